Context: an optimization exercise on an open-source flow, tuned for small area, a short achievable clock period and few clock cycles per item. The choices shown serve that exercise and are no tape-out recipe.
Function was checked by simulation only, so behaviour that the tests miss may differ from the original.
The runs stand in the order in which they began. Some may have run side by side, so a run need not build on the results above it, and the first need not be the original design.
Some runs may be left out. An edit can pass the tests and still lose a function that they never use.
Power figures rest on the tool's default switching activity, not on a simulated workload.

<file path="design/flow/run.sh">
#!/bin/bash
# synth_recipe.tcl (not shown) runs the flow's synth.tcl, then flattens the netlist and writes it again
# the make line also repeats each setting of config.mk as NAME=value (left out here)
make -C /OpenROAD-flow-scripts/flow DESIGN_CONFIG=/design/flow/config.mk WORK_HOME=/design/flow/orfs CLKGATE_MAP_FILE= SYNTH_SCRIPT=/design/flow/synth_recipe.tcl finish
</file>
<file path="design/flow/config.mk">
export PLATFORM = sky130hd
export DESIGN_NAME = piecewise_cosine_curve_eval
export DESIGN_NICKNAME = piecewise_cosine_curve_eval
export VERILOG_FILES = /design/flow/design.v
export SDC_FILE = /design/flow/constraint.sdc
export NUM_CORES = 4
export LEC_CHECK = 0
export CAP_MARGIN = 20
export CORE_MARGIN = 2
export CORE_UTILIZATION = 40
export SLEW_MARGIN = 20
</file>
<file path="design/flow/constraint.sdc">
create_clock -name core_clock -period 13.0 [get_ports {clk_i}]
set_input_delay 2.6000 -clock core_clock [delete_from_list [all_inputs] [get_ports {clk_i}]]
set_output_delay 2.6000 -clock core_clock [all_outputs]
set_load 0.01 [all_outputs]
</file>
<file path="design/flow/design.v">
package pcc_pkg;
  localparam logic [31:0] PI_Q30 = 32'd3373259426;
  localparam logic [14:0] WEIGHT_ONE = 15'd16384;
  localparam logic [3:0] TAYLOR_TERMS = 4'd8;
  typedef enum logic {
    KIND_WRITE = 1'b0,
    KIND_EVAL  = 1'b1
  } pcc_kind_e;
  typedef enum logic {
    REG_KNOT_COUNT  = 1'b0,
    REG_BASE_HEIGHT = 1'b1
  } pcc_reg_e;
  typedef enum logic [3:0] {
    ST_IDLE,
    ST_FIRST,
    ST_SCAN,
    ST_DIV,
    ST_XMUL,
    ST_X2MUL,
    ST_X2GET,
    ST_TMUL,
    ST_TRCP,
    ST_TCHK,
    ST_TUPD,
    ST_SQR,
    ST_SQGET,
    ST_YGET
  } pcc_state_e;
  typedef struct packed {
    logic busy;
    logic done;
  } pcc_div_stat_t;
  function automatic logic [8:0] taylor_div(input logic [3:0] k);
    case (k)
      4'd1:    taylor_div = 9'd6;
      4'd2:    taylor_div = 9'd20;
      4'd3:    taylor_div = 9'd42;
      4'd4:    taylor_div = 9'd72;
      4'd5:    taylor_div = 9'd110;
      4'd6:    taylor_div = 9'd156;
      4'd7:    taylor_div = 9'd210;
      4'd8:    taylor_div = 9'd272;
      default: taylor_div = 9'd6;
    endcase
  endfunction
  function automatic logic [5:0] taylor_shift(input logic [3:0] k);
    case (k)
      4'd1:    taylor_shift = 6'd34;
      4'd2:    taylor_shift = 6'd36;
      4'd3:    taylor_shift = 6'd37;
      4'd4:    taylor_shift = 6'd38;
      4'd5:    taylor_shift = 6'd38;
      4'd6:    taylor_shift = 6'd39;
      4'd7:    taylor_shift = 6'd39;
      4'd8:    taylor_shift = 6'd40;
      default: taylor_shift = 6'd34;
    endcase
  endfunction
  function automatic logic [31:0] taylor_recip(input logic [3:0] k);
    case (k)
      4'd1:    taylor_recip = 32'd2863311530;   
      4'd2:    taylor_recip = 32'd3435973836;   
      4'd3:    taylor_recip = 32'd3272356035;   
      4'd4:    taylor_recip = 32'd3817748707;   
      4'd5:    taylor_recip = 32'd2498890063;   
      4'd6:    taylor_recip = 32'd3524075730;   
      4'd7:    taylor_recip = 32'd2617884828;   
      4'd8:    taylor_recip = 32'd4042322160;   
      default: taylor_recip = 32'd2863311530;   
    endcase
  endfunction
endpackage
module pcc_ram #(
  parameter int WIDTH = 32,
  parameter int DEPTH = 8
) (
  input  logic                     clk_i,
  input  logic                     we_i,
  input  logic [$clog2(DEPTH)-1:0] waddr_i,
  input  logic [WIDTH-1:0]         wdata_i,
  input  logic [$clog2(DEPTH)-1:0] raddr_i,
  output logic [WIDTH-1:0]         rdata_o
);
  logic [WIDTH-1:0] mem_q [DEPTH];
  logic [WIDTH-1:0] rdata_q;
  always_ff @(posedge clk_i) begin
    if (we_i) begin
      mem_q[waddr_i] <= wdata_i;
    end
    rdata_q <= mem_q[raddr_i];
  end
  assign rdata_o = rdata_q;
endmodule
module pcc_div
#(
  parameter int PHASE_BITS = 10
) (
  input  logic                  clk_i,
  input  logic                  rst_ni,
  input  logic                  start_i,
  input  logic [15:0]           dx_i,
  input  logic [15:0]           width_i,
  output logic [PHASE_BITS:0]   quo_o,
  output pcc_pkg::pcc_div_stat_t         stat_o
);
  localparam int CW = $clog2(PHASE_BITS + 2);
  logic [16:0]         rem_q;
  logic [16:0]         rem_d;
  logic [16:0]         rem_sh;
  logic [15:0]         width_q;
  logic [PHASE_BITS:0] quo_q;
  logic [CW-1:0]       cnt_q;
  logic                busy_q;
  logic                done_q;
  logic                first_q;
  logic                bit_ge;
  always_comb begin
    rem_sh = first_q ? rem_q : {rem_q[15:0], 1'b0};
    bit_ge = rem_sh >= {1'b0, width_q};
    rem_d  = bit_ge ? (rem_sh - {1'b0, width_q}) : rem_sh;
  end
  always_ff @(posedge clk_i or negedge rst_ni) begin
    if (!rst_ni) begin
      busy_q  <= 1'b0;
      done_q  <= 1'b0;
      first_q <= 1'b0;
      cnt_q   <= '0;
    end else begin
      done_q <= 1'b0;
      if (start_i) begin
        busy_q  <= 1'b1;
        first_q <= 1'b1;
        cnt_q   <= CW'(PHASE_BITS + 1);
      end else if (busy_q) begin
        first_q <= 1'b0;
        cnt_q   <= cnt_q - CW'(1);
        if (cnt_q == CW'(1)) begin
          busy_q <= 1'b0;
          done_q <= 1'b1;
        end
      end
    end
  end
  always_ff @(posedge clk_i) begin
    if (start_i) begin
      rem_q   <= {1'b0, dx_i};
      width_q <= width_i;
      quo_q   <= '0;
    end else if (busy_q) begin
      rem_q <= rem_d;
      quo_q <= {quo_q[PHASE_BITS-1:0], bit_ge};
    end
  end
  assign quo_o       = quo_q;
  assign stat_o.busy = busy_q;
  assign stat_o.done = done_q;
endmodule
module pcc_mul (
  input  logic        clk_i,
  input  logic [31:0] a_i,
  input  logic [31:0] b_i,
  output logic [63:0] prod_o
);
  logic [63:0] prod_q;
  always_ff @(posedge clk_i) begin
    prod_q <= 64'(a_i) * 64'(b_i);
  end
  assign prod_o = prod_q;
endmodule
module piecewise_cosine_curve_eval
#(
  parameter int MAX_KNOTS  = 8,
  parameter int PHASE_BITS = 10
) (
  input  logic               clk_i,
  input  logic               rst_ni,
  input  logic               in_valid_i,
  output logic               in_stall_o,
  input  logic               kind_i,
  input  logic [2:0]         knot_index_i,
  input  logic signed [15:0] knot_x_i,
  input  logic signed [15:0] knot_y_i,
  input  logic signed [15:0] query_x_i,
  output logic               out_valid_o,
  input  logic               out_stall_i,
  output logic signed [15:0] height_o,
  output logic               in_segment_o,
  input  logic               psel,
  input  logic               penable,
  input  logic               pwrite,
  input  logic [2:0]         paddr,
  input  logic [31:0]        pwdata,
  output logic [31:0]        prdata,
  output logic               pready
);
  localparam int          IDX_W  = $clog2(MAX_KNOTS);
  localparam int          CNT_W  = $clog2(MAX_KNOTS + 1);
  localparam logic [63:0] SPAN64 = 64'd1 << PHASE_BITS;
  logic [3:0]         knot_count_q;
  logic signed [15:0] base_height_q;
  logic               cfg_wr;
  pcc_pkg::pcc_state_e         state_q, state_d;
  logic               out_valid_q;
  logic [IDX_W-1:0]   idx_q;
  logic [IDX_W-1:0]   last_q;
  logic [3:0]         k_q;
  logic               in_acc;
  logic               is_eval;
  logic [CNT_W-1:0]   n_eff;
  logic               enough_knots;
  logic               ram_we;
  logic [IDX_W-1:0]   ram_waddr;
  logic [IDX_W-1:0]   ram_raddr;
  logic [31:0]        ram_rdata;
  logic signed [15:0] rd_x;
  logic signed [15:0] rd_y;
  logic signed [15:0] q_q;
  logic signed [15:0] prev_x_q;
  logic signed [15:0] prev_y_q;
  logic signed [15:0] y0_q;
  logic               neg_q;
  logic [15:0]        mag_q;
  logic               hit;
  logic [16:0]        dx_full;
  logic [16:0]        w_full;
  logic signed [16:0] dy_full;
  logic [16:0]        dy_abs;
  logic               div_start;
  logic [PHASE_BITS:0] div_quo;
  pcc_pkg::pcc_div_stat_t      div_stat;
  logic [PHASE_BITS:0] t_q;
  logic [31:0]        mul_a;
  logic [31:0]        mul_b;
  logic [63:0]        prod;
  logic [31:0]        x_calc;
  logic [31:0]        x2_calc;
  logic [31:0]        v_calc;
  logic [31:0]        est_calc;
  logic [31:0]        x_q;
  logic [31:0]        x2_q;
  logic [31:0]        term_q;
  logic [31:0]        v_q;
  logic [31:0]        est_q;
  logic signed [33:0] sum_q;
  logic [31:0]        fix_rem;
  logic               fix_up;
  logic [31:0]        term_next;
  logic signed [33:0] sum_next;
  logic [31:0]        sum_clamp;
  logic [63:0]        f_raw;
  logic [14:0]        f_calc;
  logic [16:0]        pos_delta;
  logic [16:0]        neg_delta;
  logic signed [17:0] delta;
  logic signed [17:0] height_sum;
  logic signed [15:0] height_q;
  logic               in_seg_q;
  assign pready = 1'b1;
  assign cfg_wr = psel && penable && pwrite;
  always_comb begin
    unique case (paddr[2])
      pcc_pkg::REG_KNOT_COUNT:  prdata = {28'd0, knot_count_q};
      pcc_pkg::REG_BASE_HEIGHT: prdata = {{16{base_height_q[15]}}, base_height_q};
      default:         prdata = '0;
    endcase
  end
  always_ff @(posedge clk_i or negedge rst_ni) begin
    if (!rst_ni) begin
      knot_count_q  <= '0;
      base_height_q <= '0;
    end else if (cfg_wr) begin
      unique case (paddr[2])
        pcc_pkg::REG_KNOT_COUNT:  knot_count_q  <= pwdata[3:0];
        pcc_pkg::REG_BASE_HEIGHT: base_height_q <= pwdata[15:0];
        default:         ;
      endcase
    end
  end
  assign in_stall_o   = (state_q != pcc_pkg::ST_IDLE) || out_valid_q;
  assign in_acc       = in_valid_i && !in_stall_o;
  assign is_eval      = (kind_i == pcc_pkg::KIND_EVAL);
  assign n_eff        = (32'(knot_count_q) > MAX_KNOTS) ? CNT_W'(MAX_KNOTS)
                                                        : CNT_W'(knot_count_q);
  assign enough_knots = (n_eff >= CNT_W'(2));
  assign ram_we    = in_acc && !is_eval && (32'(knot_index_i) < MAX_KNOTS);
  assign ram_waddr = IDX_W'(knot_index_i);
  pcc_ram #(
    .WIDTH (32),
    .DEPTH (MAX_KNOTS)
  ) u_knot_ram (
    .clk_i   (clk_i),
    .we_i    (ram_we),
    .waddr_i (ram_waddr),
    .wdata_i ({knot_x_i, knot_y_i}),
    .raddr_i (ram_raddr),
    .rdata_o (ram_rdata)
  );
  assign rd_x = ram_rdata[31:16];
  assign rd_y = ram_rdata[15:0];
  assign hit     = (q_q >= prev_x_q) && (q_q <= rd_x);
  assign dx_full = {q_q[15], q_q} - {prev_x_q[15], prev_x_q};
  assign w_full  = {rd_x[15], rd_x} - {prev_x_q[15], prev_x_q};
  assign dy_full = {rd_y[15], rd_y} - {prev_y_q[15], prev_y_q};
  assign dy_abs  = dy_full[16] ? 17'(-dy_full) : 17'(dy_full);
  pcc_div #(
    .PHASE_BITS (PHASE_BITS)
  ) u_div (
    .clk_i   (clk_i),
    .rst_ni  (rst_ni),
    .start_i (div_start),
    .dx_i    (dx_full[15:0]),
    .width_i (w_full[15:0]),
    .quo_o   (div_quo),
    .stat_o  (div_stat)
  );
  pcc_mul u_mul (
    .clk_i  (clk_i),
    .a_i    (mul_a),
    .b_i    (mul_b),
    .prod_o (prod)
  );
  assign x_calc   = 32'((prod + SPAN64) >> (PHASE_BITS + 1));
  assign x2_calc  = 32'((prod + (64'd1 << 29)) >> 30);
  assign v_calc   = 32'(prod >> 30);
  assign est_calc = 32'(prod >> pcc_pkg::taylor_shift(k_q));
  assign fix_rem   = v_q - prod[31:0];
  assign fix_up    = fix_rem >= {23'd0, pcc_pkg::taylor_div(k_q)};
  assign term_next = est_q + {31'd0, fix_up};
  assign sum_next  = k_q[0] ? (sum_q - $signed({2'b00, term_next}))
                            : (sum_q + $signed({2'b00, term_next}));
  always_comb begin
    if (sum_q < 34'sd0) begin
      sum_clamp = '0;
    end else if (sum_q > 34'sd1073741824) begin
      sum_clamp = 32'd1 << 30;
    end else begin
      sum_clamp = sum_q[31:0];
    end
  end
  assign f_raw  = (prod + (64'd1 << 45)) >> 46;
  assign f_calc = (f_raw > 64'(pcc_pkg::WEIGHT_ONE)) ? pcc_pkg::WEIGHT_ONE : f_raw[14:0];
  assign pos_delta  = prod[30:14];
  assign neg_delta  = 17'((prod + 64'd16383) >> 14);
  assign delta      = neg_q ? -$signed({1'b0, neg_delta}) : $signed({1'b0, pos_delta});
  assign height_sum = $signed({{2{y0_q[15]}}, y0_q}) + delta;
  always_comb begin
    state_d   = state_q;
    ram_raddr = '0;
    div_start = 1'b0;
    mul_a     = '0;
    mul_b     = '0;
    unique case (state_q)
      pcc_pkg::ST_IDLE: begin
        if (in_acc && is_eval && enough_knots) begin
          state_d = pcc_pkg::ST_FIRST;
        end
      end
      pcc_pkg::ST_FIRST: begin
        ram_raddr = IDX_W'(1);
        state_d   = pcc_pkg::ST_SCAN;
      end
      pcc_pkg::ST_SCAN: begin
        ram_raddr = idx_q + IDX_W'(1);
        if (hit) begin
          if (w_full == '0) begin
            state_d = pcc_pkg::ST_XMUL;
          end else begin
            div_start = 1'b1;
            state_d   = pcc_pkg::ST_DIV;
          end
        end else if (idx_q == last_q) begin
          state_d = pcc_pkg::ST_IDLE;
        end
      end
      pcc_pkg::ST_DIV: begin
        if (div_stat.done) begin
          state_d = pcc_pkg::ST_XMUL;
        end
      end
      pcc_pkg::ST_XMUL: begin
        mul_a   = pcc_pkg::PI_Q30;
        mul_b   = 32'(t_q);
        state_d = pcc_pkg::ST_X2MUL;
      end
      pcc_pkg::ST_X2MUL: begin
        mul_a   = x_calc;
        mul_b   = x_calc;
        state_d = pcc_pkg::ST_X2GET;
      end
      pcc_pkg::ST_X2GET: begin
        state_d = pcc_pkg::ST_TMUL;
      end
      pcc_pkg::ST_TMUL: begin
        mul_a   = term_q;
        mul_b   = x2_q;
        state_d = pcc_pkg::ST_TRCP;
      end
      pcc_pkg::ST_TRCP: begin
        mul_a   = v_calc;
        mul_b   = pcc_pkg::taylor_recip(k_q);
        state_d = pcc_pkg::ST_TCHK;
      end
      pcc_pkg::ST_TCHK: begin
        mul_a   = est_calc;
        mul_b   = {23'd0, pcc_pkg::taylor_div(k_q)};
        state_d = pcc_pkg::ST_TUPD;
      end
      pcc_pkg::ST_TUPD: begin
        state_d = (k_q == pcc_pkg::TAYLOR_TERMS) ? pcc_pkg::ST_SQR : pcc_pkg::ST_TMUL;
      end
      pcc_pkg::ST_SQR: begin
        mul_a   = sum_clamp;
        mul_b   = sum_clamp;
        state_d = pcc_pkg::ST_SQGET;
      end
      pcc_pkg::ST_SQGET: begin
        mul_a   = {16'd0, mag_q};
        mul_b   = {17'd0, f_calc};
        state_d = pcc_pkg::ST_YGET;
      end
      pcc_pkg::ST_YGET: begin
        state_d = pcc_pkg::ST_IDLE;
      end
      default: begin
        state_d = pcc_pkg::ST_IDLE;
      end
    endcase
  end
  always_ff @(posedge clk_i or negedge rst_ni) begin
    if (!rst_ni) begin
      state_q <= pcc_pkg::ST_IDLE;
    end else begin
      state_q <= state_d;
    end
  end
  always_ff @(posedge clk_i or negedge rst_ni) begin
    if (!rst_ni) begin
      out_valid_q <= 1'b0;
      idx_q       <= '0;
      last_q      <= '0;
      k_q         <= '0;
    end else begin
      if (out_valid_q && !out_stall_i) begin
        out_valid_q <= 1'b0;
      end
      case (state_q)
        pcc_pkg::ST_IDLE: begin
          if (in_acc && is_eval) begin
            last_q <= IDX_W'(n_eff - CNT_W'(1));
            if (!enough_knots) begin
              out_valid_q <= 1'b1;
            end
          end
        end
        pcc_pkg::ST_FIRST: idx_q <= IDX_W'(1);
        pcc_pkg::ST_SCAN: begin
          if (!hit) begin
            idx_q <= idx_q + IDX_W'(1);
            if (idx_q == last_q) begin
              out_valid_q <= 1'b1;
            end
          end
        end
        pcc_pkg::ST_X2GET: k_q <= 4'd1;
        pcc_pkg::ST_TUPD:  k_q <= k_q + 4'd1;
        pcc_pkg::ST_YGET:  out_valid_q <= 1'b1;
        default:  ;
      endcase
    end
  end
  always_ff @(posedge clk_i) begin
    case (state_q)
      pcc_pkg::ST_IDLE: begin
        if (in_acc && is_eval) begin
          q_q      <= query_x_i;
          height_q <= base_height_q;
          in_seg_q <= 1'b0;
        end
      end
      pcc_pkg::ST_FIRST: begin
        prev_x_q <= rd_x;
        prev_y_q <= rd_y;
      end
      pcc_pkg::ST_SCAN: begin
        prev_x_q <= rd_x;
        prev_y_q <= rd_y;
        if (hit) begin
          y0_q  <= prev_y_q;
          neg_q <= dy_full[16];
          mag_q <= dy_abs[15:0];
          t_q   <= '0;
        end else begin
          height_q <= base_height_q;
          in_seg_q <= 1'b0;
        end
      end
      pcc_pkg::ST_DIV: begin
        if (div_stat.done) begin
          t_q <= div_quo;
        end
      end
      pcc_pkg::ST_X2MUL: x_q <= x_calc;
      pcc_pkg::ST_X2GET: begin
        x2_q   <= x2_calc;
        term_q <= x_q;
        sum_q  <= $signed({2'b00, x_q});
      end
      pcc_pkg::ST_TRCP: v_q   <= v_calc;
      pcc_pkg::ST_TCHK: est_q <= est_calc;
      pcc_pkg::ST_TUPD: begin
        term_q <= term_next;
        sum_q  <= sum_next;
      end
      pcc_pkg::ST_YGET: begin
        height_q <= height_sum[15:0];
        in_seg_q <= 1'b1;
      end
      default: ;
    endcase
  end
  assign out_valid_o  = out_valid_q;
  assign height_o     = height_q;
  assign in_segment_o = in_seg_q;
endmodule
</file>
==> results of run 1 <==
## logic make-up after synthesis
family	after synthesis
multiplexers	264
buffers and inverters	1470
other	2
adder cells (fa/ha/maj)	1354
flip-flops	741
XOR/XNOR	342
AO/OA/AOI/OAI	954
AND/OR/NAND/NOR	2148
## layout make-up
type / instances / area, um^2
inverters: 1121 / 4210
multi-input cells: 5065 / 46400
clock inverters: 41 / 558
well taps: 2370 / 2970
flip-flops and latches: 741 / 21000
fillers: 17000 / 101000
clock buffers: 107 / 2230
diodes: 4 / 10.0
repair buffers: 315 / 2710
## worst min path at each step
stage,startpoint,depth (start not counted),to,slack [ns]
global route,u_knot_ram.rdata_q[3],0,prev_y_q[3],0.47
global placement,prev_y_q[8],0,y0_q[8],0.43
floorplan,u_mul.prod_q[50],0,v_q[20],0.40
detailed placement,u_knot_ram.rdata_q[3],0,prev_y_q[3],0.43
finish,u_knot_ram.rdata_q[3],0,prev_y_q[3],0.45
CTS,prev_y_q[6],0,y0_q[6],0.45
## metrics by stage
stage	utilization	instances	total power [mW]
2_1_floorplan	-	7276	7.25
3_3_place_gp	0.427	9608	9.01
3_5_place_dp	0.428	9610	9.09
4_1_cts	0.443	9758	11.5
5_1_grt	0.443	9760	12.2
6_report	0.443	9764	11.5
## power by group through the flow
stage | clock (mW) | combinational (mW) | sequential [mW]
after floorplan | 0 | 3.87 | 3.38
after global placement | 0 | 5.45 | 3.56
after detailed placement | 0 | 5.52 | 3.57
after CTS | 2.46 | 5.56 | 3.52
after global routing | 2.54 | 6.09 | 3.56
final | 2.41 | 5.57 | 3.53
## placed cells by master (no fill, tap or decap), drive strengths merged, types with 78 or more instances in the layout
cell           instances
a21o                  91
a21oi                251
buf                  190
clkbuf               107
clkdlybuf4s50        125
dfxtp                108
edfxtp               591
fa                   903
ha                   451
inv                 1119
mux2                  82
mux2i                115
nand2                830
nand2b                78
nand3                 98
nor2                 696
nor3                  84
o21ai                246
xnor2                221
xor2                 121
## cell usage after synthesis (11+ instances only)
master and n:
inv_1 1116, nand3_1 96, nand4_1 37, o211ai_1 20, o21ai_0 239, a21boi_0 11
mux4_2 67, nand2b_1 78, a41oi_1 11, a221oi_1 21, or3_1 29, nor2_1 695
a31oi_1 36, a211o_1 20, buf_4 21, nor3_1 82, or2_2 39, a22o_1 20
nand2_1 830, dfrtp_1 42, nor4_1 31, and3_1 50, nor2b_1 41, o21bai_1 26
buf_1 12, o21a_1 33, dfxtp_1 108, mux2_2 82, mux2i_1 115, a211oi_1 33
a22oi_1 34, buf_2 34, ha_1 451, a222oi_1 11, a21oi_1 251, clkbuf_1 279
o31ai_1 14, edfxtp_1 591, fa_1 903, a21o_1 91, xnor2_1 221, xor2_1 121
and2_1 77
## worst max-delay path: cells and delay by family, from the launching register on
kind,cells,cell delay [ns]
flops,1,0.72
fa+ha+maj,10,4.79
buf+inv,5,0.56
compound gates,11,3.10
simple gates,10,3.00
## flip-flops by register name (all words and copies together), names as in the netlist, 11 cells and up
name,flops
u_div.rem_q,17
u_div.width_q,16
mag_q,16
prev_x_q,16
x_q,32
u_knot_ram.mem_q,256
y0_q,16
u_mul.prod_q,64
est_q,32
u_div.quo_q,11
x2_q,32
t_q,11
q_q,16
v_q,32
sum_q,34
prev_y_q,16
term_q,32
height_q,16
u_knot_ram.rdata_q,32
base_height_q,16
## layer usage
metal | vias to the layer above | global-route usage | share of wire
met1 | 27200 | 0.335 | 0.42
met4 | 2 | 0.104 | 0.048
met3 | 422 | 0.0378 | 0.063
met5 | - | 0 | 0.000047
li1 | 23900 | - | -
met2 | 1784 | 0.427 | 0.47
==> impl_metrics.env, run 1 <==
export IMPL_power_density_mw_per_mm2=144
export IMPL_synth_edf_count=591
export IMPL_swShare=0.413
export IMPL_synth_mux_area_frac=0.0493
export IMPL_crit_type="flop to flop"
export IMPL_hold_viol=0
export IMPL_numPortBuffers=126
export IMPL_post_cts_setup_buffer_count=0
export IMPL_avgSynthCellArea_um2=9.99
export IMPL_period_share=0.948
export IMPL_slew_headroom=0.123
export IMPL_synth_area_top_cells="fa_1 (25%), edfxtp_1 (24%), ha_1 (7.8%)"
export IMPL_yosys_cell_types_count=96
export IMPL_max_freq_ghz=0.0811
export IMPL_critPathMaxFanout=21
export IMPL_synth_area_leader_cell="fa_1"
export IMPL_num_vias=53300
export IMPL_num_rows=156
export IMPL_clockBufferDepth=3
export IMPL_p_seq_frac=0.306
export IMPL_crit_path_start_kind="flop"
export IMPL_grt_pass1_vias=55700
export IMPL_synthesis_area_mm2=0.0727
export IMPL_worstReg2RegStart="u_mul.prod_q[46]"
export IMPL_wl_per_cell_um=24.2
export IMPL_intPower_mw=6.76
export IMPL_layout_drive_gt1_share=0.0793
export IMPL_setup_viol=0
export IMPL_synth_seq_cells=741
export IMPL_insertion_delay_ns=0.71
export IMPL_ctsResizeCount=0
export IMPL_clock_skew_final_ns=0.0486
export IMPL_irDropWorstVdd_uv=144
export IMPL_fin_crit_ns=12.32
export IMPL_antenna_found_initial=4
export IMPL_grt_pass1_wl_um=355000
export IMPL_area_delta_synth_final_pct=10.1
export IMPL_p_leak_nw=34.0
export IMPL_syn_inst=7275
export IMPL_hold_path_class="flop to flop"
export IMPL_gp_congestion=0.984
export IMPL_drc_errors=0
export IMPL_drv_slew=0
export IMPL_ctsHtreeMaxLevel=3
export IMPL_tritoncts="built"
export IMPL_fin_area_mm2=0.0800
export IMPL_p_sw_mw=4.76
export IMPL_r2r_end="u_mul.prod_q[57]"
export IMPL_drt_iter0_drc=4285
export IMPL_worstMarginPinSlew_ns=1.31
export IMPL_cp_end_kind="flop"
export IMPL_cts_reportedPaths_clkPinSlew_ns=0.06
export IMPL_yosysSeqAreaShare=0.288
export IMPL_ys_flop_type="edfxtp_1"
export IMPL_grt_max_degree=69
export IMPL_dpl_worst_slack_ns=0.910
export IMPL_hpwl_um=189000
export IMPL_reg2reg_slack_ns=0.68
export IMPL_synth_comb_area_leader="adder cells"
export IMPL_cp_common_cell="fa_1"
export IMPL_grt_overflow_total=0
export IMPL_cp_required_ns=13.56
export IMPL_dr_pass1_iters=6
export IMPL_cp_startpoint="u_mul.prod_q[46]"
export IMPL_synth_xor_area_share=0.0412
export IMPL_synth_top_area_frac=0.249
export IMPL_setup_tns_ns=0
export IMPL_synth_compound_area_frac=0.0849
export IMPL_die_w_um=430
export IMPL_ant_nets=0
export IMPL_cts_buffers_inserted=80
export IMPL_maxCapViolCount=0
export IMPL_ys_warn_count=4
export IMPL_status="finished clean"
export IMPL_reg2reg_depth=36
export IMPL_worst_slack_ns=0.675
export IMPL_dieArea_mm2=0.185
export IMPL_holdBufCountCts=0
export IMPL_die_h_um=430
export IMPL_synth_simple_area_share=0.132
export IMPL_ioPinCount=146
export IMPL_core_mm2=0.181
export IMPL_crit_path_top_delay_cell="o2111a_1"
export IMPL_arrival_ns=12.88
export IMPL_start_util=0.403
export IMPL_timing_critical_path_to="u_mul.prod_q[57]"
export IMPL_synthArstFlopShare=0.0567
export IMPL_power_frac_clock=0.209
export IMPL_cp_slowest_stage_delay_ns=0.81
export IMPL_clock_sinks=741
export IMPL_hold_ws_ns=0.447
export IMPL_wirelength_um=236000
export IMPL_track_usage=0.256
export IMPL_fin_nets=8772
export IMPL_rsz0062_at_grt="false"
export IMPL_viasPerCell=5.46
export IMPL_dpl_instance_area_mm2=0.0772
export IMPL_p_comb_frac=0.484
export IMPL_synthAdderAreaFrac=0.326
export IMPL_clockRootBuffer="clkbuf_16"
Testbench counts, summed over its fixed seeds: cycles 100,370, items 1,920.
==> run 2, diff against run 1 <==
==> design/flow/design.v (replaced) <==
package pcc_pkg;
  localparam logic [14:0] WEIGHT_ONE = 15'd16384;
endpackage
module pcc_ram (
  input  logic          clk_i,
  input  logic          we_i,
  input  logic [2:0]    waddr_i,
  input  logic [15:0]   wx_i,
  input  logic [15:0]   wy_i,
  output logic [127:0]  x_o,
  output logic [127:0]  y_o
);
  for (genvar k = 0; k < 8; k++) begin : g_slot
    logic [15:0] x_q;
    logic [15:0] y_q;
    always_ff @(posedge clk_i) begin
      if (we_i && (waddr_i == 3'(k))) begin
        x_q <= wx_i;
        y_q <= wy_i;
      end
    end
    assign x_o[16*k +: 16] = x_q;
    assign y_o[16*k +: 16] = y_q;
  end
endmodule
module pcc_div #(
  parameter int STEPS = 3
) (
  input  logic [15:0]      r_i,
  input  logic [15:0]      w_i,
  output logic [15:0]      r_o,
  output logic [STEPS-1:0] q_o
);
  logic [15:0] r [STEPS+1];
  assign r[0] = r_i;
  for (genvar s = 0; s < STEPS; s++) begin : g_step
    logic [16:0] dbl;
    logic [17:0] dif;
    assign dbl = {r[s], 1'b0};
    assign dif = {1'b0, dbl} - {2'b00, w_i};
    assign q_o[STEPS-1-s] = !dif[17];
    assign r[s+1] = dif[17] ? dbl[15:0] : dif[15:0];
  end
  assign r_o = r[STEPS];
endmodule
module pcc_wrom (
  input  logic [9:0]  p_i,
  output logic [13:0] w_o
);
  always_comb begin
    case (p_i)
      10'd0: w_o = 14'd0;
      10'd1: w_o = 14'd0;
      10'd2: w_o = 14'd0;
      10'd3: w_o = 14'd0;
      10'd4: w_o = 14'd1;
      10'd5: w_o = 14'd1;
      10'd6: w_o = 14'd1;
      10'd7: w_o = 14'd2;
      10'd8: w_o = 14'd2;
      10'd9: w_o = 14'd3;
      10'd10: w_o = 14'd4;
      10'd11: w_o = 14'd5;
      10'd12: w_o = 14'd6;
      10'd13: w_o = 14'd7;
      10'd14: w_o = 14'd8;
      10'd15: w_o = 14'd9;
      10'd16: w_o = 14'd10;
      10'd17: w_o = 14'd11;
      10'd18: w_o = 14'd12;
      10'd19: w_o = 14'd14;
      10'd20: w_o = 14'd15;
      10'd21: w_o = 14'd17;
      10'd22: w_o = 14'd19;
      10'd23: w_o = 14'd20;
      10'd24: w_o = 14'd22;
      10'd25: w_o = 14'd24;
      10'd26: w_o = 14'd26;
      10'd27: w_o = 14'd28;
      10'd28: w_o = 14'd30;
      10'd29: w_o = 14'd32;
      10'd30: w_o = 14'd35;
      10'd31: w_o = 14'd37;
      10'd32: w_o = 14'd39;
      10'd33: w_o = 14'd42;
      10'd34: w_o = 14'd45;
      10'd35: w_o = 14'd47;
      10'd36: w_o = 14'd50;
      10'd37: w_o = 14'd53;
      10'd38: w_o = 14'd56;
      10'd39: w_o = 14'd59;
      10'd40: w_o = 14'd62;
      10'd41: w_o = 14'd65;
      10'd42: w_o = 14'd68;
      10'd43: w_o = 14'd71;
      10'd44: w_o = 14'd75;
      10'd45: w_o = 14'd78;
      10'd46: w_o = 14'd81;
      10'd47: w_o = 14'd85;
      10'd48: w_o = 14'd89;
      10'd49: w_o = 14'd92;
      10'd50: w_o = 14'd96;
      10'd51: w_o = 14'd100;
      10'd52: w_o = 14'd104;
      10'd53: w_o = 14'd108;
      10'd54: w_o = 14'd112;
      10'd55: w_o = 14'd116;
      10'd56: w_o = 14'd121;
      10'd57: w_o = 14'd125;
      10'd58: w_o = 14'd129;
      10'd59: w_o = 14'd134;
      10'd60: w_o = 14'd138;
      10'd61: w_o = 14'd143;
      10'd62: w_o = 14'd148;
      10'd63: w_o = 14'd153;
      10'd64: w_o = 14'd157;
      10'd65: w_o = 14'd162;
      10'd66: w_o = 14'd167;
      10'd67: w_o = 14'd172;
      10'd68: w_o = 14'd178;
      10'd69: w_o = 14'd183;
      10'd70: w_o = 14'd188;
      10'd71: w_o = 14'd194;
      10'd72: w_o = 14'd199;
      10'd73: w_o = 14'd205;
      10'd74: w_o = 14'd210;
      10'd75: w_o = 14'd216;
      10'd76: w_o = 14'd222;
      10'd77: w_o = 14'd228;
      10'd78: w_o = 14'd233;
      10'd79: w_o = 14'd239;
      10'd80: w_o = 14'd246;
      10'd81: w_o = 14'd252;
      10'd82: w_o = 14'd258;
      10'd83: w_o = 14'd264;
      10'd84: w_o = 14'd271;
      10'd85: w_o = 14'd277;
      10'd86: w_o = 14'd283;
      10'd87: w_o = 14'd290;
      10'd88: w_o = 14'd297;
      10'd89: w_o = 14'd303;
      10'd90: w_o = 14'd310;
      10'd91: w_o = 14'd317;
      10'd92: w_o = 14'd324;
      10'd93: w_o = 14'd331;
      10'd94: w_o = 14'd338;
      10'd95: w_o = 14'd345;
      10'd96: w_o = 14'd353;
      10'd97: w_o = 14'd360;
      10'd98: w_o = 14'd367;
      10'd99: w_o = 14'd375;
      10'd100: w_o = 14'd383;
      10'd101: w_o = 14'd390;
      10'd102: w_o = 14'd398;
      10'd103: w_o = 14'd406;
      10'd104: w_o = 14'd413;
      10'd105: w_o = 14'd421;
      10'd106: w_o = 14'd429;
      10'd107: w_o = 14'd437;
      10'd108: w_o = 14'd446;
      10'd109: w_o = 14'd454;
      10'd110: w_o = 14'd462;
      10'd111: w_o = 14'd470;
      10'd112: w_o = 14'd479;
      10'd113: w_o = 14'd487;
      10'd114: w_o = 14'd496;
      10'd115: w_o = 14'd505;
      10'd116: w_o = 14'd513;
      10'd117: w_o = 14'd522;
      10'd118: w_o = 14'd531;
      10'd119: w_o = 14'd540;
      10'd120: w_o = 14'd549;
      10'd121: w_o = 14'd558;
      10'd122: w_o = 14'd567;
      10'd123: w_o = 14'd576;
      10'd124: w_o = 14'd586;
      10'd125: w_o = 14'd595;
      10'd126: w_o = 14'd604;
      10'd127: w_o = 14'd614;
      10'd128: w_o = 14'd624;
      10'd129: w_o = 14'd633;
      10'd130: w_o = 14'd643;
      10'd131: w_o = 14'd653;
      10'd132: w_o = 14'd663;
      10'd133: w_o = 14'd673;
      10'd134: w_o = 14'd683;
      10'd135: w_o = 14'd693;
      10'd136: w_o = 14'd703;
      10'd137: w_o = 14'd713;
      10'd138: w_o = 14'd723;
      10'd139: w_o = 14'd734;
      10'd140: w_o = 14'd744;
      10'd141: w_o = 14'd755;
      10'd142: w_o = 14'd765;
      10'd143: w_o = 14'd776;
      10'd144: w_o = 14'd787;
      10'd145: w_o = 14'd797;
      10'd146: w_o = 14'd808;
      10'd147: w_o = 14'd819;
      10'd148: w_o = 14'd830;
      10'd149: w_o = 14'd841;
      10'd150: w_o = 14'd852;
      10'd151: w_o = 14'd863;
      10'd152: w_o = 14'd875;
      10'd153: w_o = 14'd886;
      10'd154: w_o = 14'd897;
      10'd155: w_o = 14'd909;
      10'd156: w_o = 14'd920;
      10'd157: w_o = 14'd932;
      10'd158: w_o = 14'd944;
      10'd159: w_o = 14'd955;
      10'd160: w_o = 14'd967;
      10'd161: w_o = 14'd979;
      10'd162: w_o = 14'd991;
      10'd163: w_o = 14'd1003;
      10'd164: w_o = 14'd1015;
      10'd165: w_o = 14'd1027;
      10'd166: w_o = 14'd1040;
      10'd167: w_o = 14'd1052;
      10'd168: w_o = 14'd1064;
      10'd169: w_o = 14'd1077;
      10'd170: w_o = 14'd1089;
      10'd171: w_o = 14'd1102;
      10'd172: w_o = 14'd1114;
      10'd173: w_o = 14'd1127;
      10'd174: w_o = 14'd1140;
      10'd175: w_o = 14'd1153;
      10'd176: w_o = 14'd1165;
      10'd177: w_o = 14'd1178;
      10'd178: w_o = 14'd1191;
      10'd179: w_o = 14'd1205;
      10'd180: w_o = 14'd1218;
      10'd181: w_o = 14'd1231;
      10'd182: w_o = 14'd1244;
      10'd183: w_o = 14'd1258;
      10'd184: w_o = 14'd1271;
      10'd185: w_o = 14'd1284;
      10'd186: w_o = 14'd1298;
      10'd187: w_o = 14'd1312;
      10'd188: w_o = 14'd1325;
      10'd189: w_o = 14'd1339;
      10'd190: w_o = 14'd1353;
      10'd191: w_o = 14'd1367;
      10'd192: w_o = 14'd1381;
      10'd193: w_o = 14'd1395;
      10'd194: w_o = 14'd1409;
      10'd195: w_o = 14'd1423;
      10'd196: w_o = 14'd1437;
      10'd197: w_o = 14'd1451;
      10'd198: w_o = 14'd1466;
      10'd199: w_o = 14'd1480;
      10'd200: w_o = 14'd1494;
      10'd201: w_o = 14'd1509;
      10'd202: w_o = 14'd1523;
      10'd203: w_o = 14'd1538;
      10'd204: w_o = 14'd1553;
      10'd205: w_o = 14'd1567;
      10'd206: w_o = 14'd1582;
      10'd207: w_o = 14'd1597;
      10'd208: w_o = 14'd1612;
      10'd209: w_o = 14'd1627;
      10'd210: w_o = 14'd1642;
      10'd211: w_o = 14'd1657;
      10'd212: w_o = 14'd1673;
      10'd213: w_o = 14'd1688;
      10'd214: w_o = 14'd1703;
      10'd215: w_o = 14'd1718;
      10'd216: w_o = 14'd1734;
      10'd217: w_o = 14'd1749;
      10'd218: w_o = 14'd1765;
      10'd219: w_o = 14'd1781;
      10'd220: w_o = 14'd1796;
      10'd221: w_o = 14'd1812;
      10'd222: w_o = 14'd1828;
      10'd223: w_o = 14'd1844;
      10'd224: w_o = 14'd1859;
      10'd225: w_o = 14'd1875;
      10'd226: w_o = 14'd1892;
      10'd227: w_o = 14'd1908;
      10'd228: w_o = 14'd1924;
      10'd229: w_o = 14'd1940;
      10'd230: w_o = 14'd1956;
      10'd231: w_o = 14'd1973;
      10'd232: w_o = 14'd1989;
      10'd233: w_o = 14'd2005;
      10'd234: w_o = 14'd2022;
      10'd235: w_o = 14'd2038;
      10'd236: w_o = 14'd2055;
      10'd237: w_o = 14'd2072;
      10'd238: w_o = 14'd2088;
      10'd239: w_o = 14'd2105;
      10'd240: w_o = 14'd2122;
      10'd241: w_o = 14'd2139;
      10'd242: w_o = 14'd2156;
      10'd243: w_o = 14'd2173;
      10'd244: w_o = 14'd2190;
      10'd245: w_o = 14'd2207;
      10'd246: w_o = 14'd2224;
      10'd247: w_o = 14'd2242;
      10'd248: w_o = 14'd2259;
      10'd249: w_o = 14'd2276;
      10'd250: w_o = 14'd2294;
      10'd251: w_o = 14'd2311;
      10'd252: w_o = 14'd2329;
      10'd253: w_o = 14'd2346;
      10'd254: w_o = 14'd2364;
      10'd255: w_o = 14'd2382;
      10'd256: w_o = 14'd2399;
      10'd257: w_o = 14'd2417;
      10'd258: w_o = 14'd2435;
      10'd259: w_o = 14'd2453;
      10'd260: w_o = 14'd2471;
      10'd261: w_o = 14'd2489;
      10'd262: w_o = 14'd2507;
      10'd263: w_o = 14'd2525;
      10'd264: w_o = 14'd2543;
      10'd265: w_o = 14'd2562;
      10'd266: w_o = 14'd2580;
      10'd267: w_o = 14'd2598;
      10'd268: w_o = 14'd2617;
      10'd269: w_o = 14'd2635;
      10'd270: w_o = 14'd2653;
      10'd271: w_o = 14'd2672;
      10'd272: w_o = 14'd2691;
      10'd273: w_o = 14'd2709;
      10'd274: w_o = 14'd2728;
      10'd275: w_o = 14'd2747;
      10'd276: w_o = 14'd2765;
      10'd277: w_o = 14'd2784;
      10'd278: w_o = 14'd2803;
      10'd279: w_o = 14'd2822;
      10'd280: w_o = 14'd2841;
      10'd281: w_o = 14'd2860;
      10'd282: w_o = 14'd2879;
      10'd283: w_o = 14'd2899;
      10'd284: w_o = 14'd2918;
      10'd285: w_o = 14'd2937;
      10'd286: w_o = 14'd2956;
      10'd287: w_o = 14'd2976;
      10'd288: w_o = 14'd2995;
      10'd289: w_o = 14'd3015;
      10'd290: w_o = 14'd3034;
      10'd291: w_o = 14'd3054;
      10'd292: w_o = 14'd3073;
      10'd293: w_o = 14'd3093;
      10'd294: w_o = 14'd3112;
      10'd295: w_o = 14'd3132;
      10'd296: w_o = 14'd3152;
      10'd297: w_o = 14'd3172;
      10'd298: w_o = 14'd3192;
      10'd299: w_o = 14'd3212;
      10'd300: w_o = 14'd3232;
      10'd301: w_o = 14'd3252;
      10'd302: w_o = 14'd3272;
      10'd303: w_o = 14'd3292;
      10'd304: w_o = 14'd3312;
      10'd305: w_o = 14'd3332;
      10'd306: w_o = 14'd3352;
      10'd307: w_o = 14'd3373;
      10'd308: w_o = 14'd3393;
      10'd309: w_o = 14'd3414;
      10'd310: w_o = 14'd3434;
      10'd311: w_o = 14'd3454;
      10'd312: w_o = 14'd3475;
      10'd313: w_o = 14'd3496;
      10'd314: w_o = 14'd3516;
      10'd315: w_o = 14'd3537;
      10'd316: w_o = 14'd3558;
      10'd317: w_o = 14'd3578;
      10'd318: w_o = 14'd3599;
      10'd319: w_o = 14'd3620;
      10'd320: w_o = 14'd3641;
      10'd321: w_o = 14'd3662;
      10'd322: w_o = 14'd3683;
      10'd323: w_o = 14'd3704;
      10'd324: w_o = 14'd3725;
      10'd325: w_o = 14'd3746;
      10'd326: w_o = 14'd3767;
      10'd327: w_o = 14'd3788;
      10'd328: w_o = 14'd3809;
      10'd329: w_o = 14'd3831;
      10'd330: w_o = 14'd3852;
      10'd331: w_o = 14'd3873;
      10'd332: w_o = 14'd3895;
      10'd333: w_o = 14'd3916;
      10'd334: w_o = 14'd3937;
      10'd335: w_o = 14'd3959;
      10'd336: w_o = 14'd3980;
      10'd337: w_o = 14'd4002;
      10'd338: w_o = 14'd4024;
      10'd339: w_o = 14'd4045;
      10'd340: w_o = 14'd4067;
      10'd341: w_o = 14'd4089;
      10'd342: w_o = 14'd4111;
      10'd343: w_o = 14'd4132;
      10'd344: w_o = 14'd4154;
      10'd345: w_o = 14'd4176;
      10'd346: w_o = 14'd4198;
      10'd347: w_o = 14'd4220;
      10'd348: w_o = 14'd4242;
      10'd349: w_o = 14'd4264;
      10'd350: w_o = 14'd4286;
      10'd351: w_o = 14'd4308;
      10'd352: w_o = 14'd4330;
      10'd353: w_o = 14'd4353;
      10'd354: w_o = 14'd4375;
      10'd355: w_o = 14'd4397;
      10'd356: w_o = 14'd4419;
      10'd357: w_o = 14'd4442;
      10'd358: w_o = 14'd4464;
      10'd359: w_o = 14'd4486;
      10'd360: w_o = 14'd4509;
      10'd361: w_o = 14'd4531;
      10'd362: w_o = 14'd4554;
      10'd363: w_o = 14'd4576;
      10'd364: w_o = 14'd4599;
      10'd365: w_o = 14'd4621;
      10'd366: w_o = 14'd4644;
      10'd367: w_o = 14'd4667;
      10'd368: w_o = 14'd4689;
      10'd369: w_o = 14'd4712;
      10'd370: w_o = 14'd4735;
      10'd371: w_o = 14'd4758;
      10'd372: w_o = 14'd4781;
      10'd373: w_o = 14'd4803;
      10'd374: w_o = 14'd4826;
      10'd375: w_o = 14'd4849;
      10'd376: w_o = 14'd4872;
      10'd377: w_o = 14'd4895;
      10'd378: w_o = 14'd4918;
      10'd379: w_o = 14'd4941;
      10'd380: w_o = 14'd4964;
      10'd381: w_o = 14'd4988;
      10'd382: w_o = 14'd5011;
      10'd383: w_o = 14'd5034;
      10'd384: w_o = 14'd5057;
      10'd385: w_o = 14'd5080;
      10'd386: w_o = 14'd5104;
      10'd387: w_o = 14'd5127;
      10'd388: w_o = 14'd5150;
      10'd389: w_o = 14'd5174;
      10'd390: w_o = 14'd5197;
      10'd391: w_o = 14'd5220;
      10'd392: w_o = 14'd5244;
      10'd393: w_o = 14'd5267;
      10'd394: w_o = 14'd5291;
      10'd395: w_o = 14'd5314;
      10'd396: w_o = 14'd5338;
      10'd397: w_o = 14'd5361;
      10'd398: w_o = 14'd5385;
      10'd399: w_o = 14'd5409;
      10'd400: w_o = 14'd5432;
      10'd401: w_o = 14'd5456;
      10'd402: w_o = 14'd5480;
      10'd403: w_o = 14'd5503;
      10'd404: w_o = 14'd5527;
      10'd405: w_o = 14'd5551;
      10'd406: w_o = 14'd5575;
      10'd407: w_o = 14'd5598;
      10'd408: w_o = 14'd5622;
      10'd409: w_o = 14'd5646;
      10'd410: w_o = 14'd5670;
      10'd411: w_o = 14'd5694;
      10'd412: w_o = 14'd5718;
      10'd413: w_o = 14'd5742;
      10'd414: w_o = 14'd5766;
      10'd415: w_o = 14'd5790;
      10'd416: w_o = 14'd5814;
      10'd417: w_o = 14'd5838;
      10'd418: w_o = 14'd5862;
      10'd419: w_o = 14'd5886;
      10'd420: w_o = 14'd5910;
      10'd421: w_o = 14'd5935;
      10'd422: w_o = 14'd5959;
      10'd423: w_o = 14'd5983;
      10'd424: w_o = 14'd6007;
      10'd425: w_o = 14'd6031;
      10'd426: w_o = 14'd6056;
      10'd427: w_o = 14'd6080;
      10'd428: w_o = 14'd6104;
      10'd429: w_o = 14'd6128;
      10'd430: w_o = 14'd6153;
      10'd431: w_o = 14'd6177;
      10'd432: w_o = 14'd6202;
      10'd433: w_o = 14'd6226;
      10'd434: w_o = 14'd6250;
      10'd435: w_o = 14'd6275;
      10'd436: w_o = 14'd6299;
      10'd437: w_o = 14'd6324;
      10'd438: w_o = 14'd6348;
      10'd439: w_o = 14'd6373;
      10'd440: w_o = 14'd6397;
      10'd441: w_o = 14'd6422;
      10'd442: w_o = 14'd6446;
      10'd443: w_o = 14'd6471;
      10'd444: w_o = 14'd6495;
      10'd445: w_o = 14'd6520;
      10'd446: w_o = 14'd6545;
      10'd447: w_o = 14'd6569;
      10'd448: w_o = 14'd6594;
      10'd449: w_o = 14'd6618;
      10'd450: w_o = 14'd6643;
      10'd451: w_o = 14'd6668;
      10'd452: w_o = 14'd6693;
      10'd453: w_o = 14'd6717;
      10'd454: w_o = 14'd6742;
      10'd455: w_o = 14'd6767;
      10'd456: w_o = 14'd6791;
      10'd457: w_o = 14'd6816;
      10'd458: w_o = 14'd6841;
      10'd459: w_o = 14'd6866;
      10'd460: w_o = 14'd6891;
      10'd461: w_o = 14'd6915;
      10'd462: w_o = 14'd6940;
      10'd463: w_o = 14'd6965;
      10'd464: w_o = 14'd6990;
      10'd465: w_o = 14'd7015;
      10'd466: w_o = 14'd7040;
      10'd467: w_o = 14'd7065;
      10'd468: w_o = 14'd7090;
      10'd469: w_o = 14'd7114;
      10'd470: w_o = 14'd7139;
      10'd471: w_o = 14'd7164;
      10'd472: w_o = 14'd7189;
      10'd473: w_o = 14'd7214;
      10'd474: w_o = 14'd7239;
      10'd475: w_o = 14'd7264;
      10'd476: w_o = 14'd7289;
      10'd477: w_o = 14'd7314;
      10'd478: w_o = 14'd7339;
      10'd479: w_o = 14'd7364;
      10'd480: w_o = 14'd7389;
      10'd481: w_o = 14'd7414;
      10'd482: w_o = 14'd7439;
      10'd483: w_o = 14'd7464;
      10'd484: w_o = 14'd7489;
      10'd485: w_o = 14'd7514;
      10'd486: w_o = 14'd7539;
      10'd487: w_o = 14'd7564;
      10'd488: w_o = 14'd7589;
      10'd489: w_o = 14'd7614;
      10'd490: w_o = 14'd7639;
      10'd491: w_o = 14'd7665;
      10'd492: w_o = 14'd7690;
      10'd493: w_o = 14'd7715;
      10'd494: w_o = 14'd7740;
      10'd495: w_o = 14'd7765;
      10'd496: w_o = 14'd7790;
      10'd497: w_o = 14'd7815;
      10'd498: w_o = 14'd7840;
      10'd499: w_o = 14'd7865;
      10'd500: w_o = 14'd7890;
      10'd501: w_o = 14'd7916;
      10'd502: w_o = 14'd7941;
      10'd503: w_o = 14'd7966;
      10'd504: w_o = 14'd7991;
      10'd505: w_o = 14'd8016;
      10'd506: w_o = 14'd8041;
      10'd507: w_o = 14'd8066;
      10'd508: w_o = 14'd8091;
      10'd509: w_o = 14'd8117;
      10'd510: w_o = 14'd8142;
      10'd511: w_o = 14'd8167;
      10'd512: w_o = 14'd8192;
      default: w_o = 14'd0;
    endcase
  end
endmodule
module pcc_blend (
  input  logic signed [16:0] d_i,
  input  logic [13:0]        t_i,
  input  logic [15:0]        base_i,
  output logic [15:0]        h_o
);
  logic signed [31:0] prod;
  assign prod = d_i * $signed({1'b0, t_i});
  assign h_o  = base_i + prod[29:14];
endmodule
module piecewise_cosine_curve_eval
#(
  parameter int MAX_KNOTS  = 8,
  parameter int PHASE_BITS = 10
) (
  input  logic               clk_i,
  input  logic               rst_ni,
  input  logic               in_valid_i,
  output logic               in_stall_o,
  input  logic               kind_i,
  input  logic [2:0]         knot_index_i,
  input  logic signed [15:0] knot_x_i,
  input  logic signed [15:0] knot_y_i,
  input  logic signed [15:0] query_x_i,
  output logic               out_valid_o,
  input  logic               out_stall_i,
  output logic signed [15:0] height_o,
  output logic               in_segment_o,
  input  logic               psel,
  input  logic               penable,
  input  logic               pwrite,
  input  logic [2:0]         paddr,
  input  logic [31:0]        pwdata,
  output logic [31:0]        prdata,
  output logic               pready
);
  logic [3:0]  knot_count_q;
  logic [15:0] base_height_q;
  logic [31:0] prdata_q;
  assign pready = 1'b1;
  always_ff @(posedge clk_i or negedge rst_ni) begin
    if (!rst_ni) begin
      knot_count_q  <= '0;
      base_height_q <= '0;
    end else if (psel && penable && pwrite) begin
      if (paddr[2]) base_height_q <= pwdata[15:0];
      else          knot_count_q  <= pwdata[3:0];
    end
  end
  always_ff @(posedge clk_i) begin
    prdata_q <= paddr[2] ? {{16{base_height_q[15]}}, base_height_q} : {28'd0, knot_count_q};
  end
  assign prdata = prdata_q;
  logic         freeze_q;
  logic         adv;
  logic         take;
  logic [127:0] kx;
  logic [127:0] ky;
  assign in_stall_o = freeze_q;
  assign adv        = !freeze_q;
  assign take       = in_valid_i && adv;
  pcc_ram u_ram (
    .clk_i   (clk_i),
    .we_i    (take && !kind_i),
    .waddr_i (knot_index_i),
    .wx_i    (knot_x_i),
    .wy_i    (knot_y_i),
    .x_o     (kx),
    .y_o     (ky)
  );
  logic        v0_q;
  logic [15:0] q0_q;
  always_ff @(posedge clk_i or negedge rst_ni) begin
    if (!rst_ni)  v0_q <= 1'b0;
    else if (adv) v0_q <= take && kind_i;
  end
  always_ff @(posedge clk_i) begin
    if (adv) q0_q <= query_x_i;
  end
  logic [7:0]  ge;
  logic [7:0]  le;
  logic [6:0]  hit;
  logic [6:0]  first;
  logic [15:0] sx0, sx1, sy0, sy1;
  always_comb begin
    for (int i = 0; i < 8; i++) begin
      ge[i] = $signed(q0_q) >= $signed(kx[16*i +: 16]);
      le[i] = $signed(q0_q) <= $signed(kx[16*i +: 16]);
    end
    for (int i = 0; i < 7; i++) begin
      hit[i] = ge[i] && le[i+1] && (knot_count_q >= 4'(i + 2));
    end
    first = hit & ~{hit[5:0] | {hit[4:0], 1'b0} | {hit[3:0], 2'b0} | {hit[2:0], 3'b0} |
                    {hit[1:0], 4'b0} | {hit[0], 5'b0}, 1'b0};
    sx0 = '0;
    sx1 = '0;
    sy0 = '0;
    sy1 = '0;
    for (int i = 0; i < 7; i++) begin
      sx0 |= {16{first[i]}} & kx[16*i +: 16];
      sx1 |= {16{first[i]}} & kx[16*(i+1) +: 16];
      sy0 |= {16{first[i]}} & ky[16*i +: 16];
      sy1 |= {16{first[i]}} & ky[16*(i+1) +: 16];
    end
  end
  logic        v1_q, h1_q;
  logic [15:0] ofs1_q, w1_q, ya1_q, yb1_q;
  always_ff @(posedge clk_i or negedge rst_ni) begin
    if (!rst_ni)  v1_q <= 1'b0;
    else if (adv) v1_q <= v0_q;
  end
  always_ff @(posedge clk_i) begin
    if (adv) begin
      h1_q   <= |hit;
      ofs1_q <= q0_q - sx0;
      w1_q   <= sx1 - sx0;
      ya1_q  <= sy0;
      yb1_q  <= sy1;
    end
  end
  logic        full1, upf1;
  logic [15:0] r2_d, r3_d, r4_d, r5_d;
  logic [2:0]  qb2_d, qb3_d, qb4_d;
  logic        qb5_d;
  assign full1 = (ofs1_q == w1_q);
  assign upf1  = full1 && (w1_q != '0);
  pcc_div #(.STEPS(3)) u_div2 (.r_i(ofs1_q), .w_i(w1_q), .r_o(r2_d), .q_o(qb2_d));
  logic        v2_q, h2_q, full2_q, upf2_q;
  logic [15:0] r2_q, w2_q, ya2_q, yb2_q;
  logic [2:0]  p2_q;
  always_ff @(posedge clk_i or negedge rst_ni) begin
    if (!rst_ni)  v2_q <= 1'b0;
    else if (adv) v2_q <= v1_q;
  end
  always_ff @(posedge clk_i) begin
    if (adv) begin
      h2_q    <= h1_q;
      full2_q <= full1;
      upf2_q  <= upf1;
      r2_q    <= r2_d;
      w2_q    <= w1_q;
      p2_q    <= qb2_d;
      ya2_q   <= ya1_q;
      yb2_q   <= yb1_q;
    end
  end
  pcc_div #(.STEPS(3)) u_div3 (.r_i(r2_q), .w_i(w2_q), .r_o(r3_d), .q_o(qb3_d));
  logic        v3_q, h3_q, full3_q, upf3_q;
  logic [15:0] r3_q, w3_q, ya3_q, yb3_q;
  logic [5:0]  p3_q;
  always_ff @(posedge clk_i or negedge rst_ni) begin
    if (!rst_ni)  v3_q <= 1'b0;
    else if (adv) v3_q <= v2_q;
  end
  always_ff @(posedge clk_i) begin
    if (adv) begin
      h3_q    <= h2_q;
      full3_q <= full2_q;
      upf3_q  <= upf2_q;
      r3_q    <= r3_d;
      w3_q    <= w2_q;
      p3_q    <= {p2_q, qb3_d};
      ya3_q   <= ya2_q;
      yb3_q   <= yb2_q;
    end
  end
  pcc_div #(.STEPS(3)) u_div4 (.r_i(r3_q), .w_i(w3_q), .r_o(r4_d), .q_o(qb4_d));
  logic        v4_q, h4_q, full4_q, upf4_q;
  logic [15:0] r4_q, w4_q, ya4_q, yb4_q;
  logic [8:0]  p4_q;
  always_ff @(posedge clk_i or negedge rst_ni) begin
    if (!rst_ni)  v4_q <= 1'b0;
    else if (adv) v4_q <= v3_q;
  end
  always_ff @(posedge clk_i) begin
    if (adv) begin
      h4_q    <= h3_q;
      full4_q <= full3_q;
      upf4_q  <= upf3_q;
      r4_q    <= r4_d;
      w4_q    <= w3_q;
      p4_q    <= {p3_q, qb4_d};
      ya4_q   <= ya3_q;
      yb4_q   <= yb3_q;
    end
  end
  logic [9:0]  ph;
  logic        up;
  logic [9:0]  pf;
  logic [13:0] wt;
  pcc_div #(.STEPS(1)) u_div5 (.r_i(r4_q), .w_i(w4_q), .r_o(r5_d), .q_o(qb5_d));
  assign ph = {p4_q, qb5_d};
  assign up = full4_q ? upf4_q : ph[9];
  assign pf = full4_q ? 10'd0 : (ph[9] ? (10'd512 - {1'b0, ph[8:0]}) : ph);
  pcc_wrom u_wrom (.p_i(pf), .w_o(wt));
  logic        v5_q, h5_q;
  logic [13:0] wt5_q;
  logic [16:0] d5_q;
  logic [15:0] b5_q;
  always_ff @(posedge clk_i or negedge rst_ni) begin
    if (!rst_ni)  v5_q <= 1'b0;
    else if (adv) v5_q <= v4_q;
  end
  always_ff @(posedge clk_i) begin
    if (adv) begin
      h5_q  <= h4_q;
      wt5_q <= wt;
      d5_q  <= up ? ({ya4_q[15], ya4_q} - {yb4_q[15], yb4_q})
                  : ({yb4_q[15], yb4_q} - {ya4_q[15], ya4_q});
      b5_q  <= up ? yb4_q : ya4_q;
    end
  end
  logic [15:0] blend;
  logic [16:0] res;
  pcc_blend u_blend (.d_i(d5_q), .t_i(wt5_q), .base_i(b5_q), .h_o(blend));
  assign res = h5_q ? {1'b1, blend} : {1'b0, base_height_q};
  logic        hv_q, sv_q;
  logic [16:0] hd_q, sd_q;
  logic        push, pop;
  assign push = adv && v5_q;
  assign pop  = hv_q && !out_stall_i;
  always_ff @(posedge clk_i or negedge rst_ni) begin
    if (!rst_ni) begin
      hv_q     <= 1'b0;
      sv_q     <= 1'b0;
      freeze_q <= 1'b0;
    end else begin
      if (!hv_q || pop) begin
        hv_q <= sv_q || push;
        sv_q <= 1'b0;
      end else if (push) begin
        sv_q <= 1'b1;
      end
      freeze_q <= hv_q && !pop && (sv_q || push);
    end
  end
  always_ff @(posedge clk_i) begin
    if (!hv_q || pop) begin
      hd_q <= sv_q ? sd_q : res;
    end
    if (hv_q && !pop && push) begin
      sd_q <= res;
    end
  end
  assign out_valid_o  = hv_q;
  assign height_o     = hd_q[15:0];
  assign in_segment_o = hd_q[16];
endmodule
==> impl_metrics.env, run 2 <==
export IMPL_error="ERROR: TCL interpreter returned an error: Source files actually used in the design:"
export IMPL_status="did not finish"
export IMPL_haltStage="synthesis (1_2_yosys)"
export IMPL_ys_warn_count=7
Testbench counts for the RTL of run 2, summed over its fixed seeds: cycles 2,296, items 1,920.
==> run 3, diff against run 2 <==
--- a/design/flow/config.mk
+++ b/design/flow/config.mk
@@ -10,2 +10,3 @@
 export CORE_UTILIZATION = 40
 export SLEW_MARGIN = 20
+export SYNTH_MEMORY_MAX_BITS = 16384
==> impl_metrics.env, run 3 <==
export IMPL_crit_path_top_delay_cell="and2_1"
export IMPL_track_usage=0.234
export IMPL_slew_headroom=0.180
export IMPL_drc_errors=0
export IMPL_max_freq_ghz=0.102
export IMPL_worst_slack_ns=3.16
export IMPL_synth_top_area_frac=0.358
export IMPL_cts_buffers_inserted=79
export IMPL_clockBufferDepth=3
export IMPL_wirelength_um=162000
export IMPL_die_h_um=370
export IMPL_dieArea_mm2=0.137
export IMPL_wl_per_cell_um=22.5
export IMPL_area_delta_synth_final_pct=10.8
export IMPL_synth_seq_cells=683
export IMPL_gp_congestion=0.977
export IMPL_cts_reportedPaths_clkPinSlew_ns=0.06
export IMPL_dr_pass1_iters=6
export IMPL_post_cts_setup_buffer_count=0
export IMPL_status="finished clean"
export IMPL_clock_skew_final_ns=0.0454
export IMPL_dpl_worst_slack_ns=3.22
export IMPL_worstMarginPinSlew_ns=1.22
export IMPL_viasPerCell=5.84
export IMPL_period_share=0.757
export IMPL_hold_ws_ns=0.414
export IMPL_cp_end_kind="flop"
export IMPL_synthTopCellsByCount="edfxtp_1 (638), inv_1 (548), ha_1 (443), nand2_1 (434), nor2_1 (355)"
export IMPL_yosysSeqAreaShare=0.377
export IMPL_ctsHtreeMaxLevel=3
export IMPL_critPathMaxFanout=21
export IMPL_ys_warn_count=7
export IMPL_yosys_cell_types_count=105
export IMPL_crit_path_start_kind="flop"
export IMPL_synth_area_top_cells="edfxtp_1 (36%), ha_1 (10%), fa_1 (8.5%)"
export IMPL_synth_most_common_cell="edfxtp_1"
export IMPL_ant_nets=0
export IMPL_hold_viol=0
export IMPL_holdBufCountCts=0
export IMPL_crit_type="flop to flop"
export IMPL_setup_tns_ns=0
export IMPL_ctsResizeCount=0
export IMPL_clock_sinks=683
export IMPL_grt_pass1_vias=40900
export IMPL_cp_slowest_stage_delay_ns=0.70
export IMPL_fin_nets=6156
export IMPL_ys_flop_type="edfxtp_1"
export IMPL_hold_path_class="flop to flop"
export IMPL_syn_inst=5388
export IMPL_setup_viol=0
export IMPL_synth_area_leader_cell="edfxtp_1"
export IMPL_hpwl_um=115000
export IMPL_ioPinCount=146
export IMPL_grt_overflow_total=0
export IMPL_mostFrequentLayoutCell="edfxtp_1"
export IMPL_grt_max_degree=172
export IMPL_die_w_um=370
export IMPL_grt_pass1_wl_um=247000
export IMPL_avgSynthCellArea_um2=9.94
export IMPL_clockRootBuffer="clkbuf_16"
export IMPL_tritoncts="built"
export IMPL_num_vias=42200
export IMPL_maxCapViolCount=0
export IMPL_largestRegisters="u_ram.g_slot.x_q x128, u_ram.g_slot.y_q x128"
export IMPL_critical_path_buf_inv_count=2
export IMPL_crit_family="compound AO/OA/AOI/OAI gates"
export IMPL_fin_crit_ns=9.84
export IMPL_final_core_util=0.446
export IMPL_drv_slew=0
export IMPL_rsz0062_at_grt="false"
export IMPL_antenna_found_initial=8
export IMPL_numPortBuffers=126
export IMPL_insertion_delay_ns=0.69
export IMPL_synth_edf_count=638
export IMPL_start_util=0.402
export IMPL_cp_required_ns=13.41
export IMPL_synthArstFlopShare=0.0425
export IMPL_core_mm2=0.133
export IMPL_final_cell_mix="edfxtp_1 (638), inv_1 (546), ha_1 (443)"
export IMPL_layout_drive_gt1_share=0.0728
export IMPL_num_rows=134
export IMPL_drt_iter0_drc=4451
export IMPL_synthesis_area_mm2=0.0535
export IMPL_arrival_ns=10.26
[run 3: layout make-up]
type                       instances  area, um^2
multi-input combinational       3869       30300
inverter                         552        2080
fill                           12700       73800
clock buffer                      99        2090
timing repair buffer             207        1880
antenna                            3        7.51
clock inverter                    43         577
sequential                       683       20200
tap                             1768        2210
[run 3: cells by family (layout without fill, tap and decap cells)]
logic type               after synthesis  in the layout  share of synthesized area
multiplexers                         158            158                     0.0333
buffers and inverters                836            901                     0.0611
AND/OR/NAND/NOR                     1482           1482                      0.133
flip-flops                           683            683                      0.377
adder cells (fa/ha/maj)              672            672                      0.189
AO/OA/AOI/OAI                       1347           1347                      0.172
XOR/XNOR                             209            209                     0.0342
other                                  1              4                  0.0000700
[run 3: worst paths after layout]
path | start | slack [ns] | cells past startpoint | end
max | w3_q[10] | 3.16 | 31 | r4_q[8]
min | ya2_q[12] | 0.41 | 0 | ya3_q[12]
max reg2reg | w3_q[10] | 3.16 | 31 | r4_q[8]
min reg2reg | ya2_q[12] | 0.41 | 0 | ya3_q[12]
max in group asynchronous | rst_ni | 10.60 | 1 | base_height_q[3]
min in group asynchronous | rst_ni | 1.95 | 1 | v1_q
[run 3: stage by stage]
step           std cells  area [um^2]
2_1_floorplan       5388        53500
3_3_place_gp        7078        56600
3_5_place_dp        7078        56600
4_1_cts             7220        59300
5_1_grt             7222        59300
6_report            7224        59300
[run 3: layer usage]
metal	vias to the layer above	GRT usage	wire (um)
met4	0	0.0804	5930
met1	20400	0.326	70800
met2	1879	0.360	70800
li1	19500	-	-
met5	-	0	0
met3	402	0.0496	14900
Power of run 3 is not shown: default switching activity piles up to over one toggle a cycle in this logic, so the estimate is an artifact.
==> run 4, diff against run 3 <==
--- a/design/flow/design.v
+++ b/design/flow/design.v
@@ -567,13 +567,744 @@
   end
 endmodule
-module pcc_blend (
-  input  logic signed [16:0] d_i,
-  input  logic [13:0]        t_i,
-  input  logic [15:0]        base_i,
-  output logic [15:0]        h_o
+module pcc_mac_tree (
+  input  logic [16:0] d_i,
+  input  logic [13:0] t_i,
+  input  logic [15:0] base_i,
+  output logic [29:0] s_o,
+  output logic [29:0] c_o
 );
-  logic signed [31:0] prod;
-  assign prod = d_i * $signed({1'b0, t_i});
-  assign h_o  = base_i + prod[29:14];
+  logic n1, n2, n3, n4, n5, n6, n7, n8, n9, n10, n11, n12, n13, n14, n15, n16, n17, n18, n19, n20, n21, n22, n23, n24, n25, n26, n27, n28, n29, n30, n31, n32, n33, n34, n35, n36, n37, n38, n39, n40, n41, n42, n43, n44, n45, n46, n47, n48, n49, n50, n51, n52, n53, n54, n55, n56, n57, n58, n59, n60, n61, n62, n63, n64, n65, n66, n67, n68, n69, n70, n71, n72, n73, n74, n75, n76, n77, n78, n79, n80, n81, n82, n83, n84, n85, n86, n87, n88, n89, n90, n91, n92, n93, n94, n95, n96, n97, n98, n99, n100, n101, n102, n103, n104, n105, n106, n107, n108, n109, n110, n111, n112, n113, n114, n115, n116, n117, n118, n119, n120, n121, n122, n123, n124, n125, n126, n127, n128, n129, n130, n131, n132, n133, n134, n135, n136, n137, n138, n139, n140, n141, n142, n143, n144, n145, n146, n147, n148, n149, n150, n151, n152, n153, n154, n155, n156, n157, n158, n159, n160, n161, n162, n163, n164, n165, n166, n167, n168, n169, n170, n171, n172, n173, n174, n175, n176, n177, n178, n179, n180, n181, n182, n183, n184, n185, n186, n187, n188, n189, n190, n191, n192, n193, n194, n195, n196, n197, n198, n199, n200, n201, n202, n203, n204, n205, n206, n207, n208, n209, n210, n211, n212, n213, n214, n215, n216, n217, n218, n219, n220, n221, n222, n223, n224, n225, n226, n227, n228, n229, n230, n231, n232, n233, n234, n235, n236, n237, n238, n239, n240, n241, n242, n243, n244, n245, n246, n247, n248, n249, n250, n251, n252, n253, n254, n255, n256, n257, n258, n259, n260, n261, n262, n263, n264, n265, n266, n267, n268, n269, n270, n271, n272, n273, n274, n275, n276, n277, n278, n279, n280, n281, n282, n283, n284, n285, n286, n287, n288, n289, n290, n291, n292, n293, n294, n295, n296, n297, n298, n299, n300, n301, n302, n303, n304, n305, n306, n307, n308, n309, n310, n311, n312, n313, n314, n315, n316, n317, n318, n319, n320, n321, n322, n323, n324, n325, n326, n327, n328, n329, n330, n331, n332, n333, n334, n335, n336, n337, n338, n339, n340, n341, n342, n343, n344, n345, n346, n347, n348, n349, n350, n351, n352, n353, n354, n355, n356, n357, n358, n359, n360, n361, n362, n363, n364, n365, n366, n367, n368, n369, n370, n371, n372, n373, n374, n375, n376, n377, n378, n379, n380, n381, n382, n383, n384, n385, n386, n387, n388, n389, n390, n391, n392, n393, n394, n395, n396, n397, n398, n399, n400, n401, n402, n403, n404, n405, n406, n407, n408, n409, n410, n411, n412, n413, n414, n415, n416, n417, n418, n419, n420, n421, n422, n423, n424, n425, n426, n427, n428, n429, n430, n431, n432, n433, n434, n435, n436, n437, n438, n439, n440, n441, n442, n443, n444, n445, n446, n447, n448, n449, n450, n451, n452, n453, n454, n455, n456, n457, n458, n459, n460, n461, n462, n463, n464, n465, n466, n467, n468, n469, n470, n471, n472, n473, n474, n475, n476, n477, n478, n479, n480, n481, n482, n483, n484, n485, n486, n487, n488, n489, n490, n491, n492, n493, n494, n495, n496, n497, n498, n499, n500, n501, n502, n503, n504, n505, n506, n507, n508, n509, n510, n511, n512, n513, n514, n515, n516, n517, n518, n519, n520, n521, n522, n523, n524, n525, n526, n527, n528, n529, n530, n531, n532, n533, n534, n535, n536, n537, n538, n539, n540, n541, n542, n543, n544, n545, n546, n547, n548, n549, n550, n551, n552, n553, n554, n555, n556, n557, n558, n559, n560, n561, n562, n563, n564, n565, n566, n567, n568, n569, n570, n571, n572, n573, n574, n575, n576, n577, n578, n579, n580, n581, n582, n583, n584, n585, n586, n587, n588, n589, n590, n591, n592, n593, n594, n595, n596, n597, n598, n599, n600, n601, n602, n603, n604, n605, n606, n607, n608, n609, n610, n611, n612, n613, n614, n615, n616, n617, n618, n619, n620, n621, n622, n623, n624, n625, n626, n627, n628, n629, n630, n631, n632, n633, n634, n635, n636, n637, n638, n639, n640, n641, n642, n643, n644, n645, n646, n647, n648, n649, n650, n651, n652, n653, n654, n655, n656, n657, n658, n659, n660, n661, n662, n663, n664, n665, n666, n667, n668, n669, n670, n671, n672;
+  assign n1 = (d_i[0] & t_i[0]);
+  assign n2 = (d_i[1] & t_i[0]);
+  assign n3 = (d_i[0] & t_i[1]);
+  assign n4 = (d_i[2] & t_i[0]);
+  assign n5 = (d_i[1] & t_i[1]);
+  assign n6 = (d_i[0] & t_i[2]);
+  assign n7 = (d_i[3] & t_i[0]);
+  assign n8 = (d_i[2] & t_i[1]);
+  assign n9 = (d_i[1] & t_i[2]);
+  assign n10 = (d_i[0] & t_i[3]);
+  assign n11 = (d_i[4] & t_i[0]);
+  assign n12 = (d_i[3] & t_i[1]);
+  assign n13 = (d_i[2] & t_i[2]);
+  assign n14 = (d_i[1] & t_i[3]);
+  assign n15 = (d_i[0] & t_i[4]);
+  assign n16 = (d_i[5] & t_i[0]);
+  assign n17 = (d_i[4] & t_i[1]);
+  assign n18 = (d_i[3] & t_i[2]);
+  assign n19 = (d_i[2] & t_i[3]);
+  assign n20 = (d_i[1] & t_i[4]);
+  assign n21 = (d_i[0] & t_i[5]);
+  assign n22 = (d_i[6] & t_i[0]);
+  assign n23 = (d_i[5] & t_i[1]);
+  assign n24 = (d_i[4] & t_i[2]);
+  assign n25 = (d_i[3] & t_i[3]);
+  assign n26 = (d_i[2] & t_i[4]);
+  assign n27 = (d_i[1] & t_i[5]);
+  assign n28 = (d_i[0] & t_i[6]);
+  assign n29 = (d_i[7] & t_i[0]);
+  assign n30 = (d_i[6] & t_i[1]);
+  assign n31 = (d_i[5] & t_i[2]);
+  assign n32 = (d_i[4] & t_i[3]);
+  assign n33 = (d_i[3] & t_i[4]);
+  assign n34 = (d_i[2] & t_i[5]);
+  assign n35 = (d_i[1] & t_i[6]);
+  assign n36 = (d_i[0] & t_i[7]);
+  assign n37 = (d_i[8] & t_i[0]);
+  assign n38 = (d_i[7] & t_i[1]);
+  assign n39 = (d_i[6] & t_i[2]);
+  assign n40 = (d_i[5] & t_i[3]);
+  assign n41 = (d_i[4] & t_i[4]);
+  assign n42 = (d_i[3] & t_i[5]);
+  assign n43 = (d_i[2] & t_i[6]);
+  assign n44 = (d_i[1] & t_i[7]);
+  assign n45 = (d_i[0] & t_i[8]);
+  assign n46 = (d_i[9] & t_i[0]);
+  assign n47 = (d_i[8] & t_i[1]);
+  assign n48 = (d_i[7] & t_i[2]);
+  assign n49 = (d_i[6] & t_i[3]);
+  assign n50 = (d_i[5] & t_i[4]);
+  assign n51 = (d_i[4] & t_i[5]);
+  assign n52 = (d_i[3] & t_i[6]);
+  assign n53 = (d_i[2] & t_i[7]);
+  assign n54 = (d_i[1] & t_i[8]);
+  assign n55 = (d_i[0] & t_i[9]);
+  assign n56 = (d_i[10] & t_i[0]);
+  assign n57 = (d_i[9] & t_i[1]);
+  assign n58 = (d_i[8] & t_i[2]);
+  assign n59 = (d_i[7] & t_i[3]);
+  assign n60 = (d_i[6] & t_i[4]);
+  assign n61 = (d_i[5] & t_i[5]);
+  assign n62 = (d_i[4] & t_i[6]);
+  assign n63 = (d_i[3] & t_i[7]);
+  assign n64 = (d_i[2] & t_i[8]);
+  assign n65 = (d_i[1] & t_i[9]);
+  assign n66 = (d_i[0] & t_i[10]);
+  assign n67 = (d_i[11] & t_i[0]);
+  assign n68 = (d_i[10] & t_i[1]);
+  assign n69 = (d_i[9] & t_i[2]);
+  assign n70 = (d_i[8] & t_i[3]);
+  assign n71 = (d_i[7] & t_i[4]);
+  assign n72 = (d_i[6] & t_i[5]);
+  assign n73 = (d_i[5] & t_i[6]);
+  assign n74 = (d_i[4] & t_i[7]);
+  assign n75 = (d_i[3] & t_i[8]);
+  assign n76 = (d_i[2] & t_i[9]);
+  assign n77 = (d_i[1] & t_i[10]);
+  assign n78 = (d_i[0] & t_i[11]);
+  assign n79 = (d_i[12] & t_i[0]);
+  assign n80 = (d_i[11] & t_i[1]);
+  assign n81 = (d_i[10] & t_i[2]);
+  assign n82 = (d_i[9] & t_i[3]);
+  assign n83 = (d_i[8] & t_i[4]);
+  assign n84 = (d_i[7] & t_i[5]);
+  assign n85 = (d_i[6] & t_i[6]);
+  assign n86 = (d_i[5] & t_i[7]);
+  assign n87 = (d_i[4] & t_i[8]);
+  assign n88 = (d_i[3] & t_i[9]);
+  assign n89 = (d_i[2] & t_i[10]);
+  assign n90 = (d_i[1] & t_i[11]);
+  assign n91 = (d_i[0] & t_i[12]);
+  assign n92 = (d_i[13] & t_i[0]);
+  assign n93 = (d_i[12] & t_i[1]);
+  assign n94 = (d_i[11] & t_i[2]);
+  assign n95 = (d_i[10] & t_i[3]);
+  assign n96 = (d_i[9] & t_i[4]);
+  assign n97 = (d_i[8] & t_i[5]);
+  assign n98 = (d_i[7] & t_i[6]);
+  assign n99 = (d_i[6] & t_i[7]);
+  assign n100 = (d_i[5] & t_i[8]);
+  assign n101 = (d_i[4] & t_i[9]);
+  assign n102 = (d_i[3] & t_i[10]);
+  assign n103 = (d_i[2] & t_i[11]);
+  assign n104 = (d_i[1] & t_i[12]);
+  assign n105 = (d_i[0] & t_i[13]);
+  assign n106 = (d_i[14] & t_i[0]);
+  assign n107 = (d_i[13] & t_i[1]);
+  assign n108 = (d_i[12] & t_i[2]);
+  assign n109 = (d_i[11] & t_i[3]);
+  assign n110 = (d_i[10] & t_i[4]);
+  assign n111 = (d_i[9] & t_i[5]);
+  assign n112 = (d_i[8] & t_i[6]);
+  assign n113 = (d_i[7] & t_i[7]);
+  assign n114 = (d_i[6] & t_i[8]);
+  assign n115 = (d_i[5] & t_i[9]);
+  assign n116 = (d_i[4] & t_i[10]);
+  assign n117 = (d_i[3] & t_i[11]);
+  assign n118 = (d_i[2] & t_i[12]);
+  assign n119 = (d_i[1] & t_i[13]);
+  assign n120 = base_i[0];
+  assign n121 = (d_i[15] & t_i[0]);
+  assign n122 = (d_i[14] & t_i[1]);
+  assign n123 = (d_i[13] & t_i[2]);
+  assign n124 = (d_i[12] & t_i[3]);
+  assign n125 = (d_i[11] & t_i[4]);
+  assign n126 = (d_i[10] & t_i[5]);
+  assign n127 = (d_i[9] & t_i[6]);
+  assign n128 = (d_i[8] & t_i[7]);
+  assign n129 = (d_i[7] & t_i[8]);
+  assign n130 = (d_i[6] & t_i[9]);
+  assign n131 = (d_i[5] & t_i[10]);
+  assign n132 = (d_i[4] & t_i[11]);
+  assign n133 = (d_i[3] & t_i[12]);
+  assign n134 = (d_i[2] & t_i[13]);
+  assign n135 = base_i[1];
+  assign n136 = ~(d_i[16] & t_i[0]);
+  assign n137 = (d_i[15] & t_i[1]);
+  assign n138 = (d_i[14] & t_i[2]);
+  assign n139 = (d_i[13] & t_i[3]);
+  assign n140 = (d_i[12] & t_i[4]);
+  assign n141 = (d_i[11] & t_i[5]);
+  assign n142 = (d_i[10] & t_i[6]);
+  assign n143 = (d_i[9] & t_i[7]);
+  assign n144 = (d_i[8] & t_i[8]);
+  assign n145 = (d_i[7] & t_i[9]);
+  assign n146 = (d_i[6] & t_i[10]);
+  assign n147 = (d_i[5] & t_i[11]);
+  assign n148 = (d_i[4] & t_i[12]);
+  assign n149 = (d_i[3] & t_i[13]);
+  assign n150 = base_i[2];
+  assign n151 = ~(d_i[16] & t_i[1]);
+  assign n152 = (d_i[15] & t_i[2]);
+  assign n153 = (d_i[14] & t_i[3]);
+  assign n154 = (d_i[13] & t_i[4]);
+  assign n155 = (d_i[12] & t_i[5]);
+  assign n156 = (d_i[11] & t_i[6]);
+  assign n157 = (d_i[10] & t_i[7]);
+  assign n158 = (d_i[9] & t_i[8]);
+  assign n159 = (d_i[8] & t_i[9]);
+  assign n160 = (d_i[7] & t_i[10]);
+  assign n161 = (d_i[6] & t_i[11]);
+  assign n162 = (d_i[5] & t_i[12]);
+  assign n163 = (d_i[4] & t_i[13]);
+  assign n164 = base_i[3];
+  assign n165 = ~(d_i[16] & t_i[2]);
+  assign n166 = (d_i[15] & t_i[3]);
+  assign n167 = (d_i[14] & t_i[4]);
+  assign n168 = (d_i[13] & t_i[5]);
+  assign n169 = (d_i[12] & t_i[6]);
+  assign n170 = (d_i[11] & t_i[7]);
+  assign n171 = (d_i[10] & t_i[8]);
+  assign n172 = (d_i[9] & t_i[9]);
+  assign n173 = (d_i[8] & t_i[10]);
+  assign n174 = (d_i[7] & t_i[11]);
+  assign n175 = (d_i[6] & t_i[12]);
+  assign n176 = (d_i[5] & t_i[13]);
+  assign n177 = base_i[4];
+  assign n178 = ~(d_i[16] & t_i[3]);
+  assign n179 = (d_i[15] & t_i[4]);
+  assign n180 = (d_i[14] & t_i[5]);
+  assign n181 = (d_i[13] & t_i[6]);
+  assign n182 = (d_i[12] & t_i[7]);
+  assign n183 = (d_i[11] & t_i[8]);
+  assign n184 = (d_i[10] & t_i[9]);
+  assign n185 = (d_i[9] & t_i[10]);
+  assign n186 = (d_i[8] & t_i[11]);
+  assign n187 = (d_i[7] & t_i[12]);
+  assign n188 = (d_i[6] & t_i[13]);
+  assign n189 = base_i[5];
+  assign n190 = ~(d_i[16] & t_i[4]);
+  assign n191 = (d_i[15] & t_i[5]);
+  assign n192 = (d_i[14] & t_i[6]);
+  assign n193 = (d_i[13] & t_i[7]);
+  assign n194 = (d_i[12] & t_i[8]);
+  assign n195 = (d_i[11] & t_i[9]);
+  assign n196 = (d_i[10] & t_i[10]);
+  assign n197 = (d_i[9] & t_i[11]);
+  assign n198 = (d_i[8] & t_i[12]);
+  assign n199 = (d_i[7] & t_i[13]);
+  assign n200 = base_i[6];
+  assign n201 = ~(d_i[16] & t_i[5]);
+  assign n202 = (d_i[15] & t_i[6]);
+  assign n203 = (d_i[14] & t_i[7]);
+  assign n204 = (d_i[13] & t_i[8]);
+  assign n205 = (d_i[12] & t_i[9]);
+  assign n206 = (d_i[11] & t_i[10]);
+  assign n207 = (d_i[10] & t_i[11]);
+  assign n208 = (d_i[9] & t_i[12]);
+  assign n209 = (d_i[8] & t_i[13]);
+  assign n210 = base_i[7];
+  assign n211 = ~(d_i[16] & t_i[6]);
+  assign n212 = (d_i[15] & t_i[7]);
+  assign n213 = (d_i[14] & t_i[8]);
+  assign n214 = (d_i[13] & t_i[9]);
+  assign n215 = (d_i[12] & t_i[10]);
+  assign n216 = (d_i[11] & t_i[11]);
+  assign n217 = (d_i[10] & t_i[12]);
+  assign n218 = (d_i[9] & t_i[13]);
+  assign n219 = base_i[8];
+  assign n220 = ~(d_i[16] & t_i[7]);
+  assign n221 = (d_i[15] & t_i[8]);
+  assign n222 = (d_i[14] & t_i[9]);
+  assign n223 = (d_i[13] & t_i[10]);
+  assign n224 = (d_i[12] & t_i[11]);
+  assign n225 = (d_i[11] & t_i[12]);
+  assign n226 = (d_i[10] & t_i[13]);
+  assign n227 = base_i[9];
+  assign n228 = ~(d_i[16] & t_i[8]);
+  assign n229 = (d_i[15] & t_i[9]);
+  assign n230 = (d_i[14] & t_i[10]);
+  assign n231 = (d_i[13] & t_i[11]);
+  assign n232 = (d_i[12] & t_i[12]);
+  assign n233 = (d_i[11] & t_i[13]);
+  assign n234 = base_i[10];
+  assign n235 = ~(d_i[16] & t_i[9]);
+  assign n236 = (d_i[15] & t_i[10]);
+  assign n237 = (d_i[14] & t_i[11]);
+  assign n238 = (d_i[13] & t_i[12]);
+  assign n239 = (d_i[12] & t_i[13]);
+  assign n240 = base_i[11];
+  assign n241 = ~(d_i[16] & t_i[10]);
+  assign n242 = (d_i[15] & t_i[11]);
+  assign n243 = (d_i[14] & t_i[12]);
+  assign n244 = (d_i[13] & t_i[13]);
+  assign n245 = base_i[12];
+  assign n246 = ~(d_i[16] & t_i[11]);
+  assign n247 = (d_i[15] & t_i[12]);
+  assign n248 = (d_i[14] & t_i[13]);
+  assign n249 = base_i[13];
+  assign n250 = ~(d_i[16] & t_i[12]);
+  assign n251 = (d_i[15] & t_i[13]);
+  assign n252 = base_i[14];
+  assign n253 = ~(d_i[16] & t_i[13]);
+  assign n254 = base_i[15];
+  assign n255 = n92 ^ n93;
+  assign n256 = n92 & n93;
+  assign n257 = n106 ^ n107 ^ n108;
+  assign n258 = (n106 & n107) | (n108 & (n106 ^ n107));
+  assign n259 = n109 ^ n110;
+  assign n260 = n109 & n110;
+  assign n261 = n121 ^ n122 ^ n123;
+  assign n262 = (n121 & n122) | (n123 & (n121 ^ n122));
+  assign n263 = n124 ^ n125 ^ n126;
+  assign n264 = (n124 & n125) | (n126 & (n124 ^ n125));
+  assign n265 = n136 ^ n137 ^ n138;
+  assign n266 = (n136 & n137) | (n138 & (n136 ^ n137));
+  assign n267 = n139 ^ n140 ^ n141;
+  assign n268 = (n139 & n140) | (n141 & (n139 ^ n140));
+  assign n269 = n142 ^ n143;
+  assign n270 = n142 & n143;
+  assign n271 = n151 ^ n152 ^ n153;
+  assign n272 = (n151 & n152) | (n153 & (n151 ^ n152));
+  assign n273 = n154 ^ n155 ^ n156;
+  assign n274 = (n154 & n155) | (n156 & (n154 ^ n155));
+  assign n275 = n165 ^ n166 ^ n167;
+  assign n276 = (n165 & n166) | (n167 & (n165 ^ n166));
+  assign n277 = n46 ^ n47;
+  assign n278 = n46 & n47;
+  assign n279 = n56 ^ n57 ^ n58;
+  assign n280 = (n56 & n57) | (n58 & (n56 ^ n57));
+  assign n281 = n59 ^ n60;
+  assign n282 = n59 & n60;
+  assign n283 = n67 ^ n68 ^ n69;
+  assign n284 = (n67 & n68) | (n69 & (n67 ^ n68));
+  assign n285 = n70 ^ n71 ^ n72;
+  assign n286 = (n70 & n71) | (n72 & (n70 ^ n71));
+  assign n287 = n73 ^ n74;
+  assign n288 = n73 & n74;
+  assign n289 = n79 ^ n80 ^ n81;
+  assign n290 = (n79 & n80) | (n81 & (n79 ^ n80));
+  assign n291 = n82 ^ n83 ^ n84;
+  assign n292 = (n82 & n83) | (n84 & (n82 ^ n83));
+  assign n293 = n85 ^ n86 ^ n87;
+  assign n294 = (n85 & n86) | (n87 & (n85 ^ n86));
+  assign n295 = n88 ^ n89;
+  assign n296 = n88 & n89;
+  assign n297 = n94 ^ n95 ^ n96;
+  assign n298 = (n94 & n95) | (n96 & (n94 ^ n95));
+  assign n299 = n97 ^ n98 ^ n99;
+  assign n300 = (n97 & n98) | (n99 & (n97 ^ n98));
+  assign n301 = n100 ^ n101 ^ n102;
+  assign n302 = (n100 & n101) | (n102 & (n100 ^ n101));
+  assign n303 = n103 ^ n104 ^ n105;
+  assign n304 = (n103 & n104) | (n105 & (n103 ^ n104));
+  assign n305 = n111 ^ n112 ^ n113;
+  assign n306 = (n111 & n112) | (n113 & (n111 ^ n112));
+  assign n307 = n114 ^ n115 ^ n116;
+  assign n308 = (n114 & n115) | (n116 & (n114 ^ n115));
+  assign n309 = n117 ^ n118 ^ n119;
+  assign n310 = (n117 & n118) | (n119 & (n117 ^ n118));
+  assign n311 = n120 ^ n257 ^ n259;
+  assign n312 = (n120 & n257) | (n259 & (n120 ^ n257));
+  assign n313 = n127 ^ n128 ^ n129;
+  assign n314 = (n127 & n128) | (n129 & (n127 ^ n128));
+  assign n315 = n130 ^ n131 ^ n132;
+  assign n316 = (n130 & n131) | (n132 & (n130 ^ n131));
+  assign n317 = n133 ^ n134 ^ n135;
+  assign n318 = (n133 & n134) | (n135 & (n133 ^ n134));
+  assign n319 = n261 ^ n263 ^ n258;
+  assign n320 = (n261 & n263) | (n258 & (n261 ^ n263));
+  assign n321 = n144 ^ n145 ^ n146;
+  assign n322 = (n144 & n145) | (n146 & (n144 ^ n145));
+  assign n323 = n147 ^ n148 ^ n149;
+  assign n324 = (n147 & n148) | (n149 & (n147 ^ n148));
+  assign n325 = ~(n150 ^ n265);
+  assign n326 = n150 | n265;
+  assign n327 = n267 ^ n269 ^ n262;
+  assign n328 = (n267 & n269) | (n262 & (n267 ^ n269));
+  assign n329 = n157 ^ n158 ^ n159;
+  assign n330 = (n157 & n158) | (n159 & (n157 ^ n158));
+  assign n331 = n160 ^ n161 ^ n162;
+  assign n332 = (n160 & n161) | (n162 & (n160 ^ n161));
+  assign n333 = n163 ^ n164 ^ n271;
+  assign n334 = (n163 & n164) | (n271 & (n163 ^ n164));
+  assign n335 = n273 ^ n266 ^ n268;
+  assign n336 = (n273 & n266) | (n268 & (n273 ^ n266));
+  assign n337 = n168 ^ n169 ^ n170;
+  assign n338 = (n168 & n169) | (n170 & (n168 ^ n169));
+  assign n339 = n171 ^ n172 ^ n173;
+  assign n340 = (n171 & n172) | (n173 & (n171 ^ n172));
+  assign n341 = n174 ^ n175 ^ n176;
+  assign n342 = (n174 & n175) | (n176 & (n174 ^ n175));
+  assign n343 = n177 ^ n275 ^ n272;
+  assign n344 = (n177 & n275) | (n272 & (n177 ^ n275));
+  assign n345 = n178 ^ n179 ^ n180;
+  assign n346 = (n178 & n179) | (n180 & (n178 ^ n179));
+  assign n347 = n181 ^ n182 ^ n183;
+  assign n348 = (n181 & n182) | (n183 & (n181 ^ n182));
+  assign n349 = n184 ^ n185 ^ n186;
+  assign n350 = (n184 & n185) | (n186 & (n184 ^ n185));
+  assign n351 = n187 ^ n188 ^ n189;
+  assign n352 = (n187 & n188) | (n189 & (n187 ^ n188));
+  assign n353 = n190 ^ n191 ^ n192;
+  assign n354 = (n190 & n191) | (n192 & (n190 ^ n191));
+  assign n355 = n193 ^ n194 ^ n195;
+  assign n356 = (n193 & n194) | (n195 & (n193 ^ n194));
+  assign n357 = n196 ^ n197 ^ n198;
+  assign n358 = (n196 & n197) | (n198 & (n196 ^ n197));
+  assign n359 = n201 ^ n202 ^ n203;
+  assign n360 = (n201 & n202) | (n203 & (n201 ^ n202));
+  assign n361 = n204 ^ n205 ^ n206;
+  assign n362 = (n204 & n205) | (n206 & (n204 ^ n205));
+  assign n363 = n211 ^ n212 ^ n213;
+  assign n364 = (n211 & n212) | (n213 & (n211 ^ n212));
+  assign n365 = n22 ^ n23;
+  assign n366 = n22 & n23;
+  assign n367 = n29 ^ n30 ^ n31;
+  assign n368 = (n29 & n30) | (n31 & (n29 ^ n30));
+  assign n369 = n32 ^ n33;
+  assign n370 = n32 & n33;
+  assign n371 = n37 ^ n38 ^ n39;
+  assign n372 = (n37 & n38) | (n39 & (n37 ^ n38));
+  assign n373 = n40 ^ n41 ^ n42;
+  assign n374 = (n40 & n41) | (n42 & (n40 ^ n41));
+  assign n375 = n43 ^ n44;
+  assign n376 = n43 & n44;
+  assign n377 = n48 ^ n49 ^ n50;
+  assign n378 = (n48 & n49) | (n50 & (n48 ^ n49));
+  assign n379 = n51 ^ n52 ^ n53;
+  assign n380 = (n51 & n52) | (n53 & (n51 ^ n52));
+  assign n381 = n54 ^ n55 ^ n277;
+  assign n382 = (n54 & n55) | (n277 & (n54 ^ n55));
+  assign n383 = n61 ^ n62 ^ n63;
+  assign n384 = (n61 & n62) | (n63 & (n61 ^ n62));
+  assign n385 = n64 ^ n65 ^ n66;
+  assign n386 = (n64 & n65) | (n66 & (n64 ^ n65));
+  assign n387 = n279 ^ n281 ^ n278;
+  assign n388 = (n279 & n281) | (n278 & (n279 ^ n281));
+  assign n389 = n75 ^ n76 ^ n77;
+  assign n390 = (n75 & n76) | (n77 & (n75 ^ n76));
+  assign n391 = n78 ^ n283 ^ n285;
+  assign n392 = (n78 & n283) | (n285 & (n78 ^ n283));
+  assign n393 = n287 ^ n280 ^ n282;
+  assign n394 = (n287 & n280) | (n282 & (n287 ^ n280));
+  assign n395 = n90 ^ n91 ^ n289;
+  assign n396 = (n90 & n91) | (n289 & (n90 ^ n91));
+  assign n397 = n291 ^ n293 ^ n295;
+  assign n398 = (n291 & n293) | (n295 & (n291 ^ n293));
+  assign n399 = n284 ^ n286 ^ n288;
+  assign n400 = (n284 & n286) | (n288 & (n284 ^ n286));
+  assign n401 = n255 ^ n297 ^ n299;
+  assign n402 = (n255 & n297) | (n299 & (n255 ^ n297));
+  assign n403 = n301 ^ n303 ^ n290;
+  assign n404 = (n301 & n303) | (n290 & (n301 ^ n303));
+  assign n405 = n292 ^ n294 ^ n296;
+  assign n406 = (n292 & n294) | (n296 & (n292 ^ n294));
+  assign n407 = n256 ^ n305 ^ n307;
+  assign n408 = (n256 & n305) | (n307 & (n256 ^ n305));
+  assign n409 = n309 ^ n311 ^ n298;
+  assign n410 = (n309 & n311) | (n298 & (n309 ^ n311));
+  assign n411 = n300 ^ n302 ^ n304;
+  assign n412 = (n300 & n302) | (n304 & (n300 ^ n302));
+  assign n413 = n260 ^ n313 ^ n315;
+  assign n414 = (n260 & n313) | (n315 & (n260 ^ n313));
+  assign n415 = n317 ^ n319 ^ n306;
+  assign n416 = (n317 & n319) | (n306 & (n317 ^ n319));
+  assign n417 = n308 ^ n310 ^ n312;
+  assign n418 = (n308 & n310) | (n312 & (n308 ^ n310));
+  assign n419 = n264 ^ n321 ^ n323;
+  assign n420 = (n264 & n321) | (n323 & (n264 ^ n321));
+  assign n421 = n325 ^ n327 ^ n314;
+  assign n422 = (n325 & n327) | (n314 & (n325 ^ n327));
+  assign n423 = n316 ^ n318 ^ n320;
+  assign n424 = (n316 & n318) | (n320 & (n316 ^ n318));
+  assign n425 = n270 ^ n329 ^ n331;
+  assign n426 = (n270 & n329) | (n331 & (n270 ^ n329));
+  assign n427 = n333 ^ n335 ^ n322;
+  assign n428 = (n333 & n335) | (n322 & (n333 ^ n335));
+  assign n429 = n324 ^ n326 ^ n328;
+  assign n430 = (n324 & n326) | (n328 & (n324 ^ n326));
+  assign n431 = n274 ^ n337 ^ n339;
+  assign n432 = (n274 & n337) | (n339 & (n274 ^ n337));
+  assign n433 = n341 ^ n343 ^ n330;
+  assign n434 = (n341 & n343) | (n330 & (n341 ^ n343));
+  assign n435 = n332 ^ n334 ^ n336;
+  assign n436 = (n332 & n334) | (n336 & (n332 ^ n334));
+  assign n437 = n276 ^ n345 ^ n347;
+  assign n438 = (n276 & n345) | (n347 & (n276 ^ n345));
+  assign n439 = n349 ^ n351 ^ n338;
+  assign n440 = (n349 & n351) | (n338 & (n349 ^ n351));
+  assign n441 = n340 ^ n342 ^ n344;
+  assign n442 = (n340 & n342) | (n344 & (n340 ^ n342));
+  assign n443 = n199 ^ n200 ^ n353;
+  assign n444 = (n199 & n200) | (n353 & (n199 ^ n200));
+  assign n445 = n355 ^ n357 ^ n346;
+  assign n446 = (n355 & n357) | (n346 & (n355 ^ n357));
+  assign n447 = n348 ^ n350 ^ n352;
+  assign n448 = (n348 & n350) | (n352 & (n348 ^ n350));
+  assign n449 = n207 ^ n208 ^ n209;
+  assign n450 = (n207 & n208) | (n209 & (n207 ^ n208));
+  assign n451 = n210 ^ n359 ^ n361;
+  assign n452 = (n210 & n359) | (n361 & (n210 ^ n359));
+  assign n453 = n354 ^ n356 ^ n358;
+  assign n454 = (n354 & n356) | (n358 & (n354 ^ n356));
+  assign n455 = n214 ^ n215 ^ n216;
+  assign n456 = (n214 & n215) | (n216 & (n214 ^ n215));
+  assign n457 = n217 ^ n218 ^ n219;
+  assign n458 = (n217 & n218) | (n219 & (n217 ^ n218));
+  assign n459 = n363 ^ n360 ^ n362;
+  assign n460 = (n363 & n360) | (n362 & (n363 ^ n360));
+  assign n461 = n220 ^ n221 ^ n222;
+  assign n462 = (n220 & n221) | (n222 & (n220 ^ n221));
+  assign n463 = n223 ^ n224 ^ n225;
+  assign n464 = (n223 & n224) | (n225 & (n223 ^ n224));
+  assign n465 = n226 ^ n227 ^ n364;
+  assign n466 = (n226 & n227) | (n364 & (n226 ^ n227));
+  assign n467 = n228 ^ n229 ^ n230;
+  assign n468 = (n228 & n229) | (n230 & (n228 ^ n229));
+  assign n469 = n231 ^ n232 ^ n233;
+  assign n470 = (n231 & n232) | (n233 & (n231 ^ n232));
+  assign n471 = n235 ^ n236 ^ n237;
+  assign n472 = (n235 & n236) | (n237 & (n235 ^ n236));
+  assign n473 = n11 ^ n12;
+  assign n474 = n11 & n12;
+  assign n475 = n16 ^ n17 ^ n18;
+  assign n476 = (n16 & n17) | (n18 & (n16 ^ n17));
+  assign n477 = n19 ^ n20;
+  assign n478 = n19 & n20;
+  assign n479 = n24 ^ n25 ^ n26;
+  assign n480 = (n24 & n25) | (n26 & (n24 ^ n25));
+  assign n481 = n27 ^ n28 ^ n365;
+  assign n482 = (n27 & n28) | (n365 & (n27 ^ n28));
+  assign n483 = n34 ^ n35 ^ n36;
+  assign n484 = (n34 & n35) | (n36 & (n34 ^ n35));
+  assign n485 = n367 ^ n369 ^ n366;
+  assign n486 = (n367 & n369) | (n366 & (n367 ^ n369));
+  assign n487 = n45 ^ n371 ^ n373;
+  assign n488 = (n45 & n371) | (n373 & (n45 ^ n371));
+  assign n489 = n375 ^ n368 ^ n370;
+  assign n490 = (n375 & n368) | (n370 & (n375 ^ n368));
+  assign n491 = n377 ^ n379 ^ n381;
+  assign n492 = (n377 & n379) | (n381 & (n377 ^ n379));
+  assign n493 = n372 ^ n374 ^ n376;
+  assign n494 = (n372 & n374) | (n376 & (n372 ^ n374));
+  assign n495 = n383 ^ n385 ^ n387;
+  assign n496 = (n383 & n385) | (n387 & (n383 ^ n385));
+  assign n497 = n378 ^ n380 ^ n382;
+  assign n498 = (n378 & n380) | (n382 & (n378 ^ n380));
+  assign n499 = n389 ^ n391 ^ n393;
+  assign n500 = (n389 & n391) | (n393 & (n389 ^ n391));
+  assign n501 = n384 ^ n386 ^ n388;
+  assign n502 = (n384 & n386) | (n388 & (n384 ^ n386));
+  assign n503 = n395 ^ n397 ^ n399;
+  assign n504 = (n395 & n397) | (n399 & (n395 ^ n397));
+  assign n505 = n390 ^ n392 ^ n394;
+  assign n506 = (n390 & n392) | (n394 & (n390 ^ n392));
+  assign n507 = n401 ^ n403 ^ n405;
+  assign n508 = (n401 & n403) | (n405 & (n401 ^ n403));
+  assign n509 = n396 ^ n398 ^ n400;
+  assign n510 = (n396 & n398) | (n400 & (n396 ^ n398));
+  assign n511 = n407 ^ n409 ^ n411;
+  assign n512 = (n407 & n409) | (n411 & (n407 ^ n409));
+  assign n513 = n402 ^ n404 ^ n406;
+  assign n514 = (n402 & n404) | (n406 & (n402 ^ n404));
+  assign n515 = n413 ^ n415 ^ n417;
+  assign n516 = (n413 & n415) | (n417 & (n413 ^ n415));
+  assign n517 = n408 ^ n410 ^ n412;
+  assign n518 = (n408 & n410) | (n412 & (n408 ^ n410));
+  assign n519 = n419 ^ n421 ^ n423;
+  assign n520 = (n419 & n421) | (n423 & (n419 ^ n421));
+  assign n521 = n414 ^ n416 ^ n418;
+  assign n522 = (n414 & n416) | (n418 & (n414 ^ n416));
+  assign n523 = n425 ^ n427 ^ n429;
+  assign n524 = (n425 & n427) | (n429 & (n425 ^ n427));
+  assign n525 = n420 ^ n422 ^ n424;
+  assign n526 = (n420 & n422) | (n424 & (n420 ^ n422));
+  assign n527 = n431 ^ n433 ^ n435;
+  assign n528 = (n431 & n433) | (n435 & (n431 ^ n433));
+  assign n529 = n426 ^ n428 ^ n430;
+  assign n530 = (n426 & n428) | (n430 & (n426 ^ n428));
+  assign n531 = n437 ^ n439 ^ n441;
+  assign n532 = (n437 & n439) | (n441 & (n437 ^ n439));
+  assign n533 = n432 ^ n434 ^ n436;
+  assign n534 = (n432 & n434) | (n436 & (n432 ^ n434));
+  assign n535 = n443 ^ n445 ^ n447;
+  assign n536 = (n443 & n445) | (n447 & (n443 ^ n445));
+  assign n537 = n438 ^ n440 ^ n442;
+  assign n538 = (n438 & n440) | (n442 & (n438 ^ n440));
+  assign n539 = n449 ^ n451 ^ n453;
+  assign n540 = (n449 & n451) | (n453 & (n449 ^ n451));
+  assign n541 = n444 ^ n446 ^ n448;
+  assign n542 = (n444 & n446) | (n448 & (n444 ^ n446));
+  assign n543 = n455 ^ n457 ^ n459;
+  assign n544 = (n455 & n457) | (n459 & (n455 ^ n457));
+  assign n545 = n450 ^ n452 ^ n454;
+  assign n546 = (n450 & n452) | (n454 & (n450 ^ n452));
+  assign n547 = n461 ^ n463 ^ n465;
+  assign n548 = (n461 & n463) | (n465 & (n461 ^ n463));
+  assign n549 = n456 ^ n458 ^ n460;
+  assign n550 = (n456 & n458) | (n460 & (n456 ^ n458));
+  assign n551 = n234 ^ n467 ^ n469;
+  assign n552 = (n234 & n467) | (n469 & (n234 ^ n467));
+  assign n553 = n462 ^ n464 ^ n466;
+  assign n554 = (n462 & n464) | (n466 & (n462 ^ n464));
+  assign n555 = n238 ^ n239 ^ n240;
+  assign n556 = (n238 & n239) | (n240 & (n238 ^ n239));
+  assign n557 = n471 ^ n468 ^ n470;
+  assign n558 = (n471 & n468) | (n470 & (n471 ^ n468));
+  assign n559 = n241 ^ n242 ^ n243;
+  assign n560 = (n241 & n242) | (n243 & (n241 ^ n242));
+  assign n561 = n244 ^ n245 ^ n472;
+  assign n562 = (n244 & n245) | (n472 & (n244 ^ n245));
+  assign n563 = n246 ^ n247 ^ n248;
+  assign n564 = (n246 & n247) | (n248 & (n246 ^ n247));
+  assign n565 = n7 ^ n8;
+  assign n566 = n7 & n8;
+  assign n567 = n13 ^ n14 ^ n15;
+  assign n568 = (n13 & n14) | (n15 & (n13 ^ n14));
+  assign n569 = n21 ^ n475 ^ n477;
+  assign n570 = (n21 & n475) | (n477 & (n21 ^ n475));
+  assign n571 = n479 ^ n481 ^ n476;
+  assign n572 = (n479 & n481) | (n476 & (n479 ^ n481));
+  assign n573 = n483 ^ n485 ^ n480;
+  assign n574 = (n483 & n485) | (n480 & (n483 ^ n485));
+  assign n575 = n487 ^ n489 ^ n484;
+  assign n576 = (n487 & n489) | (n484 & (n487 ^ n489));
+  assign n577 = n491 ^ n493 ^ n488;
+  assign n578 = (n491 & n493) | (n488 & (n491 ^ n493));
+  assign n579 = n495 ^ n497 ^ n492;
+  assign n580 = (n495 & n497) | (n492 & (n495 ^ n497));
+  assign n581 = n499 ^ n501 ^ n496;
+  assign n582 = (n499 & n501) | (n496 & (n499 ^ n501));
+  assign n583 = n503 ^ n505 ^ n500;
+  assign n584 = (n503 & n505) | (n500 & (n503 ^ n505));
+  assign n585 = n507 ^ n509 ^ n504;
+  assign n586 = (n507 & n509) | (n504 & (n507 ^ n509));
+  assign n587 = n511 ^ n513 ^ n508;
+  assign n588 = (n511 & n513) | (n508 & (n511 ^ n513));
+  assign n589 = n515 ^ n517 ^ n512;
+  assign n590 = (n515 & n517) | (n512 & (n515 ^ n517));
+  assign n591 = n519 ^ n521 ^ n516;
+  assign n592 = (n519 & n521) | (n516 & (n519 ^ n521));
+  assign n593 = n523 ^ n525 ^ n520;
+  assign n594 = (n523 & n525) | (n520 & (n523 ^ n525));
+  assign n595 = n527 ^ n529 ^ n524;
+  assign n596 = (n527 & n529) | (n524 & (n527 ^ n529));
+  assign n597 = n531 ^ n533 ^ n528;
+  assign n598 = (n531 & n533) | (n528 & (n531 ^ n533));
+  assign n599 = n535 ^ n537 ^ n532;
+  assign n600 = (n535 & n537) | (n532 & (n535 ^ n537));
+  assign n601 = n539 ^ n541 ^ n536;
+  assign n602 = (n539 & n541) | (n536 & (n539 ^ n541));
+  assign n603 = n543 ^ n545 ^ n540;
+  assign n604 = (n543 & n545) | (n540 & (n543 ^ n545));
+  assign n605 = n547 ^ n549 ^ n544;
+  assign n606 = (n547 & n549) | (n544 & (n547 ^ n549));
+  assign n607 = n551 ^ n553 ^ n548;
+  assign n608 = (n551 & n553) | (n548 & (n551 ^ n553));
+  assign n609 = n555 ^ n557 ^ n552;
+  assign n610 = (n555 & n557) | (n552 & (n555 ^ n557));
+  assign n611 = n559 ^ n561 ^ n556;
+  assign n612 = (n559 & n561) | (n556 & (n559 ^ n561));
+  assign n613 = n249 ^ n563 ^ n560;
+  assign n614 = (n249 & n563) | (n560 & (n249 ^ n563));
+  assign n615 = n250 ^ n251 ^ n252;
+  assign n616 = (n250 & n251) | (n252 & (n250 ^ n251));
+  assign n617 = n4 ^ n5;
+  assign n618 = n4 & n5;
+  assign n619 = n9 ^ n10 ^ n565;
+  assign n620 = (n9 & n10) | (n565 & (n9 ^ n10));
+  assign n621 = n473 ^ n567 ^ n566;
+  assign n622 = (n473 & n567) | (n566 & (n473 ^ n567));
+  assign n623 = n474 ^ n569 ^ n568;
+  assign n624 = (n474 & n569) | (n568 & (n474 ^ n569));
+  assign n625 = n478 ^ n571 ^ n570;
+  assign n626 = (n478 & n571) | (n570 & (n478 ^ n571));
+  assign n627 = n482 ^ n573 ^ n572;
+  assign n628 = (n482 & n573) | (n572 & (n482 ^ n573));
+  assign n629 = n486 ^ n575 ^ n574;
+  assign n630 = (n486 & n575) | (n574 & (n486 ^ n575));
+  assign n631 = n490 ^ n577 ^ n576;
+  assign n632 = (n490 & n577) | (n576 & (n490 ^ n577));
+  assign n633 = n494 ^ n579 ^ n578;
+  assign n634 = (n494 & n579) | (n578 & (n494 ^ n579));
+  assign n635 = n498 ^ n581 ^ n580;
+  assign n636 = (n498 & n581) | (n580 & (n498 ^ n581));
+  assign n637 = n502 ^ n583 ^ n582;
+  assign n638 = (n502 & n583) | (n582 & (n502 ^ n583));
+  assign n639 = n506 ^ n585 ^ n584;
+  assign n640 = (n506 & n585) | (n584 & (n506 ^ n585));
+  assign n641 = n510 ^ n587 ^ n586;
+  assign n642 = (n510 & n587) | (n586 & (n510 ^ n587));
+  assign n643 = n514 ^ n589 ^ n588;
+  assign n644 = (n514 & n589) | (n588 & (n514 ^ n589));
+  assign n645 = n518 ^ n591 ^ n590;
+  assign n646 = (n518 & n591) | (n590 & (n518 ^ n591));
+  assign n647 = n522 ^ n593 ^ n592;
+  assign n648 = (n522 & n593) | (n592 & (n522 ^ n593));
+  assign n649 = n526 ^ n595 ^ n594;
+  assign n650 = (n526 & n595) | (n594 & (n526 ^ n595));
+  assign n651 = n530 ^ n597 ^ n596;
+  assign n652 = (n530 & n597) | (n596 & (n530 ^ n597));
+  assign n653 = n534 ^ n599 ^ n598;
+  assign n654 = (n534 & n599) | (n598 & (n534 ^ n599));
+  assign n655 = n538 ^ n601 ^ n600;
+  assign n656 = (n538 & n601) | (n600 & (n538 ^ n601));
+  assign n657 = n542 ^ n603 ^ n602;
+  assign n658 = (n542 & n603) | (n602 & (n542 ^ n603));
+  assign n659 = n546 ^ n605 ^ n604;
+  assign n660 = (n546 & n605) | (n604 & (n546 ^ n605));
+  assign n661 = n550 ^ n607 ^ n606;
+  assign n662 = (n550 & n607) | (n606 & (n550 ^ n607));
+  assign n663 = n554 ^ n609 ^ n608;
+  assign n664 = (n554 & n609) | (n608 & (n554 ^ n609));
+  assign n665 = n558 ^ n611 ^ n610;
+  assign n666 = (n558 & n611) | (n610 & (n558 ^ n611));
+  assign n667 = n562 ^ n613 ^ n612;
+  assign n668 = (n562 & n613) | (n612 & (n562 ^ n613));
+  assign n669 = n564 ^ n615 ^ n614;
+  assign n670 = (n564 & n615) | (n614 & (n564 ^ n615));
+  assign n671 = n253 ^ n254 ^ n616;
+  assign n672 = (n253 & n254) | (n616 & (n253 ^ n254));
+  assign s_o[0] = n1;
+  assign c_o[0] = 1'b0;
+  assign s_o[1] = n2;
+  assign c_o[1] = n3;
+  assign s_o[2] = n6;
+  assign c_o[2] = n617;
+  assign s_o[3] = n619;
+  assign c_o[3] = n618;
+  assign s_o[4] = n621;
+  assign c_o[4] = n620;
+  assign s_o[5] = n623;
+  assign c_o[5] = n622;
+  assign s_o[6] = n625;
+  assign c_o[6] = n624;
+  assign s_o[7] = n627;
+  assign c_o[7] = n626;
+  assign s_o[8] = n629;
+  assign c_o[8] = n628;
+  assign s_o[9] = n631;
+  assign c_o[9] = n630;
+  assign s_o[10] = n633;
+  assign c_o[10] = n632;
+  assign s_o[11] = n635;
+  assign c_o[11] = n634;
+  assign s_o[12] = n637;
+  assign c_o[12] = n636;
+  assign s_o[13] = n639;
+  assign c_o[13] = n638;
+  assign s_o[14] = n641;
+  assign c_o[14] = n640;
+  assign s_o[15] = n643;
+  assign c_o[15] = n642;
+  assign s_o[16] = n645;
+  assign c_o[16] = n644;
+  assign s_o[17] = n647;
+  assign c_o[17] = n646;
+  assign s_o[18] = n649;
+  assign c_o[18] = n648;
+  assign s_o[19] = n651;
+  assign c_o[19] = n650;
+  assign s_o[20] = n653;
+  assign c_o[20] = n652;
+  assign s_o[21] = n655;
+  assign c_o[21] = n654;
+  assign s_o[22] = n657;
+  assign c_o[22] = n656;
+  assign s_o[23] = n659;
+  assign c_o[23] = n658;
+  assign s_o[24] = n661;
+  assign c_o[24] = n660;
+  assign s_o[25] = n663;
+  assign c_o[25] = n662;
+  assign s_o[26] = n665;
+  assign c_o[26] = n664;
+  assign s_o[27] = n667;
+  assign c_o[27] = n666;
+  assign s_o[28] = n669;
+  assign c_o[28] = n668;
+  assign s_o[29] = n671;
+  assign c_o[29] = n670;
 endmodule
 module piecewise_cosine_curve_eval
@@ -603,4 +1334,6 @@
   output logic               pready
 );
+  localparam int DSTG = 5;   
+  localparam int DBIT = 2;   
   logic [3:0]  knot_count_q;
   logic [15:0] base_height_q;
@@ -637,6 +1370,19 @@
     .y_o     (ky)
   );
+  logic [7:0] ge;
+  logic [7:0] le;
+  logic [6:0] hit;
+  always_comb begin
+    for (int i = 0; i < 8; i++) begin
+      ge[i] = $signed(query_x_i) >= $signed(kx[16*i +: 16]);
+      le[i] = $signed(query_x_i) <= $signed(kx[16*i +: 16]);
+    end
+    for (int i = 0; i < 7; i++) begin
+      hit[i] = ge[i] && le[i+1] && (knot_count_q >= 4'(i + 2));
+    end
+  end
   logic        v0_q;
   logic [15:0] q0_q;
+  logic [6:0]  hit0_q;
   always_ff @(posedge clk_i or negedge rst_ni) begin
     if (!rst_ni)  v0_q <= 1'b0;
@@ -644,21 +1390,14 @@
   end
   always_ff @(posedge clk_i) begin
-    if (adv) q0_q <= query_x_i;
+    if (adv) begin
+      q0_q   <= query_x_i;
+      hit0_q <= hit;
+    end
   end
-  logic [7:0]  ge;
-  logic [7:0]  le;
-  logic [6:0]  hit;
   logic [6:0]  first;
   logic [15:0] sx0, sx1, sy0, sy1;
   always_comb begin
-    for (int i = 0; i < 8; i++) begin
-      ge[i] = $signed(q0_q) >= $signed(kx[16*i +: 16]);
-      le[i] = $signed(q0_q) <= $signed(kx[16*i +: 16]);
-    end
-    for (int i = 0; i < 7; i++) begin
-      hit[i] = ge[i] && le[i+1] && (knot_count_q >= 4'(i + 2));
-    end
-    first = hit & ~{hit[5:0] | {hit[4:0], 1'b0} | {hit[3:0], 2'b0} | {hit[2:0], 3'b0} |
-                    {hit[1:0], 4'b0} | {hit[0], 5'b0}, 1'b0};
+    first = hit0_q & ~{hit0_q[5:0] | {hit0_q[4:0], 1'b0} | {hit0_q[3:0], 2'b0} |
+                       {hit0_q[2:0], 3'b0} | {hit0_q[1:0], 4'b0} | {hit0_q[0], 5'b0}, 1'b0};
     sx0 = '0;
     sx1 = '0;
@@ -680,5 +1419,5 @@
   always_ff @(posedge clk_i) begin
     if (adv) begin
-      h1_q   <= |hit;
+      h1_q   <= |hit0_q;
       ofs1_q <= q0_q - sx0;
       w1_q   <= sx1 - sx0;
@@ -688,103 +1427,109 @@
   end
   logic        full1, upf1;
-  logic [15:0] r2_d, r3_d, r4_d, r5_d;
-  logic [2:0]  qb2_d, qb3_d, qb4_d;
-  logic        qb5_d;
   assign full1 = (ofs1_q == w1_q);
   assign upf1  = full1 && (w1_q != '0);
-  pcc_div #(.STEPS(3)) u_div2 (.r_i(ofs1_q), .w_i(w1_q), .r_o(r2_d), .q_o(qb2_d));
-  logic        v2_q, h2_q, full2_q, upf2_q;
-  logic [15:0] r2_q, w2_q, ya2_q, yb2_q;
-  logic [2:0]  p2_q;
-  always_ff @(posedge clk_i or negedge rst_ni) begin
-    if (!rst_ni)  v2_q <= 1'b0;
-    else if (adv) v2_q <= v1_q;
-  end
-  always_ff @(posedge clk_i) begin
-    if (adv) begin
-      h2_q    <= h1_q;
-      full2_q <= full1;
-      upf2_q  <= upf1;
-      r2_q    <= r2_d;
-      w2_q    <= w1_q;
-      p2_q    <= qb2_d;
-      ya2_q   <= ya1_q;
-      yb2_q   <= yb1_q;
-    end
-  end
-  pcc_div #(.STEPS(3)) u_div3 (.r_i(r2_q), .w_i(w2_q), .r_o(r3_d), .q_o(qb3_d));
-  logic        v3_q, h3_q, full3_q, upf3_q;
-  logic [15:0] r3_q, w3_q, ya3_q, yb3_q;
-  logic [5:0]  p3_q;
-  always_ff @(posedge clk_i or negedge rst_ni) begin
-    if (!rst_ni)  v3_q <= 1'b0;
-    else if (adv) v3_q <= v2_q;
-  end
-  always_ff @(posedge clk_i) begin
-    if (adv) begin
-      h3_q    <= h2_q;
-      full3_q <= full2_q;
-      upf3_q  <= upf2_q;
-      r3_q    <= r3_d;
-      w3_q    <= w2_q;
-      p3_q    <= {p2_q, qb3_d};
-      ya3_q   <= ya2_q;
-      yb3_q   <= yb2_q;
-    end
-  end
-  pcc_div #(.STEPS(3)) u_div4 (.r_i(r3_q), .w_i(w3_q), .r_o(r4_d), .q_o(qb4_d));
-  logic        v4_q, h4_q, full4_q, upf4_q;
-  logic [15:0] r4_q, w4_q, ya4_q, yb4_q;
-  logic [8:0]  p4_q;
-  always_ff @(posedge clk_i or negedge rst_ni) begin
-    if (!rst_ni)  v4_q <= 1'b0;
-    else if (adv) v4_q <= v3_q;
-  end
-  always_ff @(posedge clk_i) begin
-    if (adv) begin
-      h4_q    <= h3_q;
-      full4_q <= full3_q;
-      upf4_q  <= upf3_q;
-      r4_q    <= r4_d;
-      w4_q    <= w3_q;
-      p4_q    <= {p3_q, qb4_d};
-      ya4_q   <= ya3_q;
-      yb4_q   <= yb3_q;
+  logic                 dv_q   [DSTG];
+  logic                 dh_q   [DSTG];
+  logic                 dful_q [DSTG];
+  logic                 dupf_q [DSTG];
+  logic [15:0]          dr_q   [DSTG];
+  logic [15:0]          dw_q   [DSTG];
+  logic [15:0]          dya_q  [DSTG];
+  logic [15:0]          dyb_q  [DSTG];
+  logic [DBIT*DSTG-1:0] dp_q   [DSTG];
+  for (genvar g = 0; g < DSTG; g++) begin : g_div
+    logic            v_in, h_in, ful_in, upf_in;
+    logic [15:0]     r_in, w_in, ya_in, yb_in;
+    logic [DBIT*DSTG-1:0] p_in;
+    logic [15:0]     r_out;
+    logic [DBIT-1:0] qb;
+    if (g == 0) begin : g_first
+      assign v_in   = v1_q;
+      assign h_in   = h1_q;
+      assign ful_in = full1;
+      assign upf_in = upf1;
+      assign r_in   = ofs1_q;
+      assign w_in   = w1_q;
+      assign ya_in  = ya1_q;
+      assign yb_in  = yb1_q;
+      assign p_in   = '0;
+    end else begin : g_next
+      assign v_in   = dv_q[g-1];
+      assign h_in   = dh_q[g-1];
+      assign ful_in = dful_q[g-1];
+      assign upf_in = dupf_q[g-1];
+      assign r_in   = dr_q[g-1];
+      assign w_in   = dw_q[g-1];
+      assign ya_in  = dya_q[g-1];
+      assign yb_in  = dyb_q[g-1];
+      assign p_in   = dp_q[g-1];
+    end
+    pcc_div #(.STEPS(DBIT)) u_div (.r_i(r_in), .w_i(w_in), .r_o(r_out), .q_o(qb));
+    always_ff @(posedge clk_i or negedge rst_ni) begin
+      if (!rst_ni)  dv_q[g] <= 1'b0;
+      else if (adv) dv_q[g] <= v_in;
+    end
+    always_ff @(posedge clk_i) begin
+      if (adv) begin
+        dh_q[g]   <= h_in;
+        dful_q[g] <= ful_in;
+        dupf_q[g] <= upf_in;
+        dr_q[g]   <= r_out;
+        dw_q[g]   <= w_in;
+        dya_q[g]  <= ya_in;
+        dyb_q[g]  <= yb_in;
+        dp_q[g]   <= {p_in[DBIT*DSTG-DBIT-1:0], qb};
+      end
     end
   end
+  localparam int L = DSTG - 1;
   logic [9:0]  ph;
   logic        up;
   logic [9:0]  pf;
   logic [13:0] wt;
-  pcc_div #(.STEPS(1)) u_div5 (.r_i(r4_q), .w_i(w4_q), .r_o(r5_d), .q_o(qb5_d));
-  assign ph = {p4_q, qb5_d};
-  assign up = full4_q ? upf4_q : ph[9];
-  assign pf = full4_q ? 10'd0 : (ph[9] ? (10'd512 - {1'b0, ph[8:0]}) : ph);
+  assign ph = dp_q[L];
+  assign up = dful_q[L] ? dupf_q[L] : ph[9];
+  assign pf = dful_q[L] ? 10'd0 : (ph[9] ? (10'd512 - {1'b0, ph[8:0]}) : ph);
   pcc_wrom u_wrom (.p_i(pf), .w_o(wt));
-  logic        v5_q, h5_q;
-  logic [13:0] wt5_q;
-  logic [16:0] d5_q;
-  logic [15:0] b5_q;
+  logic        v7_q, h7_q;
+  logic [13:0] wt7_q;
+  logic [16:0] d7_q;
+  logic [15:0] b7_q;
+  always_ff @(posedge clk_i or negedge rst_ni) begin
+    if (!rst_ni)  v7_q <= 1'b0;
+    else if (adv) v7_q <= dv_q[L];
+  end
+  always_ff @(posedge clk_i) begin
+    if (adv) begin
+      h7_q  <= dh_q[L];
+      wt7_q <= wt;
+      d7_q  <= up ? ({dya_q[L][15], dya_q[L]} - {dyb_q[L][15], dyb_q[L]})
+                  : ({dyb_q[L][15], dyb_q[L]} - {dya_q[L][15], dya_q[L]});
+      b7_q  <= up ? dyb_q[L] : dya_q[L];
+    end
+  end
+  logic [29:0] ms, mc;
+  pcc_mac_tree u_mac (.d_i(d7_q), .t_i(wt7_q), .base_i(b7_q), .s_o(ms), .c_o(mc));
+  logic        v8_q, h8_q;
+  logic [29:0] ms8_q, mc8_q;
   always_ff @(posedge clk_i or negedge rst_ni) begin
-    if (!rst_ni)  v5_q <= 1'b0;
-    else if (adv) v5_q <= v4_q;
+    if (!rst_ni)  v8_q <= 1'b0;
+    else if (adv) v8_q <= v7_q;
   end
   always_ff @(posedge clk_i) begin
     if (adv) begin
-      h5_q  <= h4_q;
-      wt5_q <= wt;
-      d5_q  <= up ? ({ya4_q[15], ya4_q} - {yb4_q[15], yb4_q})
-                  : ({yb4_q[15], yb4_q} - {ya4_q[15], ya4_q});
-      b5_q  <= up ? yb4_q : ya4_q;
+      h8_q  <= h7_q;
+      ms8_q <= ms;
+      mc8_q <= mc;
     end
   end
-  logic [15:0] blend;
+  logic [29:0] msum;
   logic [16:0] res;
-  pcc_blend u_blend (.d_i(d5_q), .t_i(wt5_q), .base_i(b5_q), .h_o(blend));
-  assign res = h5_q ? {1'b1, blend} : {1'b0, base_height_q};
+  assign msum = ms8_q + mc8_q;
+  assign res  = h8_q ? {1'b1, msum[29:14]} : {1'b0, base_height_q};
   logic        hv_q, sv_q;
   logic [16:0] hd_q, sd_q;
   logic        push, pop;
-  assign push = adv && v5_q;
+  assign push = adv && v8_q;
   assign pop  = hv_q && !out_stall_i;
   always_ff @(posedge clk_i or negedge rst_ni) begin
==> impl_metrics.env, run 4 <==
export IMPL_numPortBuffers=126
export IMPL_post_cts_setup_buffer_count=0
export IMPL_synth_seq_cells=866
export IMPL_start_util=0.402
export IMPL_critical_path_buf_inv_count=4
export IMPL_core_mm2=0.143
export IMPL_tritoncts="built"
export IMPL_ctsResizeCount=0
export IMPL_crit_path_top_delay_cell="a2111oi_0"
export IMPL_dieArea_mm2=0.147
export IMPL_drc_errors=0
export IMPL_reg2reg_slack_ns=6.35
export IMPL_cts_buffers_inserted=96
export IMPL_synth_edf_count=818
export IMPL_worstMarginPinSlew_ns=1.26
export IMPL_num_rows=139
export IMPL_hold_viol=0
export IMPL_reg2reg_depth=14
export IMPL_antenna_found_initial=12
export IMPL_dr_pass1_iters=10
export IMPL_ioPinCount=146
export IMPL_hold_end="dp_q[4][3]"
export IMPL_grt_max_degree=179
export IMPL_ant_nets=0
export IMPL_max_freq_ghz=0.150
export IMPL_syn_inst=5402
export IMPL_crit_path_start_kind="flop"
export IMPL_gp_congestion=0.971
export IMPL_grt_overflow_total=0
export IMPL_setup_viol=0
export IMPL_synth_most_common_cell="edfxtp_1"
export IMPL_avgSynthCellArea_um2=10.6
export IMPL_cp_slowest_stage_delay_ns=0.91
export IMPL_hold_path_class="flop to flop"
export IMPL_period_share=0.512
export IMPL_clock_skew_final_ns=0.0556
export IMPL_drt_iter0_drc=4796
export IMPL_wl_per_cell_um=22.7
export IMPL_hold_path_depth=0
export IMPL_holdBufCountCts=0
export IMPL_setup_tns_ns=0
export IMPL_synth_area_leader_cell="edfxtp_1"
export IMPL_ys_flop_type="edfxtp_1"
export IMPL_r2r_end="wt7_q[5]"
export IMPL_synth_area_top_cells="edfxtp_1 (43%), ha_1 (8.7%), fa_1 (7.0%)"
export IMPL_synth_xor_area_share=0.0297
export IMPL_viasPerCell=5.74
export IMPL_arrival_ns=6.98
export IMPL_track_usage=0.228
export IMPL_grt_pass1_vias=41800
export IMPL_largestRegisters="u_ram.g_slot.x_q x128, u_ram.g_slot.y_q x128"
export IMPL_num_vias=42700
export IMPL_drv_slew=0
export IMPL_crit_type="flop to flop"
export IMPL_mostFrequentLayoutCell="edfxtp_1"
export IMPL_path_cells="buf_4, clkinv_1, buf_4, ha_1, mux2_2, nand2_1, clkinv_1, ha_1, and3_1, o21ai_0, nand4_1, and3_1, a2111oi_0, o22ai_1"
export IMPL_cp_end_kind="flop"
export IMPL_synthAdderAreaFrac=0.157
export IMPL_insertion_delay_ns=0.72
export IMPL_critPathMaxFanout=21
export IMPL_status="finished clean"
export IMPL_fin_nets=6140
export IMPL_yosys_cell_types_count=112
export IMPL_nFillCells=13300
export IMPL_crit_family="compound AO/OA/AOI/OAI gates"
export IMPL_synth_compound_area_frac=0.157
export IMPL_layout_drive_gt1_share=0.0796
export IMPL_clockBufferDepth=3
export IMPL_grt_pass1_wl_um=258000
export IMPL_ys_warn_count=14
export IMPL_hpwl_um=121000
export IMPL_synth_mux_area_frac=0.0300
export IMPL_synth_simple_area_share=0.125
export IMPL_worstReg2RegStart="dp_q[4][0]"
export IMPL_area_delta_synth_final_pct=11.2
export IMPL_rsz0062_at_grt="false"
export IMPL_yosysSeqAreaShare=0.447
export IMPL_synthArstFlopShare=0.0370
export IMPL_fin_crit_ns=6.65
export IMPL_die_w_um=383
export IMPL_synth_top_area_frac=0.427
export IMPL_wirelength_um=169000
export IMPL_clockRootBuffer="clkbuf_16"
export IMPL_slew_headroom=0.138
export IMPL_ctsHtreeMaxLevel=3
export IMPL_hold_path_startpoint="dp_q[3][1]"
export IMPL_cp_required_ns=13.33
export IMPL_synthTopCellsByCount="edfxtp_1 (818), inv_1 (507), nand2_1 (399), ha_1 (398), a21oi_1 (364)"
export IMPL_clock_sinks=866
export IMPL_maxCapViolCount=0
export IMPL_die_h_um=383
export IMPL_final_cell_mix="edfxtp_1 (818), inv_1 (505), nand2_1 (399)"
export IMPL_synthesis_area_mm2=0.0575
export IMPL_synth_comb_area_leader="compound AO/OA/AOI/OAI gates"
export IMPL_cts_reportedPaths_clkPinSlew_ns=0.06
run 4: changes by cell type in the layout (fill, tap and decap cells not counted), moves of 24 or more:
| cell | change |
|---|---|
| o21a_1 | +27 |
| inv_1 | -41 |
| and2_1 | +41 |
| a21o_1 | -24 |
| a222oi_1 | +64 |
| a221oi_1 | -75 |
| fa_1 | -25 |
| a22oi_1 | -36 |
| edfxtp_1 | +180 |
| nand2_1 | -32 |
| ha_1 | -45 |
| a21oi_1 | +75 |
run 4: routing by layer:
metal	wire length, um	share of wire	track usage
met1	69500	0.41	0.300
met4	7680	0.045	0.0975
met3	13100	0.077	0.0375
met5	70	0.00041	0
met2	78800	0.47	0.372
run 4: cells by family after synthesis:
group                    Yosys count
other                              1
flip-flops                       866
AO/OA/AOI/OAI                   1356
adder cells (fa/ha/maj)          601
XOR/XNOR                         191
buffers and inverters            777
AND/OR/NAND/NOR                 1461
multiplexers                     149
run 4: through the flow:
step / worst slack (ns) / instances / cell area (um^2) / hold WS [ns] / util
after floorplan: 0.895 / 5402 / 57500 / 0.400 / -
after global placement: 6.68 / 7251 / 60800 / 0.401 / 0.425
after detailed placement: 6.78 / 7251 / 60800 / 0.405 / 0.425
after CTS: 6.77 / 7433 / 64000 / 0.401 / 0.447
after global routing: 6.41 / 7435 / 64000 / 0.406 / 0.447
final: 6.35 / 7437 / 64000 / 0.403 / 0.447
run 4: how the worst max path moves through the flow:
stage / from / to / slack [ns] / cells past startpoint
2_1_floorplan: freeze_q / freeze_q / 0.89 / 3
3_3_place_gp: dp_q[4][0] / wt7_q[0] / 6.68 / 15
3_5_place_dp: dp_q[4][0] / wt7_q[5] / 6.78 / 14
4_1_cts: dp_q[4][0] / wt7_q[5] / 6.77 / 14
5_1_grt: w1_q[10] / dr_q[0][12] / 6.41 / 20
6_report: dp_q[4][0] / wt7_q[5] / 6.35 / 14
run 4: area by class of cell:
type	instances	area [um^2]	area share
diodes	4	10.0	0.000156
clock buffers	121	2600	0.0406
clock inverters	61	591	0.00923
inverters	509	1920	0.0300
multi-input cells	3759	28900	0.451
flip-flops and latches	866	25700	0.401
well taps	1903	2380	0.0372
repair buffers	214	1930	0.0302
run 4: worst register-to-register path, stage by stage (launching register included):
cell,delay [ns]
edfxtp_1,0.32
buf_4,0.29
clkinv_1,0.12
buf_4,0.22
ha_1,0.33
mux2_2,0.32
nand2_1,0.62
clkinv_1,0.85
ha_1,0.72
and3_1,0.35
o21ai_0,0.48
nand4_1,0.14
and3_1,0.24
a2111oi_0,0.91
o22ai_1,0.38
Testbench counts for the RTL of run 4, summed over its fixed seeds: cycles 2,320, items 1,920.
Power of run 4 is left out for the same reason.
==> run 5, diff against run 4 <==
--- a/design/flow/config.mk
+++ b/design/flow/config.mk
@@ -6,7 +6,7 @@
 export NUM_CORES = 4
 export LEC_CHECK = 0
-export CAP_MARGIN = 20
+export CAP_MARGIN = 50
 export CORE_MARGIN = 2
 export CORE_UTILIZATION = 40
-export SLEW_MARGIN = 20
+export SLEW_MARGIN = 70
 export SYNTH_MEMORY_MAX_BITS = 16384
==> impl_metrics.env, run 5 <==
export IMPL_ys_flop_type="edfxtp_1"
export IMPL_setup_tns_ns=0
export IMPL_status="finished clean"
export IMPL_grt_overflow_total=0
export IMPL_syn_inst=5402
export IMPL_crit_type="flop to flop"
export IMPL_grt_pass1_vias=42900
export IMPL_final_cell_mix="edfxtp_1 (818), inv_1 (503), nand2_1 (392)"
export IMPL_synthAdderAreaFrac=0.157
export IMPL_gp_congestion=0.971
export IMPL_hold_ws_ns=0.413
export IMPL_synth_area_leader_cell="edfxtp_1"
export IMPL_slew_headroom=0.652
export IMPL_wirelength_um=171000
export IMPL_clock_skew_final_ns=0.0779
export IMPL_synth_compound_area_frac=0.157
export IMPL_crit_family="compound AO/OA/AOI/OAI gates"
export IMPL_hold_path_startpoint="dh_q[0]"
export IMPL_synthesis_area_mm2=0.0575
export IMPL_max_freq_ghz=0.177
export IMPL_cp_end_kind="flop"
export IMPL_synth_top_area_frac=0.427
export IMPL_holdBufCountCts=0
export IMPL_mostFrequentLayoutCell="edfxtp_1"
export IMPL_clock_sinks=866
export IMPL_synth_edf_count=818
export IMPL_worstMarginPinSlew_ns=0.518
export IMPL_hold_viol=0
export IMPL_numPortBuffers=126
export IMPL_cp_required_ns=13.44
export IMPL_start_util=0.402
export IMPL_synth_xor_area_share=0.0297
export IMPL_synth_mux_area_frac=0.0300
export IMPL_critPathMaxFanout=19
export IMPL_die_w_um=383
export IMPL_period_share=0.435
export IMPL_largestRegisters="u_ram.g_slot.x_q x128, u_ram.g_slot.y_q x128"
export IMPL_maxCapViolCount=0
export IMPL_yosys_cell_types_count=112
export IMPL_fin_crit_ns=5.65
export IMPL_track_usage=0.232
export IMPL_antenna_found_initial=9
export IMPL_crit_path_top_delay_cell="edfxtp_1"
export IMPL_grt_pass1_wl_um=261000
export IMPL_synthTopCellsByCount="edfxtp_1 (818), inv_1 (507), nand2_1 (399), ha_1 (398), a21oi_1 (364)"
export IMPL_clockBufferDepth=3
export IMPL_worstReg2RegStart="w1_q[10]"
export IMPL_post_cts_setup_buffer_count=0
export IMPL_wl_per_cell_um=22.7
export IMPL_critical_path_buf_inv_count=2
export IMPL_drv_slew=0
export IMPL_cp_startpoint="w1_q[10]"
export IMPL_synth_comb_area_leader="compound AO/OA/AOI/OAI gates"
export IMPL_insertion_delay_ns=0.74
export IMPL_dieArea_mm2=0.147
export IMPL_area_delta_synth_final_pct=14.2
export IMPL_grt_max_degree=64
export IMPL_crit_path_start_kind="flop"
export IMPL_yosysSeqAreaShare=0.447
export IMPL_hold_path_class="flop to flop"
export IMPL_num_vias=43000
export IMPL_drc_errors=0
export IMPL_synthArstFlopShare=0.0370
export IMPL_synth_simple_area_share=0.125
export IMPL_ctsHtreeMaxLevel=3
export IMPL_cts_buffers_inserted=98
export IMPL_drt_iter0_drc=4467
export IMPL_ant_nets=0
export IMPL_path_cells="inv_1, ha_1, a21oi_1, o21ai_0, a21oi_1, o21ai_0, and2b_2, inv_2, nor2_1, a21oi_1, ha_1, o21a_1, o31a_1, o211ai_2, a21oi_1, a311oi_2, o21ai_1, o211ai_4, nand2_4, mux2_4"
export IMPL_synth_area_top_cells="edfxtp_1 (43%), ha_1 (8.7%), fa_1 (7.0%)"
export IMPL_num_rows=139
export IMPL_hpwl_um=126000
export IMPL_viasPerCell=5.71
export IMPL_ioPinCount=146
export IMPL_clockRootBuffer="clkbuf_16"
export IMPL_arrival_ns=6.10
export IMPL_avgSynthCellArea_um2=10.6
export IMPL_layout_drive_gt1_share=0.119
export IMPL_fin_nets=6248
export IMPL_cp_common_cell="a21oi_1"
export IMPL_synth_most_common_cell="edfxtp_1"
export IMPL_ctsResizeCount=0
export IMPL_tritoncts="built"
export IMPL_final_core_util=0.459
export IMPL_setup_viol=0
export IMPL_ys_warn_count=14
export IMPL_die_h_um=383
export IMPL_dr_pass1_iters=7
export IMPL_synth_seq_cells=866
export IMPL_core_mm2=0.143
export IMPL_cp_slowest_stage_delay_ns=0.57
export IMPL_rsz0062_at_grt="false"
export IMPL_cts_reportedPaths_clkPinSlew_ns=0.06
[run 5: cell types whose count changed in the layout (fill, tap and decap cells not counted), sizes merged]
| cell | change |
|---|---|
| bufinv | -1 |
| inv | +1 |
| clkdlybuf4s15 | +1 |
| clkdlybuf4s50 | -15 |
| buf | +115 |
| clkinvlp | -1 |
| clkbuf | +8 |
[run 5: worst paths after layout]
kind                       slack [ns]  depth (start not counted)                end
hold / removal                   0.41                          0            dh_q[1]
hold reg to reg                  0.41                          0            dh_q[1]
min in group asynchronous        1.76                          2  base_height_q[10]
setup / recovery                 7.35                         20         dr_q[0][5]
setup reg to reg                 7.35                         20         dr_q[0][5]
max in group asynchronous       10.74                          3               sv_q
[run 5: cell families after synthesis]
kind of cell | Yosys count
simple gates | 1461
compound gates | 1356
flops | 866
buf+inv | 777
fa+ha+maj | 601
xor+xnor | 191
mux | 149
other cells | 1
[run 5: final cells by class]
| type | count | area [um^2] |
|---|---|---|
| Clock inverter | 60 | 561 |
| Tap cell | 1903 | 2380 |
| Sequential cell | 866 | 25700 |
| Antenna cell | 4 | 10.0 |
| Clock buffer | 124 | 2580 |
| Multi-Input combinational cell | 3759 | 29500 |
| Fill cell | 13100 | 77500 |
| Timing Repair Buffer | 320 | 2980 |
| Inverter | 509 | 1930 |
[run 5: metal layers]
layer  share of wire  wire, um  vias up  GRT usage
met5         0.00033        56        -          0
met4           0.047      8000       10      0.100
met3           0.074     12700      461     0.0439
met2            0.47     80400     1729      0.378
met1            0.41     70000    20800      0.300
li1                -         -    20000          -
[run 5: through the flow]
stage                     instance area (um^2)  std cells  setup slack, ns
final                                    65700       7545             7.35
after global routing                     65600       7541             7.04
after CTS                                65400       7533             7.25
after detailed placement                 62200       7349             7.28
after global placement                   60800       7251             6.68
after floorplan                          57500       5402            0.895
Power of run 5 is left out for the same reason.
==> run 6, diff against run 5 <==
--- a/design/flow/design.v
+++ b/design/flow/design.v
@@ -4,4 +4,6 @@
 module pcc_ram (
   input  logic          clk_i,
+  input  logic          rst_ni,
+  input  logic          adv_i,
   input  logic          we_i,
   input  logic [2:0]    waddr_i,
@@ -11,11 +13,26 @@
   output logic [127:0]  y_o
 );
+  logic        we_q;
+  logic [2:0]  waddr_q;
+  logic [15:0] wx_q;
+  logic [15:0] wy_q;
+  always_ff @(posedge clk_i or negedge rst_ni) begin
+    if (!rst_ni)    we_q <= 1'b0;
+    else if (adv_i) we_q <= we_i;
+  end
+  always_ff @(posedge clk_i) begin
+    if (adv_i) begin
+      waddr_q <= waddr_i;
+      wx_q    <= wx_i;
+      wy_q    <= wy_i;
+    end
+  end
   for (genvar k = 0; k < 8; k++) begin : g_slot
     logic [15:0] x_q;
     logic [15:0] y_q;
     always_ff @(posedge clk_i) begin
-      if (we_i && (waddr_i == 3'(k))) begin
-        x_q <= wx_i;
-        y_q <= wy_i;
+      if (adv_i && we_q && (waddr_q == 3'(k))) begin
+        x_q <= wx_q;
+        y_q <= wy_q;
       end
     end
@@ -24,23 +41,35 @@
   end
 endmodule
-module pcc_div #(
-  parameter int STEPS = 3
-) (
-  input  logic [15:0]      r_i,
-  input  logic [15:0]      w_i,
-  output logic [15:0]      r_o,
-  output logic [STEPS-1:0] q_o
+module pcc_div (
+  input  logic [15:0] r_i,
+  input  logic [15:0] w_i,
+  output logic [15:0] r_o,
+  output logic [1:0]  q_o
 );
-  logic [15:0] r [STEPS+1];
-  assign r[0] = r_i;
-  for (genvar s = 0; s < STEPS; s++) begin : g_step
-    logic [16:0] dbl;
-    logic [17:0] dif;
-    assign dbl = {r[s], 1'b0};
-    assign dif = {1'b0, dbl} - {2'b00, w_i};
-    assign q_o[STEPS-1-s] = !dif[17];
-    assign r[s+1] = dif[17] ? dbl[15:0] : dif[15:0];
+  logic signed [19:0] r4, w1, w2, a1, a2, a3;
+  logic [19:0]        cs, cc;
+  assign r4 = {2'b00, r_i, 2'b00};
+  assign w1 = {4'd0, w_i};
+  assign w2 = {3'd0, w_i, 1'b0};
+  assign a1 = r4 - w1;
+  assign a2 = r4 - w2;
+  assign cs = r4 ^ ~w2 ^ ~w1;
+  assign cc = (r4 & ~w2) | (r4 & ~w1) | (~w2 & ~w1);
+  assign a3 = $signed(cs + {cc[18:0], 1'b1} + 20'd1);
+  always_comb begin
+    if (!a3[19]) begin
+      q_o = 2'd3;
+      r_o = a3[15:0];
+    end else if (!a2[19]) begin
+      q_o = 2'd2;
+      r_o = a2[15:0];
+    end else if (!a1[19]) begin
+      q_o = 2'd1;
+      r_o = a1[15:0];
+    end else begin
+      q_o = 2'd0;
+      r_o = r4[15:0];
+    end
   end
-  assign r_o = r[STEPS];
 endmodule
 module pcc_wrom (
@@ -1335,5 +1364,4 @@
 );
   localparam int DSTG = 5;   
-  localparam int DBIT = 2;   
   logic [3:0]  knot_count_q;
   logic [15:0] base_height_q;
@@ -1363,5 +1391,7 @@
   pcc_ram u_ram (
     .clk_i   (clk_i),
-    .we_i    (take && !kind_i),
+    .rst_ni  (rst_ni),
+    .adv_i   (adv),
+    .we_i    (in_valid_i && !kind_i),
     .waddr_i (knot_index_i),
     .wx_i    (knot_x_i),
@@ -1370,34 +1400,43 @@
     .y_o     (ky)
   );
+  logic        v0_q;
+  logic [15:0] q0_q;
+  always_ff @(posedge clk_i or negedge rst_ni) begin
+    if (!rst_ni)  v0_q <= 1'b0;
+    else if (adv) v0_q <= take && kind_i;
+  end
+  always_ff @(posedge clk_i) begin
+    if (adv) q0_q <= query_x_i;
+  end
   logic [7:0] ge;
   logic [7:0] le;
   logic [6:0] hit;
+  logic [6:0] first;
   always_comb begin
     for (int i = 0; i < 8; i++) begin
-      ge[i] = $signed(query_x_i) >= $signed(kx[16*i +: 16]);
-      le[i] = $signed(query_x_i) <= $signed(kx[16*i +: 16]);
+      ge[i] = $signed(q0_q) >= $signed(kx[16*i +: 16]);
+      le[i] = $signed(q0_q) <= $signed(kx[16*i +: 16]);
     end
     for (int i = 0; i < 7; i++) begin
       hit[i] = ge[i] && le[i+1] && (knot_count_q >= 4'(i + 2));
     end
+    first = hit & ~{hit[5:0] | {hit[4:0], 1'b0} | {hit[3:0], 2'b0} | {hit[2:0], 3'b0} |
+                    {hit[1:0], 4'b0} | {hit[0], 5'b0}, 1'b0};
   end
-  logic        v0_q;
-  logic [15:0] q0_q;
-  logic [6:0]  hit0_q;
+  logic        v1_q;
+  logic [15:0] q1_q;
+  logic [6:0]  first1_q;
   always_ff @(posedge clk_i or negedge rst_ni) begin
-    if (!rst_ni)  v0_q <= 1'b0;
-    else if (adv) v0_q <= take && kind_i;
+    if (!rst_ni)  v1_q <= 1'b0;
+    else if (adv) v1_q <= v0_q;
   end
   always_ff @(posedge clk_i) begin
     if (adv) begin
-      q0_q   <= query_x_i;
-      hit0_q <= hit;
+      q1_q     <= q0_q;
+      first1_q <= first;
     end
   end
-  logic [6:0]  first;
   logic [15:0] sx0, sx1, sy0, sy1;
   always_comb begin
-    first = hit0_q & ~{hit0_q[5:0] | {hit0_q[4:0], 1'b0} | {hit0_q[3:0], 2'b0} |
-                       {hit0_q[2:0], 3'b0} | {hit0_q[1:0], 4'b0} | {hit0_q[0], 5'b0}, 1'b0};
     sx0 = '0;
     sx1 = '0;
@@ -1405,28 +1444,28 @@
     sy1 = '0;
     for (int i = 0; i < 7; i++) begin
-      sx0 |= {16{first[i]}} & kx[16*i +: 16];
-      sx1 |= {16{first[i]}} & kx[16*(i+1) +: 16];
-      sy0 |= {16{first[i]}} & ky[16*i +: 16];
-      sy1 |= {16{first[i]}} & ky[16*(i+1) +: 16];
+      sx0 |= {16{first1_q[i]}} & kx[16*i +: 16];
+      sx1 |= {16{first1_q[i]}} & kx[16*(i+1) +: 16];
+      sy0 |= {16{first1_q[i]}} & ky[16*i +: 16];
+      sy1 |= {16{first1_q[i]}} & ky[16*(i+1) +: 16];
     end
   end
-  logic        v1_q, h1_q;
-  logic [15:0] ofs1_q, w1_q, ya1_q, yb1_q;
+  logic        v2_q, h2_q;
+  logic [15:0] ofs2_q, w2_q, ya2_q, yb2_q;
   always_ff @(posedge clk_i or negedge rst_ni) begin
-    if (!rst_ni)  v1_q <= 1'b0;
-    else if (adv) v1_q <= v0_q;
+    if (!rst_ni)  v2_q <= 1'b0;
+    else if (adv) v2_q <= v1_q;
   end
   always_ff @(posedge clk_i) begin
     if (adv) begin
-      h1_q   <= |hit0_q;
-      ofs1_q <= q0_q - sx0;
-      w1_q   <= sx1 - sx0;
-      ya1_q  <= sy0;
-      yb1_q  <= sy1;
+      h2_q   <= |first1_q;
+      ofs2_q <= q1_q - sx0;
+      w2_q   <= sx1 - sx0;
+      ya2_q  <= sy0;
+      yb2_q  <= sy1;
     end
   end
-  logic        full1, upf1;
-  assign full1 = (ofs1_q == w1_q);
-  assign upf1  = full1 && (w1_q != '0);
+  logic        full2, upf2;
+  assign full2 = (ofs2_q == w2_q);
+  assign upf2  = full2 && (w2_q != '0);
   logic                 dv_q   [DSTG];
   logic                 dh_q   [DSTG];
@@ -1437,20 +1476,20 @@
   logic [15:0]          dya_q  [DSTG];
   logic [15:0]          dyb_q  [DSTG];
-  logic [DBIT*DSTG-1:0] dp_q   [DSTG];
+  logic [2*DSTG-1:0]    dp_q   [DSTG];
   for (genvar g = 0; g < DSTG; g++) begin : g_div
-    logic            v_in, h_in, ful_in, upf_in;
-    logic [15:0]     r_in, w_in, ya_in, yb_in;
-    logic [DBIT*DSTG-1:0] p_in;
-    logic [15:0]     r_out;
-    logic [DBIT-1:0] qb;
+    logic              v_in, h_in, ful_in, upf_in;
+    logic [15:0]       r_in, w_in, ya_in, yb_in;
+    logic [2*DSTG-1:0] p_in;
+    logic [15:0]       r_out;
+    logic [1:0]        qb;
     if (g == 0) begin : g_first
-      assign v_in   = v1_q;
-      assign h_in   = h1_q;
-      assign ful_in = full1;
-      assign upf_in = upf1;
-      assign r_in   = ofs1_q;
-      assign w_in   = w1_q;
-      assign ya_in  = ya1_q;
-      assign yb_in  = yb1_q;
+      assign v_in   = v2_q;
+      assign h_in   = h2_q;
+      assign ful_in = full2;
+      assign upf_in = upf2;
+      assign r_in   = ofs2_q;
+      assign w_in   = w2_q;
+      assign ya_in  = ya2_q;
+      assign yb_in  = yb2_q;
       assign p_in   = '0;
     end else begin : g_next
@@ -1465,5 +1504,5 @@
       assign p_in   = dp_q[g-1];
     end
-    pcc_div #(.STEPS(DBIT)) u_div (.r_i(r_in), .w_i(w_in), .r_o(r_out), .q_o(qb));
+    pcc_div u_div (.r_i(r_in), .w_i(w_in), .r_o(r_out), .q_o(qb));
     always_ff @(posedge clk_i or negedge rst_ni) begin
       if (!rst_ni)  dv_q[g] <= 1'b0;
@@ -1479,57 +1518,73 @@
         dya_q[g]  <= ya_in;
         dyb_q[g]  <= yb_in;
-        dp_q[g]   <= {p_in[DBIT*DSTG-DBIT-1:0], qb};
+        dp_q[g]   <= {p_in[2*DSTG-3:0], qb};
       end
     end
   end
   localparam int L = DSTG - 1;
-  logic [9:0]  ph;
-  logic        up;
-  logic [9:0]  pf;
-  logic [13:0] wt;
+  logic [9:0] ph;
+  logic       up;
+  logic [9:0] pf;
   assign ph = dp_q[L];
   assign up = dful_q[L] ? dupf_q[L] : ph[9];
   assign pf = dful_q[L] ? 10'd0 : (ph[9] ? (10'd512 - {1'b0, ph[8:0]}) : ph);
-  pcc_wrom u_wrom (.p_i(pf), .w_o(wt));
-  logic        v7_q, h7_q;
-  logic [13:0] wt7_q;
-  logic [16:0] d7_q;
-  logic [15:0] b7_q;
+  logic        v8_q, h8_q;
+  logic [9:0]  pf8_q;
+  logic [16:0] d8_q;
+  logic [15:0] b8_q;
   always_ff @(posedge clk_i or negedge rst_ni) begin
-    if (!rst_ni)  v7_q <= 1'b0;
-    else if (adv) v7_q <= dv_q[L];
+    if (!rst_ni)  v8_q <= 1'b0;
+    else if (adv) v8_q <= dv_q[L];
   end
   always_ff @(posedge clk_i) begin
     if (adv) begin
-      h7_q  <= dh_q[L];
-      wt7_q <= wt;
-      d7_q  <= up ? ({dya_q[L][15], dya_q[L]} - {dyb_q[L][15], dyb_q[L]})
+      h8_q  <= dh_q[L];
+      pf8_q <= pf;
+      d8_q  <= up ? ({dya_q[L][15], dya_q[L]} - {dyb_q[L][15], dyb_q[L]})
                   : ({dyb_q[L][15], dyb_q[L]} - {dya_q[L][15], dya_q[L]});
-      b7_q  <= up ? dyb_q[L] : dya_q[L];
+      b8_q  <= up ? dyb_q[L] : dya_q[L];
+    end
+  end
+  logic [13:0] wt;
+  pcc_wrom u_wrom (.p_i(pf8_q), .w_o(wt));
+  logic        v9_q, h9_q;
+  logic [13:0] wt9_q;
+  logic [16:0] d9_q;
+  logic [15:0] b9_q;
+  always_ff @(posedge clk_i or negedge rst_ni) begin
+    if (!rst_ni)  v9_q <= 1'b0;
+    else if (adv) v9_q <= v8_q;
+  end
+  always_ff @(posedge clk_i) begin
+    if (adv) begin
+      h9_q  <= h8_q;
+      wt9_q <= wt;
+      d9_q  <= d8_q;
+      b9_q  <= b8_q;
     end
   end
   logic [29:0] ms, mc;
-  pcc_mac_tree u_mac (.d_i(d7_q), .t_i(wt7_q), .base_i(b7_q), .s_o(ms), .c_o(mc));
-  logic        v8_q, h8_q;
-  logic [29:0] ms8_q, mc8_q;
+  pcc_mac_tree u_mac (.d_i(d9_q), .t_i(wt9_q), .base_i(b9_q), .s_o(ms), .c_o(mc));
+  logic        v10_q, h10_q;
+  logic [29:0] ms10_q, mc10_q;
   always_ff @(posedge clk_i or negedge rst_ni) begin
-    if (!rst_ni)  v8_q <= 1'b0;
-    else if (adv) v8_q <= v7_q;
+    if (!rst_ni)  v10_q <= 1'b0;
+    else if (adv) v10_q <= v9_q;
   end
   always_ff @(posedge clk_i) begin
     if (adv) begin
-      h8_q  <= h7_q;
-      ms8_q <= ms;
-      mc8_q <= mc;
+      h10_q  <= h9_q;
+      ms10_q <= ms;
+      mc10_q <= mc;
     end
   end
   logic [29:0] msum;
   logic [16:0] res;
-  assign msum = ms8_q + mc8_q;
-  assign res  = h8_q ? {1'b1, msum[29:14]} : {1'b0, base_height_q};
+  assign msum = ms10_q + mc10_q;
+  assign res  = h10_q ? {1'b1, msum[29:14]} : {1'b0, base_height_q};
   logic        hv_q, sv_q;
   logic [16:0] hd_q, sd_q;
   logic        push, pop;
-  assign push = adv && v8_q;
+  assign push = adv && v10_q;
   assign pop  = hv_q && !out_stall_i;
   always_ff @(posedge clk_i or negedge rst_ni) begin
--- a/design/flow/config.mk
+++ b/design/flow/config.mk
@@ -6,7 +6,7 @@
 export NUM_CORES = 4
 export LEC_CHECK = 0
-export CAP_MARGIN = 50
+export CAP_MARGIN = 20
 export CORE_MARGIN = 2
 export CORE_UTILIZATION = 40
-export SLEW_MARGIN = 70
+export SLEW_MARGIN = 20
 export SYNTH_MEMORY_MAX_BITS = 16384
==> impl_metrics.env, run 6 <==
export IMPL_status="finished clean"
export IMPL_num_vias=43900
export IMPL_slew_headroom=0.257
export IMPL_die_w_um=402
export IMPL_track_usage=0.195
export IMPL_period_share=0.365
export IMPL_cts_reportedPaths_clkPinSlew_ns=0.06
export IMPL_post_cts_setup_buffer_count=0
export IMPL_area_delta_synth_final_pct=10.4
export IMPL_ys_warn_count=13
export IMPL_hold_viol=0
export IMPL_num_rows=145
export IMPL_crit_path_start_kind="flop"
export IMPL_clockRootBuffer="clkbuf_16"
export IMPL_hold_path_class="flop to flop"
export IMPL_crit_type="flop to primary output"
export IMPL_clock_sinks=964
export IMPL_ioPinCount=146
export IMPL_grt_pass1_wl_um=250000
export IMPL_hpwl_um=113000
export IMPL_maxCapViolCount=0
export IMPL_synth_area_top_cells="edfxtp_1 (43%), ha_1 (9.6%), fa_1 (8.7%)"
export IMPL_critPathMaxFanout=17
export IMPL_ys_flop_type="edfxtp_1"
export IMPL_clockBufferDepth=3
export IMPL_ctsHtreeMaxLevel=3
export IMPL_cp_required_ns=10.40
export IMPL_critical_path_buf_inv_count=1
export IMPL_mostFrequentLayoutCell="edfxtp_1"
export IMPL_clock_skew_final_ns=0.0664
export IMPL_setup_tns_ns=0
export IMPL_fin_crit_ns=4.74
export IMPL_multi_input_area_mm2=0.0315
export IMPL_dr_pass1_iters=9
export IMPL_max_freq_ghz=0.211
export IMPL_viasPerCell=5.60
export IMPL_start_util=0.404
export IMPL_cp_slowest_stage_delay_ns=0.78
export IMPL_final_cell_mix="edfxtp_1 (913), inv_1 (549), ha_1 (487)"
export IMPL_synth_top_area_frac=0.433
export IMPL_synth_edf_count=913
export IMPL_wirelength_um=159000
export IMPL_cts_buffers_inserted=102
export IMPL_largestRegisters="u_ram.g_slot.x_q x128, u_ram.g_slot.y_q x128"
export IMPL_drv_slew=0
export IMPL_synthTopCellsByCount="edfxtp_1 (913), inv_1 (550), ha_1 (487), nand2_1 (377), nor2_1 (301)"
export IMPL_crit_path_top_delay_cell="dfrtp_1"
export IMPL_grt_overflow_total=0
export IMPL_die_h_um=402
export IMPL_wl_per_cell_um=20.2
export IMPL_synthesis_area_mm2=0.0632
export IMPL_rsz0062_at_grt="false"
export IMPL_crit_family="flip-flops"
export IMPL_ant_nets=0
export IMPL_fin_nets=6550
export IMPL_synth_most_common_cell="edfxtp_1"
export IMPL_gp_congestion=0.941
export IMPL_syn_inst=5673
export IMPL_ctsResizeCount=0
export IMPL_grt_max_degree=184
export IMPL_grt_pass1_vias=44200
export IMPL_synth_area_leader_cell="edfxtp_1"
export IMPL_insertion_delay_ns=0.75
export IMPL_tritoncts="built"
export IMPL_synthArstFlopShare=0.0363
export IMPL_yosysSeqAreaShare=0.452
export IMPL_yosys_cell_types_count=100
export IMPL_layout_drive_gt1_share=0.0644
export IMPL_synth_seq_cells=964
export IMPL_dieArea_mm2=0.161
export IMPL_cp_end_kind="primary output"
export IMPL_setup_viol=0
export IMPL_regArea_mm2=0.0286
export IMPL_nFillCells=14400
export IMPL_drt_iter0_drc=4175
export IMPL_path_cells="clkdlybuf4s50_1"
export IMPL_drc_errors=0
export IMPL_holdBufCountCts=0
export IMPL_arrival_ns=2.14
export IMPL_numPortBuffers=126
export IMPL_avgSynthCellArea_um2=11.1
export IMPL_antenna_found_initial=6
export IMPL_worstMarginPinSlew_ns=1.11
export IMPL_core_mm2=0.157
-- run 6: changes by cell type in the layout (fill, tap and decap cells not counted), sizes merged, moves of 44 or more --
cell / delta
buf: -149
edfxtp: +95
ha: +89
a21oi: -86
fa: +73
a22oi: +69
mux2i: +44
-- run 6: final timing paths --
kind	slack, ns	end	start	cells past startpoint
max	8.26	in_stall_o	freeze_q	1
min	0.38	dya_q[4][3]	dya_q[3][3]	0
max reg2reg	8.40	wt9_q[1]	pf8_q[1]	12
min reg2reg	0.38	dya_q[4][3]	dya_q[3][3]	0
max in group asynchronous	10.51	u_ram.we_q	rst_ni	1
min in group asynchronous	1.96	v0_q	rst_ni	1
-- run 6: metal layers --
metal | vias to the layer above | track usage | routed length, um
met5 | - | 0 | 54
met4 | 8 | 0.0612 | 4800
met3 | 282 | 0.0296 | 9740
met2 | 1467 | 0.330 | 76200
met1 | 21400 | 0.256 | 67900
li1 | 20700 | - | -
-- run 6: stage by stage --
step            util  setup WS, ns  std cells  hold slack [ns]  instance area [um^2]
2_1_floorplan      -          2.44       5673            0.400                 63300
3_3_place_gp   0.424          7.84       7647            0.400                 66500
3_5_place_dp   0.425          7.83       7648            0.405                 66500
4_1_cts        0.446          8.17       7837            0.385                 69800
5_1_grt        0.446          8.14       7837            0.390                 69800
6_report       0.446          8.26       7838            0.381                 69800
-- run 6: cell type report --
| class | instances | share of cell area |
|---|---|---|
| Multi-Input combinational cell | 3894 | 0.451 |
| Sequential cell | 964 | 0.410 |
| Clock buffer | 134 | 0.0387 |
| Tap cell | 2058 | 0.0369 |
| Inverter | 552 | 0.0297 |
| Timing Repair Buffer | 180 | 0.0244 |
| Clock inverter | 55 | 0.00953 |
| Antenna cell | 1 | 0.0000358 |
-- run 6: cells by family after synthesis --
group           count (synthesis)  synth area share
compound gates               1341             0.146
xor+xnor                      209            0.0289
fa+ha+maj                     762             0.183
buf+inv                       815            0.0505
flops                         964             0.452
mux                           159            0.0282
other cells                     1         0.0000593
simple gates                 1422             0.111
Testbench counts for the RTL of run 6, summed over its fixed seeds: cycles 2,336, items 1,920.
Power of run 6 is left out for the same reason.
==> run 7, diff against run 6 <==
--- a/design/flow/design.v
+++ b/design/flow/design.v
@@ -47,27 +47,29 @@
   output logic [1:0]  q_o
 );
-  logic signed [19:0] r4, w1, w2, a1, a2, a3;
-  logic [19:0]        cs, cc;
-  assign r4 = {2'b00, r_i, 2'b00};
-  assign w1 = {4'd0, w_i};
-  assign w2 = {3'd0, w_i, 1'b0};
-  assign a1 = r4 - w1;
-  assign a2 = r4 - w2;
-  assign cs = r4 ^ ~w2 ^ ~w1;
-  assign cc = (r4 & ~w2) | (r4 & ~w1) | (~w2 & ~w1);
-  assign a3 = $signed(cs + {cc[18:0], 1'b1} + 20'd1);
+  logic [17:0] r4, a2;
+  logic [16:0] a1, a3, cs, cc;
+  assign r4 = {r_i, 2'b00};
+  assign a2 = r4 - {1'b0, w_i, 1'b0};
+  assign a1 = r4[16:0] - {1'b0, w_i};
+  assign cs = r4[16:0] ^ ~{w_i, 1'b0} ^ ~{1'b0, w_i};
+  assign cc = (r4[16:0] & ~{w_i, 1'b0}) | (r4[16:0] & ~{1'b0, w_i}) | (~{w_i, 1'b0} & ~{1'b0, w_i});
+  assign a3 = cs + {cc[15:0], 1'b1} + 17'd1;
   always_comb begin
-    if (!a3[19]) begin
-      q_o = 2'd3;
-      r_o = a3[15:0];
-    end else if (!a2[19]) begin
-      q_o = 2'd2;
-      r_o = a2[15:0];
-    end else if (!a1[19]) begin
-      q_o = 2'd1;
-      r_o = a1[15:0];
+    if (!a2[17]) begin
+      if (!a3[16]) begin
+        q_o = 2'd3;
+        r_o = a3[15:0];
+      end else begin
+        q_o = 2'd2;
+        r_o = a2[15:0];
+      end
     end else begin
-      q_o = 2'd0;
-      r_o = r4[15:0];
+      if (!a1[16]) begin
+        q_o = 2'd1;
+        r_o = a1[15:0];
+      end else begin
+        q_o = 2'd0;
+        r_o = r4[15:0];
+      end
     end
   end
@@ -1386,5 +1388,6 @@
   logic [127:0] kx;
   logic [127:0] ky;
-  assign in_stall_o = freeze_q;
+  logic         go_q;
+  assign in_stall_o = !go_q;
   assign adv        = !freeze_q;
   assign take       = in_valid_i && adv;
@@ -1468,17 +1471,17 @@
   assign full2 = (ofs2_q == w2_q);
   assign upf2  = full2 && (w2_q != '0);
-  logic                 dv_q   [DSTG];
-  logic                 dh_q   [DSTG];
-  logic                 dful_q [DSTG];
-  logic                 dupf_q [DSTG];
-  logic [15:0]          dr_q   [DSTG];
-  logic [15:0]          dw_q   [DSTG];
-  logic [15:0]          dya_q  [DSTG];
-  logic [15:0]          dyb_q  [DSTG];
-  logic [2*DSTG-1:0]    dp_q   [DSTG];
-  for (genvar g = 0; g < DSTG; g++) begin : g_div
+  logic                 dv_q   [DSTG-1];
+  logic                 dh_q   [DSTG-1];
+  logic                 dful_q [DSTG-1];
+  logic                 dupf_q [DSTG-1];
+  logic [15:0]          dr_q   [DSTG-1];
+  logic [15:0]          dw_q   [DSTG-1];
+  logic [15:0]          dya_q  [DSTG-1];
+  logic [15:0]          dyb_q  [DSTG-1];
+  logic [2*DSTG-3:0]    dp_q   [DSTG-1];
+  for (genvar g = 0; g < DSTG - 1; g++) begin : g_div
     logic              v_in, h_in, ful_in, upf_in;
     logic [15:0]       r_in, w_in, ya_in, yb_in;
-    logic [2*DSTG-1:0] p_in;
+    logic [2*DSTG-3:0] p_in;
     logic [15:0]       r_out;
     logic [1:0]        qb;
@@ -1518,34 +1521,50 @@
         dya_q[g]  <= ya_in;
         dyb_q[g]  <= yb_in;
-        dp_q[g]   <= {p_in[2*DSTG-3:0], qb};
+        dp_q[g]   <= (g == 0) ? {6'd0, qb} : {p_in[2*DSTG-5:0], qb};
       end
     end
   end
-  localparam int L = DSTG - 1;
-  logic [9:0] ph;
-  logic       up;
-  logic [9:0] pf;
-  assign ph = dp_q[L];
-  assign up = dful_q[L] ? dupf_q[L] : ph[9];
-  assign pf = dful_q[L] ? 10'd0 : (ph[9] ? (10'd512 - {1'b0, ph[8:0]}) : ph);
-  logic        v8_q, h8_q;
-  logic [9:0]  pf8_q;
-  logic [16:0] d8_q;
-  logic [15:0] b8_q;
+  localparam int L = DSTG - 2;
+  logic [15:0] r_unused;
+  logic [1:0]  qlast;
+  logic [7:0]  phi;
+  logic        p9;
+  logic [7:0]  nhi_inc;
+  logic [9:0]  pf;
+  logic        up;
+  pcc_div u_div_last (.r_i(dr_q[L]), .w_i(dw_q[L]), .r_o(r_unused), .q_o(qlast));
+  assign phi     = dp_q[L];
+  assign p9      = phi[7];
+  assign nhi_inc = {1'b0, ~phi[6:0]} + 8'd1;
+  always_comb begin
+    if (dful_q[L]) begin
+      pf = 10'd0;
+    end else if (p9) begin
+      pf[1:0] = ~qlast + 2'd1;
+      pf[9:2] = (qlast == 2'd0) ? nhi_inc : {1'b0, ~phi[6:0]};
+    end else begin
+      pf = {1'b0, phi[6:0], qlast};
+    end
+  end
+  assign up = dful_q[L] ? dupf_q[L] : p9;
+  logic        v7_q, h7_q;
+  logic [9:0]  pf7_q;
+  logic [16:0] d7_q;
+  logic [15:0] b7_q;
   always_ff @(posedge clk_i or negedge rst_ni) begin
-    if (!rst_ni)  v8_q <= 1'b0;
-    else if (adv) v8_q <= dv_q[L];
+    if (!rst_ni)  v7_q <= 1'b0;
+    else if (adv) v7_q <= dv_q[L];
   end
   always_ff @(posedge clk_i) begin
     if (adv) begin
-      h8_q  <= dh_q[L];
-      pf8_q <= pf;
-      d8_q  <= up ? ({dya_q[L][15], dya_q[L]} - {dyb_q[L][15], dyb_q[L]})
+      h7_q  <= dh_q[L];
+      pf7_q <= pf;
+      d7_q  <= up ? ({dya_q[L][15], dya_q[L]} - {dyb_q[L][15], dyb_q[L]})
                   : ({dyb_q[L][15], dyb_q[L]} - {dya_q[L][15], dya_q[L]});
-      b8_q  <= up ? dyb_q[L] : dya_q[L];
+      b7_q  <= up ? dyb_q[L] : dya_q[L];
     end
   end
   logic [13:0] wt;
-  pcc_wrom u_wrom (.p_i(pf8_q), .w_o(wt));
+  pcc_wrom u_wrom (.p_i(pf7_q), .w_o(wt));
   logic        v9_q, h9_q;
   logic [13:0] wt9_q;
@@ -1554,12 +1573,12 @@
   always_ff @(posedge clk_i or negedge rst_ni) begin
     if (!rst_ni)  v9_q <= 1'b0;
-    else if (adv) v9_q <= v8_q;
+    else if (adv) v9_q <= v7_q;
   end
   always_ff @(posedge clk_i) begin
     if (adv) begin
-      h9_q  <= h8_q;
+      h9_q  <= h7_q;
       wt9_q <= wt;
-      d9_q  <= d8_q;
-      b9_q  <= b8_q;
+      d9_q  <= d7_q;
+      b9_q  <= b7_q;
     end
   end
@@ -1593,4 +1612,5 @@
       sv_q     <= 1'b0;
       freeze_q <= 1'b0;
+      go_q     <= 1'b1;
     end else begin
       if (!hv_q || pop) begin
@@ -1601,4 +1621,5 @@
       end
       freeze_q <= hv_q && !pop && (sv_q || push);
+      go_q     <= !(hv_q && !pop && (sv_q || push));
     end
   end
==> impl_metrics.env, run 7 <==
export IMPL_path_cells="inv_1, ha_1, buf_4, and2_0, nor2_1, o31ai_1, a2111oi_0, a31oi_1, o211ai_1, o21ai_0, o21ai_0, a21oi_1"
export IMPL_hpwl_um=114000
export IMPL_nFillCells=14000
export IMPL_wirelength_um=160000
export IMPL_slew_headroom=0.304
export IMPL_setup_tns_ns=0
export IMPL_grt_pass1_vias=43400
export IMPL_cts_buffers_inserted=99
export IMPL_period_share=0.371
export IMPL_dieArea_mm2=0.157
export IMPL_ctsResizeCount=0
export IMPL_status="finished clean"
export IMPL_rsz0062_at_grt="false"
export IMPL_dpl_instance_area_mm2=0.0649
export IMPL_num_rows=143
export IMPL_viasPerCell=5.63
export IMPL_instances_no_fill=7712
export IMPL_grt_busiest_layer="met2"
export IMPL_syn_inst=5562
export IMPL_fin_crit_ns=4.82
export IMPL_cp_slowest_stage_delay_ns=0.93
export IMPL_die_h_um=396
export IMPL_drc_errors=0
export IMPL_grt_max_degree=184
export IMPL_fin_nets=6447
export IMPL_synthArstFlopShare=0.0381
export IMPL_die_w_um=396
export IMPL_hold_path_class="flop to flop"
export IMPL_ys_warn_count=22
export IMPL_ioPinCount=146
export IMPL_cts_reportedPaths_clkPinSlew_ns=0.06
export IMPL_start_util=0.404
export IMPL_ys_flop_type="edfxtp_1"
export IMPL_fin_area_mm2=0.0681
export IMPL_critPathMaxFanout=20
export IMPL_mostFrequentLayoutCell="edfxtp_1"
export IMPL_clock_sinks=919
export IMPL_use_met1=0.278
export IMPL_track_usage=0.201
export IMPL_clockRootBuffer="clkbuf_16"
export IMPL_cp_common_cell="o21ai_0"
export IMPL_hold_viol=0
export IMPL_final_cell_mix="edfxtp_1 (868), inv_1 (558), ha_1 (473)"
export IMPL_grt_use_met3=0.0291
export IMPL_num_vias=43500
export IMPL_tritoncts="built"
export IMPL_synth_seq_cells=919
export IMPL_cp_required_ns=13.43
export IMPL_maxCapViolCount=0
export IMPL_synth_area_leader_cell="edfxtp_1"
export IMPL_antenna_found_initial=3
export IMPL_clock_skew_final_ns=0.0525
export IMPL_synth_area_top_cells="edfxtp_1 (42%), ha_1 (9.6%), fa_1 (9.0%)"
export IMPL_synth_top_area_frac=0.424
export IMPL_worstMarginPinSlew_ns=1.04
export IMPL_dr_pass1_iters=7
export IMPL_ant_nets=0
export IMPL_crit_path_top_delay_cell="edfxtp_1"
export IMPL_synth_most_common_cell="edfxtp_1"
export IMPL_synthTopCellsByCount="edfxtp_1 (868), inv_1 (559), ha_1 (473), nand2_1 (317), nor2_1 (312)"
export IMPL_synthesis_area_mm2=0.0615
export IMPL_post_cts_setup_buffer_count=0
export IMPL_insertion_delay_ns=0.73
export IMPL_drv_slew=0
export IMPL_cp_end_kind="flop"
export IMPL_crit_path_start_kind="flop"
export IMPL_layout_drive_gt1_share=0.0581
export IMPL_clockBufferDepth=3
export IMPL_numPortBuffers=126
export IMPL_largestRegisters="u_ram.g_slot.x_q x128, u_ram.g_slot.y_q x128"
export IMPL_core_mm2=0.152
export IMPL_area_delta_synth_final_pct=10.7
export IMPL_avgSynthCellArea_um2=11.1
export IMPL_dp_cells=7534
export IMPL_setup_viol=0
export IMPL_max_freq_ghz=0.208
export IMPL_crit_type="flop to flop"
export IMPL_grt_overflow_total=0
export IMPL_gp_congestion=0.955
export IMPL_wl_per_cell_um=20.8
export IMPL_yosys_cell_types_count=88
export IMPL_grt_pass1_wl_um=249000
export IMPL_final_core_util=0.447
export IMPL_drt_iter0_drc=4736
export IMPL_holdBufCountCts=0
export IMPL_arrival_ns=5.25
export IMPL_met2_usage=0.322
export IMPL_ctsHtreeMaxLevel=3
export IMPL_yosysSeqAreaShare=0.443
export IMPL_synth_edf_count=868
==> run 7: cell count changes in the layout (fill, tap and decap cells not counted), sizes merged, moves of 13 or more <==
| cell | previous run | this run |
|---|---|---|
| nand2 | 377 | 317 |
| mux2i | 63 | 110 |
| edfxtp | 913 | 868 |
| a211oi | 58 | 82 |
| nand3 | 128 | 113 |
| clkbuf | 134 | 120 |
| ha | 487 | 473 |
| mux2 | 90 | 77 |
| o31ai | 29 | 16 |
==> run 7: cell families after synthesis <==
kind of cell | Yosys count | synth area share
compound gates | 1321 | 0.145
mux | 196 | 0.0354
buf+inv | 803 | 0.0503
fa+ha+maj | 748 | 0.186
xor+xnor | 217 | 0.0313
other cells | 1 | 0.0000610
simple gates | 1357 | 0.109
flops | 919 | 0.443
==> run 7: per-stage QoR <==
step | setup WS, ns | hold WS, ns
2_1_floorplan | 2.73 | 0.400
3_3_place_gp | 7.82 | 0.400
3_5_place_dp | 7.80 | 0.405
4_1_cts | 8.07 | 0.390
5_1_grt | 7.86 | 0.396
6_report | 8.18 | 0.401
==> run 7: path summary, 6_finish.rpt <==
check	startpoint	to	slack [ns]	cells after the start
setup / recovery	pf7_q[0]	wt9_q[5]	8.18	12
hold / removal	yb2_q[0]	dyb_q[0][0]	0.40	0
setup reg to reg	pf7_q[0]	wt9_q[5]	8.18	12
hold reg to reg	yb2_q[0]	dyb_q[0][0]	0.40	0
max in group asynchronous	rst_ni	dv_q[0]	10.52	1
min in group asynchronous	rst_ni	base_height_q[10]	1.95	1
==> run 7: per-layer routing <==
layer  wire length (um)  share of wire
met1              72000           0.45
met2              73100           0.46
met3               9930          0.062
met4               5320          0.033
met5                 30        0.00019
==> run 7: layout make-up <==
type	instances	area (um^2)	share of cell area
Clock inverter	57	554	0.00814
Antenna cell	1	2.50	0.0000368
Sequential cell	919	27300	0.401
Clock buffer	120	2590	0.0380
Timing Repair Buffer	182	1710	0.0252
Tap cell	2030	2540	0.0373
Inverter	563	2120	0.0311
Multi-Input combinational cell	3840	31300	0.460
==> run 7: critical path: cells and delay by family, from the launching register on <==
kind,cells,cell delay [ns]
AND/OR/NAND/NOR,2,0.76
adder cells (fa/ha/maj),1,0.62
buffers and inverters,2,0.75
AO/OA/AOI/OAI,7,1.48
flip-flops,1,0.93
Testbench counts for the RTL of run 7, summed over its fixed seeds: cycles 2,328, items 1,920.
Power of run 7 is left out for the same reason.
==> run 8, diff against run 7 <==
--- a/design/flow/config.mk
+++ b/design/flow/config.mk
@@ -6,7 +6,7 @@
 export NUM_CORES = 4
 export LEC_CHECK = 0
-export CAP_MARGIN = 20
+export CAP_MARGIN = 50
 export CORE_MARGIN = 2
 export CORE_UTILIZATION = 40
-export SLEW_MARGIN = 20
+export SLEW_MARGIN = 70
 export SYNTH_MEMORY_MAX_BITS = 16384
==> impl_metrics.env, run 8 <==
export IMPL_grt_overflow_total=0
export IMPL_cp_slowest_stage_delay_ns=0.56
export IMPL_maxCapViolCount=0
export IMPL_period_share=0.344
export IMPL_synthesis_area_mm2=0.0615
export IMPL_nFillCells=13800
export IMPL_synth_area_leader_cell="edfxtp_1"
export IMPL_core_mm2=0.152
export IMPL_ant_nets=0
export IMPL_gp_congestion=0.955
export IMPL_dieArea_mm2=0.157
export IMPL_start_util=0.404
export IMPL_setup_viol=0
export IMPL_rsz0062_at_grt="false"
export IMPL_num_rows=143
export IMPL_die_w_um=396
export IMPL_cts_buffers_inserted=101
export IMPL_synth_seq_cells=919
export IMPL_crit_family="adder cells"
export IMPL_insertion_delay_ns=0.76
export IMPL_yosysSeqAreaShare=0.443
export IMPL_cp_common_cell="fa_1"
export IMPL_fin_crit_ns=4.47
export IMPL_synth_most_common_cell="edfxtp_1"
export IMPL_mostFrequentLayoutCell="edfxtp_1"
export IMPL_synth_top_area_frac=0.424
export IMPL_critPathMaxFanout=8
export IMPL_avgSynthCellArea_um2=11.1
export IMPL_ctsHtreeMaxLevel=3
export IMPL_dp_cells=7661
export IMPL_synthArstFlopShare=0.0381
export IMPL_syn_inst=5562
export IMPL_tritoncts="built"
export IMPL_antenna_found_initial=3
export IMPL_hold_path_class="flop to flop"
export IMPL_drt_iter0_drc=4930
export IMPL_num_vias=44200
export IMPL_dr_pass1_iters=13
export IMPL_worstMarginPinSlew_ns=0.509
export IMPL_path_cells="buf_4, buf_4, and2_1, fa_1, inv_1, fa_1, inv_1, fa_1, fa_1, fa_1, fa_1, inv_1"
export IMPL_cp_end_kind="flop"
export IMPL_clock_skew_final_ns=0.0852
export IMPL_track_usage=0.204
export IMPL_area_delta_synth_final_pct=14.2
export IMPL_arrival_ns=4.97
export IMPL_hpwl_um=119000
export IMPL_largestRegisters="u_ram.g_slot.x_q x128, u_ram.g_slot.y_q x128"
export IMPL_synth_edf_count=868
export IMPL_fin_nets=6584
export IMPL_worst_slack_ns=8.53
export IMPL_max_freq_ghz=0.224
export IMPL_grt_max_degree=76
export IMPL_grt_pass1_vias=44200
export IMPL_wl_per_cell_um=20.6
export IMPL_drv_slew=0
export IMPL_yosys_cell_types_count=88
export IMPL_crit_type="flop to flop"
export IMPL_holdBufCountCts=0
export IMPL_ctsResizeCount=0
export IMPL_synth_area_top_cells="edfxtp_1 (42%), ha_1 (9.6%), fa_1 (9.0%)"
export IMPL_instances_no_fill=7859
export IMPL_post_cts_setup_buffer_count=0
export IMPL_grt_pass1_wl_um=253000
export IMPL_ioPinCount=146
export IMPL_hold_viol=0
export IMPL_status="finished clean"
export IMPL_numPortBuffers=126
export IMPL_viasPerCell=5.62
export IMPL_layout_drive_gt1_share=0.0944
export IMPL_cts_reportedPaths_clkPinSlew_ns=0.06
export IMPL_slew_headroom=0.657
export IMPL_final_cell_mix="edfxtp_1 (868), inv_1 (555), ha_1 (470)"
export IMPL_ys_warn_count=22
export IMPL_crit_path_top_delay_cell="fa_1"
export IMPL_wirelength_um=162000
export IMPL_crit_path_start_kind="flop"
export IMPL_die_h_um=396
export IMPL_ys_flop_type="edfxtp_1"
export IMPL_setup_tns_ns=0
export IMPL_dpl_worst_slack_ns=8.50
export IMPL_drc_errors=0
export IMPL_clockRootBuffer="clkbuf_16"
export IMPL_cp_required_ns=13.49
export IMPL_clock_sinks=919
export IMPL_critical_path_buf_inv_count=5
export IMPL_synthTopCellsByCount="edfxtp_1 (868), inv_1 (559), ha_1 (473), nand2_1 (317), nor2_1 (312)"
export IMPL_clockBufferDepth=3
==> run 8: final timing paths <==
kind	depth (start not counted)	slack, ns	startpoint	end
min reg2reg	0	0.38	b7_q[8]	b9_q[8]
min in group asynchronous	1	1.71	rst_ni	base_height_q[10]
max	12	8.53	wt9_q[2]	ms10_q[18]
min	0	0.38	b7_q[8]	b9_q[8]
max reg2reg	12	8.53	wt9_q[2]	ms10_q[18]
max in group asynchronous	1	10.98	rst_ni	go_q
==> run 8: cells by family after synthesis <==
group / count (synthesis) / synth area share
AO/OA/AOI/OAI: 1321 / 0.145
XOR/XNOR: 217 / 0.0313
adder cells (fa/ha/maj): 748 / 0.186
buffers and inverters: 803 / 0.0503
flip-flops: 919 / 0.443
multiplexers: 196 / 0.0354
other: 1 / 0.0000610
AND/OR/NAND/NOR: 1357 / 0.109
==> run 8: metrics by stage <==
stage	util	area, um^2	hold WS, ns
2_1_floorplan	-	61500	0.400
3_3_place_gp	0.426	64900	0.400
3_5_place_dp	0.436	66400	0.405
4_1_cts	0.460	70000	0.367
5_1_grt	0.461	70200	0.386
6_report	0.461	70200	0.380
==> run 8: worst register-to-register path, delay by kind of cell (launching register included) <==
family | cells | cell delay [ns]
DFF | 1 | 0.45
and+or+nand+nor | 1 | 0.16
adders and majority gates | 6 | 3.10
buffers and inverters | 5 | 0.53
==> run 8: layout make-up <==
type | count | area (um^2) | area share
clock inverters | 61 | 838 | 0.0119
flip-flops and latches | 919 | 27300 | 0.389
well taps | 2030 | 2540 | 0.0362
repair buffers | 317 | 3010 | 0.0429
clock buffers | 127 | 2690 | 0.0383
inverters | 563 | 2120 | 0.0302
diodes | 2 | 5.00 | 0.0000713
multi-input cells | 3840 | 31700 | 0.452
==> run 8: routing by layer <==
| metal | global-route usage | vias to the layer above | routed length (um) |
|---|---|---|---|
| li1 | - | 20700 | - |
| met1 | 0.282 | 21600 | 71200 |
| met2 | 0.327 | 1584 | 74000 |
| met3 | 0.0295 | 313 | 11200 |
| met4 | 0.0705 | 2 | 5330 |
| met5 | 0 | - | 12 |
Power of run 8 is left out for the same reason.
==> run 9, diff against run 8 <==
--- a/design/flow/design.v
+++ b/design/flow/design.v
@@ -10,5 +10,5 @@
   input  logic [15:0]   wx_i,
   input  logic [15:0]   wy_i,
-  output logic [127:0]  x_o,
+  output logic [127:0]  nx_o,
   output logic [127:0]  y_o
 );
@@ -24,5 +24,5 @@
     if (adv_i) begin
       waddr_q <= waddr_i;
-      wx_q    <= wx_i;
+      wx_q    <= ~wx_i;
       wy_q    <= wy_i;
     end
@@ -37,5 +37,5 @@
       end
     end
-    assign x_o[16*k +: 16] = x_q;
+    assign nx_o[16*k +: 16] = x_q;
     assign y_o[16*k +: 16] = y_q;
   end
@@ -43,16 +43,18 @@
 module pcc_div (
   input  logic [15:0] r_i,
-  input  logic [15:0] w_i,
+  input  logic [15:0] nw_i,
   output logic [15:0] r_o,
-  output logic [1:0]  q_o
+  output logic [1:0]  q_o,
+  output logic        z_o
 );
   logic [17:0] r4, a2;
   logic [16:0] a1, a3, cs, cc;
   assign r4 = {r_i, 2'b00};
-  assign a2 = r4 - {1'b0, w_i, 1'b0};
-  assign a1 = r4[16:0] - {1'b0, w_i};
-  assign cs = r4[16:0] ^ ~{w_i, 1'b0} ^ ~{1'b0, w_i};
-  assign cc = (r4[16:0] & ~{w_i, 1'b0}) | (r4[16:0] & ~{1'b0, w_i}) | (~{w_i, 1'b0} & ~{1'b0, w_i});
+  assign a2 = r4 + {1'b1, nw_i, 1'b1} + 18'd1;
+  assign a1 = r4[16:0] + {1'b1, nw_i} + 17'd1;
+  assign cs = r4[16:0] ^ {nw_i, 1'b1} ^ {1'b1, nw_i};
+  assign cc = (r4[16:0] & {nw_i, 1'b1}) | (r4[16:0] & {1'b1, nw_i}) | ({nw_i, 1'b1} & {1'b1, nw_i});
   assign a3 = cs + {cc[15:0], 1'b1} + 17'd1;
+  assign z_o = a2[17] && a1[16];
   always_comb begin
     if (!a2[17]) begin
@@ -1386,5 +1388,5 @@
   logic         adv;
   logic         take;
-  logic [127:0] kx;
+  logic [127:0] knx;
   logic [127:0] ky;
   logic         go_q;
@@ -1400,5 +1402,5 @@
     .wx_i    (knot_x_i),
     .wy_i    (knot_y_i),
-    .x_o     (kx),
+    .nx_o    (knx),
     .y_o     (ky)
   );
@@ -1412,4 +1414,7 @@
     if (adv) q0_q <= query_x_i;
   end
+  logic [16:0] sm [8];
+  logic [7:0] gt;
+  logic [7:0] eq;
   logic [7:0] ge;
   logic [7:0] le;
@@ -1418,6 +1423,9 @@
   always_comb begin
     for (int i = 0; i < 8; i++) begin
-      ge[i] = $signed(q0_q) >= $signed(kx[16*i +: 16]);
-      le[i] = $signed(q0_q) <= $signed(kx[16*i +: 16]);
+      sm[i] = {q0_q[15], q0_q} + {knx[16*i+15], knx[16*i +: 16]};
+      gt[i] = !sm[i][16];
+      eq[i] = &(q0_q ^ knx[16*i +: 16]);
+      ge[i] = gt[i] || eq[i];
+      le[i] = !gt[i];
     end
     for (int i = 0; i < 7; i++) begin
@@ -1440,19 +1448,19 @@
     end
   end
-  logic [15:0] sx0, sx1, sy0, sy1;
+  logic [15:0] snx0, snx1, sy0, sy1;
   always_comb begin
-    sx0 = '0;
-    sx1 = '0;
-    sy0 = '0;
-    sy1 = '0;
+    snx0 = '0;
+    snx1 = '0;
+    sy0  = '0;
+    sy1  = '0;
     for (int i = 0; i < 7; i++) begin
-      sx0 |= {16{first1_q[i]}} & kx[16*i +: 16];
-      sx1 |= {16{first1_q[i]}} & kx[16*(i+1) +: 16];
-      sy0 |= {16{first1_q[i]}} & ky[16*i +: 16];
-      sy1 |= {16{first1_q[i]}} & ky[16*(i+1) +: 16];
+      snx0 |= {16{first1_q[i]}} & knx[16*i +: 16];
+      snx1 |= {16{first1_q[i]}} & knx[16*(i+1) +: 16];
+      sy0  |= {16{first1_q[i]}} & ky[16*i +: 16];
+      sy1  |= {16{first1_q[i]}} & ky[16*(i+1) +: 16];
     end
   end
   logic        v2_q, h2_q;
-  logic [15:0] ofs2_q, w2_q, ya2_q, yb2_q;
+  logic [15:0] ofs2_q, nw2_q, ya2_q, yb2_q;
   always_ff @(posedge clk_i or negedge rst_ni) begin
     if (!rst_ni)  v2_q <= 1'b0;
@@ -1462,6 +1470,6 @@
     if (adv) begin
       h2_q   <= |first1_q;
-      ofs2_q <= q1_q - sx0;
-      w2_q   <= sx1 - sx0;
+      ofs2_q <= q1_q + snx0 + 16'd1;
+      nw2_q  <= snx1 + ~snx0;
       ya2_q  <= sy0;
       yb2_q  <= sy1;
@@ -1469,6 +1477,6 @@
   end
   logic        full2, upf2;
-  assign full2 = (ofs2_q == w2_q);
-  assign upf2  = full2 && (w2_q != '0);
+  assign full2 = &(ofs2_q ^ nw2_q);
+  assign upf2  = full2 && (nw2_q != 16'hffff);
   logic                 dv_q   [DSTG-1];
   logic                 dh_q   [DSTG-1];
@@ -1476,5 +1484,5 @@
   logic                 dupf_q [DSTG-1];
   logic [15:0]          dr_q   [DSTG-1];
-  logic [15:0]          dw_q   [DSTG-1];
+  logic [15:0]          dnw_q  [DSTG-1];
   logic [15:0]          dya_q  [DSTG-1];
   logic [15:0]          dyb_q  [DSTG-1];
@@ -1482,5 +1490,5 @@
   for (genvar g = 0; g < DSTG - 1; g++) begin : g_div
     logic              v_in, h_in, ful_in, upf_in;
-    logic [15:0]       r_in, w_in, ya_in, yb_in;
+    logic [15:0]       r_in, nw_in, ya_in, yb_in;
     logic [2*DSTG-3:0] p_in;
     logic [15:0]       r_out;
@@ -1492,5 +1500,5 @@
       assign upf_in = upf2;
       assign r_in   = ofs2_q;
-      assign w_in   = w2_q;
+      assign nw_in  = nw2_q;
       assign ya_in  = ya2_q;
       assign yb_in  = yb2_q;
@@ -1502,10 +1510,10 @@
       assign upf_in = dupf_q[g-1];
       assign r_in   = dr_q[g-1];
-      assign w_in   = dw_q[g-1];
+      assign nw_in  = dnw_q[g-1];
       assign ya_in  = dya_q[g-1];
       assign yb_in  = dyb_q[g-1];
       assign p_in   = dp_q[g-1];
     end
-    pcc_div u_div (.r_i(r_in), .w_i(w_in), .r_o(r_out), .q_o(qb));
+    pcc_div u_div (.r_i(r_in), .nw_i(nw_in), .r_o(r_out), .q_o(qb), .z_o());
     always_ff @(posedge clk_i or negedge rst_ni) begin
       if (!rst_ni)  dv_q[g] <= 1'b0;
@@ -1518,5 +1526,5 @@
         dupf_q[g] <= upf_in;
         dr_q[g]   <= r_out;
-        dw_q[g]   <= w_in;
+        dnw_q[g]  <= nw_in;
         dya_q[g]  <= ya_in;
         dyb_q[g]  <= yb_in;
@@ -1528,4 +1536,5 @@
   logic [15:0] r_unused;
   logic [1:0]  qlast;
+  logic        qzero;
   logic [7:0]  phi;
   logic        p9;
@@ -1533,5 +1542,5 @@
   logic [9:0]  pf;
   logic        up;
-  pcc_div u_div_last (.r_i(dr_q[L]), .w_i(dw_q[L]), .r_o(r_unused), .q_o(qlast));
+  pcc_div u_div_last (.r_i(dr_q[L]), .nw_i(dnw_q[L]), .r_o(r_unused), .q_o(qlast), .z_o(qzero));
   assign phi     = dp_q[L];
   assign p9      = phi[7];
@@ -1541,6 +1550,6 @@
       pf = 10'd0;
     end else if (p9) begin
-      pf[1:0] = ~qlast + 2'd1;
-      pf[9:2] = (qlast == 2'd0) ? nhi_inc : {1'b0, ~phi[6:0]};
+      pf[1:0] = {qlast[1] ^ qlast[0], qlast[0]};
+      pf[9:2] = qzero ? nhi_inc : {1'b0, ~phi[6:0]};
     end else begin
       pf = {1'b0, phi[6:0], qlast};
@@ -1548,4 +1557,7 @@
   end
   assign up = dful_q[L] ? dupf_q[L] : p9;
+  logic [15:0] ybase, yfar;
+  assign ybase = up ? dyb_q[L] : dya_q[L];
+  assign yfar  = up ? dya_q[L] : dyb_q[L];
   logic        v7_q, h7_q;
   logic [9:0]  pf7_q;
@@ -1560,7 +1572,6 @@
       h7_q  <= dh_q[L];
       pf7_q <= pf;
-      d7_q  <= up ? ({dya_q[L][15], dya_q[L]} - {dyb_q[L][15], dyb_q[L]})
-                  : ({dyb_q[L][15], dyb_q[L]} - {dya_q[L][15], dya_q[L]});
-      b7_q  <= up ? dyb_q[L] : dya_q[L];
+      d7_q  <= {yfar[15], yfar} - {ybase[15], ybase};
+      b7_q  <= ybase;
     end
   end
--- a/design/flow/config.mk
+++ b/design/flow/config.mk
@@ -6,7 +6,7 @@
 export NUM_CORES = 4
 export LEC_CHECK = 0
-export CAP_MARGIN = 50
+export CAP_MARGIN = 20
 export CORE_MARGIN = 2
 export CORE_UTILIZATION = 40
-export SLEW_MARGIN = 70
+export SLEW_MARGIN = 20
 export SYNTH_MEMORY_MAX_BITS = 16384
==> impl_metrics.env, run 9 <==
export IMPL_synthArstFlopShare=0.0381
export IMPL_path_cells="buf_4, a22oi_1, nand3_1, inv_1, ha_1, a21o_1, a21oi_1, o21ai_1, a21oi_1, o21ai_1, a221o_1, or4_1, a2111o_1, nand4_1"
export IMPL_largestRegisters="u_ram.g_slot.x_q x128, u_ram.g_slot.y_q x128"
export IMPL_num_rows=144
export IMPL_wl_per_cell_um=21.0
export IMPL_start_util=0.402
export IMPL_drv_slew=0
export IMPL_viasPerCell=5.71
export IMPL_rsz0062_at_grt="false"
export IMPL_dieArea_mm2=0.158
export IMPL_synth_edf_count=868
export IMPL_holdBufCountCts=0
export IMPL_grt_pass1_vias=44500
export IMPL_grt_overflow_total=0
export IMPL_reg2reg_slack_ns=8.09
export IMPL_cp_required_ns=13.53
export IMPL_maxCapViolCount=0
export IMPL_ioPinCount=146
export IMPL_cts_reportedPaths_clkPinSlew_ns=0.06
export IMPL_drt_iter0_drc=3841
export IMPL_setup_tns_ns=0
export IMPL_synth_area_leader_cell="edfxtp_1"
export IMPL_die_h_um=397
export IMPL_ys_warn_count=24
export IMPL_grt_max_degree=160
export IMPL_clockRootBuffer="clkbuf_16"
export IMPL_setup_viol=0
export IMPL_worstMarginPinSlew_ns=1.05
export IMPL_hold_path_class="flop to flop"
export IMPL_wirelength_um=161000
export IMPL_clock_sinks=919
export IMPL_synthTopCellsByCount="edfxtp_1 (868), ha_1 (440), inv_1 (363), nand2_1 (344), a21oi_1 (306)"
export IMPL_synthesis_area_mm2=0.0618
export IMPL_layout_drive_gt1_share=0.0690
export IMPL_post_cts_setup_buffer_count=0
export IMPL_antenna_cells=0
export IMPL_final_cell_mix="edfxtp_1 (868), ha_1 (440), inv_1 (361)"
export IMPL_ctsResizeCount=0
export IMPL_crit_path_start_kind="flop"
export IMPL_avgSynthCellArea_um2=11.3
export IMPL_clockBufferDepth=3
export IMPL_synth_most_common_cell="edfxtp_1"
export IMPL_critPathMaxFanout=48
export IMPL_cp_slowest_stage_delay_ns=0.86
export IMPL_crit_path_top_delay_cell="edfxtp_1"
export IMPL_die_w_um=397
export IMPL_insertion_delay_ns=0.74
export IMPL_syn_inst=5487
export IMPL_cts_buffers_inserted=100
export IMPL_period_share=0.378
export IMPL_arrival_ns=5.45
export IMPL_clock_skew_final_ns=0.0652
export IMPL_fin_crit_ns=4.91
export IMPL_cp_end_kind="flop"
export IMPL_crit_type="flop to flop"
export IMPL_ctsHtreeMaxLevel=3
export IMPL_antenna_found_initial=2
export IMPL_core_mm2=0.154
export IMPL_grt_pass1_wl_um=252000
export IMPL_tritoncts="built"
export IMPL_synth_seq_cells=919
export IMPL_hpwl_um=113000
export IMPL_drc_errors=0
export IMPL_status="finished clean"
export IMPL_ant_nets=0
export IMPL_ys_flop_type="edfxtp_1"
export IMPL_track_usage=0.202
export IMPL_synth_area_top_cells="edfxtp_1 (42%), ha_1 (8.9%), fa_1 (8.8%)"
export IMPL_num_vias=43700
export IMPL_slew_headroom=0.299
export IMPL_yosysSeqAreaShare=0.441
export IMPL_dr_pass1_iters=8
export IMPL_numPortBuffers=126
export IMPL_synth_top_area_frac=0.422
export IMPL_hold_viol=0
export IMPL_max_freq_ghz=0.204
export IMPL_mostFrequentLayoutCell="edfxtp_1"
export IMPL_gp_congestion=0.969
export IMPL_nFillCells=14100
export IMPL_fin_nets=6326
export IMPL_area_delta_synth_final_pct=11.1
export IMPL_yosys_cell_types_count=102
[run 9: cell types whose count changed after synthesis, moves of 25 or more]
cell	previous run	this run
a21oi_1	281	306
ha_1	473	440
inv_1	559	363
mux2i_1	109	160
nand2_1	317	344
nand3_1	113	149
nor2_1	312	284
[run 9: stage by stage]
step	util	worst slack [ns]	instances	area [um^2]	hold WS, ns
final	0.447	8.09	7649	68600	0.375
after floorplan	-	3.42	5487	61800	0.400
after CTS	0.446	8.15	7649	68600	0.369
after global placement	0.423	7.89	7461	65000	0.401
after global routing	0.447	7.92	7649	68600	0.388
after detailed placement	0.423	7.92	7461	65000	0.405
[run 9: worst paths after layout]
check                            startpoint  depth (start not counted)               end
min in group asynchronous            rst_ni                          1  base_height_q[7]
worst max register to register  first1_q[2]                         14         nw2_q[15]
worst min register to register  dya_q[1][1]                          0       dya_q[2][1]
max in group asynchronous            rst_ni                          1              v1_q
worst max-delay path            first1_q[2]                         14         nw2_q[15]
worst min-delay path            dya_q[1][1]                          0       dya_q[2][1]
[run 9: cells by family after synthesis]
group           count (synthesis)  synth area share
buf+inv                       628            0.0406
simple gates                 1380             0.111
other cells                     1         0.0000607
mux                           256            0.0462
xor+xnor                      219            0.0319
compound gates               1353             0.149
fa+ha+maj                     731             0.181
flops                         919             0.441
[run 9: cell type report]
type | count | area [um^2] | share of cell area
multi-input cells | 3940 | 32100 | 0.467
flip-flops and latches | 919 | 27300 | 0.397
well taps | 2044 | 2560 | 0.0373
clock buffers | 107 | 2530 | 0.0368
repair buffers | 188 | 1750 | 0.0254
inverters | 370 | 1390 | 0.0203
clock inverters | 81 | 1070 | 0.0155
[run 9: worst max-delay path, delay by kind of cell (launching register included)]
kind / cells / cell delay (ns)
and+or+nand+nor: 3 / 0.90
AOI/OAI and AO/OA: 8 / 1.83
adders and majority gates: 1 / 0.28
buffers and inverters: 2 / 0.78
DFF: 1 / 0.86
[run 9: routing by layer]
metal | up-vias | wire length (um) | track usage
met3 | 312 | 9620 | 0.0293
met5 | - | 27 | 0
met1 | 21400 | 68500 | 0.262
li1 | 20500 | - | -
met2 | 1450 | 77200 | 0.341
met4 | 4 | 5500 | 0.0773
Testbench counts for the RTL of run 9, summed over its fixed seeds: cycles 2,328, items 1,920.
Power of run 9 is left out for the same reason.
==> run 10, diff against run 9 <==
--- a/design/flow/config.mk
+++ b/design/flow/config.mk
@@ -6,7 +6,7 @@
 export NUM_CORES = 4
 export LEC_CHECK = 0
-export CAP_MARGIN = 20
+export CAP_MARGIN = 50
 export CORE_MARGIN = 2
 export CORE_UTILIZATION = 40
-export SLEW_MARGIN = 20
+export SLEW_MARGIN = 70
 export SYNTH_MEMORY_MAX_BITS = 16384
==> impl_metrics.env, run 10 <==
export IMPL_status="finished clean"
export IMPL_start_util=0.402
export IMPL_cp_required_ns=13.55
export IMPL_tritoncts="built"
export IMPL_ctsHtreeMaxLevel=3
export IMPL_dr_pass1_iters=7
export IMPL_arrival_ns=5.22
export IMPL_core_mm2=0.154
export IMPL_crit_family="compound AO/OA/AOI/OAI gates"
export IMPL_wirelength_um=161000
export IMPL_synthTopCellsByCount="edfxtp_1 (868), ha_1 (440), inv_1 (363), nand2_1 (344), a21oi_1 (306)"
export IMPL_crit_type="flop to flop"
export IMPL_cp_slowest_stage_delay_ns=0.55
export IMPL_synthesis_area_mm2=0.0618
export IMPL_ys_warn_count=24
export IMPL_avgSynthCellArea_um2=11.3
export IMPL_period_share=0.359
export IMPL_track_usage=0.203
export IMPL_synth_seq_cells=919
export IMPL_final_cell_mix="edfxtp_1 (868), ha_1 (430), inv_1 (361)"
export IMPL_synth_top_area_frac=0.422
export IMPL_clock_skew_final_ns=0.0657
export IMPL_post_cts_setup_buffer_count=0
export IMPL_yosysSeqAreaShare=0.441
export IMPL_rsz0062_at_grt="false"
export IMPL_antenna_found_initial=2
export IMPL_hold_path_class="flop to flop"
export IMPL_num_rows=144
export IMPL_ctsResizeCount=0
export IMPL_setup_viol=0
export IMPL_synth_area_top_cells="edfxtp_1 (42%), ha_1 (8.9%), fa_1 (8.8%)"
export IMPL_synth_area_leader_cell="edfxtp_1"
export IMPL_drv_slew=0
export IMPL_critical_path_buf_inv_count=4
export IMPL_grt_max_degree=73
export IMPL_drt_iter0_drc=3950
export IMPL_critPathMaxFanout=50
export IMPL_crit_path_top_delay_cell="or4_1"
export IMPL_maxCapViolCount=0
export IMPL_clockRootBuffer="clkbuf_16"
export IMPL_cts_reportedPaths_clkPinSlew_ns=0.06
export IMPL_ant_nets=0
export IMPL_dpl_instance_area_mm2=0.0665
export IMPL_syn_inst=5487
export IMPL_path_cells="buf_4, buf_2, buf_8, a222oi_1, nand3_1, inv_1, ha_1, a21o_1, a21oi_1, o21ai_1, a21oi_1, o21ai_1, a221o_1, or4_1, a2111o_1, nand4_1"
export IMPL_hpwl_um=117000
export IMPL_grt_pass1_wl_um=254000
export IMPL_setup_tns_ns=0
export IMPL_hold_viol=0
export IMPL_synthArstFlopShare=0.0381
export IMPL_grt_pass1_vias=45100
export IMPL_synth_edf_count=868
export IMPL_area_delta_synth_final_pct=13.9
export IMPL_ioPinCount=146
export IMPL_die_h_um=397
export IMPL_synth_most_common_cell="edfxtp_1"
export IMPL_ys_flop_type="edfxtp_1"
export IMPL_num_vias=44300
export IMPL_gp_congestion=0.969
export IMPL_crit_path_start_kind="flop"
export IMPL_cts_buffers_inserted=100
export IMPL_clockBufferDepth=3
export IMPL_grt_overflow_total=0
export IMPL_layout_drive_gt1_share=0.102
export IMPL_largestRegisters="u_ram.g_slot.x_q x128, u_ram.g_slot.y_q x128"
export IMPL_fin_area_mm2=0.0703
export IMPL_die_w_um=397
export IMPL_dieArea_mm2=0.158
export IMPL_clock_sinks=919
export IMPL_mostFrequentLayoutCell="edfxtp_1"
export IMPL_max_freq_ghz=0.214
export IMPL_fin_crit_ns=4.67
export IMPL_yosys_cell_types_count=102
export IMPL_holdBufCountCts=0
export IMPL_drc_errors=0
export IMPL_wl_per_cell_um=20.7
export IMPL_fin_nets=6450
export IMPL_viasPerCell=5.70
export IMPL_insertion_delay_ns=0.72
export IMPL_cp_end_kind="flop"
export IMPL_numPortBuffers=126
## run 10: worst paths after layout
| check | startpoint | endpoint | slack (ns) | cells past startpoint |
|---|---|---|---|---|
| max in group asynchronous | rst_ni | go_q | 10.94 | 1 |
| max reg2reg | first1_q[3] | nw2_q[15] | 8.33 | 16 |
| min in group asynchronous | rst_ni | base_height_q[5] | 1.76 | 1 |
| max | first1_q[3] | nw2_q[15] | 8.33 | 16 |
| min | b7_q[1] | b9_q[1] | 0.36 | 0 |
| min reg2reg | b7_q[1] | b9_q[1] | 0.36 | 0 |
## run 10: area by class of cell
type / count / area, um^2
Inverter: 370 / 1400
Sequential cell: 919 / 27300
Timing Repair Buffer: 312 / 3010
Clock buffer: 122 / 2690
Clock inverter: 64 / 831
Tap cell: 2044 / 2560
Fill cell: 13900 / 83300
Multi-Input combinational cell: 3940 / 32600
Antenna cell: 1 / 2.50
## run 10: kinds of logic (layout without fill, tap and decap cells)
kind of cell,Yosys count,in the layout,share of synthesized area
simple gates,1380,1380,0.111
fa+ha+maj,731,731,0.181
mux,256,256,0.0462
xor+xnor,219,219,0.0319
other cells,1,2,0.0000607
buf+inv,628,868,0.0406
flops,919,919,0.441
compound gates,1353,1353,0.149
## run 10: metrics by stage
step | hold WS, ns | std cells | worst slack, ns | util
after floorplan | 0.400 | 5487 | 3.42 | -
after global placement | 0.401 | 7461 | 7.89 | 0.423
after detailed placement | 0.405 | 7567 | 8.43 | 0.432
after CTS | 0.363 | 7753 | 8.33 | 0.455
after global routing | 0.371 | 7771 | 8.13 | 0.458
final | 0.358 | 7772 | 8.33 | 0.458
## run 10: per-layer routing
layer  routed length [um]  GRT usage  vias to the layer above  part of all wire
met5                   13          0                        -          0.000081
met4                 5310     0.0742                        2             0.033
met3                10100     0.0285                      312             0.063
met2                77300      0.343                     1509              0.48
met1                68500      0.265                    21700              0.42
li1                     -          -                    20800                 -
## run 10: worst reg2reg max path: cells and delay by family, from the launching register on
family,cells,cell delay (ns)
flops,1,0.48
simple gates,3,0.92
fa+ha+maj,1,0.23
compound gates,8,2.07
buf+inv,4,0.78
Power of run 10 is left out for the same reason.
==> run 11, diff against run 10 <==
--- a/design/flow/design.v
+++ b/design/flow/design.v
@@ -1438,4 +1438,5 @@
   logic [15:0] q1_q;
   logic [6:0]  first1_q;
+  logic [6:0]  hit1_q;
   always_ff @(posedge clk_i or negedge rst_ni) begin
     if (!rst_ni)  v1_q <= 1'b0;
@@ -1446,8 +1447,12 @@
       q1_q     <= q0_q;
       first1_q <= first;
+      hit1_q   <= hit;
     end
   end
   logic [15:0] snx0, snx1, sy0, sy1;
+  logic [6:0]  firsty;
   always_comb begin
+    firsty = hit1_q & ~{hit1_q[5:0] | {hit1_q[4:0], 1'b0} | {hit1_q[3:0], 2'b0} |
+                        {hit1_q[2:0], 3'b0} | {hit1_q[1:0], 4'b0} | {hit1_q[0], 5'b0}, 1'b0};
     snx0 = '0;
     snx1 = '0;
@@ -1457,6 +1462,6 @@
       snx0 |= {16{first1_q[i]}} & knx[16*i +: 16];
       snx1 |= {16{first1_q[i]}} & knx[16*(i+1) +: 16];
-      sy0  |= {16{first1_q[i]}} & ky[16*i +: 16];
-      sy1  |= {16{first1_q[i]}} & ky[16*(i+1) +: 16];
+      sy0  |= {16{firsty[i]}} & ky[16*i +: 16];
+      sy1  |= {16{firsty[i]}} & ky[16*(i+1) +: 16];
     end
   end
@@ -1469,5 +1474,5 @@
   always_ff @(posedge clk_i) begin
     if (adv) begin
-      h2_q   <= |first1_q;
+      h2_q   <= |hit1_q;
       ofs2_q <= q1_q + snx0 + 16'd1;
       nw2_q  <= snx1 + ~snx0;
--- a/design/flow/config.mk
+++ b/design/flow/config.mk
@@ -8,5 +8,6 @@
 export CAP_MARGIN = 50
 export CORE_MARGIN = 2
-export CORE_UTILIZATION = 40
+export CORE_UTILIZATION = 60
+export PLACE_DENSITY = 0.7
 export SLEW_MARGIN = 70
 export SYNTH_MEMORY_MAX_BITS = 16384
==> impl_metrics.env, run 11 <==
export IMPL_ctsHtreeMaxLevel=3
export IMPL_max_freq_ghz=0.228
export IMPL_synth_area_top_cells="edfxtp_1 (42%), ha_1 (8.8%), fa_1 (8.7%)"
export IMPL_critPathMaxFanout=7
export IMPL_num_vias=46200
export IMPL_antenna_found_initial=2
export IMPL_wl_per_cell_um=22.6
export IMPL_fin_crit_ns=4.40
export IMPL_ant_nets=0
export IMPL_crit_type="flop to flop"
export IMPL_synth_most_common_cell="edfxtp_1"
export IMPL_yosys_cell_types_count=94
export IMPL_cts_buffers_inserted=95
export IMPL_avgSynthCellArea_um2=11.0
export IMPL_synth_top_area_frac=0.419
export IMPL_fin_nets=6631
export IMPL_setup_tns_ns=0
export IMPL_numPortBuffers=126
export IMPL_multi_input_area_mm2=0.0333
export IMPL_area_delta_synth_final_pct=12.0
export IMPL_setup_viol=0
export IMPL_ioPinCount=146
export IMPL_hold_path_startpoint="dyb_q[1][1]"
export IMPL_drt_iter0_drc=4922
export IMPL_antenna_cells=0
export IMPL_dieArea_mm2=0.107
export IMPL_clockRootBuffer="clkbuf_16"
export IMPL_arrival_ns=4.82
export IMPL_final_cell_mix="edfxtp_1 (874), ha_1 (430), nand2_1 (383)"
export IMPL_regArea_mm2=0.0275
export IMPL_grt_overflow_total=0
export IMPL_cts_reportedPaths_clkPinSlew_ns=0.06
export IMPL_gp_congestion=0.974
export IMPL_grt_pass1_wl_um=256000
export IMPL_insertion_delay_ns=0.72
export IMPL_ctsResizeCount=0
export IMPL_period_share=0.338
export IMPL_reg2reg_slack_ns=8.60
export IMPL_nFillCells=7800
export IMPL_synthArstFlopShare=0.0378
export IMPL_synth_area_leader_cell="edfxtp_1"
export IMPL_tritoncts="built"
export IMPL_synthTopCellsByCount="edfxtp_1 (874), ha_1 (440), nand2_1 (390), inv_1 (375), a21oi_1 (354)"
export IMPL_mostFrequentLayoutCell="edfxtp_1"
export IMPL_core_mm2=0.103
export IMPL_hpwl_um=120000
export IMPL_holdBufCountCts=0
export IMPL_crit_path_start_kind="flop"
export IMPL_clockBufferDepth=3
export IMPL_layout_drive_gt1_share=0.100
export IMPL_synthesis_area_mm2=0.0626
export IMPL_wirelength_um=164000
export IMPL_grt_max_degree=73
export IMPL_start_util=0.605
export IMPL_clock_skew_final_ns=0.0366
export IMPL_worstReg2RegStart="wt9_q[1]"
export IMPL_status="finished clean"
export IMPL_num_rows=118
export IMPL_largestRegisters="u_ram.g_slot.x_q x128, u_ram.g_slot.y_q x128"
export IMPL_hold_end="dyb_q[2][1]"
export IMPL_maxCapViolCount=0
export IMPL_hold_viol=0
export IMPL_yosysSeqAreaShare=0.439
export IMPL_hold_path_depth=0
export IMPL_viasPerCell=6.34
export IMPL_r2r_end="ms10_q[14]"
export IMPL_rsz0062_at_grt="false"
export IMPL_drc_errors=0
export IMPL_cp_required_ns=13.42
export IMPL_ys_warn_count=24
export IMPL_syn_inst=5686
export IMPL_cp_end_kind="flop"
export IMPL_drv_slew=0
export IMPL_hold_path_class="flop to flop"
export IMPL_post_cts_setup_buffer_count=0
export IMPL_synth_edf_count=874
export IMPL_clock_sinks=925
export IMPL_die_w_um=327
export IMPL_synth_seq_cells=925
export IMPL_track_usage=0.306
export IMPL_grt_pass1_vias=45100
export IMPL_reg2reg_depth=11
export IMPL_dr_pass1_iters=9
export IMPL_die_h_um=327
export IMPL_ys_flop_type="edfxtp_1"
## run 11: cell count changes in the layout (fill, tap and decap cells not counted), moves of 20 or more
cell       delta
mux2i_1      -59
a21oi_1      +50
nor2b_1      +45
nand2_1      +43
a211oi_1     +27
a22oi_1      -26
nor2_1       +25
o21ai_0      -25
nand3b_1     +21
o2111ai_1    +20
## run 11: area by class of cell
class	count	area share
flip-flops and latches	925	0.392
inverters	379	0.0204
multi-input cells	4110	0.475
repair buffers	313	0.0439
clock buffers	113	0.0352
well taps	1380	0.0246
clock inverters	60	0.00944
## run 11: cells by family after synthesis
logic type                 count (synthesis)  share of synthesized area
xor gates and xnor gates                 225                     0.0321
muxes                                    180                     0.0320
adders and majority gates                727                      0.178
buffers and inverters                    651                     0.0407
and+or+nand+nor                         1567                      0.126
AOI/OAI and AO/OA                       1410                      0.154
other                                      1                  0.0000599
DFF                                      925                      0.439
## run 11: how the worst max path moves through the flow
stage	startpoint	end	slack [ns]	cells after the start
floorplan	freeze_q	b7_q[0]	3.32	1
global placement	paddr[2]	base_height_q[10]	7.77	3
detailed placement	wt9_q[1]	ms10_q[14]	8.62	11
CTS	prdata_q[15]	prdata[26]	8.40	1
global route	wt9_q[1]	ms10_q[14]	8.45	11
finish	wt9_q[1]	ms10_q[14]	8.60	11
## run 11: per-layer routing
layer,vias to the layer above,share of wire,global-route usage
met1,22500,0.42,0.419
met3,391,0.073,0.0488
li1,21400,-,-
met2,1884,0.47,0.497
met5,-,0.000079,0
met4,2,0.035,0.109
## run 11: metrics by stage
step                 util  std cells  worst slack [ns]  instance area, um^2  hold slack (ns)
floorplan               -       5686              3.32                62600            0.400
global placement    0.629       6980              7.77                65100            0.401
detailed placement  0.644       7087              8.62                66600            0.405
CTS                 0.674       7260              8.40                69800            0.413
global route        0.677       7280              8.45                70100            0.417
finish              0.677       7280              8.60                70100            0.412
## run 11: critical path, stage by stage (launching register included)
cell and delay [ns]:
edfxtp_1 0.54, buf_2 0.28, nand2_1 0.10, fa_1 0.52, inv_1 0.06, fa_1 0.50, inv_1 0.05, fa_1 0.49
fa_1 0.53, fa_1 0.57, inv_1 0.07, fa_1 0.44
Testbench counts for the RTL of run 11, summed over its fixed seeds: cycles 2,328, items 1,920.
Power of run 11 is left out for the same reason.
==> run 12, diff against run 11 <==
--- a/design/flow/config.mk
+++ b/design/flow/config.mk
@@ -8,6 +8,7 @@
 export CAP_MARGIN = 50
 export CORE_MARGIN = 2
-export CORE_UTILIZATION = 60
-export PLACE_DENSITY = 0.7
+export CORE_UTILIZATION = 40
+export CTS_CLUSTER_DIAMETER = 120
+export CTS_CLUSTER_SIZE = 22
 export SLEW_MARGIN = 70
 export SYNTH_MEMORY_MAX_BITS = 16384
==> impl_metrics.env, run 12 <==
export IMPL_period_share=0.344
export IMPL_setup_viol=0
export IMPL_setup_tns_ns=0
export IMPL_core_mm2=0.156
export IMPL_synth_xor_area_share=0.0321
export IMPL_ioPinCount=146
export IMPL_wl_per_cell_um=21.3
export IMPL_synth_seq_cells=925
export IMPL_nFillCells=14300
export IMPL_clock_sinks=925
export IMPL_r2r_end="ms10_q[18]"
export IMPL_ant_nets=0
export IMPL_rsz0062_at_grt="false"
export IMPL_synthesis_area_mm2=0.0626
export IMPL_synth_compound_area_frac=0.154
export IMPL_grt_pass1_vias=45200
export IMPL_drt_iter0_drc=4066
export IMPL_ys_warn_count=24
export IMPL_worst_slack_ns=8.52
export IMPL_synth_edf_count=874
export IMPL_fin_crit_ns=4.48
export IMPL_hpwl_um=125000
export IMPL_grt_pass1_wl_um=261000
export IMPL_fin_area_mm2=0.0694
export IMPL_numPortBuffers=126
export IMPL_regArea_mm2=0.0275
export IMPL_avgSynthCellArea_um2=11.0
export IMPL_synth_most_common_cell="edfxtp_1"
export IMPL_wirelength_um=167000
export IMPL_arrival_ns=4.90
export IMPL_maxCapViolCount=0
export IMPL_synth_area_top_cells="edfxtp_1 (42%), ha_1 (8.8%), fa_1 (8.7%)"
export IMPL_viasPerCell=5.76
export IMPL_track_usage=0.208
export IMPL_crit_type="flop to flop"
export IMPL_gp_congestion=0.934
export IMPL_synth_comb_area_leader="adder cells"
export IMPL_slew_headroom=0.648
export IMPL_synth_simple_area_share=0.126
export IMPL_drc_errors=0
export IMPL_cp_required_ns=13.42
export IMPL_start_util=0.402
export IMPL_die_w_um=400
export IMPL_ys_flop_type="edfxtp_1"
export IMPL_cts_reportedPaths_clkPinSlew_ns=0.09
export IMPL_cts_buffers_inserted=50
export IMPL_grt_max_degree=71
export IMPL_synth_top_area_frac=0.419
export IMPL_clockBufferDepth=3
export IMPL_reg2reg_depth=11
export IMPL_mostFrequentLayoutCell="edfxtp_1"
export IMPL_clock_skew_final_ns=0.0362
export IMPL_hold_viol=0
export IMPL_cp_startpoint="d9_q[16]"
export IMPL_largestRegisters="u_ram.g_slot.x_q x128, u_ram.g_slot.y_q x128"
export IMPL_insertion_delay_ns=0.69
export IMPL_critPathMaxFanout=9
export IMPL_ctsHtreeMaxLevel=2
export IMPL_area_delta_synth_final_pct=10.9
export IMPL_reg2reg_slack_ns=8.52
export IMPL_drv_slew=0
export IMPL_layout_drive_gt1_share=0.0904
export IMPL_yosys_cell_types_count=94
export IMPL_crit_path_start_kind="flop"
export IMPL_final_core_util=0.445
export IMPL_fin_nets=6596
export IMPL_synth_area_leader_cell="edfxtp_1"
export IMPL_hold_path_class="flop to flop"
export IMPL_final_cell_mix="edfxtp_1 (874), ha_1 (430), nand2_1 (383)"
export IMPL_synth_mux_area_frac=0.0320
export IMPL_cp_end_kind="flop"
export IMPL_max_freq_ghz=0.223
export IMPL_antenna_found_initial=2
export IMPL_worstMarginPinSlew_ns=0.523
export IMPL_worstReg2RegStart="d9_q[16]"
export IMPL_multi_input_area_mm2=0.0333
export IMPL_clockRootBuffer="clkbuf_16"
export IMPL_grt_overflow_total=0
export IMPL_synthAdderAreaFrac=0.178
export IMPL_num_vias=45300
export IMPL_dr_pass1_iters=9
export IMPL_post_cts_setup_buffer_count=0
export IMPL_syn_inst=5686
export IMPL_status="finished clean"
export IMPL_dpl_instance_area_mm2=0.0677
export IMPL_die_h_um=400
export IMPL_tritoncts="built"
export IMPL_timing_critical_path_to="ms10_q[18]"
export IMPL_ctsResizeCount=0
export IMPL_yosysSeqAreaShare=0.439
export IMPL_synthArstFlopShare=0.0378
export IMPL_synthTopCellsByCount="edfxtp_1 (874), ha_1 (440), nand2_1 (390), inv_1 (375), a21oi_1 (354)"
export IMPL_holdBufCountCts=0
export IMPL_dieArea_mm2=0.160
export IMPL_dpl_worst_slack_ns=8.52
export IMPL_num_rows=145
==> run 12: worst min path at each step <==
stage	start	endpoint	slack, ns	cells past startpoint
after floorplan	b7_q[0]	b9_q[0]	0.40	0
after global placement	h9_q	h10_q	0.40	0
after detailed placement	b7_q[10]	b9_q[10]	0.40	0
after CTS	yb2_q[4]	dyb_q[0][4]	0.41	0
after global routing	dp_q[2][2]	dp_q[3][4]	0.41	0
final	yb2_q[4]	dyb_q[0][4]	0.40	0
==> run 12: area by class of cell <==
type	count	area share
inverters	379	0.0206
repair buffers	323	0.0455
clock inverters	13	0.00218
diodes	1	0.0000361
flip-flops and latches	925	0.396
clock buffers	58	0.0185
multi-input cells	4110	0.480
well taps	2058	0.0371
==> run 12: critical path, stage by stage (launching register included) <==
cell	delay, ns
edfxtp_1	0.50
buf_2	0.24
and2_1	0.19
fa_1	0.54
inv_1	0.06
fa_1	0.51
inv_1	0.06
fa_1	0.53
fa_1	0.45
fa_1	0.51
fa_1	0.59
inv_1	0.06
==> run 12: logic make-up (layout without fill, tap and decap cells) <==
group,count (synthesis),after routing
compound gates,1410,1410
xor+xnor,225,225
fa+ha+maj,727,727
buf+inv,651,773
flops,925,925
mux,180,180
other cells,1,2
simple gates,1567,1567
==> run 12: through the flow <==
step | instances | hold WS [ns]
2_1_floorplan | 5686 | 0.400
6_report | 7867 | 0.405
4_1_cts | 7855 | 0.408
5_1_grt | 7866 | 0.409
3_3_place_gp | 7661 | 0.402
3_5_place_dp | 7784 | 0.405
==> run 12: metal layers <==
metal	wire (um)	track usage	vias to the layer above
li1	-	-	21200
met4	6010	0.0708	2
met2	78300	0.339	1490
met1	73000	0.286	22300
met3	9950	0.0248	280
met5	13	0	-
Power of run 12 is left out for the same reason.
==> run 13, diff against run 12 <==
==> design/flow/design.v (replaced) <==
package pcc_pkg;
  localparam logic [14:0] WEIGHT_ONE = 15'd16384;
endpackage
module pcc_ram (
  input  logic          clk_i,
  input  logic          rst_ni,
  input  logic          adv_i,
  input  logic          we_i,
  input  logic [2:0]    waddr_i,
  input  logic [15:0]   wx_i,
  input  logic [15:0]   wy_i,
  output logic [127:0]  nx_o,
  output logic [127:0]  y_o
);
  logic        we_q;
  logic [2:0]  waddr_q;
  logic [15:0] wx_q;
  logic [15:0] wy_q;
  always_ff @(posedge clk_i or negedge rst_ni) begin
    if (!rst_ni)    we_q <= 1'b0;
    else if (adv_i) we_q <= we_i;
  end
  always_ff @(posedge clk_i) begin
    if (adv_i) begin
      waddr_q <= waddr_i;
      wx_q    <= ~wx_i;
      wy_q    <= wy_i;
    end
  end
  for (genvar k = 0; k < 8; k++) begin : g_slot
    logic [15:0] x_q;
    logic [15:0] y_q;
    always_ff @(posedge clk_i) begin
      if (adv_i && we_q && (waddr_q == 3'(k))) begin
        x_q <= wx_q;
        y_q <= wy_q;
      end
    end
    assign nx_o[16*k +: 16] = x_q;
    assign y_o[16*k +: 16] = y_q;
  end
endmodule
module pcc_div (
  input  logic [15:0] r_i,
  input  logic [15:0] nw_i,
  output logic [15:0] r_o,
  output logic [1:0]  q_o,
  output logic        z_o
);
  logic [17:0] r4, a2;
  logic [16:0] a1, a3, cs, cc;
  assign r4 = {r_i, 2'b00};
  assign a2 = r4 + {1'b1, nw_i, 1'b1} + 18'd1;
  assign a1 = r4[16:0] + {1'b1, nw_i} + 17'd1;
  assign cs = r4[16:0] ^ {nw_i, 1'b1} ^ {1'b1, nw_i};
  assign cc = (r4[16:0] & {nw_i, 1'b1}) | (r4[16:0] & {1'b1, nw_i}) | ({nw_i, 1'b1} & {1'b1, nw_i});
  assign a3 = cs + {cc[15:0], 1'b1} + 17'd1;
  assign z_o = a2[17] && a1[16];
  always_comb begin
    if (!a2[17]) begin
      if (!a3[16]) begin
        q_o = 2'd3;
        r_o = a3[15:0];
      end else begin
        q_o = 2'd2;
        r_o = a2[15:0];
      end
    end else begin
      if (!a1[16]) begin
        q_o = 2'd1;
        r_o = a1[15:0];
      end else begin
        q_o = 2'd0;
        r_o = r4[15:0];
      end
    end
  end
endmodule
module pcc_wrom (
  input  logic [9:0]  p_i,
  output logic [13:0] w_o
);
  always_comb begin
    case (p_i)
      10'd0: w_o = 14'd0;
      10'd1: w_o = 14'd0;
      10'd2: w_o = 14'd0;
      10'd3: w_o = 14'd0;
      10'd4: w_o = 14'd1;
      10'd5: w_o = 14'd1;
      10'd6: w_o = 14'd1;
      10'd7: w_o = 14'd2;
      10'd8: w_o = 14'd2;
      10'd9: w_o = 14'd3;
      10'd10: w_o = 14'd4;
      10'd11: w_o = 14'd5;
      10'd12: w_o = 14'd6;
      10'd13: w_o = 14'd7;
      10'd14: w_o = 14'd8;
      10'd15: w_o = 14'd9;
      10'd16: w_o = 14'd10;
      10'd17: w_o = 14'd11;
      10'd18: w_o = 14'd12;
      10'd19: w_o = 14'd14;
      10'd20: w_o = 14'd15;
      10'd21: w_o = 14'd17;
      10'd22: w_o = 14'd19;
      10'd23: w_o = 14'd20;
      10'd24: w_o = 14'd22;
      10'd25: w_o = 14'd24;
      10'd26: w_o = 14'd26;
      10'd27: w_o = 14'd28;
      10'd28: w_o = 14'd30;
      10'd29: w_o = 14'd32;
      10'd30: w_o = 14'd35;
      10'd31: w_o = 14'd37;
      10'd32: w_o = 14'd39;
      10'd33: w_o = 14'd42;
      10'd34: w_o = 14'd45;
      10'd35: w_o = 14'd47;
      10'd36: w_o = 14'd50;
      10'd37: w_o = 14'd53;
      10'd38: w_o = 14'd56;
      10'd39: w_o = 14'd59;
      10'd40: w_o = 14'd62;
      10'd41: w_o = 14'd65;
      10'd42: w_o = 14'd68;
      10'd43: w_o = 14'd71;
      10'd44: w_o = 14'd75;
      10'd45: w_o = 14'd78;
      10'd46: w_o = 14'd81;
      10'd47: w_o = 14'd85;
      10'd48: w_o = 14'd89;
      10'd49: w_o = 14'd92;
      10'd50: w_o = 14'd96;
      10'd51: w_o = 14'd100;
      10'd52: w_o = 14'd104;
      10'd53: w_o = 14'd108;
      10'd54: w_o = 14'd112;
      10'd55: w_o = 14'd116;
      10'd56: w_o = 14'd121;
      10'd57: w_o = 14'd125;
      10'd58: w_o = 14'd129;
      10'd59: w_o = 14'd134;
      10'd60: w_o = 14'd138;
      10'd61: w_o = 14'd143;
      10'd62: w_o = 14'd148;
      10'd63: w_o = 14'd153;
      10'd64: w_o = 14'd157;
      10'd65: w_o = 14'd162;
      10'd66: w_o = 14'd167;
      10'd67: w_o = 14'd172;
      10'd68: w_o = 14'd178;
      10'd69: w_o = 14'd183;
      10'd70: w_o = 14'd188;
      10'd71: w_o = 14'd194;
      10'd72: w_o = 14'd199;
      10'd73: w_o = 14'd205;
      10'd74: w_o = 14'd210;
      10'd75: w_o = 14'd216;
      10'd76: w_o = 14'd222;
      10'd77: w_o = 14'd228;
      10'd78: w_o = 14'd233;
      10'd79: w_o = 14'd239;
      10'd80: w_o = 14'd246;
      10'd81: w_o = 14'd252;
      10'd82: w_o = 14'd258;
      10'd83: w_o = 14'd264;
      10'd84: w_o = 14'd271;
      10'd85: w_o = 14'd277;
      10'd86: w_o = 14'd283;
      10'd87: w_o = 14'd290;
      10'd88: w_o = 14'd297;
      10'd89: w_o = 14'd303;
      10'd90: w_o = 14'd310;
      10'd91: w_o = 14'd317;
      10'd92: w_o = 14'd324;
      10'd93: w_o = 14'd331;
      10'd94: w_o = 14'd338;
      10'd95: w_o = 14'd345;
      10'd96: w_o = 14'd353;
      10'd97: w_o = 14'd360;
      10'd98: w_o = 14'd367;
      10'd99: w_o = 14'd375;
      10'd100: w_o = 14'd383;
      10'd101: w_o = 14'd390;
      10'd102: w_o = 14'd398;
      10'd103: w_o = 14'd406;
      10'd104: w_o = 14'd413;
      10'd105: w_o = 14'd421;
      10'd106: w_o = 14'd429;
      10'd107: w_o = 14'd437;
      10'd108: w_o = 14'd446;
      10'd109: w_o = 14'd454;
      10'd110: w_o = 14'd462;
      10'd111: w_o = 14'd470;
      10'd112: w_o = 14'd479;
      10'd113: w_o = 14'd487;
      10'd114: w_o = 14'd496;
      10'd115: w_o = 14'd505;
      10'd116: w_o = 14'd513;
      10'd117: w_o = 14'd522;
      10'd118: w_o = 14'd531;
      10'd119: w_o = 14'd540;
      10'd120: w_o = 14'd549;
      10'd121: w_o = 14'd558;
      10'd122: w_o = 14'd567;
      10'd123: w_o = 14'd576;
      10'd124: w_o = 14'd586;
      10'd125: w_o = 14'd595;
      10'd126: w_o = 14'd604;
      10'd127: w_o = 14'd614;
      10'd128: w_o = 14'd624;
      10'd129: w_o = 14'd633;
      10'd130: w_o = 14'd643;
      10'd131: w_o = 14'd653;
      10'd132: w_o = 14'd663;
      10'd133: w_o = 14'd673;
      10'd134: w_o = 14'd683;
      10'd135: w_o = 14'd693;
      10'd136: w_o = 14'd703;
      10'd137: w_o = 14'd713;
      10'd138: w_o = 14'd723;
      10'd139: w_o = 14'd734;
      10'd140: w_o = 14'd744;
      10'd141: w_o = 14'd755;
      10'd142: w_o = 14'd765;
      10'd143: w_o = 14'd776;
      10'd144: w_o = 14'd787;
      10'd145: w_o = 14'd797;
      10'd146: w_o = 14'd808;
      10'd147: w_o = 14'd819;
      10'd148: w_o = 14'd830;
      10'd149: w_o = 14'd841;
      10'd150: w_o = 14'd852;
      10'd151: w_o = 14'd863;
      10'd152: w_o = 14'd875;
      10'd153: w_o = 14'd886;
      10'd154: w_o = 14'd897;
      10'd155: w_o = 14'd909;
      10'd156: w_o = 14'd920;
      10'd157: w_o = 14'd932;
      10'd158: w_o = 14'd944;
      10'd159: w_o = 14'd955;
      10'd160: w_o = 14'd967;
      10'd161: w_o = 14'd979;
      10'd162: w_o = 14'd991;
      10'd163: w_o = 14'd1003;
      10'd164: w_o = 14'd1015;
      10'd165: w_o = 14'd1027;
      10'd166: w_o = 14'd1040;
      10'd167: w_o = 14'd1052;
      10'd168: w_o = 14'd1064;
      10'd169: w_o = 14'd1077;
      10'd170: w_o = 14'd1089;
      10'd171: w_o = 14'd1102;
      10'd172: w_o = 14'd1114;
      10'd173: w_o = 14'd1127;
      10'd174: w_o = 14'd1140;
      10'd175: w_o = 14'd1153;
      10'd176: w_o = 14'd1165;
      10'd177: w_o = 14'd1178;
      10'd178: w_o = 14'd1191;
      10'd179: w_o = 14'd1205;
      10'd180: w_o = 14'd1218;
      10'd181: w_o = 14'd1231;
      10'd182: w_o = 14'd1244;
      10'd183: w_o = 14'd1258;
      10'd184: w_o = 14'd1271;
      10'd185: w_o = 14'd1284;
      10'd186: w_o = 14'd1298;
      10'd187: w_o = 14'd1312;
      10'd188: w_o = 14'd1325;
      10'd189: w_o = 14'd1339;
      10'd190: w_o = 14'd1353;
      10'd191: w_o = 14'd1367;
      10'd192: w_o = 14'd1381;
      10'd193: w_o = 14'd1395;
      10'd194: w_o = 14'd1409;
      10'd195: w_o = 14'd1423;
      10'd196: w_o = 14'd1437;
      10'd197: w_o = 14'd1451;
      10'd198: w_o = 14'd1466;
      10'd199: w_o = 14'd1480;
      10'd200: w_o = 14'd1494;
      10'd201: w_o = 14'd1509;
      10'd202: w_o = 14'd1523;
      10'd203: w_o = 14'd1538;
      10'd204: w_o = 14'd1553;
      10'd205: w_o = 14'd1567;
      10'd206: w_o = 14'd1582;
      10'd207: w_o = 14'd1597;
      10'd208: w_o = 14'd1612;
      10'd209: w_o = 14'd1627;
      10'd210: w_o = 14'd1642;
      10'd211: w_o = 14'd1657;
      10'd212: w_o = 14'd1673;
      10'd213: w_o = 14'd1688;
      10'd214: w_o = 14'd1703;
      10'd215: w_o = 14'd1718;
      10'd216: w_o = 14'd1734;
      10'd217: w_o = 14'd1749;
      10'd218: w_o = 14'd1765;
      10'd219: w_o = 14'd1781;
      10'd220: w_o = 14'd1796;
      10'd221: w_o = 14'd1812;
      10'd222: w_o = 14'd1828;
      10'd223: w_o = 14'd1844;
      10'd224: w_o = 14'd1859;
      10'd225: w_o = 14'd1875;
      10'd226: w_o = 14'd1892;
      10'd227: w_o = 14'd1908;
      10'd228: w_o = 14'd1924;
      10'd229: w_o = 14'd1940;
      10'd230: w_o = 14'd1956;
      10'd231: w_o = 14'd1973;
      10'd232: w_o = 14'd1989;
      10'd233: w_o = 14'd2005;
      10'd234: w_o = 14'd2022;
      10'd235: w_o = 14'd2038;
      10'd236: w_o = 14'd2055;
      10'd237: w_o = 14'd2072;
      10'd238: w_o = 14'd2088;
      10'd239: w_o = 14'd2105;
      10'd240: w_o = 14'd2122;
      10'd241: w_o = 14'd2139;
      10'd242: w_o = 14'd2156;
      10'd243: w_o = 14'd2173;
      10'd244: w_o = 14'd2190;
      10'd245: w_o = 14'd2207;
      10'd246: w_o = 14'd2224;
      10'd247: w_o = 14'd2242;
      10'd248: w_o = 14'd2259;
      10'd249: w_o = 14'd2276;
      10'd250: w_o = 14'd2294;
      10'd251: w_o = 14'd2311;
      10'd252: w_o = 14'd2329;
      10'd253: w_o = 14'd2346;
      10'd254: w_o = 14'd2364;
      10'd255: w_o = 14'd2382;
      10'd256: w_o = 14'd2399;
      10'd257: w_o = 14'd2417;
      10'd258: w_o = 14'd2435;
      10'd259: w_o = 14'd2453;
      10'd260: w_o = 14'd2471;
      10'd261: w_o = 14'd2489;
      10'd262: w_o = 14'd2507;
      10'd263: w_o = 14'd2525;
      10'd264: w_o = 14'd2543;
      10'd265: w_o = 14'd2562;
      10'd266: w_o = 14'd2580;
      10'd267: w_o = 14'd2598;
      10'd268: w_o = 14'd2617;
      10'd269: w_o = 14'd2635;
      10'd270: w_o = 14'd2653;
      10'd271: w_o = 14'd2672;
      10'd272: w_o = 14'd2691;
      10'd273: w_o = 14'd2709;
      10'd274: w_o = 14'd2728;
      10'd275: w_o = 14'd2747;
      10'd276: w_o = 14'd2765;
      10'd277: w_o = 14'd2784;
      10'd278: w_o = 14'd2803;
      10'd279: w_o = 14'd2822;
      10'd280: w_o = 14'd2841;
      10'd281: w_o = 14'd2860;
      10'd282: w_o = 14'd2879;
      10'd283: w_o = 14'd2899;
      10'd284: w_o = 14'd2918;
      10'd285: w_o = 14'd2937;
      10'd286: w_o = 14'd2956;
      10'd287: w_o = 14'd2976;
      10'd288: w_o = 14'd2995;
      10'd289: w_o = 14'd3015;
      10'd290: w_o = 14'd3034;
      10'd291: w_o = 14'd3054;
      10'd292: w_o = 14'd3073;
      10'd293: w_o = 14'd3093;
      10'd294: w_o = 14'd3112;
      10'd295: w_o = 14'd3132;
      10'd296: w_o = 14'd3152;
      10'd297: w_o = 14'd3172;
      10'd298: w_o = 14'd3192;
      10'd299: w_o = 14'd3212;
      10'd300: w_o = 14'd3232;
      10'd301: w_o = 14'd3252;
      10'd302: w_o = 14'd3272;
      10'd303: w_o = 14'd3292;
      10'd304: w_o = 14'd3312;
      10'd305: w_o = 14'd3332;
      10'd306: w_o = 14'd3352;
      10'd307: w_o = 14'd3373;
      10'd308: w_o = 14'd3393;
      10'd309: w_o = 14'd3414;
      10'd310: w_o = 14'd3434;
      10'd311: w_o = 14'd3454;
      10'd312: w_o = 14'd3475;
      10'd313: w_o = 14'd3496;
      10'd314: w_o = 14'd3516;
      10'd315: w_o = 14'd3537;
      10'd316: w_o = 14'd3558;
      10'd317: w_o = 14'd3578;
      10'd318: w_o = 14'd3599;
      10'd319: w_o = 14'd3620;
      10'd320: w_o = 14'd3641;
      10'd321: w_o = 14'd3662;
      10'd322: w_o = 14'd3683;
      10'd323: w_o = 14'd3704;
      10'd324: w_o = 14'd3725;
      10'd325: w_o = 14'd3746;
      10'd326: w_o = 14'd3767;
      10'd327: w_o = 14'd3788;
      10'd328: w_o = 14'd3809;
      10'd329: w_o = 14'd3831;
      10'd330: w_o = 14'd3852;
      10'd331: w_o = 14'd3873;
      10'd332: w_o = 14'd3895;
      10'd333: w_o = 14'd3916;
      10'd334: w_o = 14'd3937;
      10'd335: w_o = 14'd3959;
      10'd336: w_o = 14'd3980;
      10'd337: w_o = 14'd4002;
      10'd338: w_o = 14'd4024;
      10'd339: w_o = 14'd4045;
      10'd340: w_o = 14'd4067;
      10'd341: w_o = 14'd4089;
      10'd342: w_o = 14'd4111;
      10'd343: w_o = 14'd4132;
      10'd344: w_o = 14'd4154;
      10'd345: w_o = 14'd4176;
      10'd346: w_o = 14'd4198;
      10'd347: w_o = 14'd4220;
      10'd348: w_o = 14'd4242;
      10'd349: w_o = 14'd4264;
      10'd350: w_o = 14'd4286;
      10'd351: w_o = 14'd4308;
      10'd352: w_o = 14'd4330;
      10'd353: w_o = 14'd4353;
      10'd354: w_o = 14'd4375;
      10'd355: w_o = 14'd4397;
      10'd356: w_o = 14'd4419;
      10'd357: w_o = 14'd4442;
      10'd358: w_o = 14'd4464;
      10'd359: w_o = 14'd4486;
      10'd360: w_o = 14'd4509;
      10'd361: w_o = 14'd4531;
      10'd362: w_o = 14'd4554;
      10'd363: w_o = 14'd4576;
      10'd364: w_o = 14'd4599;
      10'd365: w_o = 14'd4621;
      10'd366: w_o = 14'd4644;
      10'd367: w_o = 14'd4667;
      10'd368: w_o = 14'd4689;
      10'd369: w_o = 14'd4712;
      10'd370: w_o = 14'd4735;
      10'd371: w_o = 14'd4758;
      10'd372: w_o = 14'd4781;
      10'd373: w_o = 14'd4803;
      10'd374: w_o = 14'd4826;
      10'd375: w_o = 14'd4849;
      10'd376: w_o = 14'd4872;
      10'd377: w_o = 14'd4895;
      10'd378: w_o = 14'd4918;
      10'd379: w_o = 14'd4941;
      10'd380: w_o = 14'd4964;
      10'd381: w_o = 14'd4988;
      10'd382: w_o = 14'd5011;
      10'd383: w_o = 14'd5034;
      10'd384: w_o = 14'd5057;
      10'd385: w_o = 14'd5080;
      10'd386: w_o = 14'd5104;
      10'd387: w_o = 14'd5127;
      10'd388: w_o = 14'd5150;
      10'd389: w_o = 14'd5174;
      10'd390: w_o = 14'd5197;
      10'd391: w_o = 14'd5220;
      10'd392: w_o = 14'd5244;
      10'd393: w_o = 14'd5267;
      10'd394: w_o = 14'd5291;
      10'd395: w_o = 14'd5314;
      10'd396: w_o = 14'd5338;
      10'd397: w_o = 14'd5361;
      10'd398: w_o = 14'd5385;
      10'd399: w_o = 14'd5409;
      10'd400: w_o = 14'd5432;
      10'd401: w_o = 14'd5456;
      10'd402: w_o = 14'd5480;
      10'd403: w_o = 14'd5503;
      10'd404: w_o = 14'd5527;
      10'd405: w_o = 14'd5551;
      10'd406: w_o = 14'd5575;
      10'd407: w_o = 14'd5598;
      10'd408: w_o = 14'd5622;
      10'd409: w_o = 14'd5646;
      10'd410: w_o = 14'd5670;
      10'd411: w_o = 14'd5694;
      10'd412: w_o = 14'd5718;
      10'd413: w_o = 14'd5742;
      10'd414: w_o = 14'd5766;
      10'd415: w_o = 14'd5790;
      10'd416: w_o = 14'd5814;
      10'd417: w_o = 14'd5838;
      10'd418: w_o = 14'd5862;
      10'd419: w_o = 14'd5886;
      10'd420: w_o = 14'd5910;
      10'd421: w_o = 14'd5935;
      10'd422: w_o = 14'd5959;
      10'd423: w_o = 14'd5983;
      10'd424: w_o = 14'd6007;
      10'd425: w_o = 14'd6031;
      10'd426: w_o = 14'd6056;
      10'd427: w_o = 14'd6080;
      10'd428: w_o = 14'd6104;
      10'd429: w_o = 14'd6128;
      10'd430: w_o = 14'd6153;
      10'd431: w_o = 14'd6177;
      10'd432: w_o = 14'd6202;
      10'd433: w_o = 14'd6226;
      10'd434: w_o = 14'd6250;
      10'd435: w_o = 14'd6275;
      10'd436: w_o = 14'd6299;
      10'd437: w_o = 14'd6324;
      10'd438: w_o = 14'd6348;
      10'd439: w_o = 14'd6373;
      10'd440: w_o = 14'd6397;
      10'd441: w_o = 14'd6422;
      10'd442: w_o = 14'd6446;
      10'd443: w_o = 14'd6471;
      10'd444: w_o = 14'd6495;
      10'd445: w_o = 14'd6520;
      10'd446: w_o = 14'd6545;
      10'd447: w_o = 14'd6569;
      10'd448: w_o = 14'd6594;
      10'd449: w_o = 14'd6618;
      10'd450: w_o = 14'd6643;
      10'd451: w_o = 14'd6668;
      10'd452: w_o = 14'd6693;
      10'd453: w_o = 14'd6717;
      10'd454: w_o = 14'd6742;
      10'd455: w_o = 14'd6767;
      10'd456: w_o = 14'd6791;
      10'd457: w_o = 14'd6816;
      10'd458: w_o = 14'd6841;
      10'd459: w_o = 14'd6866;
      10'd460: w_o = 14'd6891;
      10'd461: w_o = 14'd6915;
      10'd462: w_o = 14'd6940;
      10'd463: w_o = 14'd6965;
      10'd464: w_o = 14'd6990;
      10'd465: w_o = 14'd7015;
      10'd466: w_o = 14'd7040;
      10'd467: w_o = 14'd7065;
      10'd468: w_o = 14'd7090;
      10'd469: w_o = 14'd7114;
      10'd470: w_o = 14'd7139;
      10'd471: w_o = 14'd7164;
      10'd472: w_o = 14'd7189;
      10'd473: w_o = 14'd7214;
      10'd474: w_o = 14'd7239;
      10'd475: w_o = 14'd7264;
      10'd476: w_o = 14'd7289;
      10'd477: w_o = 14'd7314;
      10'd478: w_o = 14'd7339;
      10'd479: w_o = 14'd7364;
      10'd480: w_o = 14'd7389;
      10'd481: w_o = 14'd7414;
      10'd482: w_o = 14'd7439;
      10'd483: w_o = 14'd7464;
      10'd484: w_o = 14'd7489;
      10'd485: w_o = 14'd7514;
      10'd486: w_o = 14'd7539;
      10'd487: w_o = 14'd7564;
      10'd488: w_o = 14'd7589;
      10'd489: w_o = 14'd7614;
      10'd490: w_o = 14'd7639;
      10'd491: w_o = 14'd7665;
      10'd492: w_o = 14'd7690;
      10'd493: w_o = 14'd7715;
      10'd494: w_o = 14'd7740;
      10'd495: w_o = 14'd7765;
      10'd496: w_o = 14'd7790;
      10'd497: w_o = 14'd7815;
      10'd498: w_o = 14'd7840;
      10'd499: w_o = 14'd7865;
      10'd500: w_o = 14'd7890;
      10'd501: w_o = 14'd7916;
      10'd502: w_o = 14'd7941;
      10'd503: w_o = 14'd7966;
      10'd504: w_o = 14'd7991;
      10'd505: w_o = 14'd8016;
      10'd506: w_o = 14'd8041;
      10'd507: w_o = 14'd8066;
      10'd508: w_o = 14'd8091;
      10'd509: w_o = 14'd8117;
      10'd510: w_o = 14'd8142;
      10'd511: w_o = 14'd8167;
      10'd512: w_o = 14'd8192;
      default: w_o = 14'd0;
    endcase
  end
endmodule
module pcc_mac_tree (
  input  logic [16:0] d_i,
  input  logic [18:0] d3_i,
  input  logic [13:0] t_i,
  input  logic [15:0] base_i,
  output logic [29:0] s_o,
  output logic [29:0] c_o
);
  logic s1_0, s2_0, s3_0, s1_1, s2_1, s3_1, s1_2, s2_2, s3_2, s1_3, s2_3, s3_3, s1_4, s2_4, s3_4, s1_5, s2_5, s3_5, s1_6, s2_6, s3_6;
  logic n1, n2, n3, n4, n5, n6, n7, n8, n9, n10, n11, n12, n13, n14, n15, n16, n17, n18, n19, n20, n21, n22, n23, n24, n25, n26, n27, n28, n29, n30, n31, n32, n33, n34, n35, n36, n37, n38, n39, n40, n41, n42, n43, n44, n45, n46, n47, n48, n49, n50, n51, n52, n53, n54, n55, n56, n57, n58, n59, n60, n61, n62, n63, n64, n65, n66, n67, n68, n69, n70, n71, n72, n73, n74, n75, n76, n77, n78, n79, n80, n81, n82, n83, n84, n85, n86, n87, n88, n89, n90, n91, n92, n93, n94, n95, n96, n97, n98, n99, n100, n101, n102, n103, n104, n105, n106, n107, n108, n109, n110, n111, n112, n113, n114, n115, n116, n117, n118, n119, n120, n121, n122, n123, n124, n125, n126, n127, n128, n129, n130, n131, n132, n133, n134, n135, n136, n137, n138, n139, n140, n141, n142, n143, n144, n145, n146, n147, n148, n149, n150, n151, n152, n153, n154, n155, n156, n157, n158, n159, n160, n161, n162, n163, n164, n165, n166, n167, n168, n169, n170, n171, n172, n173, n174, n175, n176, n177, n178, n179, n180, n181, n182, n183, n184, n185, n186, n187, n188, n189, n190, n191, n192, n193, n194, n195, n196, n197, n198, n199, n200, n201, n202, n203, n204, n205, n206, n207, n208, n209, n210, n211, n212, n213, n214, n215, n216, n217, n218, n219, n220, n221, n222, n223, n224, n225, n226, n227, n228, n229, n230, n231, n232, n233, n234, n235, n236, n237, n238, n239, n240, n241, n242, n243, n244, n245, n246, n247, n248, n249, n250, n251, n252, n253, n254, n255, n256, n257, n258, n259, n260, n261, n262, n263, n264, n265, n266, n267, n268, n269, n270, n271, n272, n273, n274, n275, n276, n277, n278, n279, n280, n281, n282, n283, n284, n285, n286, n287, n288, n289, n290, n291, n292, n293, n294, n295, n296, n297, n298, n299, n300, n301, n302, n303, n304, n305, n306, n307, n308, n309, n310, n311, n312, n313, n314, n315, n316, n317, n318, n319, n320, n321, n322, n323, n324, n325, n326, n327, n328, n329, n330, n331, n332, n333, n334, n335, n336, n337, n338, n339, n340, n341, n342, n343, n344, n345, n346, n347, n348;
  assign s1_0 = (t_i[1:0] == 2'd1);
  assign s2_0 = (t_i[1:0] == 2'd2);
  assign s3_0 = (t_i[1:0] == 2'd3);
  assign n1 = (s1_0 & d_i[0]) | (s2_0 & 1'b0) | (s3_0 & d3_i[0]);
  assign n2 = (s1_0 & d_i[1]) | (s2_0 & d_i[0]) | (s3_0 & d3_i[1]);
  assign n3 = (s1_0 & d_i[2]) | (s2_0 & d_i[1]) | (s3_0 & d3_i[2]);
  assign n4 = (s1_0 & d_i[3]) | (s2_0 & d_i[2]) | (s3_0 & d3_i[3]);
  assign n5 = (s1_0 & d_i[4]) | (s2_0 & d_i[3]) | (s3_0 & d3_i[4]);
  assign n6 = (s1_0 & d_i[5]) | (s2_0 & d_i[4]) | (s3_0 & d3_i[5]);
  assign n7 = (s1_0 & d_i[6]) | (s2_0 & d_i[5]) | (s3_0 & d3_i[6]);
  assign n8 = (s1_0 & d_i[7]) | (s2_0 & d_i[6]) | (s3_0 & d3_i[7]);
  assign n9 = (s1_0 & d_i[8]) | (s2_0 & d_i[7]) | (s3_0 & d3_i[8]);
  assign n10 = (s1_0 & d_i[9]) | (s2_0 & d_i[8]) | (s3_0 & d3_i[9]);
  assign n11 = (s1_0 & d_i[10]) | (s2_0 & d_i[9]) | (s3_0 & d3_i[10]);
  assign n12 = (s1_0 & d_i[11]) | (s2_0 & d_i[10]) | (s3_0 & d3_i[11]);
  assign n13 = (s1_0 & d_i[12]) | (s2_0 & d_i[11]) | (s3_0 & d3_i[12]);
  assign n14 = (s1_0 & d_i[13]) | (s2_0 & d_i[12]) | (s3_0 & d3_i[13]);
  assign n15 = (s1_0 & d_i[14]) | (s2_0 & d_i[13]) | (s3_0 & d3_i[14]);
  assign n16 = (s1_0 & d_i[15]) | (s2_0 & d_i[14]) | (s3_0 & d3_i[15]);
  assign n17 = (s1_0 & d_i[16]) | (s2_0 & d_i[15]) | (s3_0 & d3_i[16]);
  assign n18 = (s1_0 & d_i[16]) | (s2_0 & d_i[16]) | (s3_0 & d3_i[17]);
  assign n19 = ~((s1_0 & d_i[16]) | (s2_0 & d_i[16]) | (s3_0 & d3_i[18]));
  assign s1_1 = (t_i[3:2] == 2'd1);
  assign s2_1 = (t_i[3:2] == 2'd2);
  assign s3_1 = (t_i[3:2] == 2'd3);
  assign n20 = (s1_1 & d_i[0]) | (s2_1 & 1'b0) | (s3_1 & d3_i[0]);
  assign n21 = (s1_1 & d_i[1]) | (s2_1 & d_i[0]) | (s3_1 & d3_i[1]);
  assign n22 = (s1_1 & d_i[2]) | (s2_1 & d_i[1]) | (s3_1 & d3_i[2]);
  assign n23 = (s1_1 & d_i[3]) | (s2_1 & d_i[2]) | (s3_1 & d3_i[3]);
  assign n24 = (s1_1 & d_i[4]) | (s2_1 & d_i[3]) | (s3_1 & d3_i[4]);
  assign n25 = (s1_1 & d_i[5]) | (s2_1 & d_i[4]) | (s3_1 & d3_i[5]);
  assign n26 = (s1_1 & d_i[6]) | (s2_1 & d_i[5]) | (s3_1 & d3_i[6]);
  assign n27 = (s1_1 & d_i[7]) | (s2_1 & d_i[6]) | (s3_1 & d3_i[7]);
  assign n28 = (s1_1 & d_i[8]) | (s2_1 & d_i[7]) | (s3_1 & d3_i[8]);
  assign n29 = (s1_1 & d_i[9]) | (s2_1 & d_i[8]) | (s3_1 & d3_i[9]);
  assign n30 = (s1_1 & d_i[10]) | (s2_1 & d_i[9]) | (s3_1 & d3_i[10]);
  assign n31 = (s1_1 & d_i[11]) | (s2_1 & d_i[10]) | (s3_1 & d3_i[11]);
  assign n32 = (s1_1 & d_i[12]) | (s2_1 & d_i[11]) | (s3_1 & d3_i[12]);
  assign n33 = (s1_1 & d_i[13]) | (s2_1 & d_i[12]) | (s3_1 & d3_i[13]);
  assign n34 = (s1_1 & d_i[14]) | (s2_1 & d_i[13]) | (s3_1 & d3_i[14]);
  assign n35 = (s1_1 & d_i[15]) | (s2_1 & d_i[14]) | (s3_1 & d3_i[15]);
  assign n36 = (s1_1 & d_i[16]) | (s2_1 & d_i[15]) | (s3_1 & d3_i[16]);
  assign n37 = (s1_1 & d_i[16]) | (s2_1 & d_i[16]) | (s3_1 & d3_i[17]);
  assign n38 = ~((s1_1 & d_i[16]) | (s2_1 & d_i[16]) | (s3_1 & d3_i[18]));
  assign s1_2 = (t_i[5:4] == 2'd1);
  assign s2_2 = (t_i[5:4] == 2'd2);
  assign s3_2 = (t_i[5:4] == 2'd3);
  assign n39 = (s1_2 & d_i[0]) | (s2_2 & 1'b0) | (s3_2 & d3_i[0]);
  assign n40 = (s1_2 & d_i[1]) | (s2_2 & d_i[0]) | (s3_2 & d3_i[1]);
  assign n41 = (s1_2 & d_i[2]) | (s2_2 & d_i[1]) | (s3_2 & d3_i[2]);
  assign n42 = (s1_2 & d_i[3]) | (s2_2 & d_i[2]) | (s3_2 & d3_i[3]);
  assign n43 = (s1_2 & d_i[4]) | (s2_2 & d_i[3]) | (s3_2 & d3_i[4]);
  assign n44 = (s1_2 & d_i[5]) | (s2_2 & d_i[4]) | (s3_2 & d3_i[5]);
  assign n45 = (s1_2 & d_i[6]) | (s2_2 & d_i[5]) | (s3_2 & d3_i[6]);
  assign n46 = (s1_2 & d_i[7]) | (s2_2 & d_i[6]) | (s3_2 & d3_i[7]);
  assign n47 = (s1_2 & d_i[8]) | (s2_2 & d_i[7]) | (s3_2 & d3_i[8]);
  assign n48 = (s1_2 & d_i[9]) | (s2_2 & d_i[8]) | (s3_2 & d3_i[9]);
  assign n49 = (s1_2 & d_i[10]) | (s2_2 & d_i[9]) | (s3_2 & d3_i[10]);
  assign n50 = (s1_2 & d_i[11]) | (s2_2 & d_i[10]) | (s3_2 & d3_i[11]);
  assign n51 = (s1_2 & d_i[12]) | (s2_2 & d_i[11]) | (s3_2 & d3_i[12]);
  assign n52 = (s1_2 & d_i[13]) | (s2_2 & d_i[12]) | (s3_2 & d3_i[13]);
  assign n53 = (s1_2 & d_i[14]) | (s2_2 & d_i[13]) | (s3_2 & d3_i[14]);
  assign n54 = (s1_2 & d_i[15]) | (s2_2 & d_i[14]) | (s3_2 & d3_i[15]);
  assign n55 = (s1_2 & d_i[16]) | (s2_2 & d_i[15]) | (s3_2 & d3_i[16]);
  assign n56 = (s1_2 & d_i[16]) | (s2_2 & d_i[16]) | (s3_2 & d3_i[17]);
  assign n57 = ~((s1_2 & d_i[16]) | (s2_2 & d_i[16]) | (s3_2 & d3_i[18]));
  assign s1_3 = (t_i[7:6] == 2'd1);
  assign s2_3 = (t_i[7:6] == 2'd2);
  assign s3_3 = (t_i[7:6] == 2'd3);
  assign n58 = (s1_3 & d_i[0]) | (s2_3 & 1'b0) | (s3_3 & d3_i[0]);
  assign n59 = (s1_3 & d_i[1]) | (s2_3 & d_i[0]) | (s3_3 & d3_i[1]);
  assign n60 = (s1_3 & d_i[2]) | (s2_3 & d_i[1]) | (s3_3 & d3_i[2]);
  assign n61 = (s1_3 & d_i[3]) | (s2_3 & d_i[2]) | (s3_3 & d3_i[3]);
  assign n62 = (s1_3 & d_i[4]) | (s2_3 & d_i[3]) | (s3_3 & d3_i[4]);
  assign n63 = (s1_3 & d_i[5]) | (s2_3 & d_i[4]) | (s3_3 & d3_i[5]);
  assign n64 = (s1_3 & d_i[6]) | (s2_3 & d_i[5]) | (s3_3 & d3_i[6]);
  assign n65 = (s1_3 & d_i[7]) | (s2_3 & d_i[6]) | (s3_3 & d3_i[7]);
  assign n66 = (s1_3 & d_i[8]) | (s2_3 & d_i[7]) | (s3_3 & d3_i[8]);
  assign n67 = (s1_3 & d_i[9]) | (s2_3 & d_i[8]) | (s3_3 & d3_i[9]);
  assign n68 = (s1_3 & d_i[10]) | (s2_3 & d_i[9]) | (s3_3 & d3_i[10]);
  assign n69 = (s1_3 & d_i[11]) | (s2_3 & d_i[10]) | (s3_3 & d3_i[11]);
  assign n70 = (s1_3 & d_i[12]) | (s2_3 & d_i[11]) | (s3_3 & d3_i[12]);
  assign n71 = (s1_3 & d_i[13]) | (s2_3 & d_i[12]) | (s3_3 & d3_i[13]);
  assign n72 = (s1_3 & d_i[14]) | (s2_3 & d_i[13]) | (s3_3 & d3_i[14]);
  assign n73 = (s1_3 & d_i[15]) | (s2_3 & d_i[14]) | (s3_3 & d3_i[15]);
  assign n74 = (s1_3 & d_i[16]) | (s2_3 & d_i[15]) | (s3_3 & d3_i[16]);
  assign n75 = (s1_3 & d_i[16]) | (s2_3 & d_i[16]) | (s3_3 & d3_i[17]);
  assign n76 = ~((s1_3 & d_i[16]) | (s2_3 & d_i[16]) | (s3_3 & d3_i[18]));
  assign s1_4 = (t_i[9:8] == 2'd1);
  assign s2_4 = (t_i[9:8] == 2'd2);
  assign s3_4 = (t_i[9:8] == 2'd3);
  assign n77 = (s1_4 & d_i[0]) | (s2_4 & 1'b0) | (s3_4 & d3_i[0]);
  assign n78 = (s1_4 & d_i[1]) | (s2_4 & d_i[0]) | (s3_4 & d3_i[1]);
  assign n79 = (s1_4 & d_i[2]) | (s2_4 & d_i[1]) | (s3_4 & d3_i[2]);
  assign n80 = (s1_4 & d_i[3]) | (s2_4 & d_i[2]) | (s3_4 & d3_i[3]);
  assign n81 = (s1_4 & d_i[4]) | (s2_4 & d_i[3]) | (s3_4 & d3_i[4]);
  assign n82 = (s1_4 & d_i[5]) | (s2_4 & d_i[4]) | (s3_4 & d3_i[5]);
  assign n83 = (s1_4 & d_i[6]) | (s2_4 & d_i[5]) | (s3_4 & d3_i[6]);
  assign n84 = (s1_4 & d_i[7]) | (s2_4 & d_i[6]) | (s3_4 & d3_i[7]);
  assign n85 = (s1_4 & d_i[8]) | (s2_4 & d_i[7]) | (s3_4 & d3_i[8]);
  assign n86 = (s1_4 & d_i[9]) | (s2_4 & d_i[8]) | (s3_4 & d3_i[9]);
  assign n87 = (s1_4 & d_i[10]) | (s2_4 & d_i[9]) | (s3_4 & d3_i[10]);
  assign n88 = (s1_4 & d_i[11]) | (s2_4 & d_i[10]) | (s3_4 & d3_i[11]);
  assign n89 = (s1_4 & d_i[12]) | (s2_4 & d_i[11]) | (s3_4 & d3_i[12]);
  assign n90 = (s1_4 & d_i[13]) | (s2_4 & d_i[12]) | (s3_4 & d3_i[13]);
  assign n91 = (s1_4 & d_i[14]) | (s2_4 & d_i[13]) | (s3_4 & d3_i[14]);
  assign n92 = (s1_4 & d_i[15]) | (s2_4 & d_i[14]) | (s3_4 & d3_i[15]);
  assign n93 = (s1_4 & d_i[16]) | (s2_4 & d_i[15]) | (s3_4 & d3_i[16]);
  assign n94 = (s1_4 & d_i[16]) | (s2_4 & d_i[16]) | (s3_4 & d3_i[17]);
  assign n95 = ~((s1_4 & d_i[16]) | (s2_4 & d_i[16]) | (s3_4 & d3_i[18]));
  assign s1_5 = (t_i[11:10] == 2'd1);
  assign s2_5 = (t_i[11:10] == 2'd2);
  assign s3_5 = (t_i[11:10] == 2'd3);
  assign n96 = (s1_5 & d_i[0]) | (s2_5 & 1'b0) | (s3_5 & d3_i[0]);
  assign n97 = (s1_5 & d_i[1]) | (s2_5 & d_i[0]) | (s3_5 & d3_i[1]);
  assign n98 = (s1_5 & d_i[2]) | (s2_5 & d_i[1]) | (s3_5 & d3_i[2]);
  assign n99 = (s1_5 & d_i[3]) | (s2_5 & d_i[2]) | (s3_5 & d3_i[3]);
  assign n100 = (s1_5 & d_i[4]) | (s2_5 & d_i[3]) | (s3_5 & d3_i[4]);
  assign n101 = (s1_5 & d_i[5]) | (s2_5 & d_i[4]) | (s3_5 & d3_i[5]);
  assign n102 = (s1_5 & d_i[6]) | (s2_5 & d_i[5]) | (s3_5 & d3_i[6]);
  assign n103 = (s1_5 & d_i[7]) | (s2_5 & d_i[6]) | (s3_5 & d3_i[7]);
  assign n104 = (s1_5 & d_i[8]) | (s2_5 & d_i[7]) | (s3_5 & d3_i[8]);
  assign n105 = (s1_5 & d_i[9]) | (s2_5 & d_i[8]) | (s3_5 & d3_i[9]);
  assign n106 = (s1_5 & d_i[10]) | (s2_5 & d_i[9]) | (s3_5 & d3_i[10]);
  assign n107 = (s1_5 & d_i[11]) | (s2_5 & d_i[10]) | (s3_5 & d3_i[11]);
  assign n108 = (s1_5 & d_i[12]) | (s2_5 & d_i[11]) | (s3_5 & d3_i[12]);
  assign n109 = (s1_5 & d_i[13]) | (s2_5 & d_i[12]) | (s3_5 & d3_i[13]);
  assign n110 = (s1_5 & d_i[14]) | (s2_5 & d_i[13]) | (s3_5 & d3_i[14]);
  assign n111 = (s1_5 & d_i[15]) | (s2_5 & d_i[14]) | (s3_5 & d3_i[15]);
  assign n112 = (s1_5 & d_i[16]) | (s2_5 & d_i[15]) | (s3_5 & d3_i[16]);
  assign n113 = (s1_5 & d_i[16]) | (s2_5 & d_i[16]) | (s3_5 & d3_i[17]);
  assign n114 = ~((s1_5 & d_i[16]) | (s2_5 & d_i[16]) | (s3_5 & d3_i[18]));
  assign s1_6 = (t_i[13:12] == 2'd1);
  assign s2_6 = (t_i[13:12] == 2'd2);
  assign s3_6 = (t_i[13:12] == 2'd3);
  assign n115 = (s1_6 & d_i[0]) | (s2_6 & 1'b0) | (s3_6 & d3_i[0]);
  assign n116 = (s1_6 & d_i[1]) | (s2_6 & d_i[0]) | (s3_6 & d3_i[1]);
  assign n117 = (s1_6 & d_i[2]) | (s2_6 & d_i[1]) | (s3_6 & d3_i[2]);
  assign n118 = (s1_6 & d_i[3]) | (s2_6 & d_i[2]) | (s3_6 & d3_i[3]);
  assign n119 = (s1_6 & d_i[4]) | (s2_6 & d_i[3]) | (s3_6 & d3_i[4]);
  assign n120 = (s1_6 & d_i[5]) | (s2_6 & d_i[4]) | (s3_6 & d3_i[5]);
  assign n121 = (s1_6 & d_i[6]) | (s2_6 & d_i[5]) | (s3_6 & d3_i[6]);
  assign n122 = (s1_6 & d_i[7]) | (s2_6 & d_i[6]) | (s3_6 & d3_i[7]);
  assign n123 = (s1_6 & d_i[8]) | (s2_6 & d_i[7]) | (s3_6 & d3_i[8]);
  assign n124 = (s1_6 & d_i[9]) | (s2_6 & d_i[8]) | (s3_6 & d3_i[9]);
  assign n125 = (s1_6 & d_i[10]) | (s2_6 & d_i[9]) | (s3_6 & d3_i[10]);
  assign n126 = (s1_6 & d_i[11]) | (s2_6 & d_i[10]) | (s3_6 & d3_i[11]);
  assign n127 = (s1_6 & d_i[12]) | (s2_6 & d_i[11]) | (s3_6 & d3_i[12]);
  assign n128 = (s1_6 & d_i[13]) | (s2_6 & d_i[12]) | (s3_6 & d3_i[13]);
  assign n129 = (s1_6 & d_i[14]) | (s2_6 & d_i[13]) | (s3_6 & d3_i[14]);
  assign n130 = (s1_6 & d_i[15]) | (s2_6 & d_i[14]) | (s3_6 & d3_i[15]);
  assign n131 = (s1_6 & d_i[16]) | (s2_6 & d_i[15]) | (s3_6 & d3_i[16]);
  assign n132 = (s1_6 & d_i[16]) | (s2_6 & d_i[16]) | (s3_6 & d3_i[17]);
  assign n133 = n13 ^ n30;
  assign n134 = n13 & n30;
  assign n135 = n14 ^ n31 ^ n48;
  assign n136 = (n14 & n31) | (n48 & (n14 ^ n31));
  assign n137 = n15 ^ n32 ^ n49;
  assign n138 = (n15 & n32) | (n49 & (n15 ^ n32));
  assign n139 = n66 ^ n83;
  assign n140 = n66 & n83;
  assign n141 = n16 ^ n33 ^ n50;
  assign n142 = (n16 & n33) | (n50 & (n16 ^ n33));
  assign n143 = n67 ^ n84 ^ n101;
  assign n144 = (n67 & n84) | (n101 & (n67 ^ n84));
  assign n145 = n17 ^ n34 ^ n51;
  assign n146 = (n17 & n34) | (n51 & (n17 ^ n34));
  assign n147 = n68 ^ n85 ^ n102;
  assign n148 = (n68 & n85) | (n102 & (n68 ^ n85));
  assign n149 = n18 ^ n35 ^ n52;
  assign n150 = (n18 & n35) | (n52 & (n18 ^ n35));
  assign n151 = n69 ^ n86 ^ n103;
  assign n152 = (n69 & n86) | (n103 & (n69 ^ n86));
  assign n153 = n19 ^ n36 ^ n53;
  assign n154 = (n19 & n36) | (n53 & (n19 ^ n36));
  assign n155 = n70 ^ n87 ^ n104;
  assign n156 = (n70 & n87) | (n104 & (n70 ^ n87));
  assign n157 = n121 ^ base_i[4];
  assign n158 = n121 & base_i[4];
  assign n159 = n37 ^ n54 ^ n71;
  assign n160 = (n37 & n54) | (n71 & (n37 ^ n54));
  assign n161 = n88 ^ n105 ^ n122;
  assign n162 = (n88 & n105) | (n122 & (n88 ^ n105));
  assign n163 = base_i[5] ^ 1'b1;
  assign n164 = base_i[5] & 1'b1;
  assign n165 = n38 ^ n55 ^ n72;
  assign n166 = (n38 & n55) | (n72 & (n38 ^ n55));
  assign n167 = n89 ^ n106 ^ n123;
  assign n168 = (n89 & n106) | (n123 & (n89 ^ n106));
  assign n169 = n56 ^ n73 ^ n90;
  assign n170 = (n56 & n73) | (n90 & (n56 ^ n73));
  assign n171 = n107 ^ n124;
  assign n172 = n107 & n124;
  assign n173 = n57 ^ n74 ^ n91;
  assign n174 = (n57 & n74) | (n91 & (n57 ^ n74));
  assign n175 = n75 ^ n92;
  assign n176 = n75 & n92;
  assign n177 = n9 ^ n26;
  assign n178 = n9 & n26;
  assign n179 = n10 ^ n27 ^ n44;
  assign n180 = (n10 & n27) | (n44 & (n10 ^ n27));
  assign n181 = n11 ^ n28 ^ n45;
  assign n182 = (n11 & n28) | (n45 & (n11 ^ n28));
  assign n183 = n62 ^ n79;
  assign n184 = n62 & n79;
  assign n185 = n12 ^ n29 ^ n46;
  assign n186 = (n12 & n29) | (n46 & (n12 ^ n29));
  assign n187 = n63 ^ n80 ^ n97;
  assign n188 = (n63 & n80) | (n97 & (n63 ^ n80));
  assign n189 = n47 ^ n64 ^ n81;
  assign n190 = (n47 & n64) | (n81 & (n47 ^ n64));
  assign n191 = n98 ^ n115 ^ n133;
  assign n192 = (n98 & n115) | (n133 & (n98 ^ n115));
  assign n193 = n65 ^ n82 ^ n99;
  assign n194 = (n65 & n82) | (n99 & (n65 ^ n82));
  assign n195 = n116 ^ n135 ^ n134;
  assign n196 = (n116 & n135) | (n134 & (n116 ^ n135));
  assign n197 = n100 ^ n117 ^ base_i[0];
  assign n198 = (n100 & n117) | (base_i[0] & (n100 ^ n117));
  assign n199 = n137 ^ n139 ^ n136;
  assign n200 = (n137 & n139) | (n136 & (n137 ^ n139));
  assign n201 = n118 ^ base_i[1] ^ n141;
  assign n202 = (n118 & base_i[1]) | (n141 & (n118 ^ base_i[1]));
  assign n203 = n143 ^ n138 ^ n140;
  assign n204 = (n143 & n138) | (n140 & (n143 ^ n138));
  assign n205 = n119 ^ base_i[2] ^ n145;
  assign n206 = (n119 & base_i[2]) | (n145 & (n119 ^ base_i[2]));
  assign n207 = n147 ^ n142 ^ n144;
  assign n208 = (n147 & n142) | (n144 & (n147 ^ n142));
  assign n209 = n120 ^ base_i[3] ^ n149;
  assign n210 = (n120 & base_i[3]) | (n149 & (n120 ^ base_i[3]));
  assign n211 = n151 ^ n146 ^ n148;
  assign n212 = (n151 & n146) | (n148 & (n151 ^ n146));
  assign n213 = 1'b1 ^ n153 ^ n155;
  assign n214 = (1'b1 & n153) | (n155 & (1'b1 ^ n153));
  assign n215 = n157 ^ n150 ^ n152;
  assign n216 = (n157 & n150) | (n152 & (n157 ^ n150));
  assign n217 = n159 ^ n161 ^ n163;
  assign n218 = (n159 & n161) | (n163 & (n159 ^ n161));
  assign n219 = n154 ^ n156 ^ n158;
  assign n220 = (n154 & n156) | (n158 & (n154 ^ n156));
  assign n221 = base_i[6] ^ n165 ^ n167;
  assign n222 = (base_i[6] & n165) | (n167 & (base_i[6] ^ n165));
  assign n223 = n160 ^ n162 ^ n164;
  assign n224 = (n160 & n162) | (n164 & (n160 ^ n162));
  assign n225 = base_i[7] ^ 1'b1 ^ n169;
  assign n226 = (base_i[7] & 1'b1) | (n169 & (base_i[7] ^ 1'b1));
  assign n227 = n171 ^ n166 ^ n168;
  assign n228 = (n171 & n166) | (n168 & (n171 ^ n166));
  assign n229 = n108 ^ n125 ^ base_i[8];
  assign n230 = (n108 & n125) | (base_i[8] & (n108 ^ n125));
  assign n231 = n173 ^ n170 ^ n172;
  assign n232 = (n173 & n170) | (n172 & (n173 ^ n170));
  assign n233 = n109 ^ n126 ^ base_i[9];
  assign n234 = (n109 & n126) | (base_i[9] & (n109 ^ n126));
  assign n235 = 1'b1 ^ n175 ^ n174;
  assign n236 = (1'b1 & n175) | (n174 & (1'b1 ^ n175));
  assign n237 = n76 ^ n93 ^ n110;
  assign n238 = (n76 & n93) | (n110 & (n76 ^ n93));
  assign n239 = n127 ^ base_i[10] ^ n176;
  assign n240 = (n127 & base_i[10]) | (n176 & (n127 ^ base_i[10]));
  assign n241 = n94 ^ n111 ^ n128;
  assign n242 = (n94 & n111) | (n128 & (n94 ^ n111));
  assign n243 = base_i[11] ^ 1'b1;
  assign n244 = base_i[11] & 1'b1;
  assign n245 = n95 ^ n112 ^ n129;
  assign n246 = (n95 & n112) | (n129 & (n95 ^ n112));
  assign n247 = n113 ^ n130;
  assign n248 = n113 & n130;
  assign n249 = n7 ^ n24;
  assign n250 = n7 & n24;
  assign n251 = n8 ^ n25 ^ n42;
  assign n252 = (n8 & n25) | (n42 & (n8 ^ n25));
  assign n253 = n43 ^ n60 ^ n77;
  assign n254 = (n43 & n60) | (n77 & (n43 ^ n60));
  assign n255 = n61 ^ n78 ^ n179;
  assign n256 = (n61 & n78) | (n179 & (n61 ^ n78));
  assign n257 = n96 ^ n181 ^ n183;
  assign n258 = (n96 & n181) | (n183 & (n96 ^ n181));
  assign n259 = n185 ^ n187 ^ n182;
  assign n260 = (n185 & n187) | (n182 & (n185 ^ n187));
  assign n261 = n189 ^ n191 ^ n186;
  assign n262 = (n189 & n191) | (n186 & (n189 ^ n191));
  assign n263 = n193 ^ n195 ^ n190;
  assign n264 = (n193 & n195) | (n190 & (n193 ^ n195));
  assign n265 = n197 ^ n199 ^ n194;
  assign n266 = (n197 & n199) | (n194 & (n197 ^ n199));
  assign n267 = n201 ^ n203 ^ n198;
  assign n268 = (n201 & n203) | (n198 & (n201 ^ n203));
  assign n269 = n205 ^ n207 ^ n202;
  assign n270 = (n205 & n207) | (n202 & (n205 ^ n207));
  assign n271 = n209 ^ n211 ^ n206;
  assign n272 = (n209 & n211) | (n206 & (n209 ^ n211));
  assign n273 = n213 ^ n215 ^ n210;
  assign n274 = (n213 & n215) | (n210 & (n213 ^ n215));
  assign n275 = n217 ^ n219 ^ n214;
  assign n276 = (n217 & n219) | (n214 & (n217 ^ n219));
  assign n277 = n221 ^ n223 ^ n218;
  assign n278 = (n221 & n223) | (n218 & (n221 ^ n223));
  assign n279 = n225 ^ n227 ^ n222;
  assign n280 = (n225 & n227) | (n222 & (n225 ^ n227));
  assign n281 = n229 ^ n231 ^ n226;
  assign n282 = (n229 & n231) | (n226 & (n229 ^ n231));
  assign n283 = n233 ^ n235 ^ n230;
  assign n284 = (n233 & n235) | (n230 & (n233 ^ n235));
  assign n285 = n237 ^ n239 ^ n234;
  assign n286 = (n237 & n239) | (n234 & (n237 ^ n239));
  assign n287 = n241 ^ n243 ^ n238;
  assign n288 = (n241 & n243) | (n238 & (n241 ^ n243));
  assign n289 = base_i[12] ^ n245 ^ n242;
  assign n290 = (base_i[12] & n245) | (n242 & (base_i[12] ^ n245));
  assign n291 = base_i[13] ^ 1'b1 ^ n247;
  assign n292 = (base_i[13] & 1'b1) | (n247 & (base_i[13] ^ 1'b1));
  assign n293 = n114 ^ n131 ^ base_i[14];
  assign n294 = (n114 & n131) | (base_i[14] & (n114 ^ n131));
  assign n295 = n132 ^ base_i[15];
  assign n296 = n132 & base_i[15];
  assign n297 = n5 ^ n22;
  assign n298 = n5 & n22;
  assign n299 = n6 ^ n23 ^ n40;
  assign n300 = (n6 & n23) | (n40 & (n6 ^ n23));
  assign n301 = n41 ^ n58 ^ n249;
  assign n302 = (n41 & n58) | (n249 & (n41 ^ n58));
  assign n303 = n59 ^ n251 ^ n250;
  assign n304 = (n59 & n251) | (n250 & (n59 ^ n251));
  assign n305 = n177 ^ n253 ^ n252;
  assign n306 = (n177 & n253) | (n252 & (n177 ^ n253));
  assign n307 = n178 ^ n255 ^ n254;
  assign n308 = (n178 & n255) | (n254 & (n178 ^ n255));
  assign n309 = n180 ^ n257 ^ n256;
  assign n310 = (n180 & n257) | (n256 & (n180 ^ n257));
  assign n311 = n184 ^ n259 ^ n258;
  assign n312 = (n184 & n259) | (n258 & (n184 ^ n259));
  assign n313 = n188 ^ n261 ^ n260;
  assign n314 = (n188 & n261) | (n260 & (n188 ^ n261));
  assign n315 = n192 ^ n263 ^ n262;
  assign n316 = (n192 & n263) | (n262 & (n192 ^ n263));
  assign n317 = n196 ^ n265 ^ n264;
  assign n318 = (n196 & n265) | (n264 & (n196 ^ n265));
  assign n319 = n200 ^ n267 ^ n266;
  assign n320 = (n200 & n267) | (n266 & (n200 ^ n267));
  assign n321 = n204 ^ n269 ^ n268;
  assign n322 = (n204 & n269) | (n268 & (n204 ^ n269));
  assign n323 = n208 ^ n271 ^ n270;
  assign n324 = (n208 & n271) | (n270 & (n208 ^ n271));
  assign n325 = n212 ^ n273 ^ n272;
  assign n326 = (n212 & n273) | (n272 & (n212 ^ n273));
  assign n327 = n216 ^ n275 ^ n274;
  assign n328 = (n216 & n275) | (n274 & (n216 ^ n275));
  assign n329 = n220 ^ n277 ^ n276;
  assign n330 = (n220 & n277) | (n276 & (n220 ^ n277));
  assign n331 = n224 ^ n279 ^ n278;
  assign n332 = (n224 & n279) | (n278 & (n224 ^ n279));
  assign n333 = n228 ^ n281 ^ n280;
  assign n334 = (n228 & n281) | (n280 & (n228 ^ n281));
  assign n335 = n232 ^ n283 ^ n282;
  assign n336 = (n232 & n283) | (n282 & (n232 ^ n283));
  assign n337 = n236 ^ n285 ^ n284;
  assign n338 = (n236 & n285) | (n284 & (n236 ^ n285));
  assign n339 = n240 ^ n287 ^ n286;
  assign n340 = (n240 & n287) | (n286 & (n240 ^ n287));
  assign n341 = n244 ^ n289 ^ n288;
  assign n342 = (n244 & n289) | (n288 & (n244 ^ n289));
  assign n343 = n246 ^ n291 ^ n290;
  assign n344 = (n246 & n291) | (n290 & (n246 ^ n291));
  assign n345 = n248 ^ n293 ^ n292;
  assign n346 = (n248 & n293) | (n292 & (n248 ^ n293));
  assign n347 = 1'b1 ^ n295 ^ n294;
  assign n348 = (1'b1 & n295) | (n294 & (1'b1 ^ n295));
  assign s_o[0] = n1;
  assign c_o[0] = 1'b0;
  assign s_o[1] = n2;
  assign c_o[1] = 1'b0;
  assign s_o[2] = n3;
  assign c_o[2] = n20;
  assign s_o[3] = n4;
  assign c_o[3] = n21;
  assign s_o[4] = n39;
  assign c_o[4] = n297;
  assign s_o[5] = n299;
  assign c_o[5] = n298;
  assign s_o[6] = n301;
  assign c_o[6] = n300;
  assign s_o[7] = n303;
  assign c_o[7] = n302;
  assign s_o[8] = n305;
  assign c_o[8] = n304;
  assign s_o[9] = n307;
  assign c_o[9] = n306;
  assign s_o[10] = n309;
  assign c_o[10] = n308;
  assign s_o[11] = n311;
  assign c_o[11] = n310;
  assign s_o[12] = n313;
  assign c_o[12] = n312;
  assign s_o[13] = n315;
  assign c_o[13] = n314;
  assign s_o[14] = n317;
  assign c_o[14] = n316;
  assign s_o[15] = n319;
  assign c_o[15] = n318;
  assign s_o[16] = n321;
  assign c_o[16] = n320;
  assign s_o[17] = n323;
  assign c_o[17] = n322;
  assign s_o[18] = n325;
  assign c_o[18] = n324;
  assign s_o[19] = n327;
  assign c_o[19] = n326;
  assign s_o[20] = n329;
  assign c_o[20] = n328;
  assign s_o[21] = n331;
  assign c_o[21] = n330;
  assign s_o[22] = n333;
  assign c_o[22] = n332;
  assign s_o[23] = n335;
  assign c_o[23] = n334;
  assign s_o[24] = n337;
  assign c_o[24] = n336;
  assign s_o[25] = n339;
  assign c_o[25] = n338;
  assign s_o[26] = n341;
  assign c_o[26] = n340;
  assign s_o[27] = n343;
  assign c_o[27] = n342;
  assign s_o[28] = n345;
  assign c_o[28] = n344;
  assign s_o[29] = n347;
  assign c_o[29] = n346;
endmodule
module piecewise_cosine_curve_eval
#(
  parameter int MAX_KNOTS  = 8,
  parameter int PHASE_BITS = 10
) (
  input  logic               clk_i,
  input  logic               rst_ni,
  input  logic               in_valid_i,
  output logic               in_stall_o,
  input  logic               kind_i,
  input  logic [2:0]         knot_index_i,
  input  logic signed [15:0] knot_x_i,
  input  logic signed [15:0] knot_y_i,
  input  logic signed [15:0] query_x_i,
  output logic               out_valid_o,
  input  logic               out_stall_i,
  output logic signed [15:0] height_o,
  output logic               in_segment_o,
  input  logic               psel,
  input  logic               penable,
  input  logic               pwrite,
  input  logic [2:0]         paddr,
  input  logic [31:0]        pwdata,
  output logic [31:0]        prdata,
  output logic               pready
);
  localparam int DSTG = 5;   
  logic [3:0]  knot_count_q;
  logic [15:0] base_height_q;
  logic [31:0] prdata_q;
  assign pready = 1'b1;
  always_ff @(posedge clk_i or negedge rst_ni) begin
    if (!rst_ni) begin
      knot_count_q  <= '0;
      base_height_q <= '0;
    end else if (psel && penable && pwrite) begin
      if (paddr[2]) base_height_q <= pwdata[15:0];
      else          knot_count_q  <= pwdata[3:0];
    end
  end
  always_ff @(posedge clk_i) begin
    prdata_q <= paddr[2] ? {{16{base_height_q[15]}}, base_height_q} : {28'd0, knot_count_q};
  end
  assign prdata = prdata_q;
  logic         freeze_q;
  logic         adv;
  logic         take;
  logic [127:0] knx;
  logic [127:0] ky;
  logic         go_q;
  assign in_stall_o = !go_q;
  assign adv        = !freeze_q;
  assign take       = in_valid_i && adv;
  pcc_ram u_ram (
    .clk_i   (clk_i),
    .rst_ni  (rst_ni),
    .adv_i   (adv),
    .we_i    (in_valid_i && !kind_i),
    .waddr_i (knot_index_i),
    .wx_i    (knot_x_i),
    .wy_i    (knot_y_i),
    .nx_o    (knx),
    .y_o     (ky)
  );
  logic        v0_q;
  logic [15:0] q0_q;
  always_ff @(posedge clk_i or negedge rst_ni) begin
    if (!rst_ni)  v0_q <= 1'b0;
    else if (adv) v0_q <= take && kind_i;
  end
  always_ff @(posedge clk_i) begin
    if (adv) q0_q <= query_x_i;
  end
  logic [16:0] sm [8];
  logic [7:0] gt;
  logic [7:0] eq;
  logic [7:0] ge;
  logic [7:0] le;
  logic [6:0] hit;
  logic [6:0] first;
  always_comb begin
    for (int i = 0; i < 8; i++) begin
      sm[i] = {q0_q[15], q0_q} + {knx[16*i+15], knx[16*i +: 16]};
      gt[i] = !sm[i][16];
      eq[i] = &(q0_q ^ knx[16*i +: 16]);
      ge[i] = gt[i] || eq[i];
      le[i] = !gt[i];
    end
    for (int i = 0; i < 7; i++) begin
      hit[i] = ge[i] && le[i+1] && (knot_count_q >= 4'(i + 2));
    end
    first = hit & ~{hit[5:0] | {hit[4:0], 1'b0} | {hit[3:0], 2'b0} | {hit[2:0], 3'b0} |
                    {hit[1:0], 4'b0} | {hit[0], 5'b0}, 1'b0};
  end
  logic        v1_q;
  logic [15:0] q1_q;
  logic [6:0]  first1_q;
  logic [6:0]  hit1_q;
  always_ff @(posedge clk_i or negedge rst_ni) begin
    if (!rst_ni)  v1_q <= 1'b0;
    else if (adv) v1_q <= v0_q;
  end
  always_ff @(posedge clk_i) begin
    if (adv) begin
      q1_q     <= q0_q;
      first1_q <= first;
      hit1_q   <= hit;
    end
  end
  logic [15:0] snx0, snx1, sy0, sy1;
  logic [6:0]  firsty;
  always_comb begin
    firsty = hit1_q & ~{hit1_q[5:0] | {hit1_q[4:0], 1'b0} | {hit1_q[3:0], 2'b0} |
                        {hit1_q[2:0], 3'b0} | {hit1_q[1:0], 4'b0} | {hit1_q[0], 5'b0}, 1'b0};
    snx0 = '0;
    snx1 = '0;
    sy0  = '0;
    sy1  = '0;
    for (int i = 0; i < 7; i++) begin
      snx0 |= {16{first1_q[i]}} & knx[16*i +: 16];
      snx1 |= {16{first1_q[i]}} & knx[16*(i+1) +: 16];
      sy0  |= {16{firsty[i]}} & ky[16*i +: 16];
      sy1  |= {16{firsty[i]}} & ky[16*(i+1) +: 16];
    end
  end
  logic        v2_q, h2_q;
  logic [15:0] ofs2_q, nw2_q, ya2_q, yb2_q;
  always_ff @(posedge clk_i or negedge rst_ni) begin
    if (!rst_ni)  v2_q <= 1'b0;
    else if (adv) v2_q <= v1_q;
  end
  always_ff @(posedge clk_i) begin
    if (adv) begin
      h2_q   <= |hit1_q;
      ofs2_q <= q1_q + snx0 + 16'd1;
      nw2_q  <= snx1 + ~snx0;
      ya2_q  <= sy0;
      yb2_q  <= sy1;
    end
  end
  logic        full2, upf2;
  assign full2 = &(ofs2_q ^ nw2_q);
  assign upf2  = full2 && (nw2_q != 16'hffff);
  logic                 dv_q   [DSTG-1];
  logic                 dh_q   [DSTG-1];
  logic                 dful_q [DSTG-1];
  logic                 dupf_q [DSTG-1];
  logic [15:0]          dr_q   [DSTG-1];
  logic [15:0]          dnw_q  [DSTG-1];
  logic [15:0]          dya_q  [DSTG-1];
  logic [15:0]          dyb_q  [DSTG-1];
  logic [2*DSTG-3:0]    dp_q   [DSTG-1];
  for (genvar g = 0; g < DSTG - 1; g++) begin : g_div
    logic              v_in, h_in, ful_in, upf_in;
    logic [15:0]       r_in, nw_in, ya_in, yb_in;
    logic [2*DSTG-3:0] p_in;
    logic [15:0]       r_out;
    logic [1:0]        qb;
    if (g == 0) begin : g_first
      assign v_in   = v2_q;
      assign h_in   = h2_q;
      assign ful_in = full2;
      assign upf_in = upf2;
      assign r_in   = ofs2_q;
      assign nw_in  = nw2_q;
      assign ya_in  = ya2_q;
      assign yb_in  = yb2_q;
      assign p_in   = '0;
    end else begin : g_next
      assign v_in   = dv_q[g-1];
      assign h_in   = dh_q[g-1];
      assign ful_in = dful_q[g-1];
      assign upf_in = dupf_q[g-1];
      assign r_in   = dr_q[g-1];
      assign nw_in  = dnw_q[g-1];
      assign ya_in  = dya_q[g-1];
      assign yb_in  = dyb_q[g-1];
      assign p_in   = dp_q[g-1];
    end
    pcc_div u_div (.r_i(r_in), .nw_i(nw_in), .r_o(r_out), .q_o(qb), .z_o());
    always_ff @(posedge clk_i or negedge rst_ni) begin
      if (!rst_ni)  dv_q[g] <= 1'b0;
      else if (adv) dv_q[g] <= v_in;
    end
    always_ff @(posedge clk_i) begin
      if (adv) begin
        dh_q[g]   <= h_in;
        dful_q[g] <= ful_in;
        dupf_q[g] <= upf_in;
        dr_q[g]   <= r_out;
        dnw_q[g]  <= nw_in;
        dya_q[g]  <= ya_in;
        dyb_q[g]  <= yb_in;
        dp_q[g]   <= (g == 0) ? {6'd0, qb} : {p_in[2*DSTG-5:0], qb};
      end
    end
  end
  localparam int L = DSTG - 2;
  logic [15:0] r_unused;
  logic [1:0]  qlast;
  logic        qzero;
  logic [7:0]  phi;
  logic        p9;
  logic [7:0]  nhi_inc;
  logic [9:0]  pf;
  logic        up;
  pcc_div u_div_last (.r_i(dr_q[L]), .nw_i(dnw_q[L]), .r_o(r_unused), .q_o(qlast), .z_o(qzero));
  assign phi     = dp_q[L];
  assign p9      = phi[7];
  assign nhi_inc = {1'b0, ~phi[6:0]} + 8'd1;
  always_comb begin
    if (dful_q[L]) begin
      pf = 10'd0;
    end else if (p9) begin
      pf[1:0] = {qlast[1] ^ qlast[0], qlast[0]};
      pf[9:2] = qzero ? nhi_inc : {1'b0, ~phi[6:0]};
    end else begin
      pf = {1'b0, phi[6:0], qlast};
    end
  end
  assign up = dful_q[L] ? dupf_q[L] : p9;
  logic [15:0] ybase, yfar;
  assign ybase = up ? dyb_q[L] : dya_q[L];
  assign yfar  = up ? dya_q[L] : dyb_q[L];
  logic        v7_q, h7_q;
  logic [9:0]  pf7_q;
  logic [16:0] d7_q;
  logic [15:0] b7_q;
  always_ff @(posedge clk_i or negedge rst_ni) begin
    if (!rst_ni)  v7_q <= 1'b0;
    else if (adv) v7_q <= dv_q[L];
  end
  always_ff @(posedge clk_i) begin
    if (adv) begin
      h7_q  <= dh_q[L];
      pf7_q <= pf;
      d7_q  <= {yfar[15], yfar} - {ybase[15], ybase};
      b7_q  <= ybase;
    end
  end
  logic [13:0] wt;
  pcc_wrom u_wrom (.p_i(pf7_q), .w_o(wt));
  logic        v9_q, h9_q;
  logic [13:0] wt9_q;
  logic [16:0] d9_q;
  logic [18:0] d39_q;
  logic [15:0] b9_q;
  always_ff @(posedge clk_i or negedge rst_ni) begin
    if (!rst_ni)  v9_q <= 1'b0;
    else if (adv) v9_q <= v7_q;
  end
  always_ff @(posedge clk_i) begin
    if (adv) begin
      h9_q  <= h7_q;
      wt9_q <= wt;
      d9_q  <= d7_q;
      d39_q <= {d7_q[16], d7_q, 1'b0} + {{2{d7_q[16]}}, d7_q};
      b9_q  <= b7_q;
    end
  end
  logic [29:0] ms, mc;
  pcc_mac_tree u_mac (.d_i(d9_q), .d3_i(d39_q), .t_i(wt9_q), .base_i(b9_q), .s_o(ms), .c_o(mc));
  logic        v10_q, h10_q;
  logic [29:0] ms10_q, mc10_q;
  always_ff @(posedge clk_i or negedge rst_ni) begin
    if (!rst_ni)  v10_q <= 1'b0;
    else if (adv) v10_q <= v9_q;
  end
  always_ff @(posedge clk_i) begin
    if (adv) begin
      h10_q  <= h9_q;
      ms10_q <= ms;
      mc10_q <= mc;
    end
  end
  logic [29:0] msum;
  logic [16:0] res;
  assign msum = ms10_q + mc10_q;
  assign res  = h10_q ? {1'b1, msum[29:14]} : {1'b0, base_height_q};
  logic        hv_q, sv_q;
  logic [16:0] hd_q, sd_q;
  logic        push, pop;
  assign push = adv && v10_q;
  assign pop  = hv_q && !out_stall_i;
  always_ff @(posedge clk_i or negedge rst_ni) begin
    if (!rst_ni) begin
      hv_q     <= 1'b0;
      sv_q     <= 1'b0;
      freeze_q <= 1'b0;
      go_q     <= 1'b1;
    end else begin
      if (!hv_q || pop) begin
        hv_q <= sv_q || push;
        sv_q <= 1'b0;
      end else if (push) begin
        sv_q <= 1'b1;
      end
      freeze_q <= hv_q && !pop && (sv_q || push);
      go_q     <= !(hv_q && !pop && (sv_q || push));
    end
  end
  always_ff @(posedge clk_i) begin
    if (!hv_q || pop) begin
      hd_q <= sv_q ? sd_q : res;
    end
    if (hv_q && !pop && push) begin
      sd_q <= res;
    end
  end
  assign out_valid_o  = hv_q;
  assign height_o     = hd_q[15:0];
  assign in_segment_o = hd_q[16];
endmodule
--- a/design/flow/config.mk
+++ b/design/flow/config.mk
@@ -8,7 +8,8 @@
 export CAP_MARGIN = 50
 export CORE_MARGIN = 2
-export CORE_UTILIZATION = 40
+export CORE_UTILIZATION = 60
 export CTS_CLUSTER_DIAMETER = 120
 export CTS_CLUSTER_SIZE = 22
+export PLACE_DENSITY = 0.7
 export SLEW_MARGIN = 70
 export SYNTH_MEMORY_MAX_BITS = 16384
==> impl_metrics.env, run 13 <==
export IMPL_ys_flop_type="edfxtp_1"
export IMPL_dieArea_mm2=0.104
export IMPL_gp_congestion=0.957
export IMPL_largestRegisters="u_ram.g_slot.x_q x128, u_ram.g_slot.y_q x128"
export IMPL_synth_area_top_cells="edfxtp_1 (44%), ha_1 (9.3%), fa_1 (5.6%)"
export IMPL_crit_type="flop to flop"
export IMPL_clock_sinks=940
export IMPL_drt_iter0_drc=4764
export IMPL_die_w_um=323
export IMPL_final_core_util=0.663
export IMPL_ant_nets=0
export IMPL_final_cell_mix="edfxtp_1 (889), ha_1 (450), nor2_1 (315)"
export IMPL_grt_pass1_wl_um=245000
export IMPL_crit_path_start_kind="flop"
export IMPL_area_delta_synth_final_pct=9.17
export IMPL_num_vias=44300
export IMPL_cp_common_cell="buf_4"
export IMPL_reg2reg_depth=16
export IMPL_max_freq_ghz=0.221
export IMPL_status="finished clean"
export IMPL_crit_path_top_delay_cell="mux4_2"
export IMPL_fin_nets=6171
export IMPL_die_h_um=323
export IMPL_maxCapViolCount=0
export IMPL_wl_per_cell_um=23.2
export IMPL_path_cells="buf_4, clkinv_1, buf_4, ha_2, buf_4, inv_1, nand2_1, a21oi_1, buf_1, a311oi_2, a31oi_1, mux4_2, nor2_1, a311oi_1, a21oi_1, nor2_1"
export IMPL_grt_max_degree=78
export IMPL_grt_pass1_vias=43300
export IMPL_cp_end_kind="flop"
export IMPL_start_util=0.607
export IMPL_wirelength_um=159000
export IMPL_clockRootBuffer="clkbuf_16"
export IMPL_grt_overflow_total=0
export IMPL_synth_top_area_frac=0.438
export IMPL_ys_warn_count=24
export IMPL_yosys_cell_types_count=88
export IMPL_track_usage=0.301
export IMPL_hold_viol=0
export IMPL_synth_edf_count=889
export IMPL_arrival_ns=4.94
export IMPL_synthArstFlopShare=0.0372
export IMPL_viasPerCell=6.50
export IMPL_synth_area_leader_cell="edfxtp_1"
export IMPL_avgSynthCellArea_um2=11.4
export IMPL_ioPinCount=146
export IMPL_antenna_cells=0
export IMPL_synthTopCellsByCount="edfxtp_1 (889), ha_1 (454), nor2_1 (333), a21oi_1 (305), nand2_1 (304)"
export IMPL_dr_pass1_iters=9
export IMPL_cts_reportedPaths_clkPinSlew_ns=0.09
export IMPL_insertion_delay_ns=0.68
export IMPL_hold_path_depth=0
export IMPL_numPortBuffers=126
export IMPL_core_mm2=0.100
export IMPL_setup_viol=0
export IMPL_ctsHtreeMaxLevel=2
export IMPL_synth_seq_cells=940
export IMPL_holdBufCountCts=0
export IMPL_drc_errors=0
export IMPL_synth_most_common_cell="edfxtp_1"
export IMPL_synthesis_area_mm2=0.0610
export IMPL_cts_buffers_inserted=49
export IMPL_antenna_found_initial=2
export IMPL_cp_slowest_stage_delay_ns=0.48
export IMPL_ctsResizeCount=0
export IMPL_setup_tns_ns=0
export IMPL_yosysSeqAreaShare=0.457
export IMPL_syn_inst=5365
export IMPL_period_share=0.349
export IMPL_tritoncts="built"
export IMPL_hpwl_um=117000
export IMPL_layout_drive_gt1_share=0.109
export IMPL_clock_skew_final_ns=0.0465
export IMPL_rsz0062_at_grt="false"
export IMPL_hold_ws_ns=0.396
export IMPL_post_cts_setup_buffer_count=0
export IMPL_critPathMaxFanout=18
export IMPL_clockBufferDepth=3
export IMPL_hold_path_class="flop to flop"
export IMPL_num_rows=116
export IMPL_drv_slew=0
export IMPL_fin_crit_ns=4.53
export IMPL_cp_required_ns=13.41
export IMPL_mostFrequentLayoutCell="edfxtp_1"
[run 13: cell count changes after synthesis, sizes merged, moves of 49 or more]
cell   before  now
nand2     390  304
a22oi     106  178
a21oi     355  306
mux2       71  198
and2      207   29
inv       375  267
mux2i     100  160
fa        273  171
[run 13: worst max-delay path: cells and delay by family (launching register included)]
kind,cells,cell delay [ns]
adders and majority gates,1,0.33
muxes,1,0.48
DFF,1,0.34
and+or+nand+nor,3,0.63
buffers and inverters,6,1.45
AOI/OAI and AO/OA,5,1.01
[run 13: layout make-up]
class                   instances  area [um^2]
multi-input cells            3885        31600
inverters                     271         1030
flip-flops and latches        940        27900
well taps                    1357         1700
clock buffers                  59         1280
clock inverters                 6         75.1
fillers                      7703        33900
repair buffers                305         2950
[run 13: final timing paths]
path,start,endpoint,slack (ns)
setup / recovery,pf7_q[1],wt9_q[3],8.47
hold / removal,ya2_q[3],dya_q[0][3],0.40
setup reg to reg,pf7_q[1],wt9_q[3],8.47
hold reg to reg,ya2_q[3],dya_q[0][3],0.40
max in group asynchronous,rst_ni,go_q,10.87
min in group asynchronous,rst_ni,base_height_q[5],1.81
[run 13: routing by layer]
layer | GRT usage | routed length [um] | vias up
li1 | - | - | 20500
met5 | 0 | 8 | -
met1 | 0.410 | 66300 | 21600
met3 | 0.0463 | 12000 | 332
met4 | 0.106 | 5500 | 2
met2 | 0.492 | 74700 | 1917
[run 13: logic make-up after synthesis]
kind of cell,Yosys count,synth area share
buffers and inverters,540,0.0347
other,1,0.0000615
adders and majority gates,640,0.152
AOI/OAI and AO/OA,1433,0.162
muxes,367,0.0661
and+or+nand+nor,1198,0.0925
xor gates and xnor gates,246,0.0355
DFF,940,0.457
[run 13: stage by stage]
step | std cells | instance area (um^2) | setup WS, ns
CTS | 6816 | 66300 | 8.43
global route | 6823 | 66600 | 8.37
floorplan | 5365 | 61000 | 2.41
global placement | 6653 | 63600 | 7.76
finish | 6823 | 66600 | 8.47
detailed placement | 6751 | 65000 | 8.61
Testbench counts for the RTL of run 13, summed over its fixed seeds: cycles 2,328, items 1,920.
Power of run 13 is left out for the same reason.
==> run 14, diff against run 13 <==
--- a/design/flow/config.mk
+++ b/design/flow/config.mk
@@ -8,8 +8,8 @@
 export CAP_MARGIN = 50
 export CORE_MARGIN = 2
-export CORE_UTILIZATION = 60
-export CTS_CLUSTER_DIAMETER = 120
-export CTS_CLUSTER_SIZE = 22
-export PLACE_DENSITY = 0.7
+export CORE_UTILIZATION = 65
+export CTS_CLUSTER_DIAMETER = 140
+export CTS_CLUSTER_SIZE = 26
+export PLACE_DENSITY = 0.75
 export SLEW_MARGIN = 70
 export SYNTH_MEMORY_MAX_BITS = 16384
==> impl_metrics.env, run 14 <==
export IMPL_hold_path_depth=0
export IMPL_cts_reportedPaths_clkPinSlew_ns=0.11
export IMPL_fin_crit_ns=4.42
export IMPL_viasPerCell=6.66
export IMPL_cts_buffers_inserted=42
export IMPL_tritoncts="built"
export IMPL_largestRegisters="u_ram.g_slot.x_q x128, u_ram.g_slot.y_q x128"
export IMPL_maxCapViolCount=0
export IMPL_num_rows=112
export IMPL_track_usage=0.329
export IMPL_hold_ws_ns=0.407
export IMPL_die_h_um=310
export IMPL_synth_seq_cells=940
export IMPL_slew_headroom=0.665
export IMPL_final_cell_mix="edfxtp_1 (889), ha_1 (450), nor2_1 (316)"
export IMPL_fin_nets=6176
export IMPL_grt_pass1_vias=43100
export IMPL_hpwl_um=116000
export IMPL_rsz0062_at_grt="false"
export IMPL_dr_pass1_iters=9
export IMPL_wl_per_cell_um=23.7
export IMPL_synthArstFlopShare=0.0372
export IMPL_clockRootBuffer="clkbuf_16"
export IMPL_ctsResizeCount=0
export IMPL_yosysSeqAreaShare=0.457
export IMPL_setup_tns_ns=0
export IMPL_ant_nets=0
export IMPL_wirelength_um=159000
export IMPL_grt_overflow_total=0
export IMPL_core_mm2=0.0932
export IMPL_nFillCells=6617
export IMPL_drv_slew=0
export IMPL_crit_type="flop to flop"
export IMPL_avgSynthCellArea_um2=11.4
export IMPL_cp_end_kind="flop"
export IMPL_area_delta_synth_final_pct=8.64
export IMPL_grt_max_degree=70
export IMPL_start_util=0.654
export IMPL_cp_required_ns=13.42
export IMPL_setup_viol=0
export IMPL_reg2reg_depth=17
export IMPL_hold_path_class="flop to flop"
export IMPL_clockBufferDepth=3
export IMPL_synth_top_area_frac=0.438
export IMPL_synthTopCellsByCount="edfxtp_1 (889), ha_1 (454), nor2_1 (333), a21oi_1 (305), nand2_1 (304)"
export IMPL_synth_most_common_cell="edfxtp_1"
export IMPL_syn_inst=5365
export IMPL_drt_iter0_drc=5547
export IMPL_crit_path_start_kind="flop"
export IMPL_insertion_delay_ns=0.67
export IMPL_drc_errors=0
export IMPL_synthesis_area_mm2=0.0610
export IMPL_num_vias=44800
export IMPL_mostFrequentLayoutCell="edfxtp_1"
export IMPL_synth_area_top_cells="edfxtp_1 (44%), ha_1 (9.3%), fa_1 (5.6%)"
export IMPL_dieArea_mm2=0.0963
export IMPL_post_cts_setup_buffer_count=0
export IMPL_grt_pass1_wl_um=245000
export IMPL_period_share=0.340
export IMPL_clock_skew_final_ns=0.0473
export IMPL_synth_area_leader_cell="edfxtp_1"
export IMPL_ctsHtreeMaxLevel=2
export IMPL_antenna_found_initial=4
export IMPL_critPathMaxFanout=18
export IMPL_max_freq_ghz=0.226
export IMPL_status="finished clean"
export IMPL_layout_drive_gt1_share=0.110
export IMPL_synth_edf_count=889
export IMPL_hold_viol=0
export IMPL_worstMarginPinSlew_ns=0.497
export IMPL_gp_congestion=1.01
export IMPL_holdBufCountCts=0
export IMPL_ys_warn_count=24
export IMPL_yosys_cell_types_count=88
export IMPL_ys_flop_type="edfxtp_1"
export IMPL_die_w_um=310
export IMPL_numPortBuffers=126
export IMPL_clock_sinks=940
export IMPL_arrival_ns=4.83
export IMPL_ioPinCount=146
run 14: cell types whose count changed in the layout (fill, tap and decap cells not counted), sizes merged:
cell / before / now
buf: 177 / 186
clkbuf: 63 / 57
clkinv: 6 / 7
clkinvlp: 2 / 1
diode: 0 / 2
inv: 269 / 267
run 14: per-stage QoR:
step           area (um^2)   util  setup WS, ns  cells
2_1_floorplan        61000      -          2.41   5365
3_3_place_gp         63400  0.681          7.92   6549
3_5_place_dp         64800  0.696          8.70   6658
4_1_cts              66000  0.708          8.40   6712
5_1_grt              66300  0.711          8.31   6721
6_report             66300  0.711          8.58   6723
run 14: critical path, stage by stage, from the launching register on:
cell and delay, ns:
edfxtp_1 0.53, buf_2 0.24, buf_4 0.18, buf_4 0.23
a22oi_1 0.22, nand3_1 0.12, ha_1 0.25, fa_1 0.41
a21o_1 0.18, a21oi_1 0.27, o21bai_1 0.14, a21o_1 0.26
a21oi_1 0.23, o21ai_0 0.16, a21oi_1 0.18, nor2b_1 0.08
o41ai_1 0.38, xnor2_1 0.10
run 14: path summary, 6_finish.rpt:
kind                         startpoint  slack [ns]          endpoint
max                         first1_q[0]        8.58         nw2_q[14]
min reg2reg                dya_q[2][15]        0.41      dya_q[3][15]
min in group asynchronous        rst_ni        1.86  base_height_q[7]
max in group asynchronous        rst_ni       10.83              go_q
min                        dya_q[2][15]        0.41      dya_q[3][15]
max reg2reg                 first1_q[0]        8.58         nw2_q[14]
run 14: cell families after synthesis:
family,share of synthesized area
other cells,0.0000615
mux,0.0661
buf+inv,0.0347
flops,0.457
xor+xnor,0.0355
fa+ha+maj,0.152
simple gates,0.0925
compound gates,0.162
run 14: cell type report:
class | instances | area [um^2] | area share
inverter | 271 | 1020 | 0.0155
tap | 1254 | 1570 | 0.0237
timing repair buffer | 317 | 2920 | 0.0440
antenna | 2 | 5.00 | 0.0000755
clock inverter | 4 | 56.3 | 0.000850
clock buffer | 50 | 1100 | 0.0166
multi-input combinational | 3885 | 31700 | 0.478
sequential | 940 | 27900 | 0.421
run 14: routing by layer:
layer  part of all wire  vias to the layer above  GRT usage
li1                   -                    20600          -
met1               0.41                    21700      0.445
met2               0.47                     2129      0.534
met3              0.083                      425     0.0546
met4              0.040                        6      0.129
met5            0.00021                        -          0
Power of run 14 is left out for the same reason.
==> run 15, diff against run 14 <==
--- a/design/flow/config.mk
+++ b/design/flow/config.mk
@@ -8,8 +8,7 @@
 export CAP_MARGIN = 50
 export CORE_MARGIN = 2
-export CORE_UTILIZATION = 65
-export CTS_CLUSTER_DIAMETER = 140
-export CTS_CLUSTER_SIZE = 26
-export PLACE_DENSITY = 0.75
+export CORE_UTILIZATION = 40
+export CTS_CLUSTER_DIAMETER = 120
+export CTS_CLUSTER_SIZE = 22
 export SLEW_MARGIN = 70
 export SYNTH_MEMORY_MAX_BITS = 16384
==> impl_metrics.env, run 15 <==
export IMPL_cts_reportedPaths_clkPinSlew_ns=0.10
export IMPL_ys_flop_type="edfxtp_1"
export IMPL_use_met1=0.267
export IMPL_synth_seq_cells=940
export IMPL_synthesis_area_mm2=0.0610
export IMPL_clockBufferDepth=3
export IMPL_ctsHtreeMaxLevel=2
export IMPL_period_share=0.344
export IMPL_synth_xor_area_share=0.0355
export IMPL_synthTopCellsByCount="edfxtp_1 (889), ha_1 (454), nor2_1 (333), a21oi_1 (305), nand2_1 (304)"
export IMPL_viasPerCell=5.79
export IMPL_avgSynthCellArea_um2=11.4
export IMPL_syn_inst=5365
export IMPL_hold_path_startpoint="dp_q[0][1]"
export IMPL_grt_busiest_layer="met2"
export IMPL_numPortBuffers=126
export IMPL_post_cts_setup_buffer_count=0
export IMPL_ys_warn_count=24
export IMPL_largestRegisters="u_ram.g_slot.x_q x128, u_ram.g_slot.y_q x128"
export IMPL_ioPinCount=146
export IMPL_synthAdderAreaFrac=0.152
export IMPL_synth_mux_area_frac=0.0661
export IMPL_cp_end_kind="flop"
export IMPL_wirelength_um=159000
export IMPL_critPathMaxFanout=7
export IMPL_status="finished clean"
export IMPL_crit_type="flop to flop"
export IMPL_fin_nets=6185
export IMPL_nFillCells=14000
export IMPL_final_cell_mix="edfxtp_1 (889), ha_1 (449), nor2_1 (311)"
export IMPL_track_usage=0.199
export IMPL_worstReg2RegStart="first1_q[0]"
export IMPL_mostFrequentLayoutCell="edfxtp_1"
export IMPL_hold_path_class="flop to flop"
export IMPL_setup_viol=0
export IMPL_yosysSeqAreaShare=0.457
export IMPL_clock_sinks=940
export IMPL_hpwl_um=116000
export IMPL_drc_errors=0
export IMPL_synth_area_top_cells="edfxtp_1 (44%), ha_1 (9.3%), fa_1 (5.6%)"
export IMPL_cts_buffers_inserted=51
export IMPL_crit_path_start_kind="flop"
export IMPL_synth_simple_area_share=0.0925
export IMPL_setup_tns_ns=0
export IMPL_slew_headroom=0.661
export IMPL_drt_iter0_drc=3930
export IMPL_die_w_um=394
export IMPL_num_vias=43600
export IMPL_dr_pass1_iters=9
export IMPL_maxCapViolCount=0
export IMPL_reg2reg_depth=16
export IMPL_layout_drive_gt1_share=0.112
export IMPL_grt_max_degree=76
export IMPL_insertion_delay_ns=0.71
export IMPL_num_rows=143
export IMPL_antenna_cells=0
export IMPL_hold_path_depth=0
export IMPL_synth_compound_area_frac=0.162
export IMPL_ant_nets=0
export IMPL_tritoncts="built"
export IMPL_r2r_end="ofs2_q[14]"
export IMPL_reg2reg_slack_ns=8.53
export IMPL_core_mm2=0.152
export IMPL_rsz0062_at_grt="false"
export IMPL_arrival_ns=5.00
export IMPL_clockRootBuffer="clkbuf_16"
export IMPL_synth_comb_area_leader="compound AO/OA/AOI/OAI gates"
export IMPL_fin_crit_ns=4.47
export IMPL_hold_end="dp_q[1][3]"
export IMPL_met2_usage=0.338
export IMPL_holdBufCountCts=0
export IMPL_synthArstFlopShare=0.0372
export IMPL_die_h_um=394
export IMPL_antenna_found_initial=5
export IMPL_cp_startpoint="first1_q[0]"
export IMPL_synth_area_leader_cell="edfxtp_1"
export IMPL_synth_top_area_frac=0.438
export IMPL_synth_edf_count=889
export IMPL_ctsResizeCount=0
export IMPL_dieArea_mm2=0.156
export IMPL_drv_slew=0
export IMPL_start_util=0.402
export IMPL_max_freq_ghz=0.224
export IMPL_gp_congestion=0.930
export IMPL_grt_pass1_wl_um=249000
export IMPL_hold_viol=0
export IMPL_area_delta_synth_final_pct=10.9
export IMPL_synth_most_common_cell="edfxtp_1"
export IMPL_worstMarginPinSlew_ns=0.508
export IMPL_yosys_cell_types_count=88
export IMPL_grt_overflow_total=0
export IMPL_grt_pass1_vias=43600
export IMPL_grt_use_met3=0.0242
export IMPL_cp_required_ns=13.54
export IMPL_clock_skew_final_ns=0.0619
export IMPL_wl_per_cell_um=21.1
[run 15: cell counts after synthesis]
No cell type changed its count.
[run 15: metrics by stage]
stage               hold slack, ns  cells  utilization  worst slack (ns)  cell area, um^2
detailed placement           0.405   7428        0.434              8.51            65800
global placement             0.400   7325        0.424              7.83            64400
CTS                          0.391   7513        0.444              8.40            67300
floorplan                    0.400   5365            -              2.41            61000
global route                 0.398   7528        0.446              8.09            67700
finish                       0.391   7528        0.446              8.53            67700
[run 15: layout make-up]
cell class | count | area (um^2) | share of cell area
Inverter | 271 | 1030 | 0.0153
Multi-Input combinational cell | 3885 | 31600 | 0.467
Clock buffer | 74 | 1360 | 0.0201
Tap cell | 2030 | 2540 | 0.0375
Clock inverter | 11 | 180 | 0.00266
Timing Repair Buffer | 317 | 3040 | 0.0449
Sequential cell | 940 | 27900 | 0.412
[run 15: worst max path at each step]
stage / end / slack [ns]
2_1_floorplan: u_ram.g_slot[2].x_q[0] / 2.41
3_3_place_gp: base_height_q[10] / 7.83
3_5_place_dp: ofs2_q[14] / 8.51
4_1_cts: prdata[16] / 8.40
5_1_grt: ofs2_q[14] / 8.09
6_report: ofs2_q[14] / 8.53
[run 15: cell families (layout without fill, tap and decap cells)]
group / count (synthesis) / in the layout
and+or+nand+nor: 1198 / 1198
adders and majority gates: 640 / 640
other: 1 / 1
xor gates and xnor gates: 246 / 246
buffers and inverters: 540 / 673
AOI/OAI and AO/OA: 1433 / 1433
muxes: 367 / 367
DFF: 940 / 940
[run 15: per-layer routing]
| layer | vias up | wire length [um] |
|---|---|---|
| met5 | - | 27 |
| met4 | 4 | 4800 |
| met3 | 283 | 9750 |
| met2 | 1491 | 75400 |
| met1 | 21200 | 68600 |
| li1 | 20600 | - |
[run 15: critical path, stage by stage, from the launching register on]
cell and delay (ns):
edfxtp_1 0.54, buf_4 0.23, buf_2 0.18, a222oi_1 0.33, nand3_1 0.20, ha_1 0.37
nor2b_1 0.14, o21ai_0 0.21, a21boi_0 0.17, o21ai_0 0.21, a21boi_0 0.14, o21ai_0 0.26
a21oi_1 0.15, o41ai_2 0.25, buf_1 0.21, or4b_2 0.59, o211ai_1 0.11
Power of run 15 is left out for the same reason.
==> run 16, diff against run 15 <==
--- a/design/flow/design.v
+++ b/design/flow/design.v
@@ -81,522 +81,523 @@
   output logic [13:0] w_o
 );
+  logic [13:0] t;
   always_comb begin
-    case (p_i)
-      10'd0: w_o = 14'd0;
-      10'd1: w_o = 14'd0;
-      10'd2: w_o = 14'd0;
-      10'd3: w_o = 14'd0;
-      10'd4: w_o = 14'd1;
-      10'd5: w_o = 14'd1;
-      10'd6: w_o = 14'd1;
-      10'd7: w_o = 14'd2;
-      10'd8: w_o = 14'd2;
-      10'd9: w_o = 14'd3;
-      10'd10: w_o = 14'd4;
-      10'd11: w_o = 14'd5;
-      10'd12: w_o = 14'd6;
-      10'd13: w_o = 14'd7;
-      10'd14: w_o = 14'd8;
-      10'd15: w_o = 14'd9;
-      10'd16: w_o = 14'd10;
-      10'd17: w_o = 14'd11;
-      10'd18: w_o = 14'd12;
-      10'd19: w_o = 14'd14;
-      10'd20: w_o = 14'd15;
-      10'd21: w_o = 14'd17;
-      10'd22: w_o = 14'd19;
-      10'd23: w_o = 14'd20;
-      10'd24: w_o = 14'd22;
-      10'd25: w_o = 14'd24;
-      10'd26: w_o = 14'd26;
-      10'd27: w_o = 14'd28;
-      10'd28: w_o = 14'd30;
-      10'd29: w_o = 14'd32;
-      10'd30: w_o = 14'd35;
-      10'd31: w_o = 14'd37;
-      10'd32: w_o = 14'd39;
-      10'd33: w_o = 14'd42;
-      10'd34: w_o = 14'd45;
-      10'd35: w_o = 14'd47;
-      10'd36: w_o = 14'd50;
-      10'd37: w_o = 14'd53;
-      10'd38: w_o = 14'd56;
-      10'd39: w_o = 14'd59;
-      10'd40: w_o = 14'd62;
-      10'd41: w_o = 14'd65;
-      10'd42: w_o = 14'd68;
-      10'd43: w_o = 14'd71;
-      10'd44: w_o = 14'd75;
-      10'd45: w_o = 14'd78;
-      10'd46: w_o = 14'd81;
-      10'd47: w_o = 14'd85;
-      10'd48: w_o = 14'd89;
-      10'd49: w_o = 14'd92;
-      10'd50: w_o = 14'd96;
-      10'd51: w_o = 14'd100;
-      10'd52: w_o = 14'd104;
-      10'd53: w_o = 14'd108;
-      10'd54: w_o = 14'd112;
-      10'd55: w_o = 14'd116;
-      10'd56: w_o = 14'd121;
-      10'd57: w_o = 14'd125;
-      10'd58: w_o = 14'd129;
-      10'd59: w_o = 14'd134;
-      10'd60: w_o = 14'd138;
-      10'd61: w_o = 14'd143;
-      10'd62: w_o = 14'd148;
-      10'd63: w_o = 14'd153;
-      10'd64: w_o = 14'd157;
-      10'd65: w_o = 14'd162;
-      10'd66: w_o = 14'd167;
-      10'd67: w_o = 14'd172;
-      10'd68: w_o = 14'd178;
-      10'd69: w_o = 14'd183;
-      10'd70: w_o = 14'd188;
-      10'd71: w_o = 14'd194;
-      10'd72: w_o = 14'd199;
-      10'd73: w_o = 14'd205;
-      10'd74: w_o = 14'd210;
-      10'd75: w_o = 14'd216;
-      10'd76: w_o = 14'd222;
-      10'd77: w_o = 14'd228;
-      10'd78: w_o = 14'd233;
-      10'd79: w_o = 14'd239;
-      10'd80: w_o = 14'd246;
-      10'd81: w_o = 14'd252;
-      10'd82: w_o = 14'd258;
-      10'd83: w_o = 14'd264;
-      10'd84: w_o = 14'd271;
-      10'd85: w_o = 14'd277;
-      10'd86: w_o = 14'd283;
-      10'd87: w_o = 14'd290;
-      10'd88: w_o = 14'd297;
-      10'd89: w_o = 14'd303;
-      10'd90: w_o = 14'd310;
-      10'd91: w_o = 14'd317;
-      10'd92: w_o = 14'd324;
-      10'd93: w_o = 14'd331;
-      10'd94: w_o = 14'd338;
-      10'd95: w_o = 14'd345;
-      10'd96: w_o = 14'd353;
-      10'd97: w_o = 14'd360;
-      10'd98: w_o = 14'd367;
-      10'd99: w_o = 14'd375;
-      10'd100: w_o = 14'd383;
-      10'd101: w_o = 14'd390;
-      10'd102: w_o = 14'd398;
-      10'd103: w_o = 14'd406;
-      10'd104: w_o = 14'd413;
-      10'd105: w_o = 14'd421;
-      10'd106: w_o = 14'd429;
-      10'd107: w_o = 14'd437;
-      10'd108: w_o = 14'd446;
-      10'd109: w_o = 14'd454;
-      10'd110: w_o = 14'd462;
-      10'd111: w_o = 14'd470;
-      10'd112: w_o = 14'd479;
-      10'd113: w_o = 14'd487;
-      10'd114: w_o = 14'd496;
-      10'd115: w_o = 14'd505;
-      10'd116: w_o = 14'd513;
-      10'd117: w_o = 14'd522;
-      10'd118: w_o = 14'd531;
-      10'd119: w_o = 14'd540;
-      10'd120: w_o = 14'd549;
-      10'd121: w_o = 14'd558;
-      10'd122: w_o = 14'd567;
-      10'd123: w_o = 14'd576;
-      10'd124: w_o = 14'd586;
-      10'd125: w_o = 14'd595;
-      10'd126: w_o = 14'd604;
-      10'd127: w_o = 14'd614;
-      10'd128: w_o = 14'd624;
-      10'd129: w_o = 14'd633;
-      10'd130: w_o = 14'd643;
-      10'd131: w_o = 14'd653;
-      10'd132: w_o = 14'd663;
-      10'd133: w_o = 14'd673;
-      10'd134: w_o = 14'd683;
-      10'd135: w_o = 14'd693;
-      10'd136: w_o = 14'd703;
-      10'd137: w_o = 14'd713;
-      10'd138: w_o = 14'd723;
-      10'd139: w_o = 14'd734;
-      10'd140: w_o = 14'd744;
-      10'd141: w_o = 14'd755;
-      10'd142: w_o = 14'd765;
-      10'd143: w_o = 14'd776;
-      10'd144: w_o = 14'd787;
-      10'd145: w_o = 14'd797;
-      10'd146: w_o = 14'd808;
-      10'd147: w_o = 14'd819;
-      10'd148: w_o = 14'd830;
-      10'd149: w_o = 14'd841;
-      10'd150: w_o = 14'd852;
-      10'd151: w_o = 14'd863;
-      10'd152: w_o = 14'd875;
-      10'd153: w_o = 14'd886;
-      10'd154: w_o = 14'd897;
-      10'd155: w_o = 14'd909;
-      10'd156: w_o = 14'd920;
-      10'd157: w_o = 14'd932;
-      10'd158: w_o = 14'd944;
-      10'd159: w_o = 14'd955;
-      10'd160: w_o = 14'd967;
-      10'd161: w_o = 14'd979;
-      10'd162: w_o = 14'd991;
-      10'd163: w_o = 14'd1003;
-      10'd164: w_o = 14'd1015;
-      10'd165: w_o = 14'd1027;
-      10'd166: w_o = 14'd1040;
-      10'd167: w_o = 14'd1052;
-      10'd168: w_o = 14'd1064;
-      10'd169: w_o = 14'd1077;
-      10'd170: w_o = 14'd1089;
-      10'd171: w_o = 14'd1102;
-      10'd172: w_o = 14'd1114;
-      10'd173: w_o = 14'd1127;
-      10'd174: w_o = 14'd1140;
-      10'd175: w_o = 14'd1153;
-      10'd176: w_o = 14'd1165;
-      10'd177: w_o = 14'd1178;
-      10'd178: w_o = 14'd1191;
-      10'd179: w_o = 14'd1205;
-      10'd180: w_o = 14'd1218;
-      10'd181: w_o = 14'd1231;
-      10'd182: w_o = 14'd1244;
-      10'd183: w_o = 14'd1258;
-      10'd184: w_o = 14'd1271;
-      10'd185: w_o = 14'd1284;
-      10'd186: w_o = 14'd1298;
-      10'd187: w_o = 14'd1312;
-      10'd188: w_o = 14'd1325;
-      10'd189: w_o = 14'd1339;
-      10'd190: w_o = 14'd1353;
-      10'd191: w_o = 14'd1367;
-      10'd192: w_o = 14'd1381;
-      10'd193: w_o = 14'd1395;
-      10'd194: w_o = 14'd1409;
-      10'd195: w_o = 14'd1423;
-      10'd196: w_o = 14'd1437;
-      10'd197: w_o = 14'd1451;
-      10'd198: w_o = 14'd1466;
-      10'd199: w_o = 14'd1480;
-      10'd200: w_o = 14'd1494;
-      10'd201: w_o = 14'd1509;
-      10'd202: w_o = 14'd1523;
-      10'd203: w_o = 14'd1538;
-      10'd204: w_o = 14'd1553;
-      10'd205: w_o = 14'd1567;
-      10'd206: w_o = 14'd1582;
-      10'd207: w_o = 14'd1597;
-      10'd208: w_o = 14'd1612;
-      10'd209: w_o = 14'd1627;
-      10'd210: w_o = 14'd1642;
-      10'd211: w_o = 14'd1657;
-      10'd212: w_o = 14'd1673;
-      10'd213: w_o = 14'd1688;
-      10'd214: w_o = 14'd1703;
-      10'd215: w_o = 14'd1718;
-      10'd216: w_o = 14'd1734;
-      10'd217: w_o = 14'd1749;
-      10'd218: w_o = 14'd1765;
-      10'd219: w_o = 14'd1781;
-      10'd220: w_o = 14'd1796;
-      10'd221: w_o = 14'd1812;
-      10'd222: w_o = 14'd1828;
-      10'd223: w_o = 14'd1844;
-      10'd224: w_o = 14'd1859;
-      10'd225: w_o = 14'd1875;
-      10'd226: w_o = 14'd1892;
-      10'd227: w_o = 14'd1908;
-      10'd228: w_o = 14'd1924;
-      10'd229: w_o = 14'd1940;
-      10'd230: w_o = 14'd1956;
-      10'd231: w_o = 14'd1973;
-      10'd232: w_o = 14'd1989;
-      10'd233: w_o = 14'd2005;
-      10'd234: w_o = 14'd2022;
-      10'd235: w_o = 14'd2038;
-      10'd236: w_o = 14'd2055;
-      10'd237: w_o = 14'd2072;
-      10'd238: w_o = 14'd2088;
-      10'd239: w_o = 14'd2105;
-      10'd240: w_o = 14'd2122;
-      10'd241: w_o = 14'd2139;
-      10'd242: w_o = 14'd2156;
-      10'd243: w_o = 14'd2173;
-      10'd244: w_o = 14'd2190;
-      10'd245: w_o = 14'd2207;
-      10'd246: w_o = 14'd2224;
-      10'd247: w_o = 14'd2242;
-      10'd248: w_o = 14'd2259;
-      10'd249: w_o = 14'd2276;
-      10'd250: w_o = 14'd2294;
-      10'd251: w_o = 14'd2311;
-      10'd252: w_o = 14'd2329;
-      10'd253: w_o = 14'd2346;
-      10'd254: w_o = 14'd2364;
-      10'd255: w_o = 14'd2382;
-      10'd256: w_o = 14'd2399;
-      10'd257: w_o = 14'd2417;
-      10'd258: w_o = 14'd2435;
-      10'd259: w_o = 14'd2453;
-      10'd260: w_o = 14'd2471;
-      10'd261: w_o = 14'd2489;
-      10'd262: w_o = 14'd2507;
-      10'd263: w_o = 14'd2525;
-      10'd264: w_o = 14'd2543;
-      10'd265: w_o = 14'd2562;
-      10'd266: w_o = 14'd2580;
-      10'd267: w_o = 14'd2598;
-      10'd268: w_o = 14'd2617;
-      10'd269: w_o = 14'd2635;
-      10'd270: w_o = 14'd2653;
-      10'd271: w_o = 14'd2672;
-      10'd272: w_o = 14'd2691;
-      10'd273: w_o = 14'd2709;
-      10'd274: w_o = 14'd2728;
-      10'd275: w_o = 14'd2747;
-      10'd276: w_o = 14'd2765;
-      10'd277: w_o = 14'd2784;
-      10'd278: w_o = 14'd2803;
-      10'd279: w_o = 14'd2822;
-      10'd280: w_o = 14'd2841;
-      10'd281: w_o = 14'd2860;
-      10'd282: w_o = 14'd2879;
-      10'd283: w_o = 14'd2899;
-      10'd284: w_o = 14'd2918;
-      10'd285: w_o = 14'd2937;
-      10'd286: w_o = 14'd2956;
-      10'd287: w_o = 14'd2976;
-      10'd288: w_o = 14'd2995;
-      10'd289: w_o = 14'd3015;
-      10'd290: w_o = 14'd3034;
-      10'd291: w_o = 14'd3054;
-      10'd292: w_o = 14'd3073;
-      10'd293: w_o = 14'd3093;
-      10'd294: w_o = 14'd3112;
-      10'd295: w_o = 14'd3132;
-      10'd296: w_o = 14'd3152;
-      10'd297: w_o = 14'd3172;
-      10'd298: w_o = 14'd3192;
-      10'd299: w_o = 14'd3212;
-      10'd300: w_o = 14'd3232;
-      10'd301: w_o = 14'd3252;
-      10'd302: w_o = 14'd3272;
-      10'd303: w_o = 14'd3292;
-      10'd304: w_o = 14'd3312;
-      10'd305: w_o = 14'd3332;
-      10'd306: w_o = 14'd3352;
-      10'd307: w_o = 14'd3373;
-      10'd308: w_o = 14'd3393;
-      10'd309: w_o = 14'd3414;
-      10'd310: w_o = 14'd3434;
-      10'd311: w_o = 14'd3454;
-      10'd312: w_o = 14'd3475;
-      10'd313: w_o = 14'd3496;
-      10'd314: w_o = 14'd3516;
-      10'd315: w_o = 14'd3537;
-      10'd316: w_o = 14'd3558;
-      10'd317: w_o = 14'd3578;
-      10'd318: w_o = 14'd3599;
-      10'd319: w_o = 14'd3620;
-      10'd320: w_o = 14'd3641;
-      10'd321: w_o = 14'd3662;
-      10'd322: w_o = 14'd3683;
-      10'd323: w_o = 14'd3704;
-      10'd324: w_o = 14'd3725;
-      10'd325: w_o = 14'd3746;
-      10'd326: w_o = 14'd3767;
-      10'd327: w_o = 14'd3788;
-      10'd328: w_o = 14'd3809;
-      10'd329: w_o = 14'd3831;
-      10'd330: w_o = 14'd3852;
-      10'd331: w_o = 14'd3873;
-      10'd332: w_o = 14'd3895;
-      10'd333: w_o = 14'd3916;
-      10'd334: w_o = 14'd3937;
-      10'd335: w_o = 14'd3959;
-      10'd336: w_o = 14'd3980;
-      10'd337: w_o = 14'd4002;
-      10'd338: w_o = 14'd4024;
-      10'd339: w_o = 14'd4045;
-      10'd340: w_o = 14'd4067;
-      10'd341: w_o = 14'd4089;
-      10'd342: w_o = 14'd4111;
-      10'd343: w_o = 14'd4132;
-      10'd344: w_o = 14'd4154;
-      10'd345: w_o = 14'd4176;
-      10'd346: w_o = 14'd4198;
-      10'd347: w_o = 14'd4220;
-      10'd348: w_o = 14'd4242;
-      10'd349: w_o = 14'd4264;
-      10'd350: w_o = 14'd4286;
-      10'd351: w_o = 14'd4308;
-      10'd352: w_o = 14'd4330;
-      10'd353: w_o = 14'd4353;
-      10'd354: w_o = 14'd4375;
-      10'd355: w_o = 14'd4397;
-      10'd356: w_o = 14'd4419;
-      10'd357: w_o = 14'd4442;
-      10'd358: w_o = 14'd4464;
-      10'd359: w_o = 14'd4486;
-      10'd360: w_o = 14'd4509;
-      10'd361: w_o = 14'd4531;
-      10'd362: w_o = 14'd4554;
-      10'd363: w_o = 14'd4576;
-      10'd364: w_o = 14'd4599;
-      10'd365: w_o = 14'd4621;
-      10'd366: w_o = 14'd4644;
-      10'd367: w_o = 14'd4667;
-      10'd368: w_o = 14'd4689;
-      10'd369: w_o = 14'd4712;
-      10'd370: w_o = 14'd4735;
-      10'd371: w_o = 14'd4758;
-      10'd372: w_o = 14'd4781;
-      10'd373: w_o = 14'd4803;
-      10'd374: w_o = 14'd4826;
-      10'd375: w_o = 14'd4849;
-      10'd376: w_o = 14'd4872;
-      10'd377: w_o = 14'd4895;
-      10'd378: w_o = 14'd4918;
-      10'd379: w_o = 14'd4941;
-      10'd380: w_o = 14'd4964;
-      10'd381: w_o = 14'd4988;
-      10'd382: w_o = 14'd5011;
-      10'd383: w_o = 14'd5034;
-      10'd384: w_o = 14'd5057;
-      10'd385: w_o = 14'd5080;
-      10'd386: w_o = 14'd5104;
-      10'd387: w_o = 14'd5127;
-      10'd388: w_o = 14'd5150;
-      10'd389: w_o = 14'd5174;
-      10'd390: w_o = 14'd5197;
-      10'd391: w_o = 14'd5220;
-      10'd392: w_o = 14'd5244;
-      10'd393: w_o = 14'd5267;
-      10'd394: w_o = 14'd5291;
-      10'd395: w_o = 14'd5314;
-      10'd396: w_o = 14'd5338;
-      10'd397: w_o = 14'd5361;
-      10'd398: w_o = 14'd5385;
-      10'd399: w_o = 14'd5409;
-      10'd400: w_o = 14'd5432;
-      10'd401: w_o = 14'd5456;
-      10'd402: w_o = 14'd5480;
-      10'd403: w_o = 14'd5503;
-      10'd404: w_o = 14'd5527;
-      10'd405: w_o = 14'd5551;
-      10'd406: w_o = 14'd5575;
-      10'd407: w_o = 14'd5598;
-      10'd408: w_o = 14'd5622;
-      10'd409: w_o = 14'd5646;
-      10'd410: w_o = 14'd5670;
-      10'd411: w_o = 14'd5694;
-      10'd412: w_o = 14'd5718;
-      10'd413: w_o = 14'd5742;
-      10'd414: w_o = 14'd5766;
-      10'd415: w_o = 14'd5790;
-      10'd416: w_o = 14'd5814;
-      10'd417: w_o = 14'd5838;
-      10'd418: w_o = 14'd5862;
-      10'd419: w_o = 14'd5886;
-      10'd420: w_o = 14'd5910;
-      10'd421: w_o = 14'd5935;
-      10'd422: w_o = 14'd5959;
-      10'd423: w_o = 14'd5983;
-      10'd424: w_o = 14'd6007;
-      10'd425: w_o = 14'd6031;
-      10'd426: w_o = 14'd6056;
-      10'd427: w_o = 14'd6080;
-      10'd428: w_o = 14'd6104;
-      10'd429: w_o = 14'd6128;
-      10'd430: w_o = 14'd6153;
-      10'd431: w_o = 14'd6177;
-      10'd432: w_o = 14'd6202;
-      10'd433: w_o = 14'd6226;
-      10'd434: w_o = 14'd6250;
-      10'd435: w_o = 14'd6275;
-      10'd436: w_o = 14'd6299;
-      10'd437: w_o = 14'd6324;
-      10'd438: w_o = 14'd6348;
-      10'd439: w_o = 14'd6373;
-      10'd440: w_o = 14'd6397;
-      10'd441: w_o = 14'd6422;
-      10'd442: w_o = 14'd6446;
-      10'd443: w_o = 14'd6471;
-      10'd444: w_o = 14'd6495;
-      10'd445: w_o = 14'd6520;
-      10'd446: w_o = 14'd6545;
-      10'd447: w_o = 14'd6569;
-      10'd448: w_o = 14'd6594;
-      10'd449: w_o = 14'd6618;
-      10'd450: w_o = 14'd6643;
-      10'd451: w_o = 14'd6668;
-      10'd452: w_o = 14'd6693;
-      10'd453: w_o = 14'd6717;
-      10'd454: w_o = 14'd6742;
-      10'd455: w_o = 14'd6767;
-      10'd456: w_o = 14'd6791;
-      10'd457: w_o = 14'd6816;
-      10'd458: w_o = 14'd6841;
-      10'd459: w_o = 14'd6866;
-      10'd460: w_o = 14'd6891;
-      10'd461: w_o = 14'd6915;
-      10'd462: w_o = 14'd6940;
-      10'd463: w_o = 14'd6965;
-      10'd464: w_o = 14'd6990;
-      10'd465: w_o = 14'd7015;
-      10'd466: w_o = 14'd7040;
-      10'd467: w_o = 14'd7065;
-      10'd468: w_o = 14'd7090;
-      10'd469: w_o = 14'd7114;
-      10'd470: w_o = 14'd7139;
-      10'd471: w_o = 14'd7164;
-      10'd472: w_o = 14'd7189;
-      10'd473: w_o = 14'd7214;
-      10'd474: w_o = 14'd7239;
-      10'd475: w_o = 14'd7264;
-      10'd476: w_o = 14'd7289;
-      10'd477: w_o = 14'd7314;
-      10'd478: w_o = 14'd7339;
-      10'd479: w_o = 14'd7364;
-      10'd480: w_o = 14'd7389;
-      10'd481: w_o = 14'd7414;
-      10'd482: w_o = 14'd7439;
-      10'd483: w_o = 14'd7464;
-      10'd484: w_o = 14'd7489;
-      10'd485: w_o = 14'd7514;
-      10'd486: w_o = 14'd7539;
-      10'd487: w_o = 14'd7564;
-      10'd488: w_o = 14'd7589;
-      10'd489: w_o = 14'd7614;
-      10'd490: w_o = 14'd7639;
-      10'd491: w_o = 14'd7665;
-      10'd492: w_o = 14'd7690;
-      10'd493: w_o = 14'd7715;
-      10'd494: w_o = 14'd7740;
-      10'd495: w_o = 14'd7765;
-      10'd496: w_o = 14'd7790;
-      10'd497: w_o = 14'd7815;
-      10'd498: w_o = 14'd7840;
-      10'd499: w_o = 14'd7865;
-      10'd500: w_o = 14'd7890;
-      10'd501: w_o = 14'd7916;
-      10'd502: w_o = 14'd7941;
-      10'd503: w_o = 14'd7966;
-      10'd504: w_o = 14'd7991;
-      10'd505: w_o = 14'd8016;
-      10'd506: w_o = 14'd8041;
-      10'd507: w_o = 14'd8066;
-      10'd508: w_o = 14'd8091;
-      10'd509: w_o = 14'd8117;
-      10'd510: w_o = 14'd8142;
-      10'd511: w_o = 14'd8167;
-      10'd512: w_o = 14'd8192;
-      default: w_o = 14'd0;
+    case (p_i[8:0])
+      9'd0: t = 14'd0;
+      9'd1: t = 14'd0;
+      9'd2: t = 14'd0;
+      9'd3: t = 14'd0;
+      9'd4: t = 14'd1;
+      9'd5: t = 14'd1;
+      9'd6: t = 14'd1;
+      9'd7: t = 14'd2;
+      9'd8: t = 14'd2;
+      9'd9: t = 14'd3;
+      9'd10: t = 14'd4;
+      9'd11: t = 14'd5;
+      9'd12: t = 14'd6;
+      9'd13: t = 14'd7;
+      9'd14: t = 14'd8;
+      9'd15: t = 14'd9;
+      9'd16: t = 14'd10;
+      9'd17: t = 14'd11;
+      9'd18: t = 14'd12;
+      9'd19: t = 14'd14;
+      9'd20: t = 14'd15;
+      9'd21: t = 14'd17;
+      9'd22: t = 14'd19;
+      9'd23: t = 14'd20;
+      9'd24: t = 14'd22;
+      9'd25: t = 14'd24;
+      9'd26: t = 14'd26;
+      9'd27: t = 14'd28;
+      9'd28: t = 14'd30;
+      9'd29: t = 14'd32;
+      9'd30: t = 14'd35;
+      9'd31: t = 14'd37;
+      9'd32: t = 14'd39;
+      9'd33: t = 14'd42;
+      9'd34: t = 14'd45;
+      9'd35: t = 14'd47;
+      9'd36: t = 14'd50;
+      9'd37: t = 14'd53;
+      9'd38: t = 14'd56;
+      9'd39: t = 14'd59;
+      9'd40: t = 14'd62;
+      9'd41: t = 14'd65;
+      9'd42: t = 14'd68;
+      9'd43: t = 14'd71;
+      9'd44: t = 14'd75;
+      9'd45: t = 14'd78;
+      9'd46: t = 14'd81;
+      9'd47: t = 14'd85;
+      9'd48: t = 14'd89;
+      9'd49: t = 14'd92;
+      9'd50: t = 14'd96;
+      9'd51: t = 14'd100;
+      9'd52: t = 14'd104;
+      9'd53: t = 14'd108;
+      9'd54: t = 14'd112;
+      9'd55: t = 14'd116;
+      9'd56: t = 14'd121;
+      9'd57: t = 14'd125;
+      9'd58: t = 14'd129;
+      9'd59: t = 14'd134;
+      9'd60: t = 14'd138;
+      9'd61: t = 14'd143;
+      9'd62: t = 14'd148;
+      9'd63: t = 14'd153;
+      9'd64: t = 14'd157;
+      9'd65: t = 14'd162;
+      9'd66: t = 14'd167;
+      9'd67: t = 14'd172;
+      9'd68: t = 14'd178;
+      9'd69: t = 14'd183;
+      9'd70: t = 14'd188;
+      9'd71: t = 14'd194;
+      9'd72: t = 14'd199;
+      9'd73: t = 14'd205;
+      9'd74: t = 14'd210;
+      9'd75: t = 14'd216;
+      9'd76: t = 14'd222;
+      9'd77: t = 14'd228;
+      9'd78: t = 14'd233;
+      9'd79: t = 14'd239;
+      9'd80: t = 14'd246;
+      9'd81: t = 14'd252;
+      9'd82: t = 14'd258;
+      9'd83: t = 14'd264;
+      9'd84: t = 14'd271;
+      9'd85: t = 14'd277;
+      9'd86: t = 14'd283;
+      9'd87: t = 14'd290;
+      9'd88: t = 14'd297;
+      9'd89: t = 14'd303;
+      9'd90: t = 14'd310;
+      9'd91: t = 14'd317;
+      9'd92: t = 14'd324;
+      9'd93: t = 14'd331;
+      9'd94: t = 14'd338;
+      9'd95: t = 14'd345;
+      9'd96: t = 14'd353;
+      9'd97: t = 14'd360;
+      9'd98: t = 14'd367;
+      9'd99: t = 14'd375;
+      9'd100: t = 14'd383;
+      9'd101: t = 14'd390;
+      9'd102: t = 14'd398;
+      9'd103: t = 14'd406;
+      9'd104: t = 14'd413;
+      9'd105: t = 14'd421;
+      9'd106: t = 14'd429;
+      9'd107: t = 14'd437;
+      9'd108: t = 14'd446;
+      9'd109: t = 14'd454;
+      9'd110: t = 14'd462;
+      9'd111: t = 14'd470;
+      9'd112: t = 14'd479;
+      9'd113: t = 14'd487;
+      9'd114: t = 14'd496;
+      9'd115: t = 14'd505;
+      9'd116: t = 14'd513;
+      9'd117: t = 14'd522;
+      9'd118: t = 14'd531;
+      9'd119: t = 14'd540;
+      9'd120: t = 14'd549;
+      9'd121: t = 14'd558;
+      9'd122: t = 14'd567;
+      9'd123: t = 14'd576;
+      9'd124: t = 14'd586;
+      9'd125: t = 14'd595;
+      9'd126: t = 14'd604;
+      9'd127: t = 14'd614;
+      9'd128: t = 14'd624;
+      9'd129: t = 14'd633;
+      9'd130: t = 14'd643;
+      9'd131: t = 14'd653;
+      9'd132: t = 14'd663;
+      9'd133: t = 14'd673;
+      9'd134: t = 14'd683;
+      9'd135: t = 14'd693;
+      9'd136: t = 14'd703;
+      9'd137: t = 14'd713;
+      9'd138: t = 14'd723;
+      9'd139: t = 14'd734;
+      9'd140: t = 14'd744;
+      9'd141: t = 14'd755;
+      9'd142: t = 14'd765;
+      9'd143: t = 14'd776;
+      9'd144: t = 14'd787;
+      9'd145: t = 14'd797;
+      9'd146: t = 14'd808;
+      9'd147: t = 14'd819;
+      9'd148: t = 14'd830;
+      9'd149: t = 14'd841;
+      9'd150: t = 14'd852;
+      9'd151: t = 14'd863;
+      9'd152: t = 14'd875;
+      9'd153: t = 14'd886;
+      9'd154: t = 14'd897;
+      9'd155: t = 14'd909;
+      9'd156: t = 14'd920;
+      9'd157: t = 14'd932;
+      9'd158: t = 14'd944;
+      9'd159: t = 14'd955;
+      9'd160: t = 14'd967;
+      9'd161: t = 14'd979;
+      9'd162: t = 14'd991;
+      9'd163: t = 14'd1003;
+      9'd164: t = 14'd1015;
+      9'd165: t = 14'd1027;
+      9'd166: t = 14'd1040;
+      9'd167: t = 14'd1052;
+      9'd168: t = 14'd1064;
+      9'd169: t = 14'd1077;
+      9'd170: t = 14'd1089;
+      9'd171: t = 14'd1102;
+      9'd172: t = 14'd1114;
+      9'd173: t = 14'd1127;
+      9'd174: t = 14'd1140;
+      9'd175: t = 14'd1153;
+      9'd176: t = 14'd1165;
+      9'd177: t = 14'd1178;
+      9'd178: t = 14'd1191;
+      9'd179: t = 14'd1205;
+      9'd180: t = 14'd1218;
+      9'd181: t = 14'd1231;
+      9'd182: t = 14'd1244;
+      9'd183: t = 14'd1258;
+      9'd184: t = 14'd1271;
+      9'd185: t = 14'd1284;
+      9'd186: t = 14'd1298;
+      9'd187: t = 14'd1312;
+      9'd188: t = 14'd1325;
+      9'd189: t = 14'd1339;
+      9'd190: t = 14'd1353;
+      9'd191: t = 14'd1367;
+      9'd192: t = 14'd1381;
+      9'd193: t = 14'd1395;
+      9'd194: t = 14'd1409;
+      9'd195: t = 14'd1423;
+      9'd196: t = 14'd1437;
+      9'd197: t = 14'd1451;
+      9'd198: t = 14'd1466;
+      9'd199: t = 14'd1480;
+      9'd200: t = 14'd1494;
+      9'd201: t = 14'd1509;
+      9'd202: t = 14'd1523;
+      9'd203: t = 14'd1538;
+      9'd204: t = 14'd1553;
+      9'd205: t = 14'd1567;
+      9'd206: t = 14'd1582;
+      9'd207: t = 14'd1597;
+      9'd208: t = 14'd1612;
+      9'd209: t = 14'd1627;
+      9'd210: t = 14'd1642;
+      9'd211: t = 14'd1657;
+      9'd212: t = 14'd1673;
+      9'd213: t = 14'd1688;
+      9'd214: t = 14'd1703;
+      9'd215: t = 14'd1718;
+      9'd216: t = 14'd1734;
+      9'd217: t = 14'd1749;
+      9'd218: t = 14'd1765;
+      9'd219: t = 14'd1781;
+      9'd220: t = 14'd1796;
+      9'd221: t = 14'd1812;
+      9'd222: t = 14'd1828;
+      9'd223: t = 14'd1844;
+      9'd224: t = 14'd1859;
+      9'd225: t = 14'd1875;
+      9'd226: t = 14'd1892;
+      9'd227: t = 14'd1908;
+      9'd228: t = 14'd1924;
+      9'd229: t = 14'd1940;
+      9'd230: t = 14'd1956;
+      9'd231: t = 14'd1973;
+      9'd232: t = 14'd1989;
+      9'd233: t = 14'd2005;
+      9'd234: t = 14'd2022;
+      9'd235: t = 14'd2038;
+      9'd236: t = 14'd2055;
+      9'd237: t = 14'd2072;
+      9'd238: t = 14'd2088;
+      9'd239: t = 14'd2105;
+      9'd240: t = 14'd2122;
+      9'd241: t = 14'd2139;
+      9'd242: t = 14'd2156;
+      9'd243: t = 14'd2173;
+      9'd244: t = 14'd2190;
+      9'd245: t = 14'd2207;
+      9'd246: t = 14'd2224;
+      9'd247: t = 14'd2242;
+      9'd248: t = 14'd2259;
+      9'd249: t = 14'd2276;
+      9'd250: t = 14'd2294;
+      9'd251: t = 14'd2311;
+      9'd252: t = 14'd2329;
+      9'd253: t = 14'd2346;
+      9'd254: t = 14'd2364;
+      9'd255: t = 14'd2382;
+      9'd256: t = 14'd2399;
+      9'd257: t = 14'd2417;
+      9'd258: t = 14'd2435;
+      9'd259: t = 14'd2453;
+      9'd260: t = 14'd2471;
+      9'd261: t = 14'd2489;
+      9'd262: t = 14'd2507;
+      9'd263: t = 14'd2525;
+      9'd264: t = 14'd2543;
+      9'd265: t = 14'd2562;
+      9'd266: t = 14'd2580;
+      9'd267: t = 14'd2598;
+      9'd268: t = 14'd2617;
+      9'd269: t = 14'd2635;
+      9'd270: t = 14'd2653;
+      9'd271: t = 14'd2672;
+      9'd272: t = 14'd2691;
+      9'd273: t = 14'd2709;
+      9'd274: t = 14'd2728;
+      9'd275: t = 14'd2747;
+      9'd276: t = 14'd2765;
+      9'd277: t = 14'd2784;
+      9'd278: t = 14'd2803;
+      9'd279: t = 14'd2822;
+      9'd280: t = 14'd2841;
+      9'd281: t = 14'd2860;
+      9'd282: t = 14'd2879;
+      9'd283: t = 14'd2899;
+      9'd284: t = 14'd2918;
+      9'd285: t = 14'd2937;
+      9'd286: t = 14'd2956;
+      9'd287: t = 14'd2976;
+      9'd288: t = 14'd2995;
+      9'd289: t = 14'd3015;
+      9'd290: t = 14'd3034;
+      9'd291: t = 14'd3054;
+      9'd292: t = 14'd3073;
+      9'd293: t = 14'd3093;
+      9'd294: t = 14'd3112;
+      9'd295: t = 14'd3132;
+      9'd296: t = 14'd3152;
+      9'd297: t = 14'd3172;
+      9'd298: t = 14'd3192;
+      9'd299: t = 14'd3212;
+      9'd300: t = 14'd3232;
+      9'd301: t = 14'd3252;
+      9'd302: t = 14'd3272;
+      9'd303: t = 14'd3292;
+      9'd304: t = 14'd3312;
+      9'd305: t = 14'd3332;
+      9'd306: t = 14'd3352;
+      9'd307: t = 14'd3373;
+      9'd308: t = 14'd3393;
+      9'd309: t = 14'd3414;
+      9'd310: t = 14'd3434;
+      9'd311: t = 14'd3454;
+      9'd312: t = 14'd3475;
+      9'd313: t = 14'd3496;
+      9'd314: t = 14'd3516;
+      9'd315: t = 14'd3537;
+      9'd316: t = 14'd3558;
+      9'd317: t = 14'd3578;
+      9'd318: t = 14'd3599;
+      9'd319: t = 14'd3620;
+      9'd320: t = 14'd3641;
+      9'd321: t = 14'd3662;
+      9'd322: t = 14'd3683;
+      9'd323: t = 14'd3704;
+      9'd324: t = 14'd3725;
+      9'd325: t = 14'd3746;
+      9'd326: t = 14'd3767;
+      9'd327: t = 14'd3788;
+      9'd328: t = 14'd3809;
+      9'd329: t = 14'd3831;
+      9'd330: t = 14'd3852;
+      9'd331: t = 14'd3873;
+      9'd332: t = 14'd3895;
+      9'd333: t = 14'd3916;
+      9'd334: t = 14'd3937;
+      9'd335: t = 14'd3959;
+      9'd336: t = 14'd3980;
+      9'd337: t = 14'd4002;
+      9'd338: t = 14'd4024;
+      9'd339: t = 14'd4045;
+      9'd340: t = 14'd4067;
+      9'd341: t = 14'd4089;
+      9'd342: t = 14'd4111;
+      9'd343: t = 14'd4132;
+      9'd344: t = 14'd4154;
+      9'd345: t = 14'd4176;
+      9'd346: t = 14'd4198;
+      9'd347: t = 14'd4220;
+      9'd348: t = 14'd4242;
+      9'd349: t = 14'd4264;
+      9'd350: t = 14'd4286;
+      9'd351: t = 14'd4308;
+      9'd352: t = 14'd4330;
+      9'd353: t = 14'd4353;
+      9'd354: t = 14'd4375;
+      9'd355: t = 14'd4397;
+      9'd356: t = 14'd4419;
+      9'd357: t = 14'd4442;
+      9'd358: t = 14'd4464;
+      9'd359: t = 14'd4486;
+      9'd360: t = 14'd4509;
+      9'd361: t = 14'd4531;
+      9'd362: t = 14'd4554;
+      9'd363: t = 14'd4576;
+      9'd364: t = 14'd4599;
+      9'd365: t = 14'd4621;
+      9'd366: t = 14'd4644;
+      9'd367: t = 14'd4667;
+      9'd368: t = 14'd4689;
+      9'd369: t = 14'd4712;
+      9'd370: t = 14'd4735;
+      9'd371: t = 14'd4758;
+      9'd372: t = 14'd4781;
+      9'd373: t = 14'd4803;
+      9'd374: t = 14'd4826;
+      9'd375: t = 14'd4849;
+      9'd376: t = 14'd4872;
+      9'd377: t = 14'd4895;
+      9'd378: t = 14'd4918;
+      9'd379: t = 14'd4941;
+      9'd380: t = 14'd4964;
+      9'd381: t = 14'd4988;
+      9'd382: t = 14'd5011;
+      9'd383: t = 14'd5034;
+      9'd384: t = 14'd5057;
+      9'd385: t = 14'd5080;
+      9'd386: t = 14'd5104;
+      9'd387: t = 14'd5127;
+      9'd388: t = 14'd5150;
+      9'd389: t = 14'd5174;
+      9'd390: t = 14'd5197;
+      9'd391: t = 14'd5220;
+      9'd392: t = 14'd5244;
+      9'd393: t = 14'd5267;
+      9'd394: t = 14'd5291;
+      9'd395: t = 14'd5314;
+      9'd396: t = 14'd5338;
+      9'd397: t = 14'd5361;
+      9'd398: t = 14'd5385;
+      9'd399: t = 14'd5409;
+      9'd400: t = 14'd5432;
+      9'd401: t = 14'd5456;
+      9'd402: t = 14'd5480;
+      9'd403: t = 14'd5503;
+      9'd404: t = 14'd5527;
+      9'd405: t = 14'd5551;
+      9'd406: t = 14'd5575;
+      9'd407: t = 14'd5598;
+      9'd408: t = 14'd5622;
+      9'd409: t = 14'd5646;
+      9'd410: t = 14'd5670;
+      9'd411: t = 14'd5694;
+      9'd412: t = 14'd5718;
+      9'd413: t = 14'd5742;
+      9'd414: t = 14'd5766;
+      9'd415: t = 14'd5790;
+      9'd416: t = 14'd5814;
+      9'd417: t = 14'd5838;
+      9'd418: t = 14'd5862;
+      9'd419: t = 14'd5886;
+      9'd420: t = 14'd5910;
+      9'd421: t = 14'd5935;
+      9'd422: t = 14'd5959;
+      9'd423: t = 14'd5983;
+      9'd424: t = 14'd6007;
+      9'd425: t = 14'd6031;
+      9'd426: t = 14'd6056;
+      9'd427: t = 14'd6080;
+      9'd428: t = 14'd6104;
+      9'd429: t = 14'd6128;
+      9'd430: t = 14'd6153;
+      9'd431: t = 14'd6177;
+      9'd432: t = 14'd6202;
+      9'd433: t = 14'd6226;
+      9'd434: t = 14'd6250;
+      9'd435: t = 14'd6275;
+      9'd436: t = 14'd6299;
+      9'd437: t = 14'd6324;
+      9'd438: t = 14'd6348;
+      9'd439: t = 14'd6373;
+      9'd440: t = 14'd6397;
+      9'd441: t = 14'd6422;
+      9'd442: t = 14'd6446;
+      9'd443: t = 14'd6471;
+      9'd444: t = 14'd6495;
+      9'd445: t = 14'd6520;
+      9'd446: t = 14'd6545;
+      9'd447: t = 14'd6569;
+      9'd448: t = 14'd6594;
+      9'd449: t = 14'd6618;
+      9'd450: t = 14'd6643;
+      9'd451: t = 14'd6668;
+      9'd452: t = 14'd6693;
+      9'd453: t = 14'd6717;
+      9'd454: t = 14'd6742;
+      9'd455: t = 14'd6767;
+      9'd456: t = 14'd6791;
+      9'd457: t = 14'd6816;
+      9'd458: t = 14'd6841;
+      9'd459: t = 14'd6866;
+      9'd460: t = 14'd6891;
+      9'd461: t = 14'd6915;
+      9'd462: t = 14'd6940;
+      9'd463: t = 14'd6965;
+      9'd464: t = 14'd6990;
+      9'd465: t = 14'd7015;
+      9'd466: t = 14'd7040;
+      9'd467: t = 14'd7065;
+      9'd468: t = 14'd7090;
+      9'd469: t = 14'd7114;
+      9'd470: t = 14'd7139;
+      9'd471: t = 14'd7164;
+      9'd472: t = 14'd7189;
+      9'd473: t = 14'd7214;
+      9'd474: t = 14'd7239;
+      9'd475: t = 14'd7264;
+      9'd476: t = 14'd7289;
+      9'd477: t = 14'd7314;
+      9'd478: t = 14'd7339;
+      9'd479: t = 14'd7364;
+      9'd480: t = 14'd7389;
+      9'd481: t = 14'd7414;
+      9'd482: t = 14'd7439;
+      9'd483: t = 14'd7464;
+      9'd484: t = 14'd7489;
+      9'd485: t = 14'd7514;
+      9'd486: t = 14'd7539;
+      9'd487: t = 14'd7564;
+      9'd488: t = 14'd7589;
+      9'd489: t = 14'd7614;
+      9'd490: t = 14'd7639;
+      9'd491: t = 14'd7665;
+      9'd492: t = 14'd7690;
+      9'd493: t = 14'd7715;
+      9'd494: t = 14'd7740;
+      9'd495: t = 14'd7765;
+      9'd496: t = 14'd7790;
+      9'd497: t = 14'd7815;
+      9'd498: t = 14'd7840;
+      9'd499: t = 14'd7865;
+      9'd500: t = 14'd7890;
+      9'd501: t = 14'd7916;
+      9'd502: t = 14'd7941;
+      9'd503: t = 14'd7966;
+      9'd504: t = 14'd7991;
+      9'd505: t = 14'd8016;
+      9'd506: t = 14'd8041;
+      9'd507: t = 14'd8066;
+      9'd508: t = 14'd8091;
+      9'd509: t = 14'd8117;
+      9'd510: t = 14'd8142;
+      9'd511: t = 14'd8167;
+      default: t = 14'd0;
     endcase
   end
+  assign w_o = p_i[9] ? 14'd8192 : t;
 endmodule
 module pcc_mac_tree (
--- a/design/flow/config.mk
+++ b/design/flow/config.mk
@@ -8,7 +8,8 @@
 export CAP_MARGIN = 50
 export CORE_MARGIN = 2
-export CORE_UTILIZATION = 40
-export CTS_CLUSTER_DIAMETER = 120
-export CTS_CLUSTER_SIZE = 22
+export CORE_UTILIZATION = 65
+export CTS_CLUSTER_DIAMETER = 140
+export CTS_CLUSTER_SIZE = 26
+export PLACE_DENSITY = 0.75
 export SLEW_MARGIN = 70
 export SYNTH_MEMORY_MAX_BITS = 16384
==> impl_metrics.env, run 16 <==
export IMPL_cp_end_kind="flop"
export IMPL_die_w_um=310
export IMPL_yosys_cell_types_count=97
export IMPL_ys_flop_type="edfxtp_1"
export IMPL_antenna_found_initial=0
export IMPL_wirelength_um=153000
export IMPL_synth_top_area_frac=0.439
export IMPL_largestRegisters="u_ram.g_slot.x_q x128, u_ram.g_slot.y_q x128"
export IMPL_cts_reportedPaths_clkPinSlew_ns=0.11
export IMPL_synth_edf_count=889
export IMPL_grt_max_degree=78
export IMPL_clockRootBuffer="clkbuf_16"
export IMPL_synthArstFlopShare=0.0372
export IMPL_wl_per_cell_um=22.9
export IMPL_synthesis_area_mm2=0.0608
export IMPL_fin_crit_ns=4.75
export IMPL_gp_congestion=1.01
export IMPL_worst_slack_ns=8.25
export IMPL_clock_sinks=940
export IMPL_status="finished clean"
export IMPL_clock_skew_final_ns=0.0462
export IMPL_ioPinCount=146
export IMPL_wl_met1_um=63400
export IMPL_grt_pass1_vias=42500
export IMPL_critPathMaxFanout=6
export IMPL_num_vias=43600
export IMPL_holdBufCountCts=0
export IMPL_synth_area_top_cells="edfxtp_1 (44%), ha_1 (9.4%), fa_1 (5.6%)"
export IMPL_arrival_ns=5.24
export IMPL_dieArea_mm2=0.0959
export IMPL_setup_viol=0
export IMPL_cp_slowest_stage_delay_ns=0.52
export IMPL_cp_required_ns=13.49
export IMPL_nFillCells=6725
export IMPL_period_share=0.366
export IMPL_path_cells="fa_1, ha_1, nor2b_1, o21ai_1, a21boi_0, o21ai_0, a21boi_0, o21ai_1, a21oi_1, nand2b_1, a21oi_1, o21ai_1, a211oi_4, buf_2, buf_2, buf_2, mux2_2, mux2i_1"
export IMPL_hold_ws_ns=0.395
export IMPL_viasPerCell=6.53
export IMPL_crit_path_top_delay_cell="edfxtp_1"
export IMPL_drc_errors=0
export IMPL_ant_nets=0
export IMPL_crit_path_start_kind="flop"
export IMPL_yosysSeqAreaShare=0.459
export IMPL_die_h_um=310
export IMPL_dr_pass1_iters=8
export IMPL_ys_warn_count=24
export IMPL_multi_input_area_mm2=0.0308
export IMPL_grt_overflow_total=0
export IMPL_hold_viol=0
export IMPL_syn_inst=5371
export IMPL_synth_area_leader_cell="edfxtp_1"
export IMPL_area_delta_synth_final_pct=7.94
export IMPL_drt_iter0_drc=5177
export IMPL_synthTopCellsByCount="edfxtp_1 (889), ha_1 (454), a21oi_1 (347), nor2_1 (341), inv_1 (332)"
export IMPL_dpl_worst_slack_ns=8.31
export IMPL_core_mm2=0.0929
export IMPL_maxCapViolCount=0
export IMPL_setup_tns_ns=0
export IMPL_insertion_delay_ns=0.68
export IMPL_layout_drive_gt1_share=0.102
export IMPL_ctsHtreeMaxLevel=2
export IMPL_synth_most_common_cell="edfxtp_1"
export IMPL_numPortBuffers=126
export IMPL_synth_seq_cells=940
export IMPL_dr_wl_met2_um=71400
export IMPL_drv_slew=0
export IMPL_wl_met3_um=12800
export IMPL_start_util=0.654
export IMPL_rsz0062_at_grt="false"
export IMPL_highest_layer="met4"
export IMPL_clockBufferDepth=3
export IMPL_num_rows=112
export IMPL_hold_path_class="flop to flop"
export IMPL_mostFrequentLayoutCell="edfxtp_1"
export IMPL_track_usage=0.319
export IMPL_tritoncts="built"
export IMPL_cts_buffers_inserted=42
export IMPL_regArea_mm2=0.0279
export IMPL_post_cts_setup_buffer_count=0
export IMPL_ctsResizeCount=0
export IMPL_grt_pass1_wl_um=238000
export IMPL_fin_nets=6140
export IMPL_hpwl_um=112000
export IMPL_antenna_cells=0
export IMPL_crit_type="flop to flop"
export IMPL_max_freq_ghz=0.210
export IMPL_final_cell_mix="edfxtp_1 (889), ha_1 (450), a21oi_1 (345)"
export IMPL_avgSynthCellArea_um2=11.3
-- run 16: path summary, 6_finish.rpt --
| path | start | end | slack, ns | cells past startpoint |
|---|---|---|---|---|
| max reg2reg | dnw_q[1][1] | dr_q[2][2] | 8.25 | 18 |
| min | dya_q[2][7] | dya_q[3][7] | 0.40 | 0 |
| min in group asynchronous | rst_ni | base_height_q[4] | 1.83 | 1 |
| min reg2reg | dya_q[2][7] | dya_q[3][7] | 0.40 | 0 |
| max | dnw_q[1][1] | dr_q[2][2] | 8.25 | 18 |
| max in group asynchronous | rst_ni | go_q | 10.86 | 1 |
-- run 16: worst max-delay path: cells and delay by family, from the launching register on --
kind	cells	cell delay [ns]
AO/OA/AOI/OAI	9	1.82
flip-flops	1	0.52
adder cells (fa/ha/maj)	2	0.81
multiplexers	2	0.49
AND/OR/NAND/NOR	2	0.28
buffers and inverters	3	0.66
-- run 16: per-stage QoR --
step	cells	cell area (um^2)	util
after global routing	6684	65600	0.706
final	6684	65600	0.706
after floorplan	5371	60800	-
after CTS	6671	65300	0.703
after detailed placement	6618	64200	0.691
after global placement	6537	63000	0.678
-- run 16: kinds of logic (layout without fill, tap and decap cells) --
logic type / Yosys count / count (layout) / share of synthesized area
adders and majority gates: 638 / 638 / 0.152
DFF: 940 / 940 / 0.459
buffers and inverters: 620 / 679 / 0.0410
muxes: 375 / 375 / 0.0669
AOI/OAI and AO/OA: 1458 / 1458 / 0.162
and+or+nand+nor: 1109 / 1109 / 0.0855
xor gates and xnor gates: 230 / 230 / 0.0332
other: 1 / 1 / 0.0000617
-- run 16: final cells by class --
class	count	share of cell area
timing repair buffer	294	0.0439
sequential	940	0.426
clock buffer	49	0.0164
clock inverter	4	0.000973
tap	1254	0.0239
multi-input combinational	3811	0.470
inverter	332	0.0191
-- run 16: metal layers --
metal	vias up	global-route usage
met5	-	0
met4	0	0.118
met3	371	0.0473
met2	2053	0.520
met1	21000	0.437
li1	20200	-
Testbench counts for the RTL of run 16, summed over its fixed seeds: cycles 2,328, items 1,920.
Power of run 16 is left out for the same reason.
==> run 17, diff against run 16 <==
--- a/design/flow/config.mk
+++ b/design/flow/config.mk
@@ -8,8 +8,8 @@
 export CAP_MARGIN = 50
 export CORE_MARGIN = 2
-export CORE_UTILIZATION = 65
+export CORE_UTILIZATION = 70
 export CTS_CLUSTER_DIAMETER = 140
 export CTS_CLUSTER_SIZE = 26
-export PLACE_DENSITY = 0.75
+export PLACE_DENSITY = 0.8
 export SLEW_MARGIN = 70
 export SYNTH_MEMORY_MAX_BITS = 16384
==> impl_metrics.env, run 17 <==
export IMPL_status="finished clean"
export IMPL_clock_sinks=940
export IMPL_synth_seq_cells=940
export IMPL_cp_end_kind="flop"
export IMPL_grt_overflow_total=0
export IMPL_crit_path_start_kind="flop"
export IMPL_ys_warn_count=24
export IMPL_ctsHtreeMaxLevel=2
export IMPL_cts_buffers_inserted=42
export IMPL_drv_slew=0
export IMPL_regArea_mm2=0.0279
export IMPL_clockBufferDepth=3
export IMPL_synth_top_area_frac=0.439
export IMPL_setup_viol=0
export IMPL_setup_tns_ns=0
export IMPL_synthArstFlopShare=0.0372
export IMPL_numPortBuffers=126
export IMPL_grt_max_degree=76
export IMPL_crit_family="compound AO/OA/AOI/OAI gates"
export IMPL_fin_crit_ns=4.79
export IMPL_insertion_delay_ns=0.65
export IMPL_clockRootBuffer="clkbuf_16"
export IMPL_syn_inst=5371
export IMPL_hold_path_startpoint="dyb_q[2][1]"
export IMPL_final_cell_mix="edfxtp_1 (889), ha_1 (449), a21oi_1 (346)"
export IMPL_viasPerCell=6.78
export IMPL_grt_pass1_wl_um=245000
export IMPL_r2r_end="dr_q[2][2]"
export IMPL_antenna_found_initial=1
export IMPL_holdBufCountCts=0
export IMPL_synthesis_area_mm2=0.0608
export IMPL_dieArea_mm2=0.0892
export IMPL_cts_reportedPaths_clkPinSlew_ns=0.10
export IMPL_hold_viol=0
export IMPL_drc_errors=0
export IMPL_maxCapViolCount=0
export IMPL_reg2reg_depth=18
export IMPL_synthTopCellsByCount="edfxtp_1 (889), ha_1 (454), a21oi_1 (347), nor2_1 (341), inv_1 (332)"
export IMPL_hpwl_um=114000
export IMPL_grt_pass1_vias=44100
export IMPL_track_usage=0.349
export IMPL_critical_path_buf_inv_count=3
export IMPL_wl_per_cell_um=23.8
export IMPL_fin_nets=6141
export IMPL_crit_type="flop to flop"
export IMPL_yosys_cell_types_count=97
export IMPL_die_w_um=299
export IMPL_area_delta_synth_final_pct=7.81
export IMPL_die_h_um=299
export IMPL_yosysSeqAreaShare=0.459
export IMPL_nFillCells=5581
export IMPL_path_cells="fa_1, ha_1, nor2b_1, o21ai_1, a21boi_0, o21ai_0, a21boi_0, o21ai_1, a21oi_1, nand2b_1, a21oi_1, o21ai_1, a211oi_4, buf_2, buf_2, buf_2, mux2_2, mux2i_1"
export IMPL_critPathMaxFanout=6
export IMPL_cp_required_ns=13.47
export IMPL_core_mm2=0.0863
export IMPL_synth_edf_count=889
export IMPL_mostFrequentLayoutCell="edfxtp_1"
export IMPL_hold_path_class="flop to flop"
export IMPL_ioPinCount=146
export IMPL_cp_slowest_stage_delay_ns=0.53
export IMPL_tritoncts="built"
export IMPL_synth_most_common_cell="edfxtp_1"
export IMPL_wirelength_um=157000
export IMPL_drt_iter0_drc=5411
export IMPL_period_share=0.368
export IMPL_max_freq_ghz=0.209
export IMPL_num_rows=108
export IMPL_ctsResizeCount=0
export IMPL_multi_input_area_mm2=0.0308
export IMPL_hold_path_depth=0
export IMPL_avgSynthCellArea_um2=11.3
export IMPL_dr_pass1_iters=8
export IMPL_post_cts_setup_buffer_count=0
export IMPL_largestRegisters="u_ram.g_slot.x_q x128, u_ram.g_slot.y_q x128"
export IMPL_crit_path_top_delay_cell="edfxtp_1"
export IMPL_ys_flop_type="edfxtp_1"
export IMPL_reg2reg_slack_ns=8.21
export IMPL_num_vias=44700
export IMPL_clock_skew_final_ns=0.0323
export IMPL_layout_drive_gt1_share=0.101
export IMPL_worstReg2RegStart="dnw_q[1][1]"
export IMPL_rsz0062_at_grt="false"
export IMPL_arrival_ns=5.26
export IMPL_start_util=0.704
export IMPL_gp_congestion=0.959
export IMPL_synth_area_leader_cell="edfxtp_1"
export IMPL_ant_nets=0
export IMPL_hold_end="dyb_q[3][1]"
export IMPL_synth_area_top_cells="edfxtp_1 (44%), ha_1 (9.4%), fa_1 (5.6%)"
## run 17: cell counts after synthesis
Identical to the previous run, type by type.
## run 17: cell type report
cell class,instances,share of cell area
inverters,332,0.0191
clock buffers,49,0.0168
multi-input cells,3811,0.471
diodes,1,0.0000382
flip-flops and latches,940,0.426
well taps,1155,0.0221
clock inverters,5,0.00115
repair buffers,295,0.0441
## run 17: worst max path at each step
stage                      from                endpoint  slack, ns  depth (start not counted)
floorplan              freeze_q  u_ram.g_slot[2].x_q[0]       2.41                          3
global placement       paddr[2]        base_height_q[9]       7.93                          3
detailed placement  dnw_q[1][1]              dr_q[2][2]       8.22                         18
CTS                 dnw_q[1][1]              dr_q[2][2]       8.19                         18
global route        dnw_q[1][1]              dr_q[2][2]       7.89                         18
finish              dnw_q[1][1]              dr_q[2][2]       8.21                         18
## run 17: kinds of logic after synthesis
logic type      count (synthesis)  synth area share
simple gates                 1109            0.0855
fa+ha+maj                     638             0.152
flops                         940             0.459
xor+xnor                      230            0.0332
compound gates               1458             0.162
mux                           375            0.0669
other cells                     1         0.0000617
buf+inv                       620            0.0410
## run 17: stage by stage
step           hold WS [ns]  instances  instance area, um^2  setup WS [ns]  utilization
5_1_grt               0.428       6587                65500           7.89        0.758
6_report              0.422       6588                65500           8.21        0.759
4_1_cts               0.421       6575                65300           8.19        0.756
2_1_floorplan         0.400       5371                60800           2.41            -
3_5_place_dp          0.405       6521                64100           8.22        0.742
3_3_place_gp          0.401       6434                62900           7.93        0.728
## run 17: layer usage
metal,up-vias,wire [um],track usage
met5,-,0,0
li1,20200,-,-
met1,21600,61900,0.467
met2,2408,74700,0.580
met3,460,14000,0.0568
met4,0,6470,0.128
Power of run 17 is left out for the same reason.
==> run 18, diff against run 17 <==
==> design/flow/design.v: back to that of run 13 <==
--- a/design/flow/config.mk
+++ b/design/flow/config.mk
@@ -6,10 +6,10 @@
 export NUM_CORES = 4
 export LEC_CHECK = 0
-export CAP_MARGIN = 50
+export CAP_MARGIN = 60
 export CORE_MARGIN = 2
-export CORE_UTILIZATION = 70
+export CORE_UTILIZATION = 65
 export CTS_CLUSTER_DIAMETER = 140
 export CTS_CLUSTER_SIZE = 26
-export PLACE_DENSITY = 0.8
-export SLEW_MARGIN = 70
+export PLACE_DENSITY = 0.75
+export SLEW_MARGIN = 80
 export SYNTH_MEMORY_MAX_BITS = 16384
==> impl_metrics.env, run 18 <==
export IMPL_clockRootBuffer="clkbuf_16"
export IMPL_arrival_ns=5.71
export IMPL_track_usage=0.342
export IMPL_synth_mux_area_frac=0.0661
export IMPL_drv_slew=0
export IMPL_die_w_um=310
export IMPL_dpl_instance_area_mm2=0.0687
export IMPL_crit_type="flop to flop"
export IMPL_synth_simple_area_share=0.0925
export IMPL_maxCapViolCount=0
export IMPL_num_rows=112
export IMPL_num_vias=46300
export IMPL_grt_pass1_wl_um=255000
export IMPL_critPathMaxFanout=18
export IMPL_ys_flop_type="edfxtp_1"
export IMPL_reg2reg_slack_ns=7.71
export IMPL_dieArea_mm2=0.0963
export IMPL_antenna_found_initial=5
export IMPL_largestRegisters="u_ram.g_slot.x_q x128, u_ram.g_slot.y_q x128"
export IMPL_hold_viol=0
export IMPL_tritoncts="built"
export IMPL_synthTopCellsByCount="edfxtp_1 (889), ha_1 (454), nor2_1 (333), a21oi_1 (305), nand2_1 (304)"
export IMPL_holdBufCountCts=0
export IMPL_clock_sinks=940
export IMPL_grt_max_degree=48
export IMPL_final_cell_mix="edfxtp_1 (889), ha_1 (442), nor2_1 (293)"
export IMPL_setup_viol=0
export IMPL_wirelength_um=166000
export IMPL_layout_drive_gt1_share=0.183
export IMPL_grt_pass1_vias=45300
export IMPL_nFillCells=6032
export IMPL_yosysSeqAreaShare=0.457
export IMPL_synth_edf_count=889
export IMPL_synthAdderAreaFrac=0.152
export IMPL_start_util=0.654
export IMPL_mostFrequentLayoutCell="edfxtp_1"
export IMPL_max_freq_ghz=0.189
export IMPL_avgSynthCellArea_um2=11.4
export IMPL_area_delta_synth_final_pct=16.6
export IMPL_synth_area_leader_cell="edfxtp_1"
export IMPL_syn_inst=5365
export IMPL_setup_tns_ns=0
export IMPL_synth_most_common_cell="edfxtp_1"
export IMPL_hold_path_class="flop to flop"
export IMPL_post_cts_setup_buffer_count=0
export IMPL_gp_congestion=1.01
export IMPL_core_mm2=0.0932
export IMPL_synth_comb_area_leader="compound AO/OA/AOI/OAI gates"
export IMPL_fin_nets=6446
export IMPL_dr_pass1_iters=9
export IMPL_crit_path_start_kind="flop"
export IMPL_drt_iter0_drc=5483
export IMPL_period_share=0.407
export IMPL_fin_area_mm2=0.0711
export IMPL_cts_buffers_inserted=42
export IMPL_synth_seq_cells=940
export IMPL_antenna_cells=0
export IMPL_ctsHtreeMaxLevel=2
export IMPL_cts_reportedPaths_clkPinSlew_ns=0.10
export IMPL_synthesis_area_mm2=0.0610
export IMPL_die_h_um=310
export IMPL_synth_xor_area_share=0.0355
export IMPL_viasPerCell=6.63
export IMPL_wl_per_cell_um=23.8
export IMPL_numPortBuffers=126
export IMPL_hpwl_um=125000
export IMPL_grt_overflow_total=0
export IMPL_synth_compound_area_frac=0.162
export IMPL_ioPinCount=146
export IMPL_ys_warn_count=24
export IMPL_final_core_util=0.763
export IMPL_cp_end_kind="flop"
export IMPL_instances_no_fill=6991
export IMPL_cp_required_ns=13.42
export IMPL_ctsResizeCount=0
export IMPL_insertion_delay_ns=0.66
export IMPL_synth_top_area_frac=0.438
export IMPL_clockBufferDepth=3
export IMPL_synth_area_top_cells="edfxtp_1 (44%), ha_1 (9.3%), fa_1 (5.6%)"
export IMPL_dp_cells=6872
export IMPL_synthArstFlopShare=0.0372
export IMPL_yosys_cell_types_count=88
export IMPL_clock_skew_final_ns=0.0298
export IMPL_status="finished clean"
export IMPL_drc_errors=0
export IMPL_fin_crit_ns=5.29
export IMPL_ant_nets=0
export IMPL_rsz0062_at_grt="false"
[run 18: cell types whose count changed after synthesis, sizes merged, moves of 21 or more]
cell	before	now
a21boi	44	16
nand3	139	160
xnor2	132	161
buf	83	58
inv	332	267
o21a	25	57
o21ai	294	239
mux2i	181	160
a21oi	351	306
nor3	68	102
[run 18: cell type report]
class	count	area [um^2]	area share
well taps	1254	1570	0.0221
flip-flops and latches	940	27900	0.393
inverters	271	1030	0.0145
clock buffers	50	1100	0.0155
repair buffers	587	6030	0.0848
clock inverters	4	56.3	0.000792
multi-input cells	3885	33400	0.470
[run 18: cell families (layout without fill, tap and decap cells)]
logic type	Yosys count	count (layout)
AO/OA/AOI/OAI	1433	1433
AND/OR/NAND/NOR	1198	1198
flip-flops	940	940
adder cells (fa/ha/maj)	640	640
buffers and inverters	540	912
multiplexers	367	367
XOR/XNOR	246	246
other	1	1
[run 18: final timing paths]
kind	from	end	depth (start not counted)
min in group asynchronous	rst_ni	base_height_q[6]	1
max in group asynchronous	rst_ni	go_q	2
worst min-delay path	dyb_q[1][3]	dyb_q[2][3]	0
worst max-delay path	first1_q[0]	ofs2_q[11]	16
worst min register to register	dyb_q[1][3]	dyb_q[2][3]	0
worst max register to register	first1_q[0]	ofs2_q[11]	16
[run 18: worst max-delay path, cell delays in order, from the launching register on]
cell and delay, ns:
edfxtp_1 0.44, clkdlybuf4s15_2 0.28, buf_2 0.18, clkdlybuf4s15_2 0.25, buf_4 0.24, a222oi_1 0.29, clkdlybuf4s50_1 0.57, nand3_1 0.13
ha_1 0.42, nand3_1 0.10, nand2_1 0.05, a41o_1 0.23, o41ai_2 0.20, clkdlybuf4s50_1 0.56, clkdlybuf4s50_1 0.51, clkdlybuf4s50_1 0.51
xnor2_1 0.07
[run 18: stage by stage]
step / hold slack, ns / setup slack, ns
after global placement: 0.401 / 7.92
after global routing: 0.426 / 7.53
after floorplan: 0.400 / 2.41
after CTS: 0.422 / 7.81
after detailed placement: 0.405 / 7.84
final: 0.411 / 7.71
[run 18: metal layers]
metal  vias up  GRT usage  routed length (um)
met5         -          0                  46
met4         8      0.133                6800
met3       487     0.0534               13600
met2      2270      0.568               79700
met1     22500      0.455               66100
li1      21100          -                   -
Testbench counts for the RTL of run 18, summed over its fixed seeds: cycles 2,328, items 1,920.
Power of run 18 is left out for the same reason.
==> run 19, diff against run 18 <==
--- a/design/flow/config.mk
+++ b/design/flow/config.mk
@@ -6,10 +6,10 @@
 export NUM_CORES = 4
 export LEC_CHECK = 0
-export CAP_MARGIN = 60
+export CAP_MARGIN = 50
 export CORE_MARGIN = 2
-export CORE_UTILIZATION = 65
+export CORE_UTILIZATION = 55
 export CTS_CLUSTER_DIAMETER = 140
 export CTS_CLUSTER_SIZE = 26
-export PLACE_DENSITY = 0.75
-export SLEW_MARGIN = 80
+export PLACE_DENSITY = 0.7
+export SLEW_MARGIN = 70
 export SYNTH_MEMORY_MAX_BITS = 16384
==> impl_metrics.env, run 19 <==
export IMPL_status="finished clean"
export IMPL_period_share=0.335
export IMPL_die_h_um=337
export IMPL_track_usage=0.276
export IMPL_hold_path_startpoint="yb2_q[13]"
export IMPL_ioPinCount=146
export IMPL_ctsResizeCount=0
export IMPL_avgSynthCellArea_um2=11.4
export IMPL_core_mm2=0.110
export IMPL_crit_path_top_delay_cell="clkdlybuf4s50_1"
export IMPL_reg2reg_slack_ns=8.76
export IMPL_gp_congestion=0.970
export IMPL_critical_path_buf_inv_count=1
export IMPL_start_util=0.553
export IMPL_area_delta_synth_final_pct=9.06
export IMPL_synthArstFlopShare=0.0372
export IMPL_crit_family="buffers and inverters"
export IMPL_grt_pass1_vias=43300
export IMPL_dieArea_mm2=0.114
export IMPL_fin_crit_ns=4.35
export IMPL_synth_area_top_cells="edfxtp_1 (44%), ha_1 (9.3%), fa_1 (5.6%)"
export IMPL_clock_sinks=940
export IMPL_hold_path_depth=0
export IMPL_cp_end_kind="primary output"
export IMPL_viasPerCell=6.38
export IMPL_cts_buffers_inserted=42
export IMPL_holdBufCountCts=0
export IMPL_wl_per_cell_um=22.7
export IMPL_wirelength_um=158000
export IMPL_die_w_um=337
export IMPL_mostFrequentLayoutCell="edfxtp_1"
export IMPL_nFillCells=8876
export IMPL_hold_viol=0
export IMPL_crit_type="flop to primary output"
export IMPL_antenna_found_initial=1
export IMPL_arrival_ns=1.75
export IMPL_hold_path_class="flop to flop"
export IMPL_crit_path_start_kind="flop"
export IMPL_reg2reg_depth=14
export IMPL_path_cells="clkdlybuf4s50_1"
export IMPL_hpwl_um=116000
export IMPL_drv_slew=0
export IMPL_max_freq_ghz=0.230
export IMPL_critPathMaxFanout=17
export IMPL_cts_reportedPaths_clkPinSlew_ns=0.10
export IMPL_setup_viol=0
export IMPL_ys_warn_count=24
export IMPL_ctsHtreeMaxLevel=2
export IMPL_regArea_mm2=0.0279
export IMPL_grt_max_degree=79
export IMPL_insertion_delay_ns=0.67
export IMPL_syn_inst=5365
export IMPL_post_cts_setup_buffer_count=0
export IMPL_r2r_end="ofs2_q[14]"
export IMPL_final_cell_mix="edfxtp_1 (889), ha_1 (449), nor2_1 (315)"
export IMPL_yosysSeqAreaShare=0.457
export IMPL_synth_seq_cells=940
export IMPL_ant_nets=0
export IMPL_largestRegisters="u_ram.g_slot.x_q x128, u_ram.g_slot.y_q x128"
export IMPL_synth_most_common_cell="edfxtp_1"
export IMPL_fin_nets=6164
export IMPL_ys_flop_type="edfxtp_1"
export IMPL_num_rows=122
export IMPL_clockBufferDepth=3
export IMPL_tritoncts="built"
export IMPL_drc_errors=0
export IMPL_hold_end="dyb_q[0][13]"
export IMPL_cp_slowest_stage_delay_ns=0.61
export IMPL_drt_iter0_drc=4542
export IMPL_synthesis_area_mm2=0.0610
export IMPL_setup_tns_ns=0
export IMPL_clock_skew_final_ns=0.0374
export IMPL_numPortBuffers=126
export IMPL_dr_pass1_iters=9
export IMPL_cp_required_ns=10.40
export IMPL_rsz0062_at_grt="false"
export IMPL_grt_pass1_wl_um=245000
export IMPL_num_vias=44400
export IMPL_clockRootBuffer="clkbuf_16"
export IMPL_layout_drive_gt1_share=0.107
export IMPL_synth_top_area_frac=0.438
export IMPL_yosys_cell_types_count=88
export IMPL_synth_edf_count=889
export IMPL_multi_input_area_mm2=0.0316
export IMPL_cp_startpoint="prdata_q[15]"
export IMPL_synthTopCellsByCount="edfxtp_1 (889), ha_1 (454), nor2_1 (333), a21oi_1 (305), nand2_1 (304)"
export IMPL_synth_area_leader_cell="edfxtp_1"
export IMPL_worstReg2RegStart="first1_q[6]"
export IMPL_maxCapViolCount=0
export IMPL_grt_overflow_total=0
## run 19: metal layers
layer,up-vias,share of wire,global-route usage
met4,0,0.041,0.113
met2,1930,0.46,0.443
met5,-,0,0
li1,20500,-,-
met3,375,0.074,0.0408
met1,21600,0.42,0.378
## run 19: stage by stage
step	hold WS (ns)	worst slack, ns	cell area [um^2]	utilization	cells
2_1_floorplan	0.400	2.41	61000	-	5365
3_3_place_gp	0.401	7.62	63800	0.578	6782
3_5_place_dp	0.405	8.71	65100	0.590	6878
4_1_cts	0.424	8.39	66300	0.601	6940
5_1_grt	0.429	8.43	66500	0.603	6951
6_report	0.420	8.65	66500	0.603	6952
## run 19: logic make-up after synthesis
logic type | synth area share
fa+ha+maj | 0.152
other cells | 0.0000615
mux | 0.0661
xor+xnor | 0.0355
flops | 0.457
simple gates | 0.0925
compound gates | 0.162
buf+inv | 0.0347
## run 19: worst max path at each step
stage                                   endpoint  depth (start not counted)  slack, ns
final                                 prdata[17]                          1       8.65
after floorplan           u_ram.g_slot[2].x_q[0]                          3       2.41
after CTS                             prdata[17]                          1       8.39
after global placement                  wt9_q[1]                         11       7.62
after detailed placement       base_height_q[11]                          6       8.71
after global routing                  ofs2_q[14]                         14       8.43
## run 19: final cells by class
| cell class | count | share of cell area |
|---|---|---|
| Clock inverter | 4 | 0.000922 |
| Tap cell | 1488 | 0.0280 |
| Multi-Input combinational cell | 3885 | 0.475 |
| Antenna cell | 1 | 0.0000376 |
| Inverter | 271 | 0.0154 |
| Sequential cell | 940 | 0.419 |
| Timing Repair Buffer | 305 | 0.0440 |
| Clock buffer | 58 | 0.0167 |
## run 19: worst register-to-register path: cells and delay by family, from the launching register on
family / cells / cell delay (ns)
buffers and inverters: 1 / 0.24
AOI/OAI and AO/OA: 9 / 1.93
and+or+nand+nor: 3 / 1.00
adders and majority gates: 1 / 0.39
DFF: 1 / 0.51
Power of run 19 is left out for the same reason.
==> run 20, diff against run 19 <==
--- a/design/flow/config.mk
+++ b/design/flow/config.mk
@@ -8,8 +8,8 @@
 export CAP_MARGIN = 50
 export CORE_MARGIN = 2
-export CORE_UTILIZATION = 55
+export CORE_UTILIZATION = 50
 export CTS_CLUSTER_DIAMETER = 140
 export CTS_CLUSTER_SIZE = 26
-export PLACE_DENSITY = 0.7
+export PLACE_DENSITY = 0.65
 export SLEW_MARGIN = 70
 export SYNTH_MEMORY_MAX_BITS = 16384
==> impl_metrics.env, run 20 <==
export IMPL_status="finished clean"
export IMPL_gp_congestion=0.978
export IMPL_synthTopCellsByCount="edfxtp_1 (889), ha_1 (454), nor2_1 (333), a21oi_1 (305), nand2_1 (304)"
export IMPL_yosys_cell_types_count=88
export IMPL_cts_reportedPaths_clkPinSlew_ns=0.10
export IMPL_crit_family="compound AO/OA/AOI/OAI gates"
export IMPL_die_w_um=353
export IMPL_dr_wl_met2_um=71700
export IMPL_hold_viol=0
export IMPL_yosysSeqAreaShare=0.457
export IMPL_final_cell_mix="edfxtp_1 (889), ha_1 (447), nor2_1 (316)"
export IMPL_drt_iter0_drc=4688
export IMPL_synth_area_leader_cell="edfxtp_1"
export IMPL_cts_buffers_inserted=42
export IMPL_wirelength_um=157000
export IMPL_fin_nets=6176
export IMPL_critical_path_buf_inv_count=1
export IMPL_wl_met1_um=69500
export IMPL_cp_required_ns=13.49
export IMPL_cp_end_kind="flop"
export IMPL_crit_type="flop to flop"
export IMPL_synthesis_area_mm2=0.0610
export IMPL_crit_path_start_kind="flop"
export IMPL_num_rows=128
export IMPL_dr_pass1_iters=10
export IMPL_setup_viol=0
export IMPL_wl_met3_um=11900
export IMPL_reg2reg_depth=15
export IMPL_synth_edf_count=889
export IMPL_hold_path_startpoint="dyb_q[0][0]"
export IMPL_slew_headroom=0.667
export IMPL_dp_cells=7024
export IMPL_clock_skew_final_ns=0.0477
export IMPL_viasPerCell=6.19
export IMPL_synth_seq_cells=940
export IMPL_arrival_ns=4.84
export IMPL_grt_pass1_vias=43000
export IMPL_layout_drive_gt1_share=0.111
export IMPL_ioPinCount=146
export IMPL_antenna_found_initial=4
export IMPL_holdBufCountCts=0
export IMPL_track_usage=0.246
export IMPL_clockBufferDepth=3
export IMPL_insertion_delay_ns=0.68
export IMPL_critPathMaxFanout=32
export IMPL_core_mm2=0.121
export IMPL_cp_common_cell="o21ai_0"
export IMPL_worstReg2RegStart="first1_q[2]"
export IMPL_hold_path_class="flop to flop"
export IMPL_hold_path_depth=0
export IMPL_r2r_end="ofs2_q[14]"
export IMPL_ctsHtreeMaxLevel=2
export IMPL_ys_warn_count=24
export IMPL_setup_tns_ns=0
export IMPL_mostFrequentLayoutCell="edfxtp_1"
export IMPL_fin_crit_ns=4.35
export IMPL_grt_overflow_total=0
export IMPL_largestRegisters="u_ram.g_slot.x_q x128, u_ram.g_slot.y_q x128"
export IMPL_synth_most_common_cell="edfxtp_1"
export IMPL_synth_area_top_cells="edfxtp_1 (44%), ha_1 (9.3%), fa_1 (5.6%)"
export IMPL_tritoncts="built"
export IMPL_nFillCells=10400
export IMPL_drc_errors=0
export IMPL_ys_flop_type="edfxtp_1"
export IMPL_drv_slew=0
export IMPL_cp_slowest_stage_delay_ns=0.61
export IMPL_num_vias=43900
export IMPL_clockRootBuffer="clkbuf_16"
export IMPL_synth_top_area_frac=0.438
export IMPL_dieArea_mm2=0.125
export IMPL_ctsResizeCount=0
export IMPL_area_delta_synth_final_pct=9.52
export IMPL_syn_inst=5365
export IMPL_period_share=0.335
export IMPL_grt_max_degree=73
export IMPL_max_freq_ghz=0.230
export IMPL_path_cells="buf_4, a222oi_1, and3_1, ha_1, fa_1, nor2b_1, o21ai_0, a21boi_0, o21ai_0, a21boi_0, o21ai_0, a21oi_1, o41ai_4, or4b_2, o211ai_1"
export IMPL_fin_area_mm2=0.0668
export IMPL_maxCapViolCount=0
export IMPL_rsz0062_at_grt="false"
export IMPL_grt_pass1_wl_um=245000
export IMPL_wl_per_cell_um=22.2
export IMPL_start_util=0.502
export IMPL_hpwl_um=115000
export IMPL_clock_sinks=940
export IMPL_ant_nets=0
export IMPL_post_cts_setup_buffer_count=0
export IMPL_die_h_um=353
export IMPL_reg2reg_slack_ns=8.65
export IMPL_synthArstFlopShare=0.0372
export IMPL_worstMarginPinSlew_ns=0.497
export IMPL_dpl_instance_area_mm2=0.0653
export IMPL_highest_layer="met5"
export IMPL_instances_no_fill=7095
export IMPL_numPortBuffers=126
export IMPL_avgSynthCellArea_um2=11.4
export IMPL_crit_path_top_delay_cell="or4b_2"
export IMPL_hold_end="dyb_q[1][0]"
## run 20: cell counts after synthesis
Identical to the previous run, type by type.
## run 20: worst register-to-register path: cells and delay by family (launching register included)
kind | cells | cell delay, ns
AO/OA/AOI/OAI | 9 | 2.09
adder cells (fa/ha/maj) | 2 | 0.46
buffers and inverters | 1 | 0.28
flip-flops | 1 | 0.37
AND/OR/NAND/NOR | 3 | 0.99
## run 20: final cells by class
class | count | area, um^2 | area share
multi-input cells | 3885 | 31700 | 0.474
flip-flops and latches | 940 | 27900 | 0.418
repair buffers | 317 | 2960 | 0.0444
well taps | 1625 | 2030 | 0.0304
clock buffers | 50 | 1080 | 0.0162
inverters | 271 | 1030 | 0.0154
clock inverters | 6 | 105 | 0.00157
diodes | 1 | 2.50 | 0.0000375
## run 20: cell families after synthesis
family          Yosys count  synth area share
mux                     367            0.0661
buf+inv                 540            0.0347
compound gates         1433             0.162
xor+xnor                246            0.0355
flops                   940             0.457
simple gates           1198            0.0925
other cells               1         0.0000615
fa+ha+maj               640             0.152
## run 20: stage by stage
| step | util | setup slack, ns | hold slack [ns] |
|---|---|---|---|
| floorplan | - | 2.41 | 0.400 |
| finish | 0.550 | 8.65 | 0.408 |
| global placement | 0.526 | 7.82 | 0.402 |
| global route | 0.550 | 8.37 | 0.422 |
| detailed placement | 0.538 | 8.61 | 0.405 |
| CTS | 0.547 | 8.42 | 0.401 |
## run 20: worst max-delay path by stage
| stage | startpoint | endpoint | cells after the start |
|---|---|---|---|
| 6_report | first1_q[2] | ofs2_q[14] | 15 |
| 5_1_grt | first1_q[2] | ofs2_q[14] | 15 |
| 4_1_cts | prdata_q[15] | prdata[17] | 1 |
| 3_5_place_dp | dful_q[3] | d7_q[16] | 17 |
| 3_3_place_gp | paddr[2] | base_height_q[9] | 3 |
| 2_1_floorplan | freeze_q | u_ram.g_slot[2].x_q[0] | 3 |
## run 20: metal layers
layer,vias up,GRT usage
met5,-,0
met4,2,0.0686
met3,254,0.0404
met2,1679,0.390
met1,21400,0.351
li1,20600,-
Power of run 20 is left out for the same reason.
==> run 21, diff against run 20 <==
--- a/design/flow/config.mk
+++ b/design/flow/config.mk
@@ -6,10 +6,10 @@
 export NUM_CORES = 4
 export LEC_CHECK = 0
-export CAP_MARGIN = 50
+export CAP_MARGIN = 40
 export CORE_MARGIN = 2
-export CORE_UTILIZATION = 50
+export CORE_UTILIZATION = 55
 export CTS_CLUSTER_DIAMETER = 140
 export CTS_CLUSTER_SIZE = 26
-export PLACE_DENSITY = 0.65
-export SLEW_MARGIN = 70
+export PLACE_DENSITY = 0.7
+export SLEW_MARGIN = 60
 export SYNTH_MEMORY_MAX_BITS = 16384
==> impl_metrics.env, run 21 <==
export IMPL_status="finished clean"
export IMPL_nFillCells=8950
export IMPL_post_cts_setup_buffer_count=0
export IMPL_rsz0062_at_grt="false"
export IMPL_setup_viol=0
export IMPL_final_cell_mix="edfxtp_1 (889), ha_1 (451), nor2_1 (323)"
export IMPL_synth_edf_count=889
export IMPL_largestRegisters="u_ram.g_slot.x_q x128, u_ram.g_slot.y_q x128"
export IMPL_insertion_delay_ns=0.67
export IMPL_synth_area_leader_cell="edfxtp_1"
export IMPL_hold_path_class="flop to flop"
export IMPL_cts_reportedPaths_clkPinSlew_ns=0.11
export IMPL_synthTopCellsByCount="edfxtp_1 (889), ha_1 (454), nor2_1 (333), a21oi_1 (305), nand2_1 (304)"
export IMPL_slew_headroom=0.578
export IMPL_setup_tns_ns=0
export IMPL_synthesis_area_mm2=0.0610
export IMPL_ys_flop_type="edfxtp_1"
export IMPL_synth_most_common_cell="edfxtp_1"
export IMPL_crit_path_start_kind="flop"
export IMPL_cp_required_ns=10.40
export IMPL_numPortBuffers=126
export IMPL_drt_iter0_drc=4704
export IMPL_ctsHtreeMaxLevel=2
export IMPL_max_freq_ghz=0.219
export IMPL_arrival_ns=1.97
export IMPL_viasPerCell=6.37
export IMPL_ioPinCount=146
export IMPL_ant_nets=0
export IMPL_dr_pass1_iters=9
export IMPL_crit_type="flop to primary output"
export IMPL_core_mm2=0.110
export IMPL_holdBufCountCts=0
export IMPL_layout_drive_gt1_share=0.0869
export IMPL_crit_path_top_delay_cell="dfxtp_1"
export IMPL_wl_per_cell_um=22.9
export IMPL_clockBufferDepth=3
export IMPL_yosys_cell_types_count=88
export IMPL_start_util=0.553
export IMPL_die_w_um=337
export IMPL_wirelength_um=158000
export IMPL_num_vias=43800
export IMPL_mostFrequentLayoutCell="edfxtp_1"
export IMPL_grt_overflow_total=0
export IMPL_drv_slew=0
export IMPL_yosysSeqAreaShare=0.457
export IMPL_syn_inst=5365
export IMPL_gp_congestion=0.970
export IMPL_area_delta_synth_final_pct=7.71
export IMPL_critPathMaxFanout=17
export IMPL_crit_family="flip-flops"
export IMPL_grt_pass1_wl_um=244000
export IMPL_clock_skew_final_ns=0.0249
export IMPL_synth_top_area_frac=0.438
export IMPL_drc_errors=0
export IMPL_clock_sinks=940
export IMPL_ys_warn_count=24
export IMPL_period_share=0.351
export IMPL_cp_end_kind="primary output"
export IMPL_cts_buffers_inserted=42
export IMPL_clockRootBuffer="clkbuf_16"
export IMPL_synth_seq_cells=940
export IMPL_fin_nets=6098
export IMPL_tritoncts="built"
export IMPL_die_h_um=337
export IMPL_dieArea_mm2=0.114
export IMPL_antenna_cells=0
export IMPL_hold_viol=0
export IMPL_grt_max_degree=104
export IMPL_fin_crit_ns=4.57
export IMPL_grt_pass1_vias=42600
export IMPL_worstMarginPinSlew_ns=0.631
export IMPL_num_rows=122
export IMPL_avgSynthCellArea_um2=11.4
export IMPL_critical_path_buf_inv_count=1
export IMPL_hpwl_um=114000
export IMPL_ctsResizeCount=0
export IMPL_synth_area_top_cells="edfxtp_1 (44%), ha_1 (9.3%), fa_1 (5.6%)"
export IMPL_maxCapViolCount=0
export IMPL_synthArstFlopShare=0.0372
export IMPL_cp_slowest_stage_delay_ns=0.65
export IMPL_track_usage=0.275
export IMPL_path_cells="clkdlybuf4s50_1"
export IMPL_antenna_found_initial=4
==> run 21: final timing paths <==
kind / slack, ns / cells past startpoint / end / from
setup / recovery: 8.43 / 1 / prdata[17] / prdata_q[15]
hold / removal: 0.42 / 0 / dyb_q[3][9] / dyb_q[2][9]
setup reg to reg: 8.50 / 12 / wt9_q[1] / pf7_q[0]
hold reg to reg: 0.42 / 0 / dyb_q[3][9] / dyb_q[2][9]
max in group asynchronous: 10.80 / 2 / go_q / rst_ni
min in group asynchronous: 1.76 / 1 / base_height_q[8] / rst_ni
==> run 21: cell families (layout without fill, tap and decap cells) <==
group | after synthesis | count (layout) | share of synthesized area
AND/OR/NAND/NOR | 1198 | 1198 | 0.0925
multiplexers | 367 | 367 | 0.0661
AO/OA/AOI/OAI | 1433 | 1433 | 0.162
flip-flops | 940 | 940 | 0.457
adder cells (fa/ha/maj) | 640 | 640 | 0.152
XOR/XNOR | 246 | 246 | 0.0355
other | 1 | 1 | 0.0000615
buffers and inverters | 540 | 573 | 0.0347
==> run 21: per-stage QoR <==
step | cell area [um^2] | util | instances | setup WS (ns) | hold WS [ns]
2_1_floorplan | 61000 | - | 5365 | 2.41 | 0.400
3_3_place_gp | 63800 | 0.578 | 6782 | 7.62 | 0.401
3_5_place_dp | 64400 | 0.583 | 6818 | 8.63 | 0.405
4_1_cts | 65500 | 0.594 | 6881 | 8.36 | 0.424
5_1_grt | 65700 | 0.595 | 6886 | 8.32 | 0.430
6_report | 65700 | 0.595 | 6886 | 8.43 | 0.424
==> run 21: worst register-to-register path, cell delays in order (launching register included) <==
cell and delay (ns):
edfxtp_1 0.35, buf_4 0.31, clkinv_1 0.47, ha_2 0.78, inv_1 0.24, nor2_1 0.47, o21ai_0 0.27, o21ai_0 0.25
a21oi_1 0.24, a2111oi_2 0.46, o21ai_0 0.14, o21ai_0 0.10, a211oi_1 0.14
==> run 21: routing by layer <==
metal  wire length [um]  up-vias  track usage
li1                   -    20400            -
met1              66900    21200        0.376
met2              73000     1890        0.442
met3              11800      351       0.0449
met4               5830        2        0.101
met5                  9        -            0
==> run 21: cell type report <==
type                       count  area, um^2  share of cell area
multi-input combinational   3885       31300               0.477
sequential                   940       27900               0.425
timing repair buffer         239        2400              0.0366
tap                         1488        1860              0.0283
clock buffer                  58        1110              0.0169
inverter                     271        1020              0.0156
clock inverter                 5        63.8            0.000971
Power of run 21 is left out for the same reason.

-- afterwards: timing with drivers on the ports --
No port has a modelled driver above. Below, the same layouts with a new extraction and two added sets of constraints. Step 1 sets driving cells, clkbuf_16 on the clock port and buf_2 on the other inputs (assumed; they add their load-dependent delay and slew). Step 2 moves the port delays by t, midway between the first and last clock arrival at a register: inputs arrive t later, outputs are due t later. That takes back most of the time a late clock gives input paths. Slacks: no drivers / after step 1 / after step 2; pairs: no drivers / after step 1.
run | t (ns) | slack for setup (ns) | clock arrival spread, ns | pins driven straight from the clock port
run 1 | 0.740 | 0.675 / 0.675 / 0.675 | 0.048 / 0.049 | 1
run 3 | 0.751 | 3.159 / 3.159 / 3.159 | 0.048 / 0.048 | 1
run 4 | 0.772 | 6.348 / 6.348 / 6.348 | 0.061 / 0.061 | 1
run 5 | 0.782 | 7.346 / 7.346 / 7.345 | 0.085 / 0.085 | 1
run 6 | 0.793 | 8.260 / 8.187 / 7.801 | 0.072 / 0.072 | 1
run 7 | 0.782 | 8.183 / 8.183 / 7.795 | 0.055 / 0.055 | 1
run 8 | 0.793 | 8.528 / 8.488 / 8.528 | 0.085 / 0.085 | 1
run 9 | 0.781 | 8.087 / 8.087 / 7.954 | 0.065 / 0.065 | 1
run 10 | 0.768 | 8.330 / 8.330 / 8.330 | 0.068 / 0.069 | 1
run 11 | 0.761 | 8.605 / 8.561 / 8.605 | 0.039 / 0.040 | 1
run 12 | 0.744 | 8.525 / 8.525 / 8.525 | 0.042 / 0.042 | 1
run 13 | 0.731 | 8.466 / 8.466 / 8.466 | 0.049 / 0.048 | 1
run 14 | 0.716 | 8.581 / 8.564 / 8.581 | 0.049 / 0.049 | 1
run 15 | 0.758 | 8.531 / 8.531 / 8.531 | 0.070 / 0.069 | 1
run 16 | 0.724 | 8.248 / 8.248 / 8.248 | 0.051 / 0.051 | 1
run 17 | 0.696 | 8.210 / 8.210 / 8.210 | 0.037 / 0.036 | 1
run 18 | 0.726 | 7.713 / 7.713 / 7.713 | 0.034 / 0.035 | 1
run 19 | 0.726 | 8.649 / 8.574 / 8.685 | 0.039 / 0.039 | 1
run 20 | 0.728 | 8.651 / 8.584 / 8.647 | 0.051 / 0.051 | 1
run 21 | 0.732 | 8.434 / 8.361 / 8.499 | 0.031 / 0.031 | 1
After both steps setup and hold are still met in every run listed. The setup slack of run 6, which loses most, moves by -0.073 ns with the drivers and by -0.459 ns with both steps.
